From an optimization exercise on the open Yosys and OpenROAD flow, aimed at small area and a short achievable clock period; shortcuts taken in it are not production practice. At most, simulation tests tie the RTL to the original design; equivalence was not proved. Order is by start time. A run may have started before the one above it ended, and the first run may already hold edits. Not every run is shown, and edits may drop behaviour that the tests do not exercise. For runs 1 to 12, 19, 22, 32 and 33, only the layout was checked, not whether the RTL still works. No activity file was given, so power comes from the tool's default toggle rates.

**flow/design.v**
```verilog
package vss_pkg;
  localparam int unsigned COUNT_WIDTH_DEF = 32;
  localparam int unsigned PROB_WIDTH_DEF  = 16;
  localparam int unsigned WIN_WIDTH       = 16;
  localparam int unsigned CFG_IDX_WIDTH   = 3;
  localparam logic [31:0] THRESH_RESET      = 32'd32768;
  localparam logic [31:0] GAP_RESET         = 32'd9830;
  localparam logic [WIN_WIDTH-1:0] WIN_RESET = 16'd1024;
  localparam logic [31:0] MIN_SIL_RESET     = 32'd0;
  localparam logic [31:0] SPLIT_PAUSE_RESET = 32'd1568;
  localparam logic [31:0] MIN_SPEECH_RESET  = 32'd1024;
  typedef enum logic [CFG_IDX_WIDTH-1:0] {
    CFG_THRESHOLD   = 3'd0,
    CFG_GAP         = 3'd1,
    CFG_WINDOW      = 3'd2,
    CFG_MIN_SILENCE = 3'd3,
    CFG_SPLIT_PAUSE = 3'd4,
    CFG_MIN_SPEECH  = 3'd5,
    CFG_MAX_SPEECH  = 3'd6
  } vss_cfg_idx_e;
  typedef enum logic [1:0] {
    REASON_SILENCE = 2'd0,
    REASON_SPLIT   = 2'd1,
    REASON_EOS     = 2'd2
  } vss_reason_e;
  typedef enum logic {
    KIND_PROB = 1'b0,
    KIND_EOS  = 1'b1
  } vss_kind_e;
endpackage
import vss_pkg::*;
module vss_core #(
  parameter int unsigned COUNT_WIDTH = COUNT_WIDTH_DEF,
  parameter int unsigned PROB_WIDTH  = PROB_WIDTH_DEF
) (
  input  logic                   clk_i,
  input  logic                   rst_ni,
  input  logic                   step_i,
  input  logic                   kind_i,
  input  logic [PROB_WIDTH-1:0]  prob_i,
  input  logic [COUNT_WIDTH-1:0] stream_len_i,
  input  logic [PROB_WIDTH-1:0]  thresh_i,
  input  logic [PROB_WIDTH-1:0]  gap_i,
  input  logic [WIN_WIDTH-1:0]   window_i,
  input  logic [COUNT_WIDTH-1:0] min_sil_i,
  input  logic [COUNT_WIDTH-1:0] split_pause_i,
  input  logic [COUNT_WIDTH-1:0] min_speech_i,
  input  logic [COUNT_WIDTH-1:0] max_speech_i,
  output logic                   res_valid_o,
  output logic [1:0]             res_reason_o,
  output logic [1:0]             res_end_sel_o,    
  output logic                   res_start_sel_o,  
  output logic [COUNT_WIDTH-1:0] r0_o,
  output logic [COUNT_WIDTH-1:0] r1_o,
  output logic [COUNT_WIDTH-1:0] sil_o,
  output logic [COUNT_WIDTH-1:0] pend_o,
  output logic [COUNT_WIDTH-1:0] count_o
);
  logic                   in_speech_q, sil_valid_q, pause_valid_q, resumed_q, sel_q;
  logic [COUNT_WIDTH-1:0] count_q, r0_q, r1_q, sil_q, pend_q;
  logic [COUNT_WIDTH-1:0] count_next, open_v, open_len, sil_len, run_len;
  logic                   is_speech, is_silence, split_hit, long_pause, sil_ok, speech_ok;
  logic                   silence_br;
  logic                   wr_open, wr_resume, wr_sil, wr_pend;
  assign count_next = count_q + COUNT_WIDTH'(window_i);
  assign open_v     = sel_q ? r1_q : r0_q;
  assign is_speech  = prob_i >= thresh_i;
  assign is_silence = ({1'b0, prob_i} + {1'b0, gap_i}) < {1'b0, thresh_i};
  assign open_len   = count_next - open_v;
  assign split_hit  = in_speech_q && (max_speech_i != '1) && (open_len > max_speech_i);
  assign sil_len    = count_next - sil_q;
  assign run_len    = sil_q - open_v;
  assign long_pause = sil_valid_q && (sil_len > split_pause_i);
  assign sil_ok     = sil_valid_q ? (sil_len >= min_sil_i) : (min_sil_i == '0);
  assign speech_ok  = sil_valid_q ? (run_len > min_speech_i) : (open_len > min_speech_i);
  assign silence_br = !kind_i && !is_speech && !split_hit && is_silence && in_speech_q;
  always_comb begin
    res_valid_o     = 1'b0;
    res_reason_o    = REASON_SILENCE;
    res_end_sel_o   = 2'd0;
    res_start_sel_o = sel_q;
    if (kind_i == KIND_EOS) begin
      res_valid_o  = in_speech_q;
      res_reason_o = REASON_EOS;
    end else if (split_hit && !is_speech) begin
      res_valid_o   = 1'b1;
      res_reason_o  = REASON_SPLIT;
      res_end_sel_o = pause_valid_q ? 2'd1 : 2'd2;
    end else if (silence_br) begin
      res_valid_o = sil_ok && speech_ok;
    end
  end
  assign wr_open   = step_i && !kind_i && is_speech && !in_speech_q;
  assign wr_resume = step_i && !kind_i && is_speech && sil_valid_q && pause_valid_q && !resumed_q;
  assign wr_sil    = step_i && (kind_i || (silence_br && !sil_valid_q));
  assign wr_pend   = step_i && silence_br && long_pause;
  always_ff @(posedge clk_i) begin
    if (wr_open && !sel_q || wr_resume && sel_q) r0_q <= count_q;
    if (wr_open && sel_q || wr_resume && !sel_q) r1_q <= count_q;
    if (wr_sil) sil_q <= kind_i ? stream_len_i : count_next;
    if (wr_pend) pend_q <= sil_q;
  end
  always_ff @(posedge clk_i or negedge rst_ni) begin
    if (!rst_ni) begin
      in_speech_q   <= 1'b0;
      sil_valid_q   <= 1'b0;
      pause_valid_q <= 1'b0;
      resumed_q     <= 1'b0;
      sel_q         <= 1'b0;
      count_q       <= '0;
    end else if (step_i) begin
      count_q <= kind_i ? '0 : count_next;
      if (kind_i) begin
        in_speech_q   <= 1'b0;
        sil_valid_q   <= 1'b0;
        pause_valid_q <= 1'b0;
        resumed_q     <= 1'b0;
      end else if (is_speech) begin
        in_speech_q <= 1'b1;
        sil_valid_q <= 1'b0;
        if (sil_valid_q && pause_valid_q) resumed_q <= 1'b1;
      end else if (split_hit) begin
        in_speech_q   <= pause_valid_q && resumed_q;
        if (pause_valid_q && resumed_q) sel_q <= !sel_q;
        sil_valid_q   <= 1'b0;
        pause_valid_q <= 1'b0;
        resumed_q     <= 1'b0;
      end else if (silence_br) begin
        if (res_valid_o) begin
          in_speech_q   <= 1'b0;
          sil_valid_q   <= 1'b0;
          pause_valid_q <= 1'b0;
          resumed_q     <= 1'b0;
        end else begin
          sil_valid_q <= 1'b1;
          if (long_pause) begin
            pause_valid_q <= 1'b1;
            resumed_q     <= 1'b0;
          end
        end
      end
    end
  end
  assign r0_o    = r0_q;
  assign r1_o    = r1_q;
  assign sil_o   = sil_q;
  assign pend_o  = pend_q;
  assign count_o = count_q;
endmodule
import vss_pkg::*;
module vad_speech_segmenter #(
  parameter int unsigned COUNT_WIDTH = COUNT_WIDTH_DEF,
  parameter int unsigned PROB_WIDTH  = PROB_WIDTH_DEF,
  localparam int unsigned CfgWidth   = (COUNT_WIDTH > PROB_WIDTH) ? COUNT_WIDTH : PROB_WIDTH
) (
  input  logic                     clk_i,
  input  logic                     rst_ni,
  input  logic                     cfg_we_i,
  input  logic [CFG_IDX_WIDTH-1:0] cfg_idx_i,
  input  logic [CfgWidth-1:0]      cfg_data_i,
  input  logic                     in_valid_i,
  output logic                     in_stall_o,
  input  logic                     kind_i,
  input  logic [PROB_WIDTH-1:0]    speech_prob_i,
  input  logic [COUNT_WIDTH-1:0]   stream_length_i,
  output logic                     out_valid_o,
  input  logic                     out_stall_i,
  output logic [COUNT_WIDTH-1:0]   seg_start_o,
  output logic [COUNT_WIDTH-1:0]   seg_end_o,
  output logic [1:0]               end_reason_o
);
  logic [PROB_WIDTH-1:0]  thresh_q, gap_q;
  logic [WIN_WIDTH-1:0]   window_q;
  logic [COUNT_WIDTH-1:0] min_sil_q, split_pause_q, min_speech_q, max_speech_q;
  logic                   in_valid_q;
  logic                   kind_q;
  logic [COUNT_WIDTH-1:0] payload_q;
  logic                   out_valid_q;
  logic [1:0]             reason_q, end_sel_q;
  logic                   start_sel_q;
  logic                   advance;
  logic                   res_valid;
  logic [1:0]             res_reason, res_end_sel;
  logic                   res_start_sel;
  logic [COUNT_WIDTH-1:0] r0, r1, sil, pend, count;
  assign advance    = in_valid_q && (!out_valid_q || !out_stall_i);
  assign in_stall_o = in_valid_q && out_valid_q && out_stall_i;
  always_ff @(posedge clk_i or negedge rst_ni) begin
    if (!rst_ni) begin
      thresh_q      <= PROB_WIDTH'(THRESH_RESET);
      gap_q         <= PROB_WIDTH'(GAP_RESET);
      window_q      <= WIN_RESET;
      min_sil_q     <= COUNT_WIDTH'(MIN_SIL_RESET);
      split_pause_q <= COUNT_WIDTH'(SPLIT_PAUSE_RESET);
      min_speech_q  <= COUNT_WIDTH'(MIN_SPEECH_RESET);
      max_speech_q  <= '1;
    end else if (cfg_we_i) begin
      case (cfg_idx_i)
        CFG_THRESHOLD:   thresh_q      <= cfg_data_i[PROB_WIDTH-1:0];
        CFG_GAP:         gap_q         <= cfg_data_i[PROB_WIDTH-1:0];
        CFG_WINDOW:      window_q      <= cfg_data_i[WIN_WIDTH-1:0];
        CFG_MIN_SILENCE: min_sil_q     <= cfg_data_i[COUNT_WIDTH-1:0];
        CFG_SPLIT_PAUSE: split_pause_q <= cfg_data_i[COUNT_WIDTH-1:0];
        CFG_MIN_SPEECH:  min_speech_q  <= cfg_data_i[COUNT_WIDTH-1:0];
        CFG_MAX_SPEECH:  max_speech_q  <= cfg_data_i[COUNT_WIDTH-1:0];
        default: ;
      endcase
    end
  end
  always_ff @(posedge clk_i or negedge rst_ni) begin
    if (!rst_ni) begin
      in_valid_q <= 1'b0;
    end else if (!in_stall_o) begin
      in_valid_q <= in_valid_i;
    end
  end
  always_ff @(posedge clk_i) begin
    if (!in_stall_o) begin
      kind_q    <= kind_i;
      payload_q <= kind_i ? stream_length_i
                          : {stream_length_i[COUNT_WIDTH-1:PROB_WIDTH], speech_prob_i};
    end
  end
  vss_core #(
    .COUNT_WIDTH(COUNT_WIDTH),
    .PROB_WIDTH (PROB_WIDTH)
  ) u_core (
    .clk_i          (clk_i),
    .rst_ni         (rst_ni),
    .step_i         (advance),
    .kind_i         (kind_q),
    .prob_i         (payload_q[PROB_WIDTH-1:0]),
    .stream_len_i   (payload_q),
    .thresh_i       (thresh_q),
    .gap_i          (gap_q),
    .window_i       (window_q),
    .min_sil_i      (min_sil_q),
    .split_pause_i  (split_pause_q),
    .min_speech_i   (min_speech_q),
    .max_speech_i   (max_speech_q),
    .res_valid_o    (res_valid),
    .res_reason_o   (res_reason),
    .res_end_sel_o  (res_end_sel),
    .res_start_sel_o(res_start_sel),
    .r0_o           (r0),
    .r1_o           (r1),
    .sil_o          (sil),
    .pend_o         (pend),
    .count_o        (count)
  );
  always_ff @(posedge clk_i or negedge rst_ni) begin
    if (!rst_ni) begin
      out_valid_q <= 1'b0;
    end else if (advance) begin
      out_valid_q <= res_valid;
    end else if (!out_stall_i) begin
      out_valid_q <= 1'b0;
    end
  end
  always_ff @(posedge clk_i) begin
    if (advance) begin
      reason_q    <= res_reason;
      end_sel_q   <= res_end_sel;
      start_sel_q <= res_start_sel;
    end
  end
  assign out_valid_o  = out_valid_q;
  assign seg_start_o  = start_sel_q ? r1 : r0;
  assign seg_end_o    = end_sel_q[1] ? count : (end_sel_q[0] ? pend : sil);
  assign end_reason_o = reason_q;
endmodule
```
**flow/run.sh**
```bash
#!/bin/bash
# synth_recipe.tcl (not shown) runs the flow's synth.tcl, then flattens the netlist and writes it again
# the make line also repeats each setting of config.mk as NAME=value (left out here)
make -C /OpenROAD-flow-scripts/flow DESIGN_CONFIG=/design/flow/config.mk WORK_HOME=/design/flow/orfs CLKGATE_MAP_FILE= SYNTH_SCRIPT=/design/flow/synth_recipe.tcl finish
```
**flow/config.mk**
```make
export PLATFORM = sky130hd
export DESIGN_NAME = vad_speech_segmenter
export DESIGN_NICKNAME = vad_speech_segmenter
export VERILOG_FILES = /design/flow/design.v
export SDC_FILE = /design/flow/constraint.sdc
export NUM_CORES = 4
export LEC_CHECK = 0
export ABC_CLOCK_PERIOD_IN_PS = 5000
export CAP_MARGIN = 20
export CORE_MARGIN = 2
export CORE_UTILIZATION = 40
export SETUP_SLACK_MARGIN = 3.5
export SLEW_MARGIN = 20
```
**flow/constraint.sdc**
```tcl
create_clock -name core_clock -period 9.5 [get_ports {clk_i}]
set_input_delay 1.9000 -clock core_clock [delete_from_list [all_inputs] [get_ports {clk_i}]]
set_output_delay 1.9000 -clock core_clock [all_outputs]
set_load 0.01 [all_outputs]
```
==> results.json, run 1 <==
{
  "synthAdderAreaFrac_pct": 15.3,
  "crit_arrival_ns": 7.89,
  "setup.worst_path.start_class": "flip-flop",
  "synth_cell_types": 86,
  "tritoncts": "done",
  "syn2layout_area_growth_pct": 18.1,
  "maxCapViolCount": 0,
  "ys.flop_type": "dfrtp_1",
  "syn_nets": 2946,
  "crit_path_max_incr_delay_ns": 0.38,
  "wire_per_inst_um": 22.4,
  "crit_path_end_kind": "flip-flop",
  "place.gp.congestion": 0.948,
  "seq_area_frac_synth_pct": 39.8,
  "place_inst": 3507,
  "syn_area_mm2": 0.0262,
  "viasPerCell": 5.58,
  "path_class": "flip-flop to flip-flop",
  "fmax_mhz": 132,
  "reg2reg_from": "window_q[0]",
  "finalNonFillerCells": 3619,
  "rsz0062_at_grt": "true",
  "clockRootBuffer": "clkbuf_16",
  "die_h_um": 260,
  "clk_pin_slew_worst_paths_ns": 0.06,
  "total_power_w": 0.0104,
  "antenna_found_initial": 0,
  "slew_headroom_pct": 13.5,
  "drt-pass1-iter-count": 5,
  "coreArea_mm2": 0.0646,
  "cts_htree_levels": 2,
  "yosys_warnings": 2,
  "layout_min_cycle_time_ns": 7.58,
  "antenna_left": 0,
  "drt_iter0_drc": 1296,
  "dp_hpwl_um": 62300,
  "routed_wl_um": 81000,
  "synth-simple-area-share_pct": 9.68,
  "drc": 0,
  "synth_seq_cells": 381,
  "place_ws_ns": 1.24,
  "chipWidth_um": 260,
  "nNetsFinal": 3131,
  "vdd_ir_drop_max_mv": 0.218,
  "avgSynthCellArea_um2": 10.3,
  "insertion_delay_ns": 0.60,
  "cts_sinks": 381,
  "synthArstFlopShare_pct": 56.4,
  "muxShareOfSynthArea_pct": 10.8,
  "worstMarginPinSlew_ns": 1.26,
  "cp_max_fo": 8,
  "clk_path_buf_depth": 3,
  "hp-class": "flip-flop to flip-flop",
  "start_util_pct": 40.5,
  "num_vias": 20203,
  "cp-startpoint": "window_q[0]",
  "synth_edf_count": 166,
  "status": "no timing/DRC/antenna violations",
  "grt_max_degree": 137,
  "hold_viol": 0,
  "finClkSkew_ns": 0.0213,
  "grt_overflow": 0,
  "synth_top_area_share_pct": 19.1,
  "finalCritPeriodShare_pct": 79.8,
  "grt_pass1_vias": 20359,
  "synth_top_area_cell": "edfxtp_1",
  "drv_slew": 0,
  "synth_comb_area_leader": "compound AO/OA/AOI/OAI gates",
  "io_buffers": 156,
  "min_from": "min_speech_q[4]",
  "power.leakage_nw": 13.5,
  "cts_inserted_buffers": 46,
  "finalSetupViolCount": 0,
  "grt_pass1_wl_um": 123000,
  "finalSetupTns_ns": 0,
  "synth_compound_area_share_pct": 15.5,
  "die_area_mm2": 0.0674,
  "fin_ws_ns": 1.92,
  "synth_xor_area_share_pct": 4.63,
  "slowest_stage": "dfrtp_1",
  "synth_area_leaders": "edfxtp_1 (19%), dfrtp_1 (16%), ha_1 (15%), mux2_2 (8.3%), dfstp_2 (4.5%)",
  "rows": 93,
  "grt.total_usage_pct": 23.9,
  "postSynthCellCount": 2540,
  "layout-drive-gt1-share_pct": 15.9,
  "critPathRequiredTime_ns": 9.81,
  "ioPinCount": 157,
  "power_density_mw_per_mm2": 338
}
metal layers:
| metal | vias to the layer above | wire [um] | global-route usage, % |
|---|---|---|---|
| met5 | - | 0 | 0 |
| met4 | 0 | 2870 | 8.67 |
| met3 | 145 | 3820 | 2.83 |
| met2 | 561 | 39200 | 41.0 |
| met1 | 9893 | 35100 | 31.1 |
| li1 | 9604 | - | - |
timing repair:
action | 4_1_cts | 5_1_grt
pin swaps | 28 | 25
resized for setup | 40 | 9
setup buffers | 21 | 2
gates cloned | 2 | 0
endpoints found under the setup margin | 73 | 73
hold buffers | 0 | 0
critical path, delay by kind of cell, from the launching register on:
family          cells  cell delay [ns]
fa+ha+maj           4             1.13
simple gates        9             1.69
buf+inv             4             0.66
flops               1             0.38
compound gates     17             3.05
xor+xnor            2             0.33
final timing paths:
| check | end | slack [ns] | depth (start not counted) |
|---|---|---|---|
| max | u_core.pend_q[22] | 1.92 | 36 |
| min | min_speech_q[4] | 0.50 | 1 |
| max reg2reg | u_core.pend_q[22] | 1.92 | 36 |
| min reg2reg | min_speech_q[4] | 0.50 | 1 |
| max in group asynchronous | u_core.sel_q | 6.67 | 2 |
| min in group asynchronous | split_pause_q[29] | 1.30 | 1 |
cells in the mapped netlist, types with 15 or more instances:
cell type  count
and3_1        18
o21bai_1      23
nand3_1       30
nor2b_1       32
nand4_1       49
clkbuf_1      57
edfxtp_1     166
inv_1        227
nand2_1      218
nor3_1        27
nor2_1        84
dfstp_2       45
nor4_1        16
nand2b_1      15
xor2_1        29
o21a_1        33
a21oi_1      138
o31ai_1       15
mux2i_1       65
ha_1         312
a21o_1       125
o21ai_0      185
dfrtp_1      170
xnor2_1      101
mux2_2       192
placed cells by master, fill, tap and decap left out, drive strengths merged, types with 10 or more instances in the layout:
| master | instances |
|---|---|
| ha | 312 |
| nor4 | 16 |
| o21a | 33 |
| xor2 | 31 |
| a21oi | 139 |
| clkbuf | 68 |
| o21bai | 23 |
| a21o | 125 |
| clkinv | 14 |
| nor3 | 27 |
| nor2b | 32 |
| o211ai | 14 |
| nand3 | 31 |
| o31ai | 15 |
| and3 | 18 |
| o21ai | 189 |
| inv | 230 |
| nand2 | 218 |
| nand4 | 49 |
| clkdlybuf4s50 | 155 |
| buf | 51 |
| nor2 | 84 |
| xnor2 | 102 |
| dfrtp | 170 |
| dfstp | 45 |
| a31oi | 10 |
| nand2b | 15 |
| mux2 | 192 |
| edfxtp | 166 |
| mux2i | 65 |
| a211oi | 11 |
report_power, final:
group          switching [W]  total [W]  leakage (nW)  internal, W
Clock               0.000738    0.00177         0.749      0.00103
Sequential          0.000231    0.00230          4.12      0.00207
Combinational        0.00365    0.00636          8.64      0.00271
Total                0.00462     0.0104          13.5      0.00581
final cells by class:
| class | count | area [um^2] |
|---|---|---|
| flip-flops and latches | 381 | 10400 |
| clock buffers | 68 | 1330 |
| inverters | 228 | 856 |
| diodes | 1 | 2.50 |
| clock inverters | 18 | 191 |
| repair buffers | 206 | 2060 |
| fillers | 6042 | 33700 |
| multi-input cells | 1862 | 15000 |
| well taps | 855 | 1070 |
cell families (layout without fill, tap and decap cells):
| logic type | after synthesis | after routing |
|---|---|---|
| simple gates | 527 | 527 |
| flops | 381 | 381 |
| compound gates | 627 | 627 |
| fa+ha+maj | 317 | 317 |
| buf+inv | 297 | 520 |
| mux | 257 | 257 |
| other cells | 0 | 1 |
| xor+xnor | 134 | 134 |
metrics by stage:
| step | hold WS (ns) | area [um^2] | util [%] |
|---|---|---|---|
| floorplan | 0.440 | 26300 | - |
| global placement | 0.487 | 28900 | 44.7 |
| detailed placement | 0.493 | 28900 | 44.7 |
| CTS | 0.506 | 30800 | 47.7 |
| global route | 0.517 | 30900 | 47.8 |
| finish | 0.502 | 30900 | 47.8 |
==> run 2: changes to the inputs <==
--- a/flow/config.mk
+++ b/flow/config.mk
@@ -5,9 +5,9 @@
 export SDC_FILE = /design/flow/constraint.sdc
 export NUM_CORES = 4
 export LEC_CHECK = 0
-export ABC_CLOCK_PERIOD_IN_PS = 5000
+export ABC_CLOCK_PERIOD_IN_PS = 4000
 export CAP_MARGIN = 20
 export CORE_MARGIN = 2
 export CORE_UTILIZATION = 40
-export SETUP_SLACK_MARGIN = 3.5
+export SETUP_SLACK_MARGIN = 5
 export SLEW_MARGIN = 20
==> run 2 against run 1 <==
Effect of this change:
- die area unchanged
- count of clock-buffer cells in the layout shrank 4
- worst setup slack better by 0.071 ns
- synthesized cell count unchanged
- sequential share of layout area is 0.62 points lower
- maximum frequency is 0.94% higher
- area after synthesis unchanged
- wire length grew 0.69%
- sequential cell count unchanged
- total power rose by 1.5%
- final area rose by 1.9%
- first-iteration DRC count increased by 11%
- critical endpoint is now u_core.sil_q[15]
- largest cell class unchanged
- largest power group unchanged
==> results.json, run 2 <==
{
  "min_from": "min_speech_q[14]",
  "cp-startpoint": "u_core.count_q[8]",
  "layout_min_cycle_time_ns": 7.51,
  "die_h_um": 260,
  "final_cell_mix": "ha_1 (308), inv_1 (227), nand2_1 (215)",
  "slew_headroom_pct": 24.9,
  "drv_slew": 0,
  "hp-class": "flip-flop to flip-flop",
  "grt_pass1_wl_um": 124000,
  "finClkSkew_ns": 0.0247,
  "tritoncts": "done",
  "start_util_pct": 40.5,
  "synthArstFlopShare_pct": 56.4,
  "chipWidth_um": 260,
  "synth_top_area_share_pct": 19.1,
  "grt_max_degree": 138,
  "drt_iter0_drc": 1438,
  "drc": 0,
  "maxCapViolCount": 0,
  "grt.total_usage_pct": 24.2,
  "cts_inserted_buffers": 46,
  "cts_sinks": 381,
  "rows": 93,
  "worstMarginPinSlew_ns": 1.13,
  "layout-drive-gt1-share_pct": 17.6,
  "finalCritPeriodShare_pct": 79.1,
  "crit_path_end_kind": "flip-flop",
  "grt_pass1_vias": 20359,
  "reg2reg_from": "u_core.count_q[8]",
  "num_vias": 20302,
  "synth_edf_count": 166,
  "clockRootBuffer": "clkbuf_16",
  "viasPerCell": 5.56,
  "fmax_mhz": 133,
  "wire_per_inst_um": 22.3,
  "dp_hpwl_um": 62400,
  "path_class": "flip-flop to flip-flop",
  "cp_max_fo": 6,
  "status": "no timing/DRC/antenna violations",
  "syn_area_mm2": 0.0262,
  "crit_path_max_incr_delay_ns": 0.66,
  "crit_top_cell": "a21o_1",
  "io_buffers": 156,
  "finalSetupViolCount": 0,
  "drt-pass1-iter-count": 7,
  "coreArea_mm2": 0.0646,
  "yosys_warnings": 2,
  "ys.flop_type": "dfrtp_1",
  "setup.worst_path.start_class": "flip-flop",
  "cts_htree_levels": 2,
  "antenna_left": 0,
  "routed_wl_um": 81600,
  "finalSetupTns_ns": 0,
  "synth_cell_types": 86,
  "place.gp.congestion": 0.959,
  "synth_top_area_cell": "edfxtp_1",
  "avgSynthCellArea_um2": 10.3,
  "insertion_delay_ns": 0.61,
  "postCtsHoldBufs": 0,
  "synth.most_common_cell": "ha_1",
  "synth_area_leaders": "edfxtp_1 (19%), dfrtp_1 (16%), ha_1 (15%), mux2_2 (8.3%), dfstp_2 (4.5%)",
  "seq_area_frac_synth_pct": 39.8,
  "nNetsFinal": 3164,
  "final_common_cell": "ha_1",
  "ioPinCount": 157,
  "antenna_found_initial": 1,
  "path_buf_inv": 3,
  "rsz0062_at_grt": "true",
  "power.leakage_nw": 13.8,
  "postSynthCellCount": 2540,
  "syn2layout_area_growth_pct": 20.3,
  "hold_viol": 0,
  "netlist_top_cells_count": "ha_1 (312), inv_1 (227), nand2_1 (218), mux2_2 (192), o21ai_0 (185)",
  "crit_arrival_ns": 7.84,
  "critPathRequiredTime_ns": 9.83,
  "clk_path_buf_depth": 3,
  "syn_nets": 2946,
  "synth_seq_cells": 381,
  "clk_pin_slew_worst_paths_ns": 0.07,
  "power_density_mw_per_mm2": 337,
  "place_inst": 3505,
  "cp_top_family": "compound AO/OA/AOI/OAI gates",
  "finalNonFillerCells": 3651,
  "die_area_mm2": 0.0674,
  "grt_overflow": 0,
  "slowest_stage": "a211oi_1",
  "vdd_ir_drop_max_mv": 0.188
}
run 2: cell families after synthesis:
group,Yosys count,synth area share [%]
AO/OA/AOI/OAI,627,15.5
AND/OR/NAND/NOR,527,9.68
flip-flops,381,39.8
adder cells (fa/ha/maj),317,15.3
buffers and inverters,297,4.31
multiplexers,257,10.8
XOR/XNOR,134,4.63
run 2: layer usage:
layer	up-vias	share of wire [%]	global-route usage [%]
met5	-	0	0
met4	0	3.7	8.92
met3	151	5.0	3.28
met2	573	48	41.0
met1	9906	43	31.6
li1	9672	-	-
run 2: worst paths after layout:
kind | endpoint | slack (ns) | cells past startpoint
max | u_core.sil_q[15] | 1.99 | 31
min | min_speech_q[14] | 0.51 | 1
min reg2reg | min_speech_q[14] | 0.51 | 1
max reg2reg | u_core.sil_q[15] | 1.99 | 31
max in group asynchronous | u_core.sel_q | 6.65 | 2
min in group asynchronous | min_sil_q[30] | 1.28 | 1
run 2: stage by stage:
| stage | util, % | instance area, um^2 | worst slack (ns) | hold WS [ns] | total power (W) |
|---|---|---|---|---|---|
| finish | 48.7 | 31500 | 1.99 | 0.505 | 0.0106 |
| global route | 48.7 | 31500 | 1.63 | 0.519 | 0.0114 |
| CTS | 48.3 | 31200 | 2.12 | 0.508 | 0.0105 |
| detailed placement | 44.8 | 28900 | 1.24 | 0.494 | 0.00837 |
| global placement | 44.7 | 28900 | 1.40 | 0.488 | 0.00830 |
| floorplan | - | 26300 | 2.29 | 0.440 | 0.00651 |
run 2: worst reg2reg max path, delay by kind of cell (launching register included):
family,cells,cell delay (ns)
adders and majority gates,3,1.07
buffers and inverters,3,0.41
DFF,1,0.42
xor gates and xnor gates,2,0.50
AOI/OAI and AO/OA,17,3.99
and+or+nand+nor,6,0.84
run 2: power by group:
| group | switching, W | internal, W |
|---|---|---|
| Combinational | 0.00371 | 0.00280 |
| Clock | 0.000747 | 0.00102 |
| Sequential | 0.000238 | 0.00207 |
| Total | 0.00470 | 0.00589 |
run 2: timing repair:
item | in CTS | in global routing
setup buffers | 42 | 12
cloned | 6 | 0
endpoints found under the setup margin | 109 | 84
resized for setup | 71 | 31
pin swaps | 64 | 15
run 2: layout make-up:
class,instances,area (um^2)
Fill cell,5885,33100
Multi-Input combinational cell,1863,15100
Sequential cell,381,10400
Timing Repair Buffer,238,2470
Clock buffer,64,1300
Tap cell,855,1070
Inverter,228,856
Clock inverter,21,219
Antenna cell,1,2.50
==> run 3: changes to the inputs <==
--- a/flow/design.v
+++ b/flow/design.v
@@ -41,7 +41,8 @@
   input  logic [COUNT_WIDTH-1:0] stream_len_i,
   input  logic [PROB_WIDTH-1:0]  thresh_i,
   input  logic [PROB_WIDTH-1:0]  gap_i,
-  input  logic [WIN_WIDTH-1:0]   window_i,
+  input  logic [WIN_WIDTH-1:0]   window_i,     
+  input  logic [WIN_WIDTH-1:0]   window_d_i,   
   input  logic [COUNT_WIDTH-1:0] min_sil_i,
   input  logic [COUNT_WIDTH-1:0] split_pause_i,
   input  logic [COUNT_WIDTH-1:0] min_speech_i,
@@ -58,11 +59,14 @@
 );
   logic                   in_speech_q, sil_valid_q, pause_valid_q, resumed_q, sel_q;
   logic [COUNT_WIDTH-1:0] count_q, r0_q, r1_q, sil_q, pend_q;
+  logic [COUNT_WIDTH-1:0] next_q;
+  logic [COUNT_WIDTH-1:0] count_d;
   logic [COUNT_WIDTH-1:0] count_next, open_v, open_len, sil_len, run_len;
   logic                   is_speech, is_silence, split_hit, long_pause, sil_ok, speech_ok;
   logic                   silence_br;
   logic                   wr_open, wr_resume, wr_sil, wr_pend;
-  assign count_next = count_q + COUNT_WIDTH'(window_i);
+  assign count_next = next_q;
+  assign count_d    = !step_i ? count_q : (kind_i ? '0 : next_q);
   assign open_v     = sel_q ? r1_q : r0_q;
   assign is_speech  = prob_i >= thresh_i;
   assign is_silence = ({1'b0, prob_i} + {1'b0, gap_i}) < {1'b0, thresh_i};
@@ -92,7 +96,7 @@
   end
   assign wr_open   = step_i && !kind_i && is_speech && !in_speech_q;
   assign wr_resume = step_i && !kind_i && is_speech && sil_valid_q && pause_valid_q && !resumed_q;
-  assign wr_sil    = step_i && (kind_i || (silence_br && !sil_valid_q));
+  assign wr_sil    = step_i && (kind_i || !sil_valid_q);
   assign wr_pend   = step_i && silence_br && long_pause;
   always_ff @(posedge clk_i) begin
     if (wr_open && !sel_q || wr_resume && sel_q) r0_q <= count_q;
@@ -102,14 +106,21 @@
   end
   always_ff @(posedge clk_i or negedge rst_ni) begin
     if (!rst_ni) begin
+      count_q       <= '0;
+      next_q        <= COUNT_WIDTH'(WIN_RESET);
+    end else begin
+      count_q <= count_d;
+      next_q  <= count_d + COUNT_WIDTH'(window_d_i);
+    end
+  end
+  always_ff @(posedge clk_i or negedge rst_ni) begin
+    if (!rst_ni) begin
       in_speech_q   <= 1'b0;
       sil_valid_q   <= 1'b0;
       pause_valid_q <= 1'b0;
       resumed_q     <= 1'b0;
       sel_q         <= 1'b0;
-      count_q       <= '0;
     end else if (step_i) begin
-      count_q <= kind_i ? '0 : count_next;
       if (kind_i) begin
         in_speech_q   <= 1'b0;
         sil_valid_q   <= 1'b0;
@@ -179,6 +190,7 @@
   logic [1:0]             reason_q, end_sel_q;
   logic                   start_sel_q;
   logic                   advance;
+  logic [WIN_WIDTH-1:0]   window_d;
   logic                   res_valid;
   logic [1:0]             res_reason, res_end_sel;
   logic                   res_start_sel;
@@ -207,6 +219,7 @@
       endcase
     end
   end
+  assign window_d = (cfg_we_i && cfg_idx_i == CFG_WINDOW) ? cfg_data_i[WIN_WIDTH-1:0] : window_q;
   always_ff @(posedge clk_i or negedge rst_ni) begin
     if (!rst_ni) begin
       in_valid_q <= 1'b0;
@@ -234,6 +247,7 @@
     .thresh_i       (thresh_q),
     .gap_i          (gap_q),
     .window_i       (window_q),
+    .window_d_i     (window_d),
     .min_sil_i      (min_sil_q),
     .split_pause_i  (split_pause_q),
     .min_speech_i   (min_speech_q),
==> run 3 against run 2 <==
Effect of this change:
- final cell count is 1.8% higher
- critical path depth is 7 lower
- wire length is 6.6% higher
- area after synthesis is 2.1% higher
==> results.json, run 3 <==
{
  "yosys_warnings": 2,
  "rsz0062_at_grt": "true",
  "cts_sinks": 413,
  "grt.total_usage_pct": 24.9,
  "drv_slew": 0,
  "ys.flop_type": "dfrtp_1",
  "finalSetupViolCount": 0,
  "critPathRequiredTime_ns": 9.81,
  "syn_area_mm2": 0.0267,
  "hold_end": "u_core.r0_q[10]",
  "synth_top_area_cell": "dfrtp_1",
  "io_buffers": 156,
  "tritoncts": "done",
  "status": "no timing/DRC/antenna violations",
  "avgSynthCellArea_um2": 10.4,
  "synth_seq_cells": 413,
  "path_class": "flip-flop to flip-flop",
  "start_util_pct": 40.5,
  "die_h_um": 262,
  "crit_arrival_ns": 5.85,
  "nNetsFinal": 3223,
  "netlist_top_cells_count": "ha_1 (317), nand2_1 (255), inv_1 (216), dfrtp_1 (201), mux2_2 (186)",
  "design_area_mm2": 0.0331,
  "worstMarginPinSlew_ns": 1.06,
  "dp_hpwl_um": 65000,
  "crit_path_end_kind": "flip-flop",
  "fmax_mhz": 181,
  "rows": 94,
  "chipWidth_um": 262,
  "finalCritPeriodShare_pct": 58.3,
  "synth.most_common_cell": "ha_1",
  "wire_per_inst_um": 23.4,
  "seq_area_frac_synth_pct": 42.0,
  "syn_nets": 2973,
  "grt_pass1_vias": 21158,
  "antenna_found_initial": 2,
  "finalSetupTns_ns": 0,
  "grt_max_degree": 157,
  "power.leakage_nw": 14.5,
  "ioPinCount": 157,
  "layout_min_cycle_time_ns": 5.54,
  "clockRootBuffer": "clkbuf_16",
  "coreArea_mm2": 0.0660,
  "vdd_ir_drop_max_mv": 0.142,
  "reg2reg_from": "u_core.sel_q",
  "min_from": "u_core.count_q[10]",
  "cp_max_fo": 6,
  "layout-drive-gt1-share_pct": 21.7,
  "viasPerCell": 5.59,
  "postPlaceCellArea_mm2": 0.0297,
  "hold_viol": 0,
  "synth_top_area_share_pct": 18.8,
  "grt_pass1_wl_um": 130000,
  "hold_slack_ns": 0.494,
  "finClkSkew_ns": 0.0182,
  "maxCapViolCount": 0,
  "power_density_mw_per_mm2": 285,
  "synth_cell_types": 84,
  "slew_headroom_pct": 29.1,
  "clk_path_buf_depth": 3,
  "num_vias": 20762,
  "reg2regPathDepth": 24,
  "setup.worst_path.start_class": "flip-flop",
  "hp-class": "flip-flop to flip-flop",
  "die_area_mm2": 0.0688,
  "synth_edf_count": 166,
  "drc": 0,
  "final_cell_mix": "ha_1 (301), nand2_1 (248), inv_1 (213)",
  "drt_iter0_drc": 1374,
  "cts_htree_levels": 2,
  "synthArstFlopShare_pct": 59.8,
  "synth_area_leaders": "dfrtp_1 (19%), edfxtp_1 (19%), ha_1 (15%), mux2_2 (7.8%), dfstp_2 (4.5%)",
  "final_common_cell": "ha_1",
  "drt-pass1-iter-count": 5,
  "r2r-end": "u_core.pend_q[9]",
  "post-route-util_pct": 50.2,
  "syn2layout_area_growth_pct": 24.0,
  "clk_pin_slew_worst_paths_ns": 0.06,
  "antenna_left": 0,
  "routed_wl_um": 86900,
  "place.gp.congestion": 0.943,
  "postSynthCellCount": 2562,
  "worstHoldPathCells": 0,
  "insertion_delay_ns": 0.60,
  "cts_inserted_buffers": 48,
  "rrSetupSlack_ns": 3.96,
  "grt_overflow": 0
}
## run 3: changes by cell type in the layout (fill, tap and decap cells not counted), sizes merged, moves of 13 or more
cell	previous run	this run
o21a	33	18
nand2	218	257
a21o	125	103
a211oi	11	24
buf	84	103
dfrtp	170	201
xnor2	102	89
## run 3: worst max-delay path, cell delays in order (launching register included)
cell and delay, ns:
dfrtp_4 0.55, buf_6 0.14, mux2i_4 0.29, ha_4 0.26
o211ai_1 0.25, a21oi_4 0.08, o2111ai_2 0.23, a211oi_2 0.13
nor4_4 0.43, o211ai_1 0.15, buf_4 0.16, a221oi_4 0.28
buf_6 0.16, xnor2_2 0.08, ha_1 0.31, a21o_1 0.17
a21o_1 0.16, a211oi_2 0.18, o21ai_1 0.09, o221ai_2 0.21
a21oi_4 0.09, buf_12 0.14, nor3b_4 0.32, buf_6 0.19
clkbuf_16 0.17
## run 3: how the worst max path moves through the flow
stage / start / endpoint / slack, ns
2_1_floorplan: u_core.sel_q / u_core.pend_q[0] / 4.25
3_3_place_gp: u_core.sel_q / u_core.pend_q[24] / 2.80
3_5_place_dp: u_core.sel_q / u_core.pend_q[25] / 2.65
4_1_cts: u_core.sel_q / u_core.pend_q[25] / 4.07
5_1_grt: u_core.sil_q[1] / u_core.pend_q[9] / 3.77
6_report: u_core.sel_q / u_core.pend_q[9] / 3.96
## run 3: per-stage QoR
step	total power (W)	setup WS (ns)	instances
after floorplan	0.00553	4.25	2562
after global placement	0.00691	2.80	3544
after CTS	0.00927	4.07	3684
after detailed placement	0.00703	2.65	3544
after global routing	0.0101	3.77	3715
final	0.00943	3.96	3717
## run 3: cell families after synthesis
family	after synthesis	share of synthesized area, %
flip-flops	413	42.0
AND/OR/NAND/NOR	596	10.7
AO/OA/AOI/OAI	578	13.7
buffers and inverters	276	3.89
XOR/XNOR	123	4.03
multiplexers	254	10.4
adder cells (fa/ha/maj)	322	15.2
## run 3: per-layer routing
layer  up-vias  part of all wire (%)  global-route usage (%)  routed length [um]
li1       9807                     -                       -                   -
met1     10196                    43                    31.2               37000
met2       580                    48                    42.4               42000
met3       179                   4.5                    3.98                3920
met4         0                   4.6                    10.9                3970
met5         -                     0                       0                   0
## run 3: repair_timing
| action | 4_1_cts | 5_1_grt |
|---|---|---|
| hold endpoints to repair | 0 | 0 |
| gates cloned | 5 | 2 |
| gates resized for setup | 143 | 94 |
| pin swaps | 49 | 57 |
| hold buffers | 0 | 0 |
| endpoints found under the setup margin | 91 | 68 |
| setup buffers | 46 | 29 |
## run 3: where the power goes
group / internal [W] / switching [W]
Clock: 0.00117 / 0.000804
Combinational: 0.00209 / 0.00281
Sequential: 0.00225 / 0.000305
## run 3: final cells by class
cell class / count / area, um^2
fillers: 5886 / 32900
multi-input cells: 1876 / 15700
flip-flops and latches: 413 / 11200
repair buffers: 256 / 2570
clock buffers: 57 / 1300
well taps: 864 / 1080
inverters: 217 / 816
clock inverters: 32 / 380
diodes: 2 / 5.00
==> run 4: changes to the inputs <==
--- a/flow/design.v
+++ b/flow/design.v
@@ -29,6 +29,45 @@
   } vss_kind_e;
 endpackage
 import vss_pkg::*;
+module vss_cmp #(
+  parameter int unsigned N = 32
+) (
+  input  logic [N-1:0] a_i,
+  input  logic [N-1:0] b_i,
+  output logic         gt_o,
+  output logic         lt_o
+);
+  if (N == 1) begin : g_leaf
+    assign gt_o = a_i[0] & ~b_i[0];
+    assign lt_o = ~a_i[0] & b_i[0];
+  end else begin : g_node
+    localparam int unsigned L = N / 2;
+    logic gt_h, lt_h, gt_l, lt_l;
+    vss_cmp #(.N(N - L)) u_h (.a_i(a_i[N-1:L]), .b_i(b_i[N-1:L]), .gt_o(gt_h), .lt_o(lt_h));
+    vss_cmp #(.N(L))     u_l (.a_i(a_i[L-1:0]), .b_i(b_i[L-1:0]), .gt_o(gt_l), .lt_o(lt_l));
+    assign gt_o = gt_h | (~lt_h & gt_l);
+    assign lt_o = lt_h | (~gt_h & lt_l);
+  end
+endmodule
+module vss_diff_cmp #(
+  parameter int unsigned N = 32
+) (
+  input  logic [N-1:0] x_i,
+  input  logic [N-1:0] y_i,
+  input  logic [N-1:0] k_i,
+  input  logic         borrow_i,   
+  output logic         gt_o,       
+  output logic         ge_o        
+);
+  logic [N-1:0] s, c, t;
+  logic         t_gt, t_lt;
+  assign s = x_i ^ ~y_i ^ ~k_i;
+  assign c = (x_i & ~y_i) | (x_i & ~k_i) | (~y_i & ~k_i);
+  assign t = {c[N-2:0], 1'b1};
+  vss_cmp #(.N(N)) u_cmp (.a_i(s), .b_i(~t), .gt_o(t_gt), .lt_o(t_lt));
+  assign gt_o = (c[N-1] & t_gt) | (c[N-1] & borrow_i) | (t_gt & borrow_i);
+  assign ge_o = (c[N-1] & ~t_lt) | (c[N-1] & borrow_i) | (~t_lt & borrow_i);
+endmodule
 module vss_core #(
   parameter int unsigned COUNT_WIDTH = COUNT_WIDTH_DEF,
   parameter int unsigned PROB_WIDTH  = PROB_WIDTH_DEF
@@ -41,7 +80,6 @@
   input  logic [COUNT_WIDTH-1:0] stream_len_i,
   input  logic [PROB_WIDTH-1:0]  thresh_i,
   input  logic [PROB_WIDTH-1:0]  gap_i,
-  input  logic [WIN_WIDTH-1:0]   window_i,     
   input  logic [WIN_WIDTH-1:0]   window_d_i,   
   input  logic [COUNT_WIDTH-1:0] min_sil_i,
   input  logic [COUNT_WIDTH-1:0] split_pause_i,
@@ -51,45 +89,68 @@
   output logic [1:0]             res_reason_o,
   output logic [1:0]             res_end_sel_o,    
   output logic                   res_start_sel_o,  
-  output logic [COUNT_WIDTH-1:0] r0_o,
-  output logic [COUNT_WIDTH-1:0] r1_o,
+  output logic [COUNT_WIDTH-1:0] open_o,
+  output logic [COUNT_WIDTH-1:0] resume_o,
   output logic [COUNT_WIDTH-1:0] sil_o,
   output logic [COUNT_WIDTH-1:0] pend_o,
   output logic [COUNT_WIDTH-1:0] count_o
 );
-  logic                   in_speech_q, sil_valid_q, pause_valid_q, resumed_q, sel_q;
-  logic [COUNT_WIDTH-1:0] count_q, r0_q, r1_q, sil_q, pend_q;
-  logic [COUNT_WIDTH-1:0] next_q;
-  logic [COUNT_WIDTH-1:0] count_d;
-  logic [COUNT_WIDTH-1:0] count_next, open_v, open_len, sil_len, run_len;
-  logic                   is_speech, is_silence, split_hit, long_pause, sil_ok, speech_ok;
-  logic                   silence_br;
-  logic                   wr_open, wr_resume, wr_sil, wr_pend;
-  assign count_next = next_q;
-  assign count_d    = !step_i ? count_q : (kind_i ? '0 : next_q);
-  assign open_v     = sel_q ? r1_q : r0_q;
-  assign is_speech  = prob_i >= thresh_i;
-  assign is_silence = ({1'b0, prob_i} + {1'b0, gap_i}) < {1'b0, thresh_i};
-  assign open_len   = count_next - open_v;
-  assign split_hit  = in_speech_q && (max_speech_i != '1) && (open_len > max_speech_i);
-  assign sil_len    = count_next - sil_q;
-  assign run_len    = sil_q - open_v;
-  assign long_pause = sil_valid_q && (sil_len > split_pause_i);
-  assign sil_ok     = sil_valid_q ? (sil_len >= min_sil_i) : (min_sil_i == '0);
-  assign speech_ok  = sil_valid_q ? (run_len > min_speech_i) : (open_len > min_speech_i);
-  assign silence_br = !kind_i && !is_speech && !split_hit && is_silence && in_speech_q;
+  logic                   in_speech_q, sil_valid_q, pause_valid_q, resumed_q;
+  logic [COUNT_WIDTH-1:0] count_q, next_q, open_q, resume_q, sil_q, pend_q;
+  logic [COUNT_WIDTH-1:0] count_d, sil_s;
+  logic is_speech, is_silence, split_hit, long_pause, sil_ok, speech_ok;
+  logic spk_gt, spk_lt, sil_gt, sil_lt;
+  logic b_open, b_sil, b_run;
+  logic max_gt, max_ge, sp_gt, sp_ge, msil_gt, msil_ge, msp_gt, msp_ge;
+  logic [PROB_WIDTH-1:0] ps, pc;
+  logic silence_br, swap;
+  logic wr_open, wr_resume, wr_sil, wr_pend;
+  vss_cmp #(.N(PROB_WIDTH)) u_spk (.a_i(prob_i), .b_i(thresh_i), .gt_o(spk_gt), .lt_o(spk_lt));
+  assign is_speech = !spk_lt;
+  assign ps = thresh_i ^ ~prob_i ^ ~gap_i;
+  assign pc = (thresh_i & ~prob_i) | (thresh_i & ~gap_i) | (~prob_i & ~gap_i);
+  vss_cmp #(.N(PROB_WIDTH)) u_sil (
+    .a_i(ps), .b_i(~{pc[PROB_WIDTH-2:0], 1'b1}), .gt_o(sil_gt), .lt_o(sil_lt)
+  );
+  assign is_silence = pc[PROB_WIDTH-1] & sil_gt;
+  assign sil_s = sil_valid_q ? sil_q : next_q;
+  logic unused_b;
+  vss_cmp #(.N(COUNT_WIDTH)) u_b_open (.a_i(next_q), .b_i(open_q), .gt_o(unused_b), .lt_o(b_open));
+  logic unused_c;
+  vss_cmp #(.N(COUNT_WIDTH)) u_b_sil (.a_i(next_q), .b_i(sil_q), .gt_o(unused_c), .lt_o(b_sil));
+  logic unused_d;
+  vss_cmp #(.N(COUNT_WIDTH)) u_b_run (.a_i(sil_s), .b_i(open_q), .gt_o(unused_d), .lt_o(b_run));
+  vss_diff_cmp #(.N(COUNT_WIDTH)) u_max (
+    .x_i(next_q), .y_i(open_q), .k_i(max_speech_i), .borrow_i(b_open), .gt_o(max_gt), .ge_o(max_ge)
+  );
+  vss_diff_cmp #(.N(COUNT_WIDTH)) u_sp (
+    .x_i(next_q), .y_i(sil_q), .k_i(split_pause_i), .borrow_i(b_sil), .gt_o(sp_gt), .ge_o(sp_ge)
+  );
+  vss_diff_cmp #(.N(COUNT_WIDTH)) u_msil (
+    .x_i(next_q), .y_i(sil_q), .k_i(min_sil_i), .borrow_i(b_sil), .gt_o(msil_gt), .ge_o(msil_ge)
+  );
+  vss_diff_cmp #(.N(COUNT_WIDTH)) u_msp (
+    .x_i(sil_s), .y_i(open_q), .k_i(min_speech_i), .borrow_i(b_run), .gt_o(msp_gt), .ge_o(msp_ge)
+  );
+  assign split_hit  = in_speech_q && (max_speech_i != '1) && max_gt;
+  assign long_pause = sil_valid_q && sp_gt;
+  assign sil_ok     = sil_valid_q ? msil_ge : (min_sil_i == '0);
+  assign speech_ok  = msp_gt;
+  assign silence_br = !kind_i && !split_hit && is_silence && in_speech_q;
+  assign swap       = !kind_i && !is_speech && split_hit && pause_valid_q && resumed_q;
   always_comb begin
     res_valid_o     = 1'b0;
     res_reason_o    = REASON_SILENCE;
     res_end_sel_o   = 2'd0;
-    res_start_sel_o = sel_q;
+    res_start_sel_o = 1'b0;
     if (kind_i == KIND_EOS) begin
       res_valid_o  = in_speech_q;
       res_reason_o = REASON_EOS;
     end else if (split_hit && !is_speech) begin
-      res_valid_o   = 1'b1;
-      res_reason_o  = REASON_SPLIT;
-      res_end_sel_o = pause_valid_q ? 2'd1 : 2'd2;
+      res_valid_o     = 1'b1;
+      res_reason_o    = REASON_SPLIT;
+      res_end_sel_o   = pause_valid_q ? 2'd1 : 2'd2;
+      res_start_sel_o = pause_valid_q && resumed_q;
     end else if (silence_br) begin
       res_valid_o = sil_ok && speech_ok;
     end
@@ -99,15 +160,16 @@
   assign wr_sil    = step_i && (kind_i || !sil_valid_q);
   assign wr_pend   = step_i && silence_br && long_pause;
   always_ff @(posedge clk_i) begin
-    if (wr_open && !sel_q || wr_resume && sel_q) r0_q <= count_q;
-    if (wr_open && sel_q || wr_resume && !sel_q) r1_q <= count_q;
-    if (wr_sil) sil_q <= kind_i ? stream_len_i : count_next;
+    if (wr_open || step_i && swap)   open_q   <= (pause_valid_q && resumed_q) ? resume_q : count_q;
+    if (wr_resume || step_i && swap) resume_q <= (pause_valid_q && resumed_q) ? open_q : count_q;
+    if (wr_sil)  sil_q  <= kind_i ? stream_len_i : next_q;
     if (wr_pend) pend_q <= sil_q;
   end
+  assign count_d = !step_i ? count_q : (kind_i ? '0 : next_q);
   always_ff @(posedge clk_i or negedge rst_ni) begin
     if (!rst_ni) begin
-      count_q       <= '0;
-      next_q        <= COUNT_WIDTH'(WIN_RESET);
+      count_q <= '0;
+      next_q  <= COUNT_WIDTH'(WIN_RESET);
     end else begin
       count_q <= count_d;
       next_q  <= count_d + COUNT_WIDTH'(window_d_i);
@@ -119,7 +181,6 @@
       sil_valid_q   <= 1'b0;
       pause_valid_q <= 1'b0;
       resumed_q     <= 1'b0;
-      sel_q         <= 1'b0;
     end else if (step_i) begin
       if (kind_i) begin
         in_speech_q   <= 1'b0;
@@ -132,7 +193,6 @@
         if (sil_valid_q && pause_valid_q) resumed_q <= 1'b1;
       end else if (split_hit) begin
         in_speech_q   <= pause_valid_q && resumed_q;
-        if (pause_valid_q && resumed_q) sel_q <= !sel_q;
         sil_valid_q   <= 1'b0;
         pause_valid_q <= 1'b0;
         resumed_q     <= 1'b0;
@@ -152,11 +212,11 @@
       end
     end
   end
-  assign r0_o    = r0_q;
-  assign r1_o    = r1_q;
-  assign sil_o   = sil_q;
-  assign pend_o  = pend_q;
-  assign count_o = count_q;
+  assign open_o   = open_q;
+  assign resume_o = resume_q;
+  assign sil_o    = sil_q;
+  assign pend_o   = pend_q;
+  assign count_o  = count_q;
 endmodule
 import vss_pkg::*;
 module vad_speech_segmenter #(
@@ -194,7 +254,7 @@
   logic                   res_valid;
   logic [1:0]             res_reason, res_end_sel;
   logic                   res_start_sel;
-  logic [COUNT_WIDTH-1:0] r0, r1, sil, pend, count;
+  logic [COUNT_WIDTH-1:0] open_v, resume_v, sil, pend, count;
   assign advance    = in_valid_q && (!out_valid_q || !out_stall_i);
   assign in_stall_o = in_valid_q && out_valid_q && out_stall_i;
   always_ff @(posedge clk_i or negedge rst_ni) begin
@@ -246,7 +306,6 @@
     .stream_len_i   (payload_q),
     .thresh_i       (thresh_q),
     .gap_i          (gap_q),
-    .window_i       (window_q),
     .window_d_i     (window_d),
     .min_sil_i      (min_sil_q),
     .split_pause_i  (split_pause_q),
@@ -256,8 +315,8 @@
     .res_reason_o   (res_reason),
     .res_end_sel_o  (res_end_sel),
     .res_start_sel_o(res_start_sel),
-    .r0_o           (r0),
-    .r1_o           (r1),
+    .open_o         (open_v),
+    .resume_o       (resume_v),
     .sil_o          (sil),
     .pend_o         (pend),
     .count_o        (count)
@@ -279,7 +338,7 @@
     end
   end
   assign out_valid_o  = out_valid_q;
-  assign seg_start_o  = start_sel_q ? r1 : r0;
+  assign seg_start_o  = start_sel_q ? resume_v : open_v;
   assign seg_end_o    = end_sel_q[1] ? count : (end_sel_q[0] ? pend : sil);
   assign end_reason_o = reason_q;
 endmodule
--- a/flow/config.mk
+++ b/flow/config.mk
@@ -5,7 +5,6 @@
 export SDC_FILE = /design/flow/constraint.sdc
 export NUM_CORES = 4
 export LEC_CHECK = 0
-export ABC_CLOCK_PERIOD_IN_PS = 4000
 export CAP_MARGIN = 20
 export CORE_MARGIN = 2
 export CORE_UTILIZATION = 40
==> run 4 against run 3 <==
Effect of this change:
- still clean on timing, DRC and antenna
- global-route usage shrank 0.64 points
- die area grew 5.5%
- maximum frequency grew 17%
- clock power shrank 8%
- total power shrank 13%
- register-to-register slack gained 1.1 ns
- worst hold slack gained 0.0072 ns
- worst setup slack gained 0.80 ns
- combinational power shrank 23%
- synthesized cell count grew 8.8%
- largest power group unchanged
==> results.json, run 4 <==
{
  "layout_min_cycle_time_ns": 4.74,
  "grt_overflow": 0,
  "insertion_delay_ns": 0.60,
  "wire_per_inst_um": 22.4,
  "finClkSkew_ns": 0.0283,
  "n_antenna_cell": 0,
  "num_vias": 21706,
  "crit_arrival_ns": 5.27,
  "layout-drive-gt1-share_pct": 15.9,
  "syn_nets": 3258,
  "synth_top_area_cell": "dfrtp_1",
  "synth_edf_count": 166,
  "syn2layout_area_growth_pct": 19.2,
  "nNetsFinal": 3476,
  "start_util_pct": 40.3,
  "die_h_um": 269,
  "synthArstFlopShare_pct": 59.7,
  "grt.total_usage_pct": 24.2,
  "synth_area_leaders": "dfrtp_1 (18%), edfxtp_1 (18%), ha_1 (11%), fa_1 (10%), mux2_2 (5.9%)",
  "cp_max_fo": 4,
  "grt_pass1_wl_um": 135000,
  "fillers": 6559,
  "syn_area_mm2": 0.0282,
  "clockRootBuffer": "clkbuf_16",
  "final_cell_mix": "nand2_1 (416), inv_1 (368), o21ai_0 (238)",
  "antenna_found_initial": 1,
  "drt-pass1-iter-count": 5,
  "maxCapViolCount": 0,
  "seq_area_frac_synth_pct": 39.7,
  "avgSynthCellArea_um2": 10.1,
  "grt_pass1_vias": 22168,
  "antenna_left": 0,
  "hp-class": "flip-flop to flip-flop",
  "critPathRequiredTime_ns": 10.03,
  "tritoncts": "done",
  "hold_viol": 0,
  "drv_slew": 0,
  "clk_path_buf_depth": 3,
  "dp_hpwl_um": 67400,
  "coreArea_mm2": 0.0699,
  "synth.most_common_cell": "nand2_1",
  "finalSetupViolCount": 0,
  "synth_cell_types": 83,
  "drc": 0,
  "power.leakage_nw": 14.6,
  "finalCritPeriodShare_pct": 49.9,
  "cts_sinks": 412,
  "chipWidth_um": 269,
  "routed_wl_um": 89200,
  "synth_top_area_share_pct": 17.8,
  "yosys_warnings": 2,
  "rsz0062_at_grt": "true",
  "rows": 97,
  "postPlaceCellArea_mm2": 0.0310,
  "power_density_mw_per_mm2": 245,
  "worstHoldPathCells": 1,
  "place.gp.congestion": 0.941,
  "ys.flop_type": "dfrtp_1",
  "crit_path_end_kind": "flip-flop",
  "design_area_mm2": 0.0336,
  "cts_inserted_buffers": 47,
  "synth_seq_cells": 412,
  "die_area_mm2": 0.0726,
  "slew_headroom_pct": 29.8,
  "vdd_ir_drop_max_mv": 0.152,
  "reg2regPathDepth": 13,
  "status": "no timing/DRC/antenna violations",
  "finalSetupTns_ns": 0,
  "final_common_cell": "nand2_1",
  "clk_pin_slew_worst_paths_ns": 0.06,
  "setup.worst_path.start_class": "primary input",
  "grt_max_degree": 109,
  "io_buffers": 156,
  "viasPerCell": 5.45,
  "cts_htree_levels": 2,
  "worstMarginPinSlew_ns": 1.04,
  "netlist_top_cells_count": "nand2_1 (424), inv_1 (369), o21ai_0 (251), ha_1 (237), dfrtp_1 (200)",
  "drt_iter0_drc": 1485,
  "postSynthCellCount": 2788,
  "fmax_mhz": 211,
  "path_class": "primary input to flip-flop",
  "ioPinCount": 157
}
run 4: what timing repair did:
| action | 4_1_cts | 5_1_grt |
|---|---|---|
| setup endpoints to repair | 171 | 117 |
| resized for setup | 101 | 64 |
| gates cloned | 2 | 1 |
| pin swaps | 28 | 40 |
| setup buffers | 39 | 20 |
| hold buffers | 0 | 0 |
run 4: cells by family (layout without fill, tap and decap cells):
family | after synthesis | in the layout | share of synthesized area, %
multiplexers | 181 | 181 | 7.08
AND/OR/NAND/NOR | 682 | 683 | 10.6
buffers and inverters | 446 | 702 | 6.00
adder cells (fa/ha/maj) | 414 | 414 | 21.9
XOR/XNOR | 28 | 28 | 0.870
AO/OA/AOI/OAI | 625 | 625 | 13.9
flip-flops | 412 | 412 | 39.7
run 4: final cells by class:
cell class	count	area (um^2)	share of cell area, %
inverter	369	1390	4.13
multi-input combinational	1931	15900	47.3
tap	940	1180	3.50
clock buffer	67	1350	4.03
timing repair buffer	245	2420	7.21
clock inverter	21	176	0.525
sequential	412	11200	33.3
run 4: per-stage QoR:
step                      total power, W  hold slack, ns  cells  utilization, %  worst slack [ns]
after floorplan                  0.00484           0.477   2788               -              4.41
after global routing             0.00874           0.515   3985            48.1              4.68
after detailed placement         0.00607           0.493   3835            44.4              3.01
final                            0.00822           0.502   3985            48.1              4.76
after CTS                        0.00806           0.506   3964            47.5              4.70
after global placement           0.00596           0.488   3834            44.3              3.11
run 4: per-layer routing:
layer  global-route usage, %  up-vias  share of wire [%]
met5                       0        -              0.012
li1                        -     9913                  -
met4                    9.21        2                4.2
met2                    42.7      699                 50
met3                    2.66      183                4.5
met1                    30.5    10909                 41
run 4: critical path, cell delays in order:
cell and delay, ns:
buf_8 0.10, nand2b_4 0.14, nor3b_4 0.26, buf_12 0.15
mux2_4 0.31, ha_4 0.17, fa_2 0.37, a21o_1 0.21
a21oi_2 0.19, o21bai_1 0.10, a21oi_2 0.16, buf_4 0.13
buf_4 0.09, buf_4 0.09, buf_4 0.09, buf_4 0.09
buf_4 0.09, buf_4 0.09, buf_4 0.09, buf_4 0.09
buf_4 0.11, buf_6 0.09, buf_6 0.08, xnor2_2 0.09
run 4: power breakdown:
| part | internal (W) | switching [W] | total [W] |
|---|---|---|---|
| combinational | 0.00162 | 0.00215 | 0.00377 |
| sequential | 0.00222 | 0.000402 | 0.00263 |
| clock | 0.00105 | 0.000774 | 0.00182 |
| total | 0.00489 | 0.00333 | 0.00822 |
run 4: worst paths after layout:
| kind | start | end | slack [ns] |
|---|---|---|---|
| max | cfg_idx_i[0] | u_core.next_q[6] | 4.76 |
| min | window_q[14] | window_q[14] | 0.50 |
| max reg2reg | u_core.next_q[12] | u_core.pend_q[8] | 5.09 |
| min reg2reg | window_q[14] | window_q[14] | 0.50 |
| max in group asynchronous | rst_ni | u_core.sil_valid_q | 6.49 |
| min in group asynchronous | rst_ni | min_speech_q[25] | 1.36 |
==> run 5: changes to the inputs <==
--- a/flow/config.mk
+++ b/flow/config.mk
@@ -8,5 +8,5 @@
 export CAP_MARGIN = 20
 export CORE_MARGIN = 2
 export CORE_UTILIZATION = 40
-export SETUP_SLACK_MARGIN = 5
+export SETUP_SLACK_MARGIN = 4
 export SLEW_MARGIN = 20
==> run 5 against run 4 <==
Effect of this change:
- critical path depth decreased by 19
- clock power increased by 5%
- register-to-register slack got worse by 0.71 ns
- via count decreased by 2.7%
- sequential cell count unchanged
- utilization decreased by 1.3 points
- area after synthesis unchanged
- largest cell class unchanged
==> results.json, run 5 <==
{
  "chipWidth_um": 269,
  "vdd_ir_drop_max_mv": 0.156,
  "grt.total_usage_pct": 23.6,
  "num_vias": 21110,
  "synth.most_common_cell": "nand2_1",
  "critPathRequiredTime_ns": 7.60,
  "final_cell_mix": "nand2_1 (422), inv_1 (368), o21ai_0 (250)",
  "power_density_mw_per_mm2": 243,
  "cts_htree_levels": 2,
  "fin_ws_ns": 4.19,
  "start_util_pct": 40.3,
  "drt-pass1-iter-count": 6,
  "nNetsFinal": 3425,
  "coreArea_mm2": 0.0699,
  "grt_use_met1_pct": 30.8,
  "design_area_mm2": 0.0327,
  "die_h_um": 269,
  "rsz0062_at_grt": "false",
  "hold_viol": 0,
  "viasPerCell": 5.36,
  "layout-drive-gt1-share_pct": 12.2,
  "fmax_mhz": 188,
  "path_class": "primary input to output port",
  "antenna_found_initial": 1,
  "reg2regPathDepth": 14,
  "postCtsHoldBufs": 0,
  "synth_cell_types": 83,
  "sw_frac_of_total_pct": 40.1,
  "seqPwrFrac_pct": 32.8,
  "tritoncts": "done",
  "synth_edf_count": 166,
  "finClkSkew_ns": 0.0366,
  "place.gp.congestion": 0.898,
  "synth_top_area_share_pct": 17.8,
  "synth_area_leaders": "dfrtp_1 (18%), edfxtp_1 (18%), ha_1 (11%), fa_1 (10%), mux2_2 (5.9%)",
  "routed_wl_um": 85600,
  "grtUsageMet2_pct": 41.1,
  "cts_sinks": 412,
  "syn_nets": 3258,
  "min_from": "window_q[14]",
  "yosys_warnings": 2,
  "setup.worst_path.start_class": "primary input",
  "avgSynthCellArea_um2": 10.1,
  "grt_max_degree": 81,
  "p_int_w": 0.00477,
  "layout_min_cycle_time_ns": 5.31,
  "place_ws_ns": 2.85,
  "drc": 0,
  "antenna_left": 0,
  "maxCapViolCount": 0,
  "drt_iter0_drc": 1593,
  "grt_overflow": 0,
  "hold_end": "window_q[14]",
  "crit_path_end_kind": "output port",
  "crit_arrival_ns": 3.41,
  "final_common_cell": "nand2_1",
  "power.leakage_nw": 14.3,
  "use_met3_pct": 2.77,
  "power_switching_w": 0.00319,
  "netlist_top_cells_count": "nand2_1 (424), inv_1 (369), o21ai_0 (251), ha_1 (237), dfrtp_1 (200)",
  "finalSetupViolCount": 0,
  "insertion_delay_ns": 0.62,
  "postPlaceCellArea_mm2": 0.0309,
  "die_area_mm2": 0.0726,
  "grt_pass1_wl_um": 132000,
  "synthArstFlopShare_pct": 59.7,
  "grt_pass1_vias": 21933,
  "finalSetupTns_ns": 0,
  "clk_path_buf_depth": 3,
  "hp-class": "flip-flop to flip-flop",
  "ioPinCount": 157,
  "r2r-end": "u_core.resume_q[26]",
  "worstHoldPathCells": 1,
  "worstMarginPinSlew_ns": 1.08,
  "seq_area_frac_synth_pct": 39.7,
  "synth_top_area_cell": "dfrtp_1",
  "rrSetupSlack_ns": 4.38,
  "slew_headroom_pct": 26.9,
  "synth_seq_cells": 412,
  "ys.flop_type": "dfrtp_1",
  "clkPwrFrac_pct": 23.9,
  "syn2layout_area_growth_pct": 16.1,
  "finalCritPeriodShare_pct": 55.9,
  "clockRootBuffer": "clkbuf_16",
  "postSynthCellCount": 2788,
  "clk_pin_slew_worst_paths_ns": 0.06,
  "hold_slack_ns": 0.503,
  "rows": 97,
  "wire_per_inst_um": 21.8,
  "grt_busiest_layer": "met2",
  "status": "no timing/DRC/antenna violations",
  "comb_power_share_pct": 43.3,
  "io_buffers": 156,
  "drv_slew": 0,
  "cp_max_fo": 35,
  "reg2reg_from": "max_speech_q[2]",
  "cts_inserted_buffers": 49,
  "syn_area_mm2": 0.0282,
  "dp_hpwl_um": 66200
}
run 5: layout make-up:
type	count	area, um^2
Sequential cell	412	11200
Clock buffer	71	1370
Multi-Input combinational cell	1930	15400
Tap cell	940	1180
Timing Repair Buffer	193	1930
Antenna cell	1	2.50
Clock inverter	21	239
Inverter	369	1390
Fill cell	6616	37200
run 5: repair_timing:
| item | 4_1_cts | 5_1_grt |
|---|---|---|
| gates cloned | 1 | 0 |
| endpoints found under the setup margin | 34 | 24 |
| setup buffers | 4 | 5 |
| pin swaps | 3 | 4 |
| resized for setup | 11 | 12 |
run 5: logic make-up after synthesis:
| kind of cell | Yosys count | share of synthesized area, % |
|---|---|---|
| AOI/OAI and AO/OA | 625 | 13.9 |
| xor gates and xnor gates | 28 | 0.870 |
| adders and majority gates | 414 | 21.9 |
| buffers and inverters | 446 | 6.00 |
| DFF | 412 | 39.7 |
| muxes | 181 | 7.08 |
| and+or+nand+nor | 682 | 10.6 |
run 5: critical path, cell delays in order:
cell,delay [ns]
clkdlybuf4s50_1,0.55
nand3_2,0.09
buf_6,0.23
inv_1,0.09
clkdlybuf4s50_1,0.53
run 5: through the flow:
| stage | std cells | util [%] | total power (W) |
|---|---|---|---|
| after CTS | 3931 | 46.7 | 0.00797 |
| after global placement | 3833 | 44.2 | 0.00589 |
| after floorplan | 2788 | - | 0.00482 |
| final | 3937 | 46.8 | 0.00796 |
| after global routing | 3936 | 46.8 | 0.00851 |
| after detailed placement | 3834 | 44.2 | 0.00601 |
run 5: layer usage:
layer | wire, um | up-vias
li1 | - | 9832
met2 | 42200 | 595
met4 | 2770 | 0
met1 | 36700 | 10556
met5 | 0 | -
met3 | 3970 | 127
run 5: power groups by stage:
stage | combinational [W] | clock, W | sequential, W
after detailed placement | 0.00337 | 0 | 0.00264
final | 0.00345 | 0.00191 | 0.00261
after CTS | 0.00342 | 0.00195 | 0.00261
after global routing | 0.00385 | 0.00202 | 0.00265
after floorplan | 0.00236 | 0 | 0.00246
after global placement | 0.00327 | 0 | 0.00263
run 5: how the worst max path moves through the flow:
| stage | start | to | slack [ns] | cells after the start |
|---|---|---|---|---|
| after global placement | cfg_idx_i[0] | u_core.next_q[26] | 2.87 | 18 |
| final | out_stall_i | in_stall_o | 4.19 | 5 |
| after detailed placement | cfg_idx_i[0] | u_core.next_q[30] | 2.85 | 18 |
| after global routing | out_stall_i | u_core.next_q[26] | 4.00 | 15 |
| after CTS | cfg_idx_i[0] | u_core.next_q[31] | 4.01 | 18 |
| after floorplan | out_stall_i | u_core.next_q[31] | 4.00 | 21 |
==> run 6: changes to the inputs <==
--- a/flow/design.v
+++ b/flow/design.v
@@ -166,13 +166,20 @@
     if (wr_pend) pend_q <= sil_q;
   end
   assign count_d = !step_i ? count_q : (kind_i ? '0 : next_q);
+  logic [WIN_WIDTH:0]             next_lo;
+  logic [COUNT_WIDTH-WIN_WIDTH-1:0] count_hi_inc;
+  logic [COUNT_WIDTH-1:0]         next_d;
+  assign next_lo      = {1'b0, count_d[WIN_WIDTH-1:0]} + {1'b0, window_d_i};
+  assign count_hi_inc = count_d[COUNT_WIDTH-1:WIN_WIDTH] + 1'b1;
+  assign next_d       = {next_lo[WIN_WIDTH] ? count_hi_inc : count_d[COUNT_WIDTH-1:WIN_WIDTH],
+                         next_lo[WIN_WIDTH-1:0]};
   always_ff @(posedge clk_i or negedge rst_ni) begin
     if (!rst_ni) begin
       count_q <= '0;
       next_q  <= COUNT_WIDTH'(WIN_RESET);
     end else begin
       count_q <= count_d;
-      next_q  <= count_d + COUNT_WIDTH'(window_d_i);
+      next_q  <= next_d;
     end
   end
   always_ff @(posedge clk_i or negedge rst_ni) begin
--- a/flow/config.mk
+++ b/flow/config.mk
@@ -7,6 +7,9 @@
 export LEC_CHECK = 0
 export CAP_MARGIN = 20
 export CORE_MARGIN = 2
-export CORE_UTILIZATION = 40
-export SETUP_SLACK_MARGIN = 4
+export CORE_UTILIZATION = 55
+export CTS_BUF_LIST = sky130_fd_sc_hd__clkbuf_8
+export CTS_CLUSTER_DIAMETER = 50
+export CTS_CLUSTER_SIZE = 16
+export SETUP_SLACK_MARGIN = 5
 export SLEW_MARGIN = 20
==> run 6 against run 5 <==
Effect of this change:
- highest routed layer is now met5
- clock skew is 0.013 ns higher
- die area down 26%
- sequential power rose by 2%
- still clean
- sequential share of layout area down 0.20 points
- critical endpoint is now u_core.next_q[20]
==> results.json, run 6 <==
{
  "path_class": "primary input to flip-flop",
  "setup.worst_path.start_class": "primary input",
  "syn2layout_area_growth_pct": 15.6,
  "viasPerCell": 5.91,
  "synthArstFlopShare_pct": 59.7,
  "wirelength_met1_um": 35600,
  "dp_hpwl_um": 65400,
  "routed_wl_um": 88400,
  "layout-drive-gt1-share_pct": 14.1,
  "wire_per_inst_um": 23.5,
  "cp_top_family": "simple AND/OR/NAND/NOR gates",
  "grt_overflow": 0,
  "postSynthCellCount": 2850,
  "antenna_found_initial": 3,
  "clockRootBuffer": "clkbuf_8",
  "grt.total_usage_pct": 33.3,
  "crit_path_end_kind": "flip-flop",
  "ys.flop_type": "dfrtp_1",
  "synth_compound_area_share_pct": 15.2,
  "status": "no timing/DRC/antenna violations",
  "cts_sinks": 412,
  "dr_wl_met2_um": 43200,
  "ioPinCount": 157,
  "power.leakage_nw": 14.4,
  "tritoncts": "done",
  "synth_xor_area_share_pct": 0.861,
  "synth_cell_types": 84,
  "synth_edf_count": 166,
  "synthAdderAreaFrac_pct": 21.2,
  "critPathRequiredTime_ns": 10.05,
  "netlist_top_cells_count": "nand2_1 (422), inv_1 (387), o21ai_0 (271), ha_1 (238), dfrtp_1 (200)",
  "syn_area_mm2": 0.0285,
  "drc": 0,
  "avgSynthCellArea_um2": 10.0,
  "chipWidth_um": 232,
  "final_common_cell": "nand2_1",
  "drv_slew": 0,
  "maxCapViolCount": 0,
  "synth-simple-area-share_pct": 10.4,
  "synth_comb_area_leader": "adder cells",
  "total_power_w": 0.00833,
  "clk_pin_slew_worst_paths_ns": 0.08,
  "grt_max_degree": 120,
  "synth_top_area_cell": "dfrtp_1",
  "clk_path_buf_depth": 3,
  "finalSetupViolCount": 0,
  "grt_pass1_wl_um": 133000,
  "layout_min_cycle_time_ns": 4.56,
  "slew_headroom_pct": 32.3,
  "finalSetupTns_ns": 0,
  "crit_top_cell": "buf_8",
  "synth_seq_cells": 412,
  "die_h_um": 232,
  "seq_area_frac_synth_pct": 39.3,
  "fillers": 4317,
  "muxShareOfSynthArea_pct": 6.93,
  "crit_arrival_ns": 5.11,
  "coreArea_mm2": 0.0513,
  "synth_top_area_share_pct": 17.6,
  "crit_chain": "buf_8 -> nand2b_4 -> nor3b_4 -> buf_6 -> buf_12 -> mux2_4 -> ha_4 -> fa_2 -> a21o_1 -> a21oi_2 -> o21ai_1 -> or3b_4 -> nand4_1 -> a41o_4 -> buf_4 -> buf_8 -> nand2_4 -> nor2_2 -> xnor2_1",
  "nNetsFinal": 3507,
  "finClkSkew_ns": 0.0501,
  "synth_area_leaders": "dfrtp_1 (18%), edfxtp_1 (17%), ha_1 (10%), fa_1 (10%), mux2_2 (5.8%)",
  "start_util_pct": 55.5,
  "worstMarginPinSlew_ns": 1.01,
  "cts_htree_levels": 2,
  "syn_nets": 3321,
  "rsz0062_at_grt": "true",
  "final_cell_mix": "nand2_1 (417), inv_1 (389), o21ai_0 (258)",
  "antenna_left": 0,
  "place.gp.congestion": 0.953,
  "grt_pass1_vias": 22340,
  "slowest_stage": "fa_2",
  "place_inst": 3628,
  "cts_inserted_buffers": 49,
  "rows": 83,
  "post-route-util_pct": 64.2,
  "hp-class": "flip-flop to flip-flop",
  "synth.most_common_cell": "nand2_1",
  "vdd_ir_drop_max_mv": 0.172,
  "die_area_mm2": 0.0536,
  "finalCritPeriodShare_pct": 48.0,
  "routed.top_layer": "met5",
  "path_buf_inv": 5,
  "drt_iter0_drc": 1933,
  "io_buffers": 156,
  "wl_met3_um": 5880,
  "finalNonFillerCells": 3758,
  "hold_slack_ns": 0.510,
  "insertion_delay_ns": 0.70,
  "num_vias": 22214,
  "power_density_mw_per_mm2": 253,
  "cp_max_fo": 8,
  "hold_viol": 0,
  "drt-pass1-iter-count": 5,
  "yosys_warnings": 2,
  "fmax_mhz": 219,
  "crit_path_max_incr_delay_ns": 0.36
}
-- run 6: per-layer routing --
layer  track usage [%]  vias up
li1                  -    10130
met1              42.9    11069
met2              56.7      814
met3              4.86      197
met4              13.0        4
met5                 0        -
-- run 6: report_power, final --
group	total, W	switching [W]	internal [W]
logic	0.00412	0.00244	0.00167
registers	0.00267	0.000416	0.00225
clock network	0.00154	0.000790	0.000753
-- run 6: worst paths after layout --
check / startpoint / endpoint / slack (ns) / cells past startpoint
min in group asynchronous: rst_ni / split_pause_q[17] / 1.31 / 1
max in group asynchronous: rst_ni / split_pause_q[8] / 6.65 / 2
min reg2reg: min_speech_q[13] / min_speech_q[13] / 0.51 / 1
max: cfg_idx_i[0] / u_core.next_q[20] / 4.94 / 19
min: min_speech_q[13] / min_speech_q[13] / 0.51 / 1
max reg2reg: u_core.sil_valid_q / u_core.sil_valid_q / 5.08 / 15
-- run 6: timing repair --
| item | CTS | global route |
|---|---|---|
| hold endpoints to repair | 0 | 0 |
| hold buffers | 0 | 0 |
| setup endpoints to repair | 169 | 112 |
| setup buffers | 23 | 9 |
| gates resized for setup | 68 | 52 |
| cloned | 4 | 1 |
| pin swaps | 17 | 13 |
-- run 6: metrics by stage --
stage               area, um^2  setup slack [ns]
floorplan                28700              4.56
global placement         31000              3.08
detailed placement       31000              3.04
CTS                      32700              4.65
global route             32900              4.74
finish                   32900              4.94
-- run 6: cell type report --
type	instances	area, um^2	area share [%]
Multi-Input combinational cell	1973	16000	48.6
Timing Repair Buffer	212	2180	6.62
Clock inverter	39	503	1.53
Antenna cell	1	2.50	0.00760
Tap cell	680	851	2.58
Sequential cell	412	11200	34.0
Inverter	388	1460	4.43
Clock buffer	53	729	2.21
-- run 6: logic make-up after synthesis --
logic type	after synthesis
flip-flops	412
adder cells (fa/ha/maj)	398
AO/OA/AOI/OAI	682
XOR/XNOR	28
multiplexers	179
AND/OR/NAND/NOR	683
buffers and inverters	468
==> run 7: changes to the inputs <==
--- a/flow/config.mk
+++ b/flow/config.mk
@@ -7,9 +7,6 @@
 export LEC_CHECK = 0
 export CAP_MARGIN = 20
 export CORE_MARGIN = 2
-export CORE_UTILIZATION = 55
-export CTS_BUF_LIST = sky130_fd_sc_hd__clkbuf_8
-export CTS_CLUSTER_DIAMETER = 50
-export CTS_CLUSTER_SIZE = 16
+export CORE_UTILIZATION = 40
 export SETUP_SLACK_MARGIN = 5
 export SLEW_MARGIN = 20
==> run 7 against run 6 <==
Effect of this change:
- still clean
- combinational power shrank 2%
- worst hold slack lost 0.0059 ns
- clock skew shrank 0.025 ns
- synthesized cell count is the same
- global-route usage shrank 8.8 points
- count of clock-buffer cells in the layout grew 21
- maximum frequency shrank 0.88%
- critical path depth shrank 2
- utilization shrank 16 points
- total power grew 2.8%
- final area grew 1.9%
- critical path type unchanged
- highest routed layer unchanged
==> results.json, run 7 <==
{
  "layout_min_cycle_time_ns": 4.61,
  "io_buffers": 156,
  "worstMarginPinSlew_ns": 1.11,
  "power_density_mw_per_mm2": 255,
  "syn_nets": 3321,
  "avgSynthCellArea_um2": 10.0,
  "synth_seq_cells": 412,
  "hold_viol": 0,
  "fin_ws_ns": 4.89,
  "tritoncts": "done",
  "grt_overflow": 0,
  "nNetsFinal": 3511,
  "power.leakage_nw": 14.5,
  "coreArea_mm2": 0.0703,
  "maxCapViolCount": 0,
  "final_cell_mix": "nand2_1 (416), inv_1 (384), o21ai_0 (258)",
  "finalNonFillerCells": 4020,
  "grt_max_degree": 147,
  "synth.most_common_cell": "nand2_1",
  "drv_slew": 0,
  "setup.worst_path.start_class": "primary input",
  "grt_pass1_wl_um": 136000,
  "synth_area_leaders": "dfrtp_1 (18%), edfxtp_1 (17%), ha_1 (10%), fa_1 (10%), mux2_2 (5.8%)",
  "clk_path_buf_depth": 3,
  "cts_sinks": 412,
  "slew_headroom_pct": 25.1,
  "ioPinCount": 157,
  "postSynthCellCount": 2850,
  "synth_top_area_share_pct": 17.6,
  "layout-drive-gt1-share_pct": 13.5,
  "fillers": 6434,
  "finalSetupViolCount": 0,
  "netlist_top_cells_count": "nand2_1 (422), inv_1 (387), o21ai_0 (271), ha_1 (238), dfrtp_1 (200)",
  "crit_path_end_kind": "flip-flop",
  "grt.total_usage_pct": 24.5,
  "start_util_pct": 40.5,
  "drt_iter0_drc": 1681,
  "place_inst": 3887,
  "finalCritPeriodShare_pct": 48.5,
  "drt-pass1-iter-count": 5,
  "syn2layout_area_growth_pct": 17.8,
  "finClkSkew_ns": 0.0252,
  "cp_max_fo": 6,
  "ys.flop_type": "dfrtp_1",
  "drc": 0,
  "vdd_ir_drop_max_mv": 0.148,
  "num_vias": 22024,
  "finalSetupTns_ns": 0,
  "synth_top_area_cell": "dfrtp_1",
  "total_power_w": 0.00856,
  "syn_area_mm2": 0.0285,
  "place.gp.congestion": 0.911,
  "clockRootBuffer": "clkbuf_16",
  "critPathRequiredTime_ns": 9.96,
  "die_area_mm2": 0.0734,
  "chipWidth_um": 271,
  "cts_htree_levels": 2,
  "routed_wl_um": 90700,
  "viasPerCell": 5.48,
  "wire_per_inst_um": 22.6,
  "rsz0062_at_grt": "true",
  "postPlaceCellArea_mm2": 0.0313,
  "place_ws_ns": 3.10,
  "n_antenna_cell": 0,
  "rows": 97,
  "hp-class": "flip-flop to flip-flop",
  "synthArstFlopShare_pct": 59.7,
  "crit_arrival_ns": 5.07,
  "antenna_left": 0,
  "synth_edf_count": 166,
  "clk_pin_slew_worst_paths_ns": 0.06,
  "cts_inserted_buffers": 48,
  "synth_cell_types": 84,
  "final_common_cell": "nand2_1",
  "grt_pass1_vias": 22266,
  "seq_area_frac_synth_pct": 39.3,
  "path_class": "primary input to flip-flop",
  "die_h_um": 271,
  "design_area_mm2": 0.0336,
  "antenna_found_initial": 2,
  "dp_hpwl_um": 66900,
  "yosys_warnings": 2,
  "status": "no timing/DRC/antenna violations",
  "insertion_delay_ns": 0.60,
  "fmax_mhz": 217
}
==> run 7: final cells by class <==
cell class	instances	area [um^2]	share of cell area (%)
multi-input combinational	1974	16000	47.6
sequential	412	11200	33.4
timing repair buffer	215	2190	6.53
inverter	388	1460	4.35
clock buffer	74	1420	4.24
tap	940	1180	3.50
clock inverter	16	130	0.388
timing repair inverter	1	7.51	0.0224
==> run 7: worst paths after layout <==
path                       cells after the start              from                   end  slack, ns
max                                           17      cfg_idx_i[0]     u_core.next_q[31]       4.89
min                                            1      window_q[12]          window_q[12]       0.50
max reg2reg                                   13  u_core.sil_q[17]  u_core.pause_valid_q       5.11
min reg2reg                                    1      window_q[12]          window_q[12]       0.50
max in group asynchronous                      2            rst_ni       min_speech_q[1]       6.72
min in group asynchronous                      1            rst_ni      min_speech_q[17]       1.35
==> run 7: layer usage <==
| metal | up-vias | GRT usage (%) | part of all wire [%] |
|---|---|---|---|
| met3 | 142 | 3.05 | 5.4 |
| met5 | - | 0 | 0.0077 |
| li1 | 10135 | - | - |
| met1 | 11032 | 31.9 | 42 |
| met4 | 2 | 7.95 | 3.3 |
| met2 | 713 | 42.2 | 49 |
==> run 7: logic make-up (layout without fill, tap and decap cells) <==
logic type	Yosys count	in the layout	share of synthesized area, %
adders and majority gates	398	398	21.2
xor gates and xnor gates	28	28	0.861
AOI/OAI and AO/OA	682	683	15.2
and+or+nand+nor	683	686	10.4
buffers and inverters	468	694	6.20
muxes	179	179	6.93
DFF	412	412	39.3
==> run 7: timing repair <==
action                     CTS  global route
pin swaps                   22            21
gates resized for setup     61            42
hold buffers                 0             0
gates cloned                 5             2
setup buffers               22            14
setup endpoints to repair  171           117
==> run 7: worst max-delay path: stages <==
cell	delay, ns
buf_8	0.10
nand2b_4	0.14
nor3b_4	0.18
buf_6	0.14
buf_12	0.12
mux2_4	0.31
ha_4	0.27
a21o_1	0.14
a21oi_4	0.07
o21ai_1	0.11
or3b_4	0.41
nand4_1	0.14
a41o_4	0.28
nand4_1	0.16
nor3_2	0.27
nand4_1	0.14
xnor2_1	0.17
==> run 7: power breakdown <==
group          switching [W]  total [W]  internal (W)
Combinational        0.00239    0.00404       0.00165
Clock               0.000781    0.00184       0.00106
Sequential          0.000419    0.00268       0.00226
==> run 7: stage by stage <==
stage / hold WS (ns) / util (%)
after detailed placement: 0.493 / 44.5
after CTS: 0.506 / 47.3
after floorplan: 0.477 / -
after global placement: 0.490 / 44.5
after global routing: 0.517 / 47.8
final: 0.504 / 47.8
==> run 8: changes to the inputs <==
==> flow/design.v (replaced) <==
package vss_pkg;
  localparam int unsigned COUNT_WIDTH_DEF = 32;
  localparam int unsigned PROB_WIDTH_DEF  = 16;
  localparam int unsigned WIN_WIDTH       = 16;
  localparam int unsigned CFG_IDX_WIDTH   = 3;
  localparam logic [31:0] THRESH_RESET      = 32'd32768;
  localparam logic [31:0] GAP_RESET         = 32'd9830;
  localparam logic [WIN_WIDTH-1:0] WIN_RESET = 16'd1024;
  localparam logic [31:0] MIN_SIL_RESET     = 32'd0;
  localparam logic [31:0] SPLIT_PAUSE_RESET = 32'd1568;
  localparam logic [31:0] MIN_SPEECH_RESET  = 32'd1024;
  typedef enum logic [CFG_IDX_WIDTH-1:0] {
    CFG_THRESHOLD   = 3'd0,
    CFG_GAP         = 3'd1,
    CFG_WINDOW      = 3'd2,
    CFG_MIN_SILENCE = 3'd3,
    CFG_SPLIT_PAUSE = 3'd4,
    CFG_MIN_SPEECH  = 3'd5,
    CFG_MAX_SPEECH  = 3'd6
  } vss_cfg_idx_e;
  typedef enum logic [1:0] {
    REASON_SILENCE = 2'd0,
    REASON_SPLIT   = 2'd1,
    REASON_EOS     = 2'd2
  } vss_reason_e;
  typedef enum logic {
    KIND_PROB = 1'b0,
    KIND_EOS  = 1'b1
  } vss_kind_e;
endpackage
import vss_pkg::*;
module vss_cmp #(
  parameter int unsigned N = 32
) (
  input  logic [N-1:0] a_i,
  input  logic [N-1:0] nb_i,
  output logic         gt_o,
  output logic         lt_o
);
  if (N == 1) begin : g_leaf
    assign gt_o = a_i[0] & nb_i[0];
    assign lt_o = ~(a_i[0] | nb_i[0]);
  end else begin : g_node
    localparam int unsigned L = N / 2;
    logic gt_h, lt_h, gt_l, lt_l;
    vss_cmp #(.N(N - L)) u_h (.a_i(a_i[N-1:L]), .nb_i(nb_i[N-1:L]), .gt_o(gt_h), .lt_o(lt_h));
    vss_cmp #(.N(L))     u_l (.a_i(a_i[L-1:0]), .nb_i(nb_i[L-1:0]), .gt_o(gt_l), .lt_o(lt_l));
    assign gt_o = gt_h | (~lt_h & gt_l);
    assign lt_o = lt_h | (~gt_h & lt_l);
  end
endmodule
module vss_diff_cmp #(
  parameter int unsigned N = 32
) (
  input  logic [N-1:0] nx_i,       
  input  logic [N-1:0] y_i,
  input  logic [N-1:0] k_i,
  input  logic         borrow_i,   
  output logic         gt_o,       
  output logic         ge_o        
);
  logic [N-1:0] sp, cp;
  logic         z_gt, z_lt, c_top, s_gt, s_ge;
  assign sp = nx_i ^ (y_i ^ k_i);   
  assign cp = (nx_i & y_i) | (nx_i & k_i) | (y_i & k_i);
  vss_cmp #(.N(N)) u_cmp (.a_i({cp[N-2:0], 1'b0}), .nb_i(sp), .gt_o(z_gt), .lt_o(z_lt));
  assign c_top = ~cp[N-1];
  assign s_gt  = z_lt;    
  assign s_ge  = ~z_gt;   
  assign gt_o  = (c_top & s_gt) | (c_top & borrow_i) | (s_gt & borrow_i);
  assign ge_o  = (c_top & s_ge) | (c_top & borrow_i) | (s_ge & borrow_i);
endmodule
module vss_core #(
  parameter int unsigned COUNT_WIDTH = COUNT_WIDTH_DEF,
  parameter int unsigned PROB_WIDTH  = PROB_WIDTH_DEF
) (
  input  logic                   clk_i,
  input  logic                   rst_ni,
  input  logic                   step_i,
  input  logic                   kind_i,
  input  logic [PROB_WIDTH-1:0]  prob_i,
  input  logic [COUNT_WIDTH-1:0] stream_len_i,
  input  logic [PROB_WIDTH-1:0]  thresh_n_i,   
  input  logic [PROB_WIDTH-1:0]  gap_i,
  input  logic [WIN_WIDTH-1:0]   window_d_i,   
  input  logic [COUNT_WIDTH-1:0] min_sil_i,
  input  logic [COUNT_WIDTH-1:0] split_pause_i,
  input  logic [COUNT_WIDTH-1:0] min_speech_i,
  input  logic [COUNT_WIDTH-1:0] max_speech_i,
  output logic                   res_valid_o,
  output logic [1:0]             res_reason_o,
  output logic [COUNT_WIDTH-1:0] res_start_o,      
  output logic [COUNT_WIDTH-1:0] res_end_o         
);
  logic                   in_speech_q, sil_valid_q, pause_valid_q, resumed_q, sil_lt_open_q;
  logic [COUNT_WIDTH-1:0] count_q, next_nq, next_q, open_q, resume_q, sil_q, pend_q;
  logic [COUNT_WIDTH-1:0] count_d, sil_s;
  logic is_speech, is_silence, split_hit, long_pause, sil_ok, speech_ok;
  logic spk_gt, spk_lt, sil_gt, sil_lt;
  logic b_open, b_sil, b_run;
  logic max_gt, max_ge, sp_gt, sp_ge, msil_gt, msil_ge, msp_gt, msp_ge;
  logic [PROB_WIDTH-1:0] psn, pcn;
  logic [COUNT_WIDTH-1:0] next_n, sil_s_n;
  logic win, silence_br, resuming, res_valid;
  logic wr_open, wr_resume, wr_sil, wr_pend;
  vss_cmp #(.N(PROB_WIDTH)) u_spk (.a_i(prob_i), .nb_i(thresh_n_i), .gt_o(spk_gt), .lt_o(spk_lt));
  assign is_speech = !spk_lt;
  assign psn = thresh_n_i ^ (prob_i ^ gap_i);
  assign pcn = (thresh_n_i & prob_i) | (thresh_n_i & gap_i) | (prob_i & gap_i);
  vss_cmp #(.N(PROB_WIDTH)) u_sil (
    .a_i({pcn[PROB_WIDTH-2:0], 1'b0}), .nb_i(psn), .gt_o(sil_gt), .lt_o(sil_lt)
  );
  assign is_silence = ~pcn[PROB_WIDTH-1] & sil_lt;
  assign sil_s   = sil_valid_q ? sil_q : next_q;
  assign sil_s_n = ~sil_s;
  assign next_q  = ~next_nq;
  assign next_n  = next_nq;
  logic unused_b, unused_c;
  vss_cmp #(.N(COUNT_WIDTH)) u_b_open (.a_i(open_q), .nb_i(next_nq), .gt_o(b_open), .lt_o(unused_b));
  vss_cmp #(.N(COUNT_WIDTH)) u_b_sil (.a_i(sil_q), .nb_i(next_nq), .gt_o(b_sil), .lt_o(unused_c));
  assign b_run = sil_valid_q ? sil_lt_open_q : b_open;
  vss_diff_cmp #(.N(COUNT_WIDTH)) u_max (
    .nx_i(next_n), .y_i(open_q), .k_i(max_speech_i), .borrow_i(b_open), .gt_o(max_gt), .ge_o(max_ge)
  );
  vss_diff_cmp #(.N(COUNT_WIDTH)) u_sp (
    .nx_i(next_n), .y_i(sil_q), .k_i(split_pause_i), .borrow_i(b_sil), .gt_o(sp_gt), .ge_o(sp_ge)
  );
  vss_diff_cmp #(.N(COUNT_WIDTH)) u_msil (
    .nx_i(next_n), .y_i(sil_q), .k_i(min_sil_i), .borrow_i(b_sil), .gt_o(msil_gt), .ge_o(msil_ge)
  );
  vss_diff_cmp #(.N(COUNT_WIDTH)) u_msp (
    .nx_i(sil_s_n), .y_i(open_q), .k_i(min_speech_i), .borrow_i(b_run), .gt_o(msp_gt), .ge_o(msp_ge)
  );
  assign split_hit  = in_speech_q && (max_speech_i != '1) && max_gt;
  assign long_pause = sil_valid_q && sp_gt;
  assign sil_ok     = sil_valid_q ? msil_ge : (min_sil_i == '0);
  assign speech_ok  = msp_gt;
  assign win        = !kind_i;
  assign silence_br = win && !split_hit && is_silence && in_speech_q;
  assign resuming   = pause_valid_q && resumed_q;
  always_comb begin
    res_valid    = 1'b0;
    res_reason_o = REASON_SILENCE;
    if (kind_i == KIND_EOS) begin
      res_valid    = in_speech_q;
      res_reason_o = REASON_EOS;
    end else if (split_hit && !is_speech) begin
      res_valid    = 1'b1;
      res_reason_o = REASON_SPLIT;
    end else if (silence_br) begin
      res_valid = sil_ok && speech_ok;
    end
  end
  assign res_valid_o = res_valid;
  assign wr_open   = win && is_speech && !in_speech_q;
  assign wr_resume = win && is_speech && sil_valid_q && pause_valid_q && !resumed_q;
  assign wr_sil    = kind_i || !sil_valid_q;
  assign wr_pend   = silence_br && long_pause || res_valid && !(win && split_hit && pause_valid_q);
  always_ff @(posedge clk_i) begin
    if (step_i) begin
      if (wr_open || win && !is_speech && split_hit && resuming)
        open_q <= resuming ? resume_q : count_q;
      if (wr_resume || res_valid)
        resume_q <= wr_resume ? count_q : open_q;
      if (wr_sil) begin
        sil_q         <= next_q;
        sil_lt_open_q <= b_open;
      end
      if (wr_pend)
        pend_q <= kind_i ? stream_len_i : ((win && split_hit) ? next_q : sil_s);
    end
  end
  assign res_start_o = resume_q;
  assign res_end_o   = pend_q;
  assign count_d = !step_i ? count_q : (kind_i ? '0 : next_q);
  logic [WIN_WIDTH:0]               next_lo;
  logic [COUNT_WIDTH-WIN_WIDTH-1:0] count_hi_inc;
  logic [COUNT_WIDTH-1:0]           next_d;
  assign next_lo      = {1'b0, count_d[WIN_WIDTH-1:0]} + {1'b0, window_d_i};
  assign count_hi_inc = count_d[COUNT_WIDTH-1:WIN_WIDTH] + 1'b1;
  assign next_d       = {next_lo[WIN_WIDTH] ? count_hi_inc : count_d[COUNT_WIDTH-1:WIN_WIDTH],
                         next_lo[WIN_WIDTH-1:0]};
  always_ff @(posedge clk_i or negedge rst_ni) begin
    if (!rst_ni) begin
      count_q <= '0;
      next_nq <= ~COUNT_WIDTH'(WIN_RESET);
    end else begin
      count_q <= count_d;
      next_nq <= ~next_d;
    end
  end
  always_ff @(posedge clk_i or negedge rst_ni) begin
    if (!rst_ni) begin
      in_speech_q   <= 1'b0;
      sil_valid_q   <= 1'b0;
      pause_valid_q <= 1'b0;
      resumed_q     <= 1'b0;
    end else if (step_i) begin
      if (kind_i) begin
        in_speech_q   <= 1'b0;
        sil_valid_q   <= 1'b0;
        pause_valid_q <= 1'b0;
        resumed_q     <= 1'b0;
      end else if (is_speech) begin
        in_speech_q <= 1'b1;
        sil_valid_q <= 1'b0;
        if (sil_valid_q && pause_valid_q) resumed_q <= 1'b1;
      end else if (split_hit) begin
        in_speech_q   <= resuming;
        sil_valid_q   <= 1'b0;
        pause_valid_q <= 1'b0;
        resumed_q     <= 1'b0;
      end else if (silence_br) begin
        if (res_valid) begin
          in_speech_q   <= 1'b0;
          sil_valid_q   <= 1'b0;
          pause_valid_q <= 1'b0;
          resumed_q     <= 1'b0;
        end else begin
          sil_valid_q <= 1'b1;
          if (long_pause) begin
            pause_valid_q <= 1'b1;
            resumed_q     <= 1'b0;
          end
        end
      end
    end
  end
endmodule
import vss_pkg::*;
module vad_speech_segmenter #(
  parameter int unsigned COUNT_WIDTH = COUNT_WIDTH_DEF,
  parameter int unsigned PROB_WIDTH  = PROB_WIDTH_DEF,
  localparam int unsigned CfgWidth   = (COUNT_WIDTH > PROB_WIDTH) ? COUNT_WIDTH : PROB_WIDTH
) (
  input  logic                     clk_i,
  input  logic                     rst_ni,
  input  logic                     cfg_we_i,
  input  logic [CFG_IDX_WIDTH-1:0] cfg_idx_i,
  input  logic [CfgWidth-1:0]      cfg_data_i,
  input  logic                     in_valid_i,
  output logic                     in_stall_o,
  input  logic                     kind_i,
  input  logic [PROB_WIDTH-1:0]    speech_prob_i,
  input  logic [COUNT_WIDTH-1:0]   stream_length_i,
  output logic                     out_valid_o,
  input  logic                     out_stall_i,
  output logic [COUNT_WIDTH-1:0]   seg_start_o,
  output logic [COUNT_WIDTH-1:0]   seg_end_o,
  output logic [1:0]               end_reason_o
);
  logic [PROB_WIDTH-1:0]  thresh_nq, gap_q;   
  logic [WIN_WIDTH-1:0]   window_q;
  logic [COUNT_WIDTH-1:0] min_sil_q, split_pause_q, min_speech_q, max_speech_q;
  logic                   in_valid_q;
  logic                   kind_q;
  logic [COUNT_WIDTH-1:0] payload_q;
  logic                   out_valid_q;
  logic [1:0]             reason_q;
  logic                   advance;
  logic [WIN_WIDTH-1:0]   window_d;
  logic                   res_valid;
  logic [1:0]             res_reason;
  logic [COUNT_WIDTH-1:0] res_start, res_end;
  assign advance    = in_valid_q && (!out_valid_q || !out_stall_i);
  assign in_stall_o = in_valid_q && out_valid_q && out_stall_i;
  always_ff @(posedge clk_i or negedge rst_ni) begin
    if (!rst_ni) begin
      thresh_nq     <= ~PROB_WIDTH'(THRESH_RESET);
      gap_q         <= PROB_WIDTH'(GAP_RESET);
      window_q      <= WIN_RESET;
      min_sil_q     <= COUNT_WIDTH'(MIN_SIL_RESET);
      split_pause_q <= COUNT_WIDTH'(SPLIT_PAUSE_RESET);
      min_speech_q  <= COUNT_WIDTH'(MIN_SPEECH_RESET);
      max_speech_q  <= '1;
    end else if (cfg_we_i) begin
      case (cfg_idx_i)
        CFG_THRESHOLD:   thresh_nq     <= ~cfg_data_i[PROB_WIDTH-1:0];
        CFG_GAP:         gap_q         <= cfg_data_i[PROB_WIDTH-1:0];
        CFG_WINDOW:      window_q      <= cfg_data_i[WIN_WIDTH-1:0];
        CFG_MIN_SILENCE: min_sil_q     <= cfg_data_i[COUNT_WIDTH-1:0];
        CFG_SPLIT_PAUSE: split_pause_q <= cfg_data_i[COUNT_WIDTH-1:0];
        CFG_MIN_SPEECH:  min_speech_q  <= cfg_data_i[COUNT_WIDTH-1:0];
        CFG_MAX_SPEECH:  max_speech_q  <= cfg_data_i[COUNT_WIDTH-1:0];
        default: ;
      endcase
    end
  end
  assign window_d = (cfg_we_i && cfg_idx_i == CFG_WINDOW) ? cfg_data_i[WIN_WIDTH-1:0] : window_q;
  always_ff @(posedge clk_i or negedge rst_ni) begin
    if (!rst_ni) begin
      in_valid_q <= 1'b0;
    end else if (!in_stall_o) begin
      in_valid_q <= in_valid_i;
    end
  end
  always_ff @(posedge clk_i) begin
    if (!in_stall_o) begin
      kind_q    <= kind_i;
      payload_q <= kind_i ? stream_length_i
                          : {stream_length_i[COUNT_WIDTH-1:PROB_WIDTH], speech_prob_i};
    end
  end
  vss_core #(
    .COUNT_WIDTH(COUNT_WIDTH),
    .PROB_WIDTH (PROB_WIDTH)
  ) u_core (
    .clk_i          (clk_i),
    .rst_ni         (rst_ni),
    .step_i         (advance),
    .kind_i         (kind_q),
    .prob_i         (payload_q[PROB_WIDTH-1:0]),
    .stream_len_i   (payload_q),
    .thresh_n_i     (thresh_nq),
    .gap_i          (gap_q),
    .window_d_i     (window_d),
    .min_sil_i      (min_sil_q),
    .split_pause_i  (split_pause_q),
    .min_speech_i   (min_speech_q),
    .max_speech_i   (max_speech_q),
    .res_valid_o    (res_valid),
    .res_reason_o   (res_reason),
    .res_start_o    (res_start),
    .res_end_o      (res_end)
  );
  always_ff @(posedge clk_i or negedge rst_ni) begin
    if (!rst_ni) begin
      out_valid_q <= 1'b0;
    end else if (advance) begin
      out_valid_q <= res_valid;
    end else if (!out_stall_i) begin
      out_valid_q <= 1'b0;
    end
  end
  always_ff @(posedge clk_i) begin
    if (advance) reason_q <= res_reason;
  end
  assign out_valid_o  = out_valid_q;
  assign seg_start_o  = res_start;
  assign seg_end_o    = res_end;
  assign end_reason_o = reason_q;
endmodule
--- a/flow/config.mk
+++ b/flow/config.mk
@@ -7,6 +7,9 @@
 export LEC_CHECK = 0
 export CAP_MARGIN = 20
 export CORE_MARGIN = 2
-export CORE_UTILIZATION = 40
+export CORE_UTILIZATION = 55
+export CTS_BUF_LIST = sky130_fd_sc_hd__clkbuf_8
+export CTS_CLUSTER_DIAMETER = 50
+export CTS_CLUSTER_SIZE = 16
 export SETUP_SLACK_MARGIN = 5
 export SLEW_MARGIN = 20
==> run 8 against run 7 <==
Effect of this change:
- critical endpoint is now u_core.next_nq[24]
- via count fell by 12%
- final cell count decreased by 25%
- clock power decreased by 24%
- sequential share of layout area increased by 4.9 points
- largest cell class unchanged
- non-clock buffer count increased by 6
==> results.json, run 8 <==
{
  "syn_area_mm2": 0.0249,
  "synth_top_area_cell": "dfrtp_1",
  "synth_cell_types": 91,
  "place.gp.congestion": 0.932,
  "avgSynthCellArea_um2": 11.5,
  "insertion_delay_ns": 0.68,
  "crit_arrival_ns": 5.14,
  "path_class": "primary input to flip-flop",
  "maxCapViolCount": 0,
  "grt.total_usage_pct": 33.2,
  "crit_path_max_incr_delay_ns": 0.40,
  "setup.worst_path.start_class": "primary input",
  "power_switching_w": 0.00354,
  "comb_power_share_pct": 48.4,
  "hp-class": "flip-flop to flip-flop",
  "grt_pass1_wl_um": 117000,
  "start_util_pct": 55.3,
  "ys.flop_type": "dfrtp_1",
  "coreArea_mm2": 0.0451,
  "netlist_top_cells_count": "mux2_2 (255), dfrtp_1 (200), nand2_1 (187), edfxtp_1 (164), o21ai_0 (120)",
  "die_h_um": 217,
  "finClkSkew_ns": 0.0357,
  "crit_path_end_kind": "flip-flop",
  "final_common_cell": "mux2_2",
  "cts_htree_levels": 2,
  "cts_inserted_buffers": 48,
  "postCtsHoldBufs": 0,
  "clkPwrFrac_pct": 17.0,
  "wire_per_inst_um": 26.3,
  "fin_ws_ns": 4.95,
  "synthArstFlopShare_pct": 60.0,
  "drt-pass1-iter-count": 5,
  "clockRootBuffer": "clkbuf_8",
  "drt_iter0_drc": 1738,
  "grt_max_degree": 140,
  "path_buf_inv": 4,
  "rows": 78,
  "crit_chain": "buf_12 -> nor4bb_4 -> buf_12 -> mux2_4 -> ha_4 -> inv_2 -> fa_2 -> nor2b_2 -> o21ai_2 -> a21oi_2 -> o21ai_2 -> a21boi_2 -> o2111ai_2 -> nand4b_1 -> a41o_4 -> buf_4 -> nand2_4 -> nor4_4 -> xnor2_1",
  "drv_slew": 0,
  "nNetsFinal": 2619,
  "grt_overflow": 0,
  "routed_wl_um": 79000,
  "fmax_mhz": 220,
  "synth_top_area_share_pct": 20.1,
  "layout-drive-gt1-share_pct": 24.1,
  "num_vias": 19320,
  "clk_pin_slew_worst_paths_ns": 0.09,
  "dp_hpwl_um": 54500,
  "syn_nets": 2427,
  "power_density_mw_per_mm2": 280,
  "seqPwrFrac_pct": 34.6,
  "viasPerCell": 6.43,
  "fillers": 3641,
  "sw_frac_of_total_pct": 43.4,
  "grt_pass1_vias": 18927,
  "power.leakage_nw": 11.7,
  "clk_path_buf_depth": 3,
  "antenna_found_initial": 2,
  "cp_top_family": "simple AND/OR/NAND/NOR gates",
  "final_cell_mix": "mux2_2 (253), dfrtp_1 (186), nand2_1 (182)",
  "tritoncts": "done",
  "rsz0062_at_grt": "true",
  "layout_min_cycle_time_ns": 4.55,
  "die_area_mm2": 0.0471,
  "syn2layout_area_growth_pct": 17.0,
  "vdd_ir_drop_max_mv": 0.178,
  "synth_area_leaders": "dfrtp_1 (20%), edfxtp_1 (20%), mux2_2 (12%), fa_1 (9.1%), dfstp_2 (4.8%)",
  "chipWidth_um": 217,
  "seq_area_frac_synth_pct": 44.6,
  "post-route-util_pct": 64.7,
  "slowest_stage": "fa_2",
  "finalCritPeriodShare_pct": 47.8,
  "hold_viol": 0,
  "cp_max_fo": 5,
  "drc": 0,
  "cts_sinks": 410,
  "n_antenna_cell": 0,
  "synth_edf_count": 164,
  "finalNonFillerCells": 3007,
  "ioPinCount": 157,
  "antenna_left": 0,
  "yosys_warnings": 2,
  "critPathRequiredTime_ns": 10.10,
  "status": "no timing/DRC/antenna violations",
  "worstMarginPinSlew_ns": 1.03,
  "finalSetupViolCount": 0,
  "finalSetupTns_ns": 0,
  "p_int_w": 0.00463,
  "slew_headroom_pct": 31.3,
  "hold_slack_ns": 0.508,
  "synth.most_common_cell": "mux2_2",
  "place_inst": 2867,
  "synth_seq_cells": 410,
  "postSynthCellCount": 2177,
  "io_buffers": 156,
  "place_ws_ns": 3.22
}
## run 8: cell types whose count changed in the layout (fill, tap and decap cells not counted), sizes merged, moves of 21 or more
cell	change
o21ai	-142
o31ai	+24
ha	-191
fa	-30
inv	-278
nand2	-232
clkbuf	-21
a21boi	-33
mux2	+109
## run 8: logic make-up (layout without fill, tap and decap cells)
family | Yosys count | in the layout | share of synthesized area, %
muxes | 298 | 298 | 13.2
and+or+nand+nor | 477 | 479 | 9.17
buffers and inverters | 179 | 407 | 3.04
AOI/OAI and AO/OA | 568 | 568 | 15.3
DFF | 410 | 410 | 44.6
xor gates and xnor gates | 49 | 49 | 1.72
adders and majority gates | 196 | 196 | 12.9
## run 8: worst register-to-register path: cells and delay by family (launching register included)
kind	cells	cell delay [ns]
AOI/OAI and AO/OA	7	1.88
adders and majority gates	1	0.70
buffers and inverters	1	0.18
DFF	1	0.56
and+or+nand+nor	4	0.87
## run 8: per-stage QoR
| stage | area (um^2) | power [W] |
|---|---|---|
| after floorplan | 25200 | 0.00520 |
| after global placement | 27200 | 0.00633 |
| after detailed placement | 27200 | 0.00642 |
| after CTS | 28700 | 0.00796 |
| after global routing | 29200 | 0.00864 |
| final | 29200 | 0.00818 |
## run 8: per-layer routing
metal	global-route usage [%]	vias up	part of all wire (%)	wire length [um]
li1	-	8563	-	-
met4	15.0	0	4.9	3880
met2	53.9	734	48	37700
met1	44.5	9837	41	32500
met5	0	-	0	0
met3	4.58	186	6.3	4970
## run 8: power groups by stage
| stage | sequential, W | combinational [W] | clock (W) |
|---|---|---|---|
| 2_1_floorplan | 0.00267 | 0.00254 | 0 |
| 3_3_place_gp | 0.00286 | 0.00347 | 0 |
| 3_5_place_dp | 0.00287 | 0.00356 | 0 |
| 4_1_cts | 0.00282 | 0.00372 | 0.00142 |
| 5_1_grt | 0.00289 | 0.00427 | 0.00148 |
| 6_report | 0.00283 | 0.00395 | 0.00139 |
## run 8: layout make-up
cell class | instances | area (um^2) | area share [%]
multi-input combinational | 1590 | 13600 | 46.6
sequential | 410 | 11200 | 38.2
inverter | 98 | 394 | 1.35
timing repair buffer | 221 | 2220 | 7.62
clock buffer | 52 | 716 | 2.45
tap | 600 | 751 | 2.57
clock inverter | 36 | 344 | 1.18
## run 8: path summary, 6_finish.rpt
| kind | start | to | slack, ns | depth (start not counted) |
|---|---|---|---|---|
| max in group asynchronous | rst_ni | u_core.next_nq[9] | 6.79 | 2 |
| max reg2reg | u_core.sil_q[13] | u_core.pend_q[0] | 5.05 | 13 |
| min | thresh_nq[15] | thresh_nq[15] | 0.51 | 2 |
| min reg2reg | thresh_nq[15] | thresh_nq[15] | 0.51 | 2 |
| max | cfg_idx_i[0] | u_core.next_nq[24] | 4.95 | 19 |
| min in group asynchronous | rst_ni | split_pause_q[20] | 1.29 | 1 |
## run 8: what timing repair did
item                       CTS  global route
setup buffers               20            25
gates cloned                 3             4
pin swaps                   23            31
setup endpoints to repair  155           176
gates resized for setup     75            66
==> run 9: changes to the inputs <==
--- a/flow/config.mk
+++ b/flow/config.mk
@@ -8,8 +8,5 @@
 export CAP_MARGIN = 20
 export CORE_MARGIN = 2
 export CORE_UTILIZATION = 55
-export CTS_BUF_LIST = sky130_fd_sc_hd__clkbuf_8
-export CTS_CLUSTER_DIAMETER = 50
-export CTS_CLUSTER_SIZE = 16
 export SETUP_SLACK_MARGIN = 5
 export SLEW_MARGIN = 20
==> run 9 against run 8 <==
Effect of this change:
- largest power group unchanged
- via count rose by 0.23%
- count of clock-buffer cells in the layout grew 14
- critical path depth unchanged
- sequential cell count unchanged
- first-iteration DRC count grew 1.3%
- sequential share of layout area fell by 0.87 points
- worst setup slack got worse by 0.054 ns
- non-clock buffer count grew 10
- total power rose by 7.2%
==> results.json, run 9 <==
{
  "grt.total_usage_pct": 33.5,
  "rrSetupSlack_ns": 5.07,
  "hold_viol": 0,
  "nNetsFinal": 2628,
  "synth.most_common_cell": "mux2_2",
  "r2r-end": "u_core.pend_q[8]",
  "reg2regPathDepth": 13,
  "antenna_found_initial": 1,
  "place.gp.congestion": 0.932,
  "finClkSkew_ns": 0.0132,
  "fmax_mhz": 217,
  "rsz0062_at_grt": "true",
  "n_antenna_cell": 0,
  "tritoncts": "done",
  "worst-path-stages": 19,
  "cts_htree_levels": 2,
  "ioPinCount": 157,
  "final_common_cell": "mux2_2",
  "seq_area_frac_synth_pct": 44.6,
  "wire_per_inst_um": 26.4,
  "chipWidth_um": 217,
  "slew_headroom_pct": 30.1,
  "final_cell_mix": "mux2_2 (253), dfrtp_1 (186), nand2_1 (180)",
  "viasPerCell": 6.42,
  "dp_hpwl_um": 54500,
  "cts_sinks": 410,
  "routed.top_layer": "met4",
  "drt-pass1-iter-count": 5,
  "path_buf_inv": 4,
  "clk_path_buf_depth": 3,
  "layout_min_cycle_time_ns": 4.60,
  "rows": 78,
  "yosys_warnings": 2,
  "synth_edf_count": 164,
  "finalSetupTns_ns": 0,
  "synth_top_area_share_pct": 20.1,
  "synth_top_area_cell": "dfrtp_1",
  "slowest_stage": "nor4bb_4",
  "grt_pass1_wl_um": 118000,
  "worstHoldPathCells": 1,
  "crit_path_end_kind": "flip-flop",
  "power_density_mw_per_mm2": 293,
  "ys.flop_type": "dfrtp_1",
  "reg2reg_from": "u_core.sil_q[14]",
  "clk_pin_slew_worst_paths_ns": 0.06,
  "die_area_mm2": 0.0471,
  "hold_slack_ns": 0.502,
  "die_h_um": 217,
  "drt_iter0_drc": 1760,
  "cts_inserted_buffers": 47,
  "status": "no timing/DRC/antenna violations",
  "synth_area_leaders": "dfrtp_1 (20%), edfxtp_1 (20%), mux2_2 (12%), fa_1 (9.1%), dfstp_2 (4.8%)",
  "synth_cell_types": 91,
  "grt_max_degree": 140,
  "clockRootBuffer": "clkbuf_16",
  "vdd_ir_drop_max_mv": 0.186,
  "cp_max_fo": 6,
  "worstMarginPinSlew_ns": 1.04,
  "routed_wl_um": 79800,
  "wirelength_met1_um": 32600,
  "critPathRequiredTime_ns": 9.97,
  "cp-startpoint": "cfg_idx_i[0]",
  "dr_wl_met2_um": 38000,
  "finalSetupViolCount": 0,
  "setup.worst_path.start_class": "primary input",
  "crit_path_max_incr_delay_ns": 0.36,
  "insertion_delay_ns": 0.60,
  "avgSynthCellArea_um2": 11.5,
  "crit_arrival_ns": 5.07,
  "postSynthCellCount": 2177,
  "netlist_top_cells_count": "mux2_2 (255), dfrtp_1 (200), nand2_1 (187), edfxtp_1 (164), o21ai_0 (120)",
  "power.leakage_nw": 12.0,
  "finalCritPeriodShare_pct": 48.4,
  "io_buffers": 156,
  "syn_area_mm2": 0.0249,
  "start_util_pct": 55.3,
  "antenna_left": 0,
  "syn_nets": 2427,
  "synth_seq_cells": 410,
  "wl_met3_um": 5030,
  "layout-drive-gt1-share_pct": 23.8,
  "maxCapViolCount": 0,
  "syn2layout_area_growth_pct": 19.7,
  "cp_top_family": "simple AND/OR/NAND/NOR gates",
  "grt_overflow": 0,
  "coreArea_mm2": 0.0451,
  "num_vias": 19365,
  "hp-class": "flip-flop to flip-flop",
  "path_class": "primary input to flip-flop",
  "drc": 0,
  "drv_slew": 0,
  "grt_pass1_vias": 19020,
  "synthArstFlopShare_pct": 60.0,
  "crit_chain": "buf_12 -> nor4bb_4 -> buf_12 -> mux2_4 -> ha_4 -> inv_2 -> fa_2 -> nor2b_2 -> o21ai_2 -> a21oi_2 -> o21ai_2 -> a21boi_2 -> o2111ai_2 -> nand4b_1 -> a41o_4 -> and4_4 -> buf_4 -> nand2_1 -> xnor2_1",
  "endpoint": "u_core.next_nq[23]"
}
run 9: cell count changes in the layout (fill, tap and decap cells not counted), sizes merged, moves of 2 or more:
cell	change
clkinvlp	-2
inv	-14
clkbuf	+14
buf	+9
bufinv	+2
run 9: through the flow:
| stage | setup slack (ns) | area, um^2 | util (%) | power, W | instances |
|---|---|---|---|---|---|
| floorplan | 4.29 | 25200 | - | 0.00520 | 2177 |
| global placement | 3.33 | 27200 | 60.3 | 0.00633 | 2867 |
| detailed placement | 3.22 | 27200 | 60.3 | 0.00642 | 2867 |
| CTS | 4.90 | 29300 | 65.1 | 0.00854 | 2981 |
| global route | 4.72 | 29900 | 66.2 | 0.00922 | 3016 |
| finish | 4.90 | 29900 | 66.2 | 0.00876 | 3016 |
run 9: cell families after synthesis:
kind of cell	count (synthesis)	share of synthesized area, %
muxes	298	13.2
and+or+nand+nor	477	9.17
buffers and inverters	179	3.04
AOI/OAI and AO/OA	568	15.3
adders and majority gates	196	12.9
xor gates and xnor gates	49	1.72
DFF	410	44.6
run 9: worst register-to-register path, stage by stage, from the launching register on:
cell      delay (ns)
edfxtp_1        0.56
fa_1            0.70
a211oi_1        0.15
o41ai_4         0.58
and3_1          0.32
o21ai_1         0.22
a211oi_1        0.26
or4_1           0.19
a21oi_1         0.09
nor2_1          0.26
nor2_1          0.09
a221o_1         0.35
a21o_4          0.22
buf_12          0.17
run 9: how the worst min path moves through the flow:
stage | start | end | slack (ns)
global placement | thresh_nq[15] | thresh_nq[15] | 0.49
detailed placement | window_q[9] | window_q[9] | 0.49
finish | window_q[9] | window_q[9] | 0.50
global route | window_q[9] | window_q[9] | 0.51
CTS | thresh_nq[15] | thresh_nq[15] | 0.50
floorplan | kind_q | reason_q[1] | 0.45
run 9: power breakdown:
part / total [W] / internal (W) / switching, W
sequential: 0.00284 / 0.00230 / 0.000535
combinational: 0.00402 / 0.00174 / 0.00228
clock: 0.00191 / 0.00114 / 0.000773
total: 0.00876 / 0.00518 / 0.00358
run 9: per-layer routing:
layer  track usage [%]  up-vias
met2              54.6      764
met5                 0        -
met1              44.8     9837
met3              4.28      192
li1                  -     8572
met4              15.9        0
run 9: cell type report:
type,count,area (um^2)
sequential,410,11200
clock buffer,66,1360
timing repair buffer,231,2360
fill,3564,15200
multi-input combinational,1590,13600
tap,600,751
clock inverter,21,231
inverter,98,394
run 9: timing repair:
action | in CTS | in global routing
gates cloned | 4 | 3
endpoints found under the setup margin | 156 | 144
gates resized for setup | 98 | 44
setup buffers | 23 | 31
pin swaps | 26 | 30
hold buffers | 0 | 0
==> run 10: changes to the inputs <==
--- a/flow/design.v
+++ b/flow/design.v
@@ -173,13 +173,22 @@
   assign res_start_o = resume_q;
   assign res_end_o   = pend_q;
   assign count_d = !step_i ? count_q : (kind_i ? '0 : next_q);
-  logic [WIN_WIDTH:0]               next_lo;
-  logic [COUNT_WIDTH-WIN_WIDTH-1:0] count_hi_inc;
-  logic [COUNT_WIDTH-1:0]           next_d;
-  assign next_lo      = {1'b0, count_d[WIN_WIDTH-1:0]} + {1'b0, window_d_i};
+  localparam int unsigned HI = COUNT_WIDTH - WIN_WIDTH;
+  localparam int unsigned LB = WIN_WIDTH / 2;
+  localparam int unsigned UB = WIN_WIDTH - LB;
+  logic [LB:0]            sum_b0;
+  logic [UB:0]            sum_b1_c0, sum_b1_c1;
+  logic                   carry_w;
+  logic [HI-1:0]          count_hi_inc;
+  logic [COUNT_WIDTH-1:0] next_d;
+  assign sum_b0       = {1'b0, count_d[LB-1:0]} + {1'b0, window_d_i[LB-1:0]};
+  assign sum_b1_c0    = {1'b0, count_d[WIN_WIDTH-1:LB]} + {1'b0, window_d_i[WIN_WIDTH-1:LB]};
+  assign sum_b1_c1    = {1'b0, count_d[WIN_WIDTH-1:LB]} + {1'b0, window_d_i[WIN_WIDTH-1:LB]} + 1'b1;
+  assign carry_w      = sum_b0[LB] ? sum_b1_c1[UB] : sum_b1_c0[UB];
   assign count_hi_inc = count_d[COUNT_WIDTH-1:WIN_WIDTH] + 1'b1;
-  assign next_d       = {next_lo[WIN_WIDTH] ? count_hi_inc : count_d[COUNT_WIDTH-1:WIN_WIDTH],
-                         next_lo[WIN_WIDTH-1:0]};
+  assign next_d       = {carry_w ? count_hi_inc : count_d[COUNT_WIDTH-1:WIN_WIDTH],
+                         sum_b0[LB] ? sum_b1_c1[UB-1:0] : sum_b1_c0[UB-1:0],
+                         sum_b0[LB-1:0]};
   always_ff @(posedge clk_i or negedge rst_ni) begin
     if (!rst_ni) begin
       count_q <= '0;
--- a/flow/config.mk
+++ b/flow/config.mk
@@ -8,5 +8,8 @@
 export CAP_MARGIN = 20
 export CORE_MARGIN = 2
 export CORE_UTILIZATION = 55
+export CTS_BUF_LIST = sky130_fd_sc_hd__clkbuf_8
+export CTS_CLUSTER_DIAMETER = 50
+export CTS_CLUSTER_SIZE = 16
 export SETUP_SLACK_MARGIN = 5
 export SLEW_MARGIN = 20
==> run 10 against run 9 <==
Effect of this change:
- via count decreased by 2.8%
- clock power decreased by 26%
- first-iteration DRC count decreased by 20%
- utilization about the same
- final area about the same
- synthesized cell count increased by 0.92%
- largest cell class unchanged
- highest routed layer unchanged
==> results.json, run 10 <==
{
  "rsz0062_at_grt": "true",
  "place_inst": 2889,
  "status": "no timing/DRC/antenna violations",
  "postSynthCellCount": 2197,
  "viasPerCell": 6.15,
  "final_cell_mix": "mux2_2 (255), dfrtp_1 (179), edfxtp_1 (164)",
  "post-route-util_pct": 66.2,
  "synth_seq_cells": 410,
  "dp_hpwl_um": 50600,
  "nNetsFinal": 2674,
  "rows": 78,
  "fmax_mhz": 205,
  "avgSynthCellArea_um2": 11.4,
  "syn_area_mm2": 0.0249,
  "cts_inserted_buffers": 47,
  "synth_top_area_cell": "dfrtp_1",
  "drc": 0,
  "die_h_um": 217,
  "synth_area_leaders": "dfrtp_1 (20%), edfxtp_1 (20%), mux2_2 (12%), fa_1 (9.2%), dfstp_2 (4.8%)",
  "synth_cell_types": 87,
  "coreArea_mm2": 0.0451,
  "synth_edf_count": 164,
  "syn2layout_area_growth_pct": 19.6,
  "hold_end": "window_q[12]",
  "clockRootBuffer": "clkbuf_8",
  "io_buffers": 156,
  "worstMarginPinSlew_ns": 1.01,
  "antenna_found_initial": 2,
  "drt_iter0_drc": 1400,
  "chipWidth_um": 217,
  "insertion_delay_ns": 0.67,
  "wire_per_inst_um": 24.2,
  "synth_top_area_share_pct": 20.1,
  "slew_headroom_pct": 32.2,
  "syn_nets": 2449,
  "tritoncts": "done",
  "cp-startpoint": "cfg_idx_i[0]",
  "ys.flop_type": "dfrtp_1",
  "rrSetupSlack_ns": 4.99,
  "final_common_cell": "mux2_2",
  "hold_viol": 0,
  "antenna_left": 0,
  "finClkSkew_ns": 0.0257,
  "grt_pass1_wl_um": 113000,
  "layout_min_cycle_time_ns": 4.88,
  "maxCapViolCount": 0,
  "hp-class": "flip-flop to flip-flop",
  "clk_path_buf_depth": 3,
  "reg2regPathDepth": 14,
  "cp_max_fo": 7,
  "critPathRequiredTime_ns": 10.03,
  "path_class": "primary input to flip-flop",
  "hold_slack_ns": 0.513,
  "grt_max_degree": 158,
  "routed_wl_um": 74000,
  "crit_path_end_kind": "flip-flop",
  "grt.total_usage_pct": 31.7,
  "drt-pass1-iter-count": 5,
  "worstHoldPathCells": 1,
  "layout-drive-gt1-share_pct": 25.7,
  "crit_arrival_ns": 5.41,
  "postPlaceCellArea_mm2": 0.0272,
  "synthArstFlopShare_pct": 60.0,
  "num_vias": 18818,
  "power_density_mw_per_mm2": 272,
  "seq_area_frac_synth_pct": 44.6,
  "finalSetupTns_ns": 0,
  "yosys_warnings": 2,
  "synth.most_common_cell": "mux2_2",
  "finalSetupViolCount": 0,
  "fillers": 3524,
  "r2r-end": "u_core.pend_q[10]",
  "power.leakage_nw": 11.8,
  "netlist_top_cells_count": "mux2_2 (256), dfrtp_1 (200), edfxtp_1 (164), nand2_1 (157), nor2_1 (133)",
  "finalNonFillerCells": 3062,
  "clk_pin_slew_worst_paths_ns": 0.09,
  "ioPinCount": 157,
  "min_from": "window_q[12]",
  "grt_pass1_vias": 18822,
  "reg2reg_from": "u_core.sil_valid_q",
  "setup.worst_path.start_class": "primary input",
  "cts_htree_levels": 2,
  "drv_slew": 0,
  "grt_overflow": 0,
  "die_area_mm2": 0.0471,
  "finalCritPeriodShare_pct": 51.4,
  "place.gp.congestion": 0.887,
  "vdd_ir_drop_max_mv": 0.167,
  "cts_sinks": 410,
  "start_util_pct": 55.3,
  "design_area_mm2": 0.0298
}
[run 10: worst max path at each step]
stage | to | slack (ns)
floorplan | u_core.next_nq[19] | 4.20
global placement | u_core.next_nq[31] | 3.18
detailed placement | u_core.next_nq[31] | 2.97
CTS | u_core.next_nq[27] | 4.64
global route | u_core.next_nq[27] | 4.53
finish | u_core.next_nq[18] | 4.62
[run 10: per-layer routing]
layer	part of all wire, %	vias to the layer above	track usage [%]
met5	0	-	0
met4	4.5	0	14.6
met3	4.6	131	4.05
met2	49	563	53.0
met1	42	9516	41.2
li1	-	8608	-
[run 10: timing repair]
action	4_1_cts	5_1_grt
hold buffers	0	0
endpoints found under the setup margin	156	132
gates cloned	9	2
gates resized for setup	121	70
endpoints found under the hold margin	0	0
setup buffers	36	36
pin swaps	21	40
[run 10: critical path, cell delays in order]
cell and delay (ns):
buf_8 0.11, nor4bb_4 0.36, buf_12 0.19, mux2_4 0.17, ha_4 0.13, inv_2 0.04, fa_2 0.40, nor2b_2 0.13
o21ai_2 0.09, a21oi_2 0.16, o21ai_2 0.09, a21oi_2 0.14, o21a_1 0.22, o2111ai_2 0.16, nand3b_1 0.31, xnor2_4 0.34
buf_12 0.21, buf_8 0.12, nor2_4 0.03, xnor2_1 0.12
[run 10: stage by stage]
step	total power [W]	worst slack (ns)
3_5_place_dp	0.00619	2.97
5_1_grt	0.00863	4.53
2_1_floorplan	0.00513	4.20
3_3_place_gp	0.00608	3.18
6_report	0.00812	4.62
4_1_cts	0.00792	4.64
[run 10: area by class of cell]
| cell class | instances | area, um^2 | share of cell area [%] |
|---|---|---|---|
| inverter | 101 | 390 | 1.31 |
| tap | 600 | 751 | 2.52 |
| timing repair buffer | 258 | 2650 | 8.87 |
| clock buffer | 50 | 688 | 2.31 |
| antenna | 2 | 5.00 | 0.0168 |
| sequential | 410 | 11200 | 37.4 |
| multi-input combinational | 1604 | 13800 | 46.2 |
| clock inverter | 37 | 404 | 1.35 |
[run 10: report_power, final]
part           switching [W]  leakage, nW  internal [W]
clock network       0.000777        0.561      0.000644
logic                0.00205         6.83       0.00178
registers           0.000524         4.45       0.00234
[run 10: cells by family after synthesis]
group / Yosys count / share of synthesized area [%]
flops: 410 / 44.6
fa+ha+maj: 206 / 13.4
compound gates: 538 / 14.1
simple gates: 506 / 9.74
buf+inv: 187 / 3.06
xor+xnor: 52 / 1.83
mux: 298 / 13.2
==> run 11: changes to the inputs <==
--- a/flow/design.v
+++ b/flow/design.v
@@ -192,7 +192,7 @@
   always_ff @(posedge clk_i or negedge rst_ni) begin
     if (!rst_ni) begin
       count_q <= '0;
-      next_nq <= ~COUNT_WIDTH'(WIN_RESET);
+      next_nq <= ~(COUNT_WIDTH'(WIN_RESET));
     end else begin
       count_q <= count_d;
       next_nq <= ~next_d;
@@ -275,7 +275,7 @@
   assign in_stall_o = in_valid_q && out_valid_q && out_stall_i;
   always_ff @(posedge clk_i or negedge rst_ni) begin
     if (!rst_ni) begin
-      thresh_nq     <= ~PROB_WIDTH'(THRESH_RESET);
+      thresh_nq     <= ~(PROB_WIDTH'(THRESH_RESET));
       gap_q         <= PROB_WIDTH'(GAP_RESET);
       window_q      <= WIN_RESET;
       min_sil_q     <= COUNT_WIDTH'(MIN_SIL_RESET);
==> flow/flow/run.sh (new file) <==
#!/bin/bash
# Layout: the standard flow (standard.sh) with one change: buffer_ports, which puts a
# buffer on every input and output port, uses sky130_fd_sc_hd__buf_1 cells instead of the
# cell it picks by itself (the delay buffer clkdlybuf4s50_1). make's full output goes to
# orfs_make.log here; each tool's own log is under orfs/logs/.
set -euo pipefail
bash standard.sh "BUFFER_PORTS_ARGS=-buffer_cell sky130_fd_sc_hd__buf_1" finish > orfs_make.log 2>&1
==> flow/standard.sh (new file) <==
#!/bin/bash
# synth_recipe.tcl (not shown) runs the flow's synth.tcl, then flattens the netlist and writes it again
# the make line also repeats each setting of config.mk as NAME=value (left out here)
make -C /OpenROAD-flow-scripts/flow DESIGN_CONFIG=/design/flow/config.mk WORK_HOME=/design/flow/orfs CLKGATE_MAP_FILE= SYNTH_SCRIPT=/design/flow/synth_recipe.tcl "${@:-finish}"
removed: flow/run.sh
==> run 11 against run 10 <==
Effect of this change:
- sequential cell count stayed put
- combinational power rose by 5.5%
- first-iteration DRC count rose by 6.1%
- clock power hardly changed
- sequential power increased by 3%
- die area up 0.22%
- utilization is 2.0 points lower
- final cell count about the same
- sequential share of layout area grew 1.3 points
- count of clock-buffer cells in the layout rose by 2
- via count grew 0.60%
- critical path type unchanged
==> results.json, run 11 <==
{
  "layout_min_cycle_time_ns": 4.82,
  "grt_pass1_vias": 19160,
  "synth_area_leaders": "edfxtp_1 (20%), dfrtp_1 (16%), mux2_2 (12%), dfstp_2 (9.5%), fa_1 (9.2%)",
  "status": "no timing/DRC/antenna violations",
  "postCtsHoldBufs": 0,
  "cp_max_fo": 7,
  "power.leakage_nw": 11.5,
  "start_util_pct": 55.5,
  "seq_area_frac_synth_pct": 44.8,
  "clkPwrFrac_pct": 16.6,
  "grt_pass1_wl_um": 114000,
  "power_switching_w": 0.00355,
  "cp_top_family": "buffers and inverters",
  "antenna_left": 0,
  "vdd_ir_drop_max_mv": 0.169,
  "slowest_stage": "fa_2",
  "synthAdderAreaFrac_pct": 13.3,
  "cts_sinks": 410,
  "cp-startpoint": "cfg_idx_i[0]",
  "muxShareOfSynthArea_pct": 13.2,
  "path_buf_inv": 6,
  "synth.most_common_cell": "mux2_2",
  "total_power_w": 0.00838,
  "reg2reg_from": "u_core.next_nq[21]",
  "crit_path_max_incr_delay_ns": 0.37,
  "coreArea_mm2": 0.0451,
  "die_area_mm2": 0.0472,
  "worstMarginPinSlew_ns": 1.09,
  "synth_edf_count": 164,
  "synth_top_area_share_pct": 19.7,
  "viasPerCell": 6.18,
  "synth_top_area_cell": "edfxtp_1",
  "drv_slew": 0,
  "drt-pass1-iter-count": 8,
  "antenna_found_initial": 2,
  "grt_max_degree": 66,
  "avgSynthCellArea_um2": 11.4,
  "netlist_top_cells_count": "mux2_2 (256), edfxtp_1 (164), nand2_1 (157), dfrtp_1 (156), nor2_1 (133)",
  "clk_path_buf_depth": 3,
  "sw_frac_of_total_pct": 42.4,
  "cts_inserted_buffers": 46,
  "postSynthCellCount": 2197,
  "drt_iter0_drc": 1486,
  "ioPinCount": 157,
  "layout-drive-gt1-share_pct": 26.5,
  "finalSetupTns_ns": 0,
  "hp-class": "flip-flop to flip-flop",
  "die_h_um": 217,
  "synth_comb_area_leader": "compound AO/OA/AOI/OAI gates",
  "finalSetupViolCount": 0,
  "rrSetupSlack_ns": 5.04,
  "num_vias": 18931,
  "grt_overflow": 0,
  "path_class": "primary input to flip-flop",
  "synthArstFlopShare_pct": 60.0,
  "io_buffers": 156,
  "seqPwrFrac_pct": 35.2,
  "syn2layout_area_growth_pct": 15.9,
  "r2r-end": "u_core.pend_q[16]",
  "place.gp.congestion": 0.895,
  "insertion_delay_ns": 0.67,
  "power_density_mw_per_mm2": 289,
  "critPathRequiredTime_ns": 10.07,
  "yosys_warnings": 2,
  "syn_nets": 2449,
  "slew_headroom_pct": 27.4,
  "grt.total_usage_pct": 31.8,
  "maxCapViolCount": 0,
  "finalCritPeriodShare_pct": 50.8,
  "rsz0062_at_grt": "true",
  "final_common_cell": "mux2_2",
  "nNetsFinal": 2674,
  "drc": 0,
  "final_cell_mix": "mux2_2 (253), edfxtp_1 (164), dfrtp_1 (155)",
  "syn_area_mm2": 0.0250,
  "routed_wl_um": 75200,
  "p_int_w": 0.00482,
  "synth_xor_area_share_pct": 1.82,
  "synth_cell_types": 87,
  "rows": 78,
  "wire_per_inst_um": 24.6,
  "synth_compound_area_share_pct": 14.1,
  "dp_hpwl_um": 52100,
  "crit_arrival_ns": 5.39,
  "hold_viol": 0,
  "clk_pin_slew_worst_paths_ns": 0.09,
  "synth_seq_cells": 410,
  "comb_power_share_pct": 48.2,
  "finClkSkew_ns": 0.0235,
  "chipWidth_um": 217,
  "fmax_mhz": 207,
  "setup.worst_path.start_class": "primary input",
  "endpoint": "u_core.next_nq[18]",
  "ys.flop_type": "edfxtp_1",
  "crit_chain": "buf_12 -> nor4bb_4 -> buf_6 -> buf_12 -> mux2_4 -> ha_4 -> inv_2 -> fa_2 -> nor2b_2 -> o21ai_2 -> a21oi_2 -> o21ai_2 -> a21oi_2 -> o21a_1 -> o2111ai_2 -> nand3b_1 -> xnor2_4 -> clkbuf_16 -> buf_8 -> nor2_4 -> xnor2_2",
  "synth-simple-area-share_pct": 9.71,
  "tritoncts": "done",
  "crit_path_end_kind": "flip-flop",
  "worst-path-stages": 21,
  "clockRootBuffer": "clkbuf_8",
  "reg2regPathDepth": 11,
  "cts_htree_levels": 2
}
==> run 11: cell types whose count changed after synthesis <==
cell     before  now
dfstp_2      46   90
dfrtp_1     200  156
==> run 11: metrics by stage <==
step           hold WS, ns  util (%)  cells  cell area (um^2)  setup slack [ns]
2_1_floorplan        0.424         -   2197             25200              4.24
3_3_place_gp         0.484      58.3   2888             26300              3.51
3_5_place_dp         0.491      58.4   2889             26300              3.41
4_1_cts              0.504      62.8   3017             28300              4.74
5_1_grt              0.526      64.2   3061             29000              4.51
6_report             0.505      64.2   3061             29000              4.68
==> run 11: worst register-to-register path: stages, from the launching register on <==
cell and delay [ns]:
dfstp_2 0.74, fa_1 0.52, a211oi_1 0.28, a2bb2oi_1 0.17
o21ai_0 0.15, o221a_2 0.16, a2111oi_0 0.71, o211ai_1 0.31
a31oi_2 0.36, nand3b_1 0.27, and4b_4 0.34, clkbuf_16 0.18
==> run 11: power groups by stage <==
| stage | clock (W) | sequential, W | combinational (W) |
|---|---|---|---|
| detailed placement | 0 | 0.00299 | 0.00342 |
| global route | 0.00148 | 0.00301 | 0.00442 |
| floorplan | 0 | 0.00277 | 0.00240 |
| CTS | 0.00141 | 0.00295 | 0.00372 |
| global placement | 0 | 0.00299 | 0.00331 |
| finish | 0.00139 | 0.00295 | 0.00404 |
==> run 11: how the worst min path moves through the flow <==
stage	startpoint	end	slack, ns	cells after the start
detailed placement	thresh_nq[1]	thresh_nq[1]	0.49	2
finish	thresh_nq[1]	thresh_nq[1]	0.51	2
CTS	thresh_nq[1]	thresh_nq[1]	0.50	2
global placement	thresh_nq[1]	thresh_nq[1]	0.48	2
floorplan	kind_q	reason_q[1]	0.42	0
global route	window_q[9]	window_q[9]	0.53	1
==> run 11: kinds of logic after synthesis <==
family / after synthesis
simple gates: 506
xor+xnor: 52
buf+inv: 187
mux: 298
flops: 410
fa+ha+maj: 206
compound gates: 538
==> run 11: cell type report <==
| type | instances | area, um^2 |
|---|---|---|
| Fill cell | 3625 | 16100 |
| Multi-Input combinational cell | 1604 | 13700 |
| Sequential cell | 410 | 11200 |
| Timing Repair Buffer | 259 | 1830 |
| Tap cell | 600 | 751 |
| Clock buffer | 52 | 716 |
| Inverter | 101 | 388 |
| Clock inverter | 34 | 338 |
| Antenna cell | 1 | 2.50 |
==> run 11: per-layer routing <==
| metal | vias up | part of all wire [%] | GRT usage [%] |
|---|---|---|---|
| met1 | 9578 | 42 | 40.6 |
| met5 | - | 0.017 | 0 |
| met4 | 2 | 4.6 | 15.1 |
| met3 | 150 | 4.3 | 4.30 |
| met2 | 570 | 50 | 53.8 |
| li1 | 8631 | - | - |
==> run 11: what timing repair did <==
| item | in CTS | in global routing |
|---|---|---|
| endpoints found under the setup margin | 150 | 137 |
| resized for setup | 94 | 57 |
| pin swaps | 22 | 49 |
| gates cloned | 9 | 6 |
| setup buffers | 33 | 37 |
==> run 12: changes to the inputs <==
==> flow/flow/run.sh (replaced) <==
#!/bin/bash
# Layout: the standard flow (standard.sh) with one change: buffer_ports, which puts a
# buffer on every input and output port, uses sky130_fd_sc_hd__buf_2 cells instead of the
# cell it picks by itself (the delay buffer clkdlybuf4s50_1). make's full output goes to
# orfs_make.log here; each tool's own log is under orfs/logs/.
set -euo pipefail
bash standard.sh "BUFFER_PORTS_ARGS=-buffer_cell sky130_fd_sc_hd__buf_2" finish > orfs_make.log 2>&1
==> run 12 against run 11 <==
Effect of this change:
- wire length down 1.6%
- die area unchanged
- synthesized cell count stayed put
- register-to-register slack got worse by 0.12 ns
- first-iteration DRC count down 0.74%
- area after synthesis did not move
- worst hold slack got worse by 0.0055 ns
- worst setup slack better by 0.065 ns
- maximum frequency is 1.4% higher
- critical endpoint is now u_core.next_nq[27]
- largest power group unchanged
==> results.json, run 12 <==
{
  "vdd_ir_drop_max_mv": 0.164,
  "multiInputGateArea_mm2": 0.0139,
  "worstMarginPinSlew_ns": 1.09,
  "clk_pin_slew_worst_paths_ns": 0.10,
  "synth_top_area_cell": "edfxtp_1",
  "grt_max_degree": 143,
  "finClkSkew_ns": 0.0410,
  "syn_nets": 2449,
  "slowest_stage": "nor4bb_4",
  "syn2layout_area_growth_pct": 18.4,
  "maxCapViolCount": 0,
  "postSynthCellCount": 2197,
  "crit_top_cell": "buf_12",
  "place.gp.congestion": 0.874,
  "crit_chain": "buf_12 -> nor4bb_4 -> buf_12 -> mux2_4 -> ha_4 -> inv_2 -> fa_2 -> nor2b_2 -> o21ai_2 -> a21oi_2 -> o21ai_2 -> a21oi_2 -> o21a_2 -> o2111ai_4 -> nand3b_1 -> xnor2_4 -> buf_12 -> nor4bb_4 -> xnor2_1",
  "fmax_mhz": 210,
  "syn_area_mm2": 0.0250,
  "cts_sinks": 410,
  "synth_edf_count": 164,
  "seq_area_frac_synth_pct": 44.8,
  "die_h_um": 217,
  "coreArea_mm2": 0.0451,
  "chipWidth_um": 217,
  "synth_top_area_share_pct": 19.7,
  "rows": 78,
  "finalCritPeriodShare_pct": 50.1,
  "io_buffers": 156,
  "finalSetupTns_ns": 0,
  "ioPinCount": 157,
  "power_density_mw_per_mm2": 291,
  "tritoncts": "done",
  "insertion_delay_ns": 0.68,
  "num_vias": 18880,
  "ys.flop_type": "edfxtp_1",
  "yosys_warnings": 2,
  "critPathRequiredTime_ns": 10.09,
  "synth_seq_cells": 410,
  "regArea_mm2": 0.0112,
  "start_util_pct": 55.5,
  "synthArstFlopShare_pct": 60.0,
  "die_area_mm2": 0.0472,
  "hp-class": "flip-flop to flip-flop",
  "synth_cell_types": 87,
  "clk_path_buf_depth": 3,
  "slew_headroom_pct": 26.8,
  "power.leakage_nw": 12.0,
  "drt_iter0_drc": 1475,
  "setup.worst_path.start_class": "primary input",
  "path_class": "primary input to flip-flop",
  "post-route-util_pct": 65.6,
  "final_common_cell": "mux2_2",
  "grt_pass1_wl_um": 111000,
  "crit_path_end_kind": "flip-flop",
  "finalSetupViolCount": 0,
  "antenna_left": 0,
  "cts_inserted_buffers": 49,
  "drt-pass1-iter-count": 9,
  "layout-drive-gt1-share_pct": 34.0,
  "routed_wl_um": 73900,
  "grt.total_usage_pct": 31.0,
  "synth_area_leaders": "edfxtp_1 (20%), dfrtp_1 (16%), mux2_2 (12%), dfstp_2 (9.5%), fa_1 (9.2%)",
  "fillers": 3548,
  "cp_max_fo": 8,
  "postCtsHoldBufs": 0,
  "final_cell_mix": "mux2_2 (250), edfxtp_1 (164), dfrtp_1 (154)",
  "crit_arrival_ns": 5.35,
  "grt_overflow": 0,
  "antenna_found_initial": 3,
  "avgSynthCellArea_um2": 11.4,
  "wire_per_inst_um": 24.1,
  "viasPerCell": 6.15,
  "layout_min_cycle_time_ns": 4.76,
  "hold_viol": 0,
  "netlist_top_cells_count": "mux2_2 (256), edfxtp_1 (164), nand2_1 (157), dfrtp_1 (156), nor2_1 (133)",
  "rsz0062_at_grt": "true",
  "clockRootBuffer": "clkbuf_8",
  "nNetsFinal": 2682,
  "grt_pass1_vias": 18777,
  "crit_path_max_incr_delay_ns": 0.35,
  "drv_slew": 0,
  "synth.most_common_cell": "mux2_2",
  "drc": 0,
  "status": "no timing/DRC/antenna violations",
  "cts_htree_levels": 2,
  "dp_hpwl_um": 49800
}
## run 12: layout make-up
cell class | count | area share, %
multi-input cells | 1602 | 47.0
flip-flops and latches | 410 | 37.9
repair buffers | 266 | 7.19
well taps | 600 | 2.54
clock buffers | 53 | 2.47
clock inverters | 39 | 1.62
inverters | 101 | 1.35
diodes | 1 | 0.00846
## run 12: worst paths after layout
| path | startpoint | endpoint | slack [ns] | cells after the start |
|---|---|---|---|---|
| min in group asynchronous | rst_ni | u_core.count_q[29] | 1.26 | 1 |
| worst max-delay path | cfg_idx_i[0] | u_core.next_nq[27] | 4.74 | 19 |
| max in group asynchronous | rst_ni | u_core.next_nq[10] | 6.89 | 2 |
| worst min-delay path | thresh_nq[1] | thresh_nq[1] | 0.50 | 2 |
| worst min register to register | thresh_nq[1] | thresh_nq[1] | 0.50 | 2 |
| worst max register to register | u_core.next_nq[24] | u_core.pend_q[21] | 4.92 | 15 |
## run 12: timing repair
item / in CTS / in global routing
setup buffers: 38 / 42
resized for setup: 90 / 96
endpoints found under the setup margin: 153 / 136
cloned: 9 / 5
pin swaps: 31 / 62
## run 12: critical path, delay by kind of cell
family                   cells  cell delay [ns]
AND/OR/NAND/NOR              4             1.06
AO/OA/AOI/OAI                6             0.81
buffers and inverters        4             0.50
adder cells (fa/ha/maj)      2             0.47
XOR/XNOR                     2             0.39
multiplexers                 1             0.17
## run 12: power by group
group | switching, W | total (W) | leakage, nW | internal (W)
Sequential | 0.000541 | 0.00293 | 4.45 | 0.00239
Clock | 0.000805 | 0.00152 | 0.614 | 0.000711
Combinational | 0.00227 | 0.00417 | 6.98 | 0.00189
Total | 0.00362 | 0.00861 | 12.0 | 0.00499
## run 12: metal layers
layer	up-vias	track usage, %	share of wire [%]
met5	-	0	0.031
met1	9541	40.4	42
met3	160	3.83	4.6
met4	4	14.6	5.0
li1	8633	-	-
met2	542	52.0	49
## run 12: cell families after synthesis
kind of cell	Yosys count	share of synthesized area [%]
AO/OA/AOI/OAI	538	14.1
XOR/XNOR	52	1.82
adder cells (fa/ha/maj)	206	13.3
buffers and inverters	187	3.05
flip-flops	410	44.8
multiplexers	298	13.2
AND/OR/NAND/NOR	506	9.71
## run 12: metrics by stage
step	area, um^2	total power (W)	worst slack [ns]	hold WS [ns]	instances
global placement	26500	0.00631	3.45	0.486	2885
detailed placement	26500	0.00641	3.35	0.490	2885
floorplan	25200	0.00517	4.24	0.424	2197
CTS	28700	0.00825	4.71	0.502	3024
global route	29600	0.00916	4.58	0.519	3072
finish	29600	0.00861	4.74	0.500	3072
==> run 13: changes to the inputs <==
--- a/flow/design.v
+++ b/flow/design.v
@@ -173,22 +173,13 @@
   assign res_start_o = resume_q;
   assign res_end_o   = pend_q;
   assign count_d = !step_i ? count_q : (kind_i ? '0 : next_q);
-  localparam int unsigned HI = COUNT_WIDTH - WIN_WIDTH;
-  localparam int unsigned LB = WIN_WIDTH / 2;
-  localparam int unsigned UB = WIN_WIDTH - LB;
-  logic [LB:0]            sum_b0;
-  logic [UB:0]            sum_b1_c0, sum_b1_c1;
-  logic                   carry_w;
-  logic [HI-1:0]          count_hi_inc;
-  logic [COUNT_WIDTH-1:0] next_d;
-  assign sum_b0       = {1'b0, count_d[LB-1:0]} + {1'b0, window_d_i[LB-1:0]};
-  assign sum_b1_c0    = {1'b0, count_d[WIN_WIDTH-1:LB]} + {1'b0, window_d_i[WIN_WIDTH-1:LB]};
-  assign sum_b1_c1    = {1'b0, count_d[WIN_WIDTH-1:LB]} + {1'b0, window_d_i[WIN_WIDTH-1:LB]} + 1'b1;
-  assign carry_w      = sum_b0[LB] ? sum_b1_c1[UB] : sum_b1_c0[UB];
+  logic [WIN_WIDTH:0]               next_lo;
+  logic [COUNT_WIDTH-WIN_WIDTH-1:0] count_hi_inc;
+  logic [COUNT_WIDTH-1:0]           next_d;
+  assign next_lo      = {1'b0, count_d[WIN_WIDTH-1:0]} + {1'b0, window_d_i};
   assign count_hi_inc = count_d[COUNT_WIDTH-1:WIN_WIDTH] + 1'b1;
-  assign next_d       = {carry_w ? count_hi_inc : count_d[COUNT_WIDTH-1:WIN_WIDTH],
-                         sum_b0[LB] ? sum_b1_c1[UB-1:0] : sum_b1_c0[UB-1:0],
-                         sum_b0[LB-1:0]};
+  assign next_d       = {next_lo[WIN_WIDTH] ? count_hi_inc : count_d[COUNT_WIDTH-1:WIN_WIDTH],
+                         next_lo[WIN_WIDTH-1:0]};
   always_ff @(posedge clk_i or negedge rst_ni) begin
     if (!rst_ni) begin
       count_q <= '0;
==> flow/run.sh (new file) <==
#!/bin/bash
# synth_recipe.tcl (not shown) runs the flow's synth.tcl, then flattens the netlist and writes it again
# the make line also repeats each setting of config.mk as NAME=value (left out here)
make -C /OpenROAD-flow-scripts/flow DESIGN_CONFIG=/design/flow/config.mk WORK_HOME=/design/flow/orfs CLKGATE_MAP_FILE= SYNTH_SCRIPT=/design/flow/synth_recipe.tcl finish
removed: flow/flow/run.sh
removed: flow/standard.sh
==> run 13 against run 12 <==
Effect of this change:
- utilization decreased by 1.4 points
- count of clock-buffer cells in the layout unchanged
- global-route usage up 2.0 points
- largest cell class unchanged
- maximum frequency increased by 4.5%
- final area is 2.1% lower
- sequential power shrank 1%
- sequential share of layout area up 0.80 points
- non-clock buffer count down 65
- worst hold slack improved by 0.0010 ns
- critical endpoint is now u_core.next_nq[29]
- via count is 0.96% higher
==> results.json, run 13 <==
{
  "die_area_mm2": 0.0472,
  "grt.total_usage_pct": 33.1,
  "place.gp.congestion": 0.923,
  "num_vias": 19061,
  "hold_slack_ns": 0.501,
  "antenna_found_initial": 2,
  "drv_slew": 0,
  "finalCritPeriodShare_pct": 47.9,
  "crit_path_max_incr_delay_ns": 0.67,
  "hold_viol": 0,
  "slew_headroom_pct": 30.7,
  "finalSetupTns_ns": 0,
  "slowest_stage": "clkdlybuf4s50_1",
  "regArea_mm2": 0.0112,
  "ys.flop_type": "edfxtp_1",
  "finalSetupViolCount": 0,
  "routed_wl_um": 77000,
  "min_from": "thresh_nq[0]",
  "critPathRequiredTime_ns": 10.10,
  "status": "no timing/DRC/antenna violations",
  "cts_sinks": 410,
  "fillers": 3635,
  "r2r-end": "u_core.resume_q[25]",
  "crit_path_end_kind": "flip-flop",
  "n_antenna_cell": 0,
  "synth_cell_types": 91,
  "synth_area_leaders": "edfxtp_1 (20%), dfrtp_1 (16%), mux2_2 (11%), dfstp_2 (9.5%), fa_1 (9.1%)",
  "final_common_cell": "mux2_2",
  "reg2reg_from": "u_core.next_nq[19]",
  "rows": 78,
  "power_density_mw_per_mm2": 280,
  "layout_min_cycle_time_ns": 4.55,
  "fmax_mhz": 220,
  "grt_pass1_wl_um": 117000,
  "clockRootBuffer": "clkbuf_8",
  "layout-drive-gt1-share_pct": 24.7,
  "vdd_ir_drop_max_mv": 0.165,
  "wire_per_inst_um": 25.8,
  "io_buffers": 156,
  "start_util_pct": 55.5,
  "reg2regPathDepth": 13,
  "clk_pin_slew_worst_paths_ns": 0.10,
  "nNetsFinal": 2597,
  "drc": 0,
  "maxCapViolCount": 0,
  "dr_wl_met2_um": 37200,
  "ioPinCount": 157,
  "coreArea_mm2": 0.0451,
  "die_h_um": 217,
  "grt_overflow": 0,
  "rsz0062_at_grt": "true",
  "wl_met3_um": 4820,
  "routed.top_layer": "met4",
  "worstHoldPathCells": 2,
  "syn_area_mm2": 0.0250,
  "crit_chain": "clkdlybuf4s50_1 -> mux2_4 -> ha_4 -> inv_2 -> fa_2 -> nor2b_2 -> o21ai_2 -> a21oi_2 -> o21ai_2 -> a21boi_2 -> o2111ai_2 -> nand4b_1 -> a41o_4 -> and4_4 -> nand4_1 -> xnor2_1",
  "fin_ws_ns": 4.95,
  "place_ws_ns": 3.28,
  "crit_arrival_ns": 5.16,
  "synthArstFlopShare_pct": 60.0,
  "worstMarginPinSlew_ns": 1.03,
  "clk_path_buf_depth": 3,
  "final_cell_mix": "mux2_2 (254), nand2_1 (180), edfxtp_1 (164)",
  "seq_area_frac_synth_pct": 44.8,
  "path_class": "primary input to flip-flop",
  "antenna_left": 0,
  "cts_inserted_buffers": 47,
  "total_power_w": 0.00813,
  "chipWidth_um": 217,
  "finClkSkew_ns": 0.0296,
  "grt_pass1_vias": 19004,
  "dp_hpwl_um": 54500,
  "drt-pass1-iter-count": 5,
  "avgSynthCellArea_um2": 11.5,
  "cp_max_fo": 8,
  "cts_htree_levels": 2,
  "synth_top_area_cell": "edfxtp_1",
  "viasPerCell": 6.38,
  "wirelength_met1_um": 31700,
  "syn_nets": 2427,
  "hold_end": "thresh_nq[0]",
  "hp-class": "flip-flop to flip-flop",
  "yosys_warnings": 2,
  "synth_edf_count": 164,
  "synth.most_common_cell": "mux2_2",
  "netlist_top_cells_count": "mux2_2 (255), nand2_1 (187), edfxtp_1 (164), dfrtp_1 (156), o21ai_0 (120)",
  "syn2layout_area_growth_pct": 15.9,
  "multiInputGateArea_mm2": 0.0136,
  "synth_top_area_share_pct": 19.7,
  "grt_max_degree": 142,
  "power.leakage_nw": 11.5,
  "synth_seq_cells": 410,
  "rrSetupSlack_ns": 4.97,
  "insertion_delay_ns": 0.68,
  "setup.worst_path.start_class": "primary input",
  "tritoncts": "done",
  "postSynthCellCount": 2177,
  "drt_iter0_drc": 1504,
  "crit_top_cell": "o21ai_2",
  "postCtsHoldBufs": 0
}
-- run 13: cell types whose count changed in the layout (fill, tap and decap cells not counted), sizes merged, moves of 7 or more --
cell	delta
clkdlybuf4s50	+149
nand2	+32
buf	-207
o22ai	+10
maj3	-8
nor3	-8
a2111oi	+7
xor2	+9
nor2	-44
o221ai	+9
xnor2	-12
o31ai	-10
-- run 13: routing by layer --
layer	vias up	track usage, %
met2	690	55.1
li1	8499	-
met1	9731	43.9
met5	-	0
met4	0	13.9
met3	141	4.11
-- run 13: critical path: cells and delay by family --
kind                       cells  cell delay [ns]
adders and majority gates      2             0.53
muxes                          1             0.23
AOI/OAI and AO/OA              6             0.92
xor gates and xnor gates       1             0.19
and+or+nand+nor                4             0.67
buffers and inverters          2             0.71
-- run 13: logic make-up (layout without fill, tap and decap cells) --
logic type,count (synthesis),in the layout,share of synthesized area [%]
adders and majority gates,196,196,12.9
muxes,298,298,13.2
buffers and inverters,179,387,3.04
DFF,410,410,44.8
and+or+nand+nor,477,478,9.15
AOI/OAI and AO/OA,568,568,15.2
xor gates and xnor gates,49,49,1.72
-- run 13: cell type report --
class	count	area share, %
clock buffer	53	2.52
inverter	98	1.33
multi-input combinational	1589	46.8
clock inverter	35	1.10
sequential	410	38.7
timing repair buffer	201	7.04
tap	600	2.59
-- run 13: how the worst max path moves through the flow --
stage,depth (start not counted),slack (ns),startpoint,endpoint
floorplan,22,4.32,out_stall_i,u_core.next_nq[29]
global placement,18,3.37,cfg_idx_i[1],u_core.next_nq[29]
detailed placement,18,3.28,cfg_idx_i[1],u_core.next_nq[29]
CTS,13,4.99,u_core.next_nq[11],u_core.resume_q[24]
global route,19,4.79,cfg_idx_i[0],u_core.next_nq[29]
finish,16,4.95,cfg_data_i[0],u_core.next_nq[29]
-- run 13: what timing repair did --
| action | in CTS | in global routing |
|---|---|---|
| resized for setup | 80 | 43 |
| gates cloned | 2 | 0 |
| endpoints found under the setup margin | 181 | 132 |
| pin swaps | 20 | 23 |
| hold endpoints to repair | 0 | 0 |
| setup buffers | 17 | 9 |
-- run 13: power by group --
part	leakage (nW)	internal (W)	total [W]	switching, W
clock network	0.554	0.000608	0.00138	0.000775
registers	4.46	0.00234	0.00289	0.000549
logic	6.49	0.00166	0.00386	0.00219
-- run 13: metrics by stage --
stage / cell area, um^2 / cells / util [%]
floorplan: 25200 / 2177 / -
global placement: 27300 / 2870 / 60.5
detailed placement: 27300 / 2870 / 60.5
finish: 29000 / 2986 / 64.3
global route: 29000 / 2986 / 64.3
CTS: 28700 / 2977 / 63.7
==> run 14: changes to the inputs <==
==> flow/flow/run.sh (new file) <==
#!/bin/bash
# Layout: the standard flow (standard.sh) with one change: buffer_ports, which puts a
# buffer on every input and output port, uses sky130_fd_sc_hd__buf_1 cells instead of the
# cell it picks by itself (the delay buffer clkdlybuf4s50_1). make's full output goes to
# orfs_make.log here; each tool's own log is under orfs/logs/.
set -euo pipefail
bash standard.sh "BUFFER_PORTS_ARGS=-buffer_cell sky130_fd_sc_hd__buf_1" finish > orfs_make.log 2>&1
==> flow/standard.sh (new file) <==
#!/bin/bash
# synth_recipe.tcl (not shown) runs the flow's synth.tcl, then flattens the netlist and writes it again
# the make line also repeats each setting of config.mk as NAME=value (left out here)
make -C /OpenROAD-flow-scripts/flow DESIGN_CONFIG=/design/flow/config.mk WORK_HOME=/design/flow/orfs CLKGATE_MAP_FILE= SYNTH_SCRIPT=/design/flow/synth_recipe.tcl "${@:-finish}"
removed: flow/run.sh
==> run 14 against run 13 <==
Effect of this change:
- still clean on timing, DRC and antenna
- sequential cell count did not move
- die area did not move
- area after synthesis did not move
- worst hold slack improved by 0.011 ns
- synthesized cell count did not move
- maximum frequency rose by 1.1%
- largest power group unchanged
- highest routed layer unchanged
==> results.json, run 14 <==
{
  "dr_wl_met2_um": 38000,
  "wirelength_met1_um": 33000,
  "synth_top_area_share_pct": 19.7,
  "final_common_cell": "mux2_2",
  "tritoncts": "done",
  "worstMarginPinSlew_ns": 1.04,
  "power_density_mw_per_mm2": 286,
  "grt_pass1_vias": 18795,
  "finalSetupTns_ns": 0,
  "cts_htree_levels": 2,
  "n_antenna_cell": 0,
  "rsz0062_at_grt": "true",
  "dp_hpwl_um": 55600,
  "wire_per_inst_um": 26.1,
  "path_buf_inv": 3,
  "ioPinCount": 157,
  "post-route-util_pct": 62.8,
  "clk_path_buf_depth": 3,
  "netlist_top_cells_count": "mux2_2 (255), nand2_1 (187), edfxtp_1 (164), dfrtp_1 (156), o21ai_0 (120)",
  "status": "no timing/DRC/antenna violations",
  "finClkSkew_ns": 0.0381,
  "synthArstFlopShare_pct": 60.0,
  "fin_ws_ns": 5.00,
  "clk_pin_slew_worst_paths_ns": 0.09,
  "crit_arrival_ns": 5.10,
  "chipWidth_um": 217,
  "fmax_mhz": 222,
  "drt_iter0_drc": 1565,
  "grt_max_degree": 80,
  "antenna_found_initial": 0,
  "power.leakage_nw": 11.3,
  "hold_viol": 0,
  "crit_path_end_kind": "flip-flop",
  "rows": 78,
  "drt-pass1-iter-count": 5,
  "final_cell_mix": "mux2_2 (253), nand2_1 (182), edfxtp_1 (164)",
  "io_buffers": 156,
  "crit_chain": "buf_12 -> nor4bb_4 -> buf_12 -> mux2_4 -> ha_4 -> inv_4 -> fa_2 -> nor2b_2 -> o21ai_2 -> a21oi_2 -> o21ai_2 -> a21boi_2 -> o2111ai_2 -> nand4b_1 -> a41o_4 -> and4_4 -> nand4_1 -> xnor2_1",
  "avgSynthCellArea_um2": 11.5,
  "syn_area_mm2": 0.0250,
  "maxCapViolCount": 0,
  "setup.worst_path.start_class": "primary input",
  "synth_seq_cells": 410,
  "drv_slew": 0,
  "path_class": "primary input to flip-flop",
  "seq_area_frac_synth_pct": 44.8,
  "finalSetupViolCount": 0,
  "finalCritPeriodShare_pct": 47.4,
  "clockRootBuffer": "clkbuf_8",
  "place_ws_ns": 3.64,
  "grt_pass1_wl_um": 118000,
  "yosys_warnings": 2,
  "place.gp.congestion": 0.899,
  "postCtsHoldBufs": 0,
  "cts_sinks": 410,
  "start_util_pct": 55.5,
  "cp_top_family": "simple AND/OR/NAND/NOR gates",
  "synth.most_common_cell": "mux2_2",
  "insertion_delay_ns": 0.68,
  "syn_nets": 2427,
  "wl_met3_um": 4520,
  "synth_area_leaders": "edfxtp_1 (20%), dfrtp_1 (16%), mux2_2 (11%), dfstp_2 (9.5%), fa_1 (9.1%)",
  "layout-drive-gt1-share_pct": 25.8,
  "hp-class": "flip-flop to flip-flop",
  "crit_path_max_incr_delay_ns": 0.39,
  "die_area_mm2": 0.0472,
  "ys.flop_type": "edfxtp_1",
  "viasPerCell": 6.32,
  "cp_max_fo": 4,
  "postSynthCellCount": 2177,
  "grt.total_usage_pct": 33.7,
  "synth_top_area_cell": "edfxtp_1",
  "layout_min_cycle_time_ns": 4.50,
  "num_vias": 19146,
  "coreArea_mm2": 0.0451,
  "vdd_ir_drop_max_mv": 0.155,
  "nNetsFinal": 2638,
  "slew_headroom_pct": 30.3,
  "routed.top_layer": "met4",
  "grt_overflow": 0,
  "syn2layout_area_growth_pct": 13.2,
  "antenna_left": 0,
  "slowest_stage": "fa_2",
  "drc": 0,
  "routed_wl_um": 79000,
  "synth_edf_count": 164,
  "die_h_um": 217,
  "hold_slack_ns": 0.512,
  "cts_inserted_buffers": 48,
  "synth_cell_types": 91,
  "critPathRequiredTime_ns": 10.10
}
[run 14: cell count changes in the layout (fill, tap and decap cells not counted), moves of 3 or more]
cell / previous run / this run
buf_1: 0 / 149
clkdlybuf4s50_1: 149 / 0
buf_4: 34 / 73
clkinv_4: 4 / 10
clkbuf_8: 53 / 50
clkinvlp_4: 2 / 5
inv_4: 4 / 1
[run 14: final timing paths]
path | cells past startpoint | end | slack [ns] | start
worst max register to register | 13 | u_core.pend_q[4] | 5.06 | max_speech_q[16]
worst max-delay path | 18 | u_core.next_nq[29] | 5.00 | cfg_idx_i[0]
worst min register to register | 1 | window_q[11] | 0.51 | window_q[11]
max in group asynchronous | 3 | min_speech_q[2] | 6.42 | rst_ni
min in group asynchronous | 1 | min_speech_q[18] | 1.23 | rst_ni
worst min-delay path | 1 | window_q[11] | 0.51 | window_q[11]
[run 14: kinds of logic after synthesis]
kind of cell	share of synthesized area, %
muxes	13.2
buffers and inverters	3.04
AOI/OAI and AO/OA	15.2
DFF	44.8
adders and majority gates	12.9
and+or+nand+nor	9.15
xor gates and xnor gates	1.72
[run 14: power breakdown]
part / total (W) / leakage (nW) / internal [W] / switching, W
logic: 0.00387 / 6.27 / 0.00161 / 0.00226
registers: 0.00286 / 4.46 / 0.00233 / 0.000525
clock network: 0.00138 / 0.540 / 0.000591 / 0.000787
total: 0.00811 / 11.3 / 0.00454 / 0.00357
[run 14: what timing repair did]
action | CTS | global route
setup buffers | 24 | 36
setup endpoints to repair | 148 | 122
pin swaps | 15 | 23
cloned | 3 | 0
gates resized for setup | 49 | 42
[run 14: layout make-up]
class / instances / area, um^2
multi-input combinational: 1590 / 13500
timing repair buffer: 240 / 1390
clock inverter: 40 / 365
fill: 3752 / 16800
tap: 600 / 751
clock buffer: 50 / 688
sequential: 410 / 11200
inverter: 98 / 382
[run 14: per-layer routing]
layer / vias to the layer above / track usage (%)
li1: 8588 / -
met1: 9711 / 45.3
met2: 694 / 55.5
met3: 153 / 4.07
met4: 0 / 14.1
met5: - / 0
[run 14: stage by stage]
step           cells  cell area [um^2]  power (W)
2_1_floorplan   2177             25200    0.00524
3_3_place_gp    2875             26300    0.00635
3_5_place_dp    2875             26300    0.00644
4_1_cts         2992             27900    0.00799
5_1_grt         3028             28300    0.00856
6_report        3028             28300    0.00811
[run 14: worst reg2reg max path: cells and delay by family, from the launching register on]
kind / cells / cell delay (ns)
simple gates: 3 / 0.42
flops: 1 / 0.61
fa+ha+maj: 3 / 1.08
buf+inv: 1 / 0.16
compound gates: 6 / 1.93
==> run 15: changes to the inputs <==
--- a/flow/config.mk
+++ b/flow/config.mk
@@ -13,3 +13,4 @@
 export CTS_CLUSTER_SIZE = 16
 export SETUP_SLACK_MARGIN = 5
 export SLEW_MARGIN = 20
+export TNS_END_PERCENT = 10
==> run 15 against run 14 <==
Effect of this change:
- still clean
- worst setup slack worse by 0.094 ns
- total power up 2.6%
- maximum frequency down 2.1%
- sequential cell count did not move
- critical path depth is 4 lower
- global-route usage fell by 0.30 points
- count of clock-buffer cells in the layout is 1 lower
- final cell count down 0.50%
- highest routed layer is now met5
==> results.json, run 15 <==
{
  "status": "no timing/DRC/antenna violations",
  "tritoncts": "done",
  "grt.total_usage_pct": 33.4,
  "nNetsFinal": 2625,
  "clk_path_buf_depth": 3,
  "maxCapViolCount": 0,
  "ys.flop_type": "edfxtp_1",
  "slew_headroom_pct": 26.4,
  "syn2layout_area_growth_pct": 14.2,
  "synth_cell_types": 91,
  "cts_sinks": 410,
  "place_ws_ns": 3.42,
  "hold_slack_ns": 0.501,
  "critPathRequiredTime_ns": 9.85,
  "rows": 78,
  "drc": 0,
  "chipWidth_um": 217,
  "grt_overflow": 0,
  "cp_max_fo": 18,
  "layout_min_cycle_time_ns": 4.60,
  "synth_area_leaders": "edfxtp_1 (20%), dfrtp_1 (16%), mux2_2 (11%), dfstp_2 (9.5%), fa_1 (9.1%)",
  "p_int_w": 0.00472,
  "setup.worst_path.start_class": "flip-flop",
  "synth_top_area_share_pct": 19.7,
  "insertion_delay_ns": 0.67,
  "synthArstFlopShare_pct": 60.0,
  "clockRootBuffer": "clkbuf_8",
  "finClkSkew_ns": 0.0369,
  "regArea_mm2": 0.0112,
  "synth.most_common_cell": "mux2_2",
  "final_common_cell": "mux2_2",
  "avgSynthCellArea_um2": 11.5,
  "finalCritPeriodShare_pct": 48.4,
  "fin_ws_ns": 4.90,
  "seq_area_frac_synth_pct": 44.8,
  "layout-drive-gt1-share_pct": 25.4,
  "syn_area_mm2": 0.0250,
  "n_antenna_cell": 0,
  "grt_pass1_vias": 18766,
  "hp-class": "flip-flop to flip-flop",
  "sw_frac_of_total_pct": 43.2,
  "drv_slew": 0,
  "wire_per_inst_um": 25.9,
  "worstMarginPinSlew_ns": 1.09,
  "postSynthCellCount": 2177,
  "synth_top_area_cell": "edfxtp_1",
  "clk_pin_slew_worst_paths_ns": 0.09,
  "power_switching_w": 0.00359,
  "ioPinCount": 157,
  "place.gp.congestion": 0.904,
  "die_area_mm2": 0.0472,
  "fmax_mhz": 217,
  "clkPwrFrac_pct": 18.2,
  "path_class": "flip-flop to flip-flop",
  "grt_pass1_wl_um": 117000,
  "synth_edf_count": 164,
  "antenna_left": 0,
  "rsz0062_at_grt": "true",
  "multiInputGateArea_mm2": 0.0136,
  "hold_viol": 0,
  "coreArea_mm2": 0.0451,
  "vdd_ir_drop_max_mv": 0.180,
  "start_util_pct": 55.5,
  "yosys_warnings": 2,
  "drt_iter0_drc": 1500,
  "seqPwrFrac_pct": 34.4,
  "finalSetupTns_ns": 0,
  "cts_htree_levels": 2,
  "grt_max_degree": 122,
  "power_density_mw_per_mm2": 291,
  "finalSetupViolCount": 0,
  "cts_inserted_buffers": 47,
  "die_h_um": 217,
  "comb_power_share_pct": 47.4,
  "crit_path_end_kind": "flip-flop",
  "postCtsHoldBufs": 0,
  "antenna_found_initial": 2,
  "power.leakage_nw": 11.3,
  "routed_wl_um": 78100,
  "num_vias": 19251,
  "io_buffers": 156,
  "fillers": 3692,
  "dp_hpwl_um": 54300,
  "crit_arrival_ns": 4.95,
  "viasPerCell": 6.39,
  "drt-pass1-iter-count": 5,
  "syn_nets": 2427,
  "netlist_top_cells_count": "mux2_2 (255), nand2_1 (187), edfxtp_1 (164), dfrtp_1 (156), o21ai_0 (120)",
  "synth_seq_cells": 410,
  "final_cell_mix": "mux2_2 (253), nand2_1 (183), edfxtp_1 (164)"
}
==> run 15: cell types whose count changed in the layout (fill, tap and decap cells not counted), moves of 5 or more <==
cell,before,now
clkinv_4,10,3
clkinv_8,1,6
bufinv_16,2,7
buf_12,9,14
buf_4,73,52
==> run 15: layout make-up <==
| type | instances | area share, % |
|---|---|---|
| Sequential cell | 410 | 39.3 |
| Inverter | 98 | 1.32 |
| Timing Repair Buffer | 227 | 4.97 |
| Multi-Input combinational cell | 1591 | 47.7 |
| Clock buffer | 49 | 2.36 |
| Tap cell | 600 | 2.63 |
| Clock inverter | 38 | 1.76 |
==> run 15: metal layers <==
layer,up-vias,GRT usage [%],part of all wire [%]
met1,9776,45.3,42
met3,171,4.39,6.2
met4,2,15.0,4.8
met5,-,0,0.020
li1,8564,-,-
met2,738,53.8,47
==> run 15: final timing paths <==
| kind | from | to | slack [ns] | depth (start not counted) |
|---|---|---|---|---|
| hold / removal | thresh_nq[0] | thresh_nq[0] | 0.50 | 2 |
| hold reg to reg | thresh_nq[0] | thresh_nq[0] | 0.50 | 2 |
| max in group asynchronous | rst_ni | min_speech_q[29] | 6.61 | 2 |
| setup / recovery | u_core.sil_valid_q | u_core.resume_q[23] | 4.90 | 14 |
| min in group asynchronous | rst_ni | split_pause_q[19] | 1.37 | 1 |
| setup reg to reg | u_core.sil_valid_q | u_core.resume_q[23] | 4.90 | 14 |
==> run 15: kinds of logic after synthesis <==
group           synth area share (%)
buf+inv                         3.04
simple gates                    9.15
flops                           44.8
mux                             13.2
compound gates                  15.2
xor+xnor                        1.72
fa+ha+maj                       12.9
==> run 15: per-stage QoR <==
stage	total power (W)	std cells	util, %	cell area, um^2
2_1_floorplan	0.00522	2177	-	25100
3_3_place_gp	0.00628	2868	58.2	26200
3_5_place_dp	0.00638	2868	58.2	26200
4_1_cts	0.00816	2988	62.3	28100
5_1_grt	0.00880	3013	63.3	28500
6_report	0.00832	3013	63.3	28500
==> run 15: power groups by stage <==
| stage | Combinational, W | Clock [W] | Sequential (W) |
|---|---|---|---|
| after global placement | 0.00339 | 0 | 0.00289 |
| after floorplan | 0.00252 | 0 | 0.00270 |
| after CTS | 0.00376 | 0.00154 | 0.00286 |
| final | 0.00394 | 0.00151 | 0.00286 |
| after detailed placement | 0.00348 | 0 | 0.00290 |
| after global routing | 0.00428 | 0.00161 | 0.00292 |
==> run 15: timing repair <==
action	4_1_cts	5_1_grt
cloned	6	0
pin swaps	23	27
endpoints found under the setup margin	149	141
setup buffers	27	25
resized for setup	68	45
==> run 15: worst max-delay path, cell delays in order, from the launching register on <==
cell and delay [ns]:
dfrtp_1 0.45, inv_8 0.24, mux2i_2 0.33, fa_1 0.50, or4_1 0.56, a211oi_1 0.25, a311oi_1 0.08, o211ai_1 0.35
nand4b_1 0.31, a311oi_1 0.34, a32oi_1 0.14, o21ai_4 0.18, a21oi_2 0.18, o21ai_4 0.13, buf_12 0.22
==> run 16: changes to the inputs <==
--- a/flow/config.mk
+++ b/flow/config.mk
@@ -8,9 +8,8 @@
 export CAP_MARGIN = 20
 export CORE_MARGIN = 2
 export CORE_UTILIZATION = 55
-export CTS_BUF_LIST = sky130_fd_sc_hd__clkbuf_8
-export CTS_CLUSTER_DIAMETER = 50
-export CTS_CLUSTER_SIZE = 16
+export CTS_BUF_LIST = sky130_fd_sc_hd__clkbuf_4
+export CTS_CLUSTER_DIAMETER = 40
+export CTS_CLUSTER_SIZE = 12
 export SETUP_SLACK_MARGIN = 5
 export SLEW_MARGIN = 20
-export TNS_END_PERCENT = 10
==> run 16 against run 15 <==
Effect of this change:
- first-iteration DRC count shrank 1.5%
- critical path depth is the same
- combinational power shrank 1%
- utilization shrank 0.50 points
- clock skew grew 0.038 ns
- sequential share of layout area grew 0.30 points
- area after synthesis is the same
- still clean on timing, DRC and antenna
- total power shrank 1.2%
- critical endpoint is now u_core.pend_q[29]
==> results.json, run 16 <==
{
  "synth_seq_cells": 410,
  "finClkSkew_ns": 0.0750,
  "finalCritPeriodShare_pct": 46.9,
  "worstMarginPinSlew_ns": 1.01,
  "io_buffers": 156,
  "hold_viol": 0,
  "nNetsFinal": 2658,
  "num_vias": 19424,
  "postSynthCellCount": 2177,
  "routed_wl_um": 79800,
  "chipWidth_um": 217,
  "avgSynthCellArea_um2": 11.5,
  "viasPerCell": 6.32,
  "fillers": 3785,
  "synth_cell_types": 91,
  "power_density_mw_per_mm2": 290,
  "status": "no timing/DRC/antenna violations",
  "netlist_top_cells_count": "mux2_2 (255), nand2_1 (187), edfxtp_1 (164), dfrtp_1 (156), o21ai_0 (120)",
  "die_h_um": 217,
  "grt_max_degree": 80,
  "hold_slack_ns": 0.514,
  "slew_headroom_pct": 33.0,
  "cts_sinks": 410,
  "layout-drive-gt1-share_pct": 26.6,
  "syn_area_mm2": 0.0250,
  "drt_iter0_drc": 1478,
  "drt-pass1-iter-count": 6,
  "insertion_delay_ns": 0.92,
  "crit_path_end_kind": "flip-flop",
  "crit_arrival_ns": 5.03,
  "ys.flop_type": "edfxtp_1",
  "synthArstFlopShare_pct": 60.0,
  "synth.most_common_cell": "mux2_2",
  "critPathRequiredTime_ns": 10.07,
  "antenna_found_initial": 3,
  "crit_chain": "buf_12 -> fa_1 -> o211a_1 -> a221oi_1 -> o21ai_0 -> o31ai_1 -> a211oi_1 -> or4_1 -> a21oi_1 -> nor2_1 -> nor2_1 -> a221o_1 -> a21o_4 -> buf_12",
  "power.leakage_nw": 11.3,
  "yosys_warnings": 2,
  "slowest_stage": "dfstp_2",
  "wire_per_inst_um": 26.0,
  "synth_top_area_cell": "edfxtp_1",
  "rows": 78,
  "syn2layout_area_growth_pct": 13.2,
  "syn_nets": 2427,
  "synth_top_area_share_pct": 19.7,
  "synth_area_leaders": "edfxtp_1 (20%), dfrtp_1 (16%), mux2_2 (11%), dfstp_2 (9.5%), fa_1 (9.1%)",
  "maxCapViolCount": 0,
  "drv_slew": 0,
  "layout_min_cycle_time_ns": 4.46,
  "coreArea_mm2": 0.0451,
  "die_area_mm2": 0.0472,
  "path_buf_inv": 2,
  "antenna_left": 0,
  "fmax_mhz": 224,
  "start_util_pct": 55.5,
  "synth_edf_count": 164,
  "postCtsHoldBufs": 0,
  "finalSetupTns_ns": 0,
  "grt_pass1_vias": 19003,
  "dp_hpwl_um": 55600,
  "clk_path_buf_depth": 3,
  "hp-class": "flip-flop to flip-flop",
  "final_cell_mix": "mux2_2 (254), nand2_1 (182), edfxtp_1 (164)",
  "seq_area_frac_synth_pct": 44.8,
  "crit_path_max_incr_delay_ns": 0.61,
  "final_common_cell": "mux2_2",
  "drc": 0,
  "clockRootBuffer": "clkbuf_4",
  "place.gp.congestion": 0.899,
  "grt_overflow": 0,
  "grt.total_usage_pct": 34.1,
  "setup.worst_path.start_class": "flip-flop",
  "cts_htree_levels": 3,
  "rsz0062_at_grt": "false",
  "cp_top_family": "compound AO/OA/AOI/OAI gates",
  "ioPinCount": 157,
  "path_class": "flip-flop to flip-flop",
  "grt_pass1_wl_um": 119000,
  "vdd_ir_drop_max_mv": 0.156,
  "cp_max_fo": 9,
  "tritoncts": "done",
  "cts_inserted_buffers": 70,
  "finalSetupViolCount": 0,
  "clk_pin_slew_worst_paths_ns": 0.09
}
==> run 16: cell types whose count changed in the layout (fill, tap and decap cells not counted), sizes merged <==
cell / change
bufinv: +1
clkbuf: +37
bufbuf: -2
diode: +9
buf: +10
inv: -7
nand2: -1
clkinvlp: +5
clkinv: +10
==> run 16: routing by layer <==
metal	vias up	global-route usage, %	wire, um
met1	9873	45.1	33200
met5	-	0	0
li1	8683	-	-
met2	683	55.1	38000
met4	0	15.6	3840
met3	185	5.97	4820
==> run 16: logic make-up (layout without fill, tap and decap cells) <==
| kind of cell | after synthesis | in the layout | synth area share [%] |
|---|---|---|---|
| buffers and inverters | 179 | 466 | 3.04 |
| other | 0 | 9 | 0 |
| AO/OA/AOI/OAI | 568 | 569 | 15.2 |
| adder cells (fa/ha/maj) | 196 | 196 | 12.9 |
| AND/OR/NAND/NOR | 477 | 478 | 9.15 |
| multiplexers | 298 | 298 | 13.2 |
| XOR/XNOR | 49 | 49 | 1.72 |
| flip-flops | 410 | 410 | 44.8 |
==> run 16: timing repair <==
action | in CTS | in global routing
setup buffers | 22 | 36
gates cloned | 3 | 0
gates resized for setup | 38 | 39
setup endpoints to repair | 145 | 129
pin swaps | 5 | 21
==> run 16: area by class of cell <==
cell class / instances / area (um^2) / area share (%)
Clock buffer: 83 / 623 / 2.20
Timing Repair Buffer: 238 / 1350 / 4.75
Antenna cell: 9 / 22.5 / 0.0795
Sequential cell: 410 / 11200 / 39.6
Multi-Input combinational cell: 1590 / 13500 / 47.6
Inverter: 98 / 384 / 1.36
Tap cell: 600 / 751 / 2.65
Clock inverter: 47 / 493 / 1.74
==> run 16: path summary, 6_finish.rpt <==
| check | start | slack, ns | to | depth (start not counted) |
|---|---|---|---|---|
| worst max-delay path | u_core.next_nq[25] | 5.04 | u_core.pend_q[29] | 14 |
| worst min-delay path | window_q[1] | 0.51 | window_q[1] | 1 |
| max in group asynchronous | rst_ni | 6.64 | min_sil_q[1] | 3 |
| worst max register to register | u_core.next_nq[25] | 5.04 | u_core.pend_q[29] | 14 |
| worst min register to register | window_q[1] | 0.51 | window_q[1] | 1 |
| min in group asynchronous | rst_ni | 1.01 | window_q[14] | 1 |
==> run 16: metrics by stage <==
stage	total power [W]	std cells	util [%]	area, um^2	setup slack, ns
after floorplan	0.00524	2177	-	25200	4.32
after global routing	0.00867	3075	62.8	28300	4.93
final	0.00821	3075	62.8	28300	5.04
after detailed placement	0.00644	2875	58.4	26300	3.64
after global placement	0.00635	2875	58.4	26300	3.69
after CTS	0.00805	3030	61.8	27800	5.01
==> run 16: report_power, final <==
group,switching [W],internal (W)
clock,0.000790,0.000671
sequential,0.000527,0.00233
combinational,0.00228,0.00161
==> run 17: changes to the inputs <==
--- a/flow/config.mk
+++ b/flow/config.mk
@@ -7,9 +7,10 @@
 export LEC_CHECK = 0
 export CAP_MARGIN = 20
 export CORE_MARGIN = 2
-export CORE_UTILIZATION = 55
-export CTS_BUF_LIST = sky130_fd_sc_hd__clkbuf_4
-export CTS_CLUSTER_DIAMETER = 40
-export CTS_CLUSTER_SIZE = 12
+export CORE_UTILIZATION = 65
+export CTS_BUF_LIST = sky130_fd_sc_hd__clkbuf_8
+export CTS_CLUSTER_DIAMETER = 50
+export CTS_CLUSTER_SIZE = 16
+export PLACE_DENSITY = 0.75
 export SETUP_SLACK_MARGIN = 5
 export SLEW_MARGIN = 20
==> run 17 against run 16 <==
Effect of this change:
- total power down 0.57%
- die area fell by 15%
- utilization is 12 points higher
- final cell count fell by 5.2%
- via count rose by 1.1%
- sequential power about the same
- clock skew fell by 0.020 ns
- first-iteration DRC count grew 33%
- area after synthesis unchanged
- global-route usage increased by 4.5 points
- worst setup slack lost 0.045 ns
- final area fell by 0.54%
- critical path type unchanged
- critical endpoint is now u_core.pend_q[30]
==> results.json, run 17 <==
{
  "min_from": "window_q[15]",
  "synth.most_common_cell": "mux2_2",
  "ys.flop_type": "edfxtp_1",
  "layout-drive-gt1-share_pct": 25.3,
  "layout_min_cycle_time_ns": 4.50,
  "netlist_top_cells_count": "mux2_2 (255), nand2_1 (187), edfxtp_1 (164), dfrtp_1 (156), o21ai_0 (120)",
  "n_antenna_cell": 0,
  "finalSetupViolCount": 0,
  "die_h_um": 200,
  "comb_power_share_pct": 47.9,
  "reg2reg_from": "u_core.next_nq[18]",
  "clkPwrFrac_pct": 16.9,
  "critPathRequiredTime_ns": 9.90,
  "clk_pin_slew_worst_paths_ns": 0.09,
  "num_vias": 19632,
  "slew_headroom_pct": 31.7,
  "drv_slew": 0,
  "synth_area_leaders": "edfxtp_1 (20%), dfrtp_1 (16%), mux2_2 (11%), dfstp_2 (9.5%), fa_1 (9.1%)",
  "viasPerCell": 6.73,
  "postPlaceCellArea_mm2": 0.0262,
  "design_area_mm2": 0.0282,
  "place.gp.congestion": 0.972,
  "rsz0062_at_grt": "true",
  "dp_hpwl_um": 53700,
  "synthArstFlopShare_pct": 60.0,
  "antenna_found_initial": 0,
  "seq_area_frac_synth_pct": 44.8,
  "fin_ws_ns": 5.00,
  "clk_path_buf_depth": 3,
  "antenna_left": 0,
  "yosys_warnings": 2,
  "cts_htree_levels": 2,
  "routed_wl_um": 77100,
  "postSynthCellCount": 2177,
  "start_util_pct": 66.2,
  "syn_nets": 2427,
  "fmax_mhz": 222,
  "crit_path_end_kind": "flip-flop",
  "synth_seq_cells": 410,
  "place_ws_ns": 3.69,
  "synth_top_area_share_pct": 19.7,
  "grt.total_usage_pct": 38.6,
  "path_class": "flip-flop to flip-flop",
  "grt_pass1_wl_um": 117000,
  "seqPwrFrac_pct": 35.2,
  "status": "no timing/DRC/antenna violations",
  "drc": 0,
  "hold_viol": 0,
  "ioPinCount": 157,
  "vdd_ir_drop_max_mv": 0.177,
  "finClkSkew_ns": 0.0546,
  "postCtsHoldBufs": 0,
  "die_area_mm2": 0.0401,
  "maxCapViolCount": 0,
  "avgSynthCellArea_um2": 11.5,
  "grt_overflow": 0,
  "sw_frac_of_total_pct": 43.7,
  "final_cell_mix": "mux2_2 (253), nand2_1 (180), edfxtp_1 (164)",
  "coreArea_mm2": 0.0378,
  "place_inst": 2783,
  "wire_per_inst_um": 26.4,
  "cp_max_fo": 7,
  "finalCritPeriodShare_pct": 47.4,
  "grt_max_degree": 161,
  "setup.worst_path.start_class": "flip-flop",
  "hp-class": "flip-flop to flip-flop",
  "final_common_cell": "mux2_2",
  "total_power_w": 0.00817,
  "worstMarginPinSlew_ns": 1.02,
  "finalSetupTns_ns": 0,
  "drt_iter0_drc": 1964,
  "chipWidth_um": 200,
  "synth_cell_types": 91,
  "tritoncts": "done",
  "rows": 71,
  "nNetsFinal": 2618,
  "rrSetupSlack_ns": 5.00,
  "crit_arrival_ns": 4.90,
  "insertion_delay_ns": 0.67,
  "cp-startpoint": "u_core.next_nq[18]",
  "grt_pass1_vias": 19630,
  "power.leakage_nw": 11.2,
  "clockRootBuffer": "clkbuf_8",
  "p_int_w": 0.00460,
  "finalNonFillerCells": 2915,
  "cts_sinks": 410,
  "synth_top_area_cell": "edfxtp_1",
  "synth_edf_count": 164,
  "power_density_mw_per_mm2": 290,
  "io_buffers": 156,
  "syn_area_mm2": 0.0250,
  "power_switching_w": 0.00357,
  "syn2layout_area_growth_pct": 12.6,
  "cts_inserted_buffers": 44,
  "drt-pass1-iter-count": 7
}
==> run 17: cell counts after synthesis <==
Identical to the previous run, type by type.
==> run 17: cell type report <==
| class | instances | area [um^2] |
|---|---|---|
| clock inverters | 34 | 387 |
| flip-flops and latches | 410 | 11200 |
| well taps | 511 | 639 |
| repair buffers | 224 | 1290 |
| inverters | 98 | 380 |
| fillers | 2632 | 9590 |
| multi-input cells | 1590 | 13600 |
| clock buffers | 48 | 661 |
==> run 17: path summary, 6_finish.rpt <==
| check | endpoint | cells past startpoint |
|---|---|---|
| min in group asynchronous | min_speech_q[17] | 1 |
| hold reg to reg | window_q[15] | 1 |
| max in group asynchronous | u_core.sil_valid_q | 3 |
| hold / removal | window_q[15] | 1 |
| setup reg to reg | u_core.pend_q[30] | 13 |
| setup / recovery | u_core.pend_q[30] | 13 |
==> run 17: per-stage QoR <==
| step | hold WS (ns) | util [%] |
|---|---|---|
| floorplan | 0.448 | - |
| global placement | 0.486 | 69.4 |
| detailed placement | 0.495 | 69.4 |
| CTS | 0.517 | 73.2 |
| global route | 0.534 | 74.6 |
| finish | 0.516 | 74.6 |
==> run 17: logic make-up after synthesis <==
family | Yosys count | share of synthesized area, %
compound gates | 568 | 15.2
simple gates | 477 | 9.15
flops | 410 | 44.8
mux | 298 | 13.2
fa+ha+maj | 196 | 12.9
buf+inv | 179 | 3.04
xor+xnor | 49 | 1.72
==> run 17: layer usage <==
metal / share of wire [%] / track usage, %
met1: 39 / 51.6
met2: 47 / 61.4
met3: 8.6 / 7.22
met4: 4.9 / 18.3
met5: 0 / 0
==> run 17: worst max-delay path, cell delays in order, from the launching register on <==
cell and delay, ns:
dfstp_2 0.60, buf_4 0.18, nor2_1 0.06, maj3_1 0.41, a221o_1 0.33, a211oi_1 0.48
a31oi_1 0.31, o21ai_1 0.38, maj3_4 0.31, and2_4 0.21, nor3_2 0.07, a221o_2 0.50
a21o_4 0.24, buf_12 0.15
==> run 17: power groups by stage <==
| stage | combinational, W | clock, W | sequential (W) |
|---|---|---|---|
| after CTS | 0.00363 | 0.00139 | 0.00286 |
| final | 0.00391 | 0.00138 | 0.00287 |
| after global placement | 0.00334 | 0 | 0.00288 |
| after floorplan | 0.00254 | 0 | 0.00270 |
| after detailed placement | 0.00346 | 0 | 0.00290 |
| after global routing | 0.00421 | 0.00146 | 0.00292 |
==> run 17: what timing repair did <==
item,CTS,global route
pin swaps,11,25
endpoints found under the setup margin,145,155
resized for setup,38,71
setup buffers,17,30
cloned,3,0
==> run 18: changes to the inputs <==
--- a/flow/config.mk
+++ b/flow/config.mk
@@ -7,10 +7,10 @@
 export LEC_CHECK = 0
 export CAP_MARGIN = 20
 export CORE_MARGIN = 2
-export CORE_UTILIZATION = 65
+export CORE_UTILIZATION = 55
 export CTS_BUF_LIST = sky130_fd_sc_hd__clkbuf_8
 export CTS_CLUSTER_DIAMETER = 50
 export CTS_CLUSTER_SIZE = 16
-export PLACE_DENSITY = 0.75
+export GPL_TIMING_DRIVEN = 0
 export SETUP_SLACK_MARGIN = 5
 export SLEW_MARGIN = 20
==> run 18 against run 17 <==
Effect of this change:
- still clean on timing, DRC and antenna
- sequential share of layout area down 1.7 points
- total power increased by 3.8%
- worst hold slack got worse by 0.0038 ns
- critical endpoint is now u_core.next_nq[31]
==> results.json, run 18 <==
{
  "path_class": "primary input to flip-flop",
  "syn_nets": 2427,
  "final_cell_mix": "mux2_2 (254), nand2_1 (183), edfxtp_1 (164)",
  "layout-drive-gt1-share_pct": 27.2,
  "cts_sinks": 410,
  "die_h_um": 217,
  "synth_top_area_cell": "edfxtp_1",
  "min_from": "window_q[6]",
  "coreArea_mm2": 0.0451,
  "synth_area_leaders": "edfxtp_1 (20%), dfrtp_1 (16%), mux2_2 (11%), dfstp_2 (9.5%), fa_1 (9.1%)",
  "sw_frac_of_total_pct": 43.3,
  "drv_slew": 0,
  "worstMarginPinSlew_ns": 1.05,
  "nNetsFinal": 2731,
  "power_switching_w": 0.00367,
  "slew_headroom_pct": 29.7,
  "setup.worst_path.start_class": "primary input",
  "ys.flop_type": "edfxtp_1",
  "final_common_cell": "mux2_2",
  "postCtsHoldBufs": 0,
  "finalSetupTns_ns": 0,
  "clk_path_buf_depth": 3,
  "seq_area_frac_synth_pct": 44.8,
  "chipWidth_um": 217,
  "synth_top_area_share_pct": 19.7,
  "reg2reg_from": "kind_q",
  "cts_htree_levels": 2,
  "grt_pass1_wl_um": 124000,
  "cts_inserted_buffers": 47,
  "antenna_left": 0,
  "power.leakage_nw": 11.7,
  "num_vias": 19775,
  "grt_pass1_vias": 19833,
  "seqPwrFrac_pct": 33.1,
  "rrSetupSlack_ns": 4.40,
  "drt-pass1-iter-count": 5,
  "p_int_w": 0.00481,
  "reg2regPathDepth": 19,
  "syn_area_mm2": 0.0250,
  "hp-class": "flip-flop to flip-flop",
  "antenna_found_initial": 1,
  "comb_power_share_pct": 49.8,
  "yosys_warnings": 2,
  "clkPwrFrac_pct": 17.1,
  "clockRootBuffer": "clkbuf_8",
  "io_buffers": 153,
  "netlist_top_cells_count": "mux2_2 (255), nand2_1 (187), edfxtp_1 (164), dfrtp_1 (156), o21ai_0 (120)",
  "crit_arrival_ns": 5.84,
  "postPlaceCellArea_mm2": 0.0269,
  "cp_max_fo": 5,
  "maxCapViolCount": 0,
  "finalNonFillerCells": 3120,
  "hold_viol": 0,
  "clk_pin_slew_worst_paths_ns": 0.09,
  "layout_min_cycle_time_ns": 5.26,
  "ioPinCount": 157,
  "critPathRequiredTime_ns": 10.08,
  "die_area_mm2": 0.0472,
  "power_density_mw_per_mm2": 289,
  "wire_per_inst_um": 26.6,
  "finClkSkew_ns": 0.0341,
  "grt_max_degree": 36,
  "crit_path_end_kind": "flip-flop",
  "rows": 78,
  "postSynthCellCount": 2177,
  "synth_cell_types": 91,
  "insertion_delay_ns": 0.67,
  "synthArstFlopShare_pct": 60.0,
  "r2r-end": "u_core.next_nq[31]",
  "place.gp.congestion": 0.949,
  "hold_slack_ns": 0.512,
  "drt_iter0_drc": 1872,
  "viasPerCell": 6.34,
  "drc": 0,
  "synth_edf_count": 164,
  "vdd_ir_drop_max_mv": 0.177,
  "dp_hpwl_um": 62100,
  "grt_overflow": 0,
  "finalCritPeriodShare_pct": 55.4,
  "avgSynthCellArea_um2": 11.5,
  "rsz0062_at_grt": "true",
  "grt.total_usage_pct": 35.7,
  "status": "no timing/DRC/antenna violations",
  "syn2layout_area_growth_pct": 17.3,
  "start_util_pct": 55.5,
  "fmax_mhz": 190,
  "endpoint": "u_core.next_nq[31]",
  "synth_seq_cells": 410,
  "place_inst": 2948,
  "routed_wl_um": 83100,
  "synth.most_common_cell": "mux2_2",
  "design_area_mm2": 0.0293,
  "tritoncts": "done",
  "cp-startpoint": "out_stall_i",
  "finalSetupViolCount": 0
}
-- run 18: cell counts after synthesis --
No cell type changed its count.
-- run 18: through the flow --
step	util [%]	total power, W	setup WS [ns]
floorplan	-	0.00524	4.32
global placement	58.8	0.00637	-6.61
detailed placement	59.8	0.00652	2.60
CTS	63.5	0.00815	4.26
global route	65.0	0.00894	4.13
finish	65.1	0.00848	4.24
-- run 18: layer usage --
layer / vias up / global-route usage, % / wire length (um)
li1: 8777 / - / -
met1: 10069 / 46.6 / 33800
met2: 743 / 58.6 / 40000
met3: 186 / 5.98 / 5300
met4: 0 / 15.8 / 3940
met5: - / 0 / 0
-- run 18: worst min path at each step --
stage                    to  slack [ns]  depth (start not counted)
3_3_place_gp   thresh_nq[0]        0.48                          2
5_1_grt         window_q[6]        0.52                          1
4_1_cts         window_q[2]        0.51                          1
3_5_place_dp    window_q[2]        0.49                          1
2_1_floorplan   reason_q[1]        0.45                          0
6_report        window_q[6]        0.51                          1
-- run 18: cell type report --
| type | count | area, um^2 |
|---|---|---|
| Timing Repair Buffer | 255 | 1690 |
| Clock buffer | 51 | 702 |
| Inverter | 98 | 383 |
| Sequential cell | 410 | 11200 |
| Clock inverter | 36 | 407 |
| Fill cell | 3620 | 15800 |
| Multi-Input combinational cell | 1588 | 13600 |
| Antenna cell | 1 | 2.50 |
| Tap cell | 600 | 751 |
| Buffer | 81 | 579 |
-- run 18: critical path: stages --
cell and delay [ns]:
buf_8 0.10, nand2_8 0.05, nand2_4 0.06, clkbuf_16 0.16, clkbuf_16 0.14, clkbuf_16 0.15
buf_16 0.13, buf_12 0.12, o31ai_4 0.28, ha_4 0.18, inv_2 0.03, fa_2 0.34
nor2b_2 0.14, o21ai_2 0.08, a21oi_2 0.18, o21ai_2 0.10, a21boi_2 0.25, o2111ai_2 0.19
nand4b_1 0.26, a41o_4 0.31, and2_4 0.16, nand4_1 0.25, xor2_1 0.24
-- run 18: power by group through the flow --
stage	clock [W]	sequential, W	combinational, W
2_1_floorplan	0	0.00270	0.00254
3_3_place_gp	0	0.00285	0.00352
3_5_place_dp	0	0.00285	0.00367
4_1_cts	0.00147	0.00281	0.00388
5_1_grt	0.00154	0.00286	0.00454
6_report	0.00145	0.00281	0.00422
-- run 18: cells by family (layout without fill, tap and decap cells) --
group	count (synthesis)	in the layout	share of synthesized area [%]
fa+ha+maj	196	196	12.9
other cells	0	1	0
xor+xnor	49	49	1.72
flops	410	410	44.8
mux	298	298	13.2
simple gates	477	477	9.15
compound gates	568	568	15.2
buf+inv	179	521	3.04
-- run 18: repair_timing --
item | in CTS | in global routing
setup buffers | 29 | 54
pin swaps | 20 | 40
cloned | 1 | 0
endpoints found under the setup margin | 130 | 126
hold endpoints to repair | 0 | 0
gates resized for setup | 62 | 60
==> run 19: changes to the inputs <==
--- a/flow/design.v
+++ b/flow/design.v
@@ -173,13 +173,44 @@
   assign res_start_o = resume_q;
   assign res_end_o   = pend_q;
   assign count_d = !step_i ? count_q : (kind_i ? '0 : next_q);
-  logic [WIN_WIDTH:0]               next_lo;
-  logic [COUNT_WIDTH-WIN_WIDTH-1:0] count_hi_inc;
-  logic [COUNT_WIDTH-1:0]           next_d;
-  assign next_lo      = {1'b0, count_d[WIN_WIDTH-1:0]} + {1'b0, window_d_i};
+  localparam int unsigned HI = COUNT_WIDTH - WIN_WIDTH;
+  localparam int unsigned NG = WIN_WIDTH / 4;
+  logic [WIN_WIDTH-1:0]   add_p, add_g, add_c;
+  logic [NG-1:0]          grp_p, grp_g;
+  logic [NG:0]            grp_c;
+  logic [HI-1:0]          count_hi_inc;
+  logic [COUNT_WIDTH-1:0] next_d;
+  assign add_p = count_d[WIN_WIDTH-1:0] ^ window_d_i;
+  assign add_g = count_d[WIN_WIDTH-1:0] & window_d_i;
+  always_comb begin
+    grp_c[0] = 1'b0;
+    for (int j = 0; j < NG; j++) begin
+      grp_p[j] = &add_p[4*j +: 4];
+      grp_g[j] = add_g[4*j+3] | (add_p[4*j+3] & add_g[4*j+2])
+               | (add_p[4*j+3] & add_p[4*j+2] & add_g[4*j+1])
+               | (add_p[4*j+3] & add_p[4*j+2] & add_p[4*j+1] & add_g[4*j]);
+    end
+    for (int j = 0; j < NG; j++) begin
+      grp_c[j+1] = grp_g[j];
+      for (int k = j - 1; k >= -1; k--) begin
+        logic t;
+        t = (k >= 0) ? grp_g[k] : 1'b0;
+        for (int m = k + 1; m <= j; m++) t = t & grp_p[m];
+        if (k >= 0) grp_c[j+1] = grp_c[j+1] | t;
+      end
+    end
+    for (int j = 0; j < NG; j++) begin
+      add_c[4*j]   = grp_c[j];
+      add_c[4*j+1] = add_g[4*j]   | (add_p[4*j]   & grp_c[j]);
+      add_c[4*j+2] = add_g[4*j+1] | (add_p[4*j+1] & add_g[4*j]) | (add_p[4*j+1] & add_p[4*j] & grp_c[j]);
+      add_c[4*j+3] = add_g[4*j+2] | (add_p[4*j+2] & add_g[4*j+1])
+                   | (add_p[4*j+2] & add_p[4*j+1] & add_g[4*j])
+                   | (add_p[4*j+2] & add_p[4*j+1] & add_p[4*j] & grp_c[j]);
+    end
+  end
   assign count_hi_inc = count_d[COUNT_WIDTH-1:WIN_WIDTH] + 1'b1;
-  assign next_d       = {next_lo[WIN_WIDTH] ? count_hi_inc : count_d[COUNT_WIDTH-1:WIN_WIDTH],
-                         next_lo[WIN_WIDTH-1:0]};
+  assign next_d       = {grp_c[NG] ? count_hi_inc : count_d[COUNT_WIDTH-1:WIN_WIDTH],
+                         add_p ^ add_c};
   always_ff @(posedge clk_i or negedge rst_ni) begin
     if (!rst_ni) begin
       count_q <= '0;
--- a/flow/config.mk
+++ b/flow/config.mk
@@ -11,6 +11,5 @@
 export CTS_BUF_LIST = sky130_fd_sc_hd__clkbuf_8
 export CTS_CLUSTER_DIAMETER = 50
 export CTS_CLUSTER_SIZE = 16
-export GPL_TIMING_DRIVEN = 0
 export SETUP_SLACK_MARGIN = 5
 export SLEW_MARGIN = 20
==> run 19 against run 18 <==
Effect of this change:
- clock power fell by 4%
- maximum frequency rose by 5.1%
- area after synthesis fell by 0.86%
- worst hold slack got worse by 0.026 ns
- final area fell by 3.6%
- die area fell by 0.84%
- critical endpoint is now u_core.next_nq[29]
- largest power group unchanged
==> results.json, run 19 <==
{
  "drv_slew": 0,
  "synth_edf_count": 164,
  "finalCritPeriodShare_pct": 52.7,
  "clk_pin_slew_worst_paths_ns": 0.10,
  "start_util_pct": 55.9,
  "layout_min_cycle_time_ns": 5.01,
  "power.leakage_nw": 11.2,
  "nNetsFinal": 2648,
  "cts_inserted_buffers": 46,
  "slowest_stage": "or4b_4",
  "grt_max_degree": 73,
  "syn_nets": 2437,
  "finalSetupTns_ns": 0,
  "cts_sinks": 410,
  "crit_top_cell": "a21o_1",
  "fmax_mhz": 200,
  "insertion_delay_ns": 0.66,
  "chipWidth_um": 216,
  "clk_path_buf_depth": 3,
  "ioPinCount": 157,
  "final_common_cell": "mux2_2",
  "multiInputGateArea_mm2": 0.0134,
  "regArea_mm2": 0.0112,
  "seq_area_frac_synth_pct": 45.2,
  "synth_cell_types": 81,
  "cp_top_family": "compound AO/OA/AOI/OAI gates",
  "grt_pass1_wl_um": 115000,
  "netlist_top_cells_count": "mux2_2 (266), nand2_1 (182), edfxtp_1 (164), dfrtp_1 (156), o21ai_0 (152)",
  "setup.worst_path.start_class": "primary input",
  "dp_hpwl_um": 53100,
  "finClkSkew_ns": 0.0317,
  "crit_path_end_kind": "flip-flop",
  "rsz0062_at_grt": "true",
  "total_power_w": 0.00792,
  "die_area_mm2": 0.0468,
  "synth_top_area_share_pct": 19.9,
  "cp_max_fo": 4,
  "place.gp.congestion": 0.922,
  "grt_overflow": 0,
  "hold_viol": 0,
  "crit_chain": "buf_12 -> nor4bb_4 -> buf_12 -> mux2_4 -> ha_4 -> a21o_1 -> a21oi_4 -> o21bai_4 -> a21o_1 -> a21o_1 -> a21oi_4 -> o211a_1 -> o311a_4 -> or4b_4 -> nor2_4 -> nand3_2 -> xnor2_1",
  "antenna_left": 0,
  "crit_arrival_ns": 5.58,
  "rows": 77,
  "ys.flop_type": "edfxtp_1",
  "n_antenna_cell": 0,
  "fillers": 3639,
  "final_cell_mix": "mux2_2 (263), nand2_1 (178), edfxtp_1 (164)",
  "die_h_um": 216,
  "path_buf_inv": 2,
  "num_vias": 18872,
  "maxCapViolCount": 0,
  "power_density_mw_per_mm2": 280,
  "syn_area_mm2": 0.0248,
  "io_buffers": 156,
  "postSynthCellCount": 2184,
  "wire_per_inst_um": 25.4,
  "crit_path_max_incr_delay_ns": 0.58,
  "finalSetupViolCount": 0,
  "drt_iter0_drc": 1562,
  "synthArstFlopShare_pct": 60.0,
  "grt.total_usage_pct": 32.9,
  "status": "no timing/DRC/antenna violations",
  "hp-class": "flip-flop to flip-flop",
  "worstMarginPinSlew_ns": 0.983,
  "coreArea_mm2": 0.0443,
  "tritoncts": "done",
  "slew_headroom_pct": 34.5,
  "avgSynthCellArea_um2": 11.4,
  "critPathRequiredTime_ns": 10.08,
  "syn2layout_area_growth_pct": 14.1,
  "drc": 0,
  "viasPerCell": 6.24,
  "routed_wl_um": 76800,
  "drt-pass1-iter-count": 5,
  "synth_seq_cells": 410,
  "synth.most_common_cell": "mux2_2",
  "antenna_found_initial": 0,
  "path_class": "primary input to flip-flop",
  "synth_area_leaders": "edfxtp_1 (20%), dfrtp_1 (16%), mux2_2 (12%), dfstp_2 (9.5%), fa_1 (9.4%)",
  "yosys_warnings": 2,
  "clockRootBuffer": "clkbuf_8",
  "synth_top_area_cell": "edfxtp_1",
  "vdd_ir_drop_max_mv": 0.172,
  "cts_htree_levels": 2,
  "layout-drive-gt1-share_pct": 26.1,
  "grt_pass1_vias": 18903
}
[run 19: cell types whose count changed in the layout (fill, tap and decap cells not counted), sizes merged, moves of 11 or more]
cell,previous run,this run
o31ai,44,55
o21ai,133,163
nor2,89,114
nand2b,25,14
clkbuf,108,54
mux2,255,266
maj3,35,46
a211oi,30,19
buf,278,243
mux2i,43,9
o22ai,37,26
[run 19: final timing paths]
kind / startpoint / end / slack, ns / cells past startpoint
max: cfg_idx_i[2] / u_core.next_nq[29] / 4.49 / 17
min: kind_q / reason_q[1] / 0.49 / 0
max reg2reg: u_core.next_nq[12] / u_core.resume_q[22] / 4.84 / 15
min reg2reg: kind_q / reason_q[1] / 0.49 / 0
max in group asynchronous: rst_ni / u_core.sil_valid_q / 6.76 / 2
min in group asynchronous: rst_ni / split_pause_q[24] / 1.26 / 1
[run 19: power by group]
group          switching [W]  internal, W  total (W)  leakage, nW
logic                0.00202      0.00156    0.00357         6.14
registers           0.000599      0.00236    0.00296         4.46
clock network       0.000752     0.000640    0.00139        0.570
total                0.00337      0.00456    0.00792         11.2
[run 19: layout make-up]
type	count	share of cell area, %
multi-input combinational	1595	47.5
sequential	410	39.7
timing repair buffer	247	5.23
tap	592	2.62
clock buffer	51	2.48
inverter	95	1.28
clock inverter	35	1.27
[run 19: per-stage QoR]
step	instances	hold WS (ns)	utilization, %	worst slack (ns)	area (um^2)
after global routing	3025	0.490	63.8	4.38	28300
after CTS	2983	0.493	62.7	4.54	27800
after global placement	2865	0.463	59.0	3.25	26100
final	3025	0.486	63.8	4.49	28300
after floorplan	2184	0.465	-	3.96	25100
after detailed placement	2865	0.467	59.0	3.17	26100
[run 19: repair_timing]
| action | in CTS | in global routing |
|---|---|---|
| gates resized for setup | 68 | 40 |
| setup buffers | 26 | 40 |
| pin swaps | 19 | 22 |
| gates cloned | 6 | 2 |
| endpoints found under the hold margin | 0 | 0 |
| endpoints found under the setup margin | 151 | 148 |
| hold buffers | 0 | 0 |
[run 19: cell families (layout without fill, tap and decap cells)]
family / after synthesis / in the layout / share of synthesized area [%]
AO/OA/AOI/OAI: 565 / 567 / 14.6
AND/OR/NAND/NOR: 492 / 495 / 9.33
flip-flops: 410 / 410 / 45.2
multiplexers: 275 / 275 / 12.4
adder cells (fa/ha/maj): 210 / 210 / 13.7
buffers and inverters: 184 / 428 / 3.02
XOR/XNOR: 48 / 48 / 1.70
[run 19: layer usage]
metal,part of all wire (%),vias to the layer above,GRT usage [%]
li1,-,8528,-
met1,41,9579,42.1
met2,49,593,55.6
met3,4.7,172,4.15
met4,5.4,0,15.9
met5,0,-,0
==> run 20: changes to the inputs <==
--- a/flow/design.v
+++ b/flow/design.v
@@ -173,44 +173,13 @@
   assign res_start_o = resume_q;
   assign res_end_o   = pend_q;
   assign count_d = !step_i ? count_q : (kind_i ? '0 : next_q);
-  localparam int unsigned HI = COUNT_WIDTH - WIN_WIDTH;
-  localparam int unsigned NG = WIN_WIDTH / 4;
-  logic [WIN_WIDTH-1:0]   add_p, add_g, add_c;
-  logic [NG-1:0]          grp_p, grp_g;
-  logic [NG:0]            grp_c;
-  logic [HI-1:0]          count_hi_inc;
-  logic [COUNT_WIDTH-1:0] next_d;
-  assign add_p = count_d[WIN_WIDTH-1:0] ^ window_d_i;
-  assign add_g = count_d[WIN_WIDTH-1:0] & window_d_i;
-  always_comb begin
-    grp_c[0] = 1'b0;
-    for (int j = 0; j < NG; j++) begin
-      grp_p[j] = &add_p[4*j +: 4];
-      grp_g[j] = add_g[4*j+3] | (add_p[4*j+3] & add_g[4*j+2])
-               | (add_p[4*j+3] & add_p[4*j+2] & add_g[4*j+1])
-               | (add_p[4*j+3] & add_p[4*j+2] & add_p[4*j+1] & add_g[4*j]);
-    end
-    for (int j = 0; j < NG; j++) begin
-      grp_c[j+1] = grp_g[j];
-      for (int k = j - 1; k >= -1; k--) begin
-        logic t;
-        t = (k >= 0) ? grp_g[k] : 1'b0;
-        for (int m = k + 1; m <= j; m++) t = t & grp_p[m];
-        if (k >= 0) grp_c[j+1] = grp_c[j+1] | t;
-      end
-    end
-    for (int j = 0; j < NG; j++) begin
-      add_c[4*j]   = grp_c[j];
-      add_c[4*j+1] = add_g[4*j]   | (add_p[4*j]   & grp_c[j]);
-      add_c[4*j+2] = add_g[4*j+1] | (add_p[4*j+1] & add_g[4*j]) | (add_p[4*j+1] & add_p[4*j] & grp_c[j]);
-      add_c[4*j+3] = add_g[4*j+2] | (add_p[4*j+2] & add_g[4*j+1])
-                   | (add_p[4*j+2] & add_p[4*j+1] & add_g[4*j])
-                   | (add_p[4*j+2] & add_p[4*j+1] & add_p[4*j] & grp_c[j]);
-    end
-  end
+  logic [WIN_WIDTH:0]               next_lo;
+  logic [COUNT_WIDTH-WIN_WIDTH-1:0] count_hi_inc;
+  logic [COUNT_WIDTH-1:0]           next_d;
+  assign next_lo      = {1'b0, count_d[WIN_WIDTH-1:0]} + {1'b0, window_d_i};
   assign count_hi_inc = count_d[COUNT_WIDTH-1:WIN_WIDTH] + 1'b1;
-  assign next_d       = {grp_c[NG] ? count_hi_inc : count_d[COUNT_WIDTH-1:WIN_WIDTH],
-                         add_p ^ add_c};
+  assign next_d       = {next_lo[WIN_WIDTH] ? count_hi_inc : count_d[COUNT_WIDTH-1:WIN_WIDTH],
+                         next_lo[WIN_WIDTH-1:0]};
   always_ff @(posedge clk_i or negedge rst_ni) begin
     if (!rst_ni) begin
       count_q <= '0;
--- a/flow/config.mk
+++ b/flow/config.mk
@@ -7,9 +7,10 @@
 export LEC_CHECK = 0
 export CAP_MARGIN = 20
 export CORE_MARGIN = 2
-export CORE_UTILIZATION = 55
-export CTS_BUF_LIST = sky130_fd_sc_hd__clkbuf_8
-export CTS_CLUSTER_DIAMETER = 50
-export CTS_CLUSTER_SIZE = 16
+export CORE_UTILIZATION = 65
+export CTS_BUF_LIST = sky130_fd_sc_hd__clkbuf_4
+export CTS_CLUSTER_DIAMETER = 35
+export CTS_CLUSTER_SIZE = 10
+export PLACE_DENSITY = 0.75
 export SETUP_SLACK_MARGIN = 5
 export SLEW_MARGIN = 20
==> run 20 against run 19 <==
Effect of this change:
- largest power group unchanged
- clock skew rose by 0.053 ns
- still clean on timing, DRC and antenna
- sequential cell count did not move
- maximum frequency rose by 11%
==> results.json, run 20 <==
{
  "status": "no timing/DRC/antenna violations",
  "grt_max_degree": 161,
  "cts_sinks": 410,
  "syn_nets": 2427,
  "clkPwrFrac_pct": 19.7,
  "postPlaceCellArea_mm2": 0.0262,
  "cts_inserted_buffers": 81,
  "syn2layout_area_growth_pct": 13.8,
  "finalCritPeriodShare_pct": 47.4,
  "cp_max_fo": 10,
  "place.gp.congestion": 0.972,
  "design_area_mm2": 0.0284,
  "layout-drive-gt1-share_pct": 27.0,
  "hp-class": "flip-flop to flip-flop",
  "dp_hpwl_um": 53700,
  "antenna_found_initial": 6,
  "io_buffers": 156,
  "grt_pass1_wl_um": 118000,
  "die_h_um": 200,
  "power.leakage_nw": 11.3,
  "die_area_mm2": 0.0401,
  "path_class": "flip-flop to flip-flop",
  "synth_top_area_cell": "edfxtp_1",
  "synth_seq_cells": 410,
  "cp-startpoint": "u_core.open_q[15]",
  "worstMarginPinSlew_ns": 1.06,
  "synth_area_leaders": "edfxtp_1 (20%), dfrtp_1 (16%), mux2_2 (11%), dfstp_2 (9.5%), fa_1 (9.1%)",
  "coreArea_mm2": 0.0378,
  "start_util_pct": 66.2,
  "hold_viol": 0,
  "final_cell_mix": "mux2_2 (253), nand2_1 (182), edfxtp_1 (164)",
  "netlist_top_cells_count": "mux2_2 (255), nand2_1 (187), edfxtp_1 (164), dfrtp_1 (156), o21ai_0 (120)",
  "comb_power_share_pct": 46.1,
  "grt.total_usage_pct": 38.8,
  "reg2reg_from": "u_core.open_q[15]",
  "drv_slew": 0,
  "tritoncts": "done",
  "wire_per_inst_um": 26.0,
  "sw_frac_of_total_pct": 42.6,
  "num_vias": 19882,
  "power_switching_w": 0.00359,
  "synth_top_area_share_pct": 19.7,
  "seq_area_frac_synth_pct": 44.8,
  "postSynthCellCount": 2177,
  "clk_pin_slew_worst_paths_ns": 0.09,
  "critPathRequiredTime_ns": 10.00,
  "drc": 0,
  "maxCapViolCount": 0,
  "drt-pass1-iter-count": 5,
  "clockRootBuffer": "clkbuf_4",
  "vdd_ir_drop_max_mv": 0.210,
  "setup.worst_path.start_class": "flip-flop",
  "crit_path_max_incr_delay_ns": 0.54,
  "synth.most_common_cell": "mux2_2",
  "finalSetupViolCount": 0,
  "slew_headroom_pct": 29.6,
  "slowest_stage": "edfxtp_1",
  "final_common_cell": "mux2_2",
  "yosys_warnings": 2,
  "nNetsFinal": 2653,
  "clk_path_buf_depth": 3,
  "fmax_mhz": 222,
  "avgSynthCellArea_um2": 11.5,
  "drt_iter0_drc": 1753,
  "insertion_delay_ns": 0.84,
  "crit_chain": "fa_1 -> a21o_1 -> a2111oi_4 -> nor4_2 -> a221o_1 -> maj3_2 -> o32ai_4 -> maj3_4 -> nand2_4 -> nor4b_2 -> a221o_1 -> a21o_4 -> buf_12",
  "power_density_mw_per_mm2": 296,
  "synth_cell_types": 91,
  "grt_overflow": 0,
  "synth_edf_count": 164,
  "ioPinCount": 157,
  "layout_min_cycle_time_ns": 4.51,
  "chipWidth_um": 200,
  "finClkSkew_ns": 0.0851,
  "cts_htree_levels": 3,
  "syn_area_mm2": 0.0250,
  "p_int_w": 0.00483,
  "antenna_left": 0,
  "seqPwrFrac_pct": 34.2,
  "fillers": 2601,
  "synthArstFlopShare_pct": 60.0,
  "finalSetupTns_ns": 0,
  "crit_path_end_kind": "flip-flop",
  "crit_top_cell": "a221o_1",
  "ys.flop_type": "edfxtp_1",
  "routed_wl_um": 77500,
  "min_from": "window_q[8]",
  "viasPerCell": 6.66,
  "crit_arrival_ns": 5.01,
  "rows": 71,
  "rsz0062_at_grt": "true",
  "grt_pass1_vias": 19821
}
[run 20: cell types whose count changed in the layout (fill, tap and decap cells not counted), moves of 19 or more]
cell	delta
buf_4	-19
o21ai_0	-28
nor2_1	-21
clkbuf_4	+96
clkbuf_8	-51
mux2i_1	+30
[run 20: per-stage QoR]
stage	worst slack [ns]	hold WS [ns]	util, %	total power, W	std cells
floorplan	4.32	0.448	-	0.00524	2177
global placement	3.77	0.486	69.4	0.00622	2783
detailed placement	3.69	0.495	69.4	0.00636	2783
CTS	4.99	0.514	74.2	0.00821	2953
global route	4.92	0.530	75.3	0.00888	2985
finish	4.99	0.515	75.3	0.00842	2986
[run 20: cell type report]
class                   instances  area (um^2)  area share, %
well taps                     511          639           2.25
multi-input cells            1590        13600           47.7
inverters                      98          380           1.34
clock buffers                  97          728           2.56
repair buffers                222         1260           4.44
diodes                          6         15.0         0.0528
clock inverters                52          644           2.27
flip-flops and latches        410        11200           39.4
[run 20: power by group through the flow]
stage	Combinational, W	Sequential, W	Clock [W]
global route	0.00418	0.00292	0.00177
floorplan	0.00254	0.00270	0
finish	0.00388	0.00288	0.00166
detailed placement	0.00346	0.00290	0
CTS	0.00366	0.00286	0.00168
global placement	0.00334	0.00288	0
[run 20: critical path: cells and delay by family, from the launching register on]
family	cells	cell delay, ns
compound gates	6	1.75
fa+ha+maj	3	1.09
buf+inv	1	0.16
flops	1	0.54
simple gates	3	0.63
[run 20: cell families (layout without fill, tap and decap cells)]
group	Yosys count	count (layout)	share of synthesized area (%)
simple gates	477	478	9.15
fa+ha+maj	196	196	12.9
flops	410	410	44.8
buf+inv	179	469	3.04
other cells	0	6	0
mux	298	298	13.2
xor+xnor	49	49	1.72
compound gates	568	569	15.2
[run 20: per-layer routing]
layer,wire length (um),global-route usage (%),share of wire [%]
met1,30200,50.8,39
met2,36200,60.7,47
met3,7180,9.40,9.3
met4,3940,19.9,5.1
met5,32,0,0.041
[run 20: final timing paths]
kind	slack, ns	end	cells past startpoint
min in group asynchronous	1.16	min_speech_q[17]	1
worst min register to register	0.52	window_q[8]	1
worst max-delay path	4.99	u_core.pend_q[1]	13
max in group asynchronous	6.20	min_sil_q[8]	3
worst max register to register	4.99	u_core.pend_q[1]	13
worst min-delay path	0.52	window_q[8]	1
[run 20: timing repair]
item                                   in CTS  in global routing
pin swaps                                   8                 24
resized for setup                          38                 60
endpoints found under the hold margin       0                  0
setup endpoints to repair                 144                158
hold buffers                                0                  0
setup buffers                              18                 26
cloned                                      3                  0
==> run 21: changes to the inputs <==
==> flow/config.mk (replaced) <==
export PLATFORM = sky130hd
export DESIGN_NAME = vad_speech_segmenter
export DESIGN_NICKNAME = vad_speech_segmenter
export VERILOG_FILES = /design/flow/design.v
export SDC_FILE = /design/flow/constraint.sdc
export NUM_CORES = 4
export LEC_CHECK = 0
export CAP_MARGIN = 5
export CORE_MARGIN = 2
export CORE_UTILIZATION = 65
export CTS_BUF_LIST = sky130_fd_sc_hd__clkbuf_8
export CTS_CLUSTER_DIAMETER = 50
export CTS_CLUSTER_SIZE = 16
export PLACE_DENSITY = 0.75
export SETUP_SLACK_MARGIN = 5
export SLEW_MARGIN = 5
==> run 21 against run 20 <==
Effect of this change:
- final cell count is 2.4% lower
- first-iteration DRC count rose by 9.2%
- critical path depth unchanged
- count of clock-buffer cells in the layout decreased by 49
- synthesized cell count did not move
- worst hold slack is essentially flat
- critical endpoint is now u_core.pend_q[29]
==> results.json, run 21 <==
{
  "status": "no timing/DRC/antenna violations",
  "maxCapViolCount": 0,
  "num_vias": 19592,
  "multiInputGateArea_mm2": 0.0136,
  "synth_edf_count": 164,
  "cp-startpoint": "u_core.next_nq[18]",
  "endpoint": "u_core.pend_q[29]",
  "rows": 71,
  "reg2reg_from": "u_core.next_nq[18]",
  "netlist_top_cells_count": "mux2_2 (255), nand2_1 (187), edfxtp_1 (164), dfrtp_1 (156), o21ai_0 (120)",
  "sw_frac_of_total_pct": 43.7,
  "setup.worst_path.start_class": "flip-flop",
  "insertion_delay_ns": 0.67,
  "nNetsFinal": 2618,
  "syn_nets": 2427,
  "wire_per_inst_um": 26.5,
  "vdd_ir_drop_max_mv": 0.177,
  "rrSetupSlack_ns": 4.99,
  "n_antenna_cell": 0,
  "tritoncts": "done",
  "die_area_mm2": 0.0401,
  "antenna_left": 0,
  "finalSetupTns_ns": 0,
  "drc": 0,
  "total_power_w": 0.00817,
  "power_switching_w": 0.00357,
  "synth.most_common_cell": "mux2_2",
  "reg2regPathDepth": 13,
  "coreArea_mm2": 0.0378,
  "ioPinCount": 157,
  "drt-pass1-iter-count": 8,
  "cts_sinks": 410,
  "synth_top_area_cell": "edfxtp_1",
  "synth_comb_area_leader": "compound AO/OA/AOI/OAI gates",
  "io_buffers": 156,
  "post-route-util_pct": 74.6,
  "path_class": "flip-flop to flip-flop",
  "crit_chain": "buf_4 -> nor2_1 -> maj3_1 -> a221o_1 -> a211oi_1 -> a31oi_1 -> o21ai_1 -> maj3_4 -> and2_4 -> nor3_2 -> a221o_2 -> a21o_4 -> buf_12",
  "antenna_found_initial": 0,
  "final_common_cell": "mux2_2",
  "drv_slew": 0,
  "grt_max_degree": 161,
  "rsz0062_at_grt": "true",
  "start_util_pct": 66.2,
  "comb_power_share_pct": 47.9,
  "critPathRequiredTime_ns": 9.90,
  "hold_viol": 0,
  "muxShareOfSynthArea_pct": 13.2,
  "synth_cell_types": 91,
  "worstHoldPathCells": 1,
  "finClkSkew_ns": 0.0578,
  "drt_iter0_drc": 1914,
  "layout-drive-gt1-share_pct": 25.3,
  "chipWidth_um": 200,
  "ys.flop_type": "edfxtp_1",
  "synth_top_area_share_pct": 19.7,
  "avgSynthCellArea_um2": 11.5,
  "cts_htree_levels": 2,
  "clk_pin_slew_worst_paths_ns": 0.09,
  "slew_headroom_pct": 20.0,
  "yosys_warnings": 2,
  "grt_pass1_vias": 19630,
  "layout_min_cycle_time_ns": 4.51,
  "fmax_mhz": 222,
  "slowest_stage": "dfstp_2",
  "worstMarginPinSlew_ns": 1.20,
  "place.gp.congestion": 0.972,
  "hp-class": "flip-flop to flip-flop",
  "cts_inserted_buffers": 44,
  "grt_pass1_wl_um": 117000,
  "grt.total_usage_pct": 38.6,
  "fin_ws_ns": 4.99,
  "clk_path_buf_depth": 3,
  "syn2layout_area_growth_pct": 12.6,
  "crit_path_max_incr_delay_ns": 0.60,
  "crit_arrival_ns": 4.90,
  "synth-simple-area-share_pct": 9.15,
  "dp_hpwl_um": 53700,
  "seqPwrFrac_pct": 35.2,
  "seq_area_frac_synth_pct": 44.8,
  "synth_xor_area_share_pct": 1.72,
  "synthArstFlopShare_pct": 60.0,
  "synth_area_leaders": "edfxtp_1 (20%), dfrtp_1 (16%), mux2_2 (11%), dfstp_2 (9.5%), fa_1 (9.1%)",
  "power.leakage_nw": 11.2,
  "power_density_mw_per_mm2": 290,
  "crit_path_end_kind": "flip-flop",
  "regArea_mm2": 0.0112,
  "syn_area_mm2": 0.0250,
  "synthAdderAreaFrac_pct": 12.9,
  "r2r-end": "u_core.pend_q[29]",
  "synth_seq_cells": 410,
  "fillers": 2634,
  "synth_compound_area_share_pct": 15.2,
  "p_int_w": 0.00460,
  "clkPwrFrac_pct": 16.9,
  "postCtsHoldBufs": 0,
  "clockRootBuffer": "clkbuf_8",
  "finalCritPeriodShare_pct": 47.4,
  "finalSetupViolCount": 0,
  "cp_max_fo": 7,
  "routed_wl_um": 77100,
  "postSynthCellCount": 2177,
  "final_cell_mix": "mux2_2 (253), nand2_1 (180), edfxtp_1 (164)",
  "viasPerCell": 6.72,
  "place_ws_ns": 3.69,
  "grt_overflow": 0,
  "die_h_um": 200
}
[run 21: cell count changes in the layout (fill, tap and decap cells not counted), moves of 5 or more]
cell	previous run	this run
clkinvlp_4	6	1
inv_8	0	6
clkinv_2	8	2
clkinv_4	10	3
clkbuf_8	0	48
clkinv_1	9	3
clkbuf_4	98	1
diode_2	6	0
inv_6	3	9
bufinv_16	13	4
[run 21: kinds of logic after synthesis]
kind of cell | count (synthesis)
muxes | 298
AOI/OAI and AO/OA | 568
adders and majority gates | 196
xor gates and xnor gates | 49
and+or+nand+nor | 477
DFF | 410
buffers and inverters | 179
[run 21: worst min path at each step]
stage                             from           end
after floorplan                 kind_q   reason_q[1]
after global placement    window_q[11]  window_q[11]
after detailed placement  window_q[12]  window_q[12]
after CTS                  window_q[4]   window_q[4]
after global routing       window_q[8]   window_q[8]
final                     window_q[15]  window_q[15]
[run 21: worst max-delay path, delay by kind of cell, from the launching register on]
family	cells	cell delay, ns
buf+inv	2	0.33
compound gates	6	2.25
flops	1	0.60
simple gates	3	0.34
fa+ha+maj	2	0.72
[run 21: area by class of cell]
class | count | area share [%]
Clock inverter | 34 | 1.37
Multi-Input combinational cell | 1590 | 48.3
Clock buffer | 48 | 2.35
Timing Repair Buffer | 224 | 4.57
Inverter | 98 | 1.35
Sequential cell | 410 | 39.8
Tap cell | 511 | 2.27
[run 21: per-stage QoR]
| step | cell area, um^2 | hold WS (ns) | cells |
|---|---|---|---|
| after floorplan | 25200 | 0.448 | 2177 |
| after global placement | 26200 | 0.486 | 2783 |
| final | 28200 | 0.515 | 2915 |
| after detailed placement | 26200 | 0.495 | 2783 |
| after global routing | 28200 | 0.534 | 2915 |
| after CTS | 27600 | 0.517 | 2885 |
[run 21: power groups by stage]
stage	combinational [W]	sequential [W]	clock [W]
3_3_place_gp	0.00334	0.00288	0
4_1_cts	0.00363	0.00286	0.00139
6_report	0.00391	0.00287	0.00138
5_1_grt	0.00421	0.00292	0.00146
3_5_place_dp	0.00346	0.00290	0
2_1_floorplan	0.00254	0.00270	0
[run 21: metal layers]
layer	part of all wire (%)	vias to the layer above	GRT usage (%)	wire, um
met2	47	1038	61.4	36100
li1	-	8541	-	-
met3	8.9	213	7.22	6860
met5	0	-	0	0
met4	5.1	0	18.3	3910
met1	39	9800	51.6	30200
[run 21: repair_timing]
item,CTS,global route
resized for setup,38,71
setup endpoints to repair,145,155
cloned,3,0
hold endpoints to repair,0,0
pin swaps,11,25
setup buffers,17,30
==> run 22: changes to the inputs <==
--- a/flow/design.v
+++ b/flow/design.v
@@ -82,7 +82,9 @@
   input  logic [COUNT_WIDTH-1:0] stream_len_i,
   input  logic [PROB_WIDTH-1:0]  thresh_n_i,   
   input  logic [PROB_WIDTH-1:0]  gap_i,
-  input  logic [WIN_WIDTH-1:0]   window_d_i,   
+  input  logic [WIN_WIDTH-1:0]   window_i,     
+  input  logic                   window_we_i,  
+  input  logic [WIN_WIDTH-1:0]   window_wd_i,  
   input  logic [COUNT_WIDTH-1:0] min_sil_i,
   input  logic [COUNT_WIDTH-1:0] split_pause_i,
   input  logic [COUNT_WIDTH-1:0] min_speech_i,
@@ -173,13 +175,29 @@
   assign res_start_o = resume_q;
   assign res_end_o   = pend_q;
   assign count_d = !step_i ? count_q : (kind_i ? '0 : next_q);
-  logic [WIN_WIDTH:0]               next_lo;
-  logic [COUNT_WIDTH-WIN_WIDTH-1:0] count_hi_inc;
-  logic [COUNT_WIDTH-1:0]           next_d;
-  assign next_lo      = {1'b0, count_d[WIN_WIDTH-1:0]} + {1'b0, window_d_i};
+  localparam int unsigned HI = COUNT_WIDTH - WIN_WIDTH;
+  logic [WIN_WIDTH-1:0]   window_d, add_p, add_g, pre_p, pre_g;
+  logic [HI-1:0]          count_hi_inc;
+  logic [COUNT_WIDTH-1:0] next_d;
+  assign window_d = window_we_i ? window_wd_i : window_i;
+  assign add_p    = count_d[WIN_WIDTH-1:0] ^ window_d;
+  assign add_g    = (count_d[WIN_WIDTH-1:0] & window_wd_i & {WIN_WIDTH{window_we_i}})
+                  | (count_d[WIN_WIDTH-1:0] & window_i & {WIN_WIDTH{!window_we_i}});
+  always_comb begin
+    pre_g = add_g;
+    pre_p = add_p;
+    for (int l = 0; (1 << l) < WIN_WIDTH; l++) begin
+      for (int i = WIN_WIDTH - 1; i >= 0; i--) begin
+        if (((i >> l) & 1) == 1) begin
+          pre_g[i] = pre_g[i] | (pre_p[i] & pre_g[((i >> l) << l) - 1]);
+          pre_p[i] = pre_p[i] & pre_p[((i >> l) << l) - 1];
+        end
+      end
+    end
+  end
   assign count_hi_inc = count_d[COUNT_WIDTH-1:WIN_WIDTH] + 1'b1;
-  assign next_d       = {next_lo[WIN_WIDTH] ? count_hi_inc : count_d[COUNT_WIDTH-1:WIN_WIDTH],
-                         next_lo[WIN_WIDTH-1:0]};
+  assign next_d       = {pre_g[WIN_WIDTH-1] ? count_hi_inc : count_d[COUNT_WIDTH-1:WIN_WIDTH],
+                         add_p ^ {pre_g[WIN_WIDTH-2:0], 1'b0}};
   always_ff @(posedge clk_i or negedge rst_ni) begin
     if (!rst_ni) begin
       count_q <= '0;
@@ -258,7 +276,7 @@
   logic                   out_valid_q;
   logic [1:0]             reason_q;
   logic                   advance;
-  logic [WIN_WIDTH-1:0]   window_d;
+  logic                   window_we;
   logic                   res_valid;
   logic [1:0]             res_reason;
   logic [COUNT_WIDTH-1:0] res_start, res_end;
@@ -286,7 +304,7 @@
       endcase
     end
   end
-  assign window_d = (cfg_we_i && cfg_idx_i == CFG_WINDOW) ? cfg_data_i[WIN_WIDTH-1:0] : window_q;
+  assign window_we = cfg_we_i && cfg_idx_i == CFG_WINDOW;
   always_ff @(posedge clk_i or negedge rst_ni) begin
     if (!rst_ni) begin
       in_valid_q <= 1'b0;
@@ -313,7 +331,9 @@
     .stream_len_i   (payload_q),
     .thresh_n_i     (thresh_nq),
     .gap_i          (gap_q),
-    .window_d_i     (window_d),
+    .window_i       (window_q),
+    .window_we_i    (window_we),
+    .window_wd_i    (cfg_data_i[WIN_WIDTH-1:0]),
     .min_sil_i      (min_sil_q),
     .split_pause_i  (split_pause_q),
     .min_speech_i   (min_speech_q),
==> run 22 against run 21 <==
Effect of this change:
- final cell count increased by 4.6%
- first-iteration DRC count decreased by 4.0%
- sequential power increased by 3%
- final area increased by 2.0%
- register-to-register slack got worse by 0.05 ns
- non-clock buffer count increased by 34
- count of clock-buffer cells in the layout unchanged
==> results.json, run 22 <==
{
  "synth.most_common_cell": "mux2_2",
  "die_area_mm2": 0.0402,
  "drc": 0,
  "wirelength_met1_um": 27400,
  "comb_power_share_pct": 49.6,
  "clk_path_buf_depth": 3,
  "tritoncts": "done",
  "postSynthCellCount": 2273,
  "power_density_mw_per_mm2": 297,
  "place.gp.congestion": 0.933,
  "p_int_w": 0.00485,
  "wire_per_inst_um": 23.7,
  "syn2layout_area_growth_pct": 14.3,
  "seqPwrFrac_pct": 34.7,
  "layout-drive-gt1-share_pct": 25.0,
  "cts_htree_levels": 2,
  "ioPinCount": 157,
  "hp-class": "flip-flop to flip-flop",
  "critPathRequiredTime_ns": 10.09,
  "finalCritPeriodShare_pct": 49.6,
  "worstMarginPinSlew_ns": 1.13,
  "grt_overflow": 0,
  "rsz0062_at_grt": "true",
  "power_switching_w": 0.00367,
  "cp_max_fo": 6,
  "synth_cell_types": 84,
  "seq_area_frac_synth_pct": 44.6,
  "nNetsFinal": 2732,
  "syn_nets": 2510,
  "vdd_ir_drop_max_mv": 0.200,
  "fmax_mhz": 212,
  "yosys_warnings": 2,
  "crit_path_end_kind": "flip-flop",
  "num_vias": 19846,
  "clkPwrFrac_pct": 15.7,
  "path_class": "primary input to flip-flop",
  "drv_slew": 0,
  "hold_slack_ns": 0.508,
  "avgSynthCellArea_um2": 11.0,
  "routed_wl_um": 72400,
  "syn_area_mm2": 0.0251,
  "cts_inserted_buffers": 45,
  "synthArstFlopShare_pct": 60.0,
  "layout_min_cycle_time_ns": 4.72,
  "maxCapViolCount": 0,
  "grt.total_usage_pct": 35.8,
  "synth_top_area_cell": "edfxtp_1",
  "io_buffers": 156,
  "grt_pass1_wl_um": 111000,
  "dr_wl_met2_um": 35200,
  "clk_pin_slew_worst_paths_ns": 0.09,
  "drt-pass1-iter-count": 5,
  "status": "no timing/DRC/antenna violations",
  "setup.worst_path.start_class": "primary input",
  "final_cell_mix": "mux2_2 (230), nor2_1 (175), edfxtp_1 (164)",
  "synth_seq_cells": 410,
  "die_h_um": 201,
  "coreArea_mm2": 0.0384,
  "routed.top_layer": "met4",
  "total_power_w": 0.00853,
  "antenna_found_initial": 0,
  "cts_sinks": 410,
  "viasPerCell": 6.51,
  "finalSetupViolCount": 0,
  "grt_pass1_vias": 19484,
  "rows": 72,
  "synth_top_area_share_pct": 19.6,
  "netlist_top_cells_count": "mux2_2 (233), nor2_1 (178), edfxtp_1 (164), a21oi_1 (160), dfrtp_1 (156)",
  "grt_max_degree": 168,
  "start_util_pct": 65.4,
  "post-route-util_pct": 74.8,
  "finalSetupTns_ns": 0,
  "wl_met3_um": 5180,
  "chipWidth_um": 201,
  "dp_hpwl_um": 49500,
  "power.leakage_nw": 11.3,
  "hold_viol": 0,
  "synth_edf_count": 164,
  "final_common_cell": "mux2_2",
  "n_antenna_cell": 0,
  "postCtsHoldBufs": 0,
  "synth_area_leaders": "edfxtp_1 (20%), dfrtp_1 (16%), mux2_2 (10%), dfstp_2 (9.4%), fa_1 (9.0%)",
  "ys.flop_type": "edfxtp_1",
  "crit_arrival_ns": 5.30,
  "clockRootBuffer": "clkbuf_8",
  "slew_headroom_pct": 24.6,
  "antenna_left": 0,
  "sw_frac_of_total_pct": 43.1,
  "insertion_delay_ns": 0.67,
  "finClkSkew_ns": 0.0472,
  "drt_iter0_drc": 1838
}
run 22: cell types whose count changed after synthesis, moves of 14 or more:
cell      previous run  this run
xnor2_1             31        51
nor2_1              89       178
mux2i_1             43        26
mux2_2             255       233
nand2_1            187       151
nor3_1              31        45
o21ai_0            120       139
maj3_1              32        50
a21oi_1            106       160
nand2b_1            25        10
run 22: cell type report:
cell class,instances,area (um^2)
Clock buffer,48,661
Clock inverter,36,347
Fill cell,2704,9670
Inverter,109,420
Multi-Input combinational cell,1670,13800
Sequential cell,410,11200
Tap cell,518,648
Timing Repair Buffer,258,1650
Timing Repair inverter,1,6.26
run 22: kinds of logic (layout without fill, tap and decap cells):
group,after synthesis,in the layout,synth area share [%]
flops,410,410,44.6
xor+xnor,62,62,2.16
simple gates,534,535,9.92
fa+ha+maj,199,199,12.8
compound gates,610,612,15.8
mux,262,262,11.7
buf+inv,196,452,3.14
run 22: repair_timing:
item                                    in CTS  in global routing
pin swaps                                   34                 34
endpoints found under the setup margin     138                130
setup buffers                               41                 39
endpoints found under the hold margin        0                  0
gates cloned                                 7                  1
resized for setup                           84                 54
run 22: worst paths after layout:
kind	startpoint	end	slack, ns	cells past startpoint
max	cfg_idx_i[2]	u_core.next_nq[21]	4.78	17
min	thresh_nq[0]	thresh_nq[0]	0.51	2
max reg2reg	u_core.next_nq[17]	u_core.pend_q[8]	4.94	14
min reg2reg	thresh_nq[0]	thresh_nq[0]	0.51	2
max in group asynchronous	rst_ni	u_core.next_nq[10]	7.02	2
min in group asynchronous	rst_ni	out_valid_q	1.18	1
run 22: power by group through the flow:
stage	logic, W	registers (W)	clock network [W]
finish	0.00423	0.00296	0.00134
global placement	0.00346	0.00297	0
global route	0.00458	0.00303	0.00142
floorplan	0.00271	0.00282	0
detailed placement	0.00360	0.00299	0
CTS	0.00391	0.00295	0.00135
run 22: routing by layer:
| layer | vias up | track usage, % |
|---|---|---|
| met5 | - | 0 |
| met4 | 0 | 21.7 |
| met3 | 244 | 4.92 |
| met2 | 932 | 58.6 |
| met1 | 9781 | 45.6 |
| li1 | 8889 | - |
run 22: metrics by stage:
step	std cells	setup WS (ns)	instance area, um^2
2_1_floorplan	2273	4.52	25200
3_3_place_gp	2878	3.45	26300
3_5_place_dp	2878	3.41	26300
4_1_cts	3010	4.90	28100
5_1_grt	3050	4.64	28700
6_report	3050	4.78	28700
run 22: worst max-delay path: stages:
cell and delay (ns):
buf_8 0.10, and4bb_1 0.31, buf_12 0.13, buf_12 0.13, mux2i_4 0.33, xor2_2 0.20, o211ai_1 0.19, buf_4 0.19
o41ai_4 0.36, a32oi_2 0.15, o41ai_4 0.45, nor2_4 0.07, buf_12 0.15, buf_6 0.11, buf_8 0.12, nor3_4 0.23
xnor2_2 0.16
==> run 23: changes to the inputs <==
==> flow/design.v: back to that of run 13 <==
--- a/flow/config.mk
+++ b/flow/config.mk
@@ -8,9 +8,9 @@
 export CAP_MARGIN = 5
 export CORE_MARGIN = 2
 export CORE_UTILIZATION = 65
-export CTS_BUF_LIST = sky130_fd_sc_hd__clkbuf_8
-export CTS_CLUSTER_DIAMETER = 50
-export CTS_CLUSTER_SIZE = 16
+export CTS_BUF_LIST = sky130_fd_sc_hd__clkbuf_16
+export CTS_CLUSTER_DIAMETER = 70
+export CTS_CLUSTER_SIZE = 25
 export PLACE_DENSITY = 0.75
 export SETUP_SLACK_MARGIN = 5
 export SLEW_MARGIN = 5
==> run 23 against run 22 <==
Effect of this change:
- still clean
- worst setup slack worse by 0.034 ns
- global-route usage grew 2.9 points
- die area decreased by 0.44%
==> results.json, run 23 <==
{
  "status": "no timing/DRC/antenna violations",
  "die_h_um": 200,
  "avgSynthCellArea_um2": 11.5,
  "synthArstFlopShare_pct": 60.0,
  "p_int_w": 0.00474,
  "dp_hpwl_um": 53700,
  "nNetsFinal": 2603,
  "seqPwrFrac_pct": 34.8,
  "die_area_mm2": 0.0401,
  "hold_slack_ns": 0.514,
  "power.leakage_nw": 11.2,
  "layout_min_cycle_time_ns": 4.75,
  "crit_path_max_incr_delay_ns": 0.42,
  "clkPwrFrac_pct": 18.3,
  "rows": 71,
  "drv_slew": 0,
  "power_density_mw_per_mm2": 294,
  "viasPerCell": 6.78,
  "slew_headroom_pct": 23.3,
  "maxCapViolCount": 0,
  "chipWidth_um": 200,
  "rsz0062_at_grt": "true",
  "netlist_top_cells_count": "mux2_2 (255), nand2_1 (187), edfxtp_1 (164), dfrtp_1 (156), o21ai_0 (120)",
  "cts_htree_levels": 2,
  "finalSetupViolCount": 0,
  "finalCritPeriodShare_pct": 50.0,
  "synth_edf_count": 164,
  "crit_chain": "buf_12 -> nor4bb_4 -> clkbuf_16 -> buf_6 -> mux2_4 -> buf_4 -> ha_4 -> a21o_1 -> a21oi_2 -> o21ai_1 -> a21oi_2 -> o21ai_1 -> a21oi_2 -> o21ai_2 -> a2111oi_4 -> o41ai_2 -> a21oi_1 -> xor2_1",
  "syn_area_mm2": 0.0250,
  "hp-class": "flip-flop to flip-flop",
  "synth_seq_cells": 410,
  "synth.most_common_cell": "mux2_2",
  "hold_viol": 0,
  "io_buffers": 156,
  "setup.worst_path.start_class": "primary input",
  "antenna_left": 0,
  "cts_sinks": 410,
  "ys.flop_type": "edfxtp_1",
  "regArea_mm2": 0.0112,
  "wl_met3_um": 6550,
  "synth_top_area_cell": "edfxtp_1",
  "comb_power_share_pct": 47.0,
  "final_common_cell": "mux2_2",
  "wire_per_inst_um": 26.8,
  "fmax_mhz": 211,
  "grt_pass1_wl_um": 117000,
  "routed.top_layer": "met4",
  "path_class": "primary input to flip-flop",
  "clockRootBuffer": "clkbuf_16",
  "crit_path_end_kind": "flip-flop",
  "multiInputGateArea_mm2": 0.0136,
  "vdd_ir_drop_max_mv": 0.209,
  "grt_overflow": 0,
  "dr_wl_met2_um": 36000,
  "clk_path_buf_depth": 3,
  "slowest_stage": "a2111oi_4",
  "synth_area_leaders": "edfxtp_1 (20%), dfrtp_1 (16%), mux2_2 (11%), dfstp_2 (9.5%), fa_1 (9.1%)",
  "ioPinCount": 157,
  "yosys_warnings": 2,
  "antenna_found_initial": 0,
  "synth_top_area_share_pct": 19.7,
  "grt_pass1_vias": 19602,
  "cts_inserted_buffers": 34,
  "grt_max_degree": 161,
  "drc": 0,
  "wirelength_met1_um": 30500,
  "postSynthCellCount": 2177,
  "crit_top_cell": "a21oi_2",
  "syn_nets": 2427,
  "drt-pass1-iter-count": 6,
  "finClkSkew_ns": 0.0250,
  "crit_arrival_ns": 5.25,
  "insertion_delay_ns": 0.58,
  "n_antenna_cell": 0,
  "final_cell_mix": "mux2_2 (251), nand2_1 (181), edfxtp_1 (164)",
  "clk_pin_slew_worst_paths_ns": 0.08,
  "synth_cell_types": 91,
  "sw_frac_of_total_pct": 42.9,
  "worstMarginPinSlew_ns": 1.15,
  "cp_max_fo": 4,
  "coreArea_mm2": 0.0378,
  "syn2layout_area_growth_pct": 13.0,
  "fillers": 2590,
  "layout-drive-gt1-share_pct": 24.6,
  "grt.total_usage_pct": 38.6,
  "finalSetupTns_ns": 0,
  "postPlaceCellArea_mm2": 0.0262,
  "drt_iter0_drc": 1907,
  "seq_area_frac_synth_pct": 44.8,
  "tritoncts": "done",
  "power_switching_w": 0.00357,
  "routed_wl_um": 77400,
  "start_util_pct": 66.2,
  "design_area_mm2": 0.0283,
  "place.gp.congestion": 0.972,
  "critPathRequiredTime_ns": 10.00,
  "num_vias": 19575
}
==> run 23: cell count changes after synthesis, moves of 14 or more <==
cell      before  now
nor2_1       178   89
a21oi_1      160  106
nand2_1      151  187
mux2_2       233  255
xnor2_1       51   31
o21ai_0      139  120
maj3_1        50   32
mux2i_1       26   43
nand2b_1      10   25
nor3_1        45   31
==> run 23: final cells by class <==
type / count / area share, %
timing repair buffer: 219 / 4.50
inverter: 98 / 1.35
multi-input combinational: 1590 / 48.1
tap: 511 / 2.26
clock inverter: 26 / 1.04
clock buffer: 35 / 3.10
sequential: 410 / 39.7
==> run 23: critical path: cells and delay by family <==
family | cells | cell delay (ns)
adder cells (fa/ha/maj) | 1 | 0.20
AND/OR/NAND/NOR | 1 | 0.35
AO/OA/AOI/OAI | 10 | 1.79
multiplexers | 1 | 0.30
buffers and inverters | 4 | 0.54
XOR/XNOR | 1 | 0.16
==> run 23: power groups by stage <==
stage	combinational, W	clock (W)	sequential, W
2_1_floorplan	0.00254	0	0.00270
3_3_place_gp	0.00334	0	0.00288
3_5_place_dp	0.00346	0	0.00290
4_1_cts	0.00366	0.00153	0.00287
5_1_grt	0.00420	0.00160	0.00293
6_report	0.00390	0.00152	0.00289
==> run 23: routing by layer <==
metal | track usage (%) | vias to the layer above
met5 | 0 | -
met4 | 21.2 | 0
met3 | 6.22 | 202
met2 | 60.6 | 1038
met1 | 52.0 | 9836
li1 | - | 8499
==> run 23: logic make-up after synthesis <==
group,Yosys count,synth area share (%)
buf+inv,179,3.04
compound gates,568,15.2
fa+ha+maj,196,12.9
flops,410,44.8
xor+xnor,49,1.72
simple gates,477,9.15
mux,298,13.2
==> run 23: per-stage QoR <==
stage	worst slack [ns]	std cells	total power [W]	util, %
6_report	4.75	2889	0.00831	74.8
2_1_floorplan	4.32	2177	0.00524	-
3_5_place_dp	3.69	2783	0.00636	69.4
3_3_place_gp	3.77	2783	0.00622	69.4
5_1_grt	4.61	2889	0.00872	74.8
4_1_cts	5.00	2867	0.00806	73.9
==> run 23: final timing paths <==
kind                       slack, ns               start                  to  cells past startpoint
min                             0.51        window_q[14]        window_q[14]                      1
min reg2reg                     0.51        window_q[14]        window_q[14]                      1
min in group asynchronous       1.39              rst_ni    min_speech_q[17]                      1
max in group asynchronous       6.03              rst_ni  u_core.sil_valid_q                      3
max reg2reg                     4.88  u_core.next_nq[16]   u_core.pend_q[11]                     13
max                             4.75        cfg_idx_i[2]  u_core.next_nq[15]                     18
==> run 23: repair_timing <==
| action | CTS | global route |
|---|---|---|
| gates resized for setup | 63 | 44 |
| gates cloned | 3 | 1 |
| setup endpoints to repair | 148 | 145 |
| setup buffers | 20 | 21 |
| hold buffers | 0 | 0 |
| pin swaps | 28 | 24 |
==> run 24: changes to the inputs <==
--- a/flow/config.mk
+++ b/flow/config.mk
@@ -9,8 +9,8 @@
 export CORE_MARGIN = 2
 export CORE_UTILIZATION = 65
 export CTS_BUF_LIST = sky130_fd_sc_hd__clkbuf_16
-export CTS_CLUSTER_DIAMETER = 70
-export CTS_CLUSTER_SIZE = 25
+export CTS_CLUSTER_DIAMETER = 90
+export CTS_CLUSTER_SIZE = 32
 export PLACE_DENSITY = 0.75
 export SETUP_SLACK_MARGIN = 5
 export SLEW_MARGIN = 5
==> run 24 against run 23 <==
Effect of this change:
- worst setup slack improved by 0.031 ns
- final cell count fell by 0.21%
- die area did not move
- critical endpoint is now u_core.next_nq[31]
- count of clock-buffer cells in the layout fell by 16
- clock skew rose by 0.0012 ns
- largest power group unchanged
- area after synthesis did not move
- utilization fell by 0.89 points
- sequential share of layout area rose by 0.47 points
- largest cell class unchanged
==> results.json, run 24 <==
{
  "dr_wl_met2_um": 35600,
  "routed_wl_um": 77300,
  "place_inst": 2783,
  "critPathRequiredTime_ns": 10.00,
  "grt.total_usage_pct": 38.3,
  "seq_area_frac_synth_pct": 44.8,
  "routed.top_layer": "met4",
  "design_area_mm2": 0.0279,
  "synth_xor_area_share_pct": 1.72,
  "drt_iter0_drc": 1933,
  "power.leakage_nw": 11.1,
  "grt_pass1_vias": 19477,
  "fillers": 2626,
  "worstMarginPinSlew_ns": 1.19,
  "start_util_pct": 66.2,
  "coreArea_mm2": 0.0378,
  "crit_arrival_ns": 5.22,
  "cts_inserted_buffers": 19,
  "rrSetupSlack_ns": 4.98,
  "hold_slack_ns": 0.522,
  "tritoncts": "done",
  "muxShareOfSynthArea_pct": 13.2,
  "drt-pass1-iter-count": 6,
  "postSynthCellCount": 2177,
  "finalCritPeriodShare_pct": 49.7,
  "crit_chain": "buf_12 -> nor4bb_4 -> buf_12 -> mux2_4 -> ha_4 -> inv_2 -> fa_2 -> nor2b_2 -> o21ai_2 -> a21oi_2 -> o21ai_2 -> a21boi_2 -> o2111ai_2 -> nand4b_1 -> a41o_2 -> and2_4 -> nand4_1 -> xor2_1",
  "clockRootBuffer": "clkbuf_16",
  "synth_comb_area_leader": "compound AO/OA/AOI/OAI gates",
  "synthArstFlopShare_pct": 60.0,
  "synth_top_area_cell": "edfxtp_1",
  "grt_overflow": 0,
  "grt_max_degree": 161,
  "slowest_stage": "nor4bb_4",
  "crit_path_max_incr_delay_ns": 0.35,
  "multiInputGateArea_mm2": 0.0136,
  "synth-simple-area-share_pct": 9.15,
  "finClkSkew_ns": 0.0262,
  "syn_area_mm2": 0.0250,
  "fmax_mhz": 212,
  "die_h_um": 200,
  "postCtsHoldBufs": 0,
  "ys.flop_type": "edfxtp_1",
  "synth_edf_count": 164,
  "clk_pin_slew_worst_paths_ns": 0.12,
  "syn_nets": 2427,
  "synth_compound_area_share_pct": 15.2,
  "io_buffers": 156,
  "regArea_mm2": 0.0112,
  "die_area_mm2": 0.0401,
  "final_cell_mix": "mux2_2 (252), nand2_1 (179), edfxtp_1 (164)",
  "rsz0062_at_grt": "true",
  "clk_path_buf_depth": 3,
  "wire_per_inst_um": 26.8,
  "place.gp.congestion": 0.972,
  "place_ws_ns": 3.69,
  "synthAdderAreaFrac_pct": 12.9,
  "vdd_ir_drop_max_mv": 0.189,
  "netlist_top_cells_count": "mux2_2 (255), nand2_1 (187), edfxtp_1 (164), dfrtp_1 (156), o21ai_0 (120)",
  "nNetsFinal": 2610,
  "synth_seq_cells": 410,
  "status": "no timing/DRC/antenna violations",
  "synth_top_area_share_pct": 19.7,
  "synth.most_common_cell": "mux2_2",
  "viasPerCell": 6.79,
  "fin_ws_ns": 4.78,
  "layout-drive-gt1-share_pct": 24.3,
  "cts_htree_levels": 1,
  "hold_viol": 0,
  "finalSetupViolCount": 0,
  "power_density_mw_per_mm2": 282,
  "synth_cell_types": 91,
  "finalSetupTns_ns": 0,
  "syn2layout_area_growth_pct": 11.7,
  "n_antenna_cell": 0,
  "wl_met3_um": 6280,
  "grt_pass1_wl_um": 117000,
  "yosys_warnings": 2,
  "drv_slew": 0,
  "maxCapViolCount": 0,
  "slew_headroom_pct": 20.3,
  "wirelength_met1_um": 30800,
  "ioPinCount": 157,
  "synth_area_leaders": "edfxtp_1 (20%), dfrtp_1 (16%), mux2_2 (11%), dfstp_2 (9.5%), fa_1 (9.1%)",
  "postPlaceCellArea_mm2": 0.0262,
  "final_common_cell": "mux2_2",
  "num_vias": 19586,
  "antenna_left": 0,
  "avgSynthCellArea_um2": 11.5,
  "chipWidth_um": 200,
  "path_class": "primary input to flip-flop",
  "cp_max_fo": 5,
  "layout_min_cycle_time_ns": 4.72,
  "antenna_found_initial": 1,
  "setup.worst_path.start_class": "primary input",
  "drc": 0,
  "finalNonFillerCells": 2883,
  "insertion_delay_ns": 0.57,
  "hp-class": "flip-flop to flip-flop",
  "cts_sinks": 410,
  "dp_hpwl_um": 53700,
  "crit_path_end_kind": "flip-flop",
  "rows": 71
}
run 24: cell type report:
type / instances / share of cell area [%]
multi-input cells: 1590 / 48.7
flip-flops and latches: 410 / 40.1
repair buffers: 241 / 5.19
well taps: 511 / 2.29
clock buffers: 19 / 1.70
inverters: 98 / 1.34
clock inverters: 14 / 0.592
run 24: cell families (layout without fill, tap and decap cells):
kind of cell             Yosys count  after routing
XOR/XNOR                          49             49
adder cells (fa/ha/maj)          196            196
AO/OA/AOI/OAI                    568            569
AND/OR/NAND/NOR                  477            478
buffers and inverters            179            372
flip-flops                       410            410
multiplexers                     298            298
run 24: metal layers:
layer	track usage [%]	vias up
met5	0	-
met4	21.0	0
met3	6.41	210
met2	60.2	980
met1	51.4	9896
li1	-	8500
run 24: final timing paths:
check / endpoint / startpoint / cells past startpoint
min reg2reg: window_q[8] / window_q[8] / 1
max: u_core.next_nq[31] / cfg_idx_i[0] / 18
max reg2reg: u_core.pend_q[11] / u_core.next_nq[16] / 13
max in group asynchronous: u_core.next_nq[10] / rst_ni / 3
min in group asynchronous: min_speech_q[17] / rst_ni / 1
min: window_q[8] / window_q[8] / 1
run 24: repair_timing:
action	in CTS	in global routing
setup buffers	41	23
cloned	3	0
gates resized for setup	61	54
pin swaps	20	20
endpoints found under the setup margin	147	177
run 24: worst max-delay path: cells and delay by family:
family	cells	cell delay [ns]
muxes	1	0.31
adders and majority gates	2	0.38
and+or+nand+nor	5	0.92
xor gates and xnor gates	1	0.20
AOI/OAI and AO/OA	6	1.19
buffers and inverters	3	0.32
run 24: per-stage QoR:
stage          utilization, %  total power (W)
2_1_floorplan               -          0.00524
6_report                 73.9          0.00788
3_5_place_dp             69.4          0.00636
3_3_place_gp             69.4          0.00622
4_1_cts                  72.8          0.00762
5_1_grt                  73.9          0.00830
run 24: report_power, final:
part / internal, W / switching (W) / leakage [nW]
registers: 0.00233 / 0.000535 / 4.46
logic: 0.00166 / 0.00229 / 6.33
clock network: 0.000424 / 0.000633 / 0.324
==> run 25: changes to the inputs <==
--- a/flow/config.mk
+++ b/flow/config.mk
@@ -8,9 +8,11 @@
 export CAP_MARGIN = 5
 export CORE_MARGIN = 2
 export CORE_UTILIZATION = 65
-export CTS_BUF_LIST = sky130_fd_sc_hd__clkbuf_16
-export CTS_CLUSTER_DIAMETER = 90
-export CTS_CLUSTER_SIZE = 32
+export CTS_BUF_LIST = sky130_fd_sc_hd__clkbuf_8
+export CTS_CLUSTER_DIAMETER = 50
+export CTS_CLUSTER_SIZE = 16
 export PLACE_DENSITY = 0.75
 export SETUP_SLACK_MARGIN = 5
 export SLEW_MARGIN = 5
+export SYNTH_HIERARCHICAL = 1
+export SYNTH_MINIMUM_KEEP_SIZE = 150
==> run 25 against run 24 <==
Effect of this change:
- sequential share of layout area fell by 0.21 points
- register-to-register slack better by 0.11 ns
- worst hold slack got worse by 0.014 ns
- combinational power decreased by 6.6%
- wire length is 9.0% lower
- non-clock buffer count increased by 16
==> results.json, run 25 <==
{
  "ioPinCount": 157,
  "synth_edf_count": 164,
  "routed_wl_um": 70300,
  "nNetsFinal": 2612,
  "start_util_pct": 65.9,
  "rrSetupSlack_ns": 5.09,
  "grt.total_usage_pct": 35.5,
  "synth_area_leaders": "edfxtp_1 (20%), dfrtp_1 (16%), mux2_2 (12%), dfstp_2 (9.6%), fa_1 (9.2%)",
  "drt_iter0_drc": 1960,
  "status": "no timing/DRC/antenna violations",
  "hold_viol": 0,
  "coreArea_mm2": 0.0376,
  "fmax_mhz": 205,
  "synthArstFlopShare_pct": 60.0,
  "drt-pass1-iter-count": 6,
  "crit_path_end_kind": "flip-flop",
  "drc": 0,
  "grt_pass1_wl_um": 106000,
  "final_cell_mix": "mux2_2 (255), edfxtp_1 (164), nand2_1 (158)",
  "final_common_cell": "mux2_2",
  "setup.worst_path.start_class": "primary input",
  "yosys_warnings": 8,
  "grt_pass1_vias": 18620,
  "power.leakage_nw": 11.0,
  "chipWidth_um": 199,
  "power_density_mw_per_mm2": 278,
  "vdd_ir_drop_max_mv": 0.175,
  "synth_seq_cells": 410,
  "layout_min_cycle_time_ns": 4.87,
  "wire_per_inst_um": 24.2,
  "ys.flop_type": "edfxtp_1",
  "maxCapViolCount": 0,
  "fin_ws_ns": 4.63,
  "seq_area_frac_synth_pct": 45.2,
  "critPathRequiredTime_ns": 10.08,
  "tritoncts": "done",
  "worstMarginPinSlew_ns": 0.935,
  "synth_top_area_share_pct": 19.9,
  "rsz0062_at_grt": "true",
  "viasPerCell": 6.58,
  "cts_htree_levels": 2,
  "regArea_mm2": 0.0112,
  "multiInputGateArea_mm2": 0.0133,
  "postCtsHoldBufs": 0,
  "clk_path_buf_depth": 3,
  "cp_top_family": "compound AO/OA/AOI/OAI gates",
  "hp-class": "flip-flop to flip-flop",
  "dp_hpwl_um": 47600,
  "crit_arrival_ns": 5.45,
  "path_buf_inv": 3,
  "layout-drive-gt1-share_pct": 26.5,
  "cts_inserted_buffers": 43,
  "die_area_mm2": 0.0397,
  "crit_chain": "buf_12 -> nor4bb_4 -> buf_12 -> mux2_4 -> ha_4 -> inv_2 -> fa_2 -> nor2b_2 -> o21ai_2 -> a21oi_2 -> o21ai_2 -> a21oi_2 -> o21ai_2 -> a31oi_2 -> and4_1 -> a2111oi_4 -> and3b_2 -> nand4b_1 -> xor2_1",
  "insertion_delay_ns": 0.66,
  "antenna_found_initial": 0,
  "avgSynthCellArea_um2": 11.6,
  "io_buffers": 156,
  "syn_nets": 2386,
  "syn2layout_area_growth_pct": 13.3,
  "synth_top_area_cell": "edfxtp_1",
  "grt_overflow": 0,
  "finClkSkew_ns": 0.0394,
  "antenna_left": 0,
  "n_antenna_cell": 0,
  "place.gp.congestion": 0.913,
  "finalSetupTns_ns": 0,
  "cp_max_fo": 7,
  "num_vias": 19116,
  "grt_max_degree": 146,
  "fillers": 2517,
  "syn_area_mm2": 0.0248,
  "postSynthCellCount": 2136,
  "clk_pin_slew_worst_paths_ns": 0.09,
  "clockRootBuffer": "clkbuf_8",
  "die_h_um": 199,
  "path_class": "primary input to flip-flop",
  "drv_slew": 0,
  "cts_sinks": 410,
  "crit_path_max_incr_delay_ns": 0.36,
  "synth_cell_types": 86,
  "finalCritPeriodShare_pct": 51.2,
  "crit_top_cell": "o21ai_2",
  "slowest_stage": "nor4bb_4",
  "finalSetupViolCount": 0,
  "place_ws_ns": 3.21,
  "slew_headroom_pct": 37.7,
  "netlist_top_cells_count": "mux2_2 (257), edfxtp_1 (164), nand2_1 (162), dfrtp_1 (156), fa_1 (114)",
  "rows": 71,
  "synth.most_common_cell": "mux2_2"
}
## run 25: metrics by stage
stage / hold WS [ns] / cell area [um^2] / utilization [%] / std cells / total power, W
after CTS: 0.506 / 27500 / 73.1 / 2867 / 0.00750
after detailed placement: 0.495 / 25900 / 69.0 / 2740 / 0.00608
after floorplan: 0.474 / 25000 / - / 2136 / 0.00518
after global placement: 0.485 / 25900 / 69.0 / 2740 / 0.00592
final: 0.508 / 28100 / 74.7 / 2907 / 0.00780
after global routing: 0.525 / 28100 / 74.7 / 2907 / 0.00827
## run 25: routing by layer
layer | up-vias | part of all wire [%] | track usage [%]
met1 | 9570 | 42 | 51.5
met3 | 165 | 11 | 7.81
met5 | - | 0 | 0
met4 | 0 | 3.8 | 12.3
li1 | 8378 | - | -
met2 | 1003 | 44 | 53.0
## run 25: worst min-delay path, delay by kind of cell, from the launching register on
family,cells,cell delay (ns)
DFF,1,0.39
AOI/OAI and AO/OA,1,0.07
and+or+nand+nor,1,0.05
## run 25: cells by family after synthesis
| group | Yosys count | share of synthesized area [%] |
|---|---|---|
| simple gates | 470 | 9.06 |
| flops | 410 | 45.2 |
| mux | 304 | 13.6 |
| compound gates | 517 | 13.5 |
| xor+xnor | 48 | 1.70 |
| fa+ha+maj | 218 | 13.9 |
| buf+inv | 169 | 2.99 |
## run 25: area by class of cell
type	instances	share of cell area, %
multi-input cells	1561	47.5
repair buffers	257	5.83
inverters	89	1.19
flip-flops and latches	410	39.9
clock buffers	46	2.26
well taps	511	2.28
clock inverters	33	1.06
## run 25: repair_timing
action                                  in CTS  in global routing
setup buffers                               43                 37
endpoints found under the setup margin     112                141
pin swaps                                   29                 34
endpoints found under the hold margin        0                  0
resized for setup                           54                 51
gates cloned                                 5                  3
## run 25: final timing paths
kind                                   start                   to  cells past startpoint
setup / recovery                cfg_idx_i[0]   u_core.next_nq[31]                     19
hold / removal                  thresh_nq[0]         thresh_nq[0]                      2
setup reg to reg           u_core.next_nq[8]  u_core.resume_q[12]                     15
hold reg to reg                 thresh_nq[0]         thresh_nq[0]                      2
max in group asynchronous             rst_ni   u_core.sil_valid_q                      2
min in group asynchronous             rst_ni    u_core.count_q[6]                      1
## run 25: report_power, final
group          switching [W]  internal (W)  total (W)
clock network       0.000703      0.000557    0.00126
registers           0.000519       0.00234    0.00286
logic                0.00200       0.00169    0.00369
total                0.00322       0.00458    0.00780
==> run 26: changes to the inputs <==
--- a/flow/config.mk
+++ b/flow/config.mk
@@ -11,8 +11,7 @@
 export CTS_BUF_LIST = sky130_fd_sc_hd__clkbuf_8
 export CTS_CLUSTER_DIAMETER = 50
 export CTS_CLUSTER_SIZE = 16
+export GPL_ROUTABILITY_DRIVEN = 0
 export PLACE_DENSITY = 0.75
 export SETUP_SLACK_MARGIN = 5
 export SLEW_MARGIN = 5
-export SYNTH_HIERARCHICAL = 1
-export SYNTH_MINIMUM_KEEP_SIZE = 150
==> run 26 against run 25 <==
Effect of this change:
- clock power barely moved
- global-route usage rose by 2.0 points
- first-iteration DRC count rose by 14%
- die area rose by 0.98%
- total power rose by 4.8%
- sequential cell count did not move
- critical path depth fell by 2
- combinational power rose by 8.9%
- clock skew fell by 0.0096 ns
- sequential power barely moved
- non-clock buffer count fell by 9
- critical path type unchanged
- largest cell class unchanged
==> results.json, run 26 <==
{
  "status": "no timing/DRC/antenna violations",
  "chipWidth_um": 200,
  "r2r-end": "u_core.resume_q[5]",
  "syn2layout_area_growth_pct": 13.6,
  "tritoncts": "done",
  "wire_per_inst_um": 26.0,
  "grt_overflow": 0,
  "crit_path_end_kind": "flip-flop",
  "netlist_top_cells_count": "mux2_2 (255), nand2_1 (187), edfxtp_1 (164), dfrtp_1 (156), o21ai_0 (120)",
  "crit_arrival_ns": 5.09,
  "hold_viol": 0,
  "synthArstFlopShare_pct": 60.0,
  "viasPerCell": 6.80,
  "clk_path_buf_depth": 3,
  "clockRootBuffer": "clkbuf_8",
  "setup.worst_path.start_class": "primary input",
  "power.leakage_nw": 11.2,
  "postSynthCellCount": 2177,
  "num_vias": 19989,
  "hp-class": "flip-flop to flip-flop",
  "rrSetupSlack_ns": 5.01,
  "fmax_mhz": 222,
  "synth_seq_cells": 410,
  "start_util_pct": 66.2,
  "ioPinCount": 157,
  "post-route-util_pct": 75.2,
  "dp_hpwl_um": 52400,
  "finalSetupViolCount": 0,
  "maxCapViolCount": 0,
  "cp-startpoint": "cfg_idx_i[0]",
  "drt_iter0_drc": 2241,
  "synth_edf_count": 164,
  "grt.total_usage_pct": 37.4,
  "regArea_mm2": 0.0112,
  "coreArea_mm2": 0.0378,
  "multiInputGateArea_mm2": 0.0137,
  "die_area_mm2": 0.0401,
  "endpoint": "u_core.next_nq[29]",
  "syn_area_mm2": 0.0250,
  "synth_top_area_share_pct": 19.7,
  "final_common_cell": "mux2_2",
  "clk_pin_slew_worst_paths_ns": 0.09,
  "final_cell_mix": "mux2_2 (251), nand2_1 (182), edfxtp_1 (164)",
  "synth.most_common_cell": "mux2_2",
  "critPathRequiredTime_ns": 10.08,
  "seq_area_frac_synth_pct": 44.8,
  "insertion_delay_ns": 0.67,
  "grt_pass1_wl_um": 114000,
  "cts_htree_levels": 2,
  "antenna_left": 0,
  "grt_max_degree": 143,
  "finalCritPeriodShare_pct": 47.5,
  "routed_wl_um": 76400,
  "layout_min_cycle_time_ns": 4.51,
  "cts_sinks": 410,
  "antenna_found_initial": 1,
  "rsz0062_at_grt": "true",
  "synth_top_area_cell": "edfxtp_1",
  "die_h_um": 200,
  "nNetsFinal": 2643,
  "grt_pass1_vias": 19221,
  "cts_inserted_buffers": 44,
  "drt-pass1-iter-count": 7,
  "layout-drive-gt1-share_pct": 26.1,
  "syn_nets": 2427,
  "rows": 71,
  "avgSynthCellArea_um2": 11.5,
  "power_density_mw_per_mm2": 288,
  "drv_slew": 0,
  "reg2regPathDepth": 10,
  "worstMarginPinSlew_ns": 1.13,
  "finalSetupTns_ns": 0,
  "synth_area_leaders": "edfxtp_1 (20%), dfrtp_1 (16%), mux2_2 (11%), dfstp_2 (9.5%), fa_1 (9.1%)",
  "vdd_ir_drop_max_mv": 0.185,
  "yosys_warnings": 2,
  "path_class": "primary input to flip-flop",
  "fillers": 2555,
  "io_buffers": 156,
  "reg2reg_from": "payload_q[14]",
  "slew_headroom_pct": 24.2,
  "synth_cell_types": 91,
  "drc": 0,
  "ys.flop_type": "edfxtp_1",
  "finClkSkew_ns": 0.0298,
  "cp_max_fo": 5
}
run 26: cell types whose count changed after synthesis, sizes merged, moves of 10 or more:
| cell | previous run | this run |
|---|---|---|
| a22oi | 15 | 25 |
| nor2 | 111 | 89 |
| o22ai | 26 | 37 |
| o221ai | 6 | 16 |
| maj3 | 57 | 35 |
| nand2 | 163 | 189 |
run 26: what timing repair did:
action | CTS | global route
gates cloned | 4 | 1
resized for setup | 41 | 76
hold buffers | 0 | 0
setup buffers | 32 | 38
pin swaps | 21 | 34
endpoints found under the setup margin | 145 | 134
run 26: routing by layer:
metal / part of all wire [%] / global-route usage, %
met5: 0 / 0
met4: 6.3 / 19.6
met3: 9.2 / 6.56
met2: 46 / 57.9
met1: 39 / 51.2
run 26: worst min-delay path by stage:
stage | startpoint | to | slack (ns) | depth (start not counted)
after global routing | window_q[11] | window_q[11] | 0.52 | 1
after floorplan | kind_q | reason_q[1] | 0.45 | 0
after detailed placement | window_q[7] | window_q[7] | 0.49 | 1
after global placement | window_q[7] | window_q[7] | 0.49 | 1
after CTS | window_q[3] | window_q[3] | 0.51 | 1
final | thresh_nq[3] | thresh_nq[3] | 0.51 | 2
run 26: final cells by class:
class | count | share of cell area [%]
inverter | 98 | 1.34
clock buffer | 45 | 2.18
tap | 511 | 2.25
multi-input combinational | 1591 | 48.3
antenna | 1 | 0.00881
sequential | 410 | 39.5
timing repair buffer | 248 | 5.23
clock inverter | 37 | 1.21
run 26: power breakdown:
part	switching, W	leakage [nW]	internal, W	total, W
Sequential	0.000536	4.46	0.00234	0.00287
Combinational	0.00231	6.30	0.00172	0.00402
Clock	0.000724	0.482	0.000557	0.00128
run 26: metrics by stage:
| stage | power (W) | cell area, um^2 | worst slack [ns] | hold WS, ns | instances |
|---|---|---|---|---|---|
| after floorplan | 0.00524 | 25200 | 4.32 | 0.448 | 2177 |
| after global placement | 0.00619 | 26200 | 3.80 | 0.487 | 2783 |
| after detailed placement | 0.00633 | 26200 | 3.73 | 0.493 | 2783 |
| after CTS | 0.00779 | 27700 | 4.99 | 0.515 | 2901 |
| after global routing | 0.00859 | 28400 | 4.90 | 0.520 | 2940 |
| final | 0.00818 | 28400 | 4.99 | 0.514 | 2941 |
run 26: logic make-up after synthesis:
logic type	synth area share (%)
buffers and inverters	3.04
AND/OR/NAND/NOR	9.15
XOR/XNOR	1.72
flip-flops	44.8
multiplexers	13.2
AO/OA/AOI/OAI	15.2
adder cells (fa/ha/maj)	12.9
run 26: worst max-delay path, cell delays in order:
cell and delay (ns):
buf_12 0.11, nor4bb_4 0.34, clkbuf_16 0.20, buf_6 0.09, mux2_4 0.31, ha_4 0.29, nor2b_4 0.14, o21ai_2 0.08
a21oi_2 0.20, o21ai_2 0.11, a21boi_2 0.18, o2111ai_2 0.17, nand4b_1 0.18, a41o_4 0.25, and4_4 0.25, nand4_1 0.11
xnor2_1 0.16
==> run 27: changes to the inputs <==
--- a/flow/config.mk
+++ b/flow/config.mk
@@ -7,11 +7,10 @@
 export LEC_CHECK = 0
 export CAP_MARGIN = 5
 export CORE_MARGIN = 2
-export CORE_UTILIZATION = 65
+export CORE_UTILIZATION = 70
 export CTS_BUF_LIST = sky130_fd_sc_hd__clkbuf_8
 export CTS_CLUSTER_DIAMETER = 50
 export CTS_CLUSTER_SIZE = 16
-export GPL_ROUTABILITY_DRIVEN = 0
-export PLACE_DENSITY = 0.75
+export PLACE_DENSITY = 0.85
 export SETUP_SLACK_MARGIN = 5
 export SLEW_MARGIN = 5
==> run 27 against run 26 <==
Effect of this change:
- combinational power hardly changed
- largest cell class unchanged
- worst hold slack worse by 0.015 ns
- global-route usage is 3.4 points higher
- via count is 1.1% higher
- critical path type is now flip-flop to flip-flop
- still clean on timing, DRC and antenna
==> results.json, run 27 <==
{
  "clk_path_buf_depth": 3,
  "cp_max_fo": 10,
  "crit_chain": "fa_1 -> o22ai_1 -> or3_1 -> o221ai_1 -> o21ai_0 -> a211oi_1 -> or4_1 -> a21oi_1 -> nor2_1 -> nor2_1 -> a221o_1 -> a21o_4 -> buf_12",
  "drv_slew": 0,
  "synth_edf_count": 164,
  "synth_cell_types": 91,
  "power.leakage_nw": 11.3,
  "setup.worst_path.start_class": "flip-flop",
  "reg2regPathDepth": 13,
  "nNetsFinal": 2636,
  "finClkSkew_ns": 0.0264,
  "drt-pass1-iter-count": 9,
  "num_vias": 20199,
  "synth_top_area_share_pct": 19.7,
  "crit_top_cell": "nor2_1",
  "coreArea_mm2": 0.0354,
  "viasPerCell": 7.01,
  "grt.total_usage_pct": 40.8,
  "synth_area_leaders": "edfxtp_1 (20%), dfrtp_1 (16%), mux2_2 (11%), dfstp_2 (9.5%), fa_1 (9.1%)",
  "slew_headroom_pct": 20.0,
  "fmax_mhz": 219,
  "seq_area_frac_synth_pct": 44.8,
  "wire_per_inst_um": 26.8,
  "status": "no timing/DRC/antenna violations",
  "critPathRequiredTime_ns": 9.86,
  "finalCritPeriodShare_pct": 48.1,
  "worstMarginPinSlew_ns": 1.19,
  "comb_power_share_pct": 49.2,
  "layout_min_cycle_time_ns": 4.57,
  "ioPinCount": 157,
  "syn_area_mm2": 0.0250,
  "design_area_mm2": 0.0283,
  "endpoint": "u_core.pend_q[9]",
  "maxCapViolCount": 0,
  "antenna_left": 0,
  "chipWidth_um": 193,
  "start_util_pct": 70.6,
  "finalSetupTns_ns": 0,
  "final_cell_mix": "mux2_2 (253), nand2_1 (179), edfxtp_1 (164)",
  "routed_wl_um": 77200,
  "hp-class": "flip-flop to flip-flop",
  "slowest_stage": "dfstp_2",
  "fin_ws_ns": 4.93,
  "tritoncts": "done",
  "grt_max_degree": 179,
  "grt_pass1_wl_um": 113000,
  "synth_seq_cells": 410,
  "clockRootBuffer": "clkbuf_8",
  "postPlaceCellArea_mm2": 0.0261,
  "postCtsHoldBufs": 0,
  "cts_htree_levels": 2,
  "r2r-end": "u_core.pend_q[9]",
  "drc": 0,
  "clkPwrFrac_pct": 16.0,
  "post-route-util_pct": 80.1,
  "vdd_ir_drop_max_mv": 0.203,
  "grt_pass1_vias": 19275,
  "rrSetupSlack_ns": 4.93,
  "finalSetupViolCount": 0,
  "netlist_top_cells_count": "mux2_2 (255), nand2_1 (187), edfxtp_1 (164), dfrtp_1 (156), o21ai_0 (120)",
  "die_area_mm2": 0.0372,
  "crit_arrival_ns": 4.93,
  "cts_sinks": 410,
  "syn_nets": 2427,
  "final_common_cell": "mux2_2",
  "hold_viol": 0,
  "seqPwrFrac_pct": 34.8,
  "die_h_um": 193,
  "ys.flop_type": "edfxtp_1",
  "syn2layout_area_growth_pct": 13.4,
  "antenna_found_initial": 1,
  "p_int_w": 0.00463,
  "crit_path_max_incr_delay_ns": 0.71,
  "synth.most_common_cell": "mux2_2",
  "io_buffers": 156,
  "place_ws_ns": 3.63,
  "synth_top_area_cell": "edfxtp_1",
  "yosys_warnings": 2,
  "power_density_mw_per_mm2": 290,
  "sw_frac_of_total_pct": 43.7,
  "layout-drive-gt1-share_pct": 26.0,
  "clk_pin_slew_worst_paths_ns": 0.09,
  "rows": 69,
  "dp_hpwl_um": 52400,
  "postSynthCellCount": 2177,
  "insertion_delay_ns": 0.66,
  "power_switching_w": 0.00360,
  "crit_path_end_kind": "flip-flop",
  "synthArstFlopShare_pct": 60.0,
  "path_class": "flip-flop to flip-flop",
  "drt_iter0_drc": 2306,
  "rsz0062_at_grt": "true",
  "avgSynthCellArea_um2": 11.5,
  "cp-startpoint": "u_core.next_nq[4]",
  "cts_inserted_buffers": 43,
  "reg2reg_from": "u_core.next_nq[4]",
  "grt_overflow": 0,
  "fillers": 2114,
  "place.gp.congestion": 1.01
}
run 27: cell counts after synthesis:
No cell type changed its count.
run 27: kinds of logic (layout without fill, tap and decap cells):
logic type / Yosys count / after routing / share of synthesized area [%]
other: 0 / 1 / 0
adder cells (fa/ha/maj): 196 / 196 / 12.9
multiplexers: 298 / 298 / 13.2
XOR/XNOR: 49 / 49 / 1.72
flip-flops: 410 / 410 / 44.8
buffers and inverters: 179 / 419 / 3.04
AND/OR/NAND/NOR: 477 / 479 / 9.15
AO/OA/AOI/OAI: 568 / 569 / 15.2
run 27: final cells by class:
type / count / area (um^2) / area share, %
antenna: 1 / 2.50 / 0.00883
clock buffer: 48 / 661 / 2.33
clock inverter: 31 / 325 / 1.15
inverter: 98 / 380 / 1.34
multi-input combinational: 1591 / 13700 / 48.3
sequential: 410 / 11200 / 39.5
tap: 461 / 577 / 2.03
timing repair buffer: 242 / 1500 / 5.30
run 27: power groups by stage:
stage,registers (W),logic (W),clock network (W)
6_report,0.00286,0.00405,0.00132
5_1_grt,0.00290,0.00433,0.00139
4_1_cts,0.00286,0.00363,0.00132
3_5_place_dp,0.00290,0.00344,0
3_3_place_gp,0.00287,0.00329,0
2_1_floorplan,0.00270,0.00254,0
run 27: routing by layer:
| layer | global-route usage, % | up-vias | share of wire, % |
|---|---|---|---|
| met1 | 54.2 | 9992 | 37 |
| met2 | 65.0 | 1333 | 46 |
| met4 | 22.2 | 0 | 6.4 |
| li1 | - | 8586 | - |
| met5 | 0 | - | 0 |
| met3 | 6.57 | 288 | 10 |
run 27: timing repair:
action,in CTS,in global routing
resized for setup,48,76
setup endpoints to repair,147,159
setup buffers,20,46
pin swaps,22,33
gates cloned,3,4
run 27: worst min-delay path by stage:
stage	startpoint	endpoint	slack, ns	cells past startpoint
final	thresh_nq[0]	thresh_nq[0]	0.50	2
after global routing	window_q[15]	window_q[15]	0.53	1
after CTS	thresh_nq[0]	thresh_nq[0]	0.50	2
after detailed placement	thresh_nq[0]	thresh_nq[0]	0.49	2
after global placement	thresh_nq[0]	thresh_nq[0]	0.48	2
after floorplan	kind_q	reason_q[1]	0.45	0
run 27: metrics by stage:
| stage | power [W] | cells | hold WS, ns |
|---|---|---|---|
| after floorplan | 0.00524 | 2177 | 0.448 |
| after global placement | 0.00616 | 2729 | 0.482 |
| after detailed placement | 0.00633 | 2729 | 0.490 |
| after CTS | 0.00781 | 2831 | 0.503 |
| after global routing | 0.00862 | 2881 | 0.528 |
| final | 0.00823 | 2882 | 0.499 |
run 27: critical path, delay by kind of cell, from the launching register on:
| family | cells | cell delay (ns) |
|---|---|---|
| AOI/OAI and AO/OA | 7 | 1.69 |
| and+or+nand+nor | 4 | 1.17 |
| DFF | 1 | 0.71 |
| buffers and inverters | 1 | 0.14 |
| adders and majority gates | 1 | 0.55 |
==> run 28: changes to the inputs <==
--- a/flow/config.mk
+++ b/flow/config.mk
@@ -7,10 +7,10 @@
 export LEC_CHECK = 0
 export CAP_MARGIN = 5
 export CORE_MARGIN = 2
-export CORE_UTILIZATION = 70
+export CORE_UTILIZATION = 65
 export CTS_BUF_LIST = sky130_fd_sc_hd__clkbuf_8
 export CTS_CLUSTER_DIAMETER = 50
 export CTS_CLUSTER_SIZE = 16
-export PLACE_DENSITY = 0.85
-export SETUP_SLACK_MARGIN = 5
+export PLACE_DENSITY = 0.75
+export SETUP_SLACK_MARGIN = 4.8
 export SLEW_MARGIN = 5
==> run 28 against run 27 <==
Effect of this change:
- still clean
- utilization shrank 6.7 points
- die area up 7.5%
- via count fell by 4.7%
- sequential cell count unchanged
- global-route usage is 3.6 points lower
- sequential power about the same
- maximum frequency decreased by 0.54%
- register-to-register slack lost 0.02 ns
- critical path type unchanged
- critical endpoint is now u_core.pend_q[14]
==> results.json, run 28 <==
{
  "grt_overflow": 0,
  "finalCritPeriodShare_pct": 48.3,
  "cp_max_fo": 14,
  "dp_hpwl_um": 53100,
  "worstMarginPinSlew_ns": 1.20,
  "grt_pass1_vias": 18944,
  "comb_power_share_pct": 47.2,
  "path_buf_inv": 1,
  "insertion_delay_ns": 0.66,
  "slowest_stage": "dfstp_2",
  "seq_area_frac_synth_pct": 44.8,
  "fin_ws_ns": 4.91,
  "rsz0062_at_grt": "false",
  "clk_path_buf_depth": 3,
  "synth_area_leaders": "edfxtp_1 (20%), dfrtp_1 (16%), mux2_2 (11%), dfstp_2 (9.5%), fa_1 (9.1%)",
  "synth_comb_area_leader": "compound AO/OA/AOI/OAI gates",
  "cts_inserted_buffers": 41,
  "synth_compound_area_share_pct": 15.2,
  "cts_sinks": 410,
  "synth_cell_types": 91,
  "n_antenna_cell": 0,
  "multiInputGateArea_mm2": 0.0135,
  "synth-simple-area-share_pct": 9.15,
  "synth.most_common_cell": "mux2_2",
  "viasPerCell": 6.67,
  "cts_htree_levels": 2,
  "coreArea_mm2": 0.0378,
  "crit_path_end_kind": "flip-flop",
  "crit_arrival_ns": 4.96,
  "antenna_found_initial": 0,
  "final_cell_mix": "mux2_2 (254), nand2_1 (182), edfxtp_1 (164)",
  "nNetsFinal": 2590,
  "drv_slew": 0,
  "io_buffers": 156,
  "finalSetupTns_ns": 0,
  "wire_per_inst_um": 25.8,
  "layout-drive-gt1-share_pct": 23.5,
  "die_h_um": 200,
  "synth_edf_count": 164,
  "num_vias": 19249,
  "total_power_w": 0.00790,
  "routed_wl_um": 74400,
  "synth_top_area_cell": "edfxtp_1",
  "power_density_mw_per_mm2": 285,
  "chipWidth_um": 200,
  "hp-class": "flip-flop to flip-flop",
  "slew_headroom_pct": 20.0,
  "p_int_w": 0.00447,
  "cp_top_family": "compound AO/OA/AOI/OAI gates",
  "crit_path_max_incr_delay_ns": 0.76,
  "vdd_ir_drop_max_mv": 0.188,
  "grt_pass1_wl_um": 113000,
  "syn_area_mm2": 0.0250,
  "tritoncts": "done",
  "hold_slack_ns": 0.513,
  "grt_max_degree": 79,
  "final_common_cell": "mux2_2",
  "grt.total_usage_pct": 37.2,
  "ys.flop_type": "edfxtp_1",
  "rrSetupSlack_ns": 4.91,
  "synthArstFlopShare_pct": 60.0,
  "clockRootBuffer": "clkbuf_8",
  "critPathRequiredTime_ns": 9.87,
  "hold_viol": 0,
  "finClkSkew_ns": 0.0256,
  "clk_pin_slew_worst_paths_ns": 0.10,
  "setup.worst_path.start_class": "flip-flop",
  "post-route-util_pct": 73.4,
  "synth_xor_area_share_pct": 1.72,
  "regArea_mm2": 0.0112,
  "syn2layout_area_growth_pct": 10.8,
  "place.gp.congestion": 0.928,
  "sw_frac_of_total_pct": 43.4,
  "fmax_mhz": 218,
  "drc": 0,
  "finalSetupViolCount": 0,
  "avgSynthCellArea_um2": 11.5,
  "seqPwrFrac_pct": 36.6,
  "clkPwrFrac_pct": 16.2,
  "status": "no timing/DRC/antenna violations",
  "rows": 71,
  "maxCapViolCount": 0,
  "yosys_warnings": 2,
  "layout_min_cycle_time_ns": 4.59,
  "place_ws_ns": 3.64,
  "drt_iter0_drc": 1700,
  "syn_nets": 2427,
  "fillers": 2675,
  "ioPinCount": 157,
  "crit_top_cell": "nor2_1",
  "path_class": "flip-flop to flip-flop",
  "postSynthCellCount": 2177,
  "power_switching_w": 0.00343,
  "start_util_pct": 66.2,
  "synthAdderAreaFrac_pct": 12.9,
  "netlist_top_cells_count": "mux2_2 (255), nand2_1 (187), edfxtp_1 (164), dfrtp_1 (156), o21ai_0 (120)",
  "postCtsHoldBufs": 0,
  "crit_chain": "fa_1 -> a2111oi_1 -> o41ai_2 -> and3_1 -> o21ai_0 -> a211oi_1 -> or4_1 -> a21oi_1 -> nor2_1 -> nor2_1 -> a221o_1 -> a21o_4 -> buf_12",
  "die_area_mm2": 0.0401,
  "drt-pass1-iter-count": 6,
  "synth_top_area_share_pct": 19.7,
  "synth_seq_cells": 410,
  "power.leakage_nw": 11.0,
  "antenna_left": 0,
  "muxShareOfSynthArea_pct": 13.2
}
[run 28: cell counts after synthesis]
No cell type changed its count.
[run 28: worst paths after layout]
kind | from | end | cells after the start
max | u_core.next_nq[12] | u_core.pend_q[14] | 13
min | window_q[8] | window_q[8] | 1
max reg2reg | u_core.next_nq[12] | u_core.pend_q[14] | 13
min reg2reg | window_q[8] | window_q[8] | 1
max in group asynchronous | rst_ni | min_speech_q[28] | 2
min in group asynchronous | rst_ni | split_pause_q[16] | 1
[run 28: cell type report]
type | count | area share, %
multi-input cells | 1589 | 48.6
flip-flops and latches | 410 | 40.4
repair buffers | 200 | 3.91
well taps | 511 | 2.31
clock buffers | 43 | 2.14
inverters | 98 | 1.37
clock inverters | 33 | 1.21
[run 28: stage by stage]
| step | area, um^2 | std cells |
|---|---|---|
| floorplan | 25200 | 2177 |
| global placement | 26200 | 2784 |
| detailed placement | 26200 | 2784 |
| CTS | 27300 | 2868 |
| global route | 27700 | 2884 |
| finish | 27700 | 2884 |
[run 28: worst reg2reg max path: cells and delay by family, from the launching register on]
kind	cells	cell delay [ns]
and+or+nand+nor	4	1.09
DFF	1	0.76
buffers and inverters	1	0.15
AOI/OAI and AO/OA	7	1.76
adders and majority gates	1	0.53
[run 28: per-layer routing]
| metal | global-route usage, % | vias up | share of wire, % |
|---|---|---|---|
| met5 | 0 | - | 0 |
| met4 | 19.7 | 0 | 5.9 |
| met3 | 6.96 | 186 | 8.1 |
| met2 | 58.2 | 949 | 46 |
| met1 | 49.8 | 9636 | 40 |
| li1 | - | 8478 | - |
[run 28: repair_timing]
action	in CTS	in global routing
setup buffers	6	15
pin swaps	7	25
cloned	2	1
endpoints found under the setup margin	119	117
resized for setup	24	56
[run 28: logic make-up (layout without fill, tap and decap cells)]
| group | after synthesis | count (layout) |
|---|---|---|
| and+or+nand+nor | 477 | 477 |
| adders and majority gates | 196 | 196 |
| xor gates and xnor gates | 49 | 49 |
| DFF | 410 | 410 |
| AOI/OAI and AO/OA | 568 | 569 |
| muxes | 298 | 298 |
| buffers and inverters | 179 | 374 |
[run 28: power groups by stage]
stage	registers, W	logic, W	clock network (W)
after global routing	0.00294	0.00402	0.00136
after detailed placement	0.00290	0.00343	0
after CTS	0.00287	0.00351	0.00129
after floorplan	0.00270	0.00254	0
after global placement	0.00288	0.00332	0
final	0.00289	0.00373	0.00128
==> run 29: changes to the inputs <==
--- a/flow/config.mk
+++ b/flow/config.mk
@@ -12,5 +12,6 @@
 export CTS_CLUSTER_DIAMETER = 50
 export CTS_CLUSTER_SIZE = 16
 export PLACE_DENSITY = 0.75
-export SETUP_SLACK_MARGIN = 4.8
+export SETUP_SLACK_MARGIN = 5
 export SLEW_MARGIN = 5
+export TNS_END_PERCENT = 50
==> run 29 against run 28 <==
Effect of this change:
- still clean
- sequential power about the same
- sequential cell count stayed put
- first-iteration DRC count increased by 21%
- maximum frequency is 1.1% lower
- worst setup slack lost 0.051 ns
- area after synthesis stayed put
- die area unchanged
- worst hold slack worse by 0.0089 ns
- critical endpoint is now u_core.next_nq[28]
- highest routed layer unchanged
==> results.json, run 29 <==
{
  "nNetsFinal": 2609,
  "clockRootBuffer": "clkbuf_8",
  "routed_wl_um": 75300,
  "yosys_warnings": 2,
  "dp_hpwl_um": 52500,
  "drv_slew": 0,
  "ioPinCount": 157,
  "multiInputGateArea_mm2": 0.0136,
  "grt_pass1_vias": 19086,
  "insertion_delay_ns": 0.66,
  "final_common_cell": "mux2_2",
  "rrSetupSlack_ns": 5.00,
  "place_ws_ns": 3.56,
  "grt_overflow": 0,
  "reg2reg_from": "u_core.next_nq[16]",
  "crit_top_cell": "nand2_8",
  "min_from": "thresh_nq[0]",
  "fillers": 2647,
  "layout_min_cycle_time_ns": 4.64,
  "maxCapViolCount": 0,
  "tritoncts": "done",
  "power_density_mw_per_mm2": 286,
  "start_util_pct": 66.2,
  "synth_top_area_share_pct": 19.7,
  "wire_per_inst_um": 25.9,
  "crit_chain": "buf_2 -> nand2_8 -> nand2_8 -> o31ai_4 -> ha_4 -> inv_2 -> fa_2 -> nor2b_2 -> o21ai_2 -> a21oi_2 -> o21ai_2 -> a21boi_2 -> o2111ai_2 -> nand4b_1 -> a41o_2 -> buf_4 -> nand2_8 -> nor3_4 -> xnor2_1",
  "finalSetupTns_ns": 0,
  "die_area_mm2": 0.0401,
  "synthArstFlopShare_pct": 60.0,
  "clk_path_buf_depth": 3,
  "drt-pass1-iter-count": 5,
  "path_class": "primary input to flip-flop",
  "final_cell_mix": "mux2_2 (253), nand2_1 (182), edfxtp_1 (164)",
  "die_h_um": 200,
  "slew_headroom_pct": 13.8,
  "grt.total_usage_pct": 37.5,
  "chipWidth_um": 200,
  "finalSetupViolCount": 0,
  "cp-startpoint": "out_stall_i",
  "seq_area_frac_synth_pct": 44.8,
  "clk_pin_slew_worst_paths_ns": 0.10,
  "postSynthCellCount": 2177,
  "finalCritPeriodShare_pct": 48.9,
  "power.leakage_nw": 11.1,
  "crit_path_end_kind": "flip-flop",
  "cp_max_fo": 19,
  "cts_inserted_buffers": 43,
  "crit_path_max_incr_delay_ns": 0.37,
  "num_vias": 19624,
  "grt_pass1_wl_um": 115000,
  "n_antenna_cell": 0,
  "synth_top_area_cell": "edfxtp_1",
  "netlist_top_cells_count": "mux2_2 (255), nand2_1 (187), edfxtp_1 (164), dfrtp_1 (156), o21ai_0 (120)",
  "status": "no timing/DRC/antenna violations",
  "grt_max_degree": 135,
  "place.gp.congestion": 0.938,
  "io_buffers": 156,
  "fin_ws_ns": 4.86,
  "antenna_left": 0,
  "viasPerCell": 6.76,
  "syn_nets": 2427,
  "cts_htree_levels": 2,
  "crit_arrival_ns": 5.22,
  "setup.worst_path.start_class": "primary input",
  "layout-drive-gt1-share_pct": 24.7,
  "antenna_found_initial": 0,
  "critPathRequiredTime_ns": 10.08,
  "cts_sinks": 410,
  "vdd_ir_drop_max_mv": 0.170,
  "worstMarginPinSlew_ns": 1.28,
  "rsz0062_at_grt": "true",
  "hold_viol": 0,
  "synth.most_common_cell": "mux2_2",
  "synth_seq_cells": 410,
  "hp-class": "flip-flop to flip-flop",
  "drc": 0,
  "syn2layout_area_growth_pct": 11.8,
  "syn_area_mm2": 0.0250,
  "fmax_mhz": 215,
  "regArea_mm2": 0.0112,
  "drt_iter0_drc": 2049,
  "avgSynthCellArea_um2": 11.5,
  "coreArea_mm2": 0.0378,
  "total_power_w": 0.00800,
  "synth_cell_types": 91,
  "finClkSkew_ns": 0.0266,
  "synth_edf_count": 164,
  "rows": 71,
  "ys.flop_type": "edfxtp_1",
  "slowest_stage": "o31ai_4",
  "synth_area_leaders": "edfxtp_1 (20%), dfrtp_1 (16%), mux2_2 (11%), dfstp_2 (9.5%), fa_1 (9.1%)"
}
run 29: cell counts after synthesis:
Identical to the previous run, type by type.
run 29: path summary, 6_finish.rpt:
path,to,depth (start not counted)
setup / recovery,u_core.next_nq[28],19
hold / removal,thresh_nq[0],2
setup reg to reg,u_core.pend_q[8],13
hold reg to reg,thresh_nq[0],2
max in group asynchronous,u_core.sil_valid_q,2
min in group asynchronous,min_speech_q[16],1
run 29: final cells by class:
| cell class | count | area share, % |
|---|---|---|
| clock buffers | 46 | 2.26 |
| inverters | 98 | 1.36 |
| repair buffers | 214 | 4.23 |
| multi-input cells | 1592 | 48.6 |
| flip-flops and latches | 410 | 40.1 |
| well taps | 511 | 2.29 |
| clock inverters | 33 | 1.17 |
run 29: per-layer routing:
layer	global-route usage [%]	vias to the layer above	wire length, um
met5	0	-	0
met2	57.7	971	34600
met3	6.83	204	6570
met1	51.9	9923	30200
met4	18.2	0	4010
li1	-	8526	-
run 29: timing repair:
action | in CTS | in global routing
hold buffers | 0 | 0
resized for setup | 43 | 54
pin swaps | 16 | 30
cloned | 3 | 2
endpoints found under the setup margin | 150 | 157
setup buffers | 18 | 21
run 29: critical path: cells and delay by family:
family | cells | cell delay (ns)
AOI/OAI and AO/OA | 7 | 1.38
and+or+nand+nor | 6 | 0.92
adders and majority gates | 2 | 0.53
buffers and inverters | 3 | 0.34
xor gates and xnor gates | 1 | 0.15
run 29: where the power goes:
part           internal, W  switching, W  leakage, nW
registers          0.00234      0.000533         4.46
logic              0.00160       0.00223         6.17
clock network     0.000569      0.000738        0.502
total              0.00450       0.00350         11.1
run 29: logic make-up after synthesis:
group / share of synthesized area [%]
xor+xnor: 1.72
compound gates: 15.2
fa+ha+maj: 12.9
mux: 13.2
simple gates: 9.15
flops: 44.8
buf+inv: 3.04
run 29: per-stage QoR:
stage / hold WS (ns) / utilization (%) / instance area [um^2] / std cells
3_5_place_dp: 0.490 / 69.2 / 26100 / 2781
4_1_cts: 0.504 / 72.9 / 27500 / 2881
6_report: 0.504 / 74.1 / 28000 / 2904
5_1_grt: 0.525 / 74.1 / 28000 / 2904
2_1_floorplan: 0.448 / - / 25200 / 2177
3_3_place_gp: 0.486 / 69.2 / 26100 / 2781
==> run 30: changes to the inputs <==
--- a/flow/config.mk
+++ b/flow/config.mk
@@ -12,6 +12,5 @@
 export CTS_CLUSTER_DIAMETER = 50
 export CTS_CLUSTER_SIZE = 16
 export PLACE_DENSITY = 0.75
-export SETUP_SLACK_MARGIN = 5
+export SETUP_SLACK_MARGIN = 4.6
 export SLEW_MARGIN = 5
-export TNS_END_PERCENT = 50
==> run 30 against run 29 <==
Effect of this change:
- largest power group unchanged
- wire length decreased by 1.6%
- utilization decreased by 1.2 points
- worst setup slack got worse by 0.15 ns
- synthesized cell count unchanged
- total power decreased by 1.1%
- clock power increased by 8%
- worst hold slack improved by 0.012 ns
- final cell count decreased by 0.93%
- sequential cell count unchanged
- critical path type is now primary input to output port
- area after synthesis unchanged
- maximum frequency decreased by 3.2%
- combinational power decreased by 5.7%
==> results.json, run 30 <==
{
  "io_buffers": 156,
  "synth_cell_types": 91,
  "clk_path_buf_depth": 3,
  "synth_seq_cells": 410,
  "syn2layout_area_growth_pct": 10.0,
  "crit_path_end_kind": "output port",
  "clockRootBuffer": "clkbuf_8",
  "slew_headroom_pct": 22.3,
  "coreArea_mm2": 0.0378,
  "critPathRequiredTime_ns": 7.60,
  "syn_area_mm2": 0.0250,
  "die_area_mm2": 0.0401,
  "final_common_cell": "mux2_2",
  "tritoncts": "done",
  "die_h_um": 200,
  "setup.worst_path.start_class": "primary input",
  "cts_sinks": 410,
  "status": "no timing/DRC/antenna violations",
  "finalSetupViolCount": 0,
  "power_density_mw_per_mm2": 288,
  "fillers": 2704,
  "syn_nets": 2427,
  "viasPerCell": 6.69,
  "layout_min_cycle_time_ns": 4.79,
  "place_ws_ns": 3.50,
  "grt_pass1_vias": 18894,
  "drt-pass1-iter-count": 5,
  "synth_area_leaders": "edfxtp_1 (20%), dfrtp_1 (16%), mux2_2 (11%), dfstp_2 (9.5%), fa_1 (9.1%)",
  "power.leakage_nw": 10.9,
  "finClkSkew_ns": 0.0220,
  "synth_edf_count": 164,
  "postSynthCellCount": 2177,
  "netlist_top_cells_count": "mux2_2 (255), nand2_1 (187), edfxtp_1 (164), dfrtp_1 (156), o21ai_0 (120)",
  "layout-drive-gt1-share_pct": 22.6,
  "drt_iter0_drc": 2051,
  "antenna_left": 0,
  "ioPinCount": 157,
  "final_cell_mix": "mux2_2 (255), nand2_1 (182), edfxtp_1 (164)",
  "yosys_warnings": 2,
  "use_met3_pct": 7.92,
  "nNetsFinal": 2579,
  "chipWidth_um": 200,
  "rsz0062_at_grt": "true",
  "grt_pass1_wl_um": 112000,
  "fmax_mhz": 209,
  "insertion_delay_ns": 0.66,
  "synthArstFlopShare_pct": 60.0,
  "vdd_ir_drop_max_mv": 0.163,
  "wire_per_inst_um": 25.7,
  "num_vias": 19257,
  "grtUsageMet2_pct": 56.2,
  "crit_arrival_ns": 2.89,
  "seq_area_frac_synth_pct": 44.8,
  "grt_max_degree": 68,
  "start_util_pct": 66.2,
  "routed_wl_um": 74100,
  "rows": 71,
  "post-route-util_pct": 72.9,
  "hold_viol": 0,
  "grt.total_usage_pct": 36.7,
  "drc": 0,
  "ys.flop_type": "edfxtp_1",
  "grt_busiest_layer": "met2",
  "avgSynthCellArea_um2": 11.5,
  "finalCritPeriodShare_pct": 50.5,
  "drv_slew": 0,
  "path_class": "primary input to output port",
  "n_antenna_cell": 0,
  "worstMarginPinSlew_ns": 1.16,
  "dp_hpwl_um": 52400,
  "antenna_found_initial": 0,
  "cts_htree_levels": 2,
  "synth.most_common_cell": "mux2_2",
  "clk_pin_slew_worst_paths_ns": 0.09,
  "grt_overflow": 0,
  "synth_top_area_share_pct": 19.7,
  "finalSetupTns_ns": 0,
  "cp_max_fo": 7,
  "maxCapViolCount": 0,
  "grt_use_met1_pct": 52.3,
  "hp-class": "flip-flop to flip-flop",
  "postCtsHoldBufs": 0,
  "synth_top_area_cell": "edfxtp_1",
  "cts_inserted_buffers": 45,
  "place.gp.congestion": 0.949,
  "fin_ws_ns": 4.71
}
[run 30: cell types whose count changed in the layout (fill, tap and decap cells not counted), moves of 4 or more]
cell,change
o21ai_2,-6
o21ai_1,+5
a2111oi_0,+4
buf_4,-26
buf_12,-4
buf_1,+4
[run 30: worst paths after layout]
path / slack [ns] / cells after the start / startpoint / to
max: 4.71 / 4 / out_stall_i / in_stall_o
min: 0.52 / 1 / window_q[8] / window_q[8]
max reg2reg: 4.73 / 13 / u_core.next_nq[11] / u_core.resume_q[24]
min reg2reg: 0.52 / 1 / window_q[8] / window_q[8]
max in group asynchronous: 6.55 / 2 / rst_ni / u_core.next_nq[10]
min in group asynchronous: 1.40 / 1 / rst_ni / split_pause_q[14]
[run 30: what timing repair did]
| item | CTS | global route |
|---|---|---|
| setup buffers | 0 | 9 |
| cloned | 1 | 3 |
| gates resized for setup | 17 | 14 |
| endpoints found under the setup margin | 72 | 102 |
| hold endpoints to repair | 0 | 0 |
| pin swaps | 2 | 2 |
[run 30: cell families (layout without fill, tap and decap cells)]
| logic type | count (synthesis) | in the layout | share of synthesized area, % |
|---|---|---|---|
| muxes | 298 | 298 | 13.2 |
| AOI/OAI and AO/OA | 568 | 569 | 15.2 |
| xor gates and xnor gates | 49 | 49 | 1.72 |
| buffers and inverters | 179 | 365 | 3.04 |
| and+or+nand+nor | 477 | 479 | 9.15 |
| DFF | 410 | 410 | 44.8 |
| adders and majority gates | 196 | 196 | 12.9 |
[run 30: final cells by class]
| class | instances | area (um^2) | share of cell area, % |
|---|---|---|---|
| flip-flops and latches | 410 | 11200 | 40.7 |
| clock inverters | 35 | 423 | 1.54 |
| multi-input cells | 1591 | 13400 | 48.5 |
| inverters | 98 | 373 | 1.36 |
| well taps | 511 | 639 | 2.32 |
| repair buffers | 183 | 851 | 3.09 |
| clock buffers | 49 | 674 | 2.45 |
[run 30: worst max-delay path: stages]
cell and delay [ns]:
buf_1 0.25, nand3_2 0.39, inv_1 0.17, buf_1 0.17
[run 30: routing by layer]
layer  up-vias  routed length (um)
li1       8466                   -
met1      9663               30600
met2       975               33500
met3       153                7270
met4         0                2740
met5         -                   0
[run 30: stage by stage]
stage	total power [W]	cells	area [um^2]	hold slack, ns
floorplan	0.00523	2177	25200	0.448
global placement	0.00619	2780	26100	0.488
detailed placement	0.00633	2780	26100	0.495
CTS	0.00779	2865	27300	0.516
global route	0.00836	2877	27500	0.528
finish	0.00792	2877	27500	0.516
[run 30: report_power, final]
group,total [W],switching (W),leakage [nW],internal (W)
Combinational,0.00361,0.00212,5.90,0.00150
Clock,0.00142,0.000761,0.561,0.000662
Sequential,0.00288,0.000546,4.46,0.00234
Total,0.00792,0.00342,10.9,0.00449
==> run 31: changes to the inputs <==
--- a/flow/config.mk
+++ b/flow/config.mk
@@ -12,5 +12,5 @@
 export CTS_CLUSTER_DIAMETER = 50
 export CTS_CLUSTER_SIZE = 16
 export PLACE_DENSITY = 0.75
-export SETUP_SLACK_MARGIN = 4.6
+export SETUP_SLACK_MARGIN = 4.4
 export SLEW_MARGIN = 5
==> run 31 against run 30 <==
Effect of this change:
- still clean
- area after synthesis unchanged
- utilization decreased by 0.64 points
- worst setup slack got worse by 0.36 ns
- highest routed layer unchanged
==> results.json, run 31 <==
{
  "antenna_left": 0,
  "grt_overflow": 0,
  "seq_area_frac_synth_pct": 44.8,
  "die_area_mm2": 0.0401,
  "crit_path_end_kind": "flip-flop",
  "crit_arrival_ns": 5.52,
  "finalSetupTns_ns": 0,
  "hold_end": "u_core.pend_q[24]",
  "antenna_found_initial": 0,
  "status": "no timing/DRC/antenna violations",
  "vdd_ir_drop_max_mv": 0.200,
  "chipWidth_um": 200,
  "maxCapViolCount": 0,
  "clk_pin_slew_worst_paths_ns": 0.10,
  "drv_slew": 0,
  "postSynthCellCount": 2177,
  "syn_area_mm2": 0.0250,
  "num_vias": 19216,
  "final_cell_mix": "mux2_2 (255), nand2_1 (183), edfxtp_1 (164)",
  "syn2layout_area_growth_pct": 9.06,
  "grt_use_met1_pct": 52.3,
  "p_int_w": 0.00436,
  "finalCritPeriodShare_pct": 54.2,
  "rows": 71,
  "clockRootBuffer": "clkbuf_8",
  "finalNonFillerCells": 2869,
  "total_power_w": 0.00770,
  "drt_iter0_drc": 2057,
  "place_inst": 2784,
  "power_density_mw_per_mm2": 282,
  "cts_htree_levels": 2,
  "clk_path_buf_depth": 3,
  "layout_min_cycle_time_ns": 5.15,
  "grt_busiest_layer": "met2",
  "syn_nets": 2427,
  "coreArea_mm2": 0.0378,
  "fmax_mhz": 194,
  "cp_max_fo": 27,
  "io_buffers": 156,
  "grt_pass1_wl_um": 112000,
  "cts_inserted_buffers": 44,
  "start_util_pct": 66.2,
  "synth_cell_types": 91,
  "ioPinCount": 157,
  "ys.flop_type": "edfxtp_1",
  "nNetsFinal": 2573,
  "synth_top_area_share_pct": 19.7,
  "hold_viol": 0,
  "regArea_mm2": 0.0112,
  "worstMarginPinSlew_ns": 1.11,
  "min_from": "payload_q[24]",
  "multiInputGateArea_mm2": 0.0133,
  "rsz0062_at_grt": "true",
  "path_class": "flip-flop to flip-flop",
  "wire_per_inst_um": 25.5,
  "power.leakage_nw": 10.8,
  "drt-pass1-iter-count": 7,
  "cts_sinks": 410,
  "layout-drive-gt1-share_pct": 21.7,
  "grt_max_degree": 77,
  "die_h_um": 200,
  "finalSetupViolCount": 0,
  "final_common_cell": "mux2_2",
  "rrSetupSlack_ns": 4.35,
  "power_switching_w": 0.00334,
  "postCtsHoldBufs": 0,
  "reg2reg_from": "u_core.next_nq[16]",
  "seqPwrFrac_pct": 37.4,
  "synth.most_common_cell": "mux2_2",
  "sw_frac_of_total_pct": 43.4,
  "hp-class": "flip-flop to flip-flop",
  "reg2regPathDepth": 13,
  "netlist_top_cells_count": "mux2_2 (255), nand2_1 (187), edfxtp_1 (164), dfrtp_1 (156), o21ai_0 (120)",
  "finClkSkew_ns": 0.0444,
  "setup.worst_path.start_class": "flip-flop",
  "synth_seq_cells": 410,
  "viasPerCell": 6.70,
  "insertion_delay_ns": 0.67,
  "synth_area_leaders": "edfxtp_1 (20%), dfrtp_1 (16%), mux2_2 (11%), dfstp_2 (9.5%), fa_1 (9.1%)",
  "r2r-end": "u_core.resume_q[6]",
  "place.gp.congestion": 0.936,
  "clkPwrFrac_pct": 16.6,
  "comb_power_share_pct": 46.0,
  "use_met3_pct": 6.12,
  "grt_pass1_vias": 18722,
  "synthArstFlopShare_pct": 60.0,
  "tritoncts": "done",
  "fillers": 2731,
  "worstHoldPathCells": 2,
  "critPathRequiredTime_ns": 9.87,
  "drc": 0,
  "routed_wl_um": 73300,
  "grt.total_usage_pct": 36.7,
  "yosys_warnings": 2,
  "synth_top_area_cell": "edfxtp_1",
  "synth_edf_count": 164,
  "slew_headroom_pct": 25.9,
  "dp_hpwl_um": 52600,
  "avgSynthCellArea_um2": 11.5,
  "grtUsageMet2_pct": 56.4
}
[run 31: cell counts after synthesis]
No cell type changed its count.
[run 31: worst max-delay path by stage]
stage                             startpoint            endpoint  slack [ns]  depth (start not counted)
after global placement           out_stall_i  u_core.next_nq[24]        3.57                         20
after CTS                 u_core.next_nq[16]    u_core.pend_q[1]        4.41                         12
after detailed placement         out_stall_i  u_core.next_nq[24]        3.47                         20
final                     u_core.next_nq[16]  u_core.resume_q[6]        4.35                         13
after global routing      u_core.next_nq[16]  u_core.resume_q[4]        4.23                         13
after floorplan                  out_stall_i  u_core.next_nq[24]        4.26                         22
[run 31: critical path, stage by stage (launching register included)]
cell and delay [ns]:
dfstp_2 0.76, fa_1 0.53, a21o_1 0.21, a2111oi_0 0.44
nor4_1 0.18, a221o_1 0.35, maj3_2 0.36, o32ai_2 0.34
maj3_4 0.28, and2_1 0.32, nor4_1 0.14, a21oi_1 0.43
o21ai_4 0.20, buf_8 0.27
[run 31: cells by family (layout without fill, tap and decap cells)]
| logic type | after synthesis | in the layout | share of synthesized area [%] |
|---|---|---|---|
| simple gates | 477 | 477 | 9.15 |
| flops | 410 | 410 | 44.8 |
| compound gates | 568 | 568 | 15.2 |
| mux | 298 | 298 | 13.2 |
| other cells | 0 | 1 | 0 |
| fa+ha+maj | 196 | 196 | 12.9 |
| buf+inv | 179 | 359 | 3.04 |
| xor+xnor | 49 | 49 | 1.72 |
[run 31: power by group through the flow]
stage / clock (W) / combinational (W) / sequential [W]
floorplan: 0 / 0.00252 / 0.00270
global placement: 0 / 0.00328 / 0.00288
detailed placement: 0 / 0.00340 / 0.00290
CTS: 0.00130 / 0.00345 / 0.00287
global route: 0.00137 / 0.00384 / 0.00293
finish: 0.00128 / 0.00354 / 0.00288
[run 31: through the flow]
step                      util, %  hold WS (ns)  setup slack [ns]  instance area, um^2
after floorplan                 -         0.448              4.26                25100
after global placement       69.3         0.486              3.57                26200
after detailed placement     69.3         0.493              3.47                26200
after CTS                    71.9         0.514              4.41                27200
after global routing         72.2         0.519              4.23                27300
final                        72.2         0.511              4.35                27300
[run 31: layout make-up]
class                      instances  share of cell area (%)
multi-input combinational       1588                    48.6
sequential                       410                    41.0
timing repair buffer             181                    3.14
tap                              511                    2.34
clock buffer                      45                    2.27
inverter                          98                    1.36
clock inverter                    35                    1.23
antenna                            1                 0.00918
[run 31: layer usage]
| metal | share of wire, % | up-vias |
|---|---|---|
| met3 | 8.8 | 162 |
| met1 | 41 | 9715 |
| met5 | 0 | - |
| li1 | - | 8463 |
| met4 | 4.6 | 0 |
| met2 | 45 | 876 |
[run 31: timing repair]
item / CTS / global route
setup buffers: 0 / 2
setup endpoints to repair: 79 / 108
pin swaps: 0 / 6
resized for setup: 10 / 11
cloned: 0 / 2
==> run 32: changes to the inputs <==
--- a/flow/design.v
+++ b/flow/design.v
@@ -83,10 +83,12 @@
   input  logic [PROB_WIDTH-1:0]  thresh_n_i,   
   input  logic [PROB_WIDTH-1:0]  gap_i,
   input  logic [WIN_WIDTH-1:0]   window_d_i,   
-  input  logic [COUNT_WIDTH-1:0] min_sil_i,
+  input  logic [COUNT_WIDTH-1:0] min_sil_i,      
+  input  logic                   min_sil_set_i,
   input  logic [COUNT_WIDTH-1:0] split_pause_i,
   input  logic [COUNT_WIDTH-1:0] min_speech_i,
-  input  logic [COUNT_WIDTH-1:0] max_speech_i,
+  input  logic [COUNT_WIDTH-1:0] max_speech_i,   
+  input  logic                   max_speech_set_i,
   output logic                   res_valid_o,
   output logic [1:0]             res_reason_o,
   output logic [COUNT_WIDTH-1:0] res_start_o,      
@@ -131,9 +133,9 @@
   vss_diff_cmp #(.N(COUNT_WIDTH)) u_msp (
     .nx_i(sil_s_n), .y_i(open_q), .k_i(min_speech_i), .borrow_i(b_run), .gt_o(msp_gt), .ge_o(msp_ge)
   );
-  assign split_hit  = in_speech_q && (max_speech_i != '1) && max_gt;
+  assign split_hit  = in_speech_q && max_speech_set_i && (max_speech_i != '1) && max_gt;
   assign long_pause = sil_valid_q && sp_gt;
-  assign sil_ok     = sil_valid_q ? msil_ge : (min_sil_i == '0);
+  assign sil_ok     = !min_sil_set_i || (sil_valid_q ? msil_ge : (min_sil_i == '0));
   assign speech_ok  = msp_gt;
   assign win        = !kind_i;
   assign silence_br = win && !split_hit && is_silence && in_speech_q;
@@ -252,6 +254,7 @@
   logic [PROB_WIDTH-1:0]  thresh_nq, gap_q;   
   logic [WIN_WIDTH-1:0]   window_q;
   logic [COUNT_WIDTH-1:0] min_sil_q, split_pause_q, min_speech_q, max_speech_q;
+  logic                   min_sil_set_q, max_speech_set_q;
   logic                   in_valid_q;
   logic                   kind_q;
   logic [COUNT_WIDTH-1:0] payload_q;
@@ -269,23 +272,27 @@
       thresh_nq     <= ~(PROB_WIDTH'(THRESH_RESET));
       gap_q         <= PROB_WIDTH'(GAP_RESET);
       window_q      <= WIN_RESET;
-      min_sil_q     <= COUNT_WIDTH'(MIN_SIL_RESET);
+      min_sil_set_q    <= 1'b0;
       split_pause_q <= COUNT_WIDTH'(SPLIT_PAUSE_RESET);
       min_speech_q  <= COUNT_WIDTH'(MIN_SPEECH_RESET);
-      max_speech_q  <= '1;
+      max_speech_set_q <= 1'b0;
     end else if (cfg_we_i) begin
       case (cfg_idx_i)
         CFG_THRESHOLD:   thresh_nq     <= ~cfg_data_i[PROB_WIDTH-1:0];
         CFG_GAP:         gap_q         <= cfg_data_i[PROB_WIDTH-1:0];
         CFG_WINDOW:      window_q      <= cfg_data_i[WIN_WIDTH-1:0];
-        CFG_MIN_SILENCE: min_sil_q     <= cfg_data_i[COUNT_WIDTH-1:0];
+        CFG_MIN_SILENCE: min_sil_set_q    <= 1'b1;
         CFG_SPLIT_PAUSE: split_pause_q <= cfg_data_i[COUNT_WIDTH-1:0];
         CFG_MIN_SPEECH:  min_speech_q  <= cfg_data_i[COUNT_WIDTH-1:0];
-        CFG_MAX_SPEECH:  max_speech_q  <= cfg_data_i[COUNT_WIDTH-1:0];
+        CFG_MAX_SPEECH:  max_speech_set_q <= 1'b1;
         default: ;
       endcase
     end
   end
+  always_ff @(posedge clk_i) begin
+    if (cfg_we_i && cfg_idx_i == CFG_MIN_SILENCE) min_sil_q    <= cfg_data_i[COUNT_WIDTH-1:0];
+    if (cfg_we_i && cfg_idx_i == CFG_MAX_SPEECH)  max_speech_q <= cfg_data_i[COUNT_WIDTH-1:0];
+  end
   assign window_d = (cfg_we_i && cfg_idx_i == CFG_WINDOW) ? cfg_data_i[WIN_WIDTH-1:0] : window_q;
   always_ff @(posedge clk_i or negedge rst_ni) begin
     if (!rst_ni) begin
@@ -315,9 +322,11 @@
     .gap_i          (gap_q),
     .window_d_i     (window_d),
     .min_sil_i      (min_sil_q),
+    .min_sil_set_i  (min_sil_set_q),
     .split_pause_i  (split_pause_q),
     .min_speech_i   (min_speech_q),
     .max_speech_i   (max_speech_q),
+    .max_speech_set_i(max_speech_set_q),
     .res_valid_o    (res_valid),
     .res_reason_o   (res_reason),
     .res_start_o    (res_start),
--- a/flow/config.mk
+++ b/flow/config.mk
@@ -12,5 +12,5 @@
 export CTS_CLUSTER_DIAMETER = 50
 export CTS_CLUSTER_SIZE = 16
 export PLACE_DENSITY = 0.75
-export SETUP_SLACK_MARGIN = 4.4
+export SETUP_SLACK_MARGIN = 4.8
 export SLEW_MARGIN = 5
==> run 32 against run 31 <==
Effect of this change:
- first-iteration DRC count up 7.4%
- count of clock-buffer cells in the layout up 1
- worst setup slack better by 0.50 ns
- global-route usage up 0.92 points
- non-clock buffer count up 23
- final area up 0.23%
- worst hold slack worse by 0.019 ns
==> results.json, run 32 <==
{
  "syn_nets": 2403,
  "viasPerCell": 6.70,
  "cts_sinks": 412,
  "power.leakage_nw": 10.3,
  "n_antenna_cell": 0,
  "crit_chain": "buf_8 -> nor2b_1 -> o22a_1 -> a211oi_1 -> a2111oi_2 -> a2111oi_2 -> a211oi_2 -> a2111oi_4 -> a221oi_2 -> o31ai_1 -> o21ai_1 -> o21ai_4 -> buf_8",
  "postPlaceCellArea_mm2": 0.0259,
  "postSynthCellCount": 2153,
  "synthAdderAreaFrac_pct": 13.6,
  "routed_wl_um": 74100,
  "design_area_mm2": 0.0273,
  "io_buffers": 156,
  "tritoncts": "done",
  "hold_viol": 0,
  "setup.worst_path.start_class": "flip-flop",
  "synth.most_common_cell": "edfxtp_1",
  "hp-class": "flip-flop to flip-flop",
  "antenna_left": 0,
  "status": "no timing/DRC/antenna violations",
  "muxShareOfSynthArea_pct": 9.41,
  "worstMarginPinSlew_ns": 1.21,
  "cp_max_fo": 40,
  "finalSetupViolCount": 0,
  "synth_seq_cells": 412,
  "die_area_mm2": 0.0395,
  "place.gp.congestion": 0.934,
  "cts_inserted_buffers": 43,
  "netlist_top_cells_count": "edfxtp_1 (228), nand2_1 (211), mux2_2 (190), o21ai_0 (170), dfrtp_1 (126)",
  "multiInputGateArea_mm2": 0.0128,
  "critPathRequiredTime_ns": 9.87,
  "avgSynthCellArea_um2": 11.5,
  "grt_overflow": 0,
  "crit_path_end_kind": "flip-flop",
  "slew_headroom_pct": 19.2,
  "syn2layout_area_growth_pct": 10.7,
  "num_vias": 19209,
  "seq_area_frac_synth_pct": 46.7,
  "yosys_warnings": 2,
  "rsz0062_at_grt": "true",
  "synth_comb_area_leader": "compound AO/OA/AOI/OAI gates",
  "synth_top_area_cell": "edfxtp_1",
  "power_density_mw_per_mm2": 262,
  "grt_pass1_wl_um": 109000,
  "path_class": "flip-flop to flip-flop",
  "grt_pass1_vias": 18248,
  "rows": 71,
  "final_common_cell": "edfxtp_1",
  "dp_hpwl_um": 53000,
  "synth_area_leaders": "edfxtp_1 (28%), dfrtp_1 (13%), fa_1 (9.2%), mux2_2 (8.7%), dfstp_2 (6.2%)",
  "final_cell_mix": "edfxtp_1 (228), nand2_1 (208), mux2_2 (190)",
  "cts_htree_levels": 2,
  "regArea_mm2": 0.0115,
  "antenna_found_initial": 3,
  "clk_path_buf_depth": 3,
  "routed.top_layer": "met5",
  "syn_area_mm2": 0.0247,
  "synth_top_area_share_pct": 27.7,
  "drv_slew": 0,
  "layout_min_cycle_time_ns": 4.64,
  "ioPinCount": 157,
  "grt.total_usage_pct": 37.7,
  "coreArea_mm2": 0.0375,
  "synth_xor_area_share_pct": 1.67,
  "synth_edf_count": 228,
  "nNetsFinal": 2573,
  "ys.flop_type": "edfxtp_1",
  "total_power_w": 0.00717,
  "finalCritPeriodShare_pct": 48.9,
  "drc": 0,
  "synth-simple-area-share_pct": 9.90,
  "synth_cell_types": 92,
  "synthArstFlopShare_pct": 44.7,
  "start_util_pct": 65.8,
  "clockRootBuffer": "clkbuf_8",
  "wl_met3_um": 8600,
  "fmax_mhz": 215,
  "insertion_delay_ns": 0.65,
  "chipWidth_um": 199,
  "slowest_stage": "dfrtp_4",
  "clk_pin_slew_worst_paths_ns": 0.09,
  "die_h_um": 199,
  "wire_per_inst_um": 25.8,
  "vdd_ir_drop_max_mv": 0.170,
  "cp_top_family": "compound AO/OA/AOI/OAI gates",
  "dr_wl_met2_um": 32900,
  "synth_compound_area_share_pct": 15.8,
  "finClkSkew_ns": 0.0292,
  "crit_arrival_ns": 5.01,
  "layout-drive-gt1-share_pct": 20.3,
  "grt_max_degree": 78,
  "path_buf_inv": 2,
  "fillers": 2655,
  "drt_iter0_drc": 2209,
  "finalSetupTns_ns": 0,
  "wirelength_met1_um": 29800,
  "drt-pass1-iter-count": 5,
  "postCtsHoldBufs": 0,
  "crit_path_max_incr_delay_ns": 0.69,
  "maxCapViolCount": 0
}
-- run 32: cell types whose count changed after synthesis, moves of 10 or more --
| cell | before | now |
|---|---|---|
| a22oi_1 | 25 | 13 |
| dfrtp_1 | 156 | 126 |
| dfstp_2 | 90 | 58 |
| edfxtp_1 | 164 | 228 |
| mux2_2 | 255 | 190 |
| mux2i_1 | 43 | 12 |
| nand2_1 | 187 | 211 |
| o21ai_0 | 120 | 170 |
| o221ai_1 | 16 | 2 |
| o31ai_1 | 44 | 54 |
| or2_2 | 13 | 25 |
-- run 32: worst paths after layout --
path	startpoint	end	slack [ns]	cells after the start
hold / removal	max_speech_set_q	max_speech_set_q	0.49	1
max in group asynchronous	rst_ni	u_core.count_q[31]	6.50	2
setup reg to reg	u_core.sil_valid_q	u_core.resume_q[9]	4.86	13
setup / recovery	u_core.sil_valid_q	u_core.resume_q[9]	4.86	13
hold reg to reg	max_speech_set_q	max_speech_set_q	0.49	1
min in group asynchronous	rst_ni	min_speech_q[8]	1.40	1
-- run 32: final cells by class --
type | count | area share (%)
clock buffer | 46 | 2.32
clock inverter | 33 | 1.18
inverter | 92 | 1.28
multi-input combinational | 1570 | 46.7
sequential | 412 | 42.2
tap | 511 | 2.34
timing repair buffer | 204 | 3.96
-- run 32: routing by layer --
metal	vias to the layer above	GRT usage (%)
met5	-	0
met3	176	8.71
met2	1142	56.2
li1	8387	-
met1	9500	54.6
met4	4	12.7
-- run 32: worst reg2reg max path, delay by kind of cell, from the launching register on --
| kind | cells | cell delay (ns) |
|---|---|---|
| flip-flops | 1 | 0.69 |
| buffers and inverters | 2 | 0.63 |
| AND/OR/NAND/NOR | 1 | 0.45 |
| AO/OA/AOI/OAI | 10 | 2.58 |
-- run 32: stage by stage --
stage / hold slack [ns] / setup WS (ns) / utilization [%] / std cells
after detailed placement: 0.464 / 3.73 / 69.1 / 2762
after floorplan: 0.424 / 4.23 / - / 2153
after global placement: 0.452 / 3.88 / 69.1 / 2762
after CTS: 0.484 / 4.81 / 72.1 / 2849
final: 0.492 / 4.86 / 72.9 / 2868
after global routing: 0.509 / 4.66 / 72.9 / 2868
-- run 32: cells by family (layout without fill, tap and decap cells) --
family / count (synthesis) / after routing
AO/OA/AOI/OAI: 598 / 598
XOR/XNOR: 47 / 47
adder cells (fa/ha/maj): 209 / 209
buffers and inverters: 173 / 375
flip-flops: 412 / 412
multiplexers: 206 / 206
AND/OR/NAND/NOR: 508 / 510
-- run 32: power breakdown --
part	switching [W]	total, W	internal (W)
clock	0.000728	0.00129	0.000566
combinational	0.00176	0.00306	0.00130
sequential	0.000536	0.00282	0.00228
-- run 32: repair_timing --
action                     4_1_cts  5_1_grt
pin swaps                        6       14
setup endpoints to repair      131      126
setup buffers                    6       16
cloned                           2        3
resized for setup               23       32
==> run 33: changes to the inputs <==
--- a/flow/config.mk
+++ b/flow/config.mk
@@ -12,5 +12,5 @@
 export CTS_CLUSTER_DIAMETER = 50
 export CTS_CLUSTER_SIZE = 16
 export PLACE_DENSITY = 0.75
-export SETUP_SLACK_MARGIN = 4.8
+export SETUP_SLACK_MARGIN = 5
 export SLEW_MARGIN = 5
==> run 33 against run 32 <==
Effect of this change:
- first-iteration DRC count shrank 25%
- global-route usage shrank 2.1 points
- die area is the same
- final cell count grew 0.66%
- critical path depth grew 6
- register-to-register slack gained 0.18 ns
- largest power group unchanged
==> results.json, run 33 <==
{
  "vdd_ir_drop_max_mv": 0.153,
  "drt-pass1-iter-count": 6,
  "synth_edf_count": 228,
  "synth_top_area_cell": "edfxtp_1",
  "synth.most_common_cell": "edfxtp_1",
  "seq_area_frac_synth_pct": 46.7,
  "crit_arrival_ns": 5.17,
  "finalSetupViolCount": 0,
  "hold_slack_ns": 0.474,
  "drv_slew": 0,
  "drc": 0,
  "grt_overflow": 0,
  "synthArstFlopShare_pct": 44.7,
  "die_area_mm2": 0.0395,
  "comb_power_share_pct": 43.2,
  "layout-drive-gt1-share_pct": 20.8,
  "worstMarginPinSlew_ns": 1.17,
  "seqPwrFrac_pct": 38.5,
  "setup.worst_path.start_class": "primary input",
  "avgSynthCellArea_um2": 11.5,
  "fillers": 2665,
  "hp-class": "flip-flop to flip-flop",
  "finalCritPeriodShare_pct": 48.2,
  "nNetsFinal": 2589,
  "cp_max_fo": 4,
  "clk_path_buf_depth": 3,
  "cts_sinks": 412,
  "yosys_warnings": 2,
  "start_util_pct": 65.8,
  "grt_pass1_vias": 18505,
  "synth_top_area_share_pct": 27.7,
  "status": "no timing/DRC/antenna violations",
  "rows": 71,
  "cts_inserted_buffers": 44,
  "clk_pin_slew_worst_paths_ns": 0.09,
  "final_cell_mix": "edfxtp_1 (228), nand2_1 (209), mux2_2 (189)",
  "num_vias": 19136,
  "p_int_w": 0.00421,
  "power_switching_w": 0.00295,
  "rsz0062_at_grt": "true",
  "dp_hpwl_um": 49900,
  "hold_viol": 0,
  "grt_pass1_wl_um": 104000,
  "design_area_mm2": 0.0276,
  "viasPerCell": 6.63,
  "power.leakage_nw": 10.5,
  "io_buffers": 156,
  "synth_cell_types": 92,
  "synth_area_leaders": "edfxtp_1 (28%), dfrtp_1 (13%), fa_1 (9.2%), mux2_2 (8.7%), dfstp_2 (6.2%)",
  "place_ws_ns": 3.89,
  "slew_headroom_pct": 21.8,
  "postSynthCellCount": 2153,
  "insertion_delay_ns": 0.67,
  "synth_seq_cells": 412,
  "cts_htree_levels": 2,
  "total_power_w": 0.00716,
  "antenna_found_initial": 1,
  "fin_ws_ns": 4.92,
  "syn_area_mm2": 0.0247,
  "clkPwrFrac_pct": 18.4,
  "layout_min_cycle_time_ns": 4.58,
  "tritoncts": "done",
  "critPathRequiredTime_ns": 10.09,
  "place.gp.congestion": 0.943,
  "wire_per_inst_um": 24.3,
  "netlist_top_cells_count": "edfxtp_1 (228), nand2_1 (211), mux2_2 (190), o21ai_0 (170), dfrtp_1 (126)",
  "finClkSkew_ns": 0.0559,
  "clockRootBuffer": "clkbuf_8",
  "syn_nets": 2403,
  "chipWidth_um": 199,
  "path_class": "primary input to flip-flop",
  "grt.total_usage_pct": 35.5,
  "drt_iter0_drc": 1662,
  "ys.flop_type": "edfxtp_1",
  "crit_path_end_kind": "flip-flop",
  "coreArea_mm2": 0.0375,
  "antenna_left": 0,
  "finalSetupTns_ns": 0,
  "postPlaceCellArea_mm2": 0.0259,
  "rrSetupSlack_ns": 5.04,
  "routed_wl_um": 70200,
  "syn2layout_area_growth_pct": 11.7,
  "sw_frac_of_total_pct": 41.2,
  "fmax_mhz": 218,
  "grt_max_degree": 127,
  "final_common_cell": "edfxtp_1",
  "die_h_um": 199,
  "power_density_mw_per_mm2": 260,
  "maxCapViolCount": 0,
  "ioPinCount": 157
}
==> run 33: final timing paths <==
path | start | to | cells after the start
max | cfg_idx_i[2] | u_core.next_nq[26] | 19
min | min_sil_set_q | min_sil_set_q | 1
max reg2reg | u_core.next_nq[28] | u_core.pend_q[6] | 15
min reg2reg | min_sil_set_q | min_sil_set_q | 1
max in group asynchronous | rst_ni | min_speech_q[21] | 2
min in group asynchronous | rst_ni | gap_q[0] | 1
==> run 33: metrics by stage <==
stage	cells	util (%)
after floorplan	2153	-
after global placement	2759	69.0
after detailed placement	2759	69.0
after CTS	2852	72.2
after global routing	2886	73.5
final	2887	73.5
==> run 33: critical path: stages <==
cell and delay, ns:
buf_6 0.10, nand2b_4 0.14, nor2_4 0.14, buf_12 0.12
mux2_4 0.17, ha_4 0.14, inv_2 0.04, fa_2 0.38
nor2b_1 0.13, o21ai_1 0.11, a21oi_1 0.19, o21a_1 0.17
o21ai_2 0.08, a21o_1 0.23, a31oi_4 0.26, o2111ai_4 0.17
or2_4 0.36, nor3b_2 0.18, xnor2_1 0.14
==> run 33: timing repair <==
action / 4_1_cts / 5_1_grt
pin swaps: 9 / 25
setup endpoints to repair: 143 / 140
resized for setup: 26 / 53
hold endpoints to repair: 0 / 0
setup buffers: 8 / 30
cloned: 3 / 4
hold buffers: 0 / 0
==> run 33: routing by layer <==
metal | wire (um) | global-route usage, %
met2 | 31000 | 52.4
met3 | 8330 | 9.21
met1 | 28300 | 50.7
met5 | 0 | 0
met4 | 2530 | 14.0
==> run 33: power groups by stage <==
stage / logic (W) / registers [W] / clock network [W]
floorplan: 0.00220 / 0.00258 / 0
detailed placement: 0.00286 / 0.00277 / 0
global route: 0.00337 / 0.00279 / 0.00140
finish: 0.00309 / 0.00275 / 0.00131
global placement: 0.00273 / 0.00275 / 0
CTS: 0.00291 / 0.00273 / 0.00133
==> run 33: area by class of cell <==
cell class / instances / area, um^2 / area share [%]
multi-input combinational: 1570 / 12800 / 46.4
sequential: 412 / 11500 / 41.9
timing repair buffer: 219 / 1260 / 4.59
clock buffer: 47 / 647 / 2.35
tap: 511 / 639 / 2.32
inverter: 92 / 349 / 1.27
clock inverter: 35 / 339 / 1.23
antenna: 1 / 2.50 / 0.00908
==> run 33: cells by family (layout without fill, tap and decap cells) <==
family,after synthesis,in the layout,synth area share [%]
compound gates,598,598,15.8
simple gates,508,510,9.90
flops,412,412,46.7
mux,206,206,9.41
buf+inv,173,393,2.97
xor+xnor,47,47,1.67
fa+ha+maj,209,209,13.6
other cells,0,1,0
==> run 34: changes to the inputs <==
--- a/flow/design.v
+++ b/flow/design.v
@@ -271,7 +271,6 @@
     if (!rst_ni) begin
       thresh_nq     <= ~(PROB_WIDTH'(THRESH_RESET));
       gap_q         <= PROB_WIDTH'(GAP_RESET);
-      window_q      <= WIN_RESET;
       min_sil_set_q    <= 1'b0;
       split_pause_q <= COUNT_WIDTH'(SPLIT_PAUSE_RESET);
       min_speech_q  <= COUNT_WIDTH'(MIN_SPEECH_RESET);
@@ -280,7 +279,6 @@
       case (cfg_idx_i)
         CFG_THRESHOLD:   thresh_nq     <= ~cfg_data_i[PROB_WIDTH-1:0];
         CFG_GAP:         gap_q         <= cfg_data_i[PROB_WIDTH-1:0];
-        CFG_WINDOW:      window_q      <= cfg_data_i[WIN_WIDTH-1:0];
         CFG_MIN_SILENCE: min_sil_set_q    <= 1'b1;
         CFG_SPLIT_PAUSE: split_pause_q <= cfg_data_i[COUNT_WIDTH-1:0];
         CFG_MIN_SPEECH:  min_speech_q  <= cfg_data_i[COUNT_WIDTH-1:0];
@@ -295,6 +293,10 @@
   end
   assign window_d = (cfg_we_i && cfg_idx_i == CFG_WINDOW) ? cfg_data_i[WIN_WIDTH-1:0] : window_q;
   always_ff @(posedge clk_i or negedge rst_ni) begin
+    if (!rst_ni) window_q <= WIN_RESET;
+    else         window_q <= window_d;
+  end
+  always_ff @(posedge clk_i or negedge rst_ni) begin
     if (!rst_ni) begin
       in_valid_q <= 1'b0;
     end else if (!in_stall_o) begin
--- a/flow/config.mk
+++ b/flow/config.mk
@@ -12,5 +12,5 @@
 export CTS_CLUSTER_DIAMETER = 50
 export CTS_CLUSTER_SIZE = 16
 export PLACE_DENSITY = 0.75
-export SETUP_SLACK_MARGIN = 5
+export SETUP_SLACK_MARGIN = 4.8
 export SLEW_MARGIN = 5
==> run 34 against run 33 <==
Effect of this change:
- still clean
- total power up 1.8%
- global-route usage down 0.32 points
- sequential power up 1%
- maximum frequency down 2.7%
- largest cell class unchanged
- largest power group unchanged
==> results.json, run 34 <==
{
  "layout-drive-gt1-share_pct": 18.3,
  "num_vias": 18739,
  "synth_edf_count": 228,
  "synth_seq_cells": 412,
  "power_density_mw_per_mm2": 269,
  "coreArea_mm2": 0.0374,
  "critPathRequiredTime_ns": 10.07,
  "clk_path_buf_depth": 3,
  "crit_path_end_kind": "flip-flop",
  "drt-pass1-iter-count": 6,
  "ys.flop_type": "edfxtp_1",
  "synth_comb_area_leader": "compound AO/OA/AOI/OAI gates",
  "rrSetupSlack_ns": 4.95,
  "synthArstFlopShare_pct": 44.7,
  "finalCritPeriodShare_pct": 49.5,
  "ioPinCount": 157,
  "seq_area_frac_synth_pct": 47.1,
  "yosys_warnings": 2,
  "fillers": 2654,
  "reg2reg_from": "u_core.next_nq[25]",
  "synth_area_leaders": "edfxtp_1 (28%), dfrtp_1 (13%), fa_1 (9.3%), mux2_2 (7.0%), dfstp_2 (6.2%)",
  "path_class": "primary input to flip-flop",
  "hold_slack_ns": 0.480,
  "cp-startpoint": "cfg_idx_i[0]",
  "place.gp.congestion": 0.957,
  "clk_pin_slew_worst_paths_ns": 0.09,
  "synth_top_area_cell": "edfxtp_1",
  "routed_wl_um": 68000,
  "cts_inserted_buffers": 44,
  "power.leakage_nw": 10.2,
  "synthAdderAreaFrac_pct": 13.3,
  "io_buffers": 156,
  "syn2layout_area_growth_pct": 10.5,
  "synth.most_common_cell": "edfxtp_1",
  "reg2regPathDepth": 13,
  "worstHoldPathCells": 1,
  "antenna_left": 0,
  "grt.total_usage_pct": 35.2,
  "hp-class": "flip-flop to flip-flop",
  "vdd_ir_drop_max_mv": 0.151,
  "die_area_mm2": 0.0392,
  "final_common_cell": "edfxtp_1",
  "postSynthCellCount": 2133,
  "fmax_mhz": 212,
  "rsz0062_at_grt": "true",
  "crit_arrival_ns": 5.28,
  "muxShareOfSynthArea_pct": 8.85,
  "finalSetupViolCount": 0,
  "cp_max_fo": 6,
  "synth-simple-area-share_pct": 9.25,
  "maxCapViolCount": 0,
  "nNetsFinal": 2546,
  "netlist_top_cells_count": "edfxtp_1 (228), o21ai_0 (182), nand2_1 (164), mux2_2 (152), dfrtp_1 (126)",
  "cts_sinks": 412,
  "cts_htree_levels": 2,
  "syn_nets": 2383,
  "start_util_pct": 65.4,
  "final_cell_mix": "edfxtp_1 (228), o21ai_0 (177), nand2_1 (160)",
  "tritoncts": "done",
  "clockRootBuffer": "clkbuf_8",
  "endpoint": "u_core.next_nq[30]",
  "finClkSkew_ns": 0.0413,
  "status": "no timing/DRC/antenna violations",
  "grt_overflow": 0,
  "die_h_um": 198,
  "dp_hpwl_um": 48500,
  "slew_headroom_pct": 24.2,
  "drv_slew": 0,
  "viasPerCell": 6.59,
  "synth_xor_area_share_pct": 1.99,
  "finalSetupTns_ns": 0,
  "grt_max_degree": 74,
  "drc": 0,
  "grt_pass1_vias": 18080,
  "wire_per_inst_um": 23.9,
  "synth_cell_types": 92,
  "layout_min_cycle_time_ns": 4.71,
  "synth_top_area_share_pct": 28.0,
  "avgSynthCellArea_um2": 11.5,
  "chipWidth_um": 198,
  "syn_area_mm2": 0.0245,
  "r2r-end": "u_core.pend_q[4]",
  "setup.worst_path.start_class": "primary input",
  "worstMarginPinSlew_ns": 1.14,
  "drt_iter0_drc": 1730,
  "antenna_found_initial": 1,
  "grt_pass1_wl_um": 103000,
  "insertion_delay_ns": 0.66,
  "synth_compound_area_share_pct": 16.6,
  "rows": 71,
  "hold_viol": 0
}
==> run 34: repair_timing <==
item / in CTS / in global routing
pin swaps: 6 / 16
gates resized for setup: 20 / 33
gates cloned: 1 / 2
setup buffers: 6 / 12
endpoints found under the hold margin: 0 / 0
setup endpoints to repair: 131 / 135
hold buffers: 0 / 0
==> run 34: layout make-up <==
type / instances / area [um^2] / area share, %
antenna: 1 / 2.50 / 0.00925
clock buffer: 46 / 633 / 2.34
clock inverter: 36 / 362 / 1.34
inverter: 88 / 335 / 1.24
multi-input combinational: 1552 / 12600 / 46.5
sequential: 412 / 11500 / 42.6
tap: 511 / 639 / 2.36
timing repair buffer: 198 / 977 / 3.61
==> run 34: worst min path at each step <==
stage | start | to | slack [ns]
3_3_place_gp | min_sil_set_q | min_sil_set_q | 0.45
6_report | min_sil_set_q | min_sil_set_q | 0.48
2_1_floorplan | kind_q | reason_q[1] | 0.42
3_5_place_dp | min_sil_set_q | min_sil_set_q | 0.45
4_1_cts | min_sil_set_q | min_sil_set_q | 0.47
5_1_grt | min_sil_set_q | min_sil_set_q | 0.50
==> run 34: through the flow <==
step                      util, %  power (W)  setup WS [ns]  std cells  area (um^2)
final                        72.3    0.00728           4.79       2844        27100
after global routing         72.3    0.00772           4.73       2844        27100
after CTS                    71.6    0.00717           4.81       2829        26800
after detailed placement     68.6    0.00582           3.60       2740        25600
after global placement       68.6    0.00568           3.68       2740        25600
after floorplan                 -    0.00491           4.29       2133        24600
==> run 34: worst max-delay path, stage by stage <==
cell and delay [ns]:
buf_8 0.10, nand2b_4 0.14, nor2_4 0.11, buf_6 0.14, mux2_4 0.33, ha_4 0.18
fa_2 0.40, a21o_1 0.18, a21oi_2 0.16, o21bai_1 0.11, a21oi_2 0.22, o21ai_4 0.11
a21oi_4 0.20, a21oi_4 0.10, a21o_1 0.23, a21oi_4 0.21, clkbuf_16 0.21, nor3_4 0.04
xnor2_1 0.19
==> run 34: kinds of logic (layout without fill, tap and decap cells) <==
| logic type | count (synthesis) | in the layout |
|---|---|---|
| xor gates and xnor gates | 54 | 54 |
| buffers and inverters | 171 | 368 |
| other | 0 | 1 |
| DFF | 412 | 412 |
| AOI/OAI and AO/OA | 625 | 625 |
| and+or+nand+nor | 480 | 482 |
| muxes | 192 | 192 |
| adders and majority gates | 199 | 199 |
==> run 34: metal layers <==
metal	wire [um]	part of all wire, %	track usage (%)	vias to the layer above
met5	0	0	0	-
met4	2400	3.5	14.9	0
met3	7070	10	7.49	138
met2	30400	45	52.7	962
met1	28100	41	50.3	9320
li1	-	-	-	8319
==> run 34: power breakdown <==
group	total, W	switching, W	internal [W]
logic	0.00318	0.00186	0.00132
registers	0.00279	0.000473	0.00231
clock network	0.00132	0.000722	0.000597
total	0.00728	0.00305	0.00423
==> run 35: changes to the inputs <==
--- a/flow/config.mk
+++ b/flow/config.mk
@@ -12,5 +12,5 @@
 export CTS_CLUSTER_DIAMETER = 50
 export CTS_CLUSTER_SIZE = 16
 export PLACE_DENSITY = 0.75
-export SETUP_SLACK_MARGIN = 4.8
+export SETUP_SLACK_MARGIN = 5
 export SLEW_MARGIN = 5
==> run 35 against run 34 <==
Effect of this change:
- total power increased by 3.9%
- largest cell class unchanged
- synthesized cell count unchanged
- worst setup slack improved by 0.20 ns
- highest routed layer is now met5
- sequential share of layout area decreased by 0.97 points
==> results.json, run 35 <==
{
  "place.gp.congestion": 0.930,
  "syn_nets": 2383,
  "grt_overflow": 0,
  "final_common_cell": "edfxtp_1",
  "antenna_left": 0,
  "status": "no timing/DRC/antenna violations",
  "syn_area_mm2": 0.0245,
  "clockRootBuffer": "clkbuf_8",
  "synth_top_area_share_pct": 28.0,
  "slew_headroom_pct": 20.3,
  "synth_top_area_cell": "edfxtp_1",
  "finalSetupViolCount": 0,
  "fmax_mhz": 222,
  "drv_slew": 0,
  "yosys_warnings": 2,
  "clk_pin_slew_worst_paths_ns": 0.09,
  "start_util_pct": 65.4,
  "reg2regPathDepth": 15,
  "cts_htree_levels": 2,
  "synthArstFlopShare_pct": 44.7,
  "antenna_found_initial": 1,
  "routed_wl_um": 69600,
  "nNetsFinal": 2590,
  "worstHoldPathCells": 1,
  "power_density_mw_per_mm2": 273,
  "sw_frac_of_total_pct": 41.1,
  "crit_path_end_kind": "flip-flop",
  "crit_top_cell": "a21oi_2",
  "synth.most_common_cell": "edfxtp_1",
  "io_buffers": 156,
  "synth_edf_count": 228,
  "crit_chain": "buf_8 -> nand2b_4 -> nor2_4 -> buf_6 -> mux2_4 -> ha_4 -> fa_2 -> a21o_1 -> a21oi_2 -> o21bai_1 -> a21oi_2 -> o21ai_2 -> a21oi_2 -> a21oi_4 -> a21o_1 -> a21oi_4 -> buf_12 -> nor4_4 -> xnor2_1",
  "grt_max_degree": 71,
  "fillers": 2545,
  "comb_power_share_pct": 44.4,
  "final_cell_mix": "edfxtp_1 (228), o21ai_0 (163), nand2_1 (159)",
  "seq_area_frac_synth_pct": 47.1,
  "worst-path-stages": 19,
  "drt_iter0_drc": 2105,
  "hp-class": "flip-flop to flip-flop",
  "chipWidth_um": 198,
  "die_h_um": 198,
  "drc": 0,
  "drt-pass1-iter-count": 6,
  "finalNonFillerCells": 2888,
  "num_vias": 19259,
  "finalCritPeriodShare_pct": 47.4,
  "crit_arrival_ns": 5.09,
  "grt.total_usage_pct": 35.2,
  "layout_min_cycle_time_ns": 4.50,
  "slowest_stage": "fa_2",
  "postCtsHoldBufs": 0,
  "power.leakage_nw": 10.6,
  "rows": 71,
  "place_inst": 2737,
  "coreArea_mm2": 0.0374,
  "crit_path_max_incr_delay_ns": 0.34,
  "grt_pass1_wl_um": 104000,
  "clk_path_buf_depth": 3,
  "maxCapViolCount": 0,
  "path_class": "primary input to flip-flop",
  "fin_ws_ns": 5.00,
  "synth_seq_cells": 412,
  "synth_cell_types": 92,
  "ioPinCount": 157,
  "cts_inserted_buffers": 45,
  "p_int_w": 0.00446,
  "finalSetupTns_ns": 0,
  "rsz0062_at_grt": "true",
  "worstMarginPinSlew_ns": 1.20,
  "ys.flop_type": "edfxtp_1",
  "finClkSkew_ns": 0.0427,
  "rrSetupSlack_ns": 5.02,
  "regArea_mm2": 0.0116,
  "clkPwrFrac_pct": 19.0,
  "die_area_mm2": 0.0392,
  "cp_top_family": "compound AO/OA/AOI/OAI gates",
  "layout-drive-gt1-share_pct": 20.7,
  "path_buf_inv": 3,
  "syn2layout_area_growth_pct": 13.4,
  "grt_pass1_vias": 18637,
  "critPathRequiredTime_ns": 10.09,
  "dp_hpwl_um": 47600,
  "vdd_ir_drop_max_mv": 0.155,
  "n_antenna_cell": 0,
  "tritoncts": "done",
  "synth_area_leaders": "edfxtp_1 (28%), dfrtp_1 (13%), fa_1 (9.3%), mux2_2 (7.0%), dfstp_2 (6.2%)",
  "cts_sinks": 412,
  "postSynthCellCount": 2133,
  "setup.worst_path.start_class": "primary input",
  "viasPerCell": 6.67,
  "hold_viol": 0,
  "seqPwrFrac_pct": 36.6,
  "cp_max_fo": 5,
  "power_switching_w": 0.00311,
  "netlist_top_cells_count": "edfxtp_1 (228), o21ai_0 (182), nand2_1 (164), mux2_2 (152), dfrtp_1 (126)",
  "place_ws_ns": 3.48,
  "wire_per_inst_um": 24.1,
  "insertion_delay_ns": 0.67,
  "avgSynthCellArea_um2": 11.5,
  "multiInputGateArea_mm2": 0.0126
}
## run 35: cell count changes in the layout (fill, tap and decap cells not counted), sizes merged
| cell | before | now |
|---|---|---|
| buf | 194 | 236 |
| nand2 | 167 | 165 |
| inv | 107 | 101 |
| bufinv | 4 | 8 |
| clkinv | 7 | 10 |
| clkinvlp | 6 | 4 |
| diode | 1 | 0 |
| clkbuf | 50 | 56 |
## run 35: metal layers
metal	GRT usage, %	share of wire (%)	up-vias
li1	-	-	8407
met2	53.7	45	1108
met1	50.5	41	9565
met4	13.7	3.6	2
met3	6.59	10	177
met5	0	0.019	-
## run 35: power groups by stage
stage	combinational [W]	clock, W	sequential (W)
floorplan	0.00228	0	0.00263
global placement	0.00286	0	0.00278
detailed placement	0.00299	0	0.00280
CTS	0.00310	0.00145	0.00276
global route	0.00366	0.00151	0.00282
finish	0.00336	0.00143	0.00277
## run 35: repair_timing
item,CTS,global route
pin swaps,15,22
setup endpoints to repair,114,108
setup buffers,25,36
resized for setup,48,62
cloned,1,5
## run 35: path summary, 6_finish.rpt
check | endpoint | startpoint
setup reg to reg | u_core.resume_q[3] | u_core.next_nq[24]
hold / removal | min_sil_set_q | min_sil_set_q
max in group asynchronous | split_pause_q[8] | rst_ni
hold reg to reg | min_sil_set_q | min_sil_set_q
min in group asynchronous | gap_q[0] | rst_ni
setup / recovery | u_core.next_nq[24] | cfg_idx_i[0]
## run 35: final cells by class
class,instances,share of cell area [%]
clock inverter,35,1.51
timing repair buffer,243,5.36
multi-input combinational,1550,45.5
sequential,412,41.7
clock buffer,49,2.43
tap,511,2.30
inverter,88,1.21
## run 35: kinds of logic (layout without fill, tap and decap cells)
logic type | after synthesis | count (layout) | share of synthesized area [%]
adder cells (fa/ha/maj) | 199 | 199 | 13.3
buffers and inverters | 171 | 415 | 2.90
multiplexers | 192 | 192 | 8.85
AO/OA/AOI/OAI | 625 | 625 | 16.6
XOR/XNOR | 54 | 54 | 1.99
flip-flops | 412 | 412 | 47.1
AND/OR/NAND/NOR | 480 | 480 | 9.25
## run 35: worst register-to-register path, stage by stage (launching register included)
cell	delay, ns
dfstp_4	0.68
buf_4	0.16
fa_1	0.46
a31oi_1	0.20
nor2_1	0.06
maj3_1	0.39
a211oi_2	0.29
o211ai_1	0.24
o22a_1	0.30
nor4_1	0.30
a221oi_1	0.12
a31oi_2	0.26
a21oi_2	0.15
o21ai_4	0.19
buf_12	0.15
clkbuf_16	0.23
## run 35: through the flow
stage	hold slack (ns)	instance area, um^2	util, %	total power (W)
finish	0.470	27800	74.2	0.00757
global route	0.477	27800	74.2	0.00799
CTS	0.469	27100	72.6	0.00731
detailed placement	0.449	25600	68.5	0.00579
global placement	0.445	25600	68.5	0.00564
floorplan	0.424	24600	-	0.00491
==> run 36: changes to the inputs <==
--- a/flow/config.mk
+++ b/flow/config.mk
@@ -9,8 +9,8 @@
 export CORE_MARGIN = 2
 export CORE_UTILIZATION = 65
 export CTS_BUF_LIST = sky130_fd_sc_hd__clkbuf_8
-export CTS_CLUSTER_DIAMETER = 50
-export CTS_CLUSTER_SIZE = 16
+export CTS_CLUSTER_DIAMETER = 60
+export CTS_CLUSTER_SIZE = 20
 export PLACE_DENSITY = 0.75
 export SETUP_SLACK_MARGIN = 5
 export SLEW_MARGIN = 5
==> run 36 against run 35 <==
Effect of this change:
- maximum frequency decreased by 0.45%
- largest cell class unchanged
- sequential power about the same
- area after synthesis unchanged
- register-to-register slack barely moved
- worst hold slack gained 0.0067 ns
- sequential cell count is the same
==> results.json, run 36 <==
{
  "status": "no timing/DRC/antenna violations",
  "insertion_delay_ns": 0.66,
  "finalSetupTns_ns": 0,
  "clkPwrFrac_pct": 16.3,
  "ioPinCount": 157,
  "rows": 71,
  "finalCritPeriodShare_pct": 47.6,
  "final_common_cell": "edfxtp_1",
  "wire_per_inst_um": 23.9,
  "syn_area_mm2": 0.0245,
  "grt.total_usage_pct": 35.1,
  "setup.worst_path.start_class": "primary input",
  "syn_nets": 2383,
  "slowest_stage": "mux2_2",
  "synth_top_area_cell": "edfxtp_1",
  "synth_area_leaders": "edfxtp_1 (28%), dfrtp_1 (13%), fa_1 (9.3%), mux2_2 (7.0%), dfstp_2 (6.2%)",
  "tritoncts": "done",
  "place.gp.congestion": 0.930,
  "path_buf_inv": 7,
  "io_buffers": 156,
  "grt_pass1_vias": 18682,
  "post-route-util_pct": 74.0,
  "sw_frac_of_total_pct": 42.2,
  "endpoint": "u_core.next_nq[26]",
  "antenna_found_initial": 0,
  "avgSynthCellArea_um2": 11.5,
  "layout-drive-gt1-share_pct": 21.1,
  "worstMarginPinSlew_ns": 1.23,
  "reg2reg_from": "u_core.next_nq[24]",
  "cp-startpoint": "cfg_idx_i[0]",
  "vdd_ir_drop_max_mv": 0.171,
  "comb_power_share_pct": 46.2,
  "finClkSkew_ns": 0.0446,
  "chipWidth_um": 198,
  "drc": 0,
  "yosys_warnings": 2,
  "path_class": "primary input to flip-flop",
  "grt_overflow": 0,
  "start_util_pct": 65.4,
  "cp_max_fo": 5,
  "slew_headroom_pct": 17.9,
  "reg2regPathDepth": 15,
  "syn2layout_area_growth_pct": 13.1,
  "hold_slack_ns": 0.477,
  "postCtsHoldBufs": 0,
  "num_vias": 19195,
  "die_h_um": 198,
  "n_antenna_cell": 0,
  "crit_path_end_kind": "flip-flop",
  "antenna_left": 0,
  "p_int_w": 0.00427,
  "total_power_w": 0.00739,
  "crit_arrival_ns": 5.11,
  "multiInputGateArea_mm2": 0.0127,
  "worst-path-stages": 20,
  "final_cell_mix": "edfxtp_1 (228), o21ai_0 (160), nand2_1 (159)",
  "synth_top_area_share_pct": 28.0,
  "routed_wl_um": 69000,
  "cts_inserted_buffers": 38,
  "place_ws_ns": 3.48,
  "synthArstFlopShare_pct": 44.7,
  "drv_slew": 0,
  "clockRootBuffer": "clkbuf_8",
  "dp_hpwl_um": 47600,
  "fmax_mhz": 221,
  "rrSetupSlack_ns": 5.02,
  "rsz0062_at_grt": "true",
  "hold_viol": 0,
  "die_area_mm2": 0.0392,
  "fillers": 2551,
  "hp-class": "flip-flop to flip-flop",
  "maxCapViolCount": 0,
  "drt-pass1-iter-count": 8,
  "cts_sinks": 412,
  "grt_max_degree": 71,
  "crit_path_max_incr_delay_ns": 0.37,
  "critPathRequiredTime_ns": 10.09,
  "clk_pin_slew_worst_paths_ns": 0.11,
  "power.leakage_nw": 10.5,
  "seqPwrFrac_pct": 37.4,
  "synth.most_common_cell": "edfxtp_1",
  "synth_edf_count": 228,
  "drt_iter0_drc": 2019,
  "viasPerCell": 6.64,
  "seq_area_frac_synth_pct": 47.1,
  "postSynthCellCount": 2133,
  "grt_pass1_wl_um": 104000,
  "crit_chain": "buf_8 -> nand2b_4 -> nor2_4 -> buf_6 -> buf_4 -> buf_4 -> mux2_2 -> ha_4 -> inv_1 -> o21bai_1 -> a21oi_2 -> o21ai_2 -> a21oi_2 -> a21oi_4 -> a21o_1 -> a21oi_4 -> buf_12 -> buf_12 -> nor4_2 -> xnor2_1",
  "synth_seq_cells": 412,
  "regArea_mm2": 0.0116,
  "nNetsFinal": 2601,
  "fin_ws_ns": 4.98,
  "netlist_top_cells_count": "edfxtp_1 (228), o21ai_0 (182), nand2_1 (164), mux2_2 (152), dfrtp_1 (126)",
  "cp_top_family": "compound AO/OA/AOI/OAI gates",
  "r2r-end": "u_core.pend_q[11]",
  "cts_htree_levels": 2,
  "power_density_mw_per_mm2": 267,
  "power_switching_w": 0.00312,
  "clk_path_buf_depth": 3,
  "finalSetupViolCount": 0,
  "ys.flop_type": "edfxtp_1",
  "coreArea_mm2": 0.0374,
  "layout_min_cycle_time_ns": 4.52,
  "synth_cell_types": 92
}
==> run 36: cell counts after synthesis <==
No cell type changed its count.
==> run 36: per-layer routing <==
metal,wire length (um),GRT usage (%)
met1,28600,50.8
met3,6790,6.95
met5,0,0
met2,31200,53.1
met4,2440,13.1
==> run 36: worst min-delay path by stage <==
| stage | start | end | slack (ns) | cells after the start |
|---|---|---|---|---|
| 2_1_floorplan | kind_q | reason_q[1] | 0.42 | 0 |
| 3_3_place_gp | min_sil_set_q | min_sil_set_q | 0.45 | 1 |
| 3_5_place_dp | min_sil_set_q | min_sil_set_q | 0.45 | 1 |
| 4_1_cts | min_sil_set_q | min_sil_set_q | 0.47 | 1 |
| 5_1_grt | min_sil_set_q | min_sil_set_q | 0.48 | 1 |
| 6_report | min_sil_set_q | min_sil_set_q | 0.48 | 1 |
==> run 36: cells by family (layout without fill, tap and decap cells) <==
logic type	count (synthesis)	in the layout	synth area share (%)
simple gates	480	480	9.25
flops	412	412	47.1
buf+inv	171	419	2.90
compound gates	625	625	16.6
mux	192	192	8.85
fa+ha+maj	199	199	13.3
xor+xnor	54	54	1.99
==> run 36: power by group through the flow <==
stage | Combinational, W | Sequential (W) | Clock, W
floorplan | 0.00228 | 0.00263 | 0
global placement | 0.00286 | 0.00278 | 0
detailed placement | 0.00299 | 0.00280 | 0
CTS | 0.00311 | 0.00276 | 0.00122
global route | 0.00373 | 0.00282 | 0.00128
finish | 0.00342 | 0.00277 | 0.00121
==> run 36: per-stage QoR <==
step           instances  cell area [um^2]
4_1_cts             2837             26900
2_1_floorplan       2133             24600
6_report            2892             27700
3_3_place_gp        2737             25600
3_5_place_dp        2737             25600
5_1_grt             2892             27700
==> run 36: timing repair <==
action,4_1_cts,5_1_grt
setup endpoints to repair,114,113
setup buffers,30,52
gates cloned,0,3
resized for setup,53,70
pin swaps,17,17
==> run 36: cell type report <==
| type | instances | share of cell area, % |
|---|---|---|
| tap | 511 | 2.31 |
| clock inverter | 29 | 1.06 |
| sequential | 412 | 41.8 |
| clock buffer | 41 | 2.04 |
| timing repair buffer | 261 | 5.72 |
| multi-input combinational | 1550 | 45.9 |
| inverter | 88 | 1.22 |
==> run 36: worst reg2reg max path: stages (launching register included) <==
cell and delay (ns):
dfstp_4 0.71, buf_12 0.13, fa_1 0.46, a31oi_1 0.20, nor2_1 0.06, maj3_1 0.40, a211oi_2 0.35, o211ai_1 0.24
o22a_1 0.29, nor4_1 0.30, a221oi_1 0.15, a31oi_4 0.21, a211oi_1 0.13, nor2_2 0.21, buf_6 0.16, clkbuf_16 0.18
==> run 37: changes to the inputs <==
--- a/flow/config.mk
+++ b/flow/config.mk
@@ -7,10 +7,10 @@
 export LEC_CHECK = 0
 export CAP_MARGIN = 5
 export CORE_MARGIN = 2
-export CORE_UTILIZATION = 65
+export CORE_UTILIZATION = 60
 export CTS_BUF_LIST = sky130_fd_sc_hd__clkbuf_8
-export CTS_CLUSTER_DIAMETER = 60
-export CTS_CLUSTER_SIZE = 20
-export PLACE_DENSITY = 0.75
+export CTS_CLUSTER_DIAMETER = 50
+export CTS_CLUSTER_SIZE = 16
+export PLACE_DENSITY = 0.7
 export SETUP_SLACK_MARGIN = 5
 export SLEW_MARGIN = 5
==> run 37 against run 36 <==
Effect of this change:
- critical path type unchanged
- critical path depth is 1 lower
- die area is 8.2% higher
- total power is 0.88% lower
- still clean
- combinational power is 6.1% lower
- count of clock-buffer cells in the layout is 4 higher
==> results.json, run 37 <==
{
  "setup.worst_path.start_class": "primary input",
  "viasPerCell": 6.52,
  "finClkSkew_ns": 0.0460,
  "finalCritPeriodShare_pct": 48.4,
  "crit_path_max_incr_delay_ns": 0.39,
  "drt-pass1-iter-count": 6,
  "synth_top_area_cell": "edfxtp_1",
  "ys.flop_type": "edfxtp_1",
  "hp-class": "flip-flop to flip-flop",
  "routed_wl_um": 68900,
  "synth_top_area_share_pct": 28.0,
  "clk_pin_slew_worst_paths_ns": 0.10,
  "die_h_um": 206,
  "grt.total_usage_pct": 32.9,
  "finalSetupViolCount": 0,
  "comb_power_share_pct": 43.8,
  "syn2layout_area_growth_pct": 11.6,
  "p_int_w": 0.00425,
  "postCtsHoldBufs": 0,
  "clkPwrFrac_pct": 18.2,
  "crit_path_end_kind": "flip-flop",
  "antenna_left": 0,
  "fmax_mhz": 218,
  "io_buffers": 156,
  "path_buf_inv": 4,
  "antenna_found_initial": 1,
  "worstMarginPinSlew_ns": 1.20,
  "grt_overflow": 0,
  "chipWidth_um": 206,
  "synth_edf_count": 228,
  "insertion_delay_ns": 0.66,
  "netlist_top_cells_count": "edfxtp_1 (228), o21ai_0 (182), nand2_1 (164), mux2_2 (152), dfrtp_1 (126)",
  "drv_slew": 0,
  "syn_nets": 2383,
  "cp_top_family": "compound AO/OA/AOI/OAI gates",
  "total_power_w": 0.00733,
  "grt_pass1_wl_um": 105000,
  "synth.most_common_cell": "edfxtp_1",
  "place.gp.congestion": 0.914,
  "crit_arrival_ns": 5.18,
  "hold_viol": 0,
  "crit_top_cell": "a21oi_2",
  "num_vias": 18701,
  "slowest_stage": "fa_2",
  "drt_iter0_drc": 1775,
  "rows": 73,
  "synth_seq_cells": 412,
  "cts_sinks": 412,
  "finalSetupTns_ns": 0,
  "tritoncts": "done",
  "maxCapViolCount": 0,
  "synthArstFlopShare_pct": 44.7,
  "sw_frac_of_total_pct": 41.9,
  "final_cell_mix": "edfxtp_1 (228), o21ai_0 (160), nand2_1 (159)",
  "cts_inserted_buffers": 45,
  "power_density_mw_per_mm2": 268,
  "min_from": "min_sil_set_q",
  "design_area_mm2": 0.0273,
  "wire_per_inst_um": 24.0,
  "clockRootBuffer": "clkbuf_8",
  "path_class": "primary input to flip-flop",
  "seqPwrFrac_pct": 38.0,
  "cp-startpoint": "cfg_idx_i[2]",
  "coreArea_mm2": 0.0400,
  "yosys_warnings": 2,
  "place_inst": 2753,
  "die_area_mm2": 0.0424,
  "crit_chain": "buf_6 -> nand2b_4 -> nor2_4 -> buf_6 -> buf_4 -> mux2_4 -> fa_2 -> a21o_1 -> a21oi_2 -> o21bai_1 -> a21oi_2 -> o21ai_2 -> a21oi_2 -> a21oi_4 -> a21o_1 -> a21oi_4 -> buf_12 -> nor2_1 -> xnor2_1",
  "grt_pass1_vias": 18258,
  "layout_min_cycle_time_ns": 4.59,
  "cts_htree_levels": 2,
  "rsz0062_at_grt": "true",
  "critPathRequiredTime_ns": 10.08,
  "reg2reg_from": "u_core.next_nq[23]",
  "hold_slack_ns": 0.474,
  "seq_area_frac_synth_pct": 47.1,
  "start_util_pct": 61.2,
  "drc": 0,
  "cp_max_fo": 5,
  "synth_area_leaders": "edfxtp_1 (28%), dfrtp_1 (13%), fa_1 (9.3%), mux2_2 (7.0%), dfstp_2 (6.2%)",
  "clk_path_buf_depth": 3,
  "vdd_ir_drop_max_mv": 0.158,
  "postPlaceCellArea_mm2": 0.0257,
  "layout-drive-gt1-share_pct": 19.6,
  "dp_hpwl_um": 48900,
  "power_switching_w": 0.00307,
  "slew_headroom_pct": 20.2,
  "power.leakage_nw": 10.3,
  "postSynthCellCount": 2133,
  "nNetsFinal": 2555,
  "avgSynthCellArea_um2": 11.5,
  "finalNonFillerCells": 2867,
  "final_common_cell": "edfxtp_1",
  "status": "no timing/DRC/antenna violations",
  "grt_max_degree": 65,
  "synth_cell_types": 92,
  "syn_area_mm2": 0.0245,
  "ioPinCount": 157
}
[run 37: cell count changes in the layout (fill, tap and decap cells not counted), moves of 5 or more]
cell,delta
inv_6,+5
clkinv_8,-5
clkinv_1,-5
clkinv_2,+5
buf_4,-51
[run 37: per-stage QoR]
step                util, %  worst slack [ns]
floorplan                 -              4.29
global placement       64.1              3.61
detailed placement     64.1              3.51
CTS                    67.5              4.87
global route           68.3              4.80
finish                 68.3              4.91
[run 37: final timing paths]
path	endpoint	slack (ns)	cells past startpoint
hold reg to reg	min_sil_set_q	0.47	1
hold / removal	min_sil_set_q	0.47	1
min in group asynchronous	gap_q[0]	1.47	1
setup reg to reg	u_core.pend_q[4]	5.01	13
setup / recovery	u_core.next_nq[20]	4.91	19
max in group asynchronous	split_pause_q[2]	6.60	2
[run 37: worst register-to-register path: stages (launching register included)]
cell and delay [ns]:
dfstp_4 0.55, fa_1 0.65, nor2_1 0.11, nor4_2 0.33
nand3_1 0.20, a211o_1 0.30, o221a_2 0.27, a31o_2 0.23
maj3_2 0.36, nand2_2 0.19, nand2_2 0.22, buf_6 0.28
o21ai_0 0.32, o21ai_0 0.16
[run 37: layer usage]
| layer | part of all wire, % | wire length (um) | track usage, % | up-vias |
|---|---|---|---|---|
| li1 | - | - | - | 8325 |
| met1 | 42 | 28800 | 46.7 | 9348 |
| met2 | 44 | 30600 | 49.5 | 884 |
| met3 | 10 | 7120 | 7.90 | 142 |
| met4 | 3.3 | 2300 | 12.1 | 2 |
| met5 | 0.017 | 12 | 0 | - |
[run 37: kinds of logic after synthesis]
kind of cell | synth area share, %
compound gates | 16.6
fa+ha+maj | 13.3
simple gates | 9.25
mux | 8.85
xor+xnor | 1.99
flops | 47.1
buf+inv | 2.90
[run 37: power by group through the flow]
stage / Combinational [W] / Sequential (W) / Clock (W)
floorplan: 0.00228 / 0.00263 / 0
global placement: 0.00289 / 0.00278 / 0
detailed placement: 0.00301 / 0.00280 / 0
CTS: 0.00310 / 0.00277 / 0.00135
global route: 0.00352 / 0.00284 / 0.00142
finish: 0.00321 / 0.00278 / 0.00133
[run 37: final cells by class]
class / instances / area (um^2)
Fill cell: 3019 / 12700
Multi-Input combinational cell: 1550 / 12600
Sequential cell: 412 / 11500
Timing Repair Buffer: 208 / 1130
Tap cell: 525 / 657
Clock buffer: 45 / 619
Clock inverter: 38 / 379
Inverter: 88 / 330
Antenna cell: 1 / 2.50
[run 37: what timing repair did]
item / 4_1_cts / 5_1_grt
pin swaps: 17 / 20
setup buffers: 11 / 17
setup endpoints to repair: 140 / 140
gates resized for setup: 65 / 43
cloned: 1 / 1

==> re-timing with driven ports <==
The results above use ideal ports. As a check the final layouts listed here were re-extracted and re-timed, cells and wires unchanged. Step 1 sets driving cells, clkbuf_16 on the clock port and buf_2 on the other inputs (assumed; they add their load-dependent delay and slew). Step 2 adds t to the input delays and takes it off the output delays; t is the mean of the earliest and latest rising clock arrival at the registers after step 1. Input paths then give back, and output paths get back, about the clock's delay inside the block. Slacks: ideal ports / drivers / drivers and shift; pairs: ideal ports / drivers.
run	t (ns)	slack for setup (ns)	worst hold slack (ns)	worst setup path at the end	latest minus earliest clock arrival (ns)
run 1	0.645	1.915 / 1.915 / 1.915	0.502 / 0.502 / 0.502	register to register	0.022 / 0.022
run 2	0.663	1.986 / 1.986 / 1.986	0.505 / 0.505 / 0.505	register to register	0.025 / 0.025
run 3	0.656	3.963 / 3.963 / 3.963	0.494 / 0.494 / 0.494	register to register	0.021 / 0.020
run 4	0.651	4.759 / 4.769 / 4.118	0.502 / 0.502 / 0.502	input to register	0.028 / 0.028
run 5	0.663	4.192 / 4.160 / 3.610	0.503 / 0.503 / 0.503	input to register	0.037 / 0.037
run 6	0.738	4.935 / 4.933 / 4.219	0.510 / 0.510 / 0.510	input to register	0.050 / 0.050
run 7	0.653	4.895 / 4.919 / 4.267	0.504 / 0.504 / 0.504	input to register	0.025 / 0.025
run 8	0.712	4.955 / 4.897 / 4.185	0.508 / 0.508 / 0.508	input to register	0.035 / 0.035
run 9	0.648	4.900 / 4.854 / 4.206	0.502 / 0.502 / 0.502	input to register	0.014 / 0.014
run 10	0.718	4.615 / 4.623 / 3.905	0.513 / 0.513 / 0.513	input to register	0.026 / 0.025
run 11	0.717	4.678 / 4.691 / 3.974	0.505 / 0.505 / 0.505	input to register	0.024 / 0.024
run 12	0.718	4.742 / 4.745 / 4.028	0.500 / 0.500 / 0.500	input to register	0.041 / 0.041
run 13	0.718	4.946 / 4.964 / 4.247	0.501 / 0.501 / 0.501	input to register	0.030 / 0.031
run 14	0.716	4.996 / 4.994 / 4.278	0.512 / 0.512 / 0.512	input to register	0.038 / 0.039
run 15	0.708	4.901 / 4.901 / 4.270	0.501 / 0.501 / 0.501	input to register	0.037 / 0.037
run 16	0.934	5.042 / 5.042 / 4.218	0.514 / 0.514 / 0.514	input to register	0.075 / 0.075
run 17	0.699	4.997 / 4.997 / 4.319	0.516 / 0.516 / 0.516	input to register	0.055 / 0.056
run 18	0.714	4.239 / 4.254 / 3.539	0.512 / 0.512 / 0.512	input to register	0.034 / 0.035
run 19	0.701	4.495 / 4.493 / 3.792	0.486 / 0.486 / 0.486	input to register	0.032 / 0.032
run 20	0.854	4.995 / 4.995 / 4.334	0.515 / 0.515 / 0.515	input to register	0.086 / 0.086
run 21	0.699	4.995 / 4.995 / 4.329	0.515 / 0.515 / 0.515	input to register	0.058 / 0.058
run 22	0.698	4.785 / 4.799 / 4.101	0.508 / 0.508 / 0.508	input to register	0.047 / 0.048
run 23	0.621	4.750 / 4.760 / 4.139	0.514 / 0.514 / 0.514	input to register	0.025 / 0.025
run 24	0.618	4.781 / 4.789 / 4.171	0.522 / 0.522 / 0.522	input to register	0.027 / 0.026
run 25	0.694	4.632 / 4.635 / 3.941	0.508 / 0.508 / 0.508	input to register	0.039 / 0.040
run 26	0.708	4.990 / 4.998 / 4.291	0.514 / 0.514 / 0.514	input to register	0.031 / 0.031
run 27	0.697	4.934 / 4.927 / 4.230	0.499 / 0.499 / 0.499	input to register	0.026 / 0.027
run 28	0.703	4.910 / 4.910 / 4.281	0.513 / 0.513 / 0.513	input to register	0.025 / 0.026
run 29	0.706	4.859 / 4.894 / 4.188	0.504 / 0.504 / 0.504	input to register	0.027 / 0.028
run 30	0.704	4.707 / 4.680 / 4.047	0.516 / 0.516 / 0.516	input to register	0.022 / 0.022
run 31	0.698	4.351 / 4.351 / 3.957	0.511 / 0.511 / 0.511	input to register	0.045 / 0.045
run 32	0.691	4.856 / 4.856 / 4.211	0.492 / 0.492 / 0.492	input to register	0.029 / 0.030
run 33	0.696	4.921 / 4.934 / 4.238	0.474 / 0.474 / 0.474	input to register	0.055 / 0.056
run 34	0.696	4.794 / 4.810 / 4.114	0.480 / 0.480 / 0.480	input to register	0.042 / 0.042
run 35	0.704	4.997 / 5.008 / 4.305	0.470 / 0.470 / 0.470	input to register	0.043 / 0.043
run 36	0.691	4.977 / 4.987 / 4.296	0.477 / 0.477 / 0.477	input to register	0.045 / 0.045
run 37	0.693	4.906 / 4.926 / 4.233	0.474 / 0.474 / 0.474	input to register	0.047 / 0.047
After both steps every run listed still meets setup and hold. For run 16, which loses most, drivers alone change the setup slack by 0.000 ns; drivers and shift together by -0.824 ns.
